This is an optimization exercise on Yosys and OpenROAD, whose aim is small area, a short achievable clock period and few clock cycles per item, not a production implementation. Where RTL was checked, it was by simulation tests only, not by an equivalence proof against the original. Order is by start time. A run may have started before the one above it ended, and the first run may already hold edits. Some runs may be left out. An edit can pass the tests and still lose a function that they never use. Function not checked in runs 15, 17, 20, 29 and 30: the RTL went through the layout flow alone. Power figures rest on the tool's default switching activity, not on a simulated workload.

**flow/design.v**
```verilog
package aluPkg;
	localparam int operandWidth = 16;
	localparam int resultWidth = 32;
	localparam int errorWidth = 2;
	localparam int opcodeWidth = 4;
	localparam int divZeroBit = 1;
	localparam int overflowBit = 0;
	localparam logic [opcodeWidth-1:0] opAdd = 4'b1010;
	localparam logic [opcodeWidth-1:0] opSub = 4'b1011;
	localparam logic [opcodeWidth-1:0] opMul = 4'b0010;
	localparam logic [opcodeWidth-1:0] opDiv = 4'b0011;
	localparam logic [opcodeWidth-1:0] opMod = 4'b0100;
	typedef struct packed {
		logic [opcodeWidth-2:0] group;
		logic                   mode;
	} opFieldsT;
	typedef union packed {
		logic [opcodeWidth-1:0] code;
		opFieldsT               fields;
	} opcodeT;
endpackage
module operandRegister (
	input  logic                             clk,
	input  logic                             rstN,
	input  logic                             start,
	input  logic [aluPkg::operandWidth-1:0]  a,
	input  logic [aluPkg::operandWidth-1:0]  b,
	input  aluPkg::opcodeT                   op,
	output logic [aluPkg::operandWidth-1:0]  aQ,
	output logic [aluPkg::operandWidth-1:0]  bQ,
	output aluPkg::opcodeT                   opQ,
	output logic                             validQ
);
	always_ff @(posedge clk)
	begin
		if (!rstN)
			validQ <= 1'b0;
		else
			validQ <= start;
	end
	always_ff @(posedge clk)
	begin
		if (start)
		begin
			aQ  <= a;
			bQ  <= b;
			opQ <= op;
		end
	end
endmodule
import aluPkg::*;
module addSubUnit (
	input  logic [aluPkg::operandWidth-1:0] aQ,
	input  logic [aluPkg::operandWidth-1:0] bQ,
	input  aluPkg::opcodeT                  opQ,
	output logic [aluPkg::resultWidth-1:0]  addSubResult,
	output logic                            overflow
);
	logic                    mode;
	logic [operandWidth-1:0] bInv;
	logic [operandWidth-1:0] lowSum;
	logic [1:0]              topSum;
	logic                    carryIn;
	logic                    carryOut;
	assign mode = opQ.fields.mode;
	assign bInv = bQ ^ {operandWidth{mode}};
	assign lowSum  = {1'b0, aQ[operandWidth-2:0]} + {1'b0, bInv[operandWidth-2:0]} +
		{{(operandWidth-1){1'b0}}, mode};
	assign carryIn = lowSum[operandWidth-1];
	assign topSum   = {1'b0, aQ[operandWidth-1]} + {1'b0, bInv[operandWidth-1]} +
		{1'b0, carryIn};
	assign carryOut = topSum[1];
	assign overflow = mode ? (carryIn ^ carryOut) : carryOut;
	assign addSubResult = {{(resultWidth-operandWidth-1){1'b0}}, overflow,
		topSum[0], lowSum[operandWidth-2:0]};
endmodule
import aluPkg::*;
module multiplierArray (
	input  logic [aluPkg::operandWidth-1:0] aQ,
	input  logic [aluPkg::operandWidth-1:0] bQ,
	output logic [aluPkg::resultWidth-1:0]  product
);
	genvar row;
	generate
		for (row = 0; row < operandWidth; row++)
		begin : genRow
			logic [operandWidth-1:0] partial;
			logic [operandWidth:0]   rowSum;
			logic [operandWidth-1:0] acc;
			assign partial = bQ & {operandWidth{aQ[row]}};
			if (row == 0)
			begin : genFirst
				assign rowSum = {1'b0, partial};
			end
			else
			begin : genNext
				assign rowSum = {1'b0, genRow[row-1].acc} + {1'b0, partial};
			end
			assign product[row] = rowSum[0];
			assign acc          = rowSum[operandWidth:1];
		end
	endgenerate
	assign product[resultWidth-1:operandWidth] = genRow[operandWidth-1].acc;
endmodule
import aluPkg::*;
module divModUnit (
	input  logic [aluPkg::operandWidth-1:0] aQ,
	input  logic [aluPkg::operandWidth-1:0] bQ,
	output logic [aluPkg::resultWidth-1:0]  quotient,
	output logic [aluPkg::resultWidth-1:0]  remainder,
	output logic                            divZero
);
	localparam int padWidth = resultWidth - operandWidth;
	assign divZero = (bQ == '0);
	assign quotient  = divZero ? '0 : {{padWidth{1'b0}}, aQ / bQ};
	assign remainder = divZero ? '0 : {{padWidth{1'b0}}, aQ % bQ};
endmodule
import aluPkg::*;
module resultSelect (
	input  logic                           clk,
	input  logic                           rstN,
	input  logic                           validQ,
	input  aluPkg::opcodeT                 opQ,
	input  logic [aluPkg::resultWidth-1:0] addSubResult,
	input  logic                           overflow,
	input  logic [aluPkg::resultWidth-1:0] product,
	input  logic [aluPkg::resultWidth-1:0] quotient,
	input  logic [aluPkg::resultWidth-1:0] remainder,
	input  logic                           divZero,
	output logic [aluPkg::resultWidth-1:0] result,
	output logic [aluPkg::errorWidth-1:0]  error,
	output logic                           done
);
	logic [resultWidth-1:0] nextResult;
	logic [errorWidth-1:0]  nextError;
	always_comb
	begin
		nextResult = '0;
		nextError  = '0;
		case (opQ.code)
			opAdd,
			opSub:
			begin
				nextResult             = addSubResult;
				nextError[overflowBit] = overflow;
			end
			opMul:
			begin
				nextResult = product;
			end
			opDiv:
			begin
				nextResult            = quotient;
				nextError[divZeroBit] = divZero;
			end
			opMod:
			begin
				nextResult            = remainder;
				nextError[divZeroBit] = divZero;
			end
			default:
			begin
				nextResult = '0;
				nextError  = '0;
			end
		endcase
	end
	always_ff @(posedge clk)
	begin
		if (!rstN)
		begin
			result <= '0;
			error  <= '0;
			done   <= 1'b0;
		end
		else
		begin
			done <= validQ;
			if (validQ)
			begin
				result <= nextResult;
				error  <= nextError;
			end
		end
	end
endmodule
import aluPkg::*;
module aluTop (
	input  logic                            clk,
	input  logic                            rstN,
	input  logic                            start,
	input  logic [aluPkg::operandWidth-1:0] a,
	input  logic [aluPkg::operandWidth-1:0] b,
	input  aluPkg::opcodeT                  op,
	output logic                            done,
	output logic [aluPkg::resultWidth-1:0]  result,
	output logic [aluPkg::errorWidth-1:0]   error
);
	logic [operandWidth-1:0] aQ;
	logic [operandWidth-1:0] bQ;
	aluPkg::opcodeT          opQ;
	logic                    validQ;
	logic [resultWidth-1:0]  addSubResult;
	logic                    overflow;
	logic [resultWidth-1:0]  product;
	logic [resultWidth-1:0]  quotient;
	logic [resultWidth-1:0]  remainder;
	logic                    divZero;
	operandRegister operandRegister_i (
		.clk    (clk),
		.rstN   (rstN),
		.start  (start),
		.a      (a),
		.b      (b),
		.op     (op),
		.aQ     (aQ),
		.bQ     (bQ),
		.opQ    (opQ),
		.validQ (validQ)
	);
	addSubUnit addSubUnit_i (
		.aQ           (aQ),
		.bQ           (bQ),
		.opQ          (opQ),
		.addSubResult (addSubResult),
		.overflow     (overflow)
	);
	multiplierArray multiplierArray_i (
		.aQ      (aQ),
		.bQ      (bQ),
		.product (product)
	);
	divModUnit divModUnit_i (
		.aQ        (aQ),
		.bQ        (bQ),
		.quotient  (quotient),
		.remainder (remainder),
		.divZero   (divZero)
	);
	resultSelect resultSelect_i (
		.clk          (clk),
		.rstN         (rstN),
		.validQ       (validQ),
		.opQ          (opQ),
		.addSubResult (addSubResult),
		.overflow     (overflow),
		.product      (product),
		.quotient     (quotient),
		.remainder    (remainder),
		.divZero      (divZero),
		.result       (result),
		.error        (error),
		.done         (done)
	);
endmodule
```
**flow/run.sh**
```bash
#!/bin/bash
# synth_recipe.tcl (not shown) runs the flow's synth.tcl, then flattens the netlist and writes it again
# the make line also repeats each setting of config.mk as NAME=value (left out here)
make -C /OpenROAD-flow-scripts/flow DESIGN_CONFIG=/design/flow/config.mk WORK_HOME=/design/flow/orfs CLKGATE_MAP_FILE= SYNTH_SCRIPT=/design/flow/synth_recipe.tcl finish
```
**flow/config.mk**
```make
export PLATFORM = sky130hd
export DESIGN_NAME = aluTop
export DESIGN_NICKNAME = aluTop
export VERILOG_FILES = /design/flow/design.v
export SDC_FILE = /design/flow/constraint.sdc
export NUM_CORES = 4
export LEC_CHECK = 0
export CAP_MARGIN = 20
export CORE_MARGIN = 2
export CORE_UTILIZATION = 40
export SLEW_MARGIN = 20
```
**flow/constraint.sdc**
```tcl
create_clock -name core_clock -period 28.0 [get_ports {clk}]
set_input_delay 5.6000 -clock core_clock [delete_from_list [all_inputs] [get_ports {clk}]]
set_output_delay 5.6000 -clock core_clock [all_outputs]
set_load 0.01 [all_outputs]
```
==> results of run 1 <==
[metrics by stage]
stage / TNS, ns / hold WS, ns / instances / cell area, µm²
global route: -0.583 / 0.490 / 3785 / 24500
CTS: 0 / 0.463 / 3772 / 24100
detailed placement: -16.53 / 0.448 / 3749 / 23700
global placement: -3.36 / 0.439 / 3749 / 23700
finish: 0 / 0.455 / 3785 / 24500
floorplan: 0 / 0.483 / 2988 / 21800
[repair_timing]
action | CTS | global route
setup endpoints to repair | 16 | 16
resized for setup | 12 | 67
setup buffers | 7 | 13
pin swaps | 4 | 17
hold buffers | 0 | 0
[flip-flops by register name, indices dropped and copies added, names as in the netlist]
signal / flops
operandRegister_i.aQ: 16
operandRegister_i.opQ: 4
operandRegister_i.validQ: 1
resultSelect_i.error: 2
resultSelect_i.result: 32
resultSelect_i.done: 1
operandRegister_i.bQ: 16
[per-layer routing]
layer,up-vias,track usage [%]
met5,-,0
met3,175,3.77
met1,10551,35.3
li1,10991,-
met4,2,9.43
met2,725,44.6
[kinds of logic after synthesis]
| kind of cell | Yosys count | share of synthesized area (%) |
|---|---|---|
| multiplexers | 36 | 1.78 |
| AO/OA/AOI/OAI | 834 | 25.8 |
| adder cells (fa/ha/maj) | 412 | 24.2 |
| buffers and inverters | 293 | 5.15 |
| flip-flops | 72 | 8.25 |
| AND/OR/NAND/NOR | 1058 | 23.5 |
| XOR/XNOR | 283 | 11.3 |
[worst max-delay path by stage]
stage | depth (start not counted) | endpoint | slack, ns | startpoint
floorplan | 124 | resultSelect_i.result[10] | 1.19 | operandRegister_i.bQ[0]
global placement | 116 | resultSelect_i.result[5] | -0.41 | operandRegister_i.bQ[12]
detailed placement | 111 | resultSelect_i.result[15] | -1.22 | operandRegister_i.bQ[14]
CTS | 113 | resultSelect_i.result[1] | 0.03 | operandRegister_i.bQ[14]
global route | 119 | resultSelect_i.result[3] | -0.11 | operandRegister_i.bQ[12]
finish | 121 | resultSelect_i.result[5] | 1.14 | operandRegister_i.bQ[12]
[worst max-delay path: cells and delay by family, from the launching register on]
family          cells  cell delay [ns]
fa+ha+maj          15             4.64
buf+inv             9             1.66
compound gates     65            13.65
simple gates       30             5.88
mux                 2             0.50
flops               1             0.38
[Yosys cell counts (40+ instances only)]
cell | n | area (µm²)
xnor2_1 | 219 | 1920
xor2_1 | 64 | 561
o21ai_0 | 169 | 846
nand2_1 | 221 | 830
nand3_1 | 75 | 375
o21bai_1 | 40 | 300
clkbuf_1 | 69 | 259
a21o_1 | 54 | 405
a31oi_1 | 42 | 263
ha_1 | 394 | 4930
and2_1 | 150 | 938
inv_1 | 195 | 732
nor2_1 | 346 | 1300
a21oi_1 | 215 | 1080
nor2b_1 | 64 | 400
nor3_1 | 79 | 395
[area by class of cell]
type	instances	area (µm²)	area share, %
Clock buffer	11	254	1.04
Timing Repair Buffer	169	1450	5.93
Sequential cell	72	1800	7.36
Clock inverter	5	30.0	0.123
Tap cell	696	871	3.56
Multi-Input combinational cell	2623	19300	78.8
Inverter	209	785	3.20
==> impl_metrics.env, run 1 <==
export IMPL_rr_worst_depth=121
export IMPL_cts_tree="done"
export IMPL_cts_buffers=9
export IMPL_fin_nets=3535
export IMPL_finalSetupViolCount=0
export IMPL_synthCells=2988
export IMPL_ant_nets=0
export IMPL_crit_type="reg2reg"
export IMPL_synth_avg_cell_area_um2=7.31
export IMPL_top_layer_used="met5"
export IMPL_status="finished clean"
export IMPL_layout_common_cells="ha_1, nor2_1, xnor2_1"
export IMPL_cts_root_buf="clkbuf_16"
export IMPL_yosys_warnings=2
export IMPL_max_slew_margin_pct=32.8
export IMPL_ys_async_sr_fraction_pct=0
export IMPL_drcViolationCount=0
export IMPL_grt_max_degree=38
export IMPL_cp_max_fo=16
export IMPL_die_area_um2=56500
export IMPL_tightest_slew_ns=1.01
export IMPL_start_util_pct=40.5
export IMPL_max_freq_mhz=37.2
export IMPL_syn_cell_area_um2=21800
export IMPL_final_layout_size_suffix_gt1_share_pct=7.67
export IMPL_crit_reg2reg_launch="operandRegister_i.bQ[12]"
export IMPL_portBuffers=73
export IMPL_min_period_over_period_pct=95.9
export IMPL_syn2layout_area_growth_pct=12.1
export IMPL_utilization_pct=45.4
export IMPL_drv_cap=0
export IMPL_hold_end="resultSelect_i.result[28]"
export IMPL_hp_start="resultSelect_i.result[28]"
export IMPL_drt_wl_total_um=77500
export IMPL_antenna_found_initial=1
export IMPL_final_max_slew_violation_count=0
export IMPL_cp_required_ns=28.22
export IMPL_vias=22444
export IMPL_gp_congestion=0.990
export IMPL_synth_edf_count=36
export IMPL_dr_pass1_iters=7
export IMPL_num_rows=85
export IMPL_cts_sinks=72
export IMPL_via_per_inst=5.93
export IMPL_hold_violations=0
export IMPL_place_ws_ns=-1.22
export IMPL_hpwl_um=60800
export IMPL_ys_types=108
export IMPL_r2r_slack_ns=1.14
export IMPL_fin_skew_ns=0.0145
export IMPL_min_period_ns=26.86
export IMPL_core_area_um2=53900
export IMPL_min_path_cells=2
export IMPL_cp_arrival_ns=27.09
export IMPL_ys_seq_elements=72
export IMPL_final_common_cell="ha_1"
export IMPL_pin_count=74
export IMPL_crit_path_end_kind="flip-flop"
export IMPL_wl_per_cell_um=20.5
export IMPL_hold_class="reg2reg"
export IMPL_critPathLaunchType="flip-flop"
export IMPL_synth_seq_area_share_pct=8.25
export IMPL_grt_pass1_wl_um=119000
export IMPL_grt_pass1_vias=21329
export IMPL_routed_wl_met3_um=5170
export IMPL_grt_util_all_layers_pct=26.8
export IMPL_slowest_delay_ns=0.56
export IMPL_diodes=0
export IMPL_crit_slowest_cell="or4_4"
export IMPL_m1WireLength_um=34600
export IMPL_clk_latency_ns=0.38
export IMPL_r2r_end="resultSelect_i.result[5]"
export IMPL_wl_met2_um=34500
export IMPL_n_fill_cell=5368
export IMPL_ys_flop_type="edfxtp_1"
export IMPL_die_w_um=238
export IMPL_die_h_um=238
export IMPL_path_common_cell="ha_1"
export IMPL_clkTransAtPathRegs_ns=0.06
export IMPL_ctsLongestPathBuffers=2
export IMPL_htree_levels=3
export IMPL_grt_ovfl_total=0
export IMPL_syn_nets=3439
export IMPL_fin_ws_ns=1.14
export IMPL_drt_initial_drc_count=1684
Testbench counts, summed over its fixed seeds: cycles 8,008, items 8,000.
Power of run 1 is left out: the tool's default activity adds up to more than one toggle a clock period on the data nets, which glitch-free logic cannot reach.
==> inputs of run 2 (changes only) <==
==> flow/design.v (replaced) <==
module aluTop (
	input  logic        clk,
	input  logic        rstN,
	input  logic        start,
	input  logic [15:0] a,
	input  logic [15:0] b,
	input  logic [3:0]  op,
	output logic        done,
	output logic [31:0] result,
	output logic [1:0]  error
);
	logic [15:0] aQ, bQ;
	logic [3:0]  opQ;
	logic        v0;
	always_ff @(posedge clk) begin
		aQ  <= a;
		bQ  <= b;
		opQ <= op;
		v0  <= rstN & start;
	end
	logic [15:0] p1, q1, b1;
	logic        v1, d1, x1;
	logic [15:0] p2, q2, b2;
	logic        v2, d2, x2;
	logic [15:0] p3, q3, b3;
	logic        v3, d3, x3;
	logic [16:0] t1;
	assign t1 = {1'b0, bQ & {16{aQ[0]}}};
	logic [15:0] t2;
	assign t2 = t1[16:1];
	logic [16:0] t3;
	assign t3 = {1'b0, t2} + {1'b0, bQ & {16{aQ[1]}}};
	logic [15:0] t4;
	assign t4 = t3[16:1];
	logic [16:0] t5;
	assign t5 = {1'b0, t4} + {1'b0, bQ & {16{aQ[2]}}};
	logic [15:0] t6;
	assign t6 = t5[16:1];
	logic [16:0] t7;
	assign t7 = {1'b0, t6} + {1'b0, bQ & {16{aQ[3]}}};
	logic [15:0] t8;
	assign t8 = t7[16:1];
	logic t9;
	assign t9 = aQ[15];
	logic [1:0] t10;
	assign t10 = {1'b0, t9} - {1'b0, bQ[0:0]};
	logic t11;
	assign t11 = ~(|bQ[15:1]) & ~t10[1];
	logic t12;
	assign t12 = t11 ? t10[0:0] : t9;
	logic [1:0] t13;
	assign t13 = {t12, aQ[14]};
	logic [2:0] t14;
	assign t14 = {1'b0, t13} - {1'b0, bQ[1:0]};
	logic t15;
	assign t15 = ~(|bQ[15:2]) & ~t14[2];
	logic [1:0] t16;
	assign t16 = t15 ? t14[1:0] : t13;
	logic [2:0] t17;
	assign t17 = {t16, aQ[13]};
	logic [3:0] t18;
	assign t18 = {1'b0, t17} - {1'b0, bQ[2:0]};
	logic t19;
	assign t19 = ~(|bQ[15:3]) & ~t18[3];
	logic [2:0] t20;
	assign t20 = t19 ? t18[2:0] : t17;
	logic [3:0] t21;
	assign t21 = {t20, aQ[12]};
	logic [4:0] t22;
	assign t22 = {1'b0, t21} - {1'b0, bQ[3:0]};
	logic t23;
	assign t23 = ~(|bQ[15:4]) & ~t22[4];
	logic [3:0] t24;
	assign t24 = t23 ? t22[3:0] : t21;
	logic isDiv, isMod, isMul, isAdd;
	assign isDiv = (opQ == 4'h3) | (opQ == 4'h4);
	assign isMod = (opQ == 4'h4);
	assign isMul = (opQ == 4'h2);
	assign isAdd = (opQ[3:1] == 3'b101);
	logic [16:0] sum;
	logic        ovf, flag;
	logic [15:0] sumG;
	assign sum  = {1'b0, aQ} + {1'b0, bQ ^ {16{opQ[0]}}} + {16'b0, opQ[0]};
	assign ovf  = opQ[0] ? ((aQ[15] != bQ[15]) & (sum[15] != aQ[15])) : sum[16];
	assign flag = isAdd & ovf;
	assign sumG = sum[15:0] & {16{isAdd}};
	always_ff @(posedge clk) begin
		v1 <= rstN & v0;
		b1 <= bQ;
		d1 <= isDiv;
		x1 <= isDiv ? isMod : flag;
		p1 <= isDiv ? 16'(t24) : isMul ? t8 : (sumG >> 4);
		q1 <= isDiv ? {t23, t19, t15, t11, aQ[0], aQ[1], aQ[2], aQ[3], aQ[4], aQ[5], aQ[6], aQ[7], aQ[8], aQ[9], aQ[10], aQ[11]} : isMul ? {t7[0], t5[0], t3[0], t1[0], aQ[15], aQ[14], aQ[13], aQ[12], aQ[11], aQ[10], aQ[9], aQ[8], aQ[7], aQ[6], aQ[5], aQ[4]} : {sumG[3:0], 12'b0};
	end
	logic [16:0] t25;
	assign t25 = {1'b0, p1} + {1'b0, b1 & {16{q1[0]}}};
	logic [15:0] t26;
	assign t26 = t25[16:1];
	logic [16:0] t27;
	assign t27 = {1'b0, t26} + {1'b0, b1 & {16{q1[1]}}};
	logic [15:0] t28;
	assign t28 = t27[16:1];
	logic [16:0] t29;
	assign t29 = {1'b0, t28} + {1'b0, b1 & {16{q1[2]}}};
	logic [15:0] t30;
	assign t30 = t29[16:1];
	logic [16:0] t31;
	assign t31 = {1'b0, t30} + {1'b0, b1 & {16{q1[3]}}};
	logic [15:0] t32;
	assign t32 = t31[16:1];
	logic [4:0] t33;
	assign t33 = {p1[3:0], q1[0]};
	logic [5:0] t34;
	assign t34 = {1'b0, t33} - {1'b0, b1[4:0]};
	logic t35;
	assign t35 = ~(|b1[15:5]) & ~t34[5];
	logic [4:0] t36;
	assign t36 = t35 ? t34[4:0] : t33;
	logic [5:0] t37;
	assign t37 = {t36, q1[1]};
	logic [6:0] t38;
	assign t38 = {1'b0, t37} - {1'b0, b1[5:0]};
	logic t39;
	assign t39 = ~(|b1[15:6]) & ~t38[6];
	logic [5:0] t40;
	assign t40 = t39 ? t38[5:0] : t37;
	logic [6:0] t41;
	assign t41 = {t40, q1[2]};
	logic [7:0] t42;
	assign t42 = {1'b0, t41} - {1'b0, b1[6:0]};
	logic t43;
	assign t43 = ~(|b1[15:7]) & ~t42[7];
	logic [6:0] t44;
	assign t44 = t43 ? t42[6:0] : t41;
	logic [7:0] t45;
	assign t45 = {t44, q1[3]};
	logic [8:0] t46;
	assign t46 = {1'b0, t45} - {1'b0, b1[7:0]};
	logic t47;
	assign t47 = ~(|b1[15:8]) & ~t46[8];
	logic [7:0] t48;
	assign t48 = t47 ? t46[7:0] : t45;
	always_ff @(posedge clk) begin
		v2 <= rstN & v1;
		b2 <= b1;
		d2 <= d1;
		x2 <= x1;
		p2[15:8] <= t32[15:8];
		p2[7:0] <= d1 ? t48 : t32[7:0];
		q2[11:0] <= q1[15:4];
		q2[12] <= d1 ? t35 : t25[0];
		q2[13] <= d1 ? t39 : t27[0];
		q2[14] <= d1 ? t43 : t29[0];
		q2[15] <= d1 ? t47 : t31[0];
	end
	logic [16:0] t49;
	assign t49 = {1'b0, p2} + {1'b0, b2 & {16{q2[0]}}};
	logic [15:0] t50;
	assign t50 = t49[16:1];
	logic [16:0] t51;
	assign t51 = {1'b0, t50} + {1'b0, b2 & {16{q2[1]}}};
	logic [15:0] t52;
	assign t52 = t51[16:1];
	logic [16:0] t53;
	assign t53 = {1'b0, t52} + {1'b0, b2 & {16{q2[2]}}};
	logic [15:0] t54;
	assign t54 = t53[16:1];
	logic [16:0] t55;
	assign t55 = {1'b0, t54} + {1'b0, b2 & {16{q2[3]}}};
	logic [15:0] t56;
	assign t56 = t55[16:1];
	logic [8:0] t57;
	assign t57 = {p2[7:0], q2[0]};
	logic [9:0] t58;
	assign t58 = {1'b0, t57} - {1'b0, b2[8:0]};
	logic t59;
	assign t59 = ~(|b2[15:9]) & ~t58[9];
	logic [8:0] t60;
	assign t60 = t59 ? t58[8:0] : t57;
	logic [9:0] t61;
	assign t61 = {t60, q2[1]};
	logic [10:0] t62;
	assign t62 = {1'b0, t61} - {1'b0, b2[9:0]};
	logic t63;
	assign t63 = ~(|b2[15:10]) & ~t62[10];
	logic [9:0] t64;
	assign t64 = t63 ? t62[9:0] : t61;
	logic [10:0] t65;
	assign t65 = {t64, q2[2]};
	logic [11:0] t66;
	assign t66 = {1'b0, t65} - {1'b0, b2[10:0]};
	logic t67;
	assign t67 = ~(|b2[15:11]) & ~t66[11];
	logic [10:0] t68;
	assign t68 = t67 ? t66[10:0] : t65;
	logic [11:0] t69;
	assign t69 = {t68, q2[3]};
	logic [12:0] t70;
	assign t70 = {1'b0, t69} - {1'b0, b2[11:0]};
	logic t71;
	assign t71 = ~(|b2[15:12]) & ~t70[12];
	logic [11:0] t72;
	assign t72 = t71 ? t70[11:0] : t69;
	always_ff @(posedge clk) begin
		v3 <= rstN & v2;
		b3 <= b2;
		d3 <= d2;
		x3 <= x2;
		p3[15:12] <= t56[15:12];
		p3[11:0] <= d2 ? t72 : t56[11:0];
		q3[11:0] <= q2[15:4];
		q3[12] <= d2 ? t59 : t49[0];
		q3[13] <= d2 ? t63 : t51[0];
		q3[14] <= d2 ? t67 : t53[0];
		q3[15] <= d2 ? t71 : t55[0];
	end
	logic [16:0] t73;
	assign t73 = {1'b0, p3} + {1'b0, b3 & {16{q3[0]}}};
	logic [15:0] t74;
	assign t74 = t73[16:1];
	logic [16:0] t75;
	assign t75 = {1'b0, t74} + {1'b0, b3 & {16{q3[1]}}};
	logic [15:0] t76;
	assign t76 = t75[16:1];
	logic [16:0] t77;
	assign t77 = {1'b0, t76} + {1'b0, b3 & {16{q3[2]}}};
	logic [15:0] t78;
	assign t78 = t77[16:1];
	logic [16:0] t79;
	assign t79 = {1'b0, t78} + {1'b0, b3 & {16{q3[3]}}};
	logic [15:0] t80;
	assign t80 = t79[16:1];
	logic [12:0] t81;
	assign t81 = {p3[11:0], q3[0]};
	logic [13:0] t82;
	assign t82 = {1'b0, t81} - {1'b0, b3[12:0]};
	logic t83;
	assign t83 = ~(|b3[15:13]) & ~t82[13];
	logic [12:0] t84;
	assign t84 = t83 ? t82[12:0] : t81;
	logic [13:0] t85;
	assign t85 = {t84, q3[1]};
	logic [14:0] t86;
	assign t86 = {1'b0, t85} - {1'b0, b3[13:0]};
	logic t87;
	assign t87 = ~(|b3[15:14]) & ~t86[14];
	logic [13:0] t88;
	assign t88 = t87 ? t86[13:0] : t85;
	logic [14:0] t89;
	assign t89 = {t88, q3[2]};
	logic [15:0] t90;
	assign t90 = {1'b0, t89} - {1'b0, b3[14:0]};
	logic t91;
	assign t91 = ~(|b3[15:15]) & ~t90[15];
	logic [14:0] t92;
	assign t92 = t91 ? t90[14:0] : t89;
	logic [15:0] t93;
	assign t93 = {t92, q3[3]};
	logic [16:0] t94;
	assign t94 = {1'b0, t93} - {1'b0, b3[15:0]};
	logic t95;
	assign t95 = ~t94[16];
	logic [15:0] t96;
	assign t96 = t95 ? t94[15:0] : t93;
	logic [31:0] mulW;
	logic [15:0] quo, rem;
	logic        bz;
	assign mulW = {t80, {t79[0], t77[0], t75[0], t73[0], q3[15], q3[14], q3[13], q3[12], q3[11], q3[10], q3[9], q3[8], q3[7], q3[6], q3[5], q3[4]}};
	assign quo  = {q3[4], q3[5], q3[6], q3[7], q3[8], q3[9], q3[10], q3[11], q3[12], q3[13], q3[14], q3[15], t83, t87, t91, t95};
	assign rem  = t96;
	assign bz   = ~(|b3);
	always_ff @(posedge clk) begin
		done   <= rstN & v3;
		result <= d3 ? (bz ? 32'b0 : {16'b0, x3 ? rem : quo}) : (mulW | {15'b0, x3, 16'b0});
		error  <= {d3 & bz, ~d3 & x3};
	end
endmodule
==> run 2 against run 1 <==
Via count is 6.8% lower. Worst hold slack worse by 0.13 ns. Synthesized area rose by 11%. Fmax grew to 2.6 times the previous value. Sequential cell count is 153 higher. Critical path depth decreased by 81. Final cell count grew 2.3%. Utilization fell by 1.0 points. Clock-buffer cell count grew 24. Die area up 10%.
==> impl_metrics.env, run 2 <==
export IMPL_status="finished clean"
export IMPL_synth_most_common_cell="ha_1"
export IMPL_max_slew_margin_pct=45.5
export IMPL_drt_wl_total_um=63900
export IMPL_portBuffers=73
export IMPL_clkTransAtPathRegs_ns=0.06
export IMPL_rsz0062_at_grt="no"
export IMPL_synth_top_area_cell="ha_1"
export IMPL_r2r_slack_ns=17.49
export IMPL_place_inst=3824
export IMPL_total_power_w=0.00162
export IMPL_synthCells=3005
export IMPL_antenna_found_initial=2
export IMPL_min_period_ns=10.51
export IMPL_synth_avg_cell_area_um2=8.04
export IMPL_yosys_warnings=1
export IMPL_ys_flop_type="dfxtp_1"
export IMPL_die_h_um=250
export IMPL_crit_reg2reg_launch="b3[1]"
export IMPL_crit_type="reg2reg"
export IMPL_min_period_over_period_pct=37.5
export IMPL_cp_max_fo=27
export IMPL_stdcell_count=3873
export IMPL_ys_types=81
export IMPL_crit_slowest_cell="a2111o_1"
export IMPL_grt_ovfl_total=0
export IMPL_tightest_slew_ns=0.815
export IMPL_htree_levels=1
export IMPL_drv_cap=0
export IMPL_post_cts_buffers=0
export IMPL_powerDensity_nw_per_um2=60.7
export IMPL_slowest_delay_ns=0.66
export IMPL_grt_max_degree=32
export IMPL_grt_util_all_layers_pct=20.2
export IMPL_ys_seq_elements=225
export IMPL_synth_seq_area_share_pct=18.6
export IMPL_max_freq_mhz=95.2
export IMPL_final_layout_size_suffix_gt1_share_pct=5.05
export IMPL_multi_input_area_um2=18700
export IMPL_die_area_um2=62400
export IMPL_hold_end="q3[6]"
export IMPL_cts_buffers=26
export IMPL_top_usage_layer="met2"
export IMPL_cts_tree="done"
export IMPL_finalSetupTns_ns=0
export IMPL_diodes=0
export IMPL_hold_buffers=0
export IMPL_die_w_um=250
export IMPL_final_common_cell="ha_1"
export IMPL_clk_latency_ns=0.58
export IMPL_ys_async_sr_fraction_pct=0
export IMPL_min_path_cells=0
export IMPL_place_area_um2=25800
export IMPL_cts_root_buf="clkbuf_16"
export IMPL_pin_count=74
export IMPL_finalSetupViolCount=0
export IMPL_cp_required_ns=28.44
export IMPL_cts_resized=0
export IMPL_whs_ns=0.324
export IMPL_power_leakage_nw=12.4
export IMPL_crit_path_end_kind="flip-flop"
export IMPL_drt_initial_drc_count=1147
export IMPL_synth_edf_count=0
export IMPL_grt_util_met2_pct=35.6
export IMPL_largest_register_ffs=32
export IMPL_yosysTopAreaCellShare_pct=20.8
export IMPL_ant_nets=0
export IMPL_fin_nets=3542
export IMPL_grt_use_met3_pct=2.07
export IMPL_cp_arrival_ns=10.95
export IMPL_cts_sinks=225
export IMPL_critPathLaunchType="flip-flop"
export IMPL_vias=20911
export IMPL_wl_per_cell_um=16.5
export IMPL_synth_area_top_cells="ha_1, dfxtp_1, xnor2_1"
export IMPL_fin_skew_ns=0.0159
export IMPL_ir_drop_mv=0.0535
export IMPL_rr_worst_depth=40
export IMPL_hold_class="reg2reg"
export IMPL_syn2layout_area_growth_pct=10.3
export IMPL_ctsLongestPathBuffers=3
export IMPL_layout_common_cells="ha_1, nor2_1, dfxtp_1"
export IMPL_grt_pass1_wl_um=104000
export IMPL_core_area_um2=60000
export IMPL_via_per_inst=5.40
export IMPL_gp_congestion=0.884
export IMPL_final_max_slew_violation_count=0
export IMPL_hpwl_um=50800
export IMPL_hold_violations=0
export IMPL_start_util_pct=40.3
export IMPL_register_area_um2=4500
export IMPL_grt_pass1_vias=20038
export IMPL_hp_start="q2[10]"
export IMPL_syn_cell_area_um2=24200
export IMPL_synthTopCellsByCount="ha_1, nor2_1, dfxtp_1, inv_1, a21oi_1"
export IMPL_num_rows=90
export IMPL_finalInstanceArea_um2=26600
export IMPL_n_fill_cell=6066
export IMPL_use_met1_pct=26.7
export IMPL_r2r_end="result[13]"
export IMPL_path_common_cell="a31oi_1"
export IMPL_dr_pass1_iters=7
export IMPL_drcViolationCount=0
export IMPL_syn_nets=3476
export IMPL_top_register="result"
==> run 2: worst max-delay path: cells and delay by family (launching register included) <==
| family | cells | cell delay [ns] |
|---|---|---|
| flops | 1 | 0.58 |
| fa+ha+maj | 4 | 1.62 |
| mux | 2 | 0.40 |
| buf+inv | 5 | 1.17 |
| compound gates | 23 | 5.73 |
| simple gates | 6 | 0.85 |
==> run 2: logic make-up after synthesis <==
logic type | share of synthesized area (%)
buffers and inverters | 4.21
muxes | 4.47
adders and majority gates | 23.3
xor gates and xnor gates | 10.4
DFF | 18.6
AOI/OAI and AO/OA | 20.2
and+or+nand+nor | 18.7
==> run 2: how the worst max path moves through the flow <==
stage          startpoint  depth (start not counted)  slack, ns          to
2_1_floorplan       q3[0]                         42      18.80   result[4]
3_3_place_gp        b3[1]                         40      17.68  result[14]
3_5_place_dp        b3[1]                         40      17.68  result[14]
4_1_cts             b3[1]                         40      17.61  result[13]
5_1_grt             b3[1]                         40      16.77  result[13]
6_report            b3[1]                         40      17.49  result[13]
==> run 2: area by class of cell <==
class / count / area share (%)
Tap cell: 782 / 3.67
Clock inverter: 13 / 0.610
Inverter: 225 / 3.17
Timing Repair Buffer: 81 / 2.97
Sequential cell: 225 / 16.9
Clock buffer: 35 / 2.68
Multi-Input combinational cell: 2512 / 70.0
==> run 2: per-stage QoR <==
| stage | setup slack (ns) | util (%) |
|---|---|---|
| final | 17.49 | 44.4 |
| after global routing | 16.77 | 44.4 |
| after CTS | 17.61 | 44.4 |
| after detailed placement | 17.68 | 42.9 |
| after global placement | 17.68 | 42.9 |
| after floorplan | 18.80 | - |
==> run 2: where the power goes <==
group          total (W)  leakage, nW  internal [W]  switching, W
Sequential      0.000407         1.87      0.000362     0.0000449
Combinational   0.000863         10.2      0.000395      0.000468
Clock           0.000348        0.411      0.000200      0.000148
==> run 2: routing by layer <==
layer	up-vias	wire, µm	share of wire (%)
met5	-	0	0
met4	0	1280	2.0
met3	73	2240	3.5
met2	326	30000	47
met1	9705	30400	48
li1	10807	-	-
Testbench counts for the RTL of run 2, summed over its fixed seeds: cycles 8,032, items 8,000.
==> inputs of run 3 (changes only) <==
==> flow/design.v (replaced) <==
module aluTop (
	input  logic        clk,
	input  logic        rstN,
	input  logic        start,
	input  logic [15:0] a,
	input  logic [15:0] b,
	input  logic [3:0]  op,
	output logic        done,
	output logic [31:0] result,
	output logic [1:0]  error
);
	logic [15:0] aQ, bQ;
	logic [3:0]  opQ;
	logic        v0;
	always_ff @(posedge clk) begin
		aQ  <= a;
		bQ  <= b;
		opQ <= op;
		v0  <= rstN & start;
	end
	logic [15:0] p1, q1, b1;
	logic        v1, d1, x1;
	logic [15:0] p2, q2, b2;
	logic        v2, d2, x2;
	logic [15:0] p3, q3, b3;
	logic        v3, d3, x3;
	logic [16:0] t1;
	assign t1 = {1'b0, bQ & {16{aQ[0]}}};
	logic [15:0] t2;
	assign t2 = t1[16:1];
	logic [16:0] t3;
	logic [15:0] t4;
	assign t4 = bQ & {16{aQ[1]}};
	logic [16:0] t5;
	assign t5[0] = 1'b0;
	assign t3[0] = t2[0] ^ t4[0] ^ t5[0];
	assign t5[1] = (t2[0] & t4[0]) | (t5[0] & (t2[0] ^ t4[0]));
	assign t3[1] = t2[1] ^ t4[1] ^ t5[1];
	assign t5[2] = (t2[1] & t4[1]) | (t5[1] & (t2[1] ^ t4[1]));
	assign t3[2] = t2[2] ^ t4[2] ^ t5[2];
	assign t5[3] = (t2[2] & t4[2]) | (t5[2] & (t2[2] ^ t4[2]));
	assign t3[3] = t2[3] ^ t4[3] ^ t5[3];
	assign t5[4] = (t2[3] & t4[3]) | (t5[3] & (t2[3] ^ t4[3]));
	assign t3[4] = t2[4] ^ t4[4] ^ t5[4];
	assign t5[5] = (t2[4] & t4[4]) | (t5[4] & (t2[4] ^ t4[4]));
	assign t3[5] = t2[5] ^ t4[5] ^ t5[5];
	assign t5[6] = (t2[5] & t4[5]) | (t5[5] & (t2[5] ^ t4[5]));
	assign t3[6] = t2[6] ^ t4[6] ^ t5[6];
	assign t5[7] = (t2[6] & t4[6]) | (t5[6] & (t2[6] ^ t4[6]));
	assign t3[7] = t2[7] ^ t4[7] ^ t5[7];
	assign t5[8] = (t2[7] & t4[7]) | (t5[7] & (t2[7] ^ t4[7]));
	assign t3[8] = t2[8] ^ t4[8] ^ t5[8];
	assign t5[9] = (t2[8] & t4[8]) | (t5[8] & (t2[8] ^ t4[8]));
	assign t3[9] = t2[9] ^ t4[9] ^ t5[9];
	assign t5[10] = (t2[9] & t4[9]) | (t5[9] & (t2[9] ^ t4[9]));
	assign t3[10] = t2[10] ^ t4[10] ^ t5[10];
	assign t5[11] = (t2[10] & t4[10]) | (t5[10] & (t2[10] ^ t4[10]));
	assign t3[11] = t2[11] ^ t4[11] ^ t5[11];
	assign t5[12] = (t2[11] & t4[11]) | (t5[11] & (t2[11] ^ t4[11]));
	assign t3[12] = t2[12] ^ t4[12] ^ t5[12];
	assign t5[13] = (t2[12] & t4[12]) | (t5[12] & (t2[12] ^ t4[12]));
	assign t3[13] = t2[13] ^ t4[13] ^ t5[13];
	assign t5[14] = (t2[13] & t4[13]) | (t5[13] & (t2[13] ^ t4[13]));
	assign t3[14] = t2[14] ^ t4[14] ^ t5[14];
	assign t5[15] = (t2[14] & t4[14]) | (t5[14] & (t2[14] ^ t4[14]));
	assign t3[15] = t2[15] ^ t4[15] ^ t5[15];
	assign t5[16] = (t2[15] & t4[15]) | (t5[15] & (t2[15] ^ t4[15]));
	assign t3[16] = t5[16];
	logic [15:0] t6;
	assign t6 = t3[16:1];
	logic [16:0] t7;
	logic [15:0] t8;
	assign t8 = bQ & {16{aQ[2]}};
	logic [16:0] t9;
	assign t9[0] = 1'b0;
	assign t7[0] = t6[0] ^ t8[0] ^ t9[0];
	assign t9[1] = (t6[0] & t8[0]) | (t9[0] & (t6[0] ^ t8[0]));
	assign t7[1] = t6[1] ^ t8[1] ^ t9[1];
	assign t9[2] = (t6[1] & t8[1]) | (t9[1] & (t6[1] ^ t8[1]));
	assign t7[2] = t6[2] ^ t8[2] ^ t9[2];
	assign t9[3] = (t6[2] & t8[2]) | (t9[2] & (t6[2] ^ t8[2]));
	assign t7[3] = t6[3] ^ t8[3] ^ t9[3];
	assign t9[4] = (t6[3] & t8[3]) | (t9[3] & (t6[3] ^ t8[3]));
	assign t7[4] = t6[4] ^ t8[4] ^ t9[4];
	assign t9[5] = (t6[4] & t8[4]) | (t9[4] & (t6[4] ^ t8[4]));
	assign t7[5] = t6[5] ^ t8[5] ^ t9[5];
	assign t9[6] = (t6[5] & t8[5]) | (t9[5] & (t6[5] ^ t8[5]));
	assign t7[6] = t6[6] ^ t8[6] ^ t9[6];
	assign t9[7] = (t6[6] & t8[6]) | (t9[6] & (t6[6] ^ t8[6]));
	assign t7[7] = t6[7] ^ t8[7] ^ t9[7];
	assign t9[8] = (t6[7] & t8[7]) | (t9[7] & (t6[7] ^ t8[7]));
	assign t7[8] = t6[8] ^ t8[8] ^ t9[8];
	assign t9[9] = (t6[8] & t8[8]) | (t9[8] & (t6[8] ^ t8[8]));
	assign t7[9] = t6[9] ^ t8[9] ^ t9[9];
	assign t9[10] = (t6[9] & t8[9]) | (t9[9] & (t6[9] ^ t8[9]));
	assign t7[10] = t6[10] ^ t8[10] ^ t9[10];
	assign t9[11] = (t6[10] & t8[10]) | (t9[10] & (t6[10] ^ t8[10]));
	assign t7[11] = t6[11] ^ t8[11] ^ t9[11];
	assign t9[12] = (t6[11] & t8[11]) | (t9[11] & (t6[11] ^ t8[11]));
	assign t7[12] = t6[12] ^ t8[12] ^ t9[12];
	assign t9[13] = (t6[12] & t8[12]) | (t9[12] & (t6[12] ^ t8[12]));
	assign t7[13] = t6[13] ^ t8[13] ^ t9[13];
	assign t9[14] = (t6[13] & t8[13]) | (t9[13] & (t6[13] ^ t8[13]));
	assign t7[14] = t6[14] ^ t8[14] ^ t9[14];
	assign t9[15] = (t6[14] & t8[14]) | (t9[14] & (t6[14] ^ t8[14]));
	assign t7[15] = t6[15] ^ t8[15] ^ t9[15];
	assign t9[16] = (t6[15] & t8[15]) | (t9[15] & (t6[15] ^ t8[15]));
	assign t7[16] = t9[16];
	logic [15:0] t10;
	assign t10 = t7[16:1];
	logic [16:0] t11;
	logic [15:0] t12;
	assign t12 = bQ & {16{aQ[3]}};
	logic [16:0] t13;
	assign t13[0] = 1'b0;
	assign t11[0] = t10[0] ^ t12[0] ^ t13[0];
	assign t13[1] = (t10[0] & t12[0]) | (t13[0] & (t10[0] ^ t12[0]));
	assign t11[1] = t10[1] ^ t12[1] ^ t13[1];
	assign t13[2] = (t10[1] & t12[1]) | (t13[1] & (t10[1] ^ t12[1]));
	assign t11[2] = t10[2] ^ t12[2] ^ t13[2];
	assign t13[3] = (t10[2] & t12[2]) | (t13[2] & (t10[2] ^ t12[2]));
	assign t11[3] = t10[3] ^ t12[3] ^ t13[3];
	assign t13[4] = (t10[3] & t12[3]) | (t13[3] & (t10[3] ^ t12[3]));
	assign t11[4] = t10[4] ^ t12[4] ^ t13[4];
	assign t13[5] = (t10[4] & t12[4]) | (t13[4] & (t10[4] ^ t12[4]));
	assign t11[5] = t10[5] ^ t12[5] ^ t13[5];
	assign t13[6] = (t10[5] & t12[5]) | (t13[5] & (t10[5] ^ t12[5]));
	assign t11[6] = t10[6] ^ t12[6] ^ t13[6];
	assign t13[7] = (t10[6] & t12[6]) | (t13[6] & (t10[6] ^ t12[6]));
	assign t11[7] = t10[7] ^ t12[7] ^ t13[7];
	assign t13[8] = (t10[7] & t12[7]) | (t13[7] & (t10[7] ^ t12[7]));
	assign t11[8] = t10[8] ^ t12[8] ^ t13[8];
	assign t13[9] = (t10[8] & t12[8]) | (t13[8] & (t10[8] ^ t12[8]));
	assign t11[9] = t10[9] ^ t12[9] ^ t13[9];
	assign t13[10] = (t10[9] & t12[9]) | (t13[9] & (t10[9] ^ t12[9]));
	assign t11[10] = t10[10] ^ t12[10] ^ t13[10];
	assign t13[11] = (t10[10] & t12[10]) | (t13[10] & (t10[10] ^ t12[10]));
	assign t11[11] = t10[11] ^ t12[11] ^ t13[11];
	assign t13[12] = (t10[11] & t12[11]) | (t13[11] & (t10[11] ^ t12[11]));
	assign t11[12] = t10[12] ^ t12[12] ^ t13[12];
	assign t13[13] = (t10[12] & t12[12]) | (t13[12] & (t10[12] ^ t12[12]));
	assign t11[13] = t10[13] ^ t12[13] ^ t13[13];
	assign t13[14] = (t10[13] & t12[13]) | (t13[13] & (t10[13] ^ t12[13]));
	assign t11[14] = t10[14] ^ t12[14] ^ t13[14];
	assign t13[15] = (t10[14] & t12[14]) | (t13[14] & (t10[14] ^ t12[14]));
	assign t11[15] = t10[15] ^ t12[15] ^ t13[15];
	assign t13[16] = (t10[15] & t12[15]) | (t13[15] & (t10[15] ^ t12[15]));
	assign t11[16] = t13[16];
	logic [15:0] t14;
	assign t14 = t11[16:1];
	logic [0:0] t15;
	assign t15 = aQ[15];
	logic [1:0] t16;
	assign t16 = {1'b0, t15} - {1'b0, bQ[0:0]};
	logic [0:0] t17;
	assign t17 = ~(|bQ[15:1]) & ~t16[1];
	logic [0:0] t18;
	assign t18 = t17 ? t16[0:0] : t15;
	logic [1:0] t19;
	assign t19 = {t18, aQ[14]};
	logic [2:0] t20;
	assign t20 = {1'b0, t19} - {1'b0, bQ[1:0]};
	logic [0:0] t21;
	assign t21 = ~(|bQ[15:2]) & ~t20[2];
	logic [1:0] t22;
	assign t22 = t21 ? t20[1:0] : t19;
	logic [2:0] t23;
	assign t23 = {t22, aQ[13]};
	logic [3:0] t24;
	assign t24 = {1'b0, t23} - {1'b0, bQ[2:0]};
	logic [0:0] t25;
	assign t25 = ~(|bQ[15:3]) & ~t24[3];
	logic [2:0] t26;
	assign t26 = t25 ? t24[2:0] : t23;
	logic [3:0] t27;
	assign t27 = {t26, aQ[12]};
	logic [4:0] t28;
	assign t28 = {1'b0, t27} - {1'b0, bQ[3:0]};
	logic [0:0] t29;
	assign t29 = ~(|bQ[15:4]) & ~t28[4];
	logic [3:0] t30;
	assign t30 = t29 ? t28[3:0] : t27;
	logic isDiv, isMod, isMul, isAdd;
	assign isDiv = (opQ == 4'h3) | (opQ == 4'h4);
	assign isMod = (opQ == 4'h4);
	assign isMul = (opQ == 4'h2);
	assign isAdd = (opQ[3:1] == 3'b101);
	logic [16:0] sum;
	logic        ovf, flag;
	logic [15:0] sumG;
	assign sum  = {1'b0, aQ} + {1'b0, bQ ^ {16{opQ[0]}}} + {16'b0, opQ[0]};
	assign ovf  = opQ[0] ? ((aQ[15] != bQ[15]) & (sum[15] != aQ[15])) : sum[16];
	assign flag = isAdd & ovf;
	assign sumG = sum[15:0] & {16{isAdd}};
	always_ff @(posedge clk) begin
		v1 <= rstN & v0;
		b1 <= bQ;
		d1 <= isDiv;
		x1 <= isDiv ? isMod : flag;
		p1 <= isDiv ? 16'(t30) : isMul ? t14 : (sumG >> 4);
		q1 <= isDiv ? {t29, t25, t21, t17, aQ[0], aQ[1], aQ[2], aQ[3], aQ[4], aQ[5], aQ[6], aQ[7], aQ[8], aQ[9], aQ[10], aQ[11]} : isMul ? {t11[0], t7[0], t3[0], t1[0], aQ[15], aQ[14], aQ[13], aQ[12], aQ[11], aQ[10], aQ[9], aQ[8], aQ[7], aQ[6], aQ[5], aQ[4]} : {sumG[3:0], 12'b0};
	end
	logic [16:0] t31;
	logic [15:0] t32;
	assign t32 = b1 & {16{q1[0]}};
	logic [16:0] t33;
	assign t33[0] = 1'b0;
	assign t31[0] = p1[0] ^ t32[0] ^ t33[0];
	assign t33[1] = (p1[0] & t32[0]) | (t33[0] & (p1[0] ^ t32[0]));
	assign t31[1] = p1[1] ^ t32[1] ^ t33[1];
	assign t33[2] = (p1[1] & t32[1]) | (t33[1] & (p1[1] ^ t32[1]));
	assign t31[2] = p1[2] ^ t32[2] ^ t33[2];
	assign t33[3] = (p1[2] & t32[2]) | (t33[2] & (p1[2] ^ t32[2]));
	assign t31[3] = p1[3] ^ t32[3] ^ t33[3];
	assign t33[4] = (p1[3] & t32[3]) | (t33[3] & (p1[3] ^ t32[3]));
	assign t31[4] = p1[4] ^ t32[4] ^ t33[4];
	assign t33[5] = (p1[4] & t32[4]) | (t33[4] & (p1[4] ^ t32[4]));
	assign t31[5] = p1[5] ^ t32[5] ^ t33[5];
	assign t33[6] = (p1[5] & t32[5]) | (t33[5] & (p1[5] ^ t32[5]));
	assign t31[6] = p1[6] ^ t32[6] ^ t33[6];
	assign t33[7] = (p1[6] & t32[6]) | (t33[6] & (p1[6] ^ t32[6]));
	assign t31[7] = p1[7] ^ t32[7] ^ t33[7];
	assign t33[8] = (p1[7] & t32[7]) | (t33[7] & (p1[7] ^ t32[7]));
	assign t31[8] = p1[8] ^ t32[8] ^ t33[8];
	assign t33[9] = (p1[8] & t32[8]) | (t33[8] & (p1[8] ^ t32[8]));
	assign t31[9] = p1[9] ^ t32[9] ^ t33[9];
	assign t33[10] = (p1[9] & t32[9]) | (t33[9] & (p1[9] ^ t32[9]));
	assign t31[10] = p1[10] ^ t32[10] ^ t33[10];
	assign t33[11] = (p1[10] & t32[10]) | (t33[10] & (p1[10] ^ t32[10]));
	assign t31[11] = p1[11] ^ t32[11] ^ t33[11];
	assign t33[12] = (p1[11] & t32[11]) | (t33[11] & (p1[11] ^ t32[11]));
	assign t31[12] = p1[12] ^ t32[12] ^ t33[12];
	assign t33[13] = (p1[12] & t32[12]) | (t33[12] & (p1[12] ^ t32[12]));
	assign t31[13] = p1[13] ^ t32[13] ^ t33[13];
	assign t33[14] = (p1[13] & t32[13]) | (t33[13] & (p1[13] ^ t32[13]));
	assign t31[14] = p1[14] ^ t32[14] ^ t33[14];
	assign t33[15] = (p1[14] & t32[14]) | (t33[14] & (p1[14] ^ t32[14]));
	assign t31[15] = p1[15] ^ t32[15] ^ t33[15];
	assign t33[16] = (p1[15] & t32[15]) | (t33[15] & (p1[15] ^ t32[15]));
	assign t31[16] = t33[16];
	logic [15:0] t34;
	assign t34 = t31[16:1];
	logic [16:0] t35;
	logic [15:0] t36;
	assign t36 = b1 & {16{q1[1]}};
	logic [16:0] t37;
	assign t37[0] = 1'b0;
	assign t35[0] = t34[0] ^ t36[0] ^ t37[0];
	assign t37[1] = (t34[0] & t36[0]) | (t37[0] & (t34[0] ^ t36[0]));
	assign t35[1] = t34[1] ^ t36[1] ^ t37[1];
	assign t37[2] = (t34[1] & t36[1]) | (t37[1] & (t34[1] ^ t36[1]));
	assign t35[2] = t34[2] ^ t36[2] ^ t37[2];
	assign t37[3] = (t34[2] & t36[2]) | (t37[2] & (t34[2] ^ t36[2]));
	assign t35[3] = t34[3] ^ t36[3] ^ t37[3];
	assign t37[4] = (t34[3] & t36[3]) | (t37[3] & (t34[3] ^ t36[3]));
	assign t35[4] = t34[4] ^ t36[4] ^ t37[4];
	assign t37[5] = (t34[4] & t36[4]) | (t37[4] & (t34[4] ^ t36[4]));
	assign t35[5] = t34[5] ^ t36[5] ^ t37[5];
	assign t37[6] = (t34[5] & t36[5]) | (t37[5] & (t34[5] ^ t36[5]));
	assign t35[6] = t34[6] ^ t36[6] ^ t37[6];
	assign t37[7] = (t34[6] & t36[6]) | (t37[6] & (t34[6] ^ t36[6]));
	assign t35[7] = t34[7] ^ t36[7] ^ t37[7];
	assign t37[8] = (t34[7] & t36[7]) | (t37[7] & (t34[7] ^ t36[7]));
	assign t35[8] = t34[8] ^ t36[8] ^ t37[8];
	assign t37[9] = (t34[8] & t36[8]) | (t37[8] & (t34[8] ^ t36[8]));
	assign t35[9] = t34[9] ^ t36[9] ^ t37[9];
	assign t37[10] = (t34[9] & t36[9]) | (t37[9] & (t34[9] ^ t36[9]));
	assign t35[10] = t34[10] ^ t36[10] ^ t37[10];
	assign t37[11] = (t34[10] & t36[10]) | (t37[10] & (t34[10] ^ t36[10]));
	assign t35[11] = t34[11] ^ t36[11] ^ t37[11];
	assign t37[12] = (t34[11] & t36[11]) | (t37[11] & (t34[11] ^ t36[11]));
	assign t35[12] = t34[12] ^ t36[12] ^ t37[12];
	assign t37[13] = (t34[12] & t36[12]) | (t37[12] & (t34[12] ^ t36[12]));
	assign t35[13] = t34[13] ^ t36[13] ^ t37[13];
	assign t37[14] = (t34[13] & t36[13]) | (t37[13] & (t34[13] ^ t36[13]));
	assign t35[14] = t34[14] ^ t36[14] ^ t37[14];
	assign t37[15] = (t34[14] & t36[14]) | (t37[14] & (t34[14] ^ t36[14]));
	assign t35[15] = t34[15] ^ t36[15] ^ t37[15];
	assign t37[16] = (t34[15] & t36[15]) | (t37[15] & (t34[15] ^ t36[15]));
	assign t35[16] = t37[16];
	logic [15:0] t38;
	assign t38 = t35[16:1];
	logic [16:0] t39;
	logic [15:0] t40;
	assign t40 = b1 & {16{q1[2]}};
	logic [16:0] t41;
	assign t41[0] = 1'b0;
	assign t39[0] = t38[0] ^ t40[0] ^ t41[0];
	assign t41[1] = (t38[0] & t40[0]) | (t41[0] & (t38[0] ^ t40[0]));
	assign t39[1] = t38[1] ^ t40[1] ^ t41[1];
	assign t41[2] = (t38[1] & t40[1]) | (t41[1] & (t38[1] ^ t40[1]));
	assign t39[2] = t38[2] ^ t40[2] ^ t41[2];
	assign t41[3] = (t38[2] & t40[2]) | (t41[2] & (t38[2] ^ t40[2]));
	assign t39[3] = t38[3] ^ t40[3] ^ t41[3];
	assign t41[4] = (t38[3] & t40[3]) | (t41[3] & (t38[3] ^ t40[3]));
	assign t39[4] = t38[4] ^ t40[4] ^ t41[4];
	assign t41[5] = (t38[4] & t40[4]) | (t41[4] & (t38[4] ^ t40[4]));
	assign t39[5] = t38[5] ^ t40[5] ^ t41[5];
	assign t41[6] = (t38[5] & t40[5]) | (t41[5] & (t38[5] ^ t40[5]));
	assign t39[6] = t38[6] ^ t40[6] ^ t41[6];
	assign t41[7] = (t38[6] & t40[6]) | (t41[6] & (t38[6] ^ t40[6]));
	assign t39[7] = t38[7] ^ t40[7] ^ t41[7];
	assign t41[8] = (t38[7] & t40[7]) | (t41[7] & (t38[7] ^ t40[7]));
	assign t39[8] = t38[8] ^ t40[8] ^ t41[8];
	assign t41[9] = (t38[8] & t40[8]) | (t41[8] & (t38[8] ^ t40[8]));
	assign t39[9] = t38[9] ^ t40[9] ^ t41[9];
	assign t41[10] = (t38[9] & t40[9]) | (t41[9] & (t38[9] ^ t40[9]));
	assign t39[10] = t38[10] ^ t40[10] ^ t41[10];
	assign t41[11] = (t38[10] & t40[10]) | (t41[10] & (t38[10] ^ t40[10]));
	assign t39[11] = t38[11] ^ t40[11] ^ t41[11];
	assign t41[12] = (t38[11] & t40[11]) | (t41[11] & (t38[11] ^ t40[11]));
	assign t39[12] = t38[12] ^ t40[12] ^ t41[12];
	assign t41[13] = (t38[12] & t40[12]) | (t41[12] & (t38[12] ^ t40[12]));
	assign t39[13] = t38[13] ^ t40[13] ^ t41[13];
	assign t41[14] = (t38[13] & t40[13]) | (t41[13] & (t38[13] ^ t40[13]));
	assign t39[14] = t38[14] ^ t40[14] ^ t41[14];
	assign t41[15] = (t38[14] & t40[14]) | (t41[14] & (t38[14] ^ t40[14]));
	assign t39[15] = t38[15] ^ t40[15] ^ t41[15];
	assign t41[16] = (t38[15] & t40[15]) | (t41[15] & (t38[15] ^ t40[15]));
	assign t39[16] = t41[16];
	logic [15:0] t42;
	assign t42 = t39[16:1];
	logic [16:0] t43;
	logic [15:0] t44;
	assign t44 = b1 & {16{q1[3]}};
	logic [16:0] t45;
	assign t45[0] = 1'b0;
	assign t43[0] = t42[0] ^ t44[0] ^ t45[0];
	assign t45[1] = (t42[0] & t44[0]) | (t45[0] & (t42[0] ^ t44[0]));
	assign t43[1] = t42[1] ^ t44[1] ^ t45[1];
	assign t45[2] = (t42[1] & t44[1]) | (t45[1] & (t42[1] ^ t44[1]));
	assign t43[2] = t42[2] ^ t44[2] ^ t45[2];
	assign t45[3] = (t42[2] & t44[2]) | (t45[2] & (t42[2] ^ t44[2]));
	assign t43[3] = t42[3] ^ t44[3] ^ t45[3];
	assign t45[4] = (t42[3] & t44[3]) | (t45[3] & (t42[3] ^ t44[3]));
	assign t43[4] = t42[4] ^ t44[4] ^ t45[4];
	assign t45[5] = (t42[4] & t44[4]) | (t45[4] & (t42[4] ^ t44[4]));
	assign t43[5] = t42[5] ^ t44[5] ^ t45[5];
	assign t45[6] = (t42[5] & t44[5]) | (t45[5] & (t42[5] ^ t44[5]));
	assign t43[6] = t42[6] ^ t44[6] ^ t45[6];
	assign t45[7] = (t42[6] & t44[6]) | (t45[6] & (t42[6] ^ t44[6]));
	assign t43[7] = t42[7] ^ t44[7] ^ t45[7];
	assign t45[8] = (t42[7] & t44[7]) | (t45[7] & (t42[7] ^ t44[7]));
	assign t43[8] = t42[8] ^ t44[8] ^ t45[8];
	assign t45[9] = (t42[8] & t44[8]) | (t45[8] & (t42[8] ^ t44[8]));
	assign t43[9] = t42[9] ^ t44[9] ^ t45[9];
	assign t45[10] = (t42[9] & t44[9]) | (t45[9] & (t42[9] ^ t44[9]));
	assign t43[10] = t42[10] ^ t44[10] ^ t45[10];
	assign t45[11] = (t42[10] & t44[10]) | (t45[10] & (t42[10] ^ t44[10]));
	assign t43[11] = t42[11] ^ t44[11] ^ t45[11];
	assign t45[12] = (t42[11] & t44[11]) | (t45[11] & (t42[11] ^ t44[11]));
	assign t43[12] = t42[12] ^ t44[12] ^ t45[12];
	assign t45[13] = (t42[12] & t44[12]) | (t45[12] & (t42[12] ^ t44[12]));
	assign t43[13] = t42[13] ^ t44[13] ^ t45[13];
	assign t45[14] = (t42[13] & t44[13]) | (t45[13] & (t42[13] ^ t44[13]));
	assign t43[14] = t42[14] ^ t44[14] ^ t45[14];
	assign t45[15] = (t42[14] & t44[14]) | (t45[14] & (t42[14] ^ t44[14]));
	assign t43[15] = t42[15] ^ t44[15] ^ t45[15];
	assign t45[16] = (t42[15] & t44[15]) | (t45[15] & (t42[15] ^ t44[15]));
	assign t43[16] = t45[16];
	logic [15:0] t46;
	assign t46 = t43[16:1];
	logic [4:0] t47;
	assign t47 = {p1[3:0], q1[0]};
	logic [5:0] t48;
	assign t48 = {1'b0, t47} - {1'b0, b1[4:0]};
	logic [0:0] t49;
	assign t49 = ~(|b1[15:5]) & ~t48[5];
	logic [4:0] t50;
	assign t50 = t49 ? t48[4:0] : t47;
	logic [5:0] t51;
	assign t51 = {t50, q1[1]};
	logic [6:0] t52;
	assign t52 = {1'b0, t51} - {1'b0, b1[5:0]};
	logic [0:0] t53;
	assign t53 = ~(|b1[15:6]) & ~t52[6];
	logic [5:0] t54;
	assign t54 = t53 ? t52[5:0] : t51;
	logic [6:0] t55;
	assign t55 = {t54, q1[2]};
	logic [7:0] t56;
	assign t56 = {1'b0, t55} - {1'b0, b1[6:0]};
	logic [0:0] t57;
	assign t57 = ~(|b1[15:7]) & ~t56[7];
	logic [6:0] t58;
	assign t58 = t57 ? t56[6:0] : t55;
	logic [7:0] t59;
	assign t59 = {t58, q1[3]};
	logic [8:0] t60;
	assign t60 = {1'b0, t59} - {1'b0, b1[7:0]};
	logic [0:0] t61;
	assign t61 = ~(|b1[15:8]) & ~t60[8];
	logic [7:0] t62;
	assign t62 = t61 ? t60[7:0] : t59;
	always_ff @(posedge clk) begin
		v2 <= rstN & v1;
		b2 <= b1;
		d2 <= d1;
		x2 <= x1;
		p2[15:8] <= t46[15:8];
		p2[7:0] <= d1 ? t62 : t46[7:0];
		q2[11:0] <= q1[15:4];
		q2[12] <= d1 ? t49 : t31[0];
		q2[13] <= d1 ? t53 : t35[0];
		q2[14] <= d1 ? t57 : t39[0];
		q2[15] <= d1 ? t61 : t43[0];
	end
	logic [16:0] t63;
	logic [15:0] t64;
	assign t64 = b2 & {16{q2[0]}};
	logic [16:0] t65;
	assign t65[0] = 1'b0;
	assign t63[0] = p2[0] ^ t64[0] ^ t65[0];
	assign t65[1] = (p2[0] & t64[0]) | (t65[0] & (p2[0] ^ t64[0]));
	assign t63[1] = p2[1] ^ t64[1] ^ t65[1];
	assign t65[2] = (p2[1] & t64[1]) | (t65[1] & (p2[1] ^ t64[1]));
	assign t63[2] = p2[2] ^ t64[2] ^ t65[2];
	assign t65[3] = (p2[2] & t64[2]) | (t65[2] & (p2[2] ^ t64[2]));
	assign t63[3] = p2[3] ^ t64[3] ^ t65[3];
	assign t65[4] = (p2[3] & t64[3]) | (t65[3] & (p2[3] ^ t64[3]));
	assign t63[4] = p2[4] ^ t64[4] ^ t65[4];
	assign t65[5] = (p2[4] & t64[4]) | (t65[4] & (p2[4] ^ t64[4]));
	assign t63[5] = p2[5] ^ t64[5] ^ t65[5];
	assign t65[6] = (p2[5] & t64[5]) | (t65[5] & (p2[5] ^ t64[5]));
	assign t63[6] = p2[6] ^ t64[6] ^ t65[6];
	assign t65[7] = (p2[6] & t64[6]) | (t65[6] & (p2[6] ^ t64[6]));
	assign t63[7] = p2[7] ^ t64[7] ^ t65[7];
	assign t65[8] = (p2[7] & t64[7]) | (t65[7] & (p2[7] ^ t64[7]));
	assign t63[8] = p2[8] ^ t64[8] ^ t65[8];
	assign t65[9] = (p2[8] & t64[8]) | (t65[8] & (p2[8] ^ t64[8]));
	assign t63[9] = p2[9] ^ t64[9] ^ t65[9];
	assign t65[10] = (p2[9] & t64[9]) | (t65[9] & (p2[9] ^ t64[9]));
	assign t63[10] = p2[10] ^ t64[10] ^ t65[10];
	assign t65[11] = (p2[10] & t64[10]) | (t65[10] & (p2[10] ^ t64[10]));
	assign t63[11] = p2[11] ^ t64[11] ^ t65[11];
	assign t65[12] = (p2[11] & t64[11]) | (t65[11] & (p2[11] ^ t64[11]));
	assign t63[12] = p2[12] ^ t64[12] ^ t65[12];
	assign t65[13] = (p2[12] & t64[12]) | (t65[12] & (p2[12] ^ t64[12]));
	assign t63[13] = p2[13] ^ t64[13] ^ t65[13];
	assign t65[14] = (p2[13] & t64[13]) | (t65[13] & (p2[13] ^ t64[13]));
	assign t63[14] = p2[14] ^ t64[14] ^ t65[14];
	assign t65[15] = (p2[14] & t64[14]) | (t65[14] & (p2[14] ^ t64[14]));
	assign t63[15] = p2[15] ^ t64[15] ^ t65[15];
	assign t65[16] = (p2[15] & t64[15]) | (t65[15] & (p2[15] ^ t64[15]));
	assign t63[16] = t65[16];
	logic [15:0] t66;
	assign t66 = t63[16:1];
	logic [16:0] t67;
	logic [15:0] t68;
	assign t68 = b2 & {16{q2[1]}};
	logic [16:0] t69;
	assign t69[0] = 1'b0;
	assign t67[0] = t66[0] ^ t68[0] ^ t69[0];
	assign t69[1] = (t66[0] & t68[0]) | (t69[0] & (t66[0] ^ t68[0]));
	assign t67[1] = t66[1] ^ t68[1] ^ t69[1];
	assign t69[2] = (t66[1] & t68[1]) | (t69[1] & (t66[1] ^ t68[1]));
	assign t67[2] = t66[2] ^ t68[2] ^ t69[2];
	assign t69[3] = (t66[2] & t68[2]) | (t69[2] & (t66[2] ^ t68[2]));
	assign t67[3] = t66[3] ^ t68[3] ^ t69[3];
	assign t69[4] = (t66[3] & t68[3]) | (t69[3] & (t66[3] ^ t68[3]));
	assign t67[4] = t66[4] ^ t68[4] ^ t69[4];
	assign t69[5] = (t66[4] & t68[4]) | (t69[4] & (t66[4] ^ t68[4]));
	assign t67[5] = t66[5] ^ t68[5] ^ t69[5];
	assign t69[6] = (t66[5] & t68[5]) | (t69[5] & (t66[5] ^ t68[5]));
	assign t67[6] = t66[6] ^ t68[6] ^ t69[6];
	assign t69[7] = (t66[6] & t68[6]) | (t69[6] & (t66[6] ^ t68[6]));
	assign t67[7] = t66[7] ^ t68[7] ^ t69[7];
	assign t69[8] = (t66[7] & t68[7]) | (t69[7] & (t66[7] ^ t68[7]));
	assign t67[8] = t66[8] ^ t68[8] ^ t69[8];
	assign t69[9] = (t66[8] & t68[8]) | (t69[8] & (t66[8] ^ t68[8]));
	assign t67[9] = t66[9] ^ t68[9] ^ t69[9];
	assign t69[10] = (t66[9] & t68[9]) | (t69[9] & (t66[9] ^ t68[9]));
	assign t67[10] = t66[10] ^ t68[10] ^ t69[10];
	assign t69[11] = (t66[10] & t68[10]) | (t69[10] & (t66[10] ^ t68[10]));
	assign t67[11] = t66[11] ^ t68[11] ^ t69[11];
	assign t69[12] = (t66[11] & t68[11]) | (t69[11] & (t66[11] ^ t68[11]));
	assign t67[12] = t66[12] ^ t68[12] ^ t69[12];
	assign t69[13] = (t66[12] & t68[12]) | (t69[12] & (t66[12] ^ t68[12]));
	assign t67[13] = t66[13] ^ t68[13] ^ t69[13];
	assign t69[14] = (t66[13] & t68[13]) | (t69[13] & (t66[13] ^ t68[13]));
	assign t67[14] = t66[14] ^ t68[14] ^ t69[14];
	assign t69[15] = (t66[14] & t68[14]) | (t69[14] & (t66[14] ^ t68[14]));
	assign t67[15] = t66[15] ^ t68[15] ^ t69[15];
	assign t69[16] = (t66[15] & t68[15]) | (t69[15] & (t66[15] ^ t68[15]));
	assign t67[16] = t69[16];
	logic [15:0] t70;
	assign t70 = t67[16:1];
	logic [16:0] t71;
	logic [15:0] t72;
	assign t72 = b2 & {16{q2[2]}};
	logic [16:0] t73;
	assign t73[0] = 1'b0;
	assign t71[0] = t70[0] ^ t72[0] ^ t73[0];
	assign t73[1] = (t70[0] & t72[0]) | (t73[0] & (t70[0] ^ t72[0]));
	assign t71[1] = t70[1] ^ t72[1] ^ t73[1];
	assign t73[2] = (t70[1] & t72[1]) | (t73[1] & (t70[1] ^ t72[1]));
	assign t71[2] = t70[2] ^ t72[2] ^ t73[2];
	assign t73[3] = (t70[2] & t72[2]) | (t73[2] & (t70[2] ^ t72[2]));
	assign t71[3] = t70[3] ^ t72[3] ^ t73[3];
	assign t73[4] = (t70[3] & t72[3]) | (t73[3] & (t70[3] ^ t72[3]));
	assign t71[4] = t70[4] ^ t72[4] ^ t73[4];
	assign t73[5] = (t70[4] & t72[4]) | (t73[4] & (t70[4] ^ t72[4]));
	assign t71[5] = t70[5] ^ t72[5] ^ t73[5];
	assign t73[6] = (t70[5] & t72[5]) | (t73[5] & (t70[5] ^ t72[5]));
	assign t71[6] = t70[6] ^ t72[6] ^ t73[6];
	assign t73[7] = (t70[6] & t72[6]) | (t73[6] & (t70[6] ^ t72[6]));
	assign t71[7] = t70[7] ^ t72[7] ^ t73[7];
	assign t73[8] = (t70[7] & t72[7]) | (t73[7] & (t70[7] ^ t72[7]));
	assign t71[8] = t70[8] ^ t72[8] ^ t73[8];
	assign t73[9] = (t70[8] & t72[8]) | (t73[8] & (t70[8] ^ t72[8]));
	assign t71[9] = t70[9] ^ t72[9] ^ t73[9];
	assign t73[10] = (t70[9] & t72[9]) | (t73[9] & (t70[9] ^ t72[9]));
	assign t71[10] = t70[10] ^ t72[10] ^ t73[10];
	assign t73[11] = (t70[10] & t72[10]) | (t73[10] & (t70[10] ^ t72[10]));
	assign t71[11] = t70[11] ^ t72[11] ^ t73[11];
	assign t73[12] = (t70[11] & t72[11]) | (t73[11] & (t70[11] ^ t72[11]));
	assign t71[12] = t70[12] ^ t72[12] ^ t73[12];
	assign t73[13] = (t70[12] & t72[12]) | (t73[12] & (t70[12] ^ t72[12]));
	assign t71[13] = t70[13] ^ t72[13] ^ t73[13];
	assign t73[14] = (t70[13] & t72[13]) | (t73[13] & (t70[13] ^ t72[13]));
	assign t71[14] = t70[14] ^ t72[14] ^ t73[14];
	assign t73[15] = (t70[14] & t72[14]) | (t73[14] & (t70[14] ^ t72[14]));
	assign t71[15] = t70[15] ^ t72[15] ^ t73[15];
	assign t73[16] = (t70[15] & t72[15]) | (t73[15] & (t70[15] ^ t72[15]));
	assign t71[16] = t73[16];
	logic [15:0] t74;
	assign t74 = t71[16:1];
	logic [16:0] t75;
	logic [15:0] t76;
	assign t76 = b2 & {16{q2[3]}};
	logic [16:0] t77;
	assign t77[0] = 1'b0;
	assign t75[0] = t74[0] ^ t76[0] ^ t77[0];
	assign t77[1] = (t74[0] & t76[0]) | (t77[0] & (t74[0] ^ t76[0]));
	assign t75[1] = t74[1] ^ t76[1] ^ t77[1];
	assign t77[2] = (t74[1] & t76[1]) | (t77[1] & (t74[1] ^ t76[1]));
	assign t75[2] = t74[2] ^ t76[2] ^ t77[2];
	assign t77[3] = (t74[2] & t76[2]) | (t77[2] & (t74[2] ^ t76[2]));
	assign t75[3] = t74[3] ^ t76[3] ^ t77[3];
	assign t77[4] = (t74[3] & t76[3]) | (t77[3] & (t74[3] ^ t76[3]));
	assign t75[4] = t74[4] ^ t76[4] ^ t77[4];
	assign t77[5] = (t74[4] & t76[4]) | (t77[4] & (t74[4] ^ t76[4]));
	assign t75[5] = t74[5] ^ t76[5] ^ t77[5];
	assign t77[6] = (t74[5] & t76[5]) | (t77[5] & (t74[5] ^ t76[5]));
	assign t75[6] = t74[6] ^ t76[6] ^ t77[6];
	assign t77[7] = (t74[6] & t76[6]) | (t77[6] & (t74[6] ^ t76[6]));
	assign t75[7] = t74[7] ^ t76[7] ^ t77[7];
	assign t77[8] = (t74[7] & t76[7]) | (t77[7] & (t74[7] ^ t76[7]));
	assign t75[8] = t74[8] ^ t76[8] ^ t77[8];
	assign t77[9] = (t74[8] & t76[8]) | (t77[8] & (t74[8] ^ t76[8]));
	assign t75[9] = t74[9] ^ t76[9] ^ t77[9];
	assign t77[10] = (t74[9] & t76[9]) | (t77[9] & (t74[9] ^ t76[9]));
	assign t75[10] = t74[10] ^ t76[10] ^ t77[10];
	assign t77[11] = (t74[10] & t76[10]) | (t77[10] & (t74[10] ^ t76[10]));
	assign t75[11] = t74[11] ^ t76[11] ^ t77[11];
	assign t77[12] = (t74[11] & t76[11]) | (t77[11] & (t74[11] ^ t76[11]));
	assign t75[12] = t74[12] ^ t76[12] ^ t77[12];
	assign t77[13] = (t74[12] & t76[12]) | (t77[12] & (t74[12] ^ t76[12]));
	assign t75[13] = t74[13] ^ t76[13] ^ t77[13];
	assign t77[14] = (t74[13] & t76[13]) | (t77[13] & (t74[13] ^ t76[13]));
	assign t75[14] = t74[14] ^ t76[14] ^ t77[14];
	assign t77[15] = (t74[14] & t76[14]) | (t77[14] & (t74[14] ^ t76[14]));
	assign t75[15] = t74[15] ^ t76[15] ^ t77[15];
	assign t77[16] = (t74[15] & t76[15]) | (t77[15] & (t74[15] ^ t76[15]));
	assign t75[16] = t77[16];
	logic [15:0] t78;
	assign t78 = t75[16:1];
	logic [8:0] t79;
	assign t79 = {p2[7:0], q2[0]};
	logic [9:0] t80;
	assign t80 = {1'b0, t79} - {1'b0, b2[8:0]};
	logic [0:0] t81;
	assign t81 = ~(|b2[15:9]) & ~t80[9];
	logic [8:0] t82;
	assign t82 = t81 ? t80[8:0] : t79;
	logic [9:0] t83;
	assign t83 = {t82, q2[1]};
	logic [10:0] t84;
	assign t84 = {1'b0, t83} - {1'b0, b2[9:0]};
	logic [0:0] t85;
	assign t85 = ~(|b2[15:10]) & ~t84[10];
	logic [9:0] t86;
	assign t86 = t85 ? t84[9:0] : t83;
	logic [10:0] t87;
	assign t87 = {t86, q2[2]};
	logic [11:0] t88;
	assign t88 = {1'b0, t87} - {1'b0, b2[10:0]};
	logic [0:0] t89;
	assign t89 = ~(|b2[15:11]) & ~t88[11];
	logic [10:0] t90;
	assign t90 = t89 ? t88[10:0] : t87;
	logic [11:0] t91;
	assign t91 = {t90, q2[3]};
	logic [12:0] t92;
	assign t92 = {1'b0, t91} - {1'b0, b2[11:0]};
	logic [0:0] t93;
	assign t93 = ~(|b2[15:12]) & ~t92[12];
	logic [11:0] t94;
	assign t94 = t93 ? t92[11:0] : t91;
	always_ff @(posedge clk) begin
		v3 <= rstN & v2;
		b3 <= b2;
		d3 <= d2;
		x3 <= x2;
		p3[15:12] <= t78[15:12];
		p3[11:0] <= d2 ? t94 : t78[11:0];
		q3[11:0] <= q2[15:4];
		q3[12] <= d2 ? t81 : t63[0];
		q3[13] <= d2 ? t85 : t67[0];
		q3[14] <= d2 ? t89 : t71[0];
		q3[15] <= d2 ? t93 : t75[0];
	end
	logic [16:0] t95;
	logic [15:0] t96;
	assign t96 = b3 & {16{q3[0]}};
	logic [16:0] t97;
	assign t97[0] = 1'b0;
	assign t95[0] = p3[0] ^ t96[0] ^ t97[0];
	assign t97[1] = (p3[0] & t96[0]) | (t97[0] & (p3[0] ^ t96[0]));
	assign t95[1] = p3[1] ^ t96[1] ^ t97[1];
	assign t97[2] = (p3[1] & t96[1]) | (t97[1] & (p3[1] ^ t96[1]));
	assign t95[2] = p3[2] ^ t96[2] ^ t97[2];
	assign t97[3] = (p3[2] & t96[2]) | (t97[2] & (p3[2] ^ t96[2]));
	assign t95[3] = p3[3] ^ t96[3] ^ t97[3];
	assign t97[4] = (p3[3] & t96[3]) | (t97[3] & (p3[3] ^ t96[3]));
	assign t95[4] = p3[4] ^ t96[4] ^ t97[4];
	assign t97[5] = (p3[4] & t96[4]) | (t97[4] & (p3[4] ^ t96[4]));
	assign t95[5] = p3[5] ^ t96[5] ^ t97[5];
	assign t97[6] = (p3[5] & t96[5]) | (t97[5] & (p3[5] ^ t96[5]));
	assign t95[6] = p3[6] ^ t96[6] ^ t97[6];
	assign t97[7] = (p3[6] & t96[6]) | (t97[6] & (p3[6] ^ t96[6]));
	assign t95[7] = p3[7] ^ t96[7] ^ t97[7];
	assign t97[8] = (p3[7] & t96[7]) | (t97[7] & (p3[7] ^ t96[7]));
	assign t95[8] = p3[8] ^ t96[8] ^ t97[8];
	assign t97[9] = (p3[8] & t96[8]) | (t97[8] & (p3[8] ^ t96[8]));
	assign t95[9] = p3[9] ^ t96[9] ^ t97[9];
	assign t97[10] = (p3[9] & t96[9]) | (t97[9] & (p3[9] ^ t96[9]));
	assign t95[10] = p3[10] ^ t96[10] ^ t97[10];
	assign t97[11] = (p3[10] & t96[10]) | (t97[10] & (p3[10] ^ t96[10]));
	assign t95[11] = p3[11] ^ t96[11] ^ t97[11];
	assign t97[12] = (p3[11] & t96[11]) | (t97[11] & (p3[11] ^ t96[11]));
	assign t95[12] = p3[12] ^ t96[12] ^ t97[12];
	assign t97[13] = (p3[12] & t96[12]) | (t97[12] & (p3[12] ^ t96[12]));
	assign t95[13] = p3[13] ^ t96[13] ^ t97[13];
	assign t97[14] = (p3[13] & t96[13]) | (t97[13] & (p3[13] ^ t96[13]));
	assign t95[14] = p3[14] ^ t96[14] ^ t97[14];
	assign t97[15] = (p3[14] & t96[14]) | (t97[14] & (p3[14] ^ t96[14]));
	assign t95[15] = p3[15] ^ t96[15] ^ t97[15];
	assign t97[16] = (p3[15] & t96[15]) | (t97[15] & (p3[15] ^ t96[15]));
	assign t95[16] = t97[16];
	logic [15:0] t98;
	assign t98 = t95[16:1];
	logic [16:0] t99;
	logic [15:0] t100;
	assign t100 = b3 & {16{q3[1]}};
	logic [16:0] t101;
	assign t101[0] = 1'b0;
	assign t99[0] = t98[0] ^ t100[0] ^ t101[0];
	assign t101[1] = (t98[0] & t100[0]) | (t101[0] & (t98[0] ^ t100[0]));
	assign t99[1] = t98[1] ^ t100[1] ^ t101[1];
	assign t101[2] = (t98[1] & t100[1]) | (t101[1] & (t98[1] ^ t100[1]));
	assign t99[2] = t98[2] ^ t100[2] ^ t101[2];
	assign t101[3] = (t98[2] & t100[2]) | (t101[2] & (t98[2] ^ t100[2]));
	assign t99[3] = t98[3] ^ t100[3] ^ t101[3];
	assign t101[4] = (t98[3] & t100[3]) | (t101[3] & (t98[3] ^ t100[3]));
	assign t99[4] = t98[4] ^ t100[4] ^ t101[4];
	assign t101[5] = (t98[4] & t100[4]) | (t101[4] & (t98[4] ^ t100[4]));
	assign t99[5] = t98[5] ^ t100[5] ^ t101[5];
	assign t101[6] = (t98[5] & t100[5]) | (t101[5] & (t98[5] ^ t100[5]));
	assign t99[6] = t98[6] ^ t100[6] ^ t101[6];
	assign t101[7] = (t98[6] & t100[6]) | (t101[6] & (t98[6] ^ t100[6]));
	assign t99[7] = t98[7] ^ t100[7] ^ t101[7];
	assign t101[8] = (t98[7] & t100[7]) | (t101[7] & (t98[7] ^ t100[7]));
	assign t99[8] = t98[8] ^ t100[8] ^ t101[8];
	assign t101[9] = (t98[8] & t100[8]) | (t101[8] & (t98[8] ^ t100[8]));
	assign t99[9] = t98[9] ^ t100[9] ^ t101[9];
	assign t101[10] = (t98[9] & t100[9]) | (t101[9] & (t98[9] ^ t100[9]));
	assign t99[10] = t98[10] ^ t100[10] ^ t101[10];
	assign t101[11] = (t98[10] & t100[10]) | (t101[10] & (t98[10] ^ t100[10]));
	assign t99[11] = t98[11] ^ t100[11] ^ t101[11];
	assign t101[12] = (t98[11] & t100[11]) | (t101[11] & (t98[11] ^ t100[11]));
	assign t99[12] = t98[12] ^ t100[12] ^ t101[12];
	assign t101[13] = (t98[12] & t100[12]) | (t101[12] & (t98[12] ^ t100[12]));
	assign t99[13] = t98[13] ^ t100[13] ^ t101[13];
	assign t101[14] = (t98[13] & t100[13]) | (t101[13] & (t98[13] ^ t100[13]));
	assign t99[14] = t98[14] ^ t100[14] ^ t101[14];
	assign t101[15] = (t98[14] & t100[14]) | (t101[14] & (t98[14] ^ t100[14]));
	assign t99[15] = t98[15] ^ t100[15] ^ t101[15];
	assign t101[16] = (t98[15] & t100[15]) | (t101[15] & (t98[15] ^ t100[15]));
	assign t99[16] = t101[16];
	logic [15:0] t102;
	assign t102 = t99[16:1];
	logic [16:0] t103;
	logic [15:0] t104;
	assign t104 = b3 & {16{q3[2]}};
	logic [16:0] t105;
	assign t105[0] = 1'b0;
	assign t103[0] = t102[0] ^ t104[0] ^ t105[0];
	assign t105[1] = (t102[0] & t104[0]) | (t105[0] & (t102[0] ^ t104[0]));
	assign t103[1] = t102[1] ^ t104[1] ^ t105[1];
	assign t105[2] = (t102[1] & t104[1]) | (t105[1] & (t102[1] ^ t104[1]));
	assign t103[2] = t102[2] ^ t104[2] ^ t105[2];
	assign t105[3] = (t102[2] & t104[2]) | (t105[2] & (t102[2] ^ t104[2]));
	assign t103[3] = t102[3] ^ t104[3] ^ t105[3];
	assign t105[4] = (t102[3] & t104[3]) | (t105[3] & (t102[3] ^ t104[3]));
	assign t103[4] = t102[4] ^ t104[4] ^ t105[4];
	assign t105[5] = (t102[4] & t104[4]) | (t105[4] & (t102[4] ^ t104[4]));
	assign t103[5] = t102[5] ^ t104[5] ^ t105[5];
	assign t105[6] = (t102[5] & t104[5]) | (t105[5] & (t102[5] ^ t104[5]));
	assign t103[6] = t102[6] ^ t104[6] ^ t105[6];
	assign t105[7] = (t102[6] & t104[6]) | (t105[6] & (t102[6] ^ t104[6]));
	assign t103[7] = t102[7] ^ t104[7] ^ t105[7];
	assign t105[8] = (t102[7] & t104[7]) | (t105[7] & (t102[7] ^ t104[7]));
	assign t103[8] = t102[8] ^ t104[8] ^ t105[8];
	assign t105[9] = (t102[8] & t104[8]) | (t105[8] & (t102[8] ^ t104[8]));
	assign t103[9] = t102[9] ^ t104[9] ^ t105[9];
	assign t105[10] = (t102[9] & t104[9]) | (t105[9] & (t102[9] ^ t104[9]));
	assign t103[10] = t102[10] ^ t104[10] ^ t105[10];
	assign t105[11] = (t102[10] & t104[10]) | (t105[10] & (t102[10] ^ t104[10]));
	assign t103[11] = t102[11] ^ t104[11] ^ t105[11];
	assign t105[12] = (t102[11] & t104[11]) | (t105[11] & (t102[11] ^ t104[11]));
	assign t103[12] = t102[12] ^ t104[12] ^ t105[12];
	assign t105[13] = (t102[12] & t104[12]) | (t105[12] & (t102[12] ^ t104[12]));
	assign t103[13] = t102[13] ^ t104[13] ^ t105[13];
	assign t105[14] = (t102[13] & t104[13]) | (t105[13] & (t102[13] ^ t104[13]));
	assign t103[14] = t102[14] ^ t104[14] ^ t105[14];
	assign t105[15] = (t102[14] & t104[14]) | (t105[14] & (t102[14] ^ t104[14]));
	assign t103[15] = t102[15] ^ t104[15] ^ t105[15];
	assign t105[16] = (t102[15] & t104[15]) | (t105[15] & (t102[15] ^ t104[15]));
	assign t103[16] = t105[16];
	logic [15:0] t106;
	assign t106 = t103[16:1];
	logic [16:0] t107;
	logic [15:0] t108;
	assign t108 = b3 & {16{q3[3]}};
	logic [16:0] t109;
	assign t109[0] = 1'b0;
	assign t107[0] = t106[0] ^ t108[0] ^ t109[0];
	assign t109[1] = (t106[0] & t108[0]) | (t109[0] & (t106[0] ^ t108[0]));
	assign t107[1] = t106[1] ^ t108[1] ^ t109[1];
	assign t109[2] = (t106[1] & t108[1]) | (t109[1] & (t106[1] ^ t108[1]));
	assign t107[2] = t106[2] ^ t108[2] ^ t109[2];
	assign t109[3] = (t106[2] & t108[2]) | (t109[2] & (t106[2] ^ t108[2]));
	assign t107[3] = t106[3] ^ t108[3] ^ t109[3];
	assign t109[4] = (t106[3] & t108[3]) | (t109[3] & (t106[3] ^ t108[3]));
	assign t107[4] = t106[4] ^ t108[4] ^ t109[4];
	assign t109[5] = (t106[4] & t108[4]) | (t109[4] & (t106[4] ^ t108[4]));
	assign t107[5] = t106[5] ^ t108[5] ^ t109[5];
	assign t109[6] = (t106[5] & t108[5]) | (t109[5] & (t106[5] ^ t108[5]));
	assign t107[6] = t106[6] ^ t108[6] ^ t109[6];
	assign t109[7] = (t106[6] & t108[6]) | (t109[6] & (t106[6] ^ t108[6]));
	assign t107[7] = t106[7] ^ t108[7] ^ t109[7];
	assign t109[8] = (t106[7] & t108[7]) | (t109[7] & (t106[7] ^ t108[7]));
	assign t107[8] = t106[8] ^ t108[8] ^ t109[8];
	assign t109[9] = (t106[8] & t108[8]) | (t109[8] & (t106[8] ^ t108[8]));
	assign t107[9] = t106[9] ^ t108[9] ^ t109[9];
	assign t109[10] = (t106[9] & t108[9]) | (t109[9] & (t106[9] ^ t108[9]));
	assign t107[10] = t106[10] ^ t108[10] ^ t109[10];
	assign t109[11] = (t106[10] & t108[10]) | (t109[10] & (t106[10] ^ t108[10]));
	assign t107[11] = t106[11] ^ t108[11] ^ t109[11];
	assign t109[12] = (t106[11] & t108[11]) | (t109[11] & (t106[11] ^ t108[11]));
	assign t107[12] = t106[12] ^ t108[12] ^ t109[12];
	assign t109[13] = (t106[12] & t108[12]) | (t109[12] & (t106[12] ^ t108[12]));
	assign t107[13] = t106[13] ^ t108[13] ^ t109[13];
	assign t109[14] = (t106[13] & t108[13]) | (t109[13] & (t106[13] ^ t108[13]));
	assign t107[14] = t106[14] ^ t108[14] ^ t109[14];
	assign t109[15] = (t106[14] & t108[14]) | (t109[14] & (t106[14] ^ t108[14]));
	assign t107[15] = t106[15] ^ t108[15] ^ t109[15];
	assign t109[16] = (t106[15] & t108[15]) | (t109[15] & (t106[15] ^ t108[15]));
	assign t107[16] = t109[16];
	logic [15:0] t110;
	assign t110 = t107[16:1];
	logic [12:0] t111;
	assign t111 = {p3[11:0], q3[0]};
	logic [13:0] t112;
	assign t112 = {1'b0, t111} - {1'b0, b3[12:0]};
	logic [0:0] t113;
	assign t113 = ~(|b3[15:13]) & ~t112[13];
	logic [12:0] t114;
	assign t114 = t113 ? t112[12:0] : t111;
	logic [13:0] t115;
	assign t115 = {t114, q3[1]};
	logic [14:0] t116;
	assign t116 = {1'b0, t115} - {1'b0, b3[13:0]};
	logic [0:0] t117;
	assign t117 = ~(|b3[15:14]) & ~t116[14];
	logic [13:0] t118;
	assign t118 = t117 ? t116[13:0] : t115;
	logic [14:0] t119;
	assign t119 = {t118, q3[2]};
	logic [15:0] t120;
	assign t120 = {1'b0, t119} - {1'b0, b3[14:0]};
	logic [0:0] t121;
	assign t121 = ~(|b3[15:15]) & ~t120[15];
	logic [14:0] t122;
	assign t122 = t121 ? t120[14:0] : t119;
	logic [15:0] t123;
	assign t123 = {t122, q3[3]};
	logic [16:0] t124;
	assign t124 = {1'b0, t123} - {1'b0, b3[15:0]};
	logic [0:0] t125;
	assign t125 = ~t124[16];
	logic [15:0] t126;
	assign t126 = t125 ? t124[15:0] : t123;
	logic [31:0] mulW;
	logic [15:0] quo, rem;
	logic        bz;
	assign mulW = {t110, {t107[0], t103[0], t99[0], t95[0], q3[15], q3[14], q3[13], q3[12], q3[11], q3[10], q3[9], q3[8], q3[7], q3[6], q3[5], q3[4]}};
	assign quo  = {q3[4], q3[5], q3[6], q3[7], q3[8], q3[9], q3[10], q3[11], q3[12], q3[13], q3[14], q3[15], t113, t117, t121, t125};
	assign rem  = t126;
	assign bz   = ~(|b3);
	always_ff @(posedge clk) begin
		done   <= rstN & v3;
		result <= d3 ? (bz ? 32'b0 : {16'b0, x3 ? rem : quo}) : (mulW | {15'b0, x3, 16'b0});
		error  <= {d3 & bz, ~d3 & x3};
	end
endmodule
==> run 3 against run 2 <==
Sequential cell count stayed put. Utilization is 0.88 points higher. Synthesized cell count is 23% lower. Power is 1.6% lower. Global-route usage is 0.94 points higher. Die area is 13% lower. Sequential share of layout area is 2.4 points higher. Final cell count is 21% lower.
==> impl_metrics.env, run 3 <==
export IMPL_yosys_warnings=1
export IMPL_top_register="result"
export IMPL_cp_required_ns=28.45
export IMPL_max_freq_mhz=99.9
export IMPL_cts_tree="done"
export IMPL_hold_class="reg2reg"
export IMPL_pin_count=74
export IMPL_fin_nets=2827
export IMPL_cts_resized=0
export IMPL_largest_register_ffs=32
export IMPL_min_period_over_period_pct=35.8
export IMPL_synth_area_top_cells="fa_1, dfxtp_1, ha_1"
export IMPL_finalSetupTns_ns=0
export IMPL_layout_common_cells="inv_1, fa_1, dfxtp_1"
export IMPL_register_area_um2=4500
export IMPL_synth_avg_cell_area_um2=9.04
export IMPL_hpwl_um=46100
export IMPL_antenna_found_initial=0
export IMPL_place_area_um2=22400
export IMPL_grt_pass1_vias=16652
export IMPL_grt_pass1_wl_um=89900
export IMPL_synth_edf_count=0
export IMPL_rsz0062_at_grt="no"
export IMPL_crit_slowest_cell="o311ai_2"
export IMPL_r2r_end="result[8]"
export IMPL_ant_nets=0
export IMPL_min_path_cells=0
export IMPL_final_layout_size_suffix_gt1_share_pct=6.19
export IMPL_synthCells=2311
export IMPL_n_fill_cell=5023
export IMPL_portBuffers=73
export IMPL_hold_buffers=0
export IMPL_powerDensity_nw_per_um2=68.3
export IMPL_yosysTopAreaCellShare_pct=23.0
export IMPL_clk_latency_ns=0.56
export IMPL_cts_root_buf="clkbuf_16"
export IMPL_final_max_slew_violation_count=0
export IMPL_htree_levels=1
export IMPL_ir_drop_mv=0.0489
export IMPL_drcViolationCount=0
export IMPL_rr_worst_depth=32
export IMPL_tightest_slew_ns=0.905
export IMPL_min_period_ns=10.01
export IMPL_total_power_w=0.00159
export IMPL_crit_start="b3[1]"
export IMPL_fin_skew_ns=0.0178
export IMPL_wl_per_cell_um=18.5
export IMPL_drt_initial_drc_count=984
export IMPL_ys_seq_elements=225
export IMPL_grt_util_all_layers_pct=21.2
export IMPL_clkTransAtPathRegs_ns=0.07
export IMPL_cp_max_fo=18
export IMPL_slowest_delay_ns=0.72
export IMPL_place_inst=3022
export IMPL_final_common_cell="inv_1"
export IMPL_max_slew_margin_pct=39.3
export IMPL_r2r_slack_ns=17.99
export IMPL_hp_start="q2[7]"
export IMPL_finalInstanceArea_um2=23300
export IMPL_stdcell_count=3070
export IMPL_status="finished clean"
export IMPL_post_cts_buffers=0
export IMPL_crit_path_end_kind="flip-flop"
export IMPL_multi_input_area_um2=15000
export IMPL_critPathLaunchType="flip-flop"
export IMPL_utilization_pct=45.3
export IMPL_crit_reg2reg_launch="b3[1]"
export IMPL_vias=16524
export IMPL_num_rows=83
export IMPL_ys_flop_type="dfxtp_1"
export IMPL_die_h_um=233
export IMPL_power_leakage_nw=10.4
export IMPL_ys_types=81
export IMPL_cts_buffers=26
export IMPL_syn_cell_area_um2=20900
export IMPL_synth_top_area_cell="fa_1"
export IMPL_grt_ovfl_total=0
export IMPL_via_per_inst=5.38
export IMPL_grt_max_degree=26
export IMPL_die_area_um2=54100
export IMPL_synth_seq_area_share_pct=21.6
export IMPL_hold_violations=0
export IMPL_syn2layout_area_growth_pct=11.6
export IMPL_crit_type="reg2reg"
export IMPL_hold_end="q3[3]"
export IMPL_ys_async_sr_fraction_pct=0
export IMPL_gp_congestion=0.912
export IMPL_start_util_pct=40.6
export IMPL_die_w_um=233
export IMPL_syn_nets=2768
export IMPL_synthTopCellsByCount="inv_1, fa_1, dfxtp_1, nand2_1, nor2_1"
export IMPL_synth_most_common_cell="inv_1"
export IMPL_dr_pass1_iters=7
export IMPL_cts_sinks=225
export IMPL_drt_wl_total_um=56900
export IMPL_finalSetupViolCount=0
export IMPL_cp_arrival_ns=10.46
export IMPL_ctsLongestPathBuffers=3
export IMPL_diodes=0
export IMPL_drv_cap=0
export IMPL_core_area_um2=51500
==> run 3: changes by cell type after synthesis, moves of 29 or more <==
cell,delta
and2_1,-84
inv_1,+93
o21bai_1,-34
o21ai_0,-81
xor2_1,-38
fa_1,+209
nand2_1,+67
nor2_1,-168
ha_1,-223
nor3_1,-32
xnor2_1,-144
a21oi_1,-111
or3_1,-29
==> run 3: critical path, delay by kind of cell (launching register included) <==
kind / cells / cell delay (ns)
compound gates: 20 / 5.68
mux: 2 / 0.78
flops: 1 / 0.36
buf+inv: 3 / 0.89
fa+ha+maj: 4 / 1.52
simple gates: 3 / 0.63
==> run 3: worst max path at each step <==
stage                  to  slack [ns]  depth (start not counted)
2_1_floorplan  result[30]       18.47                         28
3_3_place_gp   result[14]       17.77                         32
3_5_place_dp   result[30]       17.97                         28
4_1_cts        result[30]       17.96                         28
5_1_grt        result[14]       17.36                         32
6_report        result[8]       17.99                         32
==> run 3: cell families (layout without fill, tap and decap cells) <==
| logic type | count (synthesis) | after routing | share of synthesized area, % |
|---|---|---|---|
| muxes | 70 | 70 | 3.68 |
| and+or+nand+nor | 661 | 661 | 14.8 |
| AOI/OAI and AO/OA | 459 | 459 | 15.1 |
| adders and majority gates | 418 | 418 | 33.6 |
| DFF | 225 | 225 | 21.6 |
| buffers and inverters | 372 | 451 | 6.77 |
| xor gates and xnor gates | 106 | 106 | 4.44 |
==> run 3: layout make-up <==
cell class	instances	area share, %
clock buffer	32	3.02
clock inverter	16	1.06
inverter	316	5.09
multi-input combinational	1714	64.3
sequential	225	19.3
tap	680	3.65
timing repair buffer	87	3.58
==> run 3: power breakdown <==
group / internal, W / switching, W / leakage (nW)
Clock: 0.000227 / 0.000140 / 0.466
Sequential: 0.000363 / 0.0000402 / 1.87
Combinational: 0.000351 / 0.000471 / 8.04
==> run 3: per-layer routing <==
metal	GRT usage, %	share of wire (%)	routed length [µm]
met5	0	0	0
met4	5.61	2.8	1590
met3	2.66	4.9	2770
met2	37.0	48	27400
met1	27.5	44	25100
==> run 3: through the flow <==
| stage | setup slack (ns) | hold WS (ns) |
|---|---|---|
| CTS | 17.96 | 0.326 |
| global route | 17.36 | 0.328 |
| global placement | 17.77 | 0.310 |
| floorplan | 18.47 | 0.310 |
| finish | 17.99 | 0.323 |
| detailed placement | 17.97 | 0.312 |
Testbench counts for the RTL of run 3, summed over its fixed seeds: cycles 8,032, items 8,000.
## Run 4: large edit since run 3, in outline
flow/design.v: 817 -> 2399 lines; modules unchanged: 0
  fullAdd: new, 10 lines
  halfAdd: new, 9 lines
  aluTop: edited, 817 -> 2380 lines, shown in part
==> module fullAdd as of run 4 <==
module fullAdd (
	input  logic x,
	input  logic y,
	input  logic z,
	output logic s,
	output logic c
);
	assign s = x ^ y ^ z;
	assign c = (x & y) | (z & (x ^ y));
endmodule
==> module halfAdd as of run 4 <==
module halfAdd (
	input  logic x,
	input  logic y,
	output logic s,
	output logic c
);
	assign s = x ^ y;
	assign c = x & y;
endmodule
==> module aluTop as of run 4, first 52 of 2380 lines <==
module aluTop (
	input  logic        clk,
	input  logic        rstN,
	input  logic        start,
	input  logic [15:0] a,
	input  logic [15:0] b,
	input  logic [3:0]  op,
	output logic        done,
	output logic [31:0] result,
	output logic [1:0]  error
);
	logic [15:0] aQ, bQ;
	logic [3:0]  opQ;
	logic        v0;
	always_ff @(posedge clk) begin
		aQ  <= a;
		bQ  <= b;
		opQ <= op;
		v0  <= rstN & start;
	end
	logic [3:0] r1;
	logic [15:0] q1, b1;
	logic [2:0]  o1;
	logic        v1;
	logic [6:0] r2;
	logic [15:0] q2, b2;
	logic [2:0]  o2;
	logic        v2;
	logic [9:0] r3;
	logic [15:0] q3, b3;
	logic [2:0]  o3;
	logic        v3;
	logic [11:0] r4;
	logic [15:0] q4, b4;
	logic [2:0]  o4;
	logic        v4;
	logic [13:0] r5;
	logic [15:0] q5, b5;
	logic [2:0]  o5;
	logic        v5;
	logic [2:0] cls;
	assign cls[2] = (opQ == 4'h3) | (opQ == 4'h4);
	assign cls[1] = (opQ == 4'h2) | (opQ == 4'hB);
	assign cls[0] = (opQ == 4'h4) | (opQ == 4'hA) | (opQ == 4'hB);
	wire n1 = ~bQ[0];
	wire n2 = aQ[15] & n1;
	wire n3 = aQ[15] ^ n1;
	wire n4 = n2 | n3;
	wire n5 = ~n3;
	wire n6 = ~(|bQ[15:1]) & n4;
	wire n7 = n6 ? n5 : aQ[15];
	wire n8 = ~bQ[0];
--- a/flow/config.mk
+++ b/flow/config.mk
@@ -9,3 +9,5 @@
 export CORE_MARGIN = 2
 export CORE_UTILIZATION = 40
 export SLEW_MARGIN = 20
+export SYNTH_HIERARCHICAL = 1
+export SYNTH_MINIMUM_KEEP_SIZE = 0
==> run 4 against run 3 <==
Clock-buffer cell count rose by 14. Worst hold slack got worse by 0.017 ns. Synthesized area rose by 4.8%. Critical path type is now reg2out. Global-route usage fell by 1.8 points. Sequential power rose by 22%. Fmax rose by 42%. Sequential cell count rose by 74.
==> impl_metrics.env, run 4 <==
export IMPL_largest_register_ffs=32
export IMPL_hp_start="q3[12]"
export IMPL_hpwl_um=41300
export IMPL_ys_async_sr_fraction_pct=0
export IMPL_critPathLaunchType="flip-flop"
export IMPL_pin_count=74
export IMPL_max_slew_margin_pct=28.0
export IMPL_crit_path_end_kind="output pin"
export IMPL_die_w_um=238
export IMPL_n_fill_cell=5095
export IMPL_rr_worst_depth=29
export IMPL_layout_common_cells="dfxtp_1, and2_1, fa_1"
export IMPL_syn2layout_area_growth_pct=12.5
export IMPL_fin_ws_ns=20.95
export IMPL_cts_resized=0
export IMPL_place_ws_ns=21.05
export IMPL_grt_ovfl_total=0
export IMPL_via_per_inst=5.28
export IMPL_num_rows=85
export IMPL_grt_pass1_wl_um=87400
export IMPL_crit_start="result[14]"
export IMPL_syn_cell_area_um2=21900
export IMPL_synth_area_top_cells="dfxtp_1, fa_1, ha_1"
export IMPL_fin_skew_ns=0.0284
export IMPL_clkTransAtPathRegs_ns=0.06
export IMPL_start_util_pct=40.6
export IMPL_ys_types=84
export IMPL_diodes=0
export IMPL_ir_drop_mv=0.107
export IMPL_cts_tree="done"
export IMPL_cp_max_fo=1
export IMPL_crit_reg2reg_launch="b2[0]"
export IMPL_htree_levels=2
export IMPL_grt_util_all_layers_pct=19.4
export IMPL_min_path_cells=0
export IMPL_status="finished clean"
export IMPL_ys_flop_type="dfxtp_1"
export IMPL_drcViolationCount=0
export IMPL_dr_pass1_iters=5
export IMPL_cp_required_ns=22.40
export IMPL_synth_most_common_cell="dfxtp_1"
export IMPL_portBuffers=73
export IMPL_drv_cap=0
export IMPL_synthTopCellsByCount="dfxtp_1, and2_1, fa_1, ha_1, nor2_1"
export IMPL_synthCells=2163
export IMPL_ctsLongestPathBuffers=3
export IMPL_power_leakage_nw=10.9
export IMPL_vias=15613
export IMPL_hold_class="reg2reg"
export IMPL_die_h_um=238
export IMPL_min_period_ns=7.05
export IMPL_yosysTopAreaCellShare_pct=27.3
export IMPL_multi_input_area_um2=15200
export IMPL_antenna_found_initial=0
export IMPL_total_power_w=0.00217
export IMPL_final_common_cell="dfxtp_1"
export IMPL_yosys_warnings=7
export IMPL_register_area_um2=5990
export IMPL_cts_root_buf="clkbuf_16"
export IMPL_min_period_over_period_pct=25.2
export IMPL_ant_nets=0
export IMPL_clk_latency_ns=0.56
export IMPL_top_register="result"
export IMPL_drt_initial_drc_count=872
export IMPL_syn_nets=2612
export IMPL_finalInstanceArea_um2=24600
export IMPL_synth_avg_cell_area_um2=10.1
export IMPL_ys_seq_elements=299
export IMPL_grt_pass1_vias=16441
export IMPL_path_cells="clkdlybuf4s50_1"
export IMPL_final_max_slew_violation_count=0
export IMPL_powerDensity_nw_per_um2=88.0
export IMPL_tightest_slew_ns=1.08
export IMPL_synth_top_area_cell="dfxtp_1"
export IMPL_cts_buffers=36
export IMPL_slowest_delay_ns=0.57
export IMPL_gp_congestion=0.888
export IMPL_post_cts_buffers=0
export IMPL_cp_arrival_ns=1.45
export IMPL_crit_type="reg2out"
export IMPL_core_area_um2=54000
export IMPL_die_area_um2=56700
export IMPL_drt_wl_total_um=53500
export IMPL_place_area_um2=23400
export IMPL_wl_per_cell_um=18.1
export IMPL_fin_nets=2683
export IMPL_synth_edf_count=0
export IMPL_crit_slowest_cell="clkdlybuf4s50_1"
export IMPL_hold_buffers=0
export IMPL_finalSetupViolCount=0
export IMPL_cts_sinks=299
export IMPL_cpLargestDelayFamily="buffers and inverters"
export IMPL_crit_cells=1
export IMPL_synth_seq_area_share_pct=27.3
export IMPL_rsz0062_at_grt="no"
export IMPL_final_layout_size_suffix_gt1_share_pct=8.59
export IMPL_finalSetupTns_ns=0
export IMPL_hold_violations=0
export IMPL_grt_max_degree=29
export IMPL_worst_path_buf_inv=1
export IMPL_max_freq_mhz=142
run 4: cells by family after synthesis:
logic type	Yosys count	synth area share (%)
xor+xnor	132	5.28
fa+ha+maj	410	30.7
flops	299	27.3
compound gates	391	11.9
mux	125	6.33
buf+inv	187	3.34
simple gates	619	15.2
run 4: final cells by class:
class | count | share of cell area [%]
clock buffer | 46 | 4.18
sequential | 299 | 24.3
tap | 696 | 3.53
timing repair buffer | 85 | 3.33
clock inverter | 17 | 0.934
multi-input combinational | 1677 | 61.7
inverter | 135 | 2.06
run 4: where the power goes:
part | switching [W] | internal [W] | leakage (nW) | total [W]
sequential | 0.0000303 | 0.000462 | 2.51 | 0.000492
combinational | 0.000663 | 0.000527 | 7.82 | 0.00119
clock | 0.000188 | 0.000300 | 0.610 | 0.000487
run 4: final timing paths:
| path | endpoint | slack [ns] |
|---|---|---|
| worst max-delay path | result[14] | 20.95 |
| worst min-delay path | q4[10] | 0.31 |
| worst max register to register | r3[3] | 21.03 |
| worst min register to register | q4[10] | 0.31 |
run 4: modules after synthesis (local to each module, per instance):
module | copies in the design | cells | area (µm²)
fullAdd | 195 | 1 | 20.0
aluTop | 1 | 1953 | 17800
halfAdd | 15 | 1 | 12.5
run 4: per-layer routing:
layer	share of wire, %	routed length (µm)	GRT usage, %	up-vias
li1	-	-	-	7509
met1	43	23000	24.0	7678
met2	50	26700	34.6	343
met3	4.6	2490	3.12	83
met4	2.6	1410	5.61	0
met5	0	0	0	-
run 4: through the flow:
step	hold slack, ns	util, %	cells
2_1_floorplan	0.310	-	2163
3_5_place_dp	0.312	43.3	2892
4_1_cts	0.308	45.6	2955
3_3_place_gp	0.310	43.3	2892
5_1_grt	0.310	45.6	2955
6_report	0.306	45.6	2955
Testbench counts for the RTL of run 4, summed over its fixed seeds: cycles 8,048, items 8,000.
==> inputs of run 5 (changes only) <==
--- a/flow/config.mk
+++ b/flow/config.mk
@@ -8,6 +8,7 @@
 export CAP_MARGIN = 20
 export CORE_MARGIN = 2
 export CORE_UTILIZATION = 40
+export CTS_BUF_LIST = sky130_fd_sc_hd__clkbuf_4 sky130_fd_sc_hd__clkbuf_8
 export SLEW_MARGIN = 20
 export SYNTH_HIERARCHICAL = 1
 export SYNTH_MINIMUM_KEEP_SIZE = 0
==> run 5 against run 4 <==
Clock-buffer cell count up 26. Clock power down 8.6%. Combinational power about the same. Largest power group unchanged. Clock skew up 0.030 ns. First-iteration DRC count down 0.57%. Still clean on timing, DRC and antenna. Cell area down 0.34%. Synthesized cell count unchanged. Fmax down 1.4%. Largest cell class unchanged. Critical path depth unchanged. Via count up 0.64%.
==> impl_metrics.env, run 5 <==
export IMPL_cp_required_ns=22.40
export IMPL_wl_per_cell_um=18.0
export IMPL_portBuffers=73
export IMPL_synth_seq_area_share_pct=27.3
export IMPL_fin_ws_ns=20.85
export IMPL_drcViolationCount=0
export IMPL_synth_comb_area_leader="adder cells"
export IMPL_vias=15713
export IMPL_syn_nets=2612
export IMPL_rr_worst_depth=29
export IMPL_cpLargestDelayFamily="buffers and inverters"
export IMPL_hold_violations=0
export IMPL_min_period_over_period_pct=25.5
export IMPL_max_slew_margin_pct=25.5
export IMPL_utilization_pct=45.5
export IMPL_crit_end="result[14]"
export IMPL_grt_pass1_vias=16579
export IMPL_max_freq_mhz=140
export IMPL_start_util_pct=40.6
export IMPL_worst_path_buf_inv=1
export IMPL_n_fill_cell=5126
export IMPL_path_cells="clkdlybuf4s50_1"
export IMPL_place_ws_ns=21.05
export IMPL_min_path_cells=0
export IMPL_drv_cap=0
export IMPL_r2r_slack_ns=21.04
export IMPL_largest_register_ffs=32
export IMPL_finalInstanceArea_um2=24600
export IMPL_status="finished clean"
export IMPL_multi_input_area_um2=15200
export IMPL_final_common_cell="dfxtp_1"
export IMPL_synth_xor_area_share_pct=5.28
export IMPL_clkTransAtPathRegs_ns=0.06
export IMPL_synth_compound_area_share_pct=11.9
export IMPL_hp_start="q3[14]"
export IMPL_final_layout_size_suffix_gt1_share_pct=9.88
export IMPL_cts_root_buf="clkbuf_8"
export IMPL_synth_most_common_cell="dfxtp_1"
export IMPL_slowest_delay_ns=0.57
export IMPL_ir_drop_mv=0.107
export IMPL_hpwl_um=41300
export IMPL_die_w_um=238
export IMPL_drt_wl_total_um=53800
export IMPL_top_register="result"
export IMPL_synth_area_top_cells="dfxtp_1, fa_1, ha_1"
export IMPL_core_area_um2=54000
export IMPL_yosys_warnings=7
export IMPL_synth_edf_count=0
export IMPL_hold_class="reg2reg"
export IMPL_crit_path_end_kind="output pin"
export IMPL_clk_latency_ns=0.67
export IMPL_die_area_um2=56700
export IMPL_cts_buffers=51
export IMPL_place_area_um2=23400
export IMPL_min_period_ns=7.15
export IMPL_yosys_area_share_adder_pct=30.7
export IMPL_cts_resized=0
export IMPL_grt_pass1_wl_um=87700
export IMPL_synth_top_area_cell="dfxtp_1"
export IMPL_synthTopCellsByCount="dfxtp_1, and2_1, fa_1, ha_1, nor2_1"
export IMPL_htree_levels=2
export IMPL_via_per_inst=5.26
export IMPL_grt_util_all_layers_pct=19.5
export IMPL_ys_async_sr_fraction_pct=0
export IMPL_cp_max_fo=1
export IMPL_die_h_um=238
export IMPL_finalSetupViolCount=0
export IMPL_critPathLaunchType="flip-flop"
export IMPL_layout_common_cells="dfxtp_1, and2_1, fa_1"
export IMPL_crit_cells=1
export IMPL_syn_cell_area_um2=21900
export IMPL_fin_skew_ns=0.0582
export IMPL_finalSetupTns_ns=0
export IMPL_grt_ovfl_total=0
export IMPL_hold_buffers=0
export IMPL_final_max_slew_violation_count=0
export IMPL_ctsLongestPathBuffers=3
export IMPL_synthCells=2163
export IMPL_fin_nets=2698
export IMPL_ant_nets=0
export IMPL_power_leakage_nw=10.9
export IMPL_syn2layout_area_growth_pct=12.1
export IMPL_num_rows=85
export IMPL_yosysTopAreaCellShare_pct=27.3
export IMPL_antenna_found_initial=1
export IMPL_cts_tree="done"
export IMPL_grt_max_degree=29
export IMPL_ys_types=84
export IMPL_crit_slowest_cell="clkdlybuf4s50_1"
export IMPL_gp_congestion=0.888
export IMPL_crit_start="result[14]"
export IMPL_synthSimpleGateAreaFrac_pct=15.2
export IMPL_crit_reg2reg_launch="b2[0]"
export IMPL_tightest_slew_ns=1.12
export IMPL_post_cts_buffers=0
export IMPL_synth_avg_cell_area_um2=10.1
export IMPL_ys_flop_type="dfxtp_1"
export IMPL_drt_initial_drc_count=867
export IMPL_total_power_w=0.00213
export IMPL_crit_type="reg2out"
export IMPL_rsz0062_at_grt="no"
export IMPL_ys_seq_elements=299
export IMPL_register_area_um2=5990
export IMPL_r2r_end="r3[3]"
export IMPL_pin_count=74
export IMPL_cp_arrival_ns=1.55
export IMPL_cts_sinks=299
export IMPL_synth_area_mux_share_pct=6.33
export IMPL_dr_pass1_iters=5
export IMPL_powerDensity_nw_per_um2=86.6
## run 5: worst min path at each step
stage	end	slack, ns
6_report	q4[12]	0.29
5_1_grt	q4[12]	0.31
4_1_cts	q4[12]	0.29
3_5_place_dp	o4[1]	0.31
3_3_place_gp	q5[5]	0.31
2_1_floorplan	o2[0]	0.31
## run 5: area by class of cell
type	instances	share of cell area, %
antenna	1	0.0102
clock buffer	72	3.75
clock inverter	20	1.02
inverter	135	2.06
multi-input combinational	1677	61.9
sequential	299	24.4
tap	696	3.55
timing repair buffer	85	3.34
## run 5: modules after synthesis (local to each module, per instance)
module   area [µm²]  copies in the design  cells
aluTop        17800                     1   1953
fullAdd        20.0                   195      1
halfAdd        12.5                    15      1
## run 5: cell families after synthesis
| group | after synthesis |
|---|---|
| mux | 125 |
| xor+xnor | 132 |
| simple gates | 619 |
| buf+inv | 187 |
| compound gates | 391 |
| flops | 299 |
| fa+ha+maj | 410 |
## run 5: metrics by stage
step	hold WS [ns]	cells
finish	0.293	2985
global route	0.305	2985
CTS	0.292	2984
detailed placement	0.312	2892
global placement	0.310	2892
floorplan	0.310	2163
## run 5: per-layer routing
metal,vias up,GRT usage (%),wire [µm]
met1,7688,23.9,22700
met3,93,3.19,2810
met5,-,0,0
met2,385,34.7,26800
li1,7547,-,-
met4,0,6.17,1430
## run 5: report_power, final
part           switching, W  total [W]  internal [W]
sequential        0.0000301   0.000492      0.000462
combinational      0.000665    0.00119      0.000527
clock              0.000184   0.000445      0.000261
==> inputs of run 6 (changes only) <==
==> flow/flow/run.sh (new file) <==
#!/bin/bash
# Standard ORFS layout; the resizer's setup repair aims for a margin below the
# clock period (the constraints and the clock period are unchanged).
set -euo pipefail
export SETUP_SLACK_MARGIN=21.5
bash standard.sh > standard_flow.log 2>&1
==> flow/standard.sh (new file) <==
#!/bin/bash
# synth_recipe.tcl (not shown) runs the flow's synth.tcl, then flattens the netlist and writes it again
# the make line also repeats each setting of config.mk as NAME=value (left out here)
make -C /OpenROAD-flow-scripts/flow DESIGN_CONFIG=/design/flow/config.mk WORK_HOME=/design/flow/orfs CLKGATE_MAP_FILE= SYNTH_SCRIPT=/design/flow/synth_recipe.tcl "${@:-finish}"
--- a/flow/config.mk
+++ b/flow/config.mk
@@ -8,7 +8,6 @@
 export CAP_MARGIN = 20
 export CORE_MARGIN = 2
 export CORE_UTILIZATION = 40
-export CTS_BUF_LIST = sky130_fd_sc_hd__clkbuf_4 sky130_fd_sc_hd__clkbuf_8
 export SLEW_MARGIN = 20
 export SYNTH_HIERARCHICAL = 1
 export SYNTH_MINIMUM_KEEP_SIZE = 0
removed: flow/run.sh
==> run 6 against run 5 <==
Setup slack gained 0.56 ns. Clock skew decreased by 0.027 ns. Fmax up 8.5%. Highest routed layer unchanged.
==> impl_metrics.env, run 6 <==
export IMPL_status="finished clean"
export IMPL_die_h_um=238
export IMPL_tightest_slew_ns=1.07
export IMPL_cp_required_ns=22.40
export IMPL_worst_path_buf_inv=1
export IMPL_largest_register_ffs=32
export IMPL_portBuffers=73
export IMPL_wl_per_cell_um=18.2
export IMPL_grt_max_degree=29
export IMPL_r2r_slack_ns=21.73
export IMPL_synth_avg_cell_area_um2=10.1
export IMPL_ir_drop_mv=0.107
export IMPL_hold_end="q4[10]"
export IMPL_hold_buffers=0
export IMPL_die_w_um=238
export IMPL_max_freq_mhz=152
export IMPL_diodes=0
export IMPL_top_layer_used="met4"
export IMPL_synth_edf_count=0
export IMPL_ys_flop_type="dfxtp_1"
export IMPL_ctsLongestPathBuffers=3
export IMPL_cpLargestDelayFamily="flip-flops"
export IMPL_path_cells="buf_6"
export IMPL_max_slew_margin_pct=28.8
export IMPL_critPathLaunchType="flip-flop"
export IMPL_synth_area_top_cells="dfxtp_1, fa_1, ha_1"
export IMPL_cts_root_buf="clkbuf_16"
export IMPL_final_max_slew_violation_count=0
export IMPL_pin_count=74
export IMPL_htree_levels=2
export IMPL_finalInstanceArea_um2=24700
export IMPL_hold_violations=0
export IMPL_drv_cap=0
export IMPL_drcViolationCount=0
export IMPL_r2r_end="result[12]"
export IMPL_core_area_um2=54000
export IMPL_cp_max_fo=1
export IMPL_yosys_warnings=7
export IMPL_gp_congestion=0.888
export IMPL_place_area_um2=23400
export IMPL_drt_initial_drc_count=866
export IMPL_die_area_um2=56700
export IMPL_yosysTopAreaCellShare_pct=27.3
export IMPL_grt_util_all_layers_pct=19.4
export IMPL_synthTopCellsByCount="dfxtp_1, and2_1, fa_1, ha_1, nor2_1"
export IMPL_ys_async_sr_fraction_pct=0
export IMPL_final_layout_size_suffix_gt1_share_pct=12.1
export IMPL_powerDensity_nw_per_um2=87.9
export IMPL_slowest_delay_ns=0.32
export IMPL_dr_pass1_iters=6
export IMPL_grt_pass1_wl_um=87700
export IMPL_whs_ns=0.301
export IMPL_crit_slowest_cell="dfxtp_2"
export IMPL_vias=15754
export IMPL_syn2layout_area_growth_pct=12.9
export IMPL_cts_sinks=299
export IMPL_clk_latency_ns=0.56
export IMPL_syn_nets=2612
export IMPL_synth_most_common_cell="dfxtp_1"
export IMPL_clkTransAtPathRegs_ns=0.06
export IMPL_finalSetupTns_ns=0
export IMPL_grt_pass1_vias=16481
export IMPL_synthCells=2163
export IMPL_min_period_over_period_pct=23.5
export IMPL_layout_common_cells="dfxtp_1, and2_1, fa_1"
export IMPL_syn_cell_area_um2=21900
export IMPL_rsz0062_at_grt="yes"
export IMPL_via_per_inst=5.31
export IMPL_power_leakage_nw=11.1
export IMPL_wl_met2_um=26900
export IMPL_min_period_ns=6.59
export IMPL_grt_ovfl_total=0
export IMPL_synth_seq_area_share_pct=27.3
export IMPL_fin_skew_ns=0.0314
export IMPL_crit_reg2reg_launch="b5[5]"
export IMPL_cp_arrival_ns=0.99
export IMPL_ys_types=84
export IMPL_num_rows=85
export IMPL_drt_wl_total_um=54100
export IMPL_crit_type="reg2out"
export IMPL_min_path_cells=0
export IMPL_cts_buffers=36
export IMPL_hold_class="reg2reg"
export IMPL_hp_start="q3[12]"
export IMPL_finalSetupViolCount=0
export IMPL_top_register="result"
export IMPL_hpwl_um=41300
export IMPL_cts_tree="done"
export IMPL_n_fill_cell=5101
export IMPL_routed_wl_met3_um=2670
export IMPL_ys_seq_elements=299
export IMPL_start_util_pct=40.6
export IMPL_ant_nets=0
export IMPL_antenna_found_initial=0
export IMPL_rr_worst_depth=17
export IMPL_fin_nets=2696
export IMPL_synth_top_area_cell="dfxtp_1"
export IMPL_crit_path_end_kind="output pin"
export IMPL_m1WireLength_um=23100
export IMPL_final_common_cell="dfxtp_1"
[run 6: changes by cell type in the layout (fill, tap and decap cells not counted), sizes merged]
cell and delta:
buf +47, clkdlybuf4s50 -35, clkbuf -26, clkinv -4, inv +2, a31oi +1
bufinv -1, diode -1
[run 6: how the worst max path moves through the flow]
stage,start,endpoint,slack [ns],cells past startpoint
floorplan,b2[0],r3[1],21.70,29
global placement,b2[0],r3[1],21.28,29
detailed placement,b2[0],r3[3],21.05,29
CTS,result[14],result[14],21.36,1
global route,result[12],result[12],21.37,1
finish,error[1],error[1],21.41,1
[run 6: kinds of logic after synthesis]
logic type / after synthesis / synth area share (%)
and+or+nand+nor: 619 / 15.2
buffers and inverters: 187 / 3.34
muxes: 125 / 6.33
AOI/OAI and AO/OA: 391 / 11.9
adders and majority gates: 410 / 30.7
DFF: 299 / 27.3
xor gates and xnor gates: 132 / 5.28
[run 6: repair_timing]
action,in CTS,in global routing
gates resized for setup,159,29
endpoints found under the hold margin,0,0
cloned,1,1
setup endpoints to repair,54,76
setup buffers,6,5
pin swaps,2,12
[run 6: Yosys stat by module, one instance, submodules excluded]
module   copies in the design  cell area (µm²)  cells inside  flops+latches
aluTop                      1            17800          1953            299
fullAdd                   195             20.0             1              0
halfAdd                    15             12.5             1              0
[run 6: metal layers]
layer | up-vias | track usage, %
met4 | 0 | 5.61
met3 | 85 | 3.14
met2 | 351 | 34.7
met1 | 7779 | 24.1
li1 | 7539 | -
met5 | - | 0
[run 6: layout make-up]
cell class | count | area (µm²) | share of cell area, %
Timing Repair Buffer | 97 | 771 | 3.12
Sequential cell | 299 | 6010 | 24.3
Inverter | 135 | 508 | 2.05
Clock buffer | 46 | 1030 | 4.17
Multi-Input combinational cell | 1678 | 15300 | 61.9
Clock inverter | 17 | 230 | 0.931
Tap cell | 696 | 871 | 3.52
[run 6: power breakdown]
group / switching (W) / leakage [nW] / internal [W] / total, W
Combinational: 0.000671 / 7.96 / 0.000523 / 0.00119
Clock: 0.000188 / 0.610 / 0.000300 / 0.000488
Sequential: 0.0000301 / 2.51 / 0.000462 / 0.000492
Total: 0.000889 / 11.1 / 0.00128 / 0.00217
[run 6: through the flow]
stage | cells | setup WS, ns | utilization, % | power (W)
finish | 2968 | 21.41 | 45.8 | 0.00217
global route | 2968 | 21.37 | 45.8 | 0.00236
CTS | 2962 | 21.36 | 45.5 | 0.00218
detailed placement | 2892 | 21.05 | 43.3 | 0.00169
global placement | 2892 | 21.28 | 43.3 | 0.00167
floorplan | 2163 | 21.70 | - | 0.00140
--- run 7: outline of the changes from run 6 ---
flow/design.v: 2399 -> 2569 lines; modules unchanged: 2
  ppNor: new, 7 lines
  aluTop: edited, 2380 -> 2543 lines, not shown
==> module ppNor as of run 7 <==
module ppNor (
	input  logic x,
	input  logic y,
	output logic z
);
	assign z = ~(x | y);
endmodule
==> run 7 against run 6 <==
Utilization grew 0.84 points. Wire length down 2.8%. Synthesized cell count shrank 4.8%. Still clean.
==> impl_metrics.env, run 7 <==
export IMPL_synth_avg_cell_area_um2=10.2
export IMPL_htree_levels=2
export IMPL_die_w_um=233
export IMPL_cts_root_buf="clkbuf_16"
export IMPL_r2r_slack_ns=21.77
export IMPL_synthCells=2060
export IMPL_grt_ovfl_total=0
export IMPL_finalSetupTns_ns=0
export IMPL_hpwl_um=40900
export IMPL_drv_cap=0
export IMPL_power_leakage_nw=11.0
export IMPL_via_per_inst=5.33
export IMPL_use_met1_pct=25.7
export IMPL_pin_count=74
export IMPL_hold_buffers=0
export IMPL_synth_seq_area_share_pct=28.5
export IMPL_synth_most_common_cell="nor2_1"
export IMPL_synthTopCellsByCount="nor2_1, dfxtp_1, fa_1, ha_1, inv_1"
export IMPL_syn_cell_area_um2=21000
export IMPL_core_area_um2=51600
export IMPL_crit_start="result[23]"
export IMPL_synth_top_area_cell="dfxtp_1"
export IMPL_drt_initial_drc_count=895
export IMPL_whs_ns=0.301
export IMPL_grt_util_all_layers_pct=20.1
export IMPL_cts_buffers=34
export IMPL_ir_drop_mv=0.123
export IMPL_final_layout_size_suffix_gt1_share_pct=12.9
export IMPL_ctsLongestPathBuffers=3
export IMPL_worst_path_buf_inv=1
export IMPL_crit_path_end_kind="output pin"
export IMPL_cts_sinks=299
export IMPL_status="finished clean"
export IMPL_ant_nets=0
export IMPL_fin_skew_ns=0.0376
export IMPL_synth_area_top_cells="dfxtp_1, fa_1, ha_1"
export IMPL_antenna_found_initial=0
export IMPL_min_period_over_period_pct=23.5
export IMPL_crit_slowest_cell="dfxtp_2"
export IMPL_fin_nets=2669
export IMPL_top_usage_layer="met2"
export IMPL_die_h_um=233
export IMPL_yosys_warnings=7
export IMPL_cp_arrival_ns=0.98
export IMPL_grt_use_met3_pct=3.91
export IMPL_finalSetupViolCount=0
export IMPL_portBuffers=73
export IMPL_ys_types=76
export IMPL_final_max_slew_violation_count=0
export IMPL_gp_congestion=0.906
export IMPL_num_rows=83
export IMPL_clk_latency_ns=0.55
export IMPL_start_util_pct=40.6
export IMPL_ys_flop_type="dfxtp_1"
export IMPL_drcViolationCount=0
export IMPL_top_register="result"
export IMPL_cp_max_fo=1
export IMPL_tightest_slew_ns=0.950
export IMPL_dr_pass1_iters=5
export IMPL_critPathLaunchType="flip-flop"
export IMPL_min_period_ns=6.58
export IMPL_crit_end="result[23]"
export IMPL_syn_nets=2525
export IMPL_hold_class="reg2reg"
export IMPL_hold_violations=0
export IMPL_grt_pass1_wl_um=85200
export IMPL_grt_util_met2_pct=33.9
export IMPL_crit_reg2reg_launch="b5[15]"
export IMPL_syn2layout_area_growth_pct=14.7
export IMPL_crit_cells=1
export IMPL_cpLargestDelayFamily="flip-flops"
export IMPL_rr_worst_depth=17
export IMPL_powerDensity_nw_per_um2=90.9
export IMPL_path_cells="buf_6"
export IMPL_max_slew_margin_pct=36.6
export IMPL_grt_pass1_vias=15999
export IMPL_diodes=0
export IMPL_max_freq_mhz=152
export IMPL_r2r_end="result[29]"
export IMPL_drt_wl_total_um=52600
export IMPL_vias=15502
export IMPL_ys_async_sr_fraction_pct=0
export IMPL_wl_per_cell_um=18.1
export IMPL_crit_type="reg2out"
export IMPL_cp_required_ns=22.40
export IMPL_slowest_delay_ns=0.32
export IMPL_rsz0062_at_grt="yes"
export IMPL_yosysTopAreaCellShare_pct=28.5
export IMPL_final_common_cell="nor2_1"
export IMPL_grt_max_degree=26
export IMPL_ys_seq_elements=299
export IMPL_layout_common_cells="nor2_1, dfxtp_1, fa_1"
export IMPL_clkTransAtPathRegs_ns=0.07
export IMPL_largest_register_ffs=32
export IMPL_cts_tree="done"
export IMPL_synth_edf_count=0
export IMPL_die_area_um2=54300
run 7: how the worst min path moves through the flow:
stage               startpoint     to  slack [ns]  cells past startpoint
finish                   q4[6]  q5[4]        0.30                      0
global route             q4[6]  q5[4]        0.31                      0
CTS                      q4[6]  q5[4]        0.30                      0
detailed placement       o2[0]  o3[0]        0.31                      0
global placement         aQ[6]  q1[5]        0.31                      0
floorplan                o1[0]  o2[0]        0.31                      0
run 7: cell type report:
type,count,area (µm²)
fillers,4766,27600
well taps,680,851
repair inverters,4,20.0
inverters,152,623
repair buffers,131,1070
flip-flops and latches,299,6000
clock buffers,46,977
multi-input cells,1582,14400
clock inverters,15,126
run 7: kinds of logic after synthesis:
group | after synthesis | synth area share [%]
AO/OA/AOI/OAI | 380 | 12.4
multiplexers | 96 | 5.12
adder cells (fa/ha/maj) | 426 | 34.1
AND/OR/NAND/NOR | 572 | 12.0
buffers and inverters | 179 | 3.35
flip-flops | 299 | 28.5
XOR/XNOR | 108 | 4.51
run 7: timing repair:
item                       CTS  global route
pin swaps                    1             2
gates resized for setup    157            46
setup endpoints to repair   64            85
cloned                       0             4
setup buffers               10            35
run 7: stage by stage:
step / worst slack, ns / cells / cell area (µm²) / total power, W / utilization, %
2_1_floorplan: 22.03 / 2060 / 21000 / 0.00143 / -
3_3_place_gp: 21.16 / 2799 / 22500 / 0.00172 / 43.6
3_5_place_dp: 20.96 / 2799 / 22500 / 0.00174 / 43.6
4_1_cts: 21.38 / 2870 / 23600 / 0.00218 / 45.7
5_1_grt: 21.38 / 2909 / 24100 / 0.00239 / 46.6
6_report: 21.42 / 2909 / 24100 / 0.00219 / 46.6
run 7: per-layer routing:
metal  vias to the layer above  wire [µm]
li1                       7313          -
met1                      7633      22700
met2                       466      24900
met3                        90       3400
met4                         0       1570
met5                         -          0
run 7: Yosys stat by module (local to each module, per instance):
module	cell area, µm²	cells	flops+latches	copies in the design
aluTop	15900	1594	299	1
fullAdd	20.0	1	0	195
halfAdd	12.5	1	0	15
ppNor	3.75	1	0	256
run 7: power breakdown:
part	leakage (nW)	total (W)	switching (W)	internal, W
registers	2.51	0.000486	0.0000230	0.000463
logic	8.00	0.00127	0.000730	0.000536
clock network	0.540	0.000436	0.000180	0.000256
Testbench counts for the RTL of run 7, summed over its fixed seeds: cycles 8,048, items 8,000.
==> inputs of run 8 (changes only) <==
--- a/flow/design.v
+++ b/flow/design.v
@@ -2291,279 +2291,311 @@
 	wire n1254 = fc466 ^ pp256;
 	wire n1255 = 1'b0 ^ 1'b0;
 	wire n1256 = n1195 | (n1226 & n1194);
-	wire n1257 = n1196 | (n1227 & n1195);
-	wire n1258 = n1227 & n1226;
-	wire n1259 = n1197 | (n1228 & n1196);
-	wire n1260 = n1228 & n1227;
-	wire n1261 = n1198 | (n1229 & n1197);
-	wire n1262 = n1229 & n1228;
-	wire n1263 = n1199 | (n1230 & n1198);
-	wire n1264 = n1230 & n1229;
-	wire n1265 = n1200 | (n1231 & n1199);
-	wire n1266 = n1231 & n1230;
-	wire n1267 = n1201 | (n1232 & n1200);
-	wire n1268 = n1232 & n1231;
-	wire n1269 = n1202 | (n1233 & n1201);
-	wire n1270 = n1233 & n1232;
-	wire n1271 = n1203 | (n1234 & n1202);
-	wire n1272 = n1234 & n1233;
-	wire n1273 = n1204 | (n1235 & n1203);
-	wire n1274 = n1235 & n1234;
-	wire n1275 = n1205 | (n1236 & n1204);
-	wire n1276 = n1236 & n1235;
-	wire n1277 = n1206 | (n1237 & n1205);
-	wire n1278 = n1237 & n1236;
-	wire n1279 = n1207 | (n1238 & n1206);
-	wire n1280 = n1238 & n1237;
-	wire n1281 = n1208 | (n1239 & n1207);
-	wire n1282 = n1239 & n1238;
-	wire n1283 = n1209 | (n1240 & n1208);
-	wire n1284 = n1240 & n1239;
-	wire n1285 = n1210 | (n1241 & n1209);
-	wire n1286 = n1241 & n1240;
-	wire n1287 = n1211 | (n1242 & n1210);
-	wire n1288 = n1242 & n1241;
-	wire n1289 = n1212 | (n1243 & n1211);
-	wire n1290 = n1243 & n1242;
-	wire n1291 = n1213 | (n1244 & n1212);
-	wire n1292 = n1244 & n1243;
-	wire n1293 = n1214 | (n1245 & n1213);
-	wire n1294 = n1245 & n1244;
-	wire n1295 = n1215 | (n1246 & n1214);
-	wire n1296 = n1246 & n1245;
-	wire n1297 = n1216 | (n1247 & n1215);
-	wire n1298 = n1247 & n1246;
-	wire n1299 = n1217 | (n1248 & n1216);
-	wire n1300 = n1248 & n1247;
-	wire n1301 = n1218 | (n1249 & n1217);
-	wire n1302 = n1249 & n1248;
-	wire n1303 = n1219 | (n1250 & n1218);
-	wire n1304 = n1250 & n1249;
-	wire n1305 = n1220 | (n1251 & n1219);
-	wire n1306 = n1251 & n1250;
-	wire n1307 = n1221 | (n1252 & n1220);
-	wire n1308 = n1252 & n1251;
-	wire n1309 = n1222 | (n1253 & n1221);
-	wire n1310 = n1253 & n1252;
-	wire n1311 = n1223 | (n1254 & n1222);
-	wire n1312 = n1254 & n1253;
-	wire n1313 = n1224 | (n1255 & n1223);
-	wire n1314 = n1255 & n1254;
-	wire n1315 = n1257 | (n1258 & n1194);
-	wire n1316 = n1259 | (n1260 & n1256);
-	wire n1317 = n1261 | (n1262 & n1257);
-	wire n1318 = n1262 & n1258;
-	wire n1319 = n1263 | (n1264 & n1259);
-	wire n1320 = n1264 & n1260;
-	wire n1321 = n1265 | (n1266 & n1261);
-	wire n1322 = n1266 & n1262;
-	wire n1323 = n1267 | (n1268 & n1263);
-	wire n1324 = n1268 & n1264;
-	wire n1325 = n1269 | (n1270 & n1265);
-	wire n1326 = n1270 & n1266;
-	wire n1327 = n1271 | (n1272 & n1267);
-	wire n1328 = n1272 & n1268;
-	wire n1329 = n1273 | (n1274 & n1269);
-	wire n1330 = n1274 & n1270;
-	wire n1331 = n1275 | (n1276 & n1271);
-	wire n1332 = n1276 & n1272;
-	wire n1333 = n1277 | (n1278 & n1273);
-	wire n1334 = n1278 & n1274;
-	wire n1335 = n1279 | (n1280 & n1275);
-	wire n1336 = n1280 & n1276;
-	wire n1337 = n1281 | (n1282 & n1277);
-	wire n1338 = n1282 & n1278;
-	wire n1339 = n1283 | (n1284 & n1279);
-	wire n1340 = n1284 & n1280;
-	wire n1341 = n1285 | (n1286 & n1281);
-	wire n1342 = n1286 & n1282;
-	wire n1343 = n1287 | (n1288 & n1283);
-	wire n1344 = n1288 & n1284;
-	wire n1345 = n1289 | (n1290 & n1285);
-	wire n1346 = n1290 & n1286;
-	wire n1347 = n1291 | (n1292 & n1287);
-	wire n1348 = n1292 & n1288;
-	wire n1349 = n1293 | (n1294 & n1289);
-	wire n1350 = n1294 & n1290;
-	wire n1351 = n1295 | (n1296 & n1291);
-	wire n1352 = n1296 & n1292;
-	wire n1353 = n1297 | (n1298 & n1293);
-	wire n1354 = n1298 & n1294;
-	wire n1355 = n1299 | (n1300 & n1295);
-	wire n1356 = n1300 & n1296;
-	wire n1357 = n1301 | (n1302 & n1297);
-	wire n1358 = n1302 & n1298;
-	wire n1359 = n1303 | (n1304 & n1299);
-	wire n1360 = n1304 & n1300;
-	wire n1361 = n1305 | (n1306 & n1301);
-	wire n1362 = n1306 & n1302;
-	wire n1363 = n1307 | (n1308 & n1303);
-	wire n1364 = n1308 & n1304;
-	wire n1365 = n1309 | (n1310 & n1305);
-	wire n1366 = n1310 & n1306;
-	wire n1367 = n1311 | (n1312 & n1307);
-	wire n1368 = n1312 & n1308;
-	wire n1369 = n1313 | (n1314 & n1309);
-	wire n1370 = n1314 & n1310;
-	wire n1371 = n1317 | (n1318 & n1194);
-	wire n1372 = n1319 | (n1320 & n1256);
-	wire n1373 = n1321 | (n1322 & n1315);
-	wire n1374 = n1323 | (n1324 & n1316);
-	wire n1375 = n1325 | (n1326 & n1317);
-	wire n1376 = n1326 & n1318;
-	wire n1377 = n1327 | (n1328 & n1319);
-	wire n1378 = n1328 & n1320;
-	wire n1379 = n1329 | (n1330 & n1321);
-	wire n1380 = n1330 & n1322;
-	wire n1381 = n1331 | (n1332 & n1323);
-	wire n1382 = n1332 & n1324;
-	wire n1383 = n1333 | (n1334 & n1325);
-	wire n1384 = n1334 & n1326;
-	wire n1385 = n1335 | (n1336 & n1327);
-	wire n1386 = n1336 & n1328;
-	wire n1387 = n1337 | (n1338 & n1329);
-	wire n1388 = n1338 & n1330;
-	wire n1389 = n1339 | (n1340 & n1331);
-	wire n1390 = n1340 & n1332;
-	wire n1391 = n1341 | (n1342 & n1333);
-	wire n1392 = n1342 & n1334;
-	wire n1393 = n1343 | (n1344 & n1335);
-	wire n1394 = n1344 & n1336;
-	wire n1395 = n1345 | (n1346 & n1337);
-	wire n1396 = n1346 & n1338;
-	wire n1397 = n1347 | (n1348 & n1339);
-	wire n1398 = n1348 & n1340;
-	wire n1399 = n1349 | (n1350 & n1341);
-	wire n1400 = n1350 & n1342;
-	wire n1401 = n1351 | (n1352 & n1343);
-	wire n1402 = n1352 & n1344;
-	wire n1403 = n1353 | (n1354 & n1345);
-	wire n1404 = n1354 & n1346;
-	wire n1405 = n1355 | (n1356 & n1347);
-	wire n1406 = n1356 & n1348;
-	wire n1407 = n1357 | (n1358 & n1349);
-	wire n1408 = n1358 & n1350;
-	wire n1409 = n1359 | (n1360 & n1351);
-	wire n1410 = n1360 & n1352;
-	wire n1411 = n1361 | (n1362 & n1353);
-	wire n1412 = n1362 & n1354;
-	wire n1413 = n1363 | (n1364 & n1355);
-	wire n1414 = n1364 & n1356;
-	wire n1415 = n1365 | (n1366 & n1357);
-	wire n1416 = n1366 & n1358;
-	wire n1417 = n1367 | (n1368 & n1359);
-	wire n1418 = n1368 & n1360;
-	wire n1419 = n1369 | (n1370 & n1361);
-	wire n1420 = n1370 & n1362;
-	wire n1421 = n1375 | (n1376 & n1194);
-	wire n1422 = n1377 | (n1378 & n1256);
-	wire n1423 = n1379 | (n1380 & n1315);
-	wire n1424 = n1381 | (n1382 & n1316);
-	wire n1425 = n1383 | (n1384 & n1371);
-	wire n1426 = n1385 | (n1386 & n1372);
-	wire n1427 = n1387 | (n1388 & n1373);
-	wire n1428 = n1389 | (n1390 & n1374);
-	wire n1429 = n1391 | (n1392 & n1375);
-	wire n1430 = n1392 & n1376;
-	wire n1431 = n1393 | (n1394 & n1377);
-	wire n1432 = n1394 & n1378;
-	wire n1433 = n1395 | (n1396 & n1379);
-	wire n1434 = n1396 & n1380;
-	wire n1435 = n1397 | (n1398 & n1381);
-	wire n1436 = n1398 & n1382;
-	wire n1437 = n1399 | (n1400 & n1383);
-	wire n1438 = n1400 & n1384;
-	wire n1439 = n1401 | (n1402 & n1385);
-	wire n1440 = n1402 & n1386;
-	wire n1441 = n1403 | (n1404 & n1387);
-	wire n1442 = n1404 & n1388;
-	wire n1443 = n1405 | (n1406 & n1389);
-	wire n1444 = n1406 & n1390;
-	wire n1445 = n1407 | (n1408 & n1391);
-	wire n1446 = n1408 & n1392;
-	wire n1447 = n1409 | (n1410 & n1393);
-	wire n1448 = n1410 & n1394;
-	wire n1449 = n1411 | (n1412 & n1395);
-	wire n1450 = n1412 & n1396;
-	wire n1451 = n1413 | (n1414 & n1397);
-	wire n1452 = n1414 & n1398;
-	wire n1453 = n1415 | (n1416 & n1399);
-	wire n1454 = n1416 & n1400;
-	wire n1455 = n1417 | (n1418 & n1401);
-	wire n1456 = n1418 & n1402;
-	wire n1457 = n1419 | (n1420 & n1403);
-	wire n1458 = n1420 & n1404;
-	wire n1459 = n1429 | (n1430 & n1194);
-	wire n1460 = n1431 | (n1432 & n1256);
-	wire n1461 = n1433 | (n1434 & n1315);
-	wire n1462 = n1435 | (n1436 & n1316);
-	wire n1463 = n1437 | (n1438 & n1371);
-	wire n1464 = n1439 | (n1440 & n1372);
-	wire n1465 = n1441 | (n1442 & n1373);
-	wire n1466 = n1443 | (n1444 & n1374);
-	wire n1467 = n1445 | (n1446 & n1421);
-	wire n1468 = n1447 | (n1448 & n1422);
-	wire n1469 = n1449 | (n1450 & n1423);
-	wire n1470 = n1451 | (n1452 & n1424);
-	wire n1471 = n1453 | (n1454 & n1425);
-	wire n1472 = n1455 | (n1456 & n1426);
-	wire n1473 = n1457 | (n1458 & n1427);
-	wire n1474 = n1226 ^ n1194;
-	wire n1475 = n1227 ^ n1256;
-	wire n1476 = n1228 ^ n1315;
-	wire n1477 = n1229 ^ n1316;
-	wire n1478 = n1230 ^ n1371;
-	wire n1479 = n1231 ^ n1372;
-	wire n1480 = n1232 ^ n1373;
-	wire n1481 = n1233 ^ n1374;
-	wire n1482 = n1234 ^ n1421;
-	wire n1483 = n1235 ^ n1422;
-	wire n1484 = n1236 ^ n1423;
-	wire n1485 = n1237 ^ n1424;
-	wire n1486 = n1238 ^ n1425;
-	wire n1487 = n1239 ^ n1426;
-	wire n1488 = n1240 ^ n1427;
-	wire n1489 = n1241 ^ n1428;
-	wire n1490 = n1242 ^ n1459;
-	wire n1491 = n1243 ^ n1460;
-	wire n1492 = n1244 ^ n1461;
-	wire n1493 = n1245 ^ n1462;
-	wire n1494 = n1246 ^ n1463;
-	wire n1495 = n1247 ^ n1464;
-	wire n1496 = n1248 ^ n1465;
-	wire n1497 = n1249 ^ n1466;
-	wire n1498 = n1250 ^ n1467;
-	wire n1499 = n1251 ^ n1468;
-	wire n1500 = n1252 ^ n1469;
-	wire n1501 = n1253 ^ n1470;
-	wire n1502 = n1254 ^ n1471;
-	wire n1503 = n1255 ^ n1472;
-	wire n1504 = b5[0] ^ o5[1];
-	wire n1505 = b5[1] ^ o5[1];
-	wire n1506 = b5[2] ^ o5[1];
-	wire n1507 = b5[3] ^ o5[1];
-	wire n1508 = b5[4] ^ o5[1];
-	wire n1509 = b5[5] ^ o5[1];
-	wire n1510 = b5[6] ^ o5[1];
-	wire n1511 = b5[7] ^ o5[1];
-	wire n1512 = b5[8] ^ o5[1];
-	wire n1513 = b5[9] ^ o5[1];
-	wire n1514 = b5[10] ^ o5[1];
-	wire n1515 = b5[11] ^ o5[1];
-	wire n1516 = b5[12] ^ o5[1];
-	wire n1517 = b5[13] ^ o5[1];
-	wire n1518 = b5[14] ^ o5[1];
-	wire n1519 = b5[15] ^ o5[1];
-	wire [16:0] n1520 = {1'b0, {q5[2], q5[3], q5[4], q5[5], q5[6], q5[7], q5[8], q5[9], q5[10], q5[11], q5[12], q5[13], q5[14], q5[15], q5[0], q5[1]}} + {1'b0, {n1519, n1518, n1517, n1516, n1515, n1514, n1513, n1512, n1511, n1510, n1509, n1508, n1507, n1506, n1505, n1504}} + o5[1];
-	wire n1521 = o5[1] ? ((q5[2] != b5[15]) & (n1520[15] != q5[2])) : n1520[16];
-	wire n1522 = o5 == 3'b010;
-	wire n1523 = ~o5[2] & o5[0];
-	wire n1524 = o5[2] & ~o5[0];
-	wire n1525 = o5[2] & o5[0];
-	wire n1526 = ~(|b5);
+	wire n1257 = n1226 & n1225;
+	wire n1258 = n1197 | (n1228 & n1196);
+	wire n1259 = n1228 & n1227;
+	wire n1260 = n1199 | (n1230 & n1198);
+	wire n1261 = n1230 & n1229;
+	wire n1262 = n1201 | (n1232 & n1200);
+	wire n1263 = n1232 & n1231;
+	wire n1264 = n1203 | (n1234 & n1202);
+	wire n1265 = n1234 & n1233;
+	wire n1266 = n1205 | (n1236 & n1204);
+	wire n1267 = n1236 & n1235;
+	wire n1268 = n1207 | (n1238 & n1206);
+	wire n1269 = n1238 & n1237;
+	wire n1270 = n1209 | (n1240 & n1208);
+	wire n1271 = n1240 & n1239;
+	wire n1272 = n1211 | (n1242 & n1210);
+	wire n1273 = n1242 & n1241;
+	wire n1274 = n1213 | (n1244 & n1212);
+	wire n1275 = n1244 & n1243;
+	wire n1276 = n1215 | (n1246 & n1214);
+	wire n1277 = n1246 & n1245;
+	wire n1278 = n1217 | (n1248 & n1216);
+	wire n1279 = n1248 & n1247;
+	wire n1280 = n1219 | (n1250 & n1218);
+	wire n1281 = n1250 & n1249;
+	wire n1282 = n1221 | (n1252 & n1220);
+	wire n1283 = n1252 & n1251;
+	wire n1284 = n1223 | (n1254 & n1222);
+	wire n1285 = n1254 & n1253;
+	wire n1286 = n1196 | (n1227 & n1256);
+	wire n1287 = n1227 & n1257;
+	wire n1288 = n1258 | (n1259 & n1256);
+	wire n1289 = n1259 & n1257;
+	wire n1290 = n1200 | (n1231 & n1260);
+	wire n1291 = n1231 & n1261;
+	wire n1292 = n1262 | (n1263 & n1260);
+	wire n1293 = n1263 & n1261;
+	wire n1294 = n1204 | (n1235 & n1264);
+	wire n1295 = n1235 & n1265;
+	wire n1296 = n1266 | (n1267 & n1264);
+	wire n1297 = n1267 & n1265;
+	wire n1298 = n1208 | (n1239 & n1268);
+	wire n1299 = n1239 & n1269;
+	wire n1300 = n1270 | (n1271 & n1268);
+	wire n1301 = n1271 & n1269;
+	wire n1302 = n1212 | (n1243 & n1272);
+	wire n1303 = n1243 & n1273;
+	wire n1304 = n1274 | (n1275 & n1272);
+	wire n1305 = n1275 & n1273;
+	wire n1306 = n1216 | (n1247 & n1276);
+	wire n1307 = n1247 & n1277;
+	wire n1308 = n1278 | (n1279 & n1276);
+	wire n1309 = n1279 & n1277;
+	wire n1310 = n1220 | (n1251 & n1280);
+	wire n1311 = n1251 & n1281;
+	wire n1312 = n1282 | (n1283 & n1280);
+	wire n1313 = n1283 & n1281;
+	wire n1314 = n1224 | (n1255 & n1284);
+	wire n1315 = n1255 & n1285;
+	wire n1316 = n1198 | (n1229 & n1288);
+	wire n1317 = n1229 & n1289;
+	wire n1318 = n1260 | (n1261 & n1288);
+	wire n1319 = n1261 & n1289;
+	wire n1320 = n1290 | (n1291 & n1288);
+	wire n1321 = n1291 & n1289;
+	wire n1322 = n1292 | (n1293 & n1288);
+	wire n1323 = n1293 & n1289;
+	wire n1324 = n1206 | (n1237 & n1296);
+	wire n1325 = n1237 & n1297;
+	wire n1326 = n1268 | (n1269 & n1296);
+	wire n1327 = n1269 & n1297;
+	wire n1328 = n1298 | (n1299 & n1296);
+	wire n1329 = n1299 & n1297;
+	wire n1330 = n1300 | (n1301 & n1296);
+	wire n1331 = n1301 & n1297;
+	wire n1332 = n1214 | (n1245 & n1304);
+	wire n1333 = n1245 & n1305;
+	wire n1334 = n1276 | (n1277 & n1304);
+	wire n1335 = n1277 & n1305;
+	wire n1336 = n1306 | (n1307 & n1304);
+	wire n1337 = n1307 & n1305;
+	wire n1338 = n1308 | (n1309 & n1304);
+	wire n1339 = n1309 & n1305;
+	wire n1340 = n1222 | (n1253 & n1312);
+	wire n1341 = n1253 & n1313;
+	wire n1342 = n1284 | (n1285 & n1312);
+	wire n1343 = n1285 & n1313;
+	wire n1344 = n1314 | (n1315 & n1312);
+	wire n1345 = n1315 & n1313;
+	wire n1346 = n1202 | (n1233 & n1322);
+	wire n1347 = n1233 & n1323;
+	wire n1348 = n1264 | (n1265 & n1322);
+	wire n1349 = n1265 & n1323;
+	wire n1350 = n1294 | (n1295 & n1322);
+	wire n1351 = n1295 & n1323;
+	wire n1352 = n1296 | (n1297 & n1322);
+	wire n1353 = n1297 & n1323;
+	wire n1354 = n1324 | (n1325 & n1322);
+	wire n1355 = n1325 & n1323;
+	wire n1356 = n1326 | (n1327 & n1322);
+	wire n1357 = n1327 & n1323;
+	wire n1358 = n1328 | (n1329 & n1322);
+	wire n1359 = n1329 & n1323;
+	wire n1360 = n1330 | (n1331 & n1322);
+	wire n1361 = n1331 & n1323;
+	wire n1362 = n1218 | (n1249 & n1338);
+	wire n1363 = n1249 & n1339;
+	wire n1364 = n1280 | (n1281 & n1338);
+	wire n1365 = n1281 & n1339;
+	wire n1366 = n1310 | (n1311 & n1338);
+	wire n1367 = n1311 & n1339;
+	wire n1368 = n1312 | (n1313 & n1338);
+	wire n1369 = n1313 & n1339;
+	wire n1370 = n1340 | (n1341 & n1338);
+	wire n1371 = n1341 & n1339;
+	wire n1372 = n1342 | (n1343 & n1338);
+	wire n1373 = n1343 & n1339;
+	wire n1374 = n1344 | (n1345 & n1338);
+	wire n1375 = n1345 & n1339;
+	wire n1376 = n1210 | (n1241 & n1360);
+	wire n1377 = n1241 & n1361;
+	wire n1378 = n1272 | (n1273 & n1360);
+	wire n1379 = n1273 & n1361;
+	wire n1380 = n1302 | (n1303 & n1360);
+	wire n1381 = n1303 & n1361;
+	wire n1382 = n1304 | (n1305 & n1360);
+	wire n1383 = n1305 & n1361;
+	wire n1384 = n1332 | (n1333 & n1360);
+	wire n1385 = n1333 & n1361;
+	wire n1386 = n1334 | (n1335 & n1360);
+	wire n1387 = n1335 & n1361;
+	wire n1388 = n1336 | (n1337 & n1360);
+	wire n1389 = n1337 & n1361;
+	wire n1390 = n1338 | (n1339 & n1360);
+	wire n1391 = n1339 & n1361;
+	wire n1392 = n1362 | (n1363 & n1360);
+	wire n1393 = n1363 & n1361;
+	wire n1394 = n1364 | (n1365 & n1360);
+	wire n1395 = n1365 & n1361;
+	wire n1396 = n1366 | (n1367 & n1360);
+	wire n1397 = n1367 & n1361;
+	wire n1398 = n1368 | (n1369 & n1360);
+	wire n1399 = n1369 & n1361;
+	wire n1400 = n1370 | (n1371 & n1360);
+	wire n1401 = n1371 & n1361;
+	wire n1402 = n1372 | (n1373 & n1360);
+	wire n1403 = n1373 & n1361;
+	wire n1404 = n1374 | (n1375 & n1360);
+	wire n1405 = n1375 & n1361;
+	wire n1406 = n1226 ^ n1194;
+	wire n1407 = n1227 ^ n1256;
+	wire n1408 = n1228 ^ n1286;
+	wire n1409 = n1229 ^ n1288;
+	wire n1410 = n1230 ^ n1316;
+	wire n1411 = n1231 ^ n1318;
+	wire n1412 = n1232 ^ n1320;
+	wire n1413 = n1233 ^ n1322;
+	wire n1414 = n1234 ^ n1346;
+	wire n1415 = n1235 ^ n1348;
+	wire n1416 = n1236 ^ n1350;
+	wire n1417 = n1237 ^ n1352;
+	wire n1418 = n1238 ^ n1354;
+	wire n1419 = n1239 ^ n1356;
+	wire n1420 = n1240 ^ n1358;
+	wire n1421 = n1241 ^ n1360;
+	wire n1422 = n1242 ^ n1376;
+	wire n1423 = n1243 ^ n1378;
+	wire n1424 = n1244 ^ n1380;
+	wire n1425 = n1245 ^ n1382;
+	wire n1426 = n1246 ^ n1384;
+	wire n1427 = n1247 ^ n1386;
+	wire n1428 = n1248 ^ n1388;
+	wire n1429 = n1249 ^ n1390;
+	wire n1430 = n1250 ^ n1392;
+	wire n1431 = n1251 ^ n1394;
+	wire n1432 = n1252 ^ n1396;
+	wire n1433 = n1253 ^ n1398;
+	wire n1434 = n1254 ^ n1400;
+	wire n1435 = n1255 ^ n1402;
+	wire n1436 = b5[0] ^ o5[1];
+	wire n1437 = b5[1] ^ o5[1];
+	wire n1438 = b5[2] ^ o5[1];
+	wire n1439 = b5[3] ^ o5[1];
+	wire n1440 = b5[4] ^ o5[1];
+	wire n1441 = b5[5] ^ o5[1];
+	wire n1442 = b5[6] ^ o5[1];
+	wire n1443 = b5[7] ^ o5[1];
+	wire n1444 = b5[8] ^ o5[1];
+	wire n1445 = b5[9] ^ o5[1];
+	wire n1446 = b5[10] ^ o5[1];
+	wire n1447 = b5[11] ^ o5[1];
+	wire n1448 = b5[12] ^ o5[1];
+	wire n1449 = b5[13] ^ o5[1];
+	wire n1450 = b5[14] ^ o5[1];
+	wire n1451 = b5[15] ^ o5[1];
+	wire n1452 = q5[1] & n1436;
+	wire n1453 = q5[0] & n1437;
+	wire n1454 = q5[15] & n1438;
+	wire n1455 = q5[14] & n1439;
+	wire n1456 = q5[13] & n1440;
+	wire n1457 = q5[12] & n1441;
+	wire n1458 = q5[11] & n1442;
+	wire n1459 = q5[10] & n1443;
+	wire n1460 = q5[9] & n1444;
+	wire n1461 = q5[8] & n1445;
+	wire n1462 = q5[7] & n1446;
+	wire n1463 = q5[6] & n1447;
+	wire n1464 = q5[5] & n1448;
+	wire n1465 = q5[4] & n1449;
+	wire n1466 = q5[3] & n1450;
+	wire n1467 = q5[2] & n1451;
+	wire n1468 = q5[1] ^ n1436;
+	wire n1469 = q5[0] ^ n1437;
+	wire n1470 = q5[15] ^ n1438;
+	wire n1471 = q5[14] ^ n1439;
+	wire n1472 = q5[13] ^ n1440;
+	wire n1473 = q5[12] ^ n1441;
+	wire n1474 = q5[11] ^ n1442;
+	wire n1475 = q5[10] ^ n1443;
+	wire n1476 = q5[9] ^ n1444;
+	wire n1477 = q5[8] ^ n1445;
+	wire n1478 = q5[7] ^ n1446;
+	wire n1479 = q5[6] ^ n1447;
+	wire n1480 = q5[5] ^ n1448;
+	wire n1481 = q5[4] ^ n1449;
+	wire n1482 = q5[3] ^ n1450;
+	wire n1483 = q5[2] ^ n1451;
+	wire n1484 = n1452 | (n1468 & o5[1]);
+	wire n1485 = n1453 | (n1469 & n1484);
+	wire n1486 = n1469 & n1468;
+	wire n1487 = n1455 | (n1471 & n1454);
+	wire n1488 = n1471 & n1470;
+	wire n1489 = n1457 | (n1473 & n1456);
+	wire n1490 = n1473 & n1472;
+	wire n1491 = n1459 | (n1475 & n1458);
+	wire n1492 = n1475 & n1474;
+	wire n1493 = n1461 | (n1477 & n1460);
+	wire n1494 = n1477 & n1476;
+	wire n1495 = n1463 | (n1479 & n1462);
+	wire n1496 = n1479 & n1478;
+	wire n1497 = n1465 | (n1481 & n1464);
+	wire n1498 = n1481 & n1480;
+	wire n1499 = n1467 | (n1483 & n1466);
+	wire n1500 = n1483 & n1482;
+	wire n1501 = n1487 | (n1488 & n1485);
+	wire n1502 = n1488 & n1486;
+	wire n1503 = n1491 | (n1492 & n1489);
+	wire n1504 = n1492 & n1490;
+	wire n1505 = n1495 | (n1496 & n1493);
+	wire n1506 = n1496 & n1494;
+	wire n1507 = n1499 | (n1500 & n1497);
+	wire n1508 = n1500 & n1498;
+	wire n1509 = n1503 | (n1504 & n1501);
+	wire n1510 = n1504 & n1502;
+	wire n1511 = n1507 | (n1508 & n1505);
+	wire n1512 = n1508 & n1506;
+	wire n1513 = n1511 | (n1512 & n1509);
+	wire n1514 = n1512 & n1510;
+	wire n1515 = n1505 | (n1506 & n1509);
+	wire n1516 = n1506 & n1510;
+	wire n1517 = n1489 | (n1490 & n1501);
+	wire n1518 = n1490 & n1502;
+	wire n1519 = n1493 | (n1494 & n1509);
+	wire n1520 = n1494 & n1510;
+	wire n1521 = n1497 | (n1498 & n1515);
+	wire n1522 = n1498 & n1516;
+	wire n1523 = n1454 | (n1470 & n1485);
+	wire n1524 = n1470 & n1486;
+	wire n1525 = n1456 | (n1472 & n1501);
+	wire n1526 = n1472 & n1502;
+	wire n1527 = n1458 | (n1474 & n1517);
+	wire n1528 = n1474 & n1518;
+	wire n1529 = n1460 | (n1476 & n1509);
+	wire n1530 = n1476 & n1510;
+	wire n1531 = n1462 | (n1478 & n1519);
+	wire n1532 = n1478 & n1520;
+	wire n1533 = n1464 | (n1480 & n1515);
+	wire n1534 = n1480 & n1516;
+	wire n1535 = n1466 | (n1482 & n1521);
+	wire n1536 = n1482 & n1522;
+	wire n1537 = n1468 ^ o5[1];
+	wire n1538 = n1469 ^ n1484;
+	wire n1539 = n1470 ^ n1485;
+	wire n1540 = n1471 ^ n1523;
+	wire n1541 = n1472 ^ n1501;
+	wire n1542 = n1473 ^ n1525;
+	wire n1543 = n1474 ^ n1517;
+	wire n1544 = n1475 ^ n1527;
+	wire n1545 = n1476 ^ n1509;
+	wire n1546 = n1477 ^ n1529;
+	wire n1547 = n1478 ^ n1519;
+	wire n1548 = n1479 ^ n1531;
+	wire n1549 = n1480 ^ n1515;
+	wire n1550 = n1481 ^ n1533;
+	wire n1551 = n1482 ^ n1521;
+	wire n1552 = n1483 ^ n1535;
+	wire n1553 = o5[1] ? ((q5[2] != b5[15]) & (n1552 != q5[2])) : n1513;
+	wire n1554 = o5 == 3'b010;
+	wire n1555 = ~o5[2] & o5[0];
+	wire n1556 = o5[2] & ~o5[0];
+	wire n1557 = o5[2] & o5[0];
+	wire n1558 = ~(|b5);
 	always_ff @(posedge clk) begin
 		done   <= rstN & v5;
-		result <= n1522 ? {n1503, n1502, n1501, n1500, n1499, n1498, n1497, n1496, n1495, n1494, n1493, n1492, n1491, n1490, n1489, n1488, n1487, n1486, n1485, n1484, n1483, n1482, n1481, n1480, n1479, n1478, n1477, n1476, n1475, n1474, n1225, pp1} : (n1523 ? {15'b0, n1521, {n1520[15], n1520[14], n1520[13], n1520[12], n1520[11], n1520[10], n1520[9], n1520[8], n1520[7], n1520[6], n1520[5], n1520[4], n1520[3], n1520[2], n1520[1], n1520[0]}} : (((n1524 & ~n1526) ? {16'b0, {q5[2], q5[3], q5[4], q5[5], q5[6], q5[7], q5[8], q5[9], q5[10], q5[11], q5[12], q5[13], q5[14], q5[15], n1160, n1161}} : 32'b0) | ((n1525 & ~n1526) ? {16'b0, {n1159, n1158, n1157, n1156, n1155, n1154, n1153, n1152, n1151, n1150, n1149, n1148, n1147, n1146, n1145, n1144}} : 32'b0)));
-		error  <= {(n1524 | n1525) & n1526, n1523 & n1521};
+		result <= n1554 ? {n1435, n1434, n1433, n1432, n1431, n1430, n1429, n1428, n1427, n1426, n1425, n1424, n1423, n1422, n1421, n1420, n1419, n1418, n1417, n1416, n1415, n1414, n1413, n1412, n1411, n1410, n1409, n1408, n1407, n1406, n1225, pp1} : (n1555 ? {15'b0, n1553, {n1552, n1551, n1550, n1549, n1548, n1547, n1546, n1545, n1544, n1543, n1542, n1541, n1540, n1539, n1538, n1537}} : (((n1556 & ~n1558) ? {16'b0, {q5[2], q5[3], q5[4], q5[5], q5[6], q5[7], q5[8], q5[9], q5[10], q5[11], q5[12], q5[13], q5[14], q5[15], n1160, n1161}} : 32'b0) | ((n1557 & ~n1558) ? {16'b0, {n1159, n1158, n1157, n1156, n1155, n1154, n1153, n1152, n1151, n1150, n1149, n1148, n1147, n1146, n1145, n1144}} : 32'b0)));
+		error  <= {(n1556 | n1557) & n1558, n1555 & n1553};
 	end
 endmodule
==> run 8 against run 7 <==
Clock skew decreased by 0.018 ns. Clock power increased by 5.5%. Global-route usage decreased by 0.061 points. Wire length decreased by 0.90%. Cell area decreased by 2.2%. Combinational power decreased by 17%. Sequential share of layout area increased by 0.51 points. Sequential cell count unchanged. First-iteration DRC count decreased by 2.2%. Sequential power about the same. Final cell count decreased by 2.6%. Register-to-register slack about the same. Largest cell class unchanged. Largest power group unchanged.
==> impl_metrics.env, run 8 <==
export IMPL_synth_area_top_cells="dfxtp_1, fa_1, ha_1"
export IMPL_synthCells=1992
export IMPL_finalSetupViolCount=0
export IMPL_diodes=0
export IMPL_grt_util_all_layers_pct=20.0
export IMPL_via_per_inst=5.26
export IMPL_drv_cap=0
export IMPL_grt_pass1_vias=15447
export IMPL_r2r_slack_ns=21.76
export IMPL_powerDensity_nw_per_um2=84.9
export IMPL_status="finished clean"
export IMPL_largest_register_ffs=32
export IMPL_ctsLongestPathBuffers=3
export IMPL_cts_root_buf="clkbuf_16"
export IMPL_layout_common_cells="nor2_1, dfxtp_1, fa_1"
export IMPL_tightest_slew_ns=1.05
export IMPL_utilization_pct=46.2
export IMPL_drt_initial_drc_count=875
export IMPL_max_slew_margin_pct=29.4
export IMPL_cts_buffers=35
export IMPL_crit_path_end_kind="output pin"
export IMPL_hold_buffers=0
export IMPL_n_fill_cell=4699
export IMPL_ys_types=72
export IMPL_worst_path_buf_inv=1
export IMPL_use_met1_pct=24.3
export IMPL_wl_per_cell_um=18.4
export IMPL_clk_latency_ns=0.56
export IMPL_ir_drop_mv=0.0682
export IMPL_cpLargestDelayFamily="flip-flops"
export IMPL_r2r_end="result[24]"
export IMPL_crit_slowest_cell="dfxtp_2"
export IMPL_crit_reg2reg_launch="b5[7]"
export IMPL_power_leakage_nw=10.7
export IMPL_p_int_w=0.00118
export IMPL_drcViolationCount=0
export IMPL_hold_violations=0
export IMPL_cp_required_ns=22.40
export IMPL_ant_nets=0
export IMPL_rr_worst_depth=16
export IMPL_max_freq_mhz=152
export IMPL_syn2layout_area_growth_pct=14.7
export IMPL_finalSetupTns_ns=0
export IMPL_top_usage_layer="met2"
export IMPL_synth_avg_cell_area_um2=10.3
export IMPL_path_cells="buf_6"
export IMPL_slowest_delay_ns=0.32
export IMPL_dr_pass1_iters=7
export IMPL_yosysTopAreaCellShare_pct=29.2
export IMPL_synthTopCellsByCount="nor2_1, dfxtp_1, fa_1, ha_1, inv_1"
export IMPL_synth_edf_count=0
export IMPL_ys_seq_elements=299
export IMPL_fin_nets=2601
export IMPL_grt_util_met2_pct=34.7
export IMPL_synth_comb_area_leader="adder cells"
export IMPL_ys_flop_type="dfxtp_1"
export IMPL_cp_max_fo=1
export IMPL_num_rows=83
export IMPL_portBuffers=73
export IMPL_grt_ovfl_total=0
export IMPL_synth_top_area_cell="dfxtp_1"
export IMPL_critPathLaunchType="flip-flop"
export IMPL_fin_skew_ns=0.0192
export IMPL_min_path_cells=0
export IMPL_die_area_um2=53100
export IMPL_hpwl_um=39900
export IMPL_yosys_area_share_adder_pct=35.8
export IMPL_clkTransAtPathRegs_ns=0.07
export IMPL_syn_cell_area_um2=20500
export IMPL_top_register="result"
export IMPL_synth_xor_area_share_pct=4.65
export IMPL_crit_type="reg2out"
export IMPL_grt_use_met3_pct=3.06
export IMPL_synthSimpleGateAreaFrac_pct=11.7
export IMPL_yosys_warnings=7
export IMPL_grt_max_degree=27
export IMPL_p_comb_share_pct=52.8
export IMPL_syn_nets=2466
export IMPL_die_h_um=231
export IMPL_synth_most_common_cell="nor2_1"
export IMPL_antenna_found_initial=0
export IMPL_start_util_pct=40.3
export IMPL_multi_input_area_um2=13900
export IMPL_hold_end="q1[11]"
export IMPL_register_area_um2=5990
export IMPL_core_area_um2=51000
export IMPL_htree_levels=2
export IMPL_ys_async_sr_fraction_pct=0
export IMPL_min_period_ns=6.59
export IMPL_hp_start="aQ[0]"
export IMPL_cp_arrival_ns=0.99
export IMPL_synth_seq_area_share_pct=29.2
export IMPL_final_common_cell="nor2_1"
export IMPL_final_max_slew_violation_count=0
export IMPL_synth_compound_area_share_pct=10.4
export IMPL_p_clk_share_pct=23.0
export IMPL_rsz0062_at_grt="yes"
export IMPL_seqPwrFrac_pct=24.2
export IMPL_final_layout_size_suffix_gt1_share_pct=11.6
export IMPL_drt_wl_total_um=52100
export IMPL_gp_congestion=0.951
export IMPL_cts_sinks=299
export IMPL_die_w_um=231
export IMPL_min_period_over_period_pct=23.5
export IMPL_p_switching_w=0.000814
export IMPL_synth_area_mux_share_pct=4.98
export IMPL_pin_count=74
export IMPL_cts_tree="done"
export IMPL_hold_class="reg2reg"
export IMPL_vias=14905
export IMPL_netSwitchingFraction_pct=40.7
export IMPL_grt_pass1_wl_um=83500
run 8: logic make-up (layout without fill, tap and decap cells):
logic type	count (synthesis)	after routing
and+or+nand+nor	557	557
adders and majority gates	435	435
AOI/OAI and AO/OA	318	318
DFF	299	299
buffers and inverters	180	341
xor gates and xnor gates	109	109
muxes	94	94
run 8: worst max path at each step:
stage,from,to,slack (ns),cells after the start
2_1_floorplan,done,done,22.07,0
3_3_place_gp,result[30],result[30],21.59,1
3_5_place_dp,result[29],result[29],21.57,1
4_1_cts,done,done,21.37,1
5_1_grt,done,done,21.37,1
6_report,result[3],result[3],21.41,1
run 8: area by class of cell:
type                    count  area share (%)
repair inverters            1          0.0213
clock buffers              49            4.29
flip-flops and latches    299            25.5
inverters                 157            2.71
well taps                 680            3.61
repair buffers            120            4.07
clock inverters            14           0.712
multi-input cells        1513            59.1
run 8: stage by stage:
| stage | instance area (µm²) | total power, W | worst slack [ns] | hold slack (ns) | instances |
|---|---|---|---|---|---|
| after floorplan | 20500 | 0.00127 | 22.07 | 0.310 | 1992 |
| after global placement | 22100 | 0.00151 | 21.59 | 0.311 | 2730 |
| after detailed placement | 22100 | 0.00153 | 21.57 | 0.312 | 2730 |
| after CTS | 23100 | 0.00200 | 21.37 | 0.326 | 2793 |
| after global routing | 23500 | 0.00216 | 21.37 | 0.328 | 2833 |
| final | 23500 | 0.00200 | 21.41 | 0.324 | 2833 |
run 8: per-layer routing:
metal	part of all wire (%)	wire length, µm
met1	41	21400
met4	4.7	2470
met5	0	0
met2	49	25300
met3	5.6	2930
run 8: Yosys stat by module, one instance, submodules excluded:
module	flops+latches	times used	area, µm²	cells inside
ppNor	0	256	3.75	1
fullAdd	0	195	20.0	1
halfAdd	0	15	12.5	1
aluTop	299	1	15500	1526
run 8: power groups by stage:
stage	combinational [W]	clock, W	sequential [W]
finish	0.00105	0.000460	0.000483
global route	0.00118	0.000490	0.000487
CTS	0.00104	0.000474	0.000482
detailed placement	0.00104	0	0.000492
global placement	0.00102	0	0.000491
floorplan	0.000779	0	0.000489
run 8: timing repair:
item                                    in CTS  in global routing
gates resized for setup                    142                 37
pin swaps                                    0                  3
cloned                                       0                  1
hold endpoints to repair                     0                  0
setup buffers                                0                 39
endpoints found under the setup margin      35                 87
Testbench counts for the RTL of run 8, summed over its fixed seeds: cycles 8,048, items 8,000.
==> inputs of run 9 (changes only) <==
--- a/flow/config.mk
+++ b/flow/config.mk
@@ -8,6 +8,8 @@
 export CAP_MARGIN = 20
 export CORE_MARGIN = 2
 export CORE_UTILIZATION = 40
+export CTS_CLUSTER_DIAMETER = 80
+export CTS_CLUSTER_SIZE = 30
 export SLEW_MARGIN = 20
 export SYNTH_HIERARCHICAL = 1
 export SYNTH_MINIMUM_KEEP_SIZE = 0
==> run 9 against run 8 <==
Power decreased by 3.6%. Wire length fell by 1.0%. Clock skew is 0.022 ns higher. Clock-buffer cell count is 26 lower. Still clean. Largest cell class unchanged. Worst hold slack better by 0.0044 ns. Clock power fell by 15%. Register-to-register slack is essentially flat. Combinational power about the same.
==> impl_metrics.env, run 9 <==
export IMPL_status="finished clean"
export IMPL_hpwl_um=39900
export IMPL_synth_most_common_cell="nor2_1"
export IMPL_tightest_slew_ns=1.05
export IMPL_final_max_slew_violation_count=0
export IMPL_synth_avg_cell_area_um2=10.3
export IMPL_min_period_ns=6.60
export IMPL_clkTransAtPathRegs_ns=0.10
export IMPL_min_period_over_period_pct=23.6
export IMPL_cp_required_ns=22.40
export IMPL_synth_area_mux_share_pct=4.98
export IMPL_crit_slowest_cell="dfxtp_1"
export IMPL_place_inst=2730
export IMPL_synthCells=1992
export IMPL_synth_edf_count=0
export IMPL_syn_cell_area_um2=20500
export IMPL_grt_pass1_vias=15319
export IMPL_max_freq_mhz=151
export IMPL_layout_common_cells="nor2_1, dfxtp_1, fa_1"
export IMPL_slowest_delay_ns=0.31
export IMPL_crit_type="reg2out"
export IMPL_finalSetupViolCount=0
export IMPL_grt_ovfl_total=0
export IMPL_finalSetupTns_ns=0
export IMPL_dr_pass1_iters=5
export IMPL_antenna_found_initial=0
export IMPL_drt_wl_total_um=51600
export IMPL_power_leakage_nw=10.6
export IMPL_top_register="result"
export IMPL_worst_path_buf_inv=1
export IMPL_ctsLongestPathBuffers=3
export IMPL_grt_util_all_layers_pct=19.7
export IMPL_final_common_cell="nor2_1"
export IMPL_portBuffers=73
export IMPL_synthTopCellsByCount="nor2_1, dfxtp_1, fa_1, ha_1, inv_1"
export IMPL_via_per_inst=5.27
export IMPL_ys_flop_type="dfxtp_1"
export IMPL_num_rows=83
export IMPL_n_fill_cell=4728
export IMPL_synth_seq_area_share_pct=29.2
export IMPL_start_util_pct=40.3
export IMPL_ir_drop_mv=0.0632
export IMPL_cp_arrival_ns=1.00
export IMPL_die_area_um2=53100
export IMPL_cp_max_fo=1
export IMPL_cts_buffers=23
export IMPL_hold_violations=0
export IMPL_place_ws_ns=21.57
export IMPL_fin_nets=2589
export IMPL_hold_class="reg2reg"
export IMPL_crit_reg2reg_launch="q5[0]"
export IMPL_vias=14822
export IMPL_rsz0062_at_grt="yes"
export IMPL_synth_comb_area_leader="adder cells"
export IMPL_ant_nets=0
export IMPL_synth_compound_area_share_pct=10.4
export IMPL_whs_ns=0.329
export IMPL_syn_nets=2466
export IMPL_powerDensity_nw_per_um2=82.5
export IMPL_yosys_warnings=7
export IMPL_cts_sinks=299
export IMPL_synth_area_top_cells="dfxtp_1, fa_1, ha_1"
export IMPL_hp_start="aQ[9]"
export IMPL_r2r_slack_ns=21.76
export IMPL_yosys_area_share_adder_pct=35.8
export IMPL_cpLargestDelayFamily="flip-flops"
export IMPL_finalInstanceArea_um2=23300
export IMPL_crit_start="result[6]"
export IMPL_drt_initial_drc_count=1015
export IMPL_die_w_um=231
export IMPL_drv_cap=0
export IMPL_syn2layout_area_growth_pct=13.7
export IMPL_synth_xor_area_share_pct=4.65
export IMPL_ys_types=72
export IMPL_cts_tree="done"
export IMPL_ys_async_sr_fraction_pct=0
export IMPL_final_layout_size_suffix_gt1_share_pct=11.1
export IMPL_min_path_cells=0
export IMPL_critPathLaunchType="flip-flop"
export IMPL_diodes=0
export IMPL_largest_register_ffs=32
export IMPL_synth_top_area_cell="dfxtp_1"
export IMPL_die_h_um=231
export IMPL_rr_worst_depth=16
export IMPL_path_cells="buf_2"
export IMPL_place_area_um2=22100
export IMPL_grt_max_degree=31
export IMPL_hold_buffers=0
export IMPL_synthSimpleGateAreaFrac_pct=11.7
export IMPL_pin_count=74
export IMPL_stdcell_count=2810
export IMPL_yosysTopAreaCellShare_pct=29.2
export IMPL_fin_skew_ns=0.0408
export IMPL_wl_per_cell_um=18.4
export IMPL_drcViolationCount=0
export IMPL_fin_ws_ns=21.40
export IMPL_crit_path_end_kind="output pin"
export IMPL_htree_levels=1
export IMPL_cts_root_buf="clkbuf_16"
export IMPL_core_area_um2=51000
export IMPL_max_slew_margin_pct=29.5
export IMPL_grt_pass1_wl_um=82900
export IMPL_ys_seq_elements=299
export IMPL_clk_latency_ns=0.58
export IMPL_gp_congestion=0.951
export IMPL_crit_cells=1
run 9: cell types whose count changed in the layout (fill, tap and decap cells not counted), moves of 2 or more:
cell	delta
clkinvlp_4	-3
clkbuf_1	-7
clkinv_8	+2
clkinv_16	+6
inv_16	+4
inv_6	-3
o21ai_2	+2
clkbuf_8	-6
clkinv_2	-2
clkbuf_16	-13
run 9: per-module statistics from Yosys, one instance, submodules excluded:
module | copies in the design | cells
fullAdd | 195 | 1
ppNor | 256 | 1
halfAdd | 15 | 1
aluTop | 1 | 1526
run 9: report_power, final:
part | internal, W | total (W) | switching, W
clock network | 0.000186 | 0.000389 | 0.000203
registers | 0.000461 | 0.000482 | 0.0000215
logic | 0.000455 | 0.00105 | 0.000598
run 9: final cells by class:
type,instances,area (µm²),area share [%]
sequential,299,5990,25.7
timing repair inverter,1,5.00,0.0214
timing repair buffer,119,951,4.07
clock inverter,17,393,1.68
tap,680,851,3.65
inverter,157,638,2.73
multi-input combinational,1514,13900,59.7
clock buffer,23,576,2.47
run 9: metrics by stage:
| stage | power [W] | util [%] |
|---|---|---|
| 6_report | 0.00192 | 45.8 |
| 5_1_grt | 0.00209 | 45.8 |
| 4_1_cts | 0.00193 | 44.8 |
| 3_5_place_dp | 0.00153 | 43.3 |
| 3_3_place_gp | 0.00151 | 43.3 |
| 2_1_floorplan | 0.00127 | - |
run 9: kinds of logic after synthesis:
logic type                 after synthesis
and+or+nand+nor                        557
DFF                                    299
buffers and inverters                  180
AOI/OAI and AO/OA                      318
adders and majority gates              435
muxes                                   94
xor gates and xnor gates               109
run 9: routing by layer:
layer	up-vias	part of all wire [%]	wire length, µm	track usage [%]
met3	127	5.6	2910	2.63
li1	6927	-	-	-
met5	-	0	0	0
met1	7294	41	21200	24.3
met2	474	49	25100	34.6
met4	0	4.6	2350	8.47
run 9: what timing repair did:
action | 4_1_cts | 5_1_grt
setup endpoints to repair | 36 | 82
pin swaps | 0 | 3
cloned | 0 | 2
gates resized for setup | 141 | 41
setup buffers | 0 | 38
run 9: final timing paths:
| kind | end |
|---|---|
| min | q1[2] |
| max | result[6] |
| min reg2reg | q1[2] |
| max reg2reg | result[30] |
==> inputs of run 10 (changes only) <==
--- a/flow/config.mk
+++ b/flow/config.mk
@@ -7,7 +7,7 @@
 export LEC_CHECK = 0
 export CAP_MARGIN = 20
 export CORE_MARGIN = 2
-export CORE_UTILIZATION = 40
+export CORE_UTILIZATION = 55
 export CTS_CLUSTER_DIAMETER = 80
 export CTS_CLUSTER_SIZE = 30
 export SLEW_MARGIN = 20
==> run 10 against run 9 <==
Clock power is 11% lower. Global-route usage is 7.1 points higher. Final cell count is 7.9% lower. Synthesized cell count stayed put. Clock-buffer cell count is 2 lower. Utilization is 16 points higher. Via count is 1.7% lower. Fmax is 0.23% higher. Combinational power hardly changed. Sequential power hardly changed. Critical path type unchanged. Critical endpoint is now result[30].
==> impl_metrics.env, run 10 <==
export IMPL_ys_async_sr_fraction_pct=0
export IMPL_final_max_slew_violation_count=0
export IMPL_die_area_um2=38900
export IMPL_path_cells="buf_2"
export IMPL_hp_start="aQ[11]"
export IMPL_vias=14566
export IMPL_syn_nets=2466
export IMPL_cts_sinks=299
export IMPL_syn2layout_area_growth_pct=11.2
export IMPL_fin_ws_ns=21.41
export IMPL_ys_types=72
export IMPL_crit_reg2reg_launch="b5[6]"
export IMPL_cpLargestDelayFamily="flip-flops"
export IMPL_hpwl_um=39000
export IMPL_ys_flop_type="dfxtp_1"
export IMPL_grt_pass1_wl_um=80800
export IMPL_cp_arrival_ns=0.99
export IMPL_die_h_um=197
export IMPL_cts_buffers=20
export IMPL_fin_nets=2580
export IMPL_grt_max_degree=31
export IMPL_wl_per_cell_um=19.4
export IMPL_drt_initial_drc_count=776
export IMPL_ys_seq_elements=299
export IMPL_synth_seq_area_share_pct=29.2
export IMPL_drcViolationCount=0
export IMPL_cp_required_ns=22.40
export IMPL_synthTopCellsByCount="nor2_1, dfxtp_1, fa_1, ha_1, inv_1"
export IMPL_crit_path_end_kind="output pin"
export IMPL_place_ws_ns=21.53
export IMPL_min_period_ns=6.59
export IMPL_min_period_over_period_pct=23.5
export IMPL_synth_area_top_cells="dfxtp_1, fa_1, ha_1"
export IMPL_ir_drop_mv=0.0922
export IMPL_status="finished clean"
export IMPL_drt_wl_total_um=50200
export IMPL_crit_slowest_cell="dfxtp_1"
export IMPL_finalInstanceArea_um2=22800
export IMPL_yosysTopAreaCellShare_pct=29.2
export IMPL_worst_path_buf_inv=1
export IMPL_max_slew_margin_pct=27.2
export IMPL_slowest_delay_ns=0.32
export IMPL_crit_start="result[30]"
export IMPL_critPathLaunchType="flip-flop"
export IMPL_finalSetupTns_ns=0
export IMPL_top_register="result"
export IMPL_portBuffers=73
export IMPL_grt_pass1_vias=15266
export IMPL_fin_skew_ns=0.0313
export IMPL_syn_cell_area_um2=20500
export IMPL_rsz0062_at_grt="yes"
export IMPL_power_leakage_nw=10.5
export IMPL_synth_avg_cell_area_um2=10.3
export IMPL_tightest_slew_ns=1.09
export IMPL_htree_levels=1
export IMPL_die_w_um=197
export IMPL_synthCells=1992
export IMPL_stdcell_count=2588
export IMPL_clkTransAtPathRegs_ns=0.09
export IMPL_ctsLongestPathBuffers=3
export IMPL_max_freq_mhz=152
export IMPL_finalSetupViolCount=0
export IMPL_antenna_found_initial=2
export IMPL_gp_congestion=0.895
export IMPL_crit_type="reg2out"
export IMPL_hold_violations=0
export IMPL_ant_nets=0
export IMPL_final_layout_size_suffix_gt1_share_pct=10.6
export IMPL_place_area_um2=21800
export IMPL_largest_register_ffs=32
export IMPL_powerDensity_nw_per_um2=81.8
export IMPL_drv_cap=0
export IMPL_pin_count=74
export IMPL_grt_ovfl_total=0
export IMPL_place_inst=2519
export IMPL_start_util_pct=55.9
export IMPL_core_area_um2=36700
export IMPL_total_power_w=0.00187
export IMPL_yosys_warnings=7
export IMPL_dr_pass1_iters=5
export IMPL_final_common_cell="nor2_1"
export IMPL_hold_class="reg2reg"
export IMPL_cts_root_buf="clkbuf_16"
export IMPL_cts_tree="done"
export IMPL_synth_top_area_cell="dfxtp_1"
export IMPL_grt_util_all_layers_pct=26.8
export IMPL_cp_max_fo=1
export IMPL_num_rows=70
export IMPL_via_per_inst=5.63
export IMPL_clk_latency_ns=0.55
export IMPL_synth_most_common_cell="nor2_1"
export IMPL_layout_common_cells="nor2_1, dfxtp_1, fa_1"
export IMPL_synth_edf_count=0
## run 10: cell counts after synthesis
Identical to the previous run, type by type.
## run 10: cell families after synthesis
family / synth area share [%]
xor+xnor: 4.65
mux: 4.98
compound gates: 10.4
buf+inv: 3.39
flops: 29.2
fa+ha+maj: 35.8
simple gates: 11.7
## run 10: per-module statistics from Yosys, one instance, submodules excluded
| module | cells | flops+latches | times used | cell area [µm²] |
|---|---|---|---|---|
| fullAdd | 1 | 0 | 195 | 20.0 |
| aluTop | 1526 | 299 | 1 | 15500 |
| halfAdd | 1 | 0 | 15 | 12.5 |
| ppNor | 1 | 0 | 256 | 3.75 |
## run 10: through the flow
step | hold WS [ns] | util, %
finish | 0.315 | 62.2
global route | 0.322 | 62.2
detailed placement | 0.312 | 59.4
floorplan | 0.310 | -
CTS | 0.310 | 61.2
global placement | 0.310 | 59.4
## run 10: final timing paths
| check | slack, ns | end | cells past startpoint |
|---|---|---|---|
| max reg2reg | 21.70 | result[24] | 16 |
| max | 21.41 | result[30] | 1 |
| min | 0.31 | q1[0] | 0 |
| min reg2reg | 0.31 | q1[0] | 0 |
## run 10: layout make-up
| cell class | count | area, µm² |
|---|---|---|
| sequential | 299 | 6000 |
| timing repair inverter | 1 | 5.00 |
| clock buffer | 21 | 526 |
| clock inverter | 14 | 275 |
| inverter | 157 | 631 |
| multi-input combinational | 1514 | 13900 |
| tap | 468 | 586 |
| timing repair buffer | 113 | 906 |
| antenna | 1 | 2.50 |
| fill | 3089 | 13900 |
## run 10: power by group
part / total, W / switching (W) / internal, W
logic: 0.00104 / 0.000587 / 0.000452
clock network: 0.000345 / 0.000182 / 0.000164
registers: 0.000484 / 0.0000231 / 0.000461
## run 10: timing repair
item                                    in CTS  in global routing
cloned                                       0                  2
pin swaps                                    0                  2
endpoints found under the setup margin      35                 85
setup buffers                                0                 31
hold buffers                                 0                  0
gates resized for setup                    150                 29
## run 10: routing by layer
layer	part of all wire [%]	up-vias	track usage, %
met4	5.2	2	12.7
met2	49	460	47.2
met1	40	7063	32.7
met3	5.5	137	3.19
met5	0.024	-	0
li1	-	6904	-
==> inputs of run 11 (changes only) <==
==> flow/flow/run.sh (replaced) <==
#!/bin/bash
# Standard ORFS layout with two changes to how it is made (the clock period and
# the constraints are unchanged):
#  - the resizer's setup repair aims for a margin below the clock period;
#  - clock tree synthesis clusters more sinks per buffer and adds no dummy loads.
set -euo pipefail
export SETUP_SLACK_MARGIN=21.5
export CTS_ARGS="-sink_clustering_enable -repair_clock_nets -sink_clustering_size 30 -sink_clustering_max_diameter 80 -dont_use_dummy_load"
bash standard.sh > standard_flow.log 2>&1
--- a/flow/config.mk
+++ b/flow/config.mk
@@ -7,7 +7,7 @@
 export LEC_CHECK = 0
 export CAP_MARGIN = 20
 export CORE_MARGIN = 2
-export CORE_UTILIZATION = 55
+export CORE_UTILIZATION = 40
 export CTS_CLUSTER_DIAMETER = 80
 export CTS_CLUSTER_SIZE = 30
 export SLEW_MARGIN = 20
==> run 11 against run 10 <==
Still clean on timing, DRC and antenna. Cell area up 0.53%. Synthesized area stayed put. Utilization is 17 points lower. Global-route usage is 7.1 points lower. Fmax down 0.19%. Worst hold slack got worse by 0.0072 ns. Combinational power barely moved. Largest cell class unchanged. Highest routed layer is now met4.
==> impl_metrics.env, run 11 <==
export IMPL_netSwitchingFraction_pct=41.9
export IMPL_slowest_delay_ns=0.30
export IMPL_fin_nets=2590
export IMPL_hold_class="reg2reg"
export IMPL_final_layout_size_suffix_gt1_share_pct=10.3
export IMPL_hold_violations=0
export IMPL_cts_tree="done"
export IMPL_vias=14734
export IMPL_yosys_warnings=7
export IMPL_hpwl_um=39900
export IMPL_total_power_w=0.00182
export IMPL_grt_max_degree=31
export IMPL_drt_wl_total_um=51700
export IMPL_ir_drop_mv=0.0679
export IMPL_p_int_w=0.00106
export IMPL_synth_seq_area_share_pct=29.2
export IMPL_syn_cell_area_um2=20500
export IMPL_via_per_inst=5.27
export IMPL_path_cells="buf_2"
export IMPL_htree_levels=1
export IMPL_num_rows=83
export IMPL_antenna_found_initial=0
export IMPL_grt_pass1_vias=15256
export IMPL_ctsLongestPathBuffers=3
export IMPL_finalSetupTns_ns=0
export IMPL_die_h_um=231
export IMPL_synth_comb_area_leader="adder cells"
export IMPL_grt_util_all_layers_pct=19.7
export IMPL_status="finished clean"
export IMPL_ys_flop_type="dfxtp_1"
export IMPL_fin_ws_ns=21.40
export IMPL_fin_skew_ns=0.0746
export IMPL_min_period_over_period_pct=23.6
export IMPL_synth_edf_count=0
export IMPL_critPathLaunchType="flip-flop"
export IMPL_gp_congestion=0.951
export IMPL_synth_most_common_cell="nor2_1"
export IMPL_final_max_slew_violation_count=0
export IMPL_syn_nets=2466
export IMPL_ys_seq_elements=299
export IMPL_pin_count=74
export IMPL_cts_root_buf="clkbuf_16"
export IMPL_cts_buffers=23
export IMPL_powerDensity_nw_per_um2=79.5
export IMPL_syn2layout_area_growth_pct=11.8
export IMPL_portBuffers=73
export IMPL_synth_top_area_cell="dfxtp_1"
export IMPL_yosysTopAreaCellShare_pct=29.2
export IMPL_wl_per_cell_um=18.5
export IMPL_synth_xor_area_share_pct=4.65
export IMPL_top_register="result"
export IMPL_r2r_slack_ns=21.71
export IMPL_die_area_um2=53100
export IMPL_tightest_slew_ns=1.05
export IMPL_hold_buffers=0
export IMPL_cp_required_ns=22.40
export IMPL_final_common_cell="nor2_1"
export IMPL_grt_ovfl_total=0
export IMPL_grt_pass1_wl_um=82700
export IMPL_place_area_um2=22100
export IMPL_rsz0062_at_grt="yes"
export IMPL_cp_arrival_ns=1.00
export IMPL_clkTransAtPathRegs_ns=0.09
export IMPL_layout_common_cells="nor2_1, dfxtp_1, fa_1"
export IMPL_ys_async_sr_fraction_pct=0
export IMPL_clk_latency_ns=0.58
export IMPL_worst_path_buf_inv=1
export IMPL_dr_pass1_iters=7
export IMPL_seqPwrFrac_pct=26.5
export IMPL_core_area_um2=51000
export IMPL_crit_type="reg2out"
export IMPL_largest_register_ffs=32
export IMPL_cp_max_fo=1
export IMPL_synthTopCellsByCount="nor2_1, dfxtp_1, fa_1, ha_1, inv_1"
export IMPL_max_slew_margin_pct=30.1
export IMPL_synth_compound_area_share_pct=10.4
export IMPL_diodes=0
export IMPL_p_switching_w=0.000763
export IMPL_die_w_um=231
export IMPL_drv_cap=0
export IMPL_p_clk_share_pct=15.7
export IMPL_crit_slowest_cell="dfxtp_1"
export IMPL_finalSetupViolCount=0
export IMPL_cts_sinks=299
export IMPL_synth_area_top_cells="dfxtp_1, fa_1, ha_1"
export IMPL_max_freq_mhz=152
export IMPL_cpLargestDelayFamily="flip-flops"
export IMPL_place_ws_ns=21.57
export IMPL_ys_types=72
export IMPL_min_period_ns=6.60
export IMPL_yosys_area_share_adder_pct=35.8
export IMPL_start_util_pct=40.3
export IMPL_p_comb_share_pct=57.8
export IMPL_crit_path_end_kind="output pin"
export IMPL_power_leakage_nw=10.4
export IMPL_synth_area_mux_share_pct=4.98
export IMPL_ant_nets=0
export IMPL_synth_avg_cell_area_um2=10.3
export IMPL_drt_initial_drc_count=876
export IMPL_drcViolationCount=0
export IMPL_finalInstanceArea_um2=23000
export IMPL_synthCells=1992
export IMPL_synthSimpleGateAreaFrac_pct=11.7
-- run 11: kinds of logic after synthesis --
logic type | Yosys count
AO/OA/AOI/OAI | 318
XOR/XNOR | 109
adder cells (fa/ha/maj) | 435
buffers and inverters | 180
flip-flops | 299
multiplexers | 94
AND/OR/NAND/NOR | 557
-- run 11: area by class of cell --
class	count	area [µm²]
tap	680	851
multi-input combinational	1514	13900
timing repair inverter	1	5.00
timing repair buffer	120	952
fill	4763	28000
clock buffer	23	576
sequential	299	5990
inverter	157	634
-- run 11: per-stage QoR --
step	std cells	hold slack, ns	util, %
6_report	2794	0.308	45.0
5_1_grt	2794	0.314	45.0
4_1_cts	2753	0.306	44.1
3_5_place_dp	2730	0.312	43.3
3_3_place_gp	2730	0.311	43.3
2_1_floorplan	1992	0.310	-
-- run 11: what timing repair did --
action	4_1_cts	5_1_grt
cloned	0	2
endpoints found under the setup margin	36	83
gates resized for setup	143	37
setup buffers	0	39
pin swaps	0	3
-- run 11: worst paths after layout --
kind | startpoint | endpoint | cells past startpoint
worst max-delay path | result[6] | result[6] | 1
worst min-delay path | aQ[9] | q1[2] | 0
worst min register to register | aQ[9] | q1[2] | 0
worst max register to register | q5[0] | result[24] | 17
-- run 11: worst reg2reg max path, cell delays in order, from the launching register on --
cell,delay (ns)
dfxtp_1,0.29
inv_1,0.56
nor2_1,0.16
fa_1,0.54
fa_1,0.52
fa_1,0.53
fa_1,0.47
fa_1,0.53
fa_1,0.45
ha_1,0.35
a21oi_1,0.17
o21ai_0,0.09
or2_2,0.34
or2_1,0.26
a31oi_2,0.26
o21ai_0,0.19
or3_1,0.33
and3_1,0.17
-- run 11: power groups by stage --
stage / Sequential [W] / Combinational (W) / Clock, W
3_3_place_gp: 0.000491 / 0.00102 / 0
2_1_floorplan: 0.000489 / 0.000779 / 0
3_5_place_dp: 0.000492 / 0.00104 / 0
5_1_grt: 0.000487 / 0.00118 / 0.000316
6_report: 0.000483 / 0.00105 / 0.000287
4_1_cts: 0.000482 / 0.00104 / 0.000301
-- run 11: Yosys stat by module, one instance, submodules excluded --
module   cells  area (µm²)
aluTop    1526       15500
fullAdd      1        20.0
halfAdd      1        12.5
ppNor        1        3.75
-- run 11: routing by layer --
| metal | GRT usage [%] | routed length, µm | up-vias |
|---|---|---|---|
| met3 | 2.50 | 2780 | 128 |
| met2 | 34.7 | 25200 | 420 |
| met5 | 0 | 0 | - |
| met4 | 8.21 | 2300 | 0 |
| met1 | 24.3 | 21400 | 7277 |
| li1 | - | - | 6909 |
==> inputs of run 12 (changes only) <==
==> flow/flow/run.sh (replaced) <==
#!/bin/bash
# Standard ORFS layout with these changes to how it is made (the clock period and
# the constraints are unchanged):
#  - the resizer's setup repair aims for a margin below the clock period;
#  - clock tree synthesis clusters more sinks per buffer and adds no dummy loads;
#  - the port buffers start as buf_2 (the resizer may still size them).
set -euo pipefail
export SETUP_SLACK_MARGIN=21.5
export CTS_ARGS="-sink_clustering_enable -repair_clock_nets -sink_clustering_size 30 -sink_clustering_max_diameter 80 -dont_use_dummy_load"
export BUFFER_PORTS_ARGS="-buffer_cell sky130_fd_sc_hd__buf_2"
bash standard.sh > standard_flow.log 2>&1
--- a/flow/config.mk
+++ b/flow/config.mk
@@ -7,9 +7,7 @@
 export LEC_CHECK = 0
 export CAP_MARGIN = 20
 export CORE_MARGIN = 2
-export CORE_UTILIZATION = 40
-export CTS_CLUSTER_DIAMETER = 80
-export CTS_CLUSTER_SIZE = 30
+export CORE_UTILIZATION = 65
 export SLEW_MARGIN = 20
 export SYNTH_HIERARCHICAL = 1
 export SYNTH_MINIMUM_KEEP_SIZE = 0
==> run 12 against run 11 <==
Still clean on timing, DRC and antenna. Critical path depth is the same. Global-route usage grew 11 points. Clock-buffer cell count shrank 4. Power shrank 1.7%. Fmax grew 0.57%. Non-clock buffer count grew 11. Via count grew 1.1%. Register-to-register slack gained 0.07 ns. Final cell count shrank 9.7%. Synthesized cell count is the same. Critical endpoint is now done.
==> impl_metrics.env, run 12 <==
export IMPL_ctsLongestPathBuffers=3
export IMPL_cp_arrival_ns=0.96
export IMPL_stdcell_count=2523
export IMPL_synth_area_top_cells="dfxtp_1, fa_1, ha_1"
export IMPL_grt_util_met2_pct=55.4
export IMPL_grt_pass1_wl_um=80000
export IMPL_start_util_pct=65.6
export IMPL_crit_type="reg2out"
export IMPL_fin_ws_ns=21.44
export IMPL_die_h_um=182
export IMPL_slowest_delay_ns=0.33
export IMPL_power_leakage_nw=10.4
export IMPL_cts_buffers=19
export IMPL_via_per_inst=5.90
export IMPL_syn_nets=2466
export IMPL_final_max_slew_violation_count=0
export IMPL_wl_per_cell_um=19.6
export IMPL_yosys_warnings=7
export IMPL_hpwl_um=38400
export IMPL_syn2layout_area_growth_pct=9.11
export IMPL_die_w_um=182
export IMPL_cp_max_fo=1
export IMPL_hold_violations=0
export IMPL_grt_max_degree=31
export IMPL_pin_count=74
export IMPL_top_register="result"
export IMPL_top_usage_layer="met2"
export IMPL_yosysTopAreaCellShare_pct=29.2
export IMPL_place_area_um2=21300
export IMPL_syn_cell_area_um2=20500
export IMPL_synth_avg_cell_area_um2=10.3
export IMPL_finalSetupTns_ns=0
export IMPL_die_area_um2=33000
export IMPL_drt_initial_drc_count=1035
export IMPL_use_met1_pct=36.6
export IMPL_diodes=0
export IMPL_portBuffers=73
export IMPL_synth_most_common_cell="nor2_1"
export IMPL_largest_register_ffs=32
export IMPL_cpLargestDelayFamily="flip-flops"
export IMPL_htree_levels=1
export IMPL_clkTransAtPathRegs_ns=0.10
export IMPL_place_inst=2447
export IMPL_critPathLaunchType="flip-flop"
export IMPL_hold_buffers=0
export IMPL_max_slew_margin_pct=25.1
export IMPL_place_ws_ns=21.56
export IMPL_cp_required_ns=22.40
export IMPL_path_cells="buf_6"
export IMPL_max_freq_mhz=152
export IMPL_drv_cap=0
export IMPL_synth_top_area_cell="dfxtp_1"
export IMPL_tightest_slew_ns=1.11
export IMPL_ys_seq_elements=299
export IMPL_final_layout_size_suffix_gt1_share_pct=12.5
export IMPL_grt_util_all_layers_pct=30.9
export IMPL_crit_slowest_cell="dfxtp_2"
export IMPL_worst_path_buf_inv=1
export IMPL_vias=14898
export IMPL_ys_types=72
export IMPL_ant_nets=0
export IMPL_fin_skew_ns=0.0606
export IMPL_crit_path_end_kind="output pin"
export IMPL_whs_ns=0.308
export IMPL_finalInstanceArea_um2=22400
export IMPL_final_common_cell="nor2_1"
export IMPL_cts_tree="done"
export IMPL_ys_async_sr_fraction_pct=0
export IMPL_min_period_ns=6.56
export IMPL_clk_latency_ns=0.53
export IMPL_ys_flop_type="dfxtp_1"
export IMPL_cts_sinks=299
export IMPL_grt_ovfl_total=0
export IMPL_ir_drop_mv=0.0749
export IMPL_synthTopCellsByCount="nor2_1, dfxtp_1, fa_1, ha_1, inv_1"
export IMPL_synthCells=1992
export IMPL_layout_common_cells="nor2_1, dfxtp_1, fa_1"
export IMPL_core_area_um2=31300
export IMPL_grt_pass1_vias=15572
export IMPL_finalSetupViolCount=0
export IMPL_cts_root_buf="clkbuf_16"
export IMPL_status="finished clean"
export IMPL_min_period_over_period_pct=23.4
export IMPL_drt_wl_total_um=49500
export IMPL_rsz0062_at_grt="yes"
export IMPL_dr_pass1_iters=5
export IMPL_hold_class="reg2reg"
export IMPL_drcViolationCount=0
export IMPL_synth_edf_count=0
export IMPL_grt_use_met3_pct=4.57
export IMPL_powerDensity_nw_per_um2=80.1
export IMPL_gp_congestion=0.950
export IMPL_num_rows=65
export IMPL_fin_nets=2597
export IMPL_synth_seq_area_share_pct=29.2
export IMPL_antenna_found_initial=0
-- run 12: cell counts after synthesis --
Identical to the previous run, type by type.
-- run 12: through the flow --
stage	util [%]	total power, W
floorplan	-	0.00127
global placement	68.1	0.00148
detailed placement	68.1	0.00151
CTS	69.6	0.00177
global route	71.5	0.00195
finish	71.5	0.00179
-- run 12: per-module statistics from Yosys (local to each module, per instance) --
module | flops+latches | times used
aluTop | 299 | 1
fullAdd | 0 | 195
halfAdd | 0 | 15
ppNor | 0 | 256
-- run 12: final timing paths --
check                           start        end  slack, ns  depth (start not counted)
worst min-delay path            q2[8]      q3[5]       0.31                          0
worst max register to register  b5[1]  result[4]      21.78                         17
worst min register to register  q2[8]      q3[5]       0.31                          0
worst max-delay path             done       done      21.44                          1
-- run 12: logic make-up after synthesis --
group                    count (synthesis)  share of synthesized area [%]
buffers and inverters                  180                           3.39
multiplexers                            94                           4.98
AO/OA/AOI/OAI                          318                           10.4
adder cells (fa/ha/maj)                435                           35.8
flip-flops                             299                           29.2
AND/OR/NAND/NOR                        557                           11.7
XOR/XNOR                               109                           4.65
-- run 12: cell type report --
type,instances,area (µm²)
Fill cell,2344,8920
Timing Repair inverter,1,5.00
Tap cell,402,503
Sequential cell,299,6000
Multi-Input combinational cell,1514,13900
Inverter,157,642
Timing Repair Buffer,131,870
Clock buffer,19,475
-- run 12: report_power, final --
part           leakage, nW  switching [W]  internal [W]
Sequential            2.51      0.0000222      0.000462
Clock                0.234       0.000133      0.000120
Combinational         7.69       0.000601      0.000454
Total                 10.4       0.000756       0.00104
-- run 12: repair_timing --
item / CTS / global route
pin swaps: 0 / 2
setup buffers: 0 / 54
endpoints found under the setup margin: 36 / 61
cloned: 0 / 2
hold endpoints to repair: 0 / 0
gates resized for setup: 3 / 45
-- run 12: metal layers --
metal	up-vias	wire length, µm
li1	6936	-
met1	7254	19200
met2	572	24600
met3	136	3140
met4	0	2590
met5	-	0
==> run 13: too many edits to list; what changed since run 12 <==
flow/design.v: 2601 -> 2544 lines; modules unchanged: 3
  aluTop: edited, 2575 -> 2518 lines, not shown
==> run 13 against run 12 <==
Still clean on timing, DRC and antenna. Utilization up 1.3 points. Clock power shrank 19%. Sequential share of layout area is 3.3 points lower. Register-to-register slack got worse by 0.04 ns. Setup slack got worse by 0.044 ns. Final cell count fell by 0.48%. Critical endpoint is now result[3]. Largest power group unchanged. Highest routed layer unchanged.
==> impl_metrics.env, run 13 <==
export IMPL_cpLargestDelayFamily="flip-flops"
export IMPL_min_period_over_period_pct=23.6
export IMPL_rr_worst_depth=18
export IMPL_grt_pass1_vias=15686
export IMPL_powerDensity_nw_per_um2=78.9
export IMPL_diodes=0
export IMPL_r2r_slack_ns=21.74
export IMPL_dr_pass1_iters=7
export IMPL_cts_sinks=254
export IMPL_final_max_slew_violation_count=0
export IMPL_synthTopCellsByCount="nor2_1, dfxtp_1, fa_1, ha_1, inv_1"
export IMPL_portBuffers=73
export IMPL_ctsLongestPathBuffers=3
export IMPL_final_common_cell="nor2_1"
export IMPL_vias=15145
export IMPL_synth_area_top_cells="dfxtp_1, fa_1, ha_1"
export IMPL_top_register="result"
export IMPL_cts_root_buf="clkbuf_16"
export IMPL_hp_start="b0[5]"
export IMPL_drt_wl_total_um=48700
export IMPL_pin_count=74
export IMPL_finalSetupTns_ns=0
export IMPL_synthSimpleGateAreaFrac_pct=13.3
export IMPL_status="finished clean"
export IMPL_p_int_w=0.000976
export IMPL_synth_avg_cell_area_um2=9.97
export IMPL_drv_cap=0
export IMPL_die_area_um2=32000
export IMPL_hold_end="b1[5]"
export IMPL_min_period_ns=6.61
export IMPL_top_layer_used="met4"
export IMPL_drt_initial_drc_count=1080
export IMPL_yosysTopAreaCellShare_pct=25.6
export IMPL_htree_levels=1
export IMPL_yosys_warnings=7
export IMPL_synth_comb_area_leader="adder cells"
export IMPL_min_path_cells=0
export IMPL_layout_common_cells="nor2_1, dfxtp_1, fa_1"
export IMPL_power_leakage_nw=9.95
export IMPL_synth_most_common_cell="nor2_1"
export IMPL_synth_edf_count=0
export IMPL_slowest_delay_ns=0.37
export IMPL_p_clk_share_pct=12.1
export IMPL_largest_register_ffs=32
export IMPL_fin_skew_ns=0.0593
export IMPL_total_power_w=0.00172
export IMPL_crit_reg2reg_launch="q4[10]"
export IMPL_antenna_found_initial=1
export IMPL_ys_async_sr_fraction_pct=0
export IMPL_hold_class="reg2reg"
export IMPL_core_area_um2=29900
export IMPL_critPathLaunchType="flip-flop"
export IMPL_grt_util_all_layers_pct=31.3
export IMPL_cts_tree="done"
export IMPL_crit_path_end_kind="output pin"
export IMPL_ys_seq_elements=254
export IMPL_clkTransAtPathRegs_ns=0.10
export IMPL_cp_required_ns=22.40
export IMPL_syn_cell_area_um2=19900
export IMPL_wl_met2_um=24000
export IMPL_gp_congestion=0.935
export IMPL_seqPwrFrac_pct=24.2
export IMPL_grt_max_degree=31
export IMPL_via_per_inst=6.03
export IMPL_r2r_end="result[28]"
export IMPL_tightest_slew_ns=1.12
export IMPL_start_util_pct=66.5
export IMPL_syn_nets=2455
export IMPL_die_w_um=179
export IMPL_final_layout_size_suffix_gt1_share_pct=14.0
export IMPL_wl_per_cell_um=19.4
export IMPL_synth_area_mux_share_pct=5.44
export IMPL_grt_pass1_wl_um=78200
export IMPL_hpwl_um=37000
export IMPL_hold_violations=0
export IMPL_synthCells=1992
export IMPL_stdcell_count=2511
export IMPL_ys_types=77
export IMPL_ant_nets=0
export IMPL_finalSetupViolCount=0
export IMPL_max_freq_mhz=151
export IMPL_synth_seq_area_share_pct=25.6
export IMPL_ys_flop_type="dfxtp_1"
export IMPL_drcViolationCount=0
export IMPL_path_cells="buf_6"
export IMPL_p_switching_w=0.000742
export IMPL_routed_wl_met3_um=3120
export IMPL_whs_ns=0.320
export IMPL_worst_path_buf_inv=1
export IMPL_m1WireLength_um=19800
export IMPL_synth_top_area_cell="dfxtp_1"
export IMPL_cp_max_fo=1
export IMPL_yosys_area_share_adder_pct=35.4
export IMPL_crit_type="reg2out"
export IMPL_netSwitchingFraction_pct=43.2
export IMPL_cts_buffers=15
export IMPL_p_comb_share_pct=63.7
export IMPL_num_rows=63
export IMPL_synth_xor_area_share_pct=5.78
export IMPL_max_slew_margin_pct=25.4
export IMPL_place_inst=2455
export IMPL_cp_arrival_ns=1.01
export IMPL_die_h_um=179
export IMPL_ir_drop_mv=0.102
export IMPL_grt_ovfl_total=0
export IMPL_syn2layout_area_growth_pct=9.60
export IMPL_crit_slowest_cell="dfxtp_2"
export IMPL_clk_latency_ns=0.52
export IMPL_rsz0062_at_grt="yes"
export IMPL_fin_nets=2586
export IMPL_synth_compound_area_share_pct=11.9
run 13: cell types whose count changed after synthesis, moves of 9 or more:
cell | before | now
a21oi_1 | 79 | 101
fa_1 | 253 | 229
a21o_1 | 44 | 32
xnor2_1 | 66 | 95
nand3_1 | 15 | 32
nand4_1 | 3 | 14
nor2b_1 | 14 | 27
ha_1 | 182 | 195
inv_1 | 157 | 111
o21a_1 | 12 | 21
mux2_2 | 64 | 75
dfxtp_1 | 299 | 254
run 13: power groups by stage:
stage	logic, W	clock network, W	registers (W)
3_5_place_dp	0.00107	0	0.000421
4_1_cts	0.00108	0.000213	0.000413
6_report	0.00109	0.000207	0.000416
2_1_floorplan	0.000805	0	0.000422
5_1_grt	0.00123	0.000225	0.000419
3_3_place_gp	0.00104	0	0.000420
run 13: repair_timing:
action,CTS,global route
gates resized for setup,10,60
pin swaps,2,5
hold buffers,0,0
setup buffers,12,29
endpoints found under the hold margin,0,0
setup endpoints to repair,53,81
run 13: final cells by class:
class / instances / area [µm²]
inverter: 111 / 443
tap: 390 / 488
sequential: 254 / 5110
multi-input combinational: 1604 / 14300
clock buffer: 15 / 375
timing repair buffer: 137 / 1010
fill: 2270 / 8110
run 13: how the worst max path moves through the flow:
| stage | startpoint | end | slack [ns] | depth (start not counted) |
|---|---|---|---|---|
| 6_report | result[3] | result[3] | 21.40 | 1 |
| 5_1_grt | result[3] | result[3] | 21.36 | 1 |
| 4_1_cts | result[4] | result[4] | 21.39 | 1 |
| 3_5_place_dp | b[15] | r0 | 21.00 | 5 |
| 3_3_place_gp | b[15] | r0 | 21.04 | 5 |
| 2_1_floorplan | a[15] | r0 | 21.64 | 6 |
run 13: Yosys stat by module (local to each module, per instance):
module	copies in the design	area, µm²	flip-flops and latches
aluTop	1	14800	254
halfAdd	15	12.5	0
ppNor	256	3.75	0
fullAdd	195	20.0	0
run 13: kinds of logic (layout without fill, tap and decap cells):
| logic type | after synthesis | count (layout) |
|---|---|---|
| and+or+nand+nor | 593 | 593 |
| adders and majority gates | 424 | 424 |
| AOI/OAI and AO/OA | 358 | 358 |
| DFF | 254 | 254 |
| buffers and inverters | 134 | 263 |
| xor gates and xnor gates | 131 | 131 |
| muxes | 98 | 98 |
run 13: routing by layer:
metal  up-vias  track usage, %
li1       7106               -
met1      7381            37.7
met2       526            55.8
met3       132            6.04
met4         0            11.0
met5         -               0
run 13: through the flow:
step | setup WS (ns) | util (%) | instance area [µm²]
floorplan | 21.64 | - | 19900
global placement | 21.04 | 69.5 | 20800
detailed placement | 21.00 | 69.6 | 20800
CTS | 21.39 | 71.3 | 21300
global route | 21.36 | 72.8 | 21800
finish | 21.40 | 72.8 | 21800
Testbench counts for the RTL of run 13, summed over its fixed seeds: cycles 8,040, items 8,000.
==> inputs of run 14 (changes only) <==
--- a/flow/config.mk
+++ b/flow/config.mk
@@ -7,7 +7,7 @@
 export LEC_CHECK = 0
 export CAP_MARGIN = 20
 export CORE_MARGIN = 2
-export CORE_UTILIZATION = 65
+export CORE_UTILIZATION = 75
 export SLEW_MARGIN = 20
 export SYNTH_HIERARCHICAL = 1
 export SYNTH_MINIMUM_KEEP_SIZE = 0
==> run 14 against run 13 <==
Clock skew up 0.0045 ns. Critical path depth did not move. First-iteration DRC count grew 31%. Combinational power rose by 6%. Wire length grew 5.1%. Worst hold slack gained 0.0081 ns. Sequential power hardly changed. Power up 3.2%. Still clean on timing, DRC and antenna. Final cell count down 2.3%. Sequential cell count stayed put. Setup slack improved by 0.0037 ns.
==> impl_metrics.env, run 14 <==
export IMPL_grt_pass1_vias=16377
export IMPL_top_register="result"
export IMPL_ys_async_sr_fraction_pct=0
export IMPL_synth_area_top_cells="dfxtp_1, fa_1, ha_1"
export IMPL_crit_path_end_kind="output pin"
export IMPL_clk_latency_ns=0.51
export IMPL_die_h_um=167
export IMPL_antenna_found_initial=0
export IMPL_max_slew_margin_pct=25.3
export IMPL_portBuffers=73
export IMPL_fin_nets=2584
export IMPL_cts_sinks=254
export IMPL_hold_class="reg2reg"
export IMPL_final_layout_size_suffix_gt1_share_pct=13.6
export IMPL_cp_arrival_ns=1.00
export IMPL_max_freq_mhz=151
export IMPL_clkTransAtPathRegs_ns=0.10
export IMPL_layout_common_cells="nor2_1, dfxtp_1, fa_1"
export IMPL_ctsLongestPathBuffers=3
export IMPL_yosysTopAreaCellShare_pct=25.6
export IMPL_dr_pass1_iters=6
export IMPL_syn_cell_area_um2=19900
export IMPL_synthCells=1992
export IMPL_ys_types=77
export IMPL_utilization_pct=83.1
export IMPL_slowest_delay_ns=0.38
export IMPL_finalSetupTns_ns=0
export IMPL_cts_buffers=15
export IMPL_die_w_um=167
export IMPL_cpLargestDelayFamily="flip-flops"
export IMPL_crit_slowest_cell="dfxtp_2"
export IMPL_core_area_um2=26100
export IMPL_hold_buffers=0
export IMPL_path_cells="buf_6"
export IMPL_n_fill_cell=1602
export IMPL_drcViolationCount=0
export IMPL_die_area_um2=27800
export IMPL_power_leakage_nw=9.94
export IMPL_multi_input_area_um2=14400
export IMPL_hpwl_um=37900
export IMPL_synthTopCellsByCount="nor2_1, dfxtp_1, fa_1, ha_1, inv_1"
export IMPL_via_per_inst=6.42
export IMPL_yosys_warnings=7
export IMPL_whs_ns=0.329
export IMPL_drt_initial_drc_count=1418
export IMPL_powerDensity_nw_per_um2=81.9
export IMPL_critPathLaunchType="flip-flop"
export IMPL_ys_seq_elements=254
export IMPL_synth_edf_count=0
export IMPL_synth_seq_area_share_pct=25.6
export IMPL_final_common_cell="nor2_1"
export IMPL_min_period_over_period_pct=23.6
export IMPL_synth_most_common_cell="nor2_1"
export IMPL_ys_flop_type="dfxtp_1"
export IMPL_diodes=0
export IMPL_fin_skew_ns=0.0638
export IMPL_grt_pass1_wl_um=82000
export IMPL_min_period_ns=6.60
export IMPL_cp_required_ns=22.40
export IMPL_hold_violations=0
export IMPL_pin_count=74
export IMPL_htree_levels=1
export IMPL_drv_cap=0
export IMPL_cts_root_buf="clkbuf_16"
export IMPL_vias=15745
export IMPL_status="finished clean"
export IMPL_cts_tree="done"
export IMPL_crit_type="reg2out"
export IMPL_drt_wl_total_um=51200
export IMPL_register_area_um2=5100
export IMPL_worst_path_buf_inv=1
export IMPL_synth_avg_cell_area_um2=9.97
export IMPL_wl_per_cell_um=20.8
export IMPL_grt_ovfl_total=0
export IMPL_ant_nets=0
export IMPL_grt_max_degree=31
export IMPL_finalSetupViolCount=0
export IMPL_num_rows=59
export IMPL_synth_top_area_cell="dfxtp_1"
export IMPL_syn_nets=2455
export IMPL_final_max_slew_violation_count=0
export IMPL_start_util_pct=76.2
export IMPL_largest_register_ffs=32
export IMPL_gp_congestion=0.914
export IMPL_cp_max_fo=1
export IMPL_tightest_slew_ns=1.12
export IMPL_syn2layout_area_growth_pct=9.06
export IMPL_ir_drop_mv=0.220
export IMPL_rsz0062_at_grt="yes"
export IMPL_grt_util_all_layers_pct=36.7
## run 14: cell types whose count changed in the layout (fill, tap and decap cells not counted), moves of 2 or more
| cell | previous run | this run |
|---|---|---|
| dfxtp_1 | 230 | 239 |
| o21ai_1 | 7 | 9 |
| buf_2 | 54 | 63 |
| buf_6 | 20 | 11 |
| buf_4 | 60 | 57 |
| dfxtp_2 | 24 | 15 |
## run 14: cells by family after synthesis
family / share of synthesized area (%)
AND/OR/NAND/NOR: 13.3
adder cells (fa/ha/maj): 35.4
AO/OA/AOI/OAI: 11.9
flip-flops: 25.6
buffers and inverters: 2.63
XOR/XNOR: 5.78
multiplexers: 5.44
## run 14: final timing paths
kind                                 from          to  slack, ns  cells after the start
worst min register to register      q2[6]       q3[3]       0.33                      0
worst max-delay path            result[3]   result[3]      21.40                      1
worst min-delay path                q2[6]       q3[3]       0.33                      0
worst max register to register     q4[15]  result[28]      21.61                     17
## run 14: per-module statistics from Yosys, one instance, submodules excluded
module	cells	flops+latches
ppNor	1	0
fullAdd	1	0
halfAdd	1	0
aluTop	1526	254
## run 14: area by class of cell
| cell class | count | share of cell area (%) |
|---|---|---|
| Inverter | 111 | 2.06 |
| Tap cell | 335 | 1.94 |
| Timing Repair Buffer | 135 | 4.37 |
| Sequential cell | 254 | 23.6 |
| Clock buffer | 15 | 1.73 |
| Multi-Input combinational cell | 1604 | 66.3 |
## run 14: where the power goes
part	leakage [nW]	switching, W	internal [W]
registers	2.13	0.0000231	0.000393
clock network	0.185	0.000113	0.0000959
logic	7.62	0.000659	0.000488
## run 14: stage by stage
step / cell area, µm² / power, W / worst slack, ns / cells
detailed placement: 20700 / 0.00151 / 20.95 / 2397
global route: 21700 / 0.00190 / 21.37 / 2454
global placement: 20700 / 0.00146 / 21.06 / 2397
floorplan: 19900 / 0.00123 / 21.64 / 1992
CTS: 21200 / 0.00173 / 21.40 / 2420
finish: 21700 / 0.00177 / 21.40 / 2454
## run 14: worst reg2reg max path, stage by stage, from the launching register on
cell and delay (ns):
dfxtp_1 0.53, clkinvlp_4 0.29, nor2_1 0.20, fa_1 0.46, fa_1 0.54, fa_1 0.53
fa_1 0.47, fa_1 0.52, fa_1 0.49, ha_1 0.35, and3_1 0.23, and4_1 0.20
a32oi_1 0.15, o31a_1 0.35, o21ai_1 0.25, a21o_1 0.23, a211o_1 0.28, and3_1 0.17
## run 14: routing by layer
metal / vias to the layer above / wire (µm) / global-route usage (%)
li1: 7085 / - / -
met1: 7572 / 18900 / 44.2
met2: 874 / 25300 / 64.6
met3: 214 / 4340 / 6.80
met4: 0 / 2650 / 16.1
met5: - / 0 / 0
## run 14: repair_timing
action                                 CTS  global route
pin swaps                                2             4
gates resized for setup                 15            43
cloned                                   0             0
endpoints found under the hold margin    0             0
setup endpoints to repair               42            69
setup buffers                            8            34
==> inputs of run 15 (changes only) <==
--- a/flow/design.v
+++ b/flow/design.v
@@ -15,6 +15,16 @@
 );
 	assign z = ~(x | y);
 endmodule
+module boothSel (
+	input  logic one,
+	input  logic two,
+	input  logic neg,
+	input  logic nbj,
+	input  logic nbm,
+	output logic e
+);
+	assign e = ((one & ~nbj) | (two & ~nbm)) ^ neg;
+endmodule
 module halfAdd (
 	input  logic x,
 	input  logic y,
@@ -81,91 +91,91 @@
 	wire n11 = r0[0] ^ b0[1];
 	wire n12 = n8 | n10;
 	wire n13 = n9 | (n11 & n12);
-	wire n14 = ~n10;
-	wire n15 = n11 ^ n12;
-	wire n16 = (&b0[15:2]) & n13;
-	wire n17 = n16 ? n14 : q0[0];
-	wire n18 = n16 ? n15 : r0[0];
-	wire n19 = q0[1] & b0[0];
-	wire n20 = n17 & b0[1];
-	wire n21 = n18 & b0[2];
-	wire n22 = q0[1] ^ b0[0];
-	wire n23 = n17 ^ b0[1];
-	wire n24 = n18 ^ b0[2];
-	wire n25 = n19 | n22;
-	wire n26 = n20 | (n23 & n25);
-	wire n27 = n21 | (n24 & n20);
+	wire n14 = n11 & n10;
+	wire n15 = ~n10;
+	wire n16 = n11 ^ n12;
+	wire n17 = (&b0[15:2]) & n13;
+	wire n18 = n17 ? n15 : q0[0];
+	wire n19 = n17 ? n16 : r0[0];
+	wire n20 = q0[1] & b0[0];
+	wire n21 = n18 & b0[1];
+	wire n22 = n19 & b0[2];
+	wire n23 = q0[1] ^ b0[0];
+	wire n24 = n18 ^ b0[1];
+	wire n25 = n19 ^ b0[2];
+	wire n26 = n20 | n23;
+	wire n27 = n21 | (n24 & n26);
 	wire n28 = n24 & n23;
-	wire n29 = n27 | (n28 & n25);
-	wire n30 = ~n22;
-	wire n31 = n23 ^ n25;
+	wire n29 = n22 | (n25 & n27);
+	wire n30 = n25 & n28;
+	wire n31 = ~n23;
 	wire n32 = n24 ^ n26;
-	wire n33 = (&b0[15:3]) & n29;
-	wire n34 = n33 ? n30 : q0[1];
-	wire n35 = n33 ? n31 : n17;
-	wire n36 = n33 ? n32 : n18;
-	wire n37 = q0[2] & b0[0];
-	wire n38 = n34 & b0[1];
-	wire n39 = n35 & b0[2];
-	wire n40 = n36 & b0[3];
-	wire n41 = q0[2] ^ b0[0];
-	wire n42 = n34 ^ b0[1];
-	wire n43 = n35 ^ b0[2];
-	wire n44 = n36 ^ b0[3];
-	wire n45 = n37 | n41;
-	wire n46 = n38 | (n42 & n45);
-	wire n47 = n39 | (n43 & n38);
+	wire n33 = n25 ^ n27;
+	wire n34 = (&b0[15:3]) & n29;
+	wire n35 = n34 ? n31 : q0[1];
+	wire n36 = n34 ? n32 : n18;
+	wire n37 = n34 ? n33 : n19;
+	wire n38 = q0[2] & b0[0];
+	wire n39 = n35 & b0[1];
+	wire n40 = n36 & b0[2];
+	wire n41 = n37 & b0[3];
+	wire n42 = q0[2] ^ b0[0];
+	wire n43 = n35 ^ b0[1];
+	wire n44 = n36 ^ b0[2];
+	wire n45 = n37 ^ b0[3];
+	wire n46 = n38 | n42;
+	wire n47 = n39 | (n43 & n46);
 	wire n48 = n43 & n42;
-	wire n49 = n40 | (n44 & n39);
-	wire n50 = n44 & n43;
-	wire n51 = n47 | (n48 & n45);
-	wire n52 = n49 | (n50 & n46);
-	wire n53 = ~n41;
-	wire n54 = n42 ^ n45;
-	wire n55 = n43 ^ n46;
-	wire n56 = n44 ^ n51;
-	wire n57 = (&b0[15:4]) & n52;
-	wire n58 = n57 ? n53 : q0[2];
-	wire n59 = n57 ? n54 : n34;
-	wire n60 = n57 ? n55 : n35;
-	wire n61 = n57 ? n56 : n36;
-	wire n62 = q0[3] & b0[0];
-	wire n63 = n58 & b0[1];
-	wire n64 = n59 & b0[2];
-	wire n65 = n60 & b0[3];
-	wire n66 = n61 & b0[4];
-	wire n67 = q0[3] ^ b0[0];
-	wire n68 = n58 ^ b0[1];
-	wire n69 = n59 ^ b0[2];
-	wire n70 = n60 ^ b0[3];
-	wire n71 = n61 ^ b0[4];
-	wire n72 = n62 | n67;
-	wire n73 = n63 | (n68 & n72);
-	wire n74 = n64 | (n69 & n63);
-	wire n75 = n69 & n68;
-	wire n76 = n65 | (n70 & n64);
-	wire n77 = n70 & n69;
-	wire n78 = n66 | (n71 & n65);
-	wire n79 = n71 & n70;
-	wire n80 = n74 | (n75 & n72);
-	wire n81 = n76 | (n77 & n73);
-	wire n82 = n78 | (n79 & n74);
-	wire n83 = n79 & n75;
-	wire n84 = n82 | (n83 & n72);
-	wire n85 = ~n67;
-	wire n86 = n68 ^ n72;
-	wire n87 = n69 ^ n73;
-	wire n88 = n70 ^ n80;
-	wire n89 = n71 ^ n81;
-	wire n90 = (&b0[15:5]) & n84;
+	wire n49 = n41 | (n45 & n40);
+	wire n50 = n45 & n44;
+	wire n51 = n49 | (n50 & n47);
+	wire n52 = n50 & n48;
+	wire n53 = n40 | (n44 & n47);
+	wire n54 = n44 & n48;
+	wire n55 = ~n42;
+	wire n56 = n43 ^ n46;
+	wire n57 = n44 ^ n47;
+	wire n58 = n45 ^ n53;
+	wire n59 = (&b0[15:4]) & n51;
+	wire n60 = n59 ? n55 : q0[2];
+	wire n61 = n59 ? n56 : n35;
+	wire n62 = n59 ? n57 : n36;
+	wire n63 = n59 ? n58 : n37;
+	wire n64 = q0[3] & b0[0];
+	wire n65 = n60 & b0[1];
+	wire n66 = n61 & b0[2];
+	wire n67 = n62 & b0[3];
+	wire n68 = n63 & b0[4];
+	wire n69 = q0[3] ^ b0[0];
+	wire n70 = n60 ^ b0[1];
+	wire n71 = n61 ^ b0[2];
+	wire n72 = n62 ^ b0[3];
+	wire n73 = n63 ^ b0[4];
+	wire n74 = n64 | n69;
+	wire n75 = n65 | (n70 & n74);
+	wire n76 = n70 & n69;
+	wire n77 = n67 | (n72 & n66);
+	wire n78 = n72 & n71;
+	wire n79 = n77 | (n78 & n75);
+	wire n80 = n78 & n76;
+	wire n81 = n66 | (n71 & n75);
+	wire n82 = n71 & n76;
+	wire n83 = n68 | (n73 & n79);
+	wire n84 = n73 & n80;
+	wire n85 = ~n69;
+	wire n86 = n70 ^ n74;
+	wire n87 = n71 ^ n75;
+	wire n88 = n72 ^ n81;
+	wire n89 = n73 ^ n79;
+	wire n90 = (&b0[15:5]) & n83;
 	wire n91 = n90 ? n85 : q0[3];
-	wire n92 = n90 ? n86 : n58;
-	wire n93 = n90 ? n87 : n59;
-	wire n94 = n90 ? n88 : n60;
-	wire n95 = n90 ? n89 : n61;
-	wire n96 = o0[2] ? n16 : q0[0];
-	wire n97 = o0[2] ? n33 : q0[1];
-	wire n98 = o0[2] ? n57 : q0[2];
+	wire n92 = n90 ? n86 : n60;
+	wire n93 = n90 ? n87 : n61;
+	wire n94 = n90 ? n88 : n62;
+	wire n95 = n90 ? n89 : n63;
+	wire n96 = o0[2] ? n17 : q0[0];
+	wire n97 = o0[2] ? n34 : q0[1];
+	wire n98 = o0[2] ? n59 : q0[2];
 	wire n99 = o0[2] ? n90 : q0[3];
 	always_ff @(posedge clk) begin
 		v1 <= rstN & v0;
--- a/flow/config.mk
+++ b/flow/config.mk
@@ -7,7 +7,7 @@
 export LEC_CHECK = 0
 export CAP_MARGIN = 20
 export CORE_MARGIN = 2
-export CORE_UTILIZATION = 75
+export CORE_UTILIZATION = 65
 export SLEW_MARGIN = 20
 export SYNTH_HIERARCHICAL = 1
 export SYNTH_MINIMUM_KEEP_SIZE = 0
==> run 15 against run 14 <==
Critical endpoint is now result[28]. Largest power group unchanged. Synthesized area shrank 0.81%. Sequential share of layout area shrank 0.24 points. Via count shrank 3.6%. Power shrank 3.3%. Still clean on timing, DRC and antenna. Clock skew shrank 0.0011 ns. Combinational power shrank 7%. Highest routed layer is now met5.
==> impl_metrics.env, run 15 <==
export IMPL_yosysTopAreaCellShare_pct=25.8
export IMPL_drt_initial_drc_count=1147
export IMPL_cp_arrival_ns=0.96
export IMPL_drv_cap=0
export IMPL_start_util_pct=66.3
export IMPL_gp_congestion=0.911
export IMPL_die_h_um=178
export IMPL_portBuffers=73
export IMPL_fin_nets=2579
export IMPL_min_path_cells=0
export IMPL_grt_pass1_vias=15248
export IMPL_crit_type="reg2out"
export IMPL_synth_most_common_cell="nor2_1"
export IMPL_syn_nets=2433
export IMPL_hpwl_um=37100
export IMPL_synth_area_top_cells="dfxtp_1, fa_1, ha_1"
export IMPL_cts_root_buf="clkbuf_16"
export IMPL_rsz0062_at_grt="yes"
export IMPL_cpLargestDelayFamily="flip-flops"
export IMPL_ys_seq_elements=254
export IMPL_top_register="result"
export IMPL_whs_ns=0.321
export IMPL_cts_sinks=254
export IMPL_cts_tree="done"
export IMPL_status="finished clean"
export IMPL_synthCells=1971
export IMPL_final_common_cell="nor2_1"
export IMPL_num_rows=63
export IMPL_hold_violations=0
export IMPL_hold_buffers=0
export IMPL_tightest_slew_ns=0.920
export IMPL_min_period_over_period_pct=23.4
export IMPL_htree_levels=1
export IMPL_crit_path_end_kind="output pin"
export IMPL_powerDensity_nw_per_um2=78.4
export IMPL_synth_edf_count=0
export IMPL_slowest_delay_ns=0.32
export IMPL_hp_start="o3[1]"
export IMPL_vias=15176
export IMPL_grt_ovfl_total=0
export IMPL_hold_class="reg2reg"
export IMPL_ant_nets=0
export IMPL_r2r_end="result[28]"
export IMPL_drt_wl_total_um=49300
export IMPL_yosys_warnings=7
export IMPL_syn2layout_area_growth_pct=11.1
export IMPL_crit_slowest_cell="dfxtp_1"
export IMPL_ys_types=80
export IMPL_drcViolationCount=0
export IMPL_r2r_slack_ns=21.64
export IMPL_grt_util_all_layers_pct=32.0
export IMPL_clk_latency_ns=0.52
export IMPL_clkTransAtPathRegs_ns=0.11
export IMPL_fin_skew_ns=0.0626
export IMPL_n_fill_cell=2198
export IMPL_grt_pass1_wl_um=79200
export IMPL_min_period_ns=6.56
export IMPL_worst_path_buf_inv=1
export IMPL_via_per_inst=6.06
export IMPL_cts_buffers=17
export IMPL_synth_top_area_cell="dfxtp_1"
export IMPL_path_cells="buf_2"
export IMPL_core_area_um2=29700
export IMPL_wl_per_cell_um=19.7
export IMPL_stdcell_count=2505
export IMPL_grt_max_degree=31
export IMPL_cp_max_fo=1
export IMPL_synth_avg_cell_area_um2=9.99
export IMPL_final_layout_size_suffix_gt1_share_pct=15.1
export IMPL_syn_cell_area_um2=19700
export IMPL_cp_required_ns=22.40
export IMPL_rr_worst_depth=17
export IMPL_dr_pass1_iters=5
export IMPL_diodes=0
export IMPL_ys_async_sr_fraction_pct=0
export IMPL_place_inst=2435
export IMPL_die_area_um2=31700
export IMPL_synth_seq_area_share_pct=25.8
export IMPL_crit_reg2reg_launch="q4[1]"
export IMPL_ctsLongestPathBuffers=3
export IMPL_synthTopCellsByCount="nor2_1, dfxtp_1, fa_1, ha_1, inv_1"
export IMPL_final_max_slew_violation_count=0
export IMPL_largest_register_ffs=32
export IMPL_critPathLaunchType="flip-flop"
export IMPL_power_leakage_nw=9.95
export IMPL_die_w_um=178
export IMPL_max_slew_margin_pct=38.6
export IMPL_max_freq_mhz=152
export IMPL_finalSetupTns_ns=0
export IMPL_ys_flop_type="dfxtp_1"
export IMPL_hold_end="o4[1]"
export IMPL_antenna_found_initial=1
export IMPL_ir_drop_mv=0.101
export IMPL_layout_common_cells="nor2_1, dfxtp_1, fa_1"
export IMPL_pin_count=74
export IMPL_finalSetupViolCount=0
==> run 15: layout make-up <==
class	instances	area [µm²]	share of cell area [%]
multi-input combinational	1589	14400	65.8
sequential	254	5100	23.3
timing repair buffer	147	1030	4.70
tap	390	488	2.23
inverter	108	435	1.99
clock buffer	17	425	1.94
==> run 15: layer usage <==
layer,share of wire [%],vias up,global-route usage (%)
li1,-,7044,-
met1,41,7409,41.9
met3,6.4,131,4.39
met4,3.9,2,11.5
met5,0.032,-,0
met2,48,590,54.2
==> run 15: worst max-delay path by stage <==
| stage | from | to | slack, ns | depth (start not counted) |
|---|---|---|---|---|
| floorplan | b3[0] | r4[1] | 21.56 | 29 |
| global placement | b3[0] | r4[3] | 20.23 | 28 |
| detailed placement | b3[0] | r4[8] | 20.04 | 28 |
| CTS | result[26] | result[26] | 21.42 | 1 |
| global route | b3[0] | r4[10] | 21.39 | 32 |
| finish | result[28] | result[28] | 21.44 | 1 |
==> run 15: timing repair <==
action,4_1_cts,5_1_grt
setup buffers,10,41
gates resized for setup,22,69
gates cloned,2,0
pin swaps,7,13
setup endpoints to repair,64,81
==> run 15: cells by family (layout without fill, tap and decap cells) <==
family                     Yosys count  count (layout)  synth area share, %
AOI/OAI and AO/OA                  361             362                 12.2
xor gates and xnor gates           123             123                 5.47
adders and majority gates          423             423                 35.8
buffers and inverters              130             272                 2.57
DFF                                254             254                 25.8
muxes                               93              93                 5.22
and+or+nand+nor                    587             588                 12.9
==> run 15: modules after synthesis, one instance, submodules excluded <==
module,copies in the design,flops+latches,area (µm²),cells inside
aluTop,1,254,14600,1505
fullAdd,195,0,20.0,1
halfAdd,15,0,12.5,1
ppNor,256,0,3.75,1
==> run 15: power by group <==
| part | total (W) | switching [W] | internal, W |
|---|---|---|---|
| Combinational | 0.00107 | 0.000605 | 0.000468 |
| Sequential | 0.000415 | 0.0000209 | 0.000394 |
| Clock | 0.000227 | 0.000119 | 0.000108 |
| Total | 0.00172 | 0.000745 | 0.000970 |
==> run 15: through the flow <==
| stage | setup WS (ns) | area (µm²) | util, % | power [W] |
|---|---|---|---|---|
| after floorplan | 21.56 | 19700 | - | 0.00121 |
| after global placement | 20.23 | 20600 | 69.4 | 0.00143 |
| after detailed placement | 20.04 | 20600 | 69.4 | 0.00145 |
| after CTS | 21.42 | 21300 | 71.6 | 0.00169 |
| after global routing | 21.39 | 21900 | 73.6 | 0.00188 |
| final | 21.44 | 21900 | 73.6 | 0.00172 |
==> inputs of run 16 (changes only) <==
==> flow/design.v: back to that of run 13 <==
--- a/flow/flow/run.sh
+++ b/flow/flow/run.sh
@@ -6,6 +6,6 @@
 #  - the port buffers start as buf_2 (the resizer may still size them).
 set -euo pipefail
 export SETUP_SLACK_MARGIN=21.5
-export CTS_ARGS="-sink_clustering_enable -repair_clock_nets -sink_clustering_size 30 -sink_clustering_max_diameter 80 -dont_use_dummy_load"
+export CTS_ARGS="-sink_clustering_enable -repair_clock_nets -sink_clustering_size 30 -sink_clustering_max_diameter 80 -dont_use_dummy_load -branching_point_buffers_distance 2000 -distance_between_buffers 2000"
 export BUFFER_PORTS_ARGS="-buffer_cell sky130_fd_sc_hd__buf_2"
 bash standard.sh > standard_flow.log 2>&1
==> run 16 against run 15 <==
Clock skew down 0.0034 ns. Via count down 0.20%. Setup slack worse by 0.042 ns. Final cell count up 0.24%. Critical endpoint is now result[3]. Sequential power about the same. Combinational power about the same. Still clean on timing, DRC and antenna. Highest routed layer is now met4.
==> impl_metrics.env, run 16 <==
export IMPL_status="finished clean"
export IMPL_synth_area_top_cells="dfxtp_1, fa_1, ha_1"
export IMPL_yosysTopAreaCellShare_pct=25.6
export IMPL_final_max_slew_violation_count=0
export IMPL_ys_async_sr_fraction_pct=0
export IMPL_synthSimpleGateAreaFrac_pct=13.3
export IMPL_whs_ns=0.320
export IMPL_synth_comb_area_leader="adder cells"
export IMPL_tightest_slew_ns=1.12
export IMPL_grt_pass1_vias=15686
export IMPL_synth_area_mux_share_pct=5.44
export IMPL_ys_seq_elements=254
export IMPL_grt_use_met3_pct=6.04
export IMPL_die_area_um2=32000
export IMPL_crit_path_end_kind="output pin"
export IMPL_drcViolationCount=0
export IMPL_worst_path_buf_inv=1
export IMPL_die_h_um=179
export IMPL_n_fill_cell=2270
export IMPL_fin_ws_ns=21.40
export IMPL_synth_top_area_cell="dfxtp_1"
export IMPL_drt_initial_drc_count=1080
export IMPL_die_w_um=179
export IMPL_ir_drop_mv=0.102
export IMPL_use_met1_pct=37.7
export IMPL_yosys_warnings=7
export IMPL_hold_buffers=0
export IMPL_yosys_area_share_adder_pct=35.4
export IMPL_synth_compound_area_share_pct=11.9
export IMPL_fin_nets=2586
export IMPL_syn2layout_area_growth_pct=9.60
export IMPL_portBuffers=73
export IMPL_clkTransAtPathRegs_ns=0.10
export IMPL_largest_register_ffs=32
export IMPL_start_util_pct=66.5
export IMPL_min_period_ns=6.61
export IMPL_hpwl_um=37000
export IMPL_max_slew_margin_pct=25.4
export IMPL_powerDensity_nw_per_um2=78.9
export IMPL_cp_arrival_ns=1.01
export IMPL_hold_violations=0
export IMPL_cts_tree="done"
export IMPL_drv_cap=0
export IMPL_drt_wl_total_um=48700
export IMPL_dr_pass1_iters=7
export IMPL_cts_root_buf="clkbuf_16"
export IMPL_htree_levels=1
export IMPL_cpLargestDelayFamily="flip-flops"
export IMPL_crit_type="reg2out"
export IMPL_finalSetupViolCount=0
export IMPL_wl_per_cell_um=19.4
export IMPL_multi_input_area_um2=14300
export IMPL_cts_buffers=15
export IMPL_cp_max_fo=1
export IMPL_vias=15145
export IMPL_max_freq_mhz=151
export IMPL_rsz0062_at_grt="yes"
export IMPL_grt_util_all_layers_pct=31.3
export IMPL_ys_types=77
export IMPL_synth_seq_area_share_pct=25.6
export IMPL_gp_congestion=0.935
export IMPL_crit_slowest_cell="dfxtp_2"
export IMPL_grt_ovfl_total=0
export IMPL_place_inst=2455
export IMPL_ctsLongestPathBuffers=3
export IMPL_place_ws_ns=21.00
export IMPL_path_cells="buf_6"
export IMPL_fin_skew_ns=0.0593
export IMPL_power_leakage_nw=9.95
export IMPL_grt_max_degree=31
export IMPL_synth_avg_cell_area_um2=9.97
export IMPL_syn_cell_area_um2=19900
export IMPL_synthCells=1992
export IMPL_register_area_um2=5110
export IMPL_synthTopCellsByCount="nor2_1, dfxtp_1, fa_1, ha_1, inv_1"
export IMPL_final_common_cell="nor2_1"
export IMPL_synth_most_common_cell="nor2_1"
export IMPL_via_per_inst=6.03
export IMPL_layout_common_cells="nor2_1, dfxtp_1, fa_1"
export IMPL_synth_xor_area_share_pct=5.78
export IMPL_grt_util_met2_pct=55.8
export IMPL_syn_nets=2455
export IMPL_antenna_found_initial=1
export IMPL_clk_latency_ns=0.52
export IMPL_slowest_delay_ns=0.37
export IMPL_stdcell_count=2511
export IMPL_grt_pass1_wl_um=78200
export IMPL_cts_sinks=254
export IMPL_cp_required_ns=22.40
export IMPL_core_area_um2=29900
export IMPL_pin_count=74
export IMPL_min_period_over_period_pct=23.6
export IMPL_top_usage_layer="met2"
export IMPL_critPathLaunchType="flip-flop"
export IMPL_finalSetupTns_ns=0
export IMPL_ys_flop_type="dfxtp_1"
export IMPL_hold_class="reg2reg"
export IMPL_final_layout_size_suffix_gt1_share_pct=14.0
export IMPL_top_register="result"
export IMPL_diodes=0
export IMPL_num_rows=63
export IMPL_synth_edf_count=0
export IMPL_ant_nets=0
-- run 16: layer usage --
layer | vias up | wire [µm]
met2 | 526 | 24000
met5 | - | 0
li1 | 7106 | -
met3 | 132 | 3120
met4 | 0 | 1740
met1 | 7381 | 19800
-- run 16: path summary, 6_finish.rpt --
kind                end  depth (start not counted)       from  slack [ns]
min               b1[5]                          0      b0[5]        0.32
max           result[3]                          1  result[3]       21.40
min reg2reg       b1[5]                          0      b0[5]        0.32
max reg2reg  result[28]                         18     q4[10]       21.74
-- run 16: where the power goes --
group	total (W)	switching (W)	internal (W)
clock network	0.000207	0.000111	0.0000957
logic	0.00109	0.000608	0.000486
registers	0.000416	0.0000219	0.000394
total	0.00172	0.000742	0.000976
-- run 16: cells by family (layout without fill, tap and decap cells) --
family,count (synthesis),count (layout)
XOR/XNOR,131,131
buffers and inverters,134,263
AO/OA/AOI/OAI,358,358
flip-flops,254,254
AND/OR/NAND/NOR,593,593
multiplexers,98,98
adder cells (fa/ha/maj),424,424
-- run 16: Yosys stat by module, one instance, submodules excluded --
module / times used / cells inside
aluTop: 1 / 1526
fullAdd: 195 / 1
ppNor: 256 / 1
halfAdd: 15 / 1
-- run 16: per-stage QoR --
step                total power [W]  instance area (µm²)  utilization, %
floorplan                   0.00123                19900               -
global placement            0.00146                20800            69.5
detailed placement          0.00149                20800            69.6
CTS                         0.00170                21300            71.3
global route                0.00187                21800            72.8
finish                      0.00172                21800            72.8
-- run 16: layout make-up --
cell class / count / share of cell area (%)
Multi-Input combinational cell: 1604 / 65.9
Sequential cell: 254 / 23.5
Timing Repair Buffer: 137 / 4.62
Tap cell: 390 / 2.24
Inverter: 111 / 2.04
Clock buffer: 15 / 1.72
-- run 16: timing repair --
action                                  in CTS  in global routing
pin swaps                                    2                  5
gates resized for setup                     10                 60
endpoints found under the setup margin      53                 81
setup buffers                               12                 29
Testbench counts for the RTL of run 16, summed over its fixed seeds: cycles 8,040, items 8,000.
==> run 17: too many edits to list; what changed since run 16 <==
flow/design.v: 2544 -> 2459 lines; modules unchanged: 3
  boothSel: new, 10 lines
  aluTop: edited, 2518 -> 2423 lines, not shown
==> module boothSel as of run 17 <==
module boothSel (
	input  logic one,
	input  logic two,
	input  logic neg,
	input  logic nbj,
	input  logic nbm,
	output logic e
);
	assign e = ((one & ~nbj) | (two & ~nbm)) ^ neg;
endmodule
--- a/flow/flow/run.sh
+++ b/flow/flow/run.sh
@@ -6,6 +6,6 @@
 #  - the port buffers start as buf_2 (the resizer may still size them).
 set -euo pipefail
 export SETUP_SLACK_MARGIN=21.5
-export CTS_ARGS="-sink_clustering_enable -repair_clock_nets -sink_clustering_size 30 -sink_clustering_max_diameter 80 -dont_use_dummy_load -branching_point_buffers_distance 2000 -distance_between_buffers 2000"
+export CTS_ARGS="-sink_clustering_enable -repair_clock_nets -sink_clustering_size 30 -sink_clustering_max_diameter 80 -dont_use_dummy_load"
 export BUFFER_PORTS_ARGS="-buffer_cell sky130_fd_sc_hd__buf_2"
 bash standard.sh > standard_flow.log 2>&1
==> run 17 against run 16 <==
Clock skew about the same. Sequential power about the same. Sequential share of layout area up 0.19 points. Register-to-register slack got worse by 0.08 ns. Via count is 4.4% lower. Synthesized cell count decreased by 5.3%. Sequential cell count unchanged. Fmax grew 0.64%. Final cell count decreased by 4.0%. Critical path depth did not move. Clock-buffer cell count is 2 higher. Power fell by 3.4%. Critical endpoint is now result[31].
==> impl_metrics.env, run 17 <==
export IMPL_status="finished clean"
export IMPL_min_period_ns=6.56
export IMPL_routed_wl_met3_um=3600
export IMPL_synthCells=1887
export IMPL_synth_avg_cell_area_um2=10.3
export IMPL_synthTopCellsByCount="nor2_1, fa_1, dfxtp_1, ha_1, inv_1"
export IMPL_max_slew_margin_pct=31.5
export IMPL_cp_arrival_ns=0.96
export IMPL_hpwl_um=35700
export IMPL_fin_nets=2494
export IMPL_layout_common_cells="nor2_1, fa_1, dfxtp_1"
export IMPL_crit_type="reg2out"
export IMPL_cts_root_buf="clkbuf_16"
export IMPL_portBuffers=73
export IMPL_cts_tree="done"
export IMPL_hp_start="q0[9]"
export IMPL_min_period_over_period_pct=23.4
export IMPL_wl_met2_um=22700
export IMPL_ys_flop_type="dfxtp_1"
export IMPL_n_fill_cell=2184
export IMPL_whs_ns=0.324
export IMPL_ys_types=68
export IMPL_p_int_w=0.000948
export IMPL_seqPwrFrac_pct=24.9
export IMPL_drt_wl_total_um=47500
export IMPL_start_util_pct=65.7
export IMPL_yosysTopAreaCellShare_pct=26.5
export IMPL_worst_path_buf_inv=1
export IMPL_final_max_slew_violation_count=0
export IMPL_slowest_delay_ns=0.33
export IMPL_ctsLongestPathBuffers=3
export IMPL_drv_cap=0
export IMPL_rr_worst_depth=32
export IMPL_cpLargestDelayFamily="flip-flops"
export IMPL_pin_count=74
export IMPL_die_w_um=177
export IMPL_ys_async_sr_fraction_pct=0
export IMPL_grt_max_degree=31
export IMPL_crit_path_end_kind="output pin"
export IMPL_critPathLaunchType="flip-flop"
export IMPL_cts_sinks=254
export IMPL_vias=14481
export IMPL_die_h_um=177
export IMPL_max_freq_mhz=152
export IMPL_synth_seq_area_share_pct=26.2
export IMPL_top_layer_used="met4"
export IMPL_syn2layout_area_growth_pct=11.1
export IMPL_syn_cell_area_um2=19400
export IMPL_cts_buffers=17
export IMPL_syn_nets=2359
export IMPL_cp_max_fo=1
export IMPL_power_leakage_nw=9.93
export IMPL_crit_slowest_cell="dfxtp_2"
export IMPL_r2r_slack_ns=21.66
export IMPL_hold_class="reg2reg"
export IMPL_hold_violations=0
export IMPL_die_area_um2=31200
export IMPL_fin_ws_ns=21.44
export IMPL_drcViolationCount=0
export IMPL_drt_initial_drc_count=1041
export IMPL_gp_congestion=0.911
export IMPL_tightest_slew_ns=1.03
export IMPL_crit_start="result[31]"
export IMPL_via_per_inst=6.01
export IMPL_ant_nets=0
export IMPL_synth_area_top_cells="fa_1, dfxtp_1, ha_1"
export IMPL_rsz0062_at_grt="yes"
export IMPL_grt_pass1_vias=14735
export IMPL_grt_pass1_wl_um=76300
export IMPL_htree_levels=1
export IMPL_clk_latency_ns=0.52
export IMPL_min_path_cells=0
export IMPL_final_layout_size_suffix_gt1_share_pct=15.1
export IMPL_yosys_warnings=7
export IMPL_antenna_found_initial=1
export IMPL_crit_reg2reg_launch="b2[0]"
export IMPL_finalSetupViolCount=0
export IMPL_ir_drop_mv=0.0721
export IMPL_m1WireLength_um=19500
export IMPL_p_clk_share_pct=13.5
export IMPL_finalSetupTns_ns=0
export IMPL_final_common_cell="nor2_1"
export IMPL_wl_per_cell_um=19.7
export IMPL_synth_edf_count=0
export IMPL_dr_pass1_iters=5
export IMPL_fin_skew_ns=0.0597
export IMPL_num_rows=63
export IMPL_diodes=0
export IMPL_cp_required_ns=22.40
export IMPL_synth_most_common_cell="nor2_1"
export IMPL_path_cells="buf_6"
export IMPL_top_register="result"
export IMPL_synth_top_area_cell="fa_1"
export IMPL_grt_util_all_layers_pct=31.2
export IMPL_place_ws_ns=20.17
export IMPL_netSwitchingFraction_pct=42.9
export IMPL_clkTransAtPathRegs_ns=0.10
export IMPL_hold_buffers=0
export IMPL_core_area_um2=29500
export IMPL_ys_seq_elements=254
export IMPL_hold_end="q1[5]"
export IMPL_r2r_end="r3[9]"
export IMPL_p_comb_share_pct=61.6
export IMPL_p_switching_w=0.000712
export IMPL_largest_register_ffs=32
export IMPL_powerDensity_nw_per_um2=77.1
export IMPL_grt_ovfl_total=0
[run 17: per-module statistics from Yosys (local to each module, per instance)]
module   times used  cell area, µm²  cells
ppNor           256            3.75      1
fullAdd         195            20.0      1
halfAdd          15            12.5      1
aluTop            1           14300   1421
[run 17: power groups by stage]
stage	logic [W]	registers [W]	clock network (W)
after floorplan	0.000759	0.000420	0
after detailed placement	0.000993	0.000420	0
after global routing	0.00115	0.000417	0.000242
after global placement	0.000973	0.000419	0
final	0.00102	0.000413	0.000224
after CTS	0.00101	0.000412	0.000229
[run 17: worst max path at each step]
stage	to	slack (ns)	cells past startpoint
floorplan	r3[9]	21.53	33
finish	result[31]	21.44	1
CTS	result[31]	21.42	1
detailed placement	r3[2]	20.17	29
global placement	r3[2]	20.51	29
global route	done	21.40	1
[run 17: cell type report]
type | count | area (µm²) | area share, %
well taps | 390 | 488 | 2.27
clock buffers | 17 | 425 | 1.98
repair buffers | 135 | 901 | 4.19
inverters | 146 | 574 | 2.67
flip-flops and latches | 254 | 5100 | 23.7
multi-input cells | 1468 | 14000 | 65.2
[run 17: cell families after synthesis]
family,share of synthesized area [%]
XOR/XNOR,4.52
flip-flops,26.2
AND/OR/NAND/NOR,12.2
AO/OA/AOI/OAI,9.59
adder cells (fa/ha/maj),37.9
buffers and inverters,3.32
multiplexers,6.25
[run 17: worst register-to-register path, delay by kind of cell, from the launching register on]
kind                     cells  cell delay (ns)
AO/OA/AOI/OAI               15             2.29
buffers and inverters        3             0.38
XOR/XNOR                     1             0.13
flip-flops                   1             0.35
multiplexers                 2             0.54
AND/OR/NAND/NOR              5             0.59
adder cells (fa/ha/maj)      6             1.97
[run 17: metal layers]
layer | up-vias | track usage [%]
li1 | 6622 | -
met1 | 7115 | 42.0
met2 | 604 | 52.2
met3 | 140 | 3.91
met4 | 0 | 11.0
met5 | - | 0
[run 17: per-stage QoR]
stage	total power (W)	util, %	std cells	cell area [µm²]
finish	0.00166	73.0	2410	21500
detailed placement	0.00141	68.8	2346	20300
floorplan	0.00118	-	1887	19400
CTS	0.00165	70.9	2374	20900
global route	0.00181	73.0	2410	21500
global placement	0.00139	68.8	2346	20300
[run 17: what timing repair did]
action                     in CTS  in global routing
resized for setup              34                 82
pin swaps                      12                 30
cloned                          1                  2
setup endpoints to repair      62                 97
setup buffers                  10                 34
==> inputs of run 18 (changes only) <==
--- a/flow/design.v
+++ b/flow/design.v
@@ -128,15 +128,15 @@
 	wire n48 = n43 & n42;
 	wire n49 = n41 | (n45 & n40);
 	wire n50 = n45 & n44;
-	wire n51 = n40 | (n44 & n47);
-	wire n52 = n44 & n48;
-	wire n53 = n49 | (n50 & n47);
-	wire n54 = n50 & n48;
+	wire n51 = n49 | (n50 & n47);
+	wire n52 = n50 & n48;
+	wire n53 = n40 | (n44 & n47);
+	wire n54 = n44 & n48;
 	wire n55 = ~n42;
 	wire n56 = n43 ^ n46;
 	wire n57 = n44 ^ n47;
-	wire n58 = n45 ^ n51;
-	wire n59 = (&b0[15:4]) & n53;
+	wire n58 = n45 ^ n53;
+	wire n59 = (&b0[15:4]) & n51;
 	wire n60 = n59 ? n55 : q0[2];
 	wire n61 = n59 ? n56 : n35;
 	wire n62 = n59 ? n57 : n36;
@@ -156,17 +156,17 @@
 	wire n76 = n70 & n69;
 	wire n77 = n67 | (n72 & n66);
 	wire n78 = n72 & n71;
-	wire n79 = n66 | (n71 & n75);
-	wire n80 = n71 & n76;
-	wire n81 = n77 | (n78 & n75);
-	wire n82 = n78 & n76;
-	wire n83 = n68 | (n73 & n81);
-	wire n84 = n73 & n82;
+	wire n79 = n77 | (n78 & n75);
+	wire n80 = n78 & n76;
+	wire n81 = n66 | (n71 & n75);
+	wire n82 = n71 & n76;
+	wire n83 = n68 | (n73 & n79);
+	wire n84 = n73 & n80;
 	wire n85 = ~n69;
 	wire n86 = n70 ^ n74;
 	wire n87 = n71 ^ n75;
-	wire n88 = n72 ^ n79;
-	wire n89 = n73 ^ n81;
+	wire n88 = n72 ^ n81;
+	wire n89 = n73 ^ n79;
 	wire n90 = (&b0[15:5]) & n83;
 	wire n91 = n90 ? n85 : q0[3];
 	wire n92 = n90 ? n86 : n60;
==> run 18 against run 17 <==
Via count unchanged. Wire length unchanged. Critical endpoint unchanged. Clock skew unchanged. Setup slack unchanged. Worst hold slack unchanged. First-iteration DRC count unchanged. Cell area unchanged. Sequential cell count unchanged. Largest cell class unchanged. Critical path depth unchanged.
==> impl_metrics.env, run 18 <==
export IMPL_grt_util_all_layers_pct=31.2
export IMPL_path_cells="buf_6"
export IMPL_wl_per_cell_um=19.7
export IMPL_drt_initial_drc_count=1041
export IMPL_synthSimpleGateAreaFrac_pct=12.2
export IMPL_synth_edf_count=0
export IMPL_finalSetupViolCount=0
export IMPL_largest_register_ffs=32
export IMPL_hold_buffers=0
export IMPL_tightest_slew_ns=1.03
export IMPL_fin_nets=2494
export IMPL_clk_latency_ns=0.52
export IMPL_critPathLaunchType="flip-flop"
export IMPL_crit_type="reg2out"
export IMPL_crit_cells=1
export IMPL_ir_drop_mv=0.0721
export IMPL_hold_violations=0
export IMPL_synth_seq_area_share_pct=26.2
export IMPL_r2r_end="r3[9]"
export IMPL_synth_area_mux_share_pct=6.25
export IMPL_layout_common_cells="nor2_1, fa_1, dfxtp_1"
export IMPL_max_freq_mhz=152
export IMPL_ant_nets=0
export IMPL_drcViolationCount=0
export IMPL_ctsLongestPathBuffers=3
export IMPL_power_leakage_nw=9.93
export IMPL_rsz0062_at_grt="yes"
export IMPL_diodes=0
export IMPL_crit_start="result[31]"
export IMPL_crit_reg2reg_launch="b2[0]"
export IMPL_fin_skew_ns=0.0597
export IMPL_n_fill_cell=2184
export IMPL_clkTransAtPathRegs_ns=0.10
export IMPL_stdcell_count=2410
export IMPL_synth_area_top_cells="fa_1, dfxtp_1, ha_1"
export IMPL_grt_pass1_vias=14735
export IMPL_ys_seq_elements=254
export IMPL_gp_congestion=0.911
export IMPL_cts_buffers=17
export IMPL_place_inst=2346
export IMPL_portBuffers=73
export IMPL_start_util_pct=65.7
export IMPL_synth_xor_area_share_pct=4.52
export IMPL_grt_ovfl_total=0
export IMPL_die_w_um=177
export IMPL_syn_cell_area_um2=19400
export IMPL_r2r_slack_ns=21.66
export IMPL_min_period_ns=6.56
export IMPL_hpwl_um=35700
export IMPL_max_slew_margin_pct=31.5
export IMPL_cts_tree="done"
export IMPL_die_h_um=177
export IMPL_yosys_warnings=7
export IMPL_min_period_over_period_pct=23.4
export IMPL_finalSetupTns_ns=0
export IMPL_syn_nets=2359
export IMPL_cp_arrival_ns=0.96
export IMPL_grt_pass1_wl_um=76300
export IMPL_synth_most_common_cell="nor2_1"
export IMPL_crit_slowest_cell="dfxtp_2"
export IMPL_cpLargestDelayFamily="flip-flops"
export IMPL_hold_class="reg2reg"
export IMPL_grt_max_degree=31
export IMPL_htree_levels=1
export IMPL_die_area_um2=31200
export IMPL_rr_worst_depth=32
export IMPL_yosys_area_share_adder_pct=37.9
export IMPL_ys_async_sr_fraction_pct=0
export IMPL_ys_flop_type="dfxtp_1"
export IMPL_crit_end="result[31]"
export IMPL_pin_count=74
export IMPL_cp_max_fo=1
export IMPL_syn2layout_area_growth_pct=11.1
export IMPL_vias=14481
export IMPL_antenna_found_initial=1
export IMPL_final_common_cell="nor2_1"
export IMPL_crit_path_end_kind="output pin"
export IMPL_core_area_um2=29500
export IMPL_slowest_delay_ns=0.33
export IMPL_synthTopCellsByCount="nor2_1, fa_1, dfxtp_1, ha_1, inv_1"
export IMPL_worst_path_buf_inv=1
export IMPL_drv_cap=0
export IMPL_powerDensity_nw_per_um2=77.1
export IMPL_cts_root_buf="clkbuf_16"
export IMPL_ys_types=68
export IMPL_cts_sinks=254
export IMPL_final_max_slew_violation_count=0
export IMPL_synthCells=1887
export IMPL_dr_pass1_iters=5
export IMPL_synth_avg_cell_area_um2=10.3
export IMPL_via_per_inst=6.01
export IMPL_status="finished clean"
export IMPL_final_layout_size_suffix_gt1_share_pct=15.1
export IMPL_cp_required_ns=22.40
export IMPL_drt_wl_total_um=47500
export IMPL_synth_comb_area_leader="adder cells"
export IMPL_synth_compound_area_share_pct=9.59
export IMPL_num_rows=63
export IMPL_utilization_pct=73.0
export IMPL_top_register="result"
export IMPL_synth_top_area_cell="fa_1"
export IMPL_yosysTopAreaCellShare_pct=26.5
-- run 18: cell counts after synthesis --
No cell type changed its count.
-- run 18: metal layers --
layer  vias to the layer above  track usage (%)  wire (µm)
met5                         -                0          0
met4                         0             11.0       1730
met3                       140             3.91       3600
met2                       604             52.2      22700
met1                      7115             42.0      19500
li1                       6622                -          -
-- run 18: where the power goes --
| group | internal (W) | switching (W) | total, W |
|---|---|---|---|
| Combinational | 0.000448 | 0.000575 | 0.00102 |
| Sequential | 0.000392 | 0.0000212 | 0.000413 |
| Clock | 0.000108 | 0.000116 | 0.000224 |
-- run 18: repair_timing --
item | CTS | global route
setup buffers | 10 | 34
endpoints found under the hold margin | 0 | 0
setup endpoints to repair | 62 | 97
pin swaps | 12 | 30
gates cloned | 1 | 2
resized for setup | 34 | 82
-- run 18: layout make-up --
| class | count | area [µm²] | area share, % |
|---|---|---|---|
| multi-input cells | 1468 | 14000 | 65.2 |
| flip-flops and latches | 254 | 5100 | 23.7 |
| repair buffers | 135 | 901 | 4.19 |
| inverters | 146 | 574 | 2.67 |
| well taps | 390 | 488 | 2.27 |
| clock buffers | 17 | 425 | 1.98 |
-- run 18: worst min-delay path by stage --
stage	startpoint	end	cells past startpoint	slack (ns)
6_report	q0[9]	q1[5]	0	0.32
4_1_cts	q2[4]	q3[1]	0	0.33
3_5_place_dp	q1[10]	q2[7]	0	0.31
2_1_floorplan	o0[0]	o1[0]	0	0.31
3_3_place_gp	q0[12]	q1[8]	0	0.31
5_1_grt	q1[7]	q2[4]	0	0.33
-- run 18: cells by family after synthesis --
family	after synthesis
fa+ha+maj	433
mux	112
compound gates	284
flops	254
simple gates	537
xor+xnor	100
buf+inv	167
-- run 18: Yosys stat by module (local to each module, per instance) --
module | cell area (µm²) | cells inside | copies in the design
aluTop | 14300 | 1421 | 1
fullAdd | 20.0 | 1 | 195
halfAdd | 12.5 | 1 | 15
ppNor | 3.75 | 1 | 256
-- run 18: worst reg2reg max path: cells and delay by family (launching register included) --
kind,cells,cell delay [ns]
buf+inv,3,0.38
simple gates,5,0.59
mux,2,0.54
flops,1,0.35
fa+ha+maj,6,1.97
compound gates,15,2.29
xor+xnor,1,0.13
-- run 18: stage by stage --
step / setup slack [ns] / cell area (µm²) / power [W] / hold WS, ns
floorplan: 21.53 / 19400 / 0.00118 / 0.310
global placement: 20.51 / 20300 / 0.00139 / 0.310
detailed placement: 20.17 / 20300 / 0.00141 / 0.312
CTS: 21.42 / 20900 / 0.00165 / 0.327
global route: 21.40 / 21500 / 0.00181 / 0.332
finish: 21.44 / 21500 / 0.00166 / 0.324
Testbench counts for the RTL of run 18, summed over its fixed seeds: cycles 8,040, items 8,000.
==> inputs of run 19 (changes only) <==
--- a/flow/flow/run.sh
+++ b/flow/flow/run.sh
@@ -5,7 +5,7 @@
 #  - clock tree synthesis clusters more sinks per buffer and adds no dummy loads;
 #  - the port buffers start as buf_2 (the resizer may still size them).
 set -euo pipefail
-export SETUP_SLACK_MARGIN=21.5
+export SETUP_SLACK_MARGIN=21.65
 export CTS_ARGS="-sink_clustering_enable -repair_clock_nets -sink_clustering_size 30 -sink_clustering_max_diameter 80 -dont_use_dummy_load"
 export BUFFER_PORTS_ARGS="-buffer_cell sky130_fd_sc_hd__buf_2"
 bash standard.sh > standard_flow.log 2>&1
==> run 19 against run 18 <==
Register-to-register slack better by 0.12 ns. Combinational power hardly changed. First-iteration DRC count shrank 0.48%. Utilization is 1.7 points higher. Still clean on timing, DRC and antenna. Sequential cell count stayed put.
==> impl_metrics.env, run 19 <==
export IMPL_drcViolationCount=0
export IMPL_ctsLongestPathBuffers=3
export IMPL_layout_common_cells="nor2_1, fa_1, dfxtp_1"
export IMPL_fin_nets=2531
export IMPL_grt_util_all_layers_pct=31.3
export IMPL_max_slew_margin_pct=36.1
export IMPL_synth_seq_area_share_pct=26.2
export IMPL_diodes=0
export IMPL_syn_nets=2359
export IMPL_n_fill_cell=2071
export IMPL_synth_top_area_cell="fa_1"
export IMPL_worst_path_buf_inv=1
export IMPL_fin_ws_ns=21.44
export IMPL_power_leakage_nw=10.2
export IMPL_min_period_over_period_pct=23.4
export IMPL_top_layer_used="met4"
export IMPL_syn2layout_area_growth_pct=13.6
export IMPL_synth_most_common_cell="nor2_1"
export IMPL_ys_types=68
export IMPL_dr_pass1_iters=6
export IMPL_cpLargestDelayFamily="flip-flops"
export IMPL_antenna_found_initial=0
export IMPL_routed_wl_met3_um=3420
export IMPL_crit_slowest_cell="dfxtp_2"
export IMPL_final_layout_size_suffix_gt1_share_pct=18.0
export IMPL_start_util_pct=65.7
export IMPL_wl_met2_um=23400
export IMPL_ys_flop_type="dfxtp_1"
export IMPL_status="finished clean"
export IMPL_cp_arrival_ns=0.96
export IMPL_crit_path_end_kind="output pin"
export IMPL_synth_edf_count=0
export IMPL_synth_area_top_cells="fa_1, dfxtp_1, ha_1"
export IMPL_finalSetupViolCount=0
export IMPL_core_area_um2=29500
export IMPL_min_period_ns=6.56
export IMPL_clkTransAtPathRegs_ns=0.10
export IMPL_grt_pass1_wl_um=76300
export IMPL_cts_root_buf="clkbuf_16"
export IMPL_drt_wl_total_um=48200
export IMPL_yosys_warnings=7
export IMPL_gp_congestion=0.942
export IMPL_yosysTopAreaCellShare_pct=26.5
export IMPL_final_common_cell="nor2_1"
export IMPL_die_w_um=177
export IMPL_drv_cap=0
export IMPL_cts_buffers=17
export IMPL_rsz0062_at_grt="yes"
export IMPL_pin_count=74
export IMPL_critPathLaunchType="flip-flop"
export IMPL_ys_seq_elements=254
export IMPL_syn_cell_area_um2=19400
export IMPL_grt_pass1_vias=14777
export IMPL_final_max_slew_violation_count=0
export IMPL_crit_type="reg2out"
export IMPL_vias=14434
export IMPL_fin_skew_ns=0.0607
export IMPL_finalSetupTns_ns=0
export IMPL_top_register="result"
export IMPL_largest_register_ffs=32
export IMPL_synthCells=1887
export IMPL_tightest_slew_ns=0.957
export IMPL_place_ws_ns=20.37
export IMPL_max_freq_mhz=152
export IMPL_hold_violations=0
export IMPL_portBuffers=73
export IMPL_ir_drop_mv=0.0989
export IMPL_drt_initial_drc_count=1036
export IMPL_cts_tree="done"
export IMPL_synth_avg_cell_area_um2=10.3
export IMPL_cp_max_fo=1
export IMPL_grt_ovfl_total=0
export IMPL_ant_nets=0
export IMPL_num_rows=63
export IMPL_cts_sinks=254
export IMPL_hpwl_um=35400
export IMPL_hold_buffers=0
export IMPL_htree_levels=1
export IMPL_grt_max_degree=31
export IMPL_via_per_inst=5.90
export IMPL_path_cells="buf_6"
export IMPL_die_area_um2=31200
export IMPL_m1WireLength_um=19800
export IMPL_synthTopCellsByCount="nor2_1, fa_1, dfxtp_1, ha_1, inv_1"
export IMPL_clk_latency_ns=0.52
export IMPL_die_h_um=177
export IMPL_slowest_delay_ns=0.33
export IMPL_hold_class="reg2reg"
export IMPL_powerDensity_nw_per_um2=76.5
export IMPL_ys_async_sr_fraction_pct=0
export IMPL_cp_required_ns=22.40
export IMPL_wl_per_cell_um=19.7
## run 19: cell counts after synthesis
No cell type changed its count.
## run 19: stage by stage
step	util (%)	power, W	area, µm²	cells	hold slack (ns)
global route	74.7	0.00184	22000	2447	0.327
global placement	68.8	0.00139	20300	2344	0.310
floorplan	-	0.00118	19400	1887	0.310
finish	74.7	0.00168	22000	2447	0.322
CTS	71.5	0.00165	21100	2394	0.326
detailed placement	68.8	0.00142	20300	2344	0.312
## run 19: path summary, 6_finish.rpt
kind | endpoint | depth (start not counted) | from | slack, ns
max reg2reg | r3[2] | 31 | b2[0] | 21.78
min | q1[3] | 0 | q0[7] | 0.32
max | result[31] | 1 | result[31] | 21.44
min reg2reg | q1[3] | 0 | q0[7] | 0.32
## run 19: where the power goes
| group | internal, W | switching, W |
|---|---|---|
| combinational | 0.000462 | 0.000583 |
| clock | 0.000108 | 0.000117 |
| sequential | 0.000393 | 0.0000223 |
| total | 0.000962 | 0.000722 |
## run 19: kinds of logic (layout without fill, tap and decap cells)
kind of cell	Yosys count	count (layout)	share of synthesized area, %
xor+xnor	100	100	4.52
buf+inv	167	335	3.32
simple gates	537	537	12.2
flops	254	254	26.2
compound gates	284	286	9.59
fa+ha+maj	433	433	37.9
mux	112	112	6.25
## run 19: layout make-up
class / instances / area (µm²) / area share (%)
clock buffers: 17 / 425 / 1.93
inverters: 146 / 578 / 2.63
multi-input cells: 1468 / 14200 / 64.4
flip-flops and latches: 254 / 5120 / 23.2
well taps: 390 / 488 / 2.22
repair buffers: 172 / 1220 / 5.56
## run 19: repair_timing
| item | in CTS | in global routing |
|---|---|---|
| setup buffers | 31 | 53 |
| setup endpoints to repair | 79 | 101 |
| gates cloned | 2 | 0 |
| pin swaps | 22 | 40 |
| endpoints found under the hold margin | 0 | 0 |
| resized for setup | 43 | 121 |
## run 19: per-layer routing
metal  global-route usage (%)  up-vias
met3                     5.99      126
met4                     11.0        0
li1                         -     6692
met1                     40.8     7086
met2                     52.6      530
met5                        0        -
## run 19: per-module statistics from Yosys (local to each module, per instance)
| module | cells inside | area [µm²] | times used | flops+latches |
|---|---|---|---|---|
| halfAdd | 1 | 12.5 | 15 | 0 |
| ppNor | 1 | 3.75 | 256 | 0 |
| aluTop | 1421 | 14300 | 1 | 254 |
| fullAdd | 1 | 20.0 | 195 | 0 |
==> inputs of run 20 (changes only) <==
--- a/flow/design.v
+++ b/flow/design.v
@@ -128,15 +128,15 @@
 	wire n48 = n43 & n42;
 	wire n49 = n41 | (n45 & n40);
 	wire n50 = n45 & n44;
-	wire n51 = n49 | (n50 & n47);
-	wire n52 = n50 & n48;
-	wire n53 = n40 | (n44 & n47);
-	wire n54 = n44 & n48;
+	wire n51 = n40 | (n44 & n47);
+	wire n52 = n44 & n48;
+	wire n53 = n49 | (n50 & n47);
+	wire n54 = n50 & n48;
 	wire n55 = ~n42;
 	wire n56 = n43 ^ n46;
 	wire n57 = n44 ^ n47;
-	wire n58 = n45 ^ n53;
-	wire n59 = (&b0[15:4]) & n51;
+	wire n58 = n45 ^ n51;
+	wire n59 = (&b0[15:4]) & n53;
 	wire n60 = n59 ? n55 : q0[2];
 	wire n61 = n59 ? n56 : n35;
 	wire n62 = n59 ? n57 : n36;
@@ -156,17 +156,17 @@
 	wire n76 = n70 & n69;
 	wire n77 = n67 | (n72 & n66);
 	wire n78 = n72 & n71;
-	wire n79 = n77 | (n78 & n75);
-	wire n80 = n78 & n76;
-	wire n81 = n66 | (n71 & n75);
-	wire n82 = n71 & n76;
-	wire n83 = n68 | (n73 & n79);
-	wire n84 = n73 & n80;
+	wire n79 = n66 | (n71 & n75);
+	wire n80 = n71 & n76;
+	wire n81 = n77 | (n78 & n75);
+	wire n82 = n78 & n76;
+	wire n83 = n68 | (n73 & n81);
+	wire n84 = n73 & n82;
 	wire n85 = ~n69;
 	wire n86 = n70 ^ n74;
 	wire n87 = n71 ^ n75;
-	wire n88 = n72 ^ n81;
-	wire n89 = n73 ^ n79;
+	wire n88 = n72 ^ n79;
+	wire n89 = n73 ^ n81;
 	wire n90 = (&b0[15:5]) & n83;
 	wire n91 = n90 ? n85 : q0[3];
 	wire n92 = n90 ? n86 : n60;
--- a/flow/flow/run.sh
+++ b/flow/flow/run.sh
@@ -5,7 +5,7 @@
 #  - clock tree synthesis clusters more sinks per buffer and adds no dummy loads;
 #  - the port buffers start as buf_2 (the resizer may still size them).
 set -euo pipefail
-export SETUP_SLACK_MARGIN=21.65
+export SETUP_SLACK_MARGIN=21.4
 export CTS_ARGS="-sink_clustering_enable -repair_clock_nets -sink_clustering_size 30 -sink_clustering_max_diameter 80 -dont_use_dummy_load"
 export BUFFER_PORTS_ARGS="-buffer_cell sky130_fd_sc_hd__buf_2"
 bash standard.sh > standard_flow.log 2>&1
--- a/flow/config.mk
+++ b/flow/config.mk
@@ -5,6 +5,7 @@
 export SDC_FILE = /design/flow/constraint.sdc
 export NUM_CORES = 4
 export LEC_CHECK = 0
+export ABC_AREA = 1
 export CAP_MARGIN = 20
 export CORE_MARGIN = 2
 export CORE_UTILIZATION = 65
==> run 20 against run 19 <==
Still clean. Global-route usage up 0.25 points. Sequential cell count unchanged. Wire length up 4.2%. Critical path type unchanged.
==> impl_metrics.env, run 20 <==
export IMPL_ant_nets=0
export IMPL_largest_register_ffs=32
export IMPL_powerDensity_nw_per_um2=78.1
export IMPL_num_rows=64
export IMPL_max_slew_margin_pct=28.7
export IMPL_hold_class="reg2reg"
export IMPL_final_common_cell="nand2_1"
export IMPL_synth_area_top_cells="fa_1, dfxtp_1, ha_1"
export IMPL_final_layout_size_suffix_gt1_share_pct=6.00
export IMPL_finalInstanceArea_um2=21700
export IMPL_finalSetupViolCount=0
export IMPL_cts_tree="done"
export IMPL_synth_edf_count=0
export IMPL_cp_max_fo=1
export IMPL_cts_root_buf="clkbuf_16"
export IMPL_die_h_um=181
export IMPL_portBuffers=73
export IMPL_finalSetupTns_ns=0
export IMPL_cp_required_ns=22.40
export IMPL_synthTopCellsByCount="nand2_1, nor2_1, inv_1, fa_1, dfxtp_1"
export IMPL_synth_avg_cell_area_um2=8.26
export IMPL_critPathLaunchType="flip-flop"
export IMPL_ys_flop_type="dfxtp_1"
export IMPL_ys_seq_elements=254
export IMPL_wl_per_cell_um=17.0
export IMPL_whs_ns=0.315
export IMPL_worst_path_buf_inv=1
export IMPL_hold_violations=0
export IMPL_cp_arrival_ns=0.97
export IMPL_synth_seq_area_share_pct=24.9
export IMPL_top_register="result"
export IMPL_min_period_ns=6.57
export IMPL_place_inst=2930
export IMPL_fin_skew_ns=0.0826
export IMPL_crit_reg2reg_launch="q4[0]"
export IMPL_die_area_um2=32900
export IMPL_synth_area_mux_share_pct=0.0490
export IMPL_place_ws_ns=21.43
export IMPL_power_leakage_nw=11.3
export IMPL_path_cells="buf_2"
export IMPL_syn2layout_area_growth_pct=6.40
export IMPL_crit_slowest_cell="dfxtp_1"
export IMPL_ys_async_sr_fraction_pct=0
export IMPL_die_w_um=181
export IMPL_fin_ws_ns=21.43
export IMPL_grt_max_degree=31
export IMPL_syn_cell_area_um2=20400
export IMPL_synth_top_area_cell="fa_1"
export IMPL_tightest_slew_ns=1.07
export IMPL_slowest_delay_ns=0.33
export IMPL_synthCells=2472
export IMPL_min_period_over_period_pct=23.5
export IMPL_synth_xor_area_share_pct=2.96
export IMPL_gp_congestion=0.917
export IMPL_antenna_found_initial=1
export IMPL_synth_comb_area_leader="adder cells"
export IMPL_htree_levels=1
export IMPL_drv_cap=0
export IMPL_final_max_slew_violation_count=0
export IMPL_yosys_warnings=7
export IMPL_crit_start="result[28]"
export IMPL_fin_nets=3026
export IMPL_drcViolationCount=0
export IMPL_hp_start="o1[1]"
export IMPL_ys_types=42
export IMPL_layout_common_cells="nand2_1, nor2_1, inv_1"
export IMPL_drt_initial_drc_count=1211
export IMPL_crit_type="reg2out"
export IMPL_clk_latency_ns=0.54
export IMPL_cts_sinks=254
export IMPL_max_freq_mhz=152
export IMPL_ctsLongestPathBuffers=3
export IMPL_grt_util_all_layers_pct=31.6
export IMPL_rsz0062_at_grt="no"
export IMPL_place_area_um2=21200
export IMPL_grt_ovfl_total=0
export IMPL_grt_pass1_wl_um=83100
export IMPL_synth_most_common_cell="nand2_1"
export IMPL_crit_path_end_kind="output pin"
export IMPL_via_per_inst=5.62
export IMPL_dr_pass1_iters=5
export IMPL_pin_count=74
export IMPL_ir_drop_mv=0.106
export IMPL_stdcell_count=2949
export IMPL_vias=16563
export IMPL_status="finished clean"
export IMPL_core_area_um2=30700
export IMPL_start_util_pct=66.4
export IMPL_yosysTopAreaCellShare_pct=25.2
export IMPL_synth_compound_area_share_pct=5.34
export IMPL_clkTransAtPathRegs_ns=0.11
export IMPL_syn_nets=2944
export IMPL_drt_wl_total_um=50200
export IMPL_yosys_area_share_adder_pct=36.0
export IMPL_cpLargestDelayFamily="flip-flops"
export IMPL_cts_buffers=17
export IMPL_hpwl_um=39300
export IMPL_hold_buffers=0
export IMPL_synthSimpleGateAreaFrac_pct=24.2
export IMPL_grt_pass1_vias=16863
[run 20: where the power goes]
| part | leakage [nW] | switching (W) | internal (W) | total [W] |
|---|---|---|---|---|
| Sequential | 2.13 | 0.0000206 | 0.000393 | 0.000414 |
| Clock | 0.209 | 0.000120 | 0.000108 | 0.000228 |
| Combinational | 9.01 | 0.000645 | 0.000410 | 0.00105 |
[run 20: cell families after synthesis]
kind of cell               count (synthesis)
muxes                                      1
AOI/OAI and AO/OA                        195
and+or+nand+nor                         1180
adders and majority gates                433
DFF                                      254
buffers and inverters                    340
xor gates and xnor gates                  69
[run 20: stage by stage]
step | utilization, % | total power [W]
after floorplan | - | 0.00125
after global placement | 69.1 | 0.00143
after detailed placement | 69.1 | 0.00147
after CTS | 70.4 | 0.00170
after global routing | 70.7 | 0.00189
final | 70.7 | 0.00170
[run 20: metal layers]
metal	up-vias	wire (µm)	GRT usage, %
met3	134	3640	4.92
met5	-	0	0
met1	7806	21000	40.9
met4	0	2140	12.9
li1	7934	-	-
met2	689	23500	53.2
[run 20: cell type report]
| type | instances | area (µm²) |
|---|---|---|
| Sequential cell | 254 | 5090 |
| Inverter | 313 | 1180 |
| Timing Repair Buffer | 90 | 518 |
| Multi-Input combinational cell | 1878 | 14000 |
| Fill cell | 2554 | 9020 |
| Antenna cell | 1 | 2.50 |
| Tap cell | 396 | 495 |
| Clock buffer | 17 | 425 |
[run 20: modules after synthesis, one instance, submodules excluded]
module   flops+latches  cell area [µm²]  cells inside  copies in the design
aluTop             254            15400          2006                     1
halfAdd              0             12.5             1                    15
fullAdd              0             20.0             1                   195
ppNor                0             3.75             1                   256
[run 20: path summary, 6_finish.rpt]
kind,to,cells after the start,slack (ns)
min reg2reg,o2[1],0,0.31
max,result[28],1,21.43
max reg2reg,result[18],17,21.82
min,o2[1],0,0.31
[run 20: what timing repair did]
item / CTS / global route
endpoints found under the hold margin: 0 / 0
endpoints found under the setup margin: 0 / 29
setup buffers: 0 / 1
gates resized for setup: 0 / 12
==> inputs of run 21 (changes only) <==
--- a/flow/design.v
+++ b/flow/design.v
@@ -128,15 +128,15 @@
 	wire n48 = n43 & n42;
 	wire n49 = n41 | (n45 & n40);
 	wire n50 = n45 & n44;
-	wire n51 = n40 | (n44 & n47);
-	wire n52 = n44 & n48;
-	wire n53 = n49 | (n50 & n47);
-	wire n54 = n50 & n48;
+	wire n51 = n49 | (n50 & n47);
+	wire n52 = n50 & n48;
+	wire n53 = n40 | (n44 & n47);
+	wire n54 = n44 & n48;
 	wire n55 = ~n42;
 	wire n56 = n43 ^ n46;
 	wire n57 = n44 ^ n47;
-	wire n58 = n45 ^ n51;
-	wire n59 = (&b0[15:4]) & n53;
+	wire n58 = n45 ^ n53;
+	wire n59 = (&b0[15:4]) & n51;
 	wire n60 = n59 ? n55 : q0[2];
 	wire n61 = n59 ? n56 : n35;
 	wire n62 = n59 ? n57 : n36;
@@ -156,17 +156,17 @@
 	wire n76 = n70 & n69;
 	wire n77 = n67 | (n72 & n66);
 	wire n78 = n72 & n71;
-	wire n79 = n66 | (n71 & n75);
-	wire n80 = n71 & n76;
-	wire n81 = n77 | (n78 & n75);
-	wire n82 = n78 & n76;
-	wire n83 = n68 | (n73 & n81);
-	wire n84 = n73 & n82;
+	wire n79 = n77 | (n78 & n75);
+	wire n80 = n78 & n76;
+	wire n81 = n66 | (n71 & n75);
+	wire n82 = n71 & n76;
+	wire n83 = n68 | (n73 & n79);
+	wire n84 = n73 & n80;
 	wire n85 = ~n69;
 	wire n86 = n70 ^ n74;
 	wire n87 = n71 ^ n75;
-	wire n88 = n72 ^ n79;
-	wire n89 = n73 ^ n81;
+	wire n88 = n72 ^ n81;
+	wire n89 = n73 ^ n79;
 	wire n90 = (&b0[15:5]) & n83;
 	wire n91 = n90 ? n85 : q0[3];
 	wire n92 = n90 ? n86 : n60;
--- a/flow/config.mk
+++ b/flow/config.mk
@@ -5,7 +5,6 @@
 export SDC_FILE = /design/flow/constraint.sdc
 export NUM_CORES = 4
 export LEC_CHECK = 0
-export ABC_AREA = 1
 export CAP_MARGIN = 20
 export CORE_MARGIN = 2
 export CORE_UTILIZATION = 65
==> run 21 against run 20 <==
Combinational power decreased by 4%. Still clean on timing, DRC and antenna. Final cell count decreased by 18%. First-iteration DRC count decreased by 18%. Wire length decreased by 6.6%. Clock-buffer cell count unchanged. Clock power about the same. Worst hold slack improved by 0.016 ns. Non-clock buffer count increased by 42. Register-to-register slack got worse by 0.30 ns. Fmax increased by 0.11%. Utilization increased by 1.4 points. Synthesized cell count decreased by 24%. Critical endpoint is now result[2]. Largest cell class unchanged.
==> impl_metrics.env, run 21 <==
export IMPL_drt_initial_drc_count=995
export IMPL_core_area_um2=29500
export IMPL_ys_flop_type="dfxtp_1"
export IMPL_synth_area_top_cells="fa_1, dfxtp_1, ha_1"
export IMPL_cts_tree="done"
export IMPL_netSwitchingFraction_pct=42.9
export IMPL_hold_end="q2[1]"
export IMPL_num_rows=63
export IMPL_diodes=0
export IMPL_crit_reg2reg_launch="b2[0]"
export IMPL_vias=14253
export IMPL_die_w_um=177
export IMPL_crit_type="reg2out"
export IMPL_drv_cap=0
export IMPL_total_power_w=0.00165
export IMPL_layout_common_cells="nor2_1, fa_1, dfxtp_1"
export IMPL_pin_count=74
export IMPL_seqPwrFrac_pct=25.0
export IMPL_grt_pass1_wl_um=75500
export IMPL_ir_drop_mv=0.0746
export IMPL_slowest_delay_ns=0.32
export IMPL_hp_start="q1[4]"
export IMPL_grt_ovfl_total=0
export IMPL_start_util_pct=65.7
export IMPL_syn2layout_area_growth_pct=9.66
export IMPL_synth_seq_area_share_pct=26.2
export IMPL_cts_sinks=254
export IMPL_worst_path_buf_inv=1
export IMPL_htree_levels=1
export IMPL_rr_worst_depth=32
export IMPL_clk_latency_ns=0.52
export IMPL_grt_max_degree=31
export IMPL_cp_arrival_ns=0.96
export IMPL_max_slew_margin_pct=31.7
export IMPL_cp_max_fo=1
export IMPL_synth_edf_count=0
export IMPL_hold_class="reg2reg"
export IMPL_fin_nets=2491
export IMPL_r2r_end="r3[9]"
export IMPL_wl_per_cell_um=19.5
export IMPL_ys_types=68
export IMPL_synth_most_common_cell="nor2_1"
export IMPL_hold_violations=0
export IMPL_crit_path_end_kind="output pin"
export IMPL_tightest_slew_ns=1.02
export IMPL_portBuffers=73
export IMPL_synth_avg_cell_area_um2=10.3
export IMPL_die_area_um2=31200
export IMPL_p_clk_share_pct=13.7
export IMPL_crit_slowest_cell="dfxtp_2"
export IMPL_final_common_cell="nor2_1"
export IMPL_gp_congestion=0.928
export IMPL_final_layout_size_suffix_gt1_share_pct=13.6
export IMPL_clkTransAtPathRegs_ns=0.09
export IMPL_max_freq_mhz=152
export IMPL_cp_required_ns=22.40
export IMPL_status="finished clean"
export IMPL_drt_wl_total_um=46900
export IMPL_synthTopCellsByCount="nor2_1, fa_1, dfxtp_1, ha_1, inv_1"
export IMPL_synthCells=1887
export IMPL_min_period_over_period_pct=23.4
export IMPL_r2r_slack_ns=21.52
export IMPL_cpLargestDelayFamily="flip-flops"
export IMPL_critPathLaunchType="flip-flop"
export IMPL_synth_top_area_cell="fa_1"
export IMPL_cts_buffers=17
export IMPL_syn_cell_area_um2=19400
export IMPL_utilization_pct=72.1
export IMPL_grt_util_all_layers_pct=30.9
export IMPL_dr_pass1_iters=6
export IMPL_grt_pass1_vias=14889
export IMPL_finalSetupTns_ns=0
export IMPL_drcViolationCount=0
export IMPL_min_path_cells=0
export IMPL_powerDensity_nw_per_um2=77.6
export IMPL_top_register="result"
export IMPL_p_switching_w=0.000707
export IMPL_min_period_ns=6.56
export IMPL_antenna_found_initial=1
export IMPL_die_h_um=177
export IMPL_fin_ws_ns=21.44
export IMPL_rsz0062_at_grt="yes"
export IMPL_syn_nets=2359
export IMPL_p_int_w=0.000942
export IMPL_fin_skew_ns=0.0560
export IMPL_ant_nets=0
export IMPL_hpwl_um=35500
export IMPL_final_max_slew_violation_count=0
export IMPL_ys_seq_elements=254
export IMPL_power_leakage_nw=9.89
export IMPL_place_ws_ns=20.48
export IMPL_p_comb_share_pct=61.3
export IMPL_yosys_warnings=7
export IMPL_via_per_inst=5.92
export IMPL_path_cells="buf_2"
export IMPL_yosysTopAreaCellShare_pct=26.5
export IMPL_cts_root_buf="clkbuf_16"
export IMPL_ctsLongestPathBuffers=3
export IMPL_ys_async_sr_fraction_pct=0
export IMPL_largest_register_ffs=32
export IMPL_finalSetupViolCount=0
-- run 21: logic make-up after synthesis --
family	Yosys count	synth area share, %
simple gates	537	12.2
xor+xnor	100	4.52
flops	254	26.2
mux	112	6.25
buf+inv	167	3.32
fa+ha+maj	433	37.9
compound gates	284	9.59
-- run 21: cell type report --
class,count,area (µm²)
clock buffer,17,425
timing repair buffer,132,826
tap,390,488
sequential,254,5090
inverter,146,567
multi-input combinational,1468,13900
fill,2262,8230
-- run 21: how the worst max path moves through the flow --
stage	startpoint	endpoint	slack, ns	cells after the start
2_1_floorplan	q2[0]	r3[2]	21.41	33
3_3_place_gp	b2[0]	r3[2]	20.69	30
3_5_place_dp	b2[0]	r3[7]	20.48	30
4_1_cts	b2[0]	r3[9]	21.40	30
5_1_grt	b2[0]	r3[9]	21.21	32
6_report	result[2]	result[2]	21.44	1
-- run 21: per-stage QoR --
stage / hold slack (ns) / area [µm²] / cells
2_1_floorplan: 0.310 / 19400 / 1887
3_3_place_gp: 0.310 / 20300 / 2346
3_5_place_dp: 0.312 / 20300 / 2346
4_1_cts: 0.334 / 20800 / 2368
5_1_grt: 0.338 / 21300 / 2407
6_report: 0.331 / 21300 / 2407
-- run 21: what timing repair did --
item,4_1_cts,5_1_grt
pin swaps,8,24
gates resized for setup,16,49
setup buffers,5,36
hold endpoints to repair,0,0
cloned,0,3
hold buffers,0,0
endpoints found under the setup margin,36,51
-- run 21: modules after synthesis (local to each module, per instance) --
module   cell area [µm²]  times used  cells inside
aluTop             14300           1          1421
fullAdd             20.0         195             1
halfAdd             12.5          15             1
ppNor               3.75         256             1
-- run 21: power groups by stage --
stage | registers, W | clock network [W] | logic [W]
after floorplan | 0.000420 | 0 | 0.000759
after global placement | 0.000419 | 0 | 0.000972
after detailed placement | 0.000420 | 0 | 0.000996
after CTS | 0.000412 | 0.000231 | 0.00101
after global routing | 0.000415 | 0.000243 | 0.00115
final | 0.000412 | 0.000226 | 0.00101
-- run 21: layer usage --
metal / global-route usage, % / wire [µm]
met4: 11.7 / 1930
met1: 39.9 / 19400
met5: 0 / 17
met2: 52.2 / 22200
met3: 5.46 / 3410
Testbench counts for the RTL of run 21, summed over its fixed seeds: cycles 8,040, items 8,000.
## Run 22: large edit since run 21, in outline
flow/design.v: 2459 -> 2477 lines; modules unchanged: 4
  aluTop: edited, 2423 -> 2441 lines, not shown
--- a/flow/config.mk
+++ b/flow/config.mk
@@ -5,6 +5,7 @@
 export SDC_FILE = /design/flow/constraint.sdc
 export NUM_CORES = 4
 export LEC_CHECK = 0
+export ABC_AREA = 1
 export CAP_MARGIN = 20
 export CORE_MARGIN = 2
 export CORE_UTILIZATION = 65
==> run 22 against run 21 <==
Register-to-register slack better by 0.27 ns. Combinational power is 9% higher. Clock-buffer cell count is 1 lower. Sequential cell count is 45 lower. Die area is 1.1% higher. Critical endpoint is now result[14]. Non-clock buffer count is 21 lower. Synthesized cell count is 28% higher. Critical path type unchanged. Power is 0.37% higher. Largest power group unchanged. Synthesized area is 1.1% higher.
==> impl_metrics.env, run 22 <==
export IMPL_clk_latency_ns=0.51
export IMPL_gp_congestion=0.940
export IMPL_crit_start="result[14]"
export IMPL_cts_sinks=209
export IMPL_ys_async_sr_fraction_pct=0
export IMPL_cp_required_ns=22.40
export IMPL_ys_seq_elements=209
export IMPL_drcViolationCount=0
export IMPL_syn_cell_area_um2=19600
export IMPL_htree_levels=1
export IMPL_ant_nets=0
export IMPL_status="finished clean"
export IMPL_crit_type="reg2out"
export IMPL_grt_pass1_vias=16801
export IMPL_critPathLaunchType="flip-flop"
export IMPL_max_slew_margin_pct=32.4
export IMPL_whs_ns=0.303
export IMPL_drt_wl_total_um=50700
export IMPL_hold_class="reg2reg"
export IMPL_synth_edf_count=0
export IMPL_yosys_warnings=7
export IMPL_utilization_pct=71.8
export IMPL_crit_path_end_kind="output pin"
export IMPL_grt_util_all_layers_pct=32.5
export IMPL_synth_avg_cell_area_um2=8.14
export IMPL_path_cells="buf_2"
export IMPL_yosysTopAreaCellShare_pct=24.6
export IMPL_dr_pass1_iters=6
export IMPL_finalSetupViolCount=0
export IMPL_die_area_um2=31600
export IMPL_synth_compound_area_share_pct=7.44
export IMPL_min_period_ns=6.56
export IMPL_synth_xor_area_share_pct=3.80
export IMPL_start_util_pct=66.1
export IMPL_hold_violations=0
export IMPL_wl_per_cell_um=17.4
export IMPL_synth_area_mux_share_pct=0
export IMPL_die_h_um=178
export IMPL_cts_root_buf="clkbuf_16"
export IMPL_final_common_cell="nand2_1"
export IMPL_cts_tree="done"
export IMPL_max_freq_mhz=152
export IMPL_slowest_delay_ns=0.34
export IMPL_ys_types=50
export IMPL_powerDensity_nw_per_um2=77.8
export IMPL_fin_skew_ns=0.0507
export IMPL_via_per_inst=5.72
export IMPL_drt_initial_drc_count=974
export IMPL_synthCells=2409
export IMPL_synth_comb_area_leader="adder cells"
export IMPL_fin_nets=2985
export IMPL_synth_seq_area_share_pct=21.3
export IMPL_syn_nets=2876
export IMPL_synthSimpleGateAreaFrac_pct=24.5
export IMPL_grt_pass1_wl_um=81200
export IMPL_hpwl_um=39200
export IMPL_yosys_area_share_adder_pct=36.5
export IMPL_vias=16634
export IMPL_ys_flop_type="dfxtp_1"
export IMPL_cp_arrival_ns=0.96
export IMPL_num_rows=63
export IMPL_hp_start="q1[15]"
export IMPL_cpLargestDelayFamily="flip-flops"
export IMPL_hold_buffers=0
export IMPL_syn2layout_area_growth_pct=8.59
export IMPL_rsz0062_at_grt="no"
export IMPL_synth_top_area_cell="fa_1"
export IMPL_worst_path_buf_inv=1
export IMPL_grt_max_degree=31
export IMPL_grt_ovfl_total=0
export IMPL_layout_common_cells="nand2_1, nor2_1, inv_1"
export IMPL_drv_cap=0
export IMPL_clkTransAtPathRegs_ns=0.10
export IMPL_crit_slowest_cell="dfxtp_2"
export IMPL_pin_count=74
export IMPL_largest_register_ffs=32
export IMPL_top_register="result"
export IMPL_finalSetupTns_ns=0
export IMPL_ctsLongestPathBuffers=3
export IMPL_power_leakage_nw=11.0
export IMPL_synthTopCellsByCount="nand2_1, nor2_1, inv_1, fa_1, dfxtp_1"
export IMPL_cts_buffers=16
export IMPL_final_layout_size_suffix_gt1_share_pct=10.9
export IMPL_portBuffers=73
export IMPL_tightest_slew_ns=1.01
export IMPL_die_w_um=178
export IMPL_cp_max_fo=1
export IMPL_antenna_found_initial=0
export IMPL_synth_area_top_cells="fa_1, dfxtp_1, ha_1"
export IMPL_core_area_um2=29600
export IMPL_final_max_slew_violation_count=0
export IMPL_crit_reg2reg_launch="b2[0]"
export IMPL_ir_drop_mv=0.0746
export IMPL_min_period_over_period_pct=23.4
export IMPL_synth_most_common_cell="nand2_1"
-- run 22: timing repair --
action | 4_1_cts | 5_1_grt
setup endpoints to repair | 49 | 55
pin swaps | 0 | 17
gates resized for setup | 19 | 67
setup buffers | 0 | 23
cloned | 0 | 3
-- run 22: area by class of cell --
type	count	area (µm²)
Antenna cell	1	2.50
Clock buffer	16	400
Fill cell	2435	8350
Inverter	289	1100
Multi-Input combinational cell	1890	14400
Sequential cell	209	4220
Tap cell	390	488
Timing Repair Buffer	111	669
Timing Repair inverter	1	7.51
-- run 22: where the power goes --
group | internal [W] | total (W) | switching, W | leakage [nW]
sequential | 0.000326 | 0.000347 | 0.0000210 | 1.75
clock | 0.000101 | 0.000206 | 0.000105 | 0.197
combinational | 0.000435 | 0.00110 | 0.000668 | 9.06
total | 0.000862 | 0.00166 | 0.000794 | 11.0
-- run 22: worst paths after layout --
kind                 to  slack (ns)  cells after the start
min reg2reg      q2[11]        0.30                      0
max reg2reg       r3[9]       21.79                     38
min              q2[11]        0.30                      0
max          result[14]       21.44                      1
-- run 22: cell families (layout without fill, tap and decap cells) --
family                   after synthesis  after routing
flip-flops                           209            209
other                                  0              1
AND/OR/NAND/NOR                     1120           1122
XOR/XNOR                              85             85
AO/OA/AOI/OAI                        255            255
buffers and inverters                312            417
adder cells (fa/ha/maj)              428            428
-- run 22: Yosys stat by module, one instance, submodules excluded --
module | times used | flip-flops and latches | cells | cell area, µm²
aluTop | 1 | 209 | 1943 | 14600
fullAdd | 195 | 0 | 1 | 20.0
halfAdd | 15 | 0 | 1 | 12.5
ppNor | 256 | 0 | 1 | 3.75
-- run 22: per-layer routing --
metal | wire length [µm] | track usage [%]
met5 | 0 | 0
met4 | 2040 | 12.0
met1 | 19700 | 38.9
met3 | 3360 | 4.58
met2 | 25500 | 59.1
-- run 22: stage by stage --
stage	area (µm²)	cells	setup slack [ns]	power (W)
after floorplan	19600	2409	21.66	0.00118
after global placement	20400	2864	21.00	0.00138
after detailed placement	20400	2864	20.93	0.00143
after CTS	20800	2880	21.41	0.00165
after global routing	21300	2906	21.35	0.00183
final	21300	2907	21.44	0.00166
Testbench counts for the RTL of run 22, summed over its fixed seeds: cycles 8,032, items 8,000.
==> inputs of run 23 (changes only) <==
--- a/flow/flow/run.sh
+++ b/flow/flow/run.sh
@@ -5,7 +5,7 @@
 #  - clock tree synthesis clusters more sinks per buffer and adds no dummy loads;
 #  - the port buffers start as buf_2 (the resizer may still size them).
 set -euo pipefail
-export SETUP_SLACK_MARGIN=21.4
+export SETUP_SLACK_MARGIN=21.3
 export CTS_ARGS="-sink_clustering_enable -repair_clock_nets -sink_clustering_size 30 -sink_clustering_max_diameter 80 -dont_use_dummy_load"
 export BUFFER_PORTS_ARGS="-buffer_cell sky130_fd_sc_hd__buf_2"
 bash standard.sh > standard_flow.log 2>&1
==> run 23 against run 22 <==
Still clean on timing, DRC and antenna. Power down 0.29%. Global-route usage about the same. Final cell count down 0.14%. Combinational power about the same. Sequential share of layout area about the same. Synthesized area unchanged. Critical path depth unchanged. Critical path type unchanged. Largest cell class unchanged. Largest power group unchanged. Highest routed layer unchanged.
==> impl_metrics.env, run 23 <==
export IMPL_fin_nets=2981
export IMPL_die_h_um=178
export IMPL_min_period_ns=6.61
export IMPL_rr_worst_depth=34
export IMPL_htree_levels=1
export IMPL_grt_ovfl_total=0
export IMPL_die_area_um2=31600
export IMPL_cts_buffers=16
export IMPL_vias=16564
export IMPL_utilization_pct=71.4
export IMPL_drv_cap=0
export IMPL_final_max_slew_violation_count=0
export IMPL_gp_congestion=0.940
export IMPL_grt_util_all_layers_pct=32.5
export IMPL_crit_slowest_cell="dfxtp_1"
export IMPL_grt_max_degree=31
export IMPL_hold_violations=0
export IMPL_pin_count=74
export IMPL_r2r_end="r2[1]"
export IMPL_cp_arrival_ns=1.01
export IMPL_hpwl_um=39200
export IMPL_yosys_warnings=7
export IMPL_powerDensity_nw_per_um2=78.0
export IMPL_num_rows=63
export IMPL_cp_required_ns=22.40
export IMPL_finalSetupTns_ns=0
export IMPL_hold_class="reg2reg"
export IMPL_die_w_um=178
export IMPL_crit_start="result[5]"
export IMPL_total_power_w=0.00165
export IMPL_crit_type="reg2out"
export IMPL_ctsLongestPathBuffers=3
export IMPL_layout_common_cells="nand2_1, nor2_1, inv_1"
export IMPL_yosys_area_share_adder_pct=36.5
export IMPL_antenna_found_initial=0
export IMPL_synth_edf_count=0
export IMPL_tightest_slew_ns=1.02
export IMPL_synthSimpleGateAreaFrac_pct=24.5
export IMPL_crit_cells=1
export IMPL_max_freq_mhz=151
export IMPL_grt_pass1_vias=16796
export IMPL_cts_sinks=209
export IMPL_synth_top_area_cell="fa_1"
export IMPL_synthTopCellsByCount="nand2_1, nor2_1, inv_1, fa_1, dfxtp_1"
export IMPL_min_period_over_period_pct=23.6
export IMPL_top_register="result"
export IMPL_syn_nets=2876
export IMPL_synthCells=2409
export IMPL_cts_tree="done"
export IMPL_ys_seq_elements=209
export IMPL_ys_types=50
export IMPL_start_util_pct=66.1
export IMPL_wl_per_cell_um=17.4
export IMPL_synth_compound_area_share_pct=7.44
export IMPL_power_leakage_nw=11.0
export IMPL_ys_async_sr_fraction_pct=0
export IMPL_r2r_slack_ns=21.68
export IMPL_finalSetupViolCount=0
export IMPL_synth_area_mux_share_pct=0
export IMPL_crit_reg2reg_launch="b1[14]"
export IMPL_critPathLaunchType="flip-flop"
export IMPL_cts_root_buf="clkbuf_16"
export IMPL_drcViolationCount=0
export IMPL_drt_initial_drc_count=890
export IMPL_worst_path_buf_inv=1
export IMPL_max_slew_margin_pct=31.9
export IMPL_ant_nets=0
export IMPL_ys_flop_type="dfxtp_1"
export IMPL_portBuffers=73
export IMPL_crit_end="result[5]"
export IMPL_synth_seq_area_share_pct=21.3
export IMPL_crit_path_end_kind="output pin"
export IMPL_synth_comb_area_leader="adder cells"
export IMPL_clkTransAtPathRegs_ns=0.10
export IMPL_synth_most_common_cell="nand2_1"
export IMPL_slowest_delay_ns=0.36
export IMPL_path_cells="buf_2"
export IMPL_syn_cell_area_um2=19600
export IMPL_grt_pass1_wl_um=81100
export IMPL_synth_area_top_cells="fa_1, dfxtp_1, ha_1"
export IMPL_clk_latency_ns=0.51
export IMPL_yosysTopAreaCellShare_pct=24.6
export IMPL_cpLargestDelayFamily="flip-flops"
export IMPL_cp_max_fo=1
export IMPL_final_common_cell="nand2_1"
export IMPL_status="finished clean"
export IMPL_core_area_um2=29600
export IMPL_synth_xor_area_share_pct=3.80
export IMPL_rsz0062_at_grt="no"
export IMPL_dr_pass1_iters=5
export IMPL_syn2layout_area_growth_pct=8.02
export IMPL_fin_skew_ns=0.0520
export IMPL_synth_avg_cell_area_um2=8.14
export IMPL_largest_register_ffs=32
export IMPL_via_per_inst=5.71
export IMPL_final_layout_size_suffix_gt1_share_pct=9.99
export IMPL_drt_wl_total_um=50400
export IMPL_ir_drop_mv=0.0754
## run 23: cell counts after synthesis
Identical to the previous run, type by type.
## run 23: logic make-up (layout without fill, tap and decap cells)
group,Yosys count,after routing
other,0,1
adders and majority gates,428,428
DFF,209,209
xor gates and xnor gates,85,85
and+or+nand+nor,1120,1121
buffers and inverters,312,414
AOI/OAI and AO/OA,255,255
## run 23: worst min path at each step
stage | endpoint | slack [ns] | from | cells after the start
final | q2[11] | 0.30 | q1[15] | 0
after global routing | q2[9] | 0.30 | q1[13] | 0
after CTS | q2[11] | 0.30 | q1[15] | 0
after detailed placement | q2[11] | 0.31 | q1[15] | 0
after global placement | q2[0] | 0.31 | q1[4] | 0
after floorplan | o1[0] | 0.31 | o0[0] | 0
## run 23: power breakdown
part | leakage (nW) | switching (W) | total, W | internal (W)
clock | 0.197 | 0.000104 | 0.000205 | 0.000101
combinational | 9.03 | 0.000668 | 0.00110 | 0.000432
sequential | 1.75 | 0.0000206 | 0.000345 | 0.000325
total | 11.0 | 0.000792 | 0.00165 | 0.000858
## run 23: worst reg2reg max path: cells and delay by family (launching register included)
family,cells,cell delay [ns]
and+or+nand+nor,18,2.86
AOI/OAI and AO/OA,10,1.48
adders and majority gates,3,1.14
buffers and inverters,3,0.38
DFF,1,0.35
## run 23: metrics by stage
stage	hold WS, ns	setup WS, ns	cells	area [µm²]
6_report	0.303	21.39	2903	21200
5_1_grt	0.304	21.24	2902	21200
4_1_cts	0.304	21.30	2880	20800
3_5_place_dp	0.312	20.93	2864	20400
3_3_place_gp	0.310	21.00	2864	20400
2_1_floorplan	0.310	21.66	2409	19600
## run 23: layout make-up
cell class | count | area [µm²]
Inverter | 289 | 1100
Timing Repair inverter | 1 | 7.51
Tap cell | 390 | 488
Sequential cell | 209 | 4200
Clock buffer | 16 | 400
Fill cell | 2443 | 8460
Antenna cell | 1 | 2.50
Multi-Input combinational cell | 1889 | 14400
Timing Repair Buffer | 108 | 628
## run 23: per-module statistics from Yosys, one instance, submodules excluded
module / flops+latches / cells inside / times used / cell area [µm²]
halfAdd: 0 / 1 / 15 / 12.5
ppNor: 0 / 1 / 256 / 3.75
fullAdd: 0 / 1 / 195 / 20.0
aluTop: 209 / 1943 / 1 / 14600
## run 23: what timing repair did
item | 4_1_cts | 5_1_grt
gates resized for setup | 9 | 50
hold endpoints to repair | 0 | 0
setup buffers | 0 | 20
pin swaps | 0 | 12
hold buffers | 0 | 0
cloned | 0 | 2
setup endpoints to repair | 34 | 48
## run 23: layer usage
layer,global-route usage [%],part of all wire (%),routed length [µm],up-vias
li1,-,-,-,7904
met1,38.8,39,19800,7957
met2,59.0,51,25600,559
met3,4.73,6.3,3160,144
met4,12.1,3.8,1900,0
met5,0,0,0,-
==> inputs of run 24 (changes only) <==
==> flow/design.v: back to that of run 18 <==
--- a/flow/flow/run.sh
+++ b/flow/flow/run.sh
@@ -6,6 +6,6 @@
 #  - the port buffers start as buf_2 (the resizer may still size them).
 set -euo pipefail
 export SETUP_SLACK_MARGIN=21.3
-export CTS_ARGS="-sink_clustering_enable -repair_clock_nets -sink_clustering_size 30 -sink_clustering_max_diameter 80 -dont_use_dummy_load"
+export CTS_ARGS="-sink_clustering_enable -repair_clock_nets -sink_clustering_size 40 -sink_clustering_max_diameter 80 -dont_use_dummy_load"
 export BUFFER_PORTS_ARGS="-buffer_cell sky130_fd_sc_hd__buf_2"
 bash standard.sh > standard_flow.log 2>&1
--- a/flow/config.mk
+++ b/flow/config.mk
@@ -5,7 +5,6 @@
 export SDC_FILE = /design/flow/constraint.sdc
 export NUM_CORES = 4
 export LEC_CHECK = 0
-export ABC_AREA = 1
 export CAP_MARGIN = 20
 export CORE_MARGIN = 2
 export CORE_UTILIZATION = 65
==> run 24 against run 23 <==
Utilization grew 0.49 points. Clock skew rose by 0.040 ns. Setup slack improved by 0.036 ns. Power shrank 0.11%. Final cell count down 17%. Sequential cell count is 45 higher. Sequential share of layout area rose by 4.1 points. Fmax rose by 0.55%. Global-route usage is 1.2 points lower. Synthesized cell count down 22%. Largest power group unchanged.
==> impl_metrics.env, run 24 <==
export IMPL_final_common_cell="nor2_1"
export IMPL_ys_types=68
export IMPL_portBuffers=73
export IMPL_cp_arrival_ns=0.97
export IMPL_ctsLongestPathBuffers=3
export IMPL_ys_seq_elements=254
export IMPL_synthTopCellsByCount="nor2_1, fa_1, dfxtp_1, ha_1, inv_1"
export IMPL_crit_path_end_kind="output pin"
export IMPL_grt_pass1_wl_um=76500
export IMPL_fin_nets=2487
export IMPL_drcViolationCount=0
export IMPL_utilization_pct=71.9
export IMPL_cpLargestDelayFamily="flip-flops"
export IMPL_syn_cell_area_um2=19400
export IMPL_grt_pass1_vias=14714
export IMPL_pin_count=74
export IMPL_slowest_delay_ns=0.33
export IMPL_register_area_um2=5090
export IMPL_stdcell_count=2403
export IMPL_cp_required_ns=22.40
export IMPL_drt_wl_total_um=46800
export IMPL_grt_util_all_layers_pct=31.3
export IMPL_hold_violations=0
export IMPL_hpwl_um=35400
export IMPL_finalSetupViolCount=0
export IMPL_power_leakage_nw=9.88
export IMPL_n_fill_cell=2215
export IMPL_die_area_um2=31200
export IMPL_ys_flop_type="dfxtp_1"
export IMPL_synthCells=1887
export IMPL_max_freq_mhz=152
export IMPL_vias=14189
export IMPL_die_w_um=177
export IMPL_syn2layout_area_growth_pct=9.42
export IMPL_crit_slowest_cell="dfxtp_1"
export IMPL_grt_max_degree=41
export IMPL_synth_avg_cell_area_um2=10.3
export IMPL_layout_common_cells="nor2_1, fa_1, dfxtp_1"
export IMPL_final_layout_size_suffix_gt1_share_pct=13.0
export IMPL_multi_input_area_um2=13800
export IMPL_clk_latency_ns=0.54
export IMPL_top_register="result"
export IMPL_dr_pass1_iters=8
export IMPL_antenna_found_initial=0
export IMPL_diodes=0
export IMPL_cts_tree="done"
export IMPL_gp_congestion=0.911
export IMPL_syn_nets=2359
export IMPL_ys_async_sr_fraction_pct=0
export IMPL_critPathLaunchType="flip-flop"
export IMPL_rsz0062_at_grt="yes"
export IMPL_min_period_over_period_pct=23.5
export IMPL_yosys_warnings=7
export IMPL_synth_area_top_cells="fa_1, dfxtp_1, ha_1"
export IMPL_start_util_pct=65.7
export IMPL_fin_skew_ns=0.0917
export IMPL_place_inst=2348
export IMPL_hold_class="reg2reg"
export IMPL_grt_ovfl_total=0
export IMPL_cts_root_buf="clkbuf_16"
export IMPL_finalSetupTns_ns=0
export IMPL_max_slew_margin_pct=28.5
export IMPL_tightest_slew_ns=1.07
export IMPL_status="finished clean"
export IMPL_via_per_inst=5.90
export IMPL_largest_register_ffs=32
export IMPL_cp_max_fo=1
export IMPL_synth_edf_count=0
export IMPL_final_max_slew_violation_count=0
export IMPL_die_h_um=177
export IMPL_synth_seq_area_share_pct=26.2
export IMPL_num_rows=63
export IMPL_cts_sinks=254
export IMPL_min_period_ns=6.57
export IMPL_clkTransAtPathRegs_ns=0.12
export IMPL_hold_buffers=0
export IMPL_path_cells="buf_2"
export IMPL_drt_initial_drc_count=1167
export IMPL_ir_drop_mv=0.0820
export IMPL_wl_per_cell_um=19.5
export IMPL_drv_cap=0
export IMPL_ant_nets=0
export IMPL_powerDensity_nw_per_um2=77.7
export IMPL_crit_type="reg2out"
export IMPL_yosysTopAreaCellShare_pct=26.5
export IMPL_htree_levels=1
export IMPL_cts_buffers=17
export IMPL_synth_top_area_cell="fa_1"
export IMPL_worst_path_buf_inv=1
export IMPL_synth_most_common_cell="nor2_1"
export IMPL_core_area_um2=29500
[run 24: changes by cell type after synthesis, moves of 46 or more]
cell     before  now
mux2i_1       0   46
inv_1       279  146
nand3_1     175   18
nand2_1     478   67
a21oi_1     117   63
mux2_2        0   64
[run 24: cell type report]
| type | instances | share of cell area [%] |
|---|---|---|
| clock buffers | 17 | 2.01 |
| multi-input cells | 1467 | 65.3 |
| flip-flops and latches | 254 | 24.0 |
| inverters | 146 | 2.60 |
| repair buffers | 129 | 3.83 |
| well taps | 390 | 2.30 |
[run 24: repair_timing]
action                                  CTS  global route
gates cloned                              1             1
setup buffers                             4            32
pin swaps                                 7            25
endpoints found under the setup margin   35            40
resized for setup                        15            46
[run 24: metrics by stage]
stage	setup WS, ns	area [µm²]	hold slack [ns]	total power [W]
final	21.43	21200	0.254	0.00165
after global routing	21.20	21200	0.229	0.00180
after CTS	21.30	20800	0.237	0.00165
after detailed placement	20.39	20300	0.312	0.00141
after global placement	20.62	20300	0.310	0.00139
after floorplan	21.35	19400	0.310	0.00118
[run 24: power by group]
group / total (W) / switching (W) / internal, W
Sequential: 0.000412 / 0.0000203 / 0.000392
Combinational: 0.00101 / 0.000569 / 0.000442
Clock: 0.000226 / 0.000118 / 0.000108
[run 24: worst paths after layout]
path | slack (ns) | end | startpoint | cells after the start
setup reg to reg | 21.56 | r3[2] | b2[0] | 31
setup / recovery | 21.43 | result[30] | result[30] | 1
hold reg to reg | 0.25 | q4[5] | q3[8] | 0
hold / removal | 0.25 | q4[5] | q3[8] | 0
[run 24: routing by layer]
metal  vias to the layer above  GRT usage [%]  part of all wire [%]  wire (µm)
li1                       6606              -                     -          -
met1                      6905           41.9                    42      19800
met2                       543           51.2                    46      21700
met3                       135           5.39                   7.2       3370
met4                         0           11.8                   4.2       1970
met5                         -              0                     0          0
[run 24: Yosys stat by module, one instance, submodules excluded]
| module | times used | cells |
|---|---|---|
| aluTop | 1 | 1421 |
| ppNor | 256 | 1 |
| fullAdd | 195 | 1 |
| halfAdd | 15 | 1 |
[run 24: logic make-up (layout without fill, tap and decap cells)]
kind of cell             after synthesis  count (layout)  synth area share, %
multiplexers                         112             112                 6.25
AND/OR/NAND/NOR                      537             537                 12.2
buffers and inverters                167             292                 3.32
AO/OA/AOI/OAI                        284             285                 9.59
flip-flops                           254             254                 26.2
XOR/XNOR                             100             100                 4.52
adder cells (fa/ha/maj)              433             433                 37.9
Testbench counts for the RTL of run 24, summed over its fixed seeds: cycles 8,040, items 8,000.
==> inputs of run 25 (changes only) <==
--- a/flow/flow/run.sh
+++ b/flow/flow/run.sh
@@ -6,6 +6,6 @@
 #  - the port buffers start as buf_2 (the resizer may still size them).
 set -euo pipefail
 export SETUP_SLACK_MARGIN=21.3
-export CTS_ARGS="-sink_clustering_enable -repair_clock_nets -sink_clustering_size 40 -sink_clustering_max_diameter 80 -dont_use_dummy_load"
+export CTS_ARGS="-sink_clustering_enable -repair_clock_nets -sink_clustering_size 25 -sink_clustering_max_diameter 60 -dont_use_dummy_load"
 export BUFFER_PORTS_ARGS="-buffer_cell sky130_fd_sc_hd__buf_2"
 bash standard.sh > standard_flow.log 2>&1
==> run 25 against run 24 <==
Critical path depth is the same. Non-clock buffer count is 3 lower. Utilization rose by 0.34 points. Via count up 0.16%. Setup slack better by 0.011 ns. First-iteration DRC count shrank 15%. Global-route usage up 0.085 points. Fmax increased by 0.17%. Cell area is 0.47% higher. Highest routed layer unchanged. Register-to-register slack barely moved. Final cell count grew 0.12%. Clock-buffer cell count is 6 higher. Critical path type unchanged. Still clean.
==> impl_metrics.env, run 25 <==
export IMPL_status="finished clean"
export IMPL_htree_levels=1
export IMPL_drcViolationCount=0
export IMPL_min_period_over_period_pct=23.4
export IMPL_ir_drop_mv=0.0830
export IMPL_grt_pass1_vias=14829
export IMPL_powerDensity_nw_per_um2=79.4
export IMPL_worst_path_buf_inv=1
export IMPL_max_slew_margin_pct=25.5
export IMPL_diodes=0
export IMPL_ys_seq_elements=254
export IMPL_fin_nets=2490
export IMPL_total_power_w=0.00169
export IMPL_syn_nets=2359
export IMPL_rsz0062_at_grt="no"
export IMPL_antenna_found_initial=0
export IMPL_crit_slowest_cell="dfxtp_1"
export IMPL_final_common_cell="nor2_1"
export IMPL_finalSetupTns_ns=0
export IMPL_pin_count=74
export IMPL_ys_flop_type="dfxtp_1"
export IMPL_cp_required_ns=22.40
export IMPL_grt_ovfl_total=0
export IMPL_n_fill_cell=2198
export IMPL_hpwl_um=35400
export IMPL_vias=14212
export IMPL_dr_pass1_iters=5
export IMPL_largest_register_ffs=32
export IMPL_multi_input_area_um2=13800
export IMPL_tightest_slew_ns=1.12
export IMPL_min_period_ns=6.56
export IMPL_num_rows=63
export IMPL_critPathLaunchType="flip-flop"
export IMPL_hold_buffers=0
export IMPL_cts_sinks=254
export IMPL_synth_top_area_cell="fa_1"
export IMPL_synth_area_top_cells="fa_1, dfxtp_1, ha_1"
export IMPL_start_util_pct=65.7
export IMPL_yosysTopAreaCellShare_pct=26.5
export IMPL_top_register="result"
export IMPL_synth_most_common_cell="nor2_1"
export IMPL_yosys_warnings=7
export IMPL_whs_ns=0.291
export IMPL_path_cells="buf_2"
export IMPL_synthCells=1887
export IMPL_core_area_um2=29500
export IMPL_max_freq_mhz=152
export IMPL_hold_violations=0
export IMPL_cpLargestDelayFamily="flip-flops"
export IMPL_crit_path_end_kind="output pin"
export IMPL_synth_seq_area_share_pct=26.2
export IMPL_die_w_um=177
export IMPL_portBuffers=73
export IMPL_grt_util_all_layers_pct=31.4
export IMPL_slowest_delay_ns=0.32
export IMPL_wl_per_cell_um=19.5
export IMPL_synthTopCellsByCount="nor2_1, fa_1, dfxtp_1, ha_1, inv_1"
export IMPL_cts_buffers=23
export IMPL_cts_tree="done"
export IMPL_hold_class="reg2reg"
export IMPL_crit_type="reg2out"
export IMPL_cp_max_fo=1
export IMPL_final_max_slew_violation_count=0
export IMPL_gp_congestion=0.911
export IMPL_layout_common_cells="nor2_1, fa_1, dfxtp_1"
export IMPL_syn2layout_area_growth_pct=9.93
export IMPL_via_per_inst=5.91
export IMPL_drt_wl_total_um=46800
export IMPL_drv_cap=0
export IMPL_cts_root_buf="clkbuf_16"
export IMPL_drt_initial_drc_count=990
export IMPL_ys_async_sr_fraction_pct=0
export IMPL_ys_types=68
export IMPL_register_area_um2=5090
export IMPL_clk_latency_ns=0.54
export IMPL_stdcell_count=2406
export IMPL_finalSetupViolCount=0
export IMPL_synth_edf_count=0
export IMPL_die_h_um=177
export IMPL_ctsLongestPathBuffers=3
export IMPL_grt_pass1_wl_um=76900
export IMPL_grt_max_degree=27
export IMPL_ant_nets=0
export IMPL_syn_cell_area_um2=19400
export IMPL_synth_avg_cell_area_um2=10.3
export IMPL_die_area_um2=31200
export IMPL_final_layout_size_suffix_gt1_share_pct=12.9
export IMPL_clkTransAtPathRegs_ns=0.08
export IMPL_cp_arrival_ns=0.96
export IMPL_place_inst=2348
export IMPL_power_leakage_nw=9.94
export IMPL_fin_skew_ns=0.0653
run 25: cell count changes in the layout (fill, tap and decap cells not counted), moves of 2 or more:
cell / previous run / this run
nor2_1: 317 / 319
clkbuf_16: 17 / 23
ha_1: 173 / 175
buf_4: 50 / 48
ha_4: 2 / 0
run 25: per-module statistics from Yosys, one instance, submodules excluded:
module,flip-flops and latches,cells
halfAdd,0,1
ppNor,0,1
fullAdd,0,1
aluTop,254,1421
run 25: metal layers:
layer	up-vias	part of all wire (%)	GRT usage, %
met5	-	0	0
met4	0	3.6	10.8
met3	136	7.2	5.24
met2	554	46	52.1
met1	6925	43	41.9
li1	6597	-	-
run 25: kinds of logic after synthesis:
| kind of cell | count (synthesis) | share of synthesized area [%] |
|---|---|---|
| AO/OA/AOI/OAI | 284 | 9.59 |
| AND/OR/NAND/NOR | 537 | 12.2 |
| XOR/XNOR | 100 | 4.52 |
| buffers and inverters | 167 | 3.32 |
| multiplexers | 112 | 6.25 |
| adder cells (fa/ha/maj) | 433 | 37.9 |
| flip-flops | 254 | 26.2 |
run 25: power by group:
group          switching (W)  internal (W)
Combinational       0.000571      0.000441
Sequential         0.0000203      0.000392
Clock               0.000124      0.000144
run 25: path summary, 6_finish.rpt:
kind	startpoint	end	slack (ns)	cells after the start
setup reg to reg	q4[14]	result[27]	21.57	17
hold reg to reg	q3[8]	q4[5]	0.29	0
setup / recovery	result[12]	result[12]	21.44	1
hold / removal	q3[8]	q4[5]	0.29	0
run 25: what timing repair did:
item / CTS / global route
resized for setup: 17 / 36
endpoints found under the setup margin: 35 / 43
pin swaps: 8 / 18
cloned: 1 / 0
setup buffers: 3 / 31
run 25: area by class of cell:
class | count | area share (%)
clock buffers | 23 | 2.70
inverters | 146 | 2.59
multi-input cells | 1467 | 64.9
flip-flops and latches | 254 | 23.9
well taps | 390 | 2.29
repair buffers | 126 | 3.68
run 25: through the flow:
stage	utilization, %	area (µm²)	setup slack (ns)
2_1_floorplan	-	19400	21.35
5_1_grt	72.3	21300	21.26
6_report	72.3	21300	21.44
3_5_place_dp	68.8	20300	20.39
4_1_cts	71.0	20900	21.32
3_3_place_gp	68.8	20300	20.62
==> inputs of run 26 (changes only) <==
--- a/flow/flow/run.sh
+++ b/flow/flow/run.sh
@@ -6,6 +6,6 @@
 #  - the port buffers start as buf_2 (the resizer may still size them).
 set -euo pipefail
 export SETUP_SLACK_MARGIN=21.3
-export CTS_ARGS="-sink_clustering_enable -repair_clock_nets -sink_clustering_size 25 -sink_clustering_max_diameter 60 -dont_use_dummy_load"
+export CTS_ARGS="-sink_clustering_enable -repair_clock_nets -sink_clustering_size 30 -sink_clustering_max_diameter 80 -dont_use_dummy_load"
 export BUFFER_PORTS_ARGS="-buffer_cell sky130_fd_sc_hd__buf_2"
 bash standard.sh > standard_flow.log 2>&1
==> run 26 against run 25 <==
Still clean. Clock power shrank 13%. Critical path depth unchanged. Clock skew increased by 0.026 ns. Final cell count shrank 0.12%. Utilization shrank 0.42 points. Combinational power hardly changed. Largest power group unchanged. Highest routed layer unchanged.
==> impl_metrics.env, run 26 <==
export IMPL_status="finished clean"
export IMPL_drv_cap=0
export IMPL_whs_ns=0.290
export IMPL_ys_async_sr_fraction_pct=0
export IMPL_drt_wl_total_um=46500
export IMPL_finalSetupTns_ns=0
export IMPL_cpLargestDelayFamily="flip-flops"
export IMPL_ys_flop_type="dfxtp_1"
export IMPL_gp_congestion=0.911
export IMPL_synthTopCellsByCount="nor2_1, fa_1, dfxtp_1, ha_1, inv_1"
export IMPL_seqPwrFrac_pct=24.9
export IMPL_largest_register_ffs=32
export IMPL_via_per_inst=5.91
export IMPL_netSwitchingFraction_pct=42.8
export IMPL_n_fill_cell=2219
export IMPL_min_period_ns=6.59
export IMPL_utilization_pct=71.9
export IMPL_min_path_cells=0
export IMPL_syn_cell_area_um2=19400
export IMPL_crit_reg2reg_launch="b2[0]"
export IMPL_synth_top_area_cell="fa_1"
export IMPL_crit_path_end_kind="output pin"
export IMPL_drt_initial_drc_count=1124
export IMPL_die_w_um=177
export IMPL_die_h_um=177
export IMPL_tightest_slew_ns=1.08
export IMPL_num_rows=63
export IMPL_max_freq_mhz=152
export IMPL_cts_buffers=18
export IMPL_p_int_w=0.000947
export IMPL_core_area_um2=29500
export IMPL_p_clk_share_pct=14.1
export IMPL_cp_arrival_ns=0.99
export IMPL_power_leakage_nw=9.88
export IMPL_worst_path_buf_inv=1
export IMPL_ctsLongestPathBuffers=3
export IMPL_critPathLaunchType="flip-flop"
export IMPL_max_slew_margin_pct=28.1
export IMPL_synth_avg_cell_area_um2=10.3
export IMPL_p_switching_w=0.000709
export IMPL_hpwl_um=35400
export IMPL_vias=14196
export IMPL_portBuffers=73
export IMPL_diodes=0
export IMPL_ys_types=68
export IMPL_hold_buffers=0
export IMPL_hp_start="q3[8]"
export IMPL_clkTransAtPathRegs_ns=0.10
export IMPL_crit_slowest_cell="dfxtp_1"
export IMPL_rsz0062_at_grt="yes"
export IMPL_grt_max_degree=31
export IMPL_synth_most_common_cell="nor2_1"
export IMPL_yosys_warnings=7
export IMPL_ys_seq_elements=254
export IMPL_powerDensity_nw_per_um2=78.2
export IMPL_dr_pass1_iters=5
export IMPL_cts_tree="done"
export IMPL_synth_seq_area_share_pct=26.2
export IMPL_synthCells=1887
export IMPL_p_comb_share_pct=61.0
export IMPL_cp_max_fo=1
export IMPL_wl_per_cell_um=19.4
export IMPL_layout_common_cells="nor2_1, fa_1, dfxtp_1"
export IMPL_path_cells="buf_2"
export IMPL_place_inst=2348
export IMPL_ant_nets=0
export IMPL_min_period_over_period_pct=23.5
export IMPL_grt_ovfl_total=0
export IMPL_r2r_slack_ns=21.59
export IMPL_start_util_pct=65.7
export IMPL_fin_skew_ns=0.0909
export IMPL_final_layout_size_suffix_gt1_share_pct=12.8
export IMPL_finalSetupViolCount=0
export IMPL_hold_class="reg2reg"
export IMPL_htree_levels=1
export IMPL_die_area_um2=31200
export IMPL_pin_count=74
export IMPL_stdcell_count=2403
export IMPL_hold_violations=0
export IMPL_yosysTopAreaCellShare_pct=26.5
export IMPL_synth_area_top_cells="fa_1, dfxtp_1, ha_1"
export IMPL_cts_sinks=254
export IMPL_r2r_end="r3[9]"
export IMPL_cp_required_ns=22.40
export IMPL_ir_drop_mv=0.0820
export IMPL_syn_nets=2359
export IMPL_slowest_delay_ns=0.33
export IMPL_rr_worst_depth=32
export IMPL_cts_root_buf="clkbuf_16"
export IMPL_synth_edf_count=0
export IMPL_hold_end="q4[5]"
export IMPL_antenna_found_initial=0
export IMPL_grt_pass1_wl_um=76600
export IMPL_clk_latency_ns=0.54
export IMPL_crit_type="reg2out"
export IMPL_grt_pass1_vias=14752
export IMPL_drcViolationCount=0
export IMPL_fin_nets=2487
export IMPL_syn2layout_area_growth_pct=9.30
export IMPL_top_register="result"
export IMPL_grt_util_all_layers_pct=31.3
export IMPL_final_common_cell="nor2_1"
export IMPL_final_max_slew_violation_count=0
-- run 26: cell counts after synthesis --
Identical to the previous run, type by type.
-- run 26: logic make-up after synthesis --
group,after synthesis,synth area share (%)
AND/OR/NAND/NOR,537,12.2
adder cells (fa/ha/maj),433,37.9
AO/OA/AOI/OAI,284,9.59
flip-flops,254,26.2
buffers and inverters,167,3.32
multiplexers,112,6.25
XOR/XNOR,100,4.52
-- run 26: routing by layer --
layer  vias up  part of all wire (%)  global-route usage, %
met5         -                     0                      0
met4         0                   3.8                   10.8
met3       122                   7.2                   5.13
met2       533                    47                   51.9
met1      6939                    42                   41.8
li1       6602                     -                      -
-- run 26: area by class of cell --
cell class	instances	area, µm²	area share [%]
multi-input combinational	1467	13800	65.2
sequential	254	5090	24.0
clock buffer	18	450	2.13
tap	390	488	2.30
timing repair buffer	128	800	3.77
inverter	146	552	2.60
-- run 26: timing repair --
| action | CTS | global route |
|---|---|---|
| setup buffers | 4 | 32 |
| cloned | 1 | 0 |
| setup endpoints to repair | 35 | 39 |
| pin swaps | 6 | 21 |
| resized for setup | 15 | 36 |
-- run 26: modules after synthesis, one instance, submodules excluded --
module   flip-flops and latches  cells  area [µm²]
fullAdd                       0      1        20.0
aluTop                      254   1421       14300
ppNor                         0      1        3.75
halfAdd                       0      1        12.5
-- run 26: metrics by stage --
stage / power [W] / worst slack, ns / instance area (µm²)
2_1_floorplan: 0.00118 / 21.35 / 19400
3_5_place_dp: 0.00141 / 20.39 / 20300
3_3_place_gp: 0.00139 / 20.62 / 20300
4_1_cts: 0.00165 / 21.31 / 20800
6_report: 0.00166 / 21.41 / 21200
5_1_grt: 0.00181 / 21.23 / 21200
-- run 26: how the worst max path moves through the flow --
stage          startpoint  slack (ns)  cells after the start         end
2_1_floorplan       q2[0]       21.35                     33       r3[2]
4_1_cts             b2[0]       21.31                     32       r3[9]
5_1_grt             b2[0]       21.23                     32       r3[9]
3_3_place_gp        b2[0]       20.62                     30       r3[2]
6_report       result[31]       21.41                      1  result[31]
3_5_place_dp        b2[0]       20.39                     30      r3[10]
-- run 26: power by group through the flow --
| stage | registers (W) | clock network, W | logic [W] |
|---|---|---|---|
| after detailed placement | 0.000420 | 0 | 0.000991 |
| after CTS | 0.000412 | 0.000240 | 0.00100 |
| after global placement | 0.000419 | 0 | 0.000972 |
| after global routing | 0.000415 | 0.000251 | 0.00114 |
| after floorplan | 0.000420 | 0 | 0.000759 |
| final | 0.000412 | 0.000234 | 0.00101 |
==> inputs of run 27 (changes only) <==
--- a/flow/flow/run.sh
+++ b/flow/flow/run.sh
@@ -6,6 +6,6 @@
 #  - the port buffers start as buf_2 (the resizer may still size them).
 set -euo pipefail
 export SETUP_SLACK_MARGIN=21.3
-export CTS_ARGS="-sink_clustering_enable -repair_clock_nets -sink_clustering_size 30 -sink_clustering_max_diameter 80 -dont_use_dummy_load"
+export CTS_ARGS="-repair_clock_nets -dont_use_dummy_load"
 export BUFFER_PORTS_ARGS="-buffer_cell sky130_fd_sc_hd__buf_2"
 bash standard.sh > standard_flow.log 2>&1
==> run 27 against run 26 <==
Combinational power about the same. Wire length rose by 3.9%. Utilization rose by 2.9 points. Synthesized area stayed put. Final cell count increased by 1.5%. Power up 14%. Register-to-register slack worse by 0.10 ns. Largest power group unchanged.
==> impl_metrics.env, run 27 <==
export IMPL_min_period_over_period_pct=23.6
export IMPL_fin_skew_ns=0.0240
export IMPL_core_area_um2=29500
export IMPL_drv_cap=0
export IMPL_cts_buffers=49
export IMPL_multi_input_area_um2=13800
export IMPL_cp_max_fo=1
export IMPL_htree_levels=5
export IMPL_max_freq_mhz=152
export IMPL_max_slew_margin_pct=27.8
export IMPL_cp_arrival_ns=1.00
export IMPL_synth_most_common_cell="nor2_1"
export IMPL_cts_tree="done"
export IMPL_total_power_w=0.00189
export IMPL_path_cells="buf_2"
export IMPL_crit_path_end_kind="output pin"
export IMPL_pin_count=74
export IMPL_register_area_um2=5080
export IMPL_final_common_cell="nor2_1"
export IMPL_syn2layout_area_growth_pct=13.7
export IMPL_final_max_slew_violation_count=0
export IMPL_via_per_inst=5.95
export IMPL_hp_start="q1[14]"
export IMPL_tightest_slew_ns=1.08
export IMPL_syn_nets=2359
export IMPL_finalSetupTns_ns=0
export IMPL_start_util_pct=65.7
export IMPL_ctsLongestPathBuffers=3
export IMPL_die_h_um=177
export IMPL_vias=14506
export IMPL_grt_use_met3_pct=7.35
export IMPL_hold_class="reg2reg"
export IMPL_hpwl_um=35400
export IMPL_hold_buffers=0
export IMPL_ys_types=68
export IMPL_place_ws_ns=20.39
export IMPL_drt_initial_drc_count=1009
export IMPL_portBuffers=73
export IMPL_ys_flop_type="dfxtp_1"
export IMPL_crit_start="result[31]"
export IMPL_cpLargestDelayFamily="flip-flops"
export IMPL_power_leakage_nw=10.3
export IMPL_ant_nets=0
export IMPL_fin_ws_ns=21.40
export IMPL_layout_common_cells="nor2_1, fa_1, dfxtp_1"
export IMPL_synth_top_area_cell="fa_1"
export IMPL_grt_util_met2_pct=52.9
export IMPL_synth_avg_cell_area_um2=10.3
export IMPL_hold_violations=0
export IMPL_synth_edf_count=0
export IMPL_crit_reg2reg_launch="b2[0]"
export IMPL_antenna_found_initial=0
export IMPL_slowest_delay_ns=0.31
export IMPL_ir_drop_mv=0.0814
export IMPL_cts_root_buf="clkbuf_16"
export IMPL_drcViolationCount=0
export IMPL_die_area_um2=31200
export IMPL_worst_path_buf_inv=1
export IMPL_synthTopCellsByCount="nor2_1, fa_1, dfxtp_1, ha_1, inv_1"
export IMPL_finalInstanceArea_um2=22000
export IMPL_num_rows=63
export IMPL_drt_wl_total_um=48300
export IMPL_whs_ns=0.298
export IMPL_yosysTopAreaCellShare_pct=26.5
export IMPL_syn_cell_area_um2=19400
export IMPL_ys_seq_elements=254
export IMPL_critPathLaunchType="flip-flop"
export IMPL_rsz0062_at_grt="no"
export IMPL_clk_latency_ns=0.57
export IMPL_status="finished clean"
export IMPL_grt_pass1_wl_um=78200
export IMPL_powerDensity_nw_per_um2=85.8
export IMPL_top_usage_layer="met2"
export IMPL_grt_pass1_vias=15156
export IMPL_synthCells=1887
export IMPL_crit_slowest_cell="dfxtp_1"
export IMPL_gp_congestion=0.911
export IMPL_grt_ovfl_total=0
export IMPL_grt_util_all_layers_pct=32.5
export IMPL_min_period_ns=6.60
export IMPL_synth_area_top_cells="fa_1, dfxtp_1, ha_1"
export IMPL_final_layout_size_suffix_gt1_share_pct=14.3
export IMPL_grt_max_degree=27
export IMPL_n_fill_cell=2074
export IMPL_crit_type="reg2out"
export IMPL_die_w_um=177
export IMPL_largest_register_ffs=32
export IMPL_place_area_um2=20300
export IMPL_top_register="result"
export IMPL_clkTransAtPathRegs_ns=0.06
export IMPL_dr_pass1_iters=6
export IMPL_wl_per_cell_um=19.8
export IMPL_yosys_warnings=7
export IMPL_cts_sinks=254
export IMPL_fin_nets=2521
export IMPL_use_met1_pct=42.0
export IMPL_cp_required_ns=22.40
export IMPL_finalSetupViolCount=0
export IMPL_synth_seq_area_share_pct=26.2
export IMPL_ys_async_sr_fraction_pct=0
## run 27: path summary, 6_finish.rpt
kind	to	slack, ns	depth (start not counted)
worst max-delay path	result[31]	21.40	1
worst min-delay path	q2[11]	0.30	0
worst max register to register	r3[9]	21.49	33
worst min register to register	q2[11]	0.30	0
## run 27: logic make-up after synthesis
group                    count (synthesis)  share of synthesized area (%)
adder cells (fa/ha/maj)                433                           37.9
flip-flops                             254                           26.2
buffers and inverters                  167                           3.32
XOR/XNOR                               100                           4.52
AO/OA/AOI/OAI                          284                           9.59
AND/OR/NAND/NOR                        537                           12.2
multiplexers                           112                           6.25
## run 27: through the flow
step,std cells,util [%]
global placement,2348,68.8
global route,2437,74.7
floorplan,1887,-
CTS,2401,73.2
detailed placement,2348,68.8
finish,2439,74.7
## run 27: cell type report
cell class	instances	share of cell area, %
multi-input cells	1466	62.8
flip-flops and latches	254	23.1
clock buffers	49	5.57
repair buffers	132	3.77
inverters	146	2.50
well taps	390	2.21
diodes	2	0.0227
## run 27: power by group
part / internal (W) / switching (W)
logic: 0.000443 / 0.000573
clock network: 0.000303 / 0.000159
registers: 0.000393 / 0.0000205
## run 27: routing by layer
| layer | routed length (µm) | share of wire, % |
|---|---|---|
| met5 | 0 | 0 |
| met4 | 1850 | 3.8 |
| met3 | 3890 | 8.0 |
| met2 | 22700 | 47 |
| met1 | 19900 | 41 |
## run 27: repair_timing
item | 4_1_cts | 5_1_grt
setup buffers | 4 | 34
resized for setup | 18 | 41
setup endpoints to repair | 33 | 40
cloned | 0 | 2
pin swaps | 8 | 23
## run 27: Yosys stat by module (local to each module, per instance)
module / times used / cells inside / flip-flops and latches
halfAdd: 15 / 1 / 0
fullAdd: 195 / 1 / 0
ppNor: 256 / 1 / 0
aluTop: 1 / 1421 / 254
==> inputs of run 28 (changes only) <==
--- a/flow/flow/run.sh
+++ b/flow/flow/run.sh
@@ -6,6 +6,6 @@
 #  - the port buffers start as buf_2 (the resizer may still size them).
 set -euo pipefail
 export SETUP_SLACK_MARGIN=21.3
-export CTS_ARGS="-repair_clock_nets -dont_use_dummy_load"
+export CTS_ARGS="-sink_clustering_enable -repair_clock_nets -sink_clustering_size 30 -sink_clustering_max_diameter 80 -dont_use_dummy_load -sink_clustering_levels 1"
 export BUFFER_PORTS_ARGS="-buffer_cell sky130_fd_sc_hd__buf_2"
 bash standard.sh > standard_flow.log 2>&1
==> run 28 against run 27 <==
Register-to-register slack improved by 0.10 ns. Sequential power about the same. Sequential cell count unchanged. Synthesized area unchanged. Fmax about the same. Sequential share of layout area increased by 0.94 points. Global-route usage decreased by 1.3 points. Utilization decreased by 2.9 points. Critical path depth unchanged. Via count decreased by 2.1%. Critical path type unchanged. Critical endpoint unchanged.
==> impl_metrics.env, run 28 <==
export IMPL_clkTransAtPathRegs_ns=0.10
export IMPL_ant_nets=0
export IMPL_die_area_um2=31200
export IMPL_pin_count=74
export IMPL_via_per_inst=5.91
export IMPL_gp_congestion=0.911
export IMPL_min_period_ns=6.59
export IMPL_final_layout_size_suffix_gt1_share_pct=12.8
export IMPL_top_usage_layer="met2"
export IMPL_clk_latency_ns=0.54
export IMPL_cts_sinks=254
export IMPL_antenna_found_initial=0
export IMPL_fin_ws_ns=21.41
export IMPL_final_max_slew_violation_count=0
export IMPL_path_cells="buf_2"
export IMPL_ys_flop_type="dfxtp_1"
export IMPL_ys_async_sr_fraction_pct=0
export IMPL_final_common_cell="nor2_1"
export IMPL_max_freq_mhz=152
export IMPL_powerDensity_nw_per_um2=78.2
export IMPL_crit_type="reg2out"
export IMPL_synth_top_area_cell="fa_1"
export IMPL_diodes=0
export IMPL_synth_seq_area_share_pct=26.2
export IMPL_slowest_delay_ns=0.33
export IMPL_tightest_slew_ns=1.08
export IMPL_grt_use_met3_pct=5.13
export IMPL_num_rows=63
export IMPL_dr_pass1_iters=5
export IMPL_drt_initial_drc_count=1124
export IMPL_rsz0062_at_grt="yes"
export IMPL_synth_edf_count=0
export IMPL_portBuffers=73
export IMPL_status="finished clean"
export IMPL_synthCells=1887
export IMPL_ys_seq_elements=254
export IMPL_ir_drop_mv=0.0820
export IMPL_finalSetupViolCount=0
export IMPL_synth_area_top_cells="fa_1, dfxtp_1, ha_1"
export IMPL_synthTopCellsByCount="nor2_1, fa_1, dfxtp_1, ha_1, inv_1"
export IMPL_finalSetupTns_ns=0
export IMPL_grt_util_all_layers_pct=31.3
export IMPL_hold_class="reg2reg"
export IMPL_drv_cap=0
export IMPL_cts_root_buf="clkbuf_16"
export IMPL_syn_nets=2359
export IMPL_fin_nets=2487
export IMPL_drt_wl_total_um=46500
export IMPL_start_util_pct=65.7
export IMPL_min_period_over_period_pct=23.5
export IMPL_wl_per_cell_um=19.4
export IMPL_die_h_um=177
export IMPL_worst_path_buf_inv=1
export IMPL_syn_cell_area_um2=19400
export IMPL_grt_pass1_wl_um=76600
export IMPL_hold_violations=0
export IMPL_place_area_um2=20300
export IMPL_crit_path_end_kind="output pin"
export IMPL_grt_ovfl_total=0
export IMPL_cts_tree="done"
export IMPL_critPathLaunchType="flip-flop"
export IMPL_place_ws_ns=20.39
export IMPL_ys_types=68
export IMPL_hpwl_um=35400
export IMPL_finalInstanceArea_um2=21200
export IMPL_cts_buffers=18
export IMPL_cp_max_fo=1
export IMPL_drcViolationCount=0
export IMPL_yosys_warnings=7
export IMPL_grt_pass1_vias=14752
export IMPL_fin_skew_ns=0.0909
export IMPL_power_leakage_nw=9.88
export IMPL_top_register="result"
export IMPL_die_w_um=177
export IMPL_ctsLongestPathBuffers=3
export IMPL_max_slew_margin_pct=28.1
export IMPL_htree_levels=1
export IMPL_synth_avg_cell_area_um2=10.3
export IMPL_cp_arrival_ns=0.99
export IMPL_use_met1_pct=41.8
export IMPL_synth_most_common_cell="nor2_1"
export IMPL_syn2layout_area_growth_pct=9.30
export IMPL_layout_common_cells="nor2_1, fa_1, dfxtp_1"
export IMPL_cp_required_ns=22.40
export IMPL_grt_util_met2_pct=51.9
export IMPL_crit_slowest_cell="dfxtp_1"
export IMPL_cpLargestDelayFamily="flip-flops"
export IMPL_vias=14196
export IMPL_core_area_um2=29500
export IMPL_grt_max_degree=31
export IMPL_largest_register_ffs=32
export IMPL_yosysTopAreaCellShare_pct=26.5
run 28: cell counts after synthesis:
Identical to the previous run, type by type.
run 28: layer usage:
| metal | vias to the layer above | wire length, µm |
|---|---|---|
| li1 | 6602 | - |
| met1 | 6939 | 19800 |
| met2 | 533 | 21700 |
| met3 | 122 | 3350 |
| met4 | 0 | 1750 |
| met5 | - | 0 |
run 28: report_power, final:
part	total [W]	switching (W)	internal (W)
clock	0.000234	0.000120	0.000114
combinational	0.00101	0.000569	0.000441
sequential	0.000412	0.0000202	0.000392
total	0.00166	0.000709	0.000947
run 28: repair_timing:
item,CTS,global route
setup buffers,4,32
hold endpoints to repair,0,0
endpoints found under the setup margin,35,39
hold buffers,0,0
pin swaps,6,21
gates cloned,1,0
resized for setup,15,36
run 28: metrics by stage:
step	total power, W	std cells	util (%)	hold slack (ns)
finish	0.00166	2403	71.9	0.290
global placement	0.00139	2348	68.8	0.310
global route	0.00181	2403	71.9	0.279
CTS	0.00165	2371	70.6	0.290
detailed placement	0.00141	2348	68.8	0.312
floorplan	0.00118	1887	-	0.310
run 28: path summary, 6_finish.rpt:
path	from	to	slack (ns)	cells after the start
setup reg to reg	b2[0]	r3[9]	21.59	32
setup / recovery	result[31]	result[31]	21.41	1
hold / removal	q3[8]	q4[5]	0.29	0
hold reg to reg	q3[8]	q4[5]	0.29	0
run 28: kinds of logic (layout without fill, tap and decap cells):
logic type / Yosys count / in the layout / share of synthesized area, %
fa+ha+maj: 433 / 433 / 37.9
buf+inv: 167 / 292 / 3.32
simple gates: 537 / 537 / 12.2
xor+xnor: 100 / 100 / 4.52
flops: 254 / 254 / 26.2
compound gates: 284 / 285 / 9.59
mux: 112 / 112 / 6.25
run 28: area by class of cell:
type                       instances  area (µm²)
clock buffer                      18         450
fill                            2219        8300
inverter                         146         552
multi-input combinational       1467       13800
sequential                       254        5090
tap                              390         488
timing repair buffer             128         800
run 28: per-module statistics from Yosys (local to each module, per instance):
module   cell area (µm²)  flops+latches  cells
fullAdd             20.0              0      1
halfAdd             12.5              0      1
aluTop             14300            254   1421
ppNor               3.75              0      1
==> inputs of run 29 (changes only) <==
--- a/flow/design.v
+++ b/flow/design.v
@@ -917,755 +917,731 @@
 	wire n809 = n793 & n792;
 	wire n810 = n780 | (n795 & n779);
 	wire n811 = n795 & n794;
-	wire n812 = n769 | (n784 & n798);
-	wire n813 = n784 & n799;
-	wire n814 = n800 | (n801 & n798);
-	wire n815 = n801 & n799;
-	wire n816 = n773 | (n788 & n802);
-	wire n817 = n788 & n803;
-	wire n818 = n804 | (n805 & n802);
-	wire n819 = n805 & n803;
-	wire n820 = n777 | (n792 & n806);
-	wire n821 = n792 & n807;
-	wire n822 = n808 | (n809 & n806);
-	wire n823 = n809 & n807;
-	wire n824 = n781 | (n796 & n810);
-	wire n825 = n796 & n811;
-	wire n826 = n771 | (n786 & n814);
-	wire n827 = n786 & n815;
-	wire n828 = n802 | (n803 & n814);
-	wire n829 = n803 & n815;
-	wire n830 = n816 | (n817 & n814);
-	wire n831 = n817 & n815;
-	wire n832 = n818 | (n819 & n814);
-	wire n833 = n819 & n815;
-	wire n834 = n779 | (n794 & n822);
-	wire n835 = n794 & n823;
-	wire n836 = n810 | (n811 & n822);
-	wire n837 = n811 & n823;
-	wire n838 = n824 | (n825 & n822);
-	wire n839 = n825 & n823;
-	wire n840 = n775 | (n790 & n832);
-	wire n841 = n790 & n833;
-	wire n842 = n806 | (n807 & n832);
-	wire n843 = n807 & n833;
-	wire n844 = n820 | (n821 & n832);
-	wire n845 = n821 & n833;
-	wire n846 = n822 | (n823 & n832);
-	wire n847 = n823 & n833;
-	wire n848 = n834 | (n835 & n832);
-	wire n849 = n835 & n833;
-	wire n850 = n836 | (n837 & n832);
-	wire n851 = n837 & n833;
-	wire n852 = n838 | (n839 & n832);
-	wire n853 = n839 & n833;
-	wire n854 = ~n782;
-	wire n855 = n783 ^ n797;
-	wire n856 = n784 ^ n798;
-	wire n857 = n785 ^ n812;
-	wire n858 = n786 ^ n814;
-	wire n859 = n787 ^ n826;
-	wire n860 = n788 ^ n828;
-	wire n861 = n789 ^ n830;
-	wire n862 = n790 ^ n832;
-	wire n863 = n791 ^ n840;
-	wire n864 = n792 ^ n842;
-	wire n865 = n793 ^ n844;
-	wire n866 = n794 ^ n846;
-	wire n867 = n795 ^ n848;
-	wire n868 = n796 ^ n850;
-	wire n869 = (&b4[15:15]) & n852;
-	wire n870 = n869 ? n854 : q4[0];
-	wire n871 = n869 ? n855 : r4[0];
-	wire n872 = n869 ? n856 : r4[1];
-	wire n873 = n869 ? n857 : r4[2];
-	wire n874 = n869 ? n858 : r4[3];
-	wire n875 = n869 ? n859 : r4[4];
-	wire n876 = n869 ? n860 : r4[5];
-	wire n877 = n869 ? n861 : r4[6];
-	wire n878 = n869 ? n862 : r4[7];
-	wire n879 = n869 ? n863 : r4[8];
-	wire n880 = n869 ? n864 : r4[9];
-	wire n881 = n869 ? n865 : r4[10];
-	wire n882 = n869 ? n866 : r4[11];
-	wire n883 = n869 ? n867 : r4[12];
-	wire n884 = n869 ? n868 : r4[13];
-	wire n885 = q4[1] & b4[0];
-	wire n886 = n870 & b4[1];
-	wire n887 = n871 & b4[2];
-	wire n888 = n872 & b4[3];
-	wire n889 = n873 & b4[4];
-	wire n890 = n874 & b4[5];
-	wire n891 = n875 & b4[6];
-	wire n892 = n876 & b4[7];
-	wire n893 = n877 & b4[8];
-	wire n894 = n878 & b4[9];
-	wire n895 = n879 & b4[10];
-	wire n896 = n880 & b4[11];
-	wire n897 = n881 & b4[12];
-	wire n898 = n882 & b4[13];
-	wire n899 = n883 & b4[14];
-	wire n900 = n884 & b4[15];
-	wire n901 = q4[1] ^ b4[0];
-	wire n902 = n870 ^ b4[1];
-	wire n903 = n871 ^ b4[2];
-	wire n904 = n872 ^ b4[3];
-	wire n905 = n873 ^ b4[4];
-	wire n906 = n874 ^ b4[5];
-	wire n907 = n875 ^ b4[6];
-	wire n908 = n876 ^ b4[7];
-	wire n909 = n877 ^ b4[8];
-	wire n910 = n878 ^ b4[9];
-	wire n911 = n879 ^ b4[10];
-	wire n912 = n880 ^ b4[11];
-	wire n913 = n881 ^ b4[12];
-	wire n914 = n882 ^ b4[13];
-	wire n915 = n883 ^ b4[14];
-	wire n916 = n884 ^ b4[15];
-	wire n917 = n885 | n901;
-	wire n918 = n886 | (n902 & n917);
+	wire n812 = n800 | (n801 & n798);
+	wire n813 = n801 & n799;
+	wire n814 = n804 | (n805 & n802);
+	wire n815 = n805 & n803;
+	wire n816 = n808 | (n809 & n806);
+	wire n817 = n809 & n807;
+	wire n818 = n814 | (n815 & n812);
+	wire n819 = n815 & n813;
+	wire n820 = n816 | (n817 & n818);
+	wire n821 = n817 & n819;
+	wire n822 = n802 | (n803 & n812);
+	wire n823 = n803 & n813;
+	wire n824 = n806 | (n807 & n818);
+	wire n825 = n807 & n819;
+	wire n826 = n810 | (n811 & n820);
+	wire n827 = n811 & n821;
+	wire n828 = n769 | (n784 & n798);
+	wire n829 = n784 & n799;
+	wire n830 = n771 | (n786 & n812);
+	wire n831 = n786 & n813;
+	wire n832 = n773 | (n788 & n822);
+	wire n833 = n788 & n823;
+	wire n834 = n775 | (n790 & n818);
+	wire n835 = n790 & n819;
+	wire n836 = n777 | (n792 & n824);
+	wire n837 = n792 & n825;
+	wire n838 = n779 | (n794 & n820);
+	wire n839 = n794 & n821;
+	wire n840 = n781 | (n796 & n826);
+	wire n841 = n796 & n827;
+	wire n842 = ~n782;
+	wire n843 = n783 ^ n797;
+	wire n844 = n784 ^ n798;
+	wire n845 = n785 ^ n828;
+	wire n846 = n786 ^ n812;
+	wire n847 = n787 ^ n830;
+	wire n848 = n788 ^ n822;
+	wire n849 = n789 ^ n832;
+	wire n850 = n790 ^ n818;
+	wire n851 = n791 ^ n834;
+	wire n852 = n792 ^ n824;
+	wire n853 = n793 ^ n836;
+	wire n854 = n794 ^ n820;
+	wire n855 = n795 ^ n838;
+	wire n856 = n796 ^ n826;
+	wire n857 = (&b4[15:15]) & n840;
+	wire n858 = n857 ? n842 : q4[0];
+	wire n859 = n857 ? n843 : r4[0];
+	wire n860 = n857 ? n844 : r4[1];
+	wire n861 = n857 ? n845 : r4[2];
+	wire n862 = n857 ? n846 : r4[3];
+	wire n863 = n857 ? n847 : r4[4];
+	wire n864 = n857 ? n848 : r4[5];
+	wire n865 = n857 ? n849 : r4[6];
+	wire n866 = n857 ? n850 : r4[7];
+	wire n867 = n857 ? n851 : r4[8];
+	wire n868 = n857 ? n852 : r4[9];
+	wire n869 = n857 ? n853 : r4[10];
+	wire n870 = n857 ? n854 : r4[11];
+	wire n871 = n857 ? n855 : r4[12];
+	wire n872 = n857 ? n856 : r4[13];
+	wire n873 = q4[1] & b4[0];
+	wire n874 = n858 & b4[1];
+	wire n875 = n859 & b4[2];
+	wire n876 = n860 & b4[3];
+	wire n877 = n861 & b4[4];
+	wire n878 = n862 & b4[5];
+	wire n879 = n863 & b4[6];
+	wire n880 = n864 & b4[7];
+	wire n881 = n865 & b4[8];
+	wire n882 = n866 & b4[9];
+	wire n883 = n867 & b4[10];
+	wire n884 = n868 & b4[11];
+	wire n885 = n869 & b4[12];
+	wire n886 = n870 & b4[13];
+	wire n887 = n871 & b4[14];
+	wire n888 = n872 & b4[15];
+	wire n889 = q4[1] ^ b4[0];
+	wire n890 = n858 ^ b4[1];
+	wire n891 = n859 ^ b4[2];
+	wire n892 = n860 ^ b4[3];
+	wire n893 = n861 ^ b4[4];
+	wire n894 = n862 ^ b4[5];
+	wire n895 = n863 ^ b4[6];
+	wire n896 = n864 ^ b4[7];
+	wire n897 = n865 ^ b4[8];
+	wire n898 = n866 ^ b4[9];
+	wire n899 = n867 ^ b4[10];
+	wire n900 = n868 ^ b4[11];
+	wire n901 = n869 ^ b4[12];
+	wire n902 = n870 ^ b4[13];
+	wire n903 = n871 ^ b4[14];
+	wire n904 = n872 ^ b4[15];
+	wire n905 = n873 | n889;
+	wire n906 = n874 | (n890 & n905);
+	wire n907 = n890 & n889;
+	wire n908 = n876 | (n892 & n875);
+	wire n909 = n892 & n891;
+	wire n910 = n878 | (n894 & n877);
+	wire n911 = n894 & n893;
+	wire n912 = n880 | (n896 & n879);
+	wire n913 = n896 & n895;
+	wire n914 = n882 | (n898 & n881);
+	wire n915 = n898 & n897;
+	wire n916 = n884 | (n900 & n883);
+	wire n917 = n900 & n899;
+	wire n918 = n886 | (n902 & n885);
 	wire n919 = n902 & n901;
 	wire n920 = n888 | (n904 & n887);
 	wire n921 = n904 & n903;
-	wire n922 = n890 | (n906 & n889);
-	wire n923 = n906 & n905;
-	wire n924 = n892 | (n908 & n891);
-	wire n925 = n908 & n907;
-	wire n926 = n894 | (n910 & n893);
-	wire n927 = n910 & n909;
-	wire n928 = n896 | (n912 & n895);
-	wire n929 = n912 & n911;
-	wire n930 = n898 | (n914 & n897);
-	wire n931 = n914 & n913;
-	wire n932 = n900 | (n916 & n899);
-	wire n933 = n916 & n915;
-	wire n934 = n887 | (n903 & n918);
-	wire n935 = n903 & n919;
-	wire n936 = n920 | (n921 & n918);
-	wire n937 = n921 & n919;
-	wire n938 = n891 | (n907 & n922);
-	wire n939 = n907 & n923;
-	wire n940 = n924 | (n925 & n922);
-	wire n941 = n925 & n923;
-	wire n942 = n895 | (n911 & n926);
-	wire n943 = n911 & n927;
-	wire n944 = n928 | (n929 & n926);
-	wire n945 = n929 & n927;
-	wire n946 = n899 | (n915 & n930);
-	wire n947 = n915 & n931;
-	wire n948 = n932 | (n933 & n930);
-	wire n949 = n933 & n931;
-	wire n950 = n889 | (n905 & n936);
-	wire n951 = n905 & n937;
-	wire n952 = n922 | (n923 & n936);
-	wire n953 = n923 & n937;
-	wire n954 = n938 | (n939 & n936);
-	wire n955 = n939 & n937;
-	wire n956 = n940 | (n941 & n936);
-	wire n957 = n941 & n937;
-	wire n958 = n897 | (n913 & n944);
-	wire n959 = n913 & n945;
-	wire n960 = n930 | (n931 & n944);
-	wire n961 = n931 & n945;
-	wire n962 = n946 | (n947 & n944);
-	wire n963 = n947 & n945;
-	wire n964 = n948 | (n949 & n944);
-	wire n965 = n949 & n945;
-	wire n966 = n893 | (n909 & n956);
-	wire n967 = n909 & n957;
-	wire n968 = n926 | (n927 & n956);
-	wire n969 = n927 & n957;
-	wire n970 = n942 | (n943 & n956);
-	wire n971 = n943 & n957;
-	wire n972 = n944 | (n945 & n956);
-	wire n973 = n945 & n957;
-	wire n974 = n958 | (n959 & n956);
-	wire n975 = n959 & n957;
-	wire n976 = n960 | (n961 & n956);
-	wire n977 = n961 & n957;
-	wire n978 = n962 | (n963 & n956);
-	wire n979 = n963 & n957;
-	wire n980 = n964 | (n965 & n956);
-	wire n981 = n965 & n957;
-	wire n982 = ~n901;
-	wire n983 = n902 ^ n917;
-	wire n984 = n903 ^ n918;
-	wire n985 = n904 ^ n934;
-	wire n986 = n905 ^ n936;
-	wire n987 = n906 ^ n950;
-	wire n988 = n907 ^ n952;
-	wire n989 = n908 ^ n954;
-	wire n990 = n909 ^ n956;
-	wire n991 = n910 ^ n966;
-	wire n992 = n911 ^ n968;
-	wire n993 = n912 ^ n970;
-	wire n994 = n913 ^ n972;
-	wire n995 = n914 ^ n974;
-	wire n996 = n915 ^ n976;
-	wire n997 = n916 ^ n978;
-	wire n998 = n980;
-	wire n999 = n998 ? n982 : q4[1];
-	wire n1000 = n998 ? n983 : n870;
-	wire n1001 = n998 ? n984 : n871;
-	wire n1002 = n998 ? n985 : n872;
-	wire n1003 = n998 ? n986 : n873;
-	wire n1004 = n998 ? n987 : n874;
-	wire n1005 = n998 ? n988 : n875;
-	wire n1006 = n998 ? n989 : n876;
-	wire n1007 = n998 ? n990 : n877;
-	wire n1008 = n998 ? n991 : n878;
-	wire n1009 = n998 ? n992 : n879;
-	wire n1010 = n998 ? n993 : n880;
-	wire n1011 = n998 ? n994 : n881;
-	wire n1012 = n998 ? n995 : n882;
-	wire n1013 = n998 ? n996 : n883;
-	wire n1014 = n998 ? n997 : n884;
-	wire n1015 = o4[2] ? n869 : q4[0];
-	wire n1016 = o4[2] ? n998 : q4[1];
-	wire n1017 = ~b4[0];
-	wire n1018 = ~b4[1];
-	wire n1019 = ~b4[2];
-	wire n1020 = ~b4[3];
-	wire n1021 = ~b4[4];
-	wire n1022 = ~b4[5];
-	wire n1023 = ~b4[6];
-	wire n1024 = ~b4[7];
-	wire n1025 = ~b4[8];
-	wire n1026 = ~b4[9];
-	wire n1027 = ~b4[10];
-	wire n1028 = ~b4[11];
-	wire n1029 = ~b4[12];
-	wire n1030 = ~b4[13];
-	wire n1031 = ~b4[14];
-	wire n1032 = ~b4[15];
-	wire n1033 = ~q4[1];
-	wire n1034 = ~q4[0];
-	wire n1035 = ~q4[15];
-	wire n1036 = ~q4[14];
-	wire n1037 = ~q4[13];
-	wire n1038 = ~q4[12];
-	wire n1039 = ~q4[11];
-	wire n1040 = ~q4[10];
-	wire n1041 = ~q4[9];
-	wire n1042 = ~q4[8];
-	wire n1043 = ~q4[7];
-	wire n1044 = ~q4[6];
-	wire n1045 = ~q4[5];
-	wire n1046 = ~q4[4];
-	wire n1047 = ~q4[3];
-	wire n1048 = ~q4[2];
+	wire n922 = n908 | (n909 & n906);
+	wire n923 = n909 & n907;
+	wire n924 = n912 | (n913 & n910);
+	wire n925 = n913 & n911;
+	wire n926 = n916 | (n917 & n914);
+	wire n927 = n917 & n915;
+	wire n928 = n920 | (n921 & n918);
+	wire n929 = n921 & n919;
+	wire n930 = n924 | (n925 & n922);
+	wire n931 = n925 & n923;
+	wire n932 = n928 | (n929 & n926);
+	wire n933 = n929 & n927;
+	wire n934 = n932 | (n933 & n930);
+	wire n935 = n933 & n931;
+	wire n936 = n926 | (n927 & n930);
+	wire n937 = n927 & n931;
+	wire n938 = n910 | (n911 & n922);
+	wire n939 = n911 & n923;
+	wire n940 = n914 | (n915 & n930);
+	wire n941 = n915 & n931;
+	wire n942 = n918 | (n919 & n936);
+	wire n943 = n919 & n937;
+	wire n944 = n875 | (n891 & n906);
+	wire n945 = n891 & n907;
+	wire n946 = n877 | (n893 & n922);
+	wire n947 = n893 & n923;
+	wire n948 = n879 | (n895 & n938);
+	wire n949 = n895 & n939;
+	wire n950 = n881 | (n897 & n930);
+	wire n951 = n897 & n931;
+	wire n952 = n883 | (n899 & n940);
+	wire n953 = n899 & n941;
+	wire n954 = n885 | (n901 & n936);
+	wire n955 = n901 & n937;
+	wire n956 = n887 | (n903 & n942);
+	wire n957 = n903 & n943;
+	wire n958 = ~n889;
+	wire n959 = n890 ^ n905;
+	wire n960 = n891 ^ n906;
+	wire n961 = n892 ^ n944;
+	wire n962 = n893 ^ n922;
+	wire n963 = n894 ^ n946;
+	wire n964 = n895 ^ n938;
+	wire n965 = n896 ^ n948;
+	wire n966 = n897 ^ n930;
+	wire n967 = n898 ^ n950;
+	wire n968 = n899 ^ n940;
+	wire n969 = n900 ^ n952;
+	wire n970 = n901 ^ n936;
+	wire n971 = n902 ^ n954;
+	wire n972 = n903 ^ n942;
+	wire n973 = n904 ^ n956;
+	wire n974 = n934;
+	wire n975 = n974 ? n958 : q4[1];
+	wire n976 = n974 ? n959 : n858;
+	wire n977 = n974 ? n960 : n859;
+	wire n978 = n974 ? n961 : n860;
+	wire n979 = n974 ? n962 : n861;
+	wire n980 = n974 ? n963 : n862;
+	wire n981 = n974 ? n964 : n863;
+	wire n982 = n974 ? n965 : n864;
+	wire n983 = n974 ? n966 : n865;
+	wire n984 = n974 ? n967 : n866;
+	wire n985 = n974 ? n968 : n867;
+	wire n986 = n974 ? n969 : n868;
+	wire n987 = n974 ? n970 : n869;
+	wire n988 = n974 ? n971 : n870;
+	wire n989 = n974 ? n972 : n871;
+	wire n990 = n974 ? n973 : n872;
+	wire n991 = o4[2] ? n857 : q4[0];
+	wire n992 = o4[2] ? n974 : q4[1];
+	wire n993 = ~b4[0];
+	wire n994 = ~b4[1];
+	wire n995 = ~b4[2];
+	wire n996 = ~b4[3];
+	wire n997 = ~b4[4];
+	wire n998 = ~b4[5];
+	wire n999 = ~b4[6];
+	wire n1000 = ~b4[7];
+	wire n1001 = ~b4[8];
+	wire n1002 = ~b4[9];
+	wire n1003 = ~b4[10];
+	wire n1004 = ~b4[11];
+	wire n1005 = ~b4[12];
+	wire n1006 = ~b4[13];
+	wire n1007 = ~b4[14];
+	wire n1008 = ~b4[15];
+	wire n1009 = ~q4[1];
+	wire n1010 = ~q4[0];
+	wire n1011 = ~q4[15];
+	wire n1012 = ~q4[14];
+	wire n1013 = ~q4[13];
+	wire n1014 = ~q4[12];
+	wire n1015 = ~q4[11];
+	wire n1016 = ~q4[10];
+	wire n1017 = ~q4[9];
+	wire n1018 = ~q4[8];
+	wire n1019 = ~q4[7];
+	wire n1020 = ~q4[6];
+	wire n1021 = ~q4[5];
+	wire n1022 = ~q4[4];
+	wire n1023 = ~q4[3];
+	wire n1024 = ~q4[2];
 	wire pp1;
-	ppNor pn1 (.x(n1033), .y(b4[0]), .z(pp1));
+	ppNor pn1 (.x(n1009), .y(b4[0]), .z(pp1));
 	wire pp2;
-	ppNor pn2 (.x(n1033), .y(b4[1]), .z(pp2));
+	ppNor pn2 (.x(n1009), .y(b4[1]), .z(pp2));
 	wire pp3;
-	ppNor pn3 (.x(n1033), .y(b4[2]), .z(pp3));
+	ppNor pn3 (.x(n1009), .y(b4[2]), .z(pp3));
 	wire pp4;
-	ppNor pn4 (.x(n1033), .y(b4[3]), .z(pp4));
+	ppNor pn4 (.x(n1009), .y(b4[3]), .z(pp4));
 	wire pp5;
-	ppNor pn5 (.x(n1033), .y(b4[4]), .z(pp5));
+	ppNor pn5 (.x(n1009), .y(b4[4]), .z(pp5));
 	wire pp6;
-	ppNor pn6 (.x(n1033), .y(b4[5]), .z(pp6));
+	ppNor pn6 (.x(n1009), .y(b4[5]), .z(pp6));
 	wire pp7;
-	ppNor pn7 (.x(n1033), .y(b4[6]), .z(pp7));
+	ppNor pn7 (.x(n1009), .y(b4[6]), .z(pp7));
 	wire pp8;
-	ppNor pn8 (.x(n1033), .y(b4[7]), .z(pp8));
+	ppNor pn8 (.x(n1009), .y(b4[7]), .z(pp8));
 	wire pp9;
-	ppNor pn9 (.x(n1033), .y(b4[8]), .z(pp9));
+	ppNor pn9 (.x(n1009), .y(b4[8]), .z(pp9));
 	wire pp10;
-	ppNor pn10 (.x(n1033), .y(b4[9]), .z(pp10));
+	ppNor pn10 (.x(n1009), .y(b4[9]), .z(pp10));
 	wire pp11;
-	ppNor pn11 (.x(n1033), .y(b4[10]), .z(pp11));
+	ppNor pn11 (.x(n1009), .y(b4[10]), .z(pp11));
 	wire pp12;
-	ppNor pn12 (.x(n1033), .y(b4[11]), .z(pp12));
+	ppNor pn12 (.x(n1009), .y(b4[11]), .z(pp12));
 	wire pp13;
-	ppNor pn13 (.x(n1033), .y(b4[12]), .z(pp13));
+	ppNor pn13 (.x(n1009), .y(b4[12]), .z(pp13));
 	wire pp14;
-	ppNor pn14 (.x(n1033), .y(b4[13]), .z(pp14));
+	ppNor pn14 (.x(n1009), .y(b4[13]), .z(pp14));
 	wire pp15;
-	ppNor pn15 (.x(n1033), .y(b4[14]), .z(pp15));
+	ppNor pn15 (.x(n1009), .y(b4[14]), .z(pp15));
 	wire pp16;
-	ppNor pn16 (.x(n1033), .y(b4[15]), .z(pp16));
+	ppNor pn16 (.x(n1009), .y(b4[15]), .z(pp16));
 	wire pp17;
-	ppNor pn17 (.x(n1034), .y(b4[0]), .z(pp17));
+	ppNor pn17 (.x(n1010), .y(b4[0]), .z(pp17));
 	wire pp18;
-	ppNor pn18 (.x(n1034), .y(b4[1]), .z(pp18));
+	ppNor pn18 (.x(n1010), .y(b4[1]), .z(pp18));
 	wire pp19;
-	ppNor pn19 (.x(n1034), .y(b4[2]), .z(pp19));
+	ppNor pn19 (.x(n1010), .y(b4[2]), .z(pp19));
 	wire pp20;
-	ppNor pn20 (.x(n1034), .y(b4[3]), .z(pp20));
+	ppNor pn20 (.x(n1010), .y(b4[3]), .z(pp20));
 	wire pp21;
-	ppNor pn21 (.x(n1034), .y(b4[4]), .z(pp21));
+	ppNor pn21 (.x(n1010), .y(b4[4]), .z(pp21));
 	wire pp22;
-	ppNor pn22 (.x(n1034), .y(b4[5]), .z(pp22));
+	ppNor pn22 (.x(n1010), .y(b4[5]), .z(pp22));
 	wire pp23;
-	ppNor pn23 (.x(n1034), .y(b4[6]), .z(pp23));
+	ppNor pn23 (.x(n1010), .y(b4[6]), .z(pp23));
 	wire pp24;
-	ppNor pn24 (.x(n1034), .y(b4[7]), .z(pp24));
+	ppNor pn24 (.x(n1010), .y(b4[7]), .z(pp24));
 	wire pp25;
-	ppNor pn25 (.x(n1034), .y(b4[8]), .z(pp25));
+	ppNor pn25 (.x(n1010), .y(b4[8]), .z(pp25));
 	wire pp26;
-	ppNor pn26 (.x(n1034), .y(b4[9]), .z(pp26));
+	ppNor pn26 (.x(n1010), .y(b4[9]), .z(pp26));
 	wire pp27;
-	ppNor pn27 (.x(n1034), .y(b4[10]), .z(pp27));
+	ppNor pn27 (.x(n1010), .y(b4[10]), .z(pp27));
 	wire pp28;
-	ppNor pn28 (.x(n1034), .y(b4[11]), .z(pp28));
+	ppNor pn28 (.x(n1010), .y(b4[11]), .z(pp28));
 	wire pp29;
-	ppNor pn29 (.x(n1034), .y(b4[12]), .z(pp29));
+	ppNor pn29 (.x(n1010), .y(b4[12]), .z(pp29));
 	wire pp30;
-	ppNor pn30 (.x(n1034), .y(b4[13]), .z(pp30));
+	ppNor pn30 (.x(n1010), .y(b4[13]), .z(pp30));
 	wire pp31;
-	ppNor pn31 (.x(n1034), .y(b4[14]), .z(pp31));
+	ppNor pn31 (.x(n1010), .y(b4[14]), .z(pp31));
 	wire pp32;
-	ppNor pn32 (.x(n1034), .y(b4[15]), .z(pp32));
+	ppNor pn32 (.x(n1010), .y(b4[15]), .z(pp32));
 	wire pp33;
-	ppNor pn33 (.x(n1035), .y(b4[0]), .z(pp33));
+	ppNor pn33 (.x(n1011), .y(b4[0]), .z(pp33));
 	wire pp34;
-	ppNor pn34 (.x(n1035), .y(b4[1]), .z(pp34));
+	ppNor pn34 (.x(n1011), .y(b4[1]), .z(pp34));
 	wire pp35;
-	ppNor pn35 (.x(n1035), .y(b4[2]), .z(pp35));
+	ppNor pn35 (.x(n1011), .y(b4[2]), .z(pp35));
 	wire pp36;
-	ppNor pn36 (.x(n1035), .y(b4[3]), .z(pp36));
+	ppNor pn36 (.x(n1011), .y(b4[3]), .z(pp36));
 	wire pp37;
-	ppNor pn37 (.x(n1035), .y(b4[4]), .z(pp37));
+	ppNor pn37 (.x(n1011), .y(b4[4]), .z(pp37));
 	wire pp38;
-	ppNor pn38 (.x(n1035), .y(b4[5]), .z(pp38));
+	ppNor pn38 (.x(n1011), .y(b4[5]), .z(pp38));
 	wire pp39;
-	ppNor pn39 (.x(n1035), .y(b4[6]), .z(pp39));
+	ppNor pn39 (.x(n1011), .y(b4[6]), .z(pp39));
 	wire pp40;
-	ppNor pn40 (.x(n1035), .y(b4[7]), .z(pp40));
+	ppNor pn40 (.x(n1011), .y(b4[7]), .z(pp40));
 	wire pp41;
-	ppNor pn41 (.x(n1035), .y(b4[8]), .z(pp41));
+	ppNor pn41 (.x(n1011), .y(b4[8]), .z(pp41));
 	wire pp42;
-	ppNor pn42 (.x(n1035), .y(b4[9]), .z(pp42));
+	ppNor pn42 (.x(n1011), .y(b4[9]), .z(pp42));
 	wire pp43;
-	ppNor pn43 (.x(n1035), .y(b4[10]), .z(pp43));
+	ppNor pn43 (.x(n1011), .y(b4[10]), .z(pp43));
 	wire pp44;
-	ppNor pn44 (.x(n1035), .y(b4[11]), .z(pp44));
+	ppNor pn44 (.x(n1011), .y(b4[11]), .z(pp44));
 	wire pp45;
-	ppNor pn45 (.x(n1035), .y(b4[12]), .z(pp45));
+	ppNor pn45 (.x(n1011), .y(b4[12]), .z(pp45));
 	wire pp46;
-	ppNor pn46 (.x(n1035), .y(b4[13]), .z(pp46));
+	ppNor pn46 (.x(n1011), .y(b4[13]), .z(pp46));
 	wire pp47;
-	ppNor pn47 (.x(n1035), .y(b4[14]), .z(pp47));
+	ppNor pn47 (.x(n1011), .y(b4[14]), .z(pp47));
 	wire pp48;
-	ppNor pn48 (.x(n1035), .y(b4[15]), .z(pp48));
+	ppNor pn48 (.x(n1011), .y(b4[15]), .z(pp48));
 	wire pp49;
-	ppNor pn49 (.x(n1036), .y(b4[0]), .z(pp49));
+	ppNor pn49 (.x(n1012), .y(b4[0]), .z(pp49));
 	wire pp50;
-	ppNor pn50 (.x(n1036), .y(b4[1]), .z(pp50));
+	ppNor pn50 (.x(n1012), .y(b4[1]), .z(pp50));
 	wire pp51;
-	ppNor pn51 (.x(n1036), .y(b4[2]), .z(pp51));
+	ppNor pn51 (.x(n1012), .y(b4[2]), .z(pp51));
 	wire pp52;
-	ppNor pn52 (.x(n1036), .y(b4[3]), .z(pp52));
+	ppNor pn52 (.x(n1012), .y(b4[3]), .z(pp52));
 	wire pp53;
-	ppNor pn53 (.x(n1036), .y(b4[4]), .z(pp53));
+	ppNor pn53 (.x(n1012), .y(b4[4]), .z(pp53));
 	wire pp54;
-	ppNor pn54 (.x(n1036), .y(b4[5]), .z(pp54));
+	ppNor pn54 (.x(n1012), .y(b4[5]), .z(pp54));
 	wire pp55;
-	ppNor pn55 (.x(n1036), .y(b4[6]), .z(pp55));
+	ppNor pn55 (.x(n1012), .y(b4[6]), .z(pp55));
 	wire pp56;
-	ppNor pn56 (.x(n1036), .y(b4[7]), .z(pp56));
+	ppNor pn56 (.x(n1012), .y(b4[7]), .z(pp56));
 	wire pp57;
-	ppNor pn57 (.x(n1036), .y(b4[8]), .z(pp57));
+	ppNor pn57 (.x(n1012), .y(b4[8]), .z(pp57));
 	wire pp58;
-	ppNor pn58 (.x(n1036), .y(b4[9]), .z(pp58));
+	ppNor pn58 (.x(n1012), .y(b4[9]), .z(pp58));
 	wire pp59;
-	ppNor pn59 (.x(n1036), .y(b4[10]), .z(pp59));
+	ppNor pn59 (.x(n1012), .y(b4[10]), .z(pp59));
 	wire pp60;
-	ppNor pn60 (.x(n1036), .y(b4[11]), .z(pp60));
+	ppNor pn60 (.x(n1012), .y(b4[11]), .z(pp60));
 	wire pp61;
-	ppNor pn61 (.x(n1036), .y(b4[12]), .z(pp61));
+	ppNor pn61 (.x(n1012), .y(b4[12]), .z(pp61));
 	wire pp62;
-	ppNor pn62 (.x(n1036), .y(b4[13]), .z(pp62));
+	ppNor pn62 (.x(n1012), .y(b4[13]), .z(pp62));
 	wire pp63;
-	ppNor pn63 (.x(n1036), .y(b4[14]), .z(pp63));
+	ppNor pn63 (.x(n1012), .y(b4[14]), .z(pp63));
 	wire pp64;
-	ppNor pn64 (.x(n1036), .y(b4[15]), .z(pp64));
+	ppNor pn64 (.x(n1012), .y(b4[15]), .z(pp64));
 	wire pp65;
-	ppNor pn65 (.x(n1037), .y(b4[0]), .z(pp65));
+	ppNor pn65 (.x(n1013), .y(b4[0]), .z(pp65));
 	wire pp66;
-	ppNor pn66 (.x(n1037), .y(b4[1]), .z(pp66));
+	ppNor pn66 (.x(n1013), .y(b4[1]), .z(pp66));
 	wire pp67;
-	ppNor pn67 (.x(n1037), .y(b4[2]), .z(pp67));
+	ppNor pn67 (.x(n1013), .y(b4[2]), .z(pp67));
 	wire pp68;
-	ppNor pn68 (.x(n1037), .y(b4[3]), .z(pp68));
+	ppNor pn68 (.x(n1013), .y(b4[3]), .z(pp68));
 	wire pp69;
-	ppNor pn69 (.x(n1037), .y(b4[4]), .z(pp69));
+	ppNor pn69 (.x(n1013), .y(b4[4]), .z(pp69));
 	wire pp70;
-	ppNor pn70 (.x(n1037), .y(b4[5]), .z(pp70));
+	ppNor pn70 (.x(n1013), .y(b4[5]), .z(pp70));
 	wire pp71;
-	ppNor pn71 (.x(n1037), .y(b4[6]), .z(pp71));
+	ppNor pn71 (.x(n1013), .y(b4[6]), .z(pp71));
 	wire pp72;
-	ppNor pn72 (.x(n1037), .y(b4[7]), .z(pp72));
+	ppNor pn72 (.x(n1013), .y(b4[7]), .z(pp72));
 	wire pp73;
-	ppNor pn73 (.x(n1037), .y(b4[8]), .z(pp73));
+	ppNor pn73 (.x(n1013), .y(b4[8]), .z(pp73));
 	wire pp74;
-	ppNor pn74 (.x(n1037), .y(b4[9]), .z(pp74));
+	ppNor pn74 (.x(n1013), .y(b4[9]), .z(pp74));
 	wire pp75;
-	ppNor pn75 (.x(n1037), .y(b4[10]), .z(pp75));
+	ppNor pn75 (.x(n1013), .y(b4[10]), .z(pp75));
 	wire pp76;
-	ppNor pn76 (.x(n1037), .y(b4[11]), .z(pp76));
+	ppNor pn76 (.x(n1013), .y(b4[11]), .z(pp76));
 	wire pp77;
-	ppNor pn77 (.x(n1037), .y(b4[12]), .z(pp77));
+	ppNor pn77 (.x(n1013), .y(b4[12]), .z(pp77));
 	wire pp78;
-	ppNor pn78 (.x(n1037), .y(b4[13]), .z(pp78));
+	ppNor pn78 (.x(n1013), .y(b4[13]), .z(pp78));
 	wire pp79;
-	ppNor pn79 (.x(n1037), .y(b4[14]), .z(pp79));
+	ppNor pn79 (.x(n1013), .y(b4[14]), .z(pp79));
 	wire pp80;
-	ppNor pn80 (.x(n1037), .y(b4[15]), .z(pp80));
+	ppNor pn80 (.x(n1013), .y(b4[15]), .z(pp80));
 	wire pp81;
-	ppNor pn81 (.x(n1038), .y(b4[0]), .z(pp81));
+	ppNor pn81 (.x(n1014), .y(b4[0]), .z(pp81));
 	wire pp82;
-	ppNor pn82 (.x(n1038), .y(b4[1]), .z(pp82));
+	ppNor pn82 (.x(n1014), .y(b4[1]), .z(pp82));
 	wire pp83;
-	ppNor pn83 (.x(n1038), .y(b4[2]), .z(pp83));
+	ppNor pn83 (.x(n1014), .y(b4[2]), .z(pp83));
 	wire pp84;
-	ppNor pn84 (.x(n1038), .y(b4[3]), .z(pp84));
+	ppNor pn84 (.x(n1014), .y(b4[3]), .z(pp84));
 	wire pp85;
-	ppNor pn85 (.x(n1038), .y(b4[4]), .z(pp85));
+	ppNor pn85 (.x(n1014), .y(b4[4]), .z(pp85));
 	wire pp86;
-	ppNor pn86 (.x(n1038), .y(b4[5]), .z(pp86));
+	ppNor pn86 (.x(n1014), .y(b4[5]), .z(pp86));
 	wire pp87;
-	ppNor pn87 (.x(n1038), .y(b4[6]), .z(pp87));
+	ppNor pn87 (.x(n1014), .y(b4[6]), .z(pp87));
 	wire pp88;
-	ppNor pn88 (.x(n1038), .y(b4[7]), .z(pp88));
+	ppNor pn88 (.x(n1014), .y(b4[7]), .z(pp88));
 	wire pp89;
-	ppNor pn89 (.x(n1038), .y(b4[8]), .z(pp89));
+	ppNor pn89 (.x(n1014), .y(b4[8]), .z(pp89));
 	wire pp90;
-	ppNor pn90 (.x(n1038), .y(b4[9]), .z(pp90));
+	ppNor pn90 (.x(n1014), .y(b4[9]), .z(pp90));
 	wire pp91;
-	ppNor pn91 (.x(n1038), .y(b4[10]), .z(pp91));
+	ppNor pn91 (.x(n1014), .y(b4[10]), .z(pp91));
 	wire pp92;
-	ppNor pn92 (.x(n1038), .y(b4[11]), .z(pp92));
+	ppNor pn92 (.x(n1014), .y(b4[11]), .z(pp92));
 	wire pp93;
-	ppNor pn93 (.x(n1038), .y(b4[12]), .z(pp93));
+	ppNor pn93 (.x(n1014), .y(b4[12]), .z(pp93));
 	wire pp94;
-	ppNor pn94 (.x(n1038), .y(b4[13]), .z(pp94));
+	ppNor pn94 (.x(n1014), .y(b4[13]), .z(pp94));
 	wire pp95;
-	ppNor pn95 (.x(n1038), .y(b4[14]), .z(pp95));
+	ppNor pn95 (.x(n1014), .y(b4[14]), .z(pp95));
 	wire pp96;
-	ppNor pn96 (.x(n1038), .y(b4[15]), .z(pp96));
+	ppNor pn96 (.x(n1014), .y(b4[15]), .z(pp96));
 	wire pp97;
-	ppNor pn97 (.x(n1039), .y(b4[0]), .z(pp97));
+	ppNor pn97 (.x(n1015), .y(b4[0]), .z(pp97));
 	wire pp98;
-	ppNor pn98 (.x(n1039), .y(b4[1]), .z(pp98));
+	ppNor pn98 (.x(n1015), .y(b4[1]), .z(pp98));
 	wire pp99;
-	ppNor pn99 (.x(n1039), .y(b4[2]), .z(pp99));
+	ppNor pn99 (.x(n1015), .y(b4[2]), .z(pp99));
 	wire pp100;
-	ppNor pn100 (.x(n1039), .y(b4[3]), .z(pp100));
+	ppNor pn100 (.x(n1015), .y(b4[3]), .z(pp100));
 	wire pp101;
-	ppNor pn101 (.x(n1039), .y(b4[4]), .z(pp101));
+	ppNor pn101 (.x(n1015), .y(b4[4]), .z(pp101));
 	wire pp102;
-	ppNor pn102 (.x(n1039), .y(b4[5]), .z(pp102));
+	ppNor pn102 (.x(n1015), .y(b4[5]), .z(pp102));
 	wire pp103;
-	ppNor pn103 (.x(n1039), .y(b4[6]), .z(pp103));
+	ppNor pn103 (.x(n1015), .y(b4[6]), .z(pp103));
 	wire pp104;
-	ppNor pn104 (.x(n1039), .y(b4[7]), .z(pp104));
+	ppNor pn104 (.x(n1015), .y(b4[7]), .z(pp104));
 	wire pp105;
-	ppNor pn105 (.x(n1039), .y(b4[8]), .z(pp105));
+	ppNor pn105 (.x(n1015), .y(b4[8]), .z(pp105));
 	wire pp106;
-	ppNor pn106 (.x(n1039), .y(b4[9]), .z(pp106));
+	ppNor pn106 (.x(n1015), .y(b4[9]), .z(pp106));
 	wire pp107;
-	ppNor pn107 (.x(n1039), .y(b4[10]), .z(pp107));
+	ppNor pn107 (.x(n1015), .y(b4[10]), .z(pp107));
 	wire pp108;
-	ppNor pn108 (.x(n1039), .y(b4[11]), .z(pp108));
+	ppNor pn108 (.x(n1015), .y(b4[11]), .z(pp108));
 	wire pp109;
-	ppNor pn109 (.x(n1039), .y(b4[12]), .z(pp109));
+	ppNor pn109 (.x(n1015), .y(b4[12]), .z(pp109));
 	wire pp110;
-	ppNor pn110 (.x(n1039), .y(b4[13]), .z(pp110));
+	ppNor pn110 (.x(n1015), .y(b4[13]), .z(pp110));
 	wire pp111;
-	ppNor pn111 (.x(n1039), .y(b4[14]), .z(pp111));
+	ppNor pn111 (.x(n1015), .y(b4[14]), .z(pp111));
 	wire pp112;
-	ppNor pn112 (.x(n1039), .y(b4[15]), .z(pp112));
+	ppNor pn112 (.x(n1015), .y(b4[15]), .z(pp112));
 	wire pp113;
-	ppNor pn113 (.x(n1040), .y(b4[0]), .z(pp113));
+	ppNor pn113 (.x(n1016), .y(b4[0]), .z(pp113));
 	wire pp114;
-	ppNor pn114 (.x(n1040), .y(b4[1]), .z(pp114));
+	ppNor pn114 (.x(n1016), .y(b4[1]), .z(pp114));
 	wire pp115;
-	ppNor pn115 (.x(n1040), .y(b4[2]), .z(pp115));
+	ppNor pn115 (.x(n1016), .y(b4[2]), .z(pp115));
 	wire pp116;
-	ppNor pn116 (.x(n1040), .y(b4[3]), .z(pp116));
+	ppNor pn116 (.x(n1016), .y(b4[3]), .z(pp116));
 	wire pp117;
-	ppNor pn117 (.x(n1040), .y(b4[4]), .z(pp117));
+	ppNor pn117 (.x(n1016), .y(b4[4]), .z(pp117));
 	wire pp118;
-	ppNor pn118 (.x(n1040), .y(b4[5]), .z(pp118));
+	ppNor pn118 (.x(n1016), .y(b4[5]), .z(pp118));
 	wire pp119;
-	ppNor pn119 (.x(n1040), .y(b4[6]), .z(pp119));
+	ppNor pn119 (.x(n1016), .y(b4[6]), .z(pp119));
 	wire pp120;
-	ppNor pn120 (.x(n1040), .y(b4[7]), .z(pp120));
+	ppNor pn120 (.x(n1016), .y(b4[7]), .z(pp120));
 	wire pp121;
-	ppNor pn121 (.x(n1040), .y(b4[8]), .z(pp121));
+	ppNor pn121 (.x(n1016), .y(b4[8]), .z(pp121));
 	wire pp122;
-	ppNor pn122 (.x(n1040), .y(b4[9]), .z(pp122));
+	ppNor pn122 (.x(n1016), .y(b4[9]), .z(pp122));
 	wire pp123;
-	ppNor pn123 (.x(n1040), .y(b4[10]), .z(pp123));
+	ppNor pn123 (.x(n1016), .y(b4[10]), .z(pp123));
 	wire pp124;
-	ppNor pn124 (.x(n1040), .y(b4[11]), .z(pp124));
+	ppNor pn124 (.x(n1016), .y(b4[11]), .z(pp124));
 	wire pp125;
-	ppNor pn125 (.x(n1040), .y(b4[12]), .z(pp125));
+	ppNor pn125 (.x(n1016), .y(b4[12]), .z(pp125));
 	wire pp126;
-	ppNor pn126 (.x(n1040), .y(b4[13]), .z(pp126));
+	ppNor pn126 (.x(n1016), .y(b4[13]), .z(pp126));
 	wire pp127;
-	ppNor pn127 (.x(n1040), .y(b4[14]), .z(pp127));
+	ppNor pn127 (.x(n1016), .y(b4[14]), .z(pp127));
 	wire pp128;
-	ppNor pn128 (.x(n1040), .y(b4[15]), .z(pp128));
+	ppNor pn128 (.x(n1016), .y(b4[15]), .z(pp128));
 	wire pp129;
-	ppNor pn129 (.x(n1041), .y(b4[0]), .z(pp129));
+	ppNor pn129 (.x(n1017), .y(b4[0]), .z(pp129));
 	wire pp130;
-	ppNor pn130 (.x(n1041), .y(b4[1]), .z(pp130));
+	ppNor pn130 (.x(n1017), .y(b4[1]), .z(pp130));
 	wire pp131;
-	ppNor pn131 (.x(n1041), .y(b4[2]), .z(pp131));
+	ppNor pn131 (.x(n1017), .y(b4[2]), .z(pp131));
 	wire pp132;
-	ppNor pn132 (.x(n1041), .y(b4[3]), .z(pp132));
+	ppNor pn132 (.x(n1017), .y(b4[3]), .z(pp132));
 	wire pp133;
-	ppNor pn133 (.x(n1041), .y(b4[4]), .z(pp133));
+	ppNor pn133 (.x(n1017), .y(b4[4]), .z(pp133));
 	wire pp134;
-	ppNor pn134 (.x(n1041), .y(b4[5]), .z(pp134));
+	ppNor pn134 (.x(n1017), .y(b4[5]), .z(pp134));
 	wire pp135;
-	ppNor pn135 (.x(n1041), .y(b4[6]), .z(pp135));
+	ppNor pn135 (.x(n1017), .y(b4[6]), .z(pp135));
 	wire pp136;
-	ppNor pn136 (.x(n1041), .y(b4[7]), .z(pp136));
+	ppNor pn136 (.x(n1017), .y(b4[7]), .z(pp136));
 	wire pp137;
-	ppNor pn137 (.x(n1041), .y(b4[8]), .z(pp137));
+	ppNor pn137 (.x(n1017), .y(b4[8]), .z(pp137));
 	wire pp138;
-	ppNor pn138 (.x(n1041), .y(b4[9]), .z(pp138));
+	ppNor pn138 (.x(n1017), .y(b4[9]), .z(pp138));
 	wire pp139;
-	ppNor pn139 (.x(n1041), .y(b4[10]), .z(pp139));
+	ppNor pn139 (.x(n1017), .y(b4[10]), .z(pp139));
 	wire pp140;
-	ppNor pn140 (.x(n1041), .y(b4[11]), .z(pp140));
+	ppNor pn140 (.x(n1017), .y(b4[11]), .z(pp140));
 	wire pp141;
-	ppNor pn141 (.x(n1041), .y(b4[12]), .z(pp141));
+	ppNor pn141 (.x(n1017), .y(b4[12]), .z(pp141));
 	wire pp142;
-	ppNor pn142 (.x(n1041), .y(b4[13]), .z(pp142));
+	ppNor pn142 (.x(n1017), .y(b4[13]), .z(pp142));
 	wire pp143;
-	ppNor pn143 (.x(n1041), .y(b4[14]), .z(pp143));
+	ppNor pn143 (.x(n1017), .y(b4[14]), .z(pp143));
 	wire pp144;
-	ppNor pn144 (.x(n1041), .y(b4[15]), .z(pp144));
+	ppNor pn144 (.x(n1017), .y(b4[15]), .z(pp144));
 	wire pp145;
-	ppNor pn145 (.x(n1042), .y(b4[0]), .z(pp145));
+	ppNor pn145 (.x(n1018), .y(b4[0]), .z(pp145));
 	wire pp146;
-	ppNor pn146 (.x(n1042), .y(b4[1]), .z(pp146));
+	ppNor pn146 (.x(n1018), .y(b4[1]), .z(pp146));
 	wire pp147;
-	ppNor pn147 (.x(n1042), .y(b4[2]), .z(pp147));
+	ppNor pn147 (.x(n1018), .y(b4[2]), .z(pp147));
 	wire pp148;
-	ppNor pn148 (.x(n1042), .y(b4[3]), .z(pp148));
+	ppNor pn148 (.x(n1018), .y(b4[3]), .z(pp148));
 	wire pp149;
-	ppNor pn149 (.x(n1042), .y(b4[4]), .z(pp149));
+	ppNor pn149 (.x(n1018), .y(b4[4]), .z(pp149));
 	wire pp150;
-	ppNor pn150 (.x(n1042), .y(b4[5]), .z(pp150));
+	ppNor pn150 (.x(n1018), .y(b4[5]), .z(pp150));
 	wire pp151;
-	ppNor pn151 (.x(n1042), .y(b4[6]), .z(pp151));
+	ppNor pn151 (.x(n1018), .y(b4[6]), .z(pp151));
 	wire pp152;
-	ppNor pn152 (.x(n1042), .y(b4[7]), .z(pp152));
+	ppNor pn152 (.x(n1018), .y(b4[7]), .z(pp152));
 	wire pp153;
-	ppNor pn153 (.x(n1042), .y(b4[8]), .z(pp153));
+	ppNor pn153 (.x(n1018), .y(b4[8]), .z(pp153));
 	wire pp154;
-	ppNor pn154 (.x(n1042), .y(b4[9]), .z(pp154));
+	ppNor pn154 (.x(n1018), .y(b4[9]), .z(pp154));
 	wire pp155;
-	ppNor pn155 (.x(n1042), .y(b4[10]), .z(pp155));
+	ppNor pn155 (.x(n1018), .y(b4[10]), .z(pp155));
 	wire pp156;
-	ppNor pn156 (.x(n1042), .y(b4[11]), .z(pp156));
+	ppNor pn156 (.x(n1018), .y(b4[11]), .z(pp156));
 	wire pp157;
-	ppNor pn157 (.x(n1042), .y(b4[12]), .z(pp157));
+	ppNor pn157 (.x(n1018), .y(b4[12]), .z(pp157));
 	wire pp158;
-	ppNor pn158 (.x(n1042), .y(b4[13]), .z(pp158));
+	ppNor pn158 (.x(n1018), .y(b4[13]), .z(pp158));
 	wire pp159;
-	ppNor pn159 (.x(n1042), .y(b4[14]), .z(pp159));
+	ppNor pn159 (.x(n1018), .y(b4[14]), .z(pp159));
 	wire pp160;
-	ppNor pn160 (.x(n1042), .y(b4[15]), .z(pp160));
+	ppNor pn160 (.x(n1018), .y(b4[15]), .z(pp160));
 	wire pp161;
-	ppNor pn161 (.x(n1043), .y(b4[0]), .z(pp161));
+	ppNor pn161 (.x(n1019), .y(b4[0]), .z(pp161));
 	wire pp162;
-	ppNor pn162 (.x(n1043), .y(b4[1]), .z(pp162));
+	ppNor pn162 (.x(n1019), .y(b4[1]), .z(pp162));
 	wire pp163;
-	ppNor pn163 (.x(n1043), .y(b4[2]), .z(pp163));
+	ppNor pn163 (.x(n1019), .y(b4[2]), .z(pp163));
 	wire pp164;
-	ppNor pn164 (.x(n1043), .y(b4[3]), .z(pp164));
+	ppNor pn164 (.x(n1019), .y(b4[3]), .z(pp164));
 	wire pp165;
-	ppNor pn165 (.x(n1043), .y(b4[4]), .z(pp165));
+	ppNor pn165 (.x(n1019), .y(b4[4]), .z(pp165));
 	wire pp166;
-	ppNor pn166 (.x(n1043), .y(b4[5]), .z(pp166));
+	ppNor pn166 (.x(n1019), .y(b4[5]), .z(pp166));
 	wire pp167;
-	ppNor pn167 (.x(n1043), .y(b4[6]), .z(pp167));
+	ppNor pn167 (.x(n1019), .y(b4[6]), .z(pp167));
 	wire pp168;
-	ppNor pn168 (.x(n1043), .y(b4[7]), .z(pp168));
+	ppNor pn168 (.x(n1019), .y(b4[7]), .z(pp168));
 	wire pp169;
-	ppNor pn169 (.x(n1043), .y(b4[8]), .z(pp169));
+	ppNor pn169 (.x(n1019), .y(b4[8]), .z(pp169));
 	wire pp170;
-	ppNor pn170 (.x(n1043), .y(b4[9]), .z(pp170));
+	ppNor pn170 (.x(n1019), .y(b4[9]), .z(pp170));
 	wire pp171;
-	ppNor pn171 (.x(n1043), .y(b4[10]), .z(pp171));
+	ppNor pn171 (.x(n1019), .y(b4[10]), .z(pp171));
 	wire pp172;
-	ppNor pn172 (.x(n1043), .y(b4[11]), .z(pp172));
+	ppNor pn172 (.x(n1019), .y(b4[11]), .z(pp172));
 	wire pp173;
-	ppNor pn173 (.x(n1043), .y(b4[12]), .z(pp173));
+	ppNor pn173 (.x(n1019), .y(b4[12]), .z(pp173));
 	wire pp174;
-	ppNor pn174 (.x(n1043), .y(b4[13]), .z(pp174));
+	ppNor pn174 (.x(n1019), .y(b4[13]), .z(pp174));
 	wire pp175;
-	ppNor pn175 (.x(n1043), .y(b4[14]), .z(pp175));
+	ppNor pn175 (.x(n1019), .y(b4[14]), .z(pp175));
 	wire pp176;
-	ppNor pn176 (.x(n1043), .y(b4[15]), .z(pp176));
+	ppNor pn176 (.x(n1019), .y(b4[15]), .z(pp176));
 	wire pp177;
-	ppNor pn177 (.x(n1044), .y(b4[0]), .z(pp177));
+	ppNor pn177 (.x(n1020), .y(b4[0]), .z(pp177));
 	wire pp178;
-	ppNor pn178 (.x(n1044), .y(b4[1]), .z(pp178));
+	ppNor pn178 (.x(n1020), .y(b4[1]), .z(pp178));
 	wire pp179;
-	ppNor pn179 (.x(n1044), .y(b4[2]), .z(pp179));
+	ppNor pn179 (.x(n1020), .y(b4[2]), .z(pp179));
 	wire pp180;
-	ppNor pn180 (.x(n1044), .y(b4[3]), .z(pp180));
+	ppNor pn180 (.x(n1020), .y(b4[3]), .z(pp180));
 	wire pp181;
-	ppNor pn181 (.x(n1044), .y(b4[4]), .z(pp181));
+	ppNor pn181 (.x(n1020), .y(b4[4]), .z(pp181));
 	wire pp182;
-	ppNor pn182 (.x(n1044), .y(b4[5]), .z(pp182));
+	ppNor pn182 (.x(n1020), .y(b4[5]), .z(pp182));
 	wire pp183;
-	ppNor pn183 (.x(n1044), .y(b4[6]), .z(pp183));
+	ppNor pn183 (.x(n1020), .y(b4[6]), .z(pp183));
 	wire pp184;
-	ppNor pn184 (.x(n1044), .y(b4[7]), .z(pp184));
+	ppNor pn184 (.x(n1020), .y(b4[7]), .z(pp184));
 	wire pp185;
-	ppNor pn185 (.x(n1044), .y(b4[8]), .z(pp185));
+	ppNor pn185 (.x(n1020), .y(b4[8]), .z(pp185));
 	wire pp186;
-	ppNor pn186 (.x(n1044), .y(b4[9]), .z(pp186));
+	ppNor pn186 (.x(n1020), .y(b4[9]), .z(pp186));
 	wire pp187;
-	ppNor pn187 (.x(n1044), .y(b4[10]), .z(pp187));
+	ppNor pn187 (.x(n1020), .y(b4[10]), .z(pp187));
 	wire pp188;
-	ppNor pn188 (.x(n1044), .y(b4[11]), .z(pp188));
+	ppNor pn188 (.x(n1020), .y(b4[11]), .z(pp188));
 	wire pp189;
-	ppNor pn189 (.x(n1044), .y(b4[12]), .z(pp189));
+	ppNor pn189 (.x(n1020), .y(b4[12]), .z(pp189));
 	wire pp190;
-	ppNor pn190 (.x(n1044), .y(b4[13]), .z(pp190));
+	ppNor pn190 (.x(n1020), .y(b4[13]), .z(pp190));
 	wire pp191;
-	ppNor pn191 (.x(n1044), .y(b4[14]), .z(pp191));
+	ppNor pn191 (.x(n1020), .y(b4[14]), .z(pp191));
 	wire pp192;
-	ppNor pn192 (.x(n1044), .y(b4[15]), .z(pp192));
+	ppNor pn192 (.x(n1020), .y(b4[15]), .z(pp192));
 	wire pp193;
-	ppNor pn193 (.x(n1045), .y(b4[0]), .z(pp193));
+	ppNor pn193 (.x(n1021), .y(b4[0]), .z(pp193));
 	wire pp194;
-	ppNor pn194 (.x(n1045), .y(b4[1]), .z(pp194));
+	ppNor pn194 (.x(n1021), .y(b4[1]), .z(pp194));
 	wire pp195;
-	ppNor pn195 (.x(n1045), .y(b4[2]), .z(pp195));
+	ppNor pn195 (.x(n1021), .y(b4[2]), .z(pp195));
 	wire pp196;
-	ppNor pn196 (.x(n1045), .y(b4[3]), .z(pp196));
+	ppNor pn196 (.x(n1021), .y(b4[3]), .z(pp196));
 	wire pp197;
-	ppNor pn197 (.x(n1045), .y(b4[4]), .z(pp197));
+	ppNor pn197 (.x(n1021), .y(b4[4]), .z(pp197));
 	wire pp198;
-	ppNor pn198 (.x(n1045), .y(b4[5]), .z(pp198));
+	ppNor pn198 (.x(n1021), .y(b4[5]), .z(pp198));
 	wire pp199;
-	ppNor pn199 (.x(n1045), .y(b4[6]), .z(pp199));
+	ppNor pn199 (.x(n1021), .y(b4[6]), .z(pp199));
 	wire pp200;
-	ppNor pn200 (.x(n1045), .y(b4[7]), .z(pp200));
+	ppNor pn200 (.x(n1021), .y(b4[7]), .z(pp200));
 	wire pp201;
-	ppNor pn201 (.x(n1045), .y(b4[8]), .z(pp201));
+	ppNor pn201 (.x(n1021), .y(b4[8]), .z(pp201));
 	wire pp202;
-	ppNor pn202 (.x(n1045), .y(b4[9]), .z(pp202));
+	ppNor pn202 (.x(n1021), .y(b4[9]), .z(pp202));
 	wire pp203;
-	ppNor pn203 (.x(n1045), .y(b4[10]), .z(pp203));
+	ppNor pn203 (.x(n1021), .y(b4[10]), .z(pp203));
 	wire pp204;
-	ppNor pn204 (.x(n1045), .y(b4[11]), .z(pp204));
+	ppNor pn204 (.x(n1021), .y(b4[11]), .z(pp204));
 	wire pp205;
-	ppNor pn205 (.x(n1045), .y(b4[12]), .z(pp205));
+	ppNor pn205 (.x(n1021), .y(b4[12]), .z(pp205));
 	wire pp206;
-	ppNor pn206 (.x(n1045), .y(b4[13]), .z(pp206));
+	ppNor pn206 (.x(n1021), .y(b4[13]), .z(pp206));
 	wire pp207;
-	ppNor pn207 (.x(n1045), .y(b4[14]), .z(pp207));
+	ppNor pn207 (.x(n1021), .y(b4[14]), .z(pp207));
 	wire pp208;
-	ppNor pn208 (.x(n1045), .y(b4[15]), .z(pp208));
+	ppNor pn208 (.x(n1021), .y(b4[15]), .z(pp208));
 	wire pp209;
-	ppNor pn209 (.x(n1046), .y(b4[0]), .z(pp209));
+	ppNor pn209 (.x(n1022), .y(b4[0]), .z(pp209));
 	wire pp210;
-	ppNor pn210 (.x(n1046), .y(b4[1]), .z(pp210));
+	ppNor pn210 (.x(n1022), .y(b4[1]), .z(pp210));
 	wire pp211;
-	ppNor pn211 (.x(n1046), .y(b4[2]), .z(pp211));
+	ppNor pn211 (.x(n1022), .y(b4[2]), .z(pp211));
 	wire pp212;
-	ppNor pn212 (.x(n1046), .y(b4[3]), .z(pp212));
+	ppNor pn212 (.x(n1022), .y(b4[3]), .z(pp212));
 	wire pp213;
-	ppNor pn213 (.x(n1046), .y(b4[4]), .z(pp213));
+	ppNor pn213 (.x(n1022), .y(b4[4]), .z(pp213));
 	wire pp214;
-	ppNor pn214 (.x(n1046), .y(b4[5]), .z(pp214));
+	ppNor pn214 (.x(n1022), .y(b4[5]), .z(pp214));
 	wire pp215;
-	ppNor pn215 (.x(n1046), .y(b4[6]), .z(pp215));
+	ppNor pn215 (.x(n1022), .y(b4[6]), .z(pp215));
 	wire pp216;
-	ppNor pn216 (.x(n1046), .y(b4[7]), .z(pp216));
+	ppNor pn216 (.x(n1022), .y(b4[7]), .z(pp216));
 	wire pp217;
-	ppNor pn217 (.x(n1046), .y(b4[8]), .z(pp217));
+	ppNor pn217 (.x(n1022), .y(b4[8]), .z(pp217));
 	wire pp218;
-	ppNor pn218 (.x(n1046), .y(b4[9]), .z(pp218));
+	ppNor pn218 (.x(n1022), .y(b4[9]), .z(pp218));
 	wire pp219;
-	ppNor pn219 (.x(n1046), .y(b4[10]), .z(pp219));
+	ppNor pn219 (.x(n1022), .y(b4[10]), .z(pp219));
 	wire pp220;
-	ppNor pn220 (.x(n1046), .y(b4[11]), .z(pp220));
+	ppNor pn220 (.x(n1022), .y(b4[11]), .z(pp220));
 	wire pp221;
-	ppNor pn221 (.x(n1046), .y(b4[12]), .z(pp221));
+	ppNor pn221 (.x(n1022), .y(b4[12]), .z(pp221));
 	wire pp222;
-	ppNor pn222 (.x(n1046), .y(b4[13]), .z(pp222));
+	ppNor pn222 (.x(n1022), .y(b4[13]), .z(pp222));
 	wire pp223;
-	ppNor pn223 (.x(n1046), .y(b4[14]), .z(pp223));
+	ppNor pn223 (.x(n1022), .y(b4[14]), .z(pp223));
 	wire pp224;
-	ppNor pn224 (.x(n1046), .y(b4[15]), .z(pp224));
+	ppNor pn224 (.x(n1022), .y(b4[15]), .z(pp224));
 	wire pp225;
-	ppNor pn225 (.x(n1047), .y(b4[0]), .z(pp225));
+	ppNor pn225 (.x(n1023), .y(b4[0]), .z(pp225));
 	wire pp226;
-	ppNor pn226 (.x(n1047), .y(b4[1]), .z(pp226));
+	ppNor pn226 (.x(n1023), .y(b4[1]), .z(pp226));
 	wire pp227;
-	ppNor pn227 (.x(n1047), .y(b4[2]), .z(pp227));
+	ppNor pn227 (.x(n1023), .y(b4[2]), .z(pp227));
 	wire pp228;
-	ppNor pn228 (.x(n1047), .y(b4[3]), .z(pp228));
+	ppNor pn228 (.x(n1023), .y(b4[3]), .z(pp228));
 	wire pp229;
-	ppNor pn229 (.x(n1047), .y(b4[4]), .z(pp229));
+	ppNor pn229 (.x(n1023), .y(b4[4]), .z(pp229));
 	wire pp230;
-	ppNor pn230 (.x(n1047), .y(b4[5]), .z(pp230));
+	ppNor pn230 (.x(n1023), .y(b4[5]), .z(pp230));
 	wire pp231;
-	ppNor pn231 (.x(n1047), .y(b4[6]), .z(pp231));
+	ppNor pn231 (.x(n1023), .y(b4[6]), .z(pp231));
 	wire pp232;
-	ppNor pn232 (.x(n1047), .y(b4[7]), .z(pp232));
+	ppNor pn232 (.x(n1023), .y(b4[7]), .z(pp232));
 	wire pp233;
-	ppNor pn233 (.x(n1047), .y(b4[8]), .z(pp233));
+	ppNor pn233 (.x(n1023), .y(b4[8]), .z(pp233));
 	wire pp234;
-	ppNor pn234 (.x(n1047), .y(b4[9]), .z(pp234));
+	ppNor pn234 (.x(n1023), .y(b4[9]), .z(pp234));
 	wire pp235;
-	ppNor pn235 (.x(n1047), .y(b4[10]), .z(pp235));
+	ppNor pn235 (.x(n1023), .y(b4[10]), .z(pp235));
 	wire pp236;
-	ppNor pn236 (.x(n1047), .y(b4[11]), .z(pp236));
+	ppNor pn236 (.x(n1023), .y(b4[11]), .z(pp236));
 	wire pp237;
-	ppNor pn237 (.x(n1047), .y(b4[12]), .z(pp237));
+	ppNor pn237 (.x(n1023), .y(b4[12]), .z(pp237));
 	wire pp238;
-	ppNor pn238 (.x(n1047), .y(b4[13]), .z(pp238));
+	ppNor pn238 (.x(n1023), .y(b4[13]), .z(pp238));
 	wire pp239;
-	ppNor pn239 (.x(n1047), .y(b4[14]), .z(pp239));
+	ppNor pn239 (.x(n1023), .y(b4[14]), .z(pp239));
 	wire pp240;
-	ppNor pn240 (.x(n1047), .y(b4[15]), .z(pp240));
+	ppNor pn240 (.x(n1023), .y(b4[15]), .z(pp240));
 	wire pp241;
-	ppNor pn241 (.x(n1048), .y(b4[0]), .z(pp241));
+	ppNor pn241 (.x(n1024), .y(b4[0]), .z(pp241));
 	wire pp242;
-	ppNor pn242 (.x(n1048), .y(b4[1]), .z(pp242));
+	ppNor pn242 (.x(n1024), .y(b4[1]), .z(pp242));
 	wire pp243;
-	ppNor pn243 (.x(n1048), .y(b4[2]), .z(pp243));
+	ppNor pn243 (.x(n1024), .y(b4[2]), .z(pp243));
 	wire pp244;
-	ppNor pn244 (.x(n1048), .y(b4[3]), .z(pp244));
+	ppNor pn244 (.x(n1024), .y(b4[3]), .z(pp244));
 	wire pp245;
-	ppNor pn245 (.x(n1048), .y(b4[4]), .z(pp245));
+	ppNor pn245 (.x(n1024), .y(b4[4]), .z(pp245));
 	wire pp246;
-	ppNor pn246 (.x(n1048), .y(b4[5]), .z(pp246));
+	ppNor pn246 (.x(n1024), .y(b4[5]), .z(pp246));
 	wire pp247;
-	ppNor pn247 (.x(n1048), .y(b4[6]), .z(pp247));
+	ppNor pn247 (.x(n1024), .y(b4[6]), .z(pp247));
 	wire pp248;
-	ppNor pn248 (.x(n1048), .y(b4[7]), .z(pp248));
+	ppNor pn248 (.x(n1024), .y(b4[7]), .z(pp248));
 	wire pp249;
-	ppNor pn249 (.x(n1048), .y(b4[8]), .z(pp249));
+	ppNor pn249 (.x(n1024), .y(b4[8]), .z(pp249));
 	wire pp250;
-	ppNor pn250 (.x(n1048), .y(b4[9]), .z(pp250));
+	ppNor pn250 (.x(n1024), .y(b4[9]), .z(pp250));
 	wire pp251;
-	ppNor pn251 (.x(n1048), .y(b4[10]), .z(pp251));
+	ppNor pn251 (.x(n1024), .y(b4[10]), .z(pp251));
 	wire pp252;
-	ppNor pn252 (.x(n1048), .y(b4[11]), .z(pp252));
+	ppNor pn252 (.x(n1024), .y(b4[11]), .z(pp252));
 	wire pp253;
-	ppNor pn253 (.x(n1048), .y(b4[12]), .z(pp253));
+	ppNor pn253 (.x(n1024), .y(b4[12]), .z(pp253));
 	wire pp254;
-	ppNor pn254 (.x(n1048), .y(b4[13]), .z(pp254));
+	ppNor pn254 (.x(n1024), .y(b4[13]), .z(pp254));
 	wire pp255;
-	ppNor pn255 (.x(n1048), .y(b4[14]), .z(pp255));
+	ppNor pn255 (.x(n1024), .y(b4[14]), .z(pp255));
 	wire pp256;
-	ppNor pn256 (.x(n1048), .y(b4[15]), .z(pp256));
+	ppNor pn256 (.x(n1024), .y(b4[15]), .z(pp256));
 	wire hs257, hc257;
 	halfAdd ha257 (.x(pp14), .y(pp29), .s(hs257), .c(hc257));
 	wire fs258, fc258;
@@ -2086,374 +2062,374 @@
 	fullAdd fa465 (.x(fc437), .y(fs438), .z(pp254), .s(fs465), .c(fc465));
 	wire fs466, fc466;
 	fullAdd fa466 (.x(fc438), .y(pp240), .z(pp255), .s(fs466), .c(fc466));
-	wire n1049 = pp2 & pp17;
-	wire n1050 = hs439 & pp33;
-	wire n1051 = hc439 & fs440;
-	wire n1052 = fc440 & fs441;
-	wire n1053 = fc441 & fs442;
-	wire n1054 = fc442 & fs443;
-	wire n1055 = fc443 & fs444;
-	wire n1056 = fc444 & fs445;
-	wire n1057 = fc445 & fs446;
-	wire n1058 = fc446 & fs447;
-	wire n1059 = fc447 & fs448;
-	wire n1060 = fc448 & fs449;
-	wire n1061 = fc449 & fs450;
-	wire n1062 = fc450 & fs451;
-	wire n1063 = fc451 & fs452;
-	wire n1064 = fc452 & fs453;
-	wire n1065 = fc453 & fs454;
-	wire n1066 = fc454 & fs455;
-	wire n1067 = fc455 & fs456;
-	wire n1068 = fc456 & fs457;
-	wire n1069 = fc457 & fs458;
-	wire n1070 = fc458 & fs459;
-	wire n1071 = fc459 & fs460;
-	wire n1072 = fc460 & fs461;
-	wire n1073 = fc461 & fs462;
-	wire n1074 = fc462 & fs463;
-	wire n1075 = fc463 & fs464;
-	wire n1076 = fc464 & fs465;
-	wire n1077 = fc465 & fs466;
-	wire n1078 = fc466 & pp256;
-	wire n1079 = 1'b0 & 1'b0;
-	wire n1080 = pp2 ^ pp17;
-	wire n1081 = hs439 ^ pp33;
-	wire n1082 = hc439 ^ fs440;
-	wire n1083 = fc440 ^ fs441;
-	wire n1084 = fc441 ^ fs442;
-	wire n1085 = fc442 ^ fs443;
-	wire n1086 = fc443 ^ fs444;
-	wire n1087 = fc444 ^ fs445;
-	wire n1088 = fc445 ^ fs446;
-	wire n1089 = fc446 ^ fs447;
-	wire n1090 = fc447 ^ fs448;
-	wire n1091 = fc448 ^ fs449;
-	wire n1092 = fc449 ^ fs450;
-	wire n1093 = fc450 ^ fs451;
-	wire n1094 = fc451 ^ fs452;
-	wire n1095 = fc452 ^ fs453;
-	wire n1096 = fc453 ^ fs454;
-	wire n1097 = fc454 ^ fs455;
-	wire n1098 = fc455 ^ fs456;
-	wire n1099 = fc456 ^ fs457;
-	wire n1100 = fc457 ^ fs458;
-	wire n1101 = fc458 ^ fs459;
-	wire n1102 = fc459 ^ fs460;
-	wire n1103 = fc460 ^ fs461;
-	wire n1104 = fc461 ^ fs462;
-	wire n1105 = fc462 ^ fs463;
-	wire n1106 = fc463 ^ fs464;
-	wire n1107 = fc464 ^ fs465;
-	wire n1108 = fc465 ^ fs466;
-	wire n1109 = fc466 ^ pp256;
-	wire n1110 = 1'b0 ^ 1'b0;
+	wire n1025 = pp2 & pp17;
+	wire n1026 = hs439 & pp33;
+	wire n1027 = hc439 & fs440;
+	wire n1028 = fc440 & fs441;
+	wire n1029 = fc441 & fs442;
+	wire n1030 = fc442 & fs443;
+	wire n1031 = fc443 & fs444;
+	wire n1032 = fc444 & fs445;
+	wire n1033 = fc445 & fs446;
+	wire n1034 = fc446 & fs447;
+	wire n1035 = fc447 & fs448;
+	wire n1036 = fc448 & fs449;
+	wire n1037 = fc449 & fs450;
+	wire n1038 = fc450 & fs451;
+	wire n1039 = fc451 & fs452;
+	wire n1040 = fc452 & fs453;
+	wire n1041 = fc453 & fs454;
+	wire n1042 = fc454 & fs455;
+	wire n1043 = fc455 & fs456;
+	wire n1044 = fc456 & fs457;
+	wire n1045 = fc457 & fs458;
+	wire n1046 = fc458 & fs459;
+	wire n1047 = fc459 & fs460;
+	wire n1048 = fc460 & fs461;
+	wire n1049 = fc461 & fs462;
+	wire n1050 = fc462 & fs463;
+	wire n1051 = fc463 & fs464;
+	wire n1052 = fc464 & fs465;
+	wire n1053 = fc465 & fs466;
+	wire n1054 = fc466 & pp256;
+	wire n1055 = 1'b0 & 1'b0;
+	wire n1056 = pp2 ^ pp17;
+	wire n1057 = hs439 ^ pp33;
+	wire n1058 = hc439 ^ fs440;
+	wire n1059 = fc440 ^ fs441;
+	wire n1060 = fc441 ^ fs442;
+	wire n1061 = fc442 ^ fs443;
+	wire n1062 = fc443 ^ fs444;
+	wire n1063 = fc444 ^ fs445;
+	wire n1064 = fc445 ^ fs446;
+	wire n1065 = fc446 ^ fs447;
+	wire n1066 = fc447 ^ fs448;
+	wire n1067 = fc448 ^ fs449;
+	wire n1068 = fc449 ^ fs450;
+	wire n1069 = fc450 ^ fs451;
+	wire n1070 = fc451 ^ fs452;
+	wire n1071 = fc452 ^ fs453;
+	wire n1072 = fc453 ^ fs454;
+	wire n1073 = fc454 ^ fs455;
+	wire n1074 = fc455 ^ fs456;
+	wire n1075 = fc456 ^ fs457;
+	wire n1076 = fc457 ^ fs458;
+	wire n1077 = fc458 ^ fs459;
+	wire n1078 = fc459 ^ fs460;
+	wire n1079 = fc460 ^ fs461;
+	wire n1080 = fc461 ^ fs462;
+	wire n1081 = fc462 ^ fs463;
+	wire n1082 = fc463 ^ fs464;
+	wire n1083 = fc464 ^ fs465;
+	wire n1084 = fc465 ^ fs466;
+	wire n1085 = fc466 ^ pp256;
+	wire n1086 = 1'b0 ^ 1'b0;
+	wire n1087 = n1026 | (n1057 & n1025);
+	wire n1088 = n1057 & n1056;
+	wire n1089 = n1028 | (n1059 & n1027);
+	wire n1090 = n1059 & n1058;
+	wire n1091 = n1030 | (n1061 & n1029);
+	wire n1092 = n1061 & n1060;
+	wire n1093 = n1032 | (n1063 & n1031);
+	wire n1094 = n1063 & n1062;
+	wire n1095 = n1034 | (n1065 & n1033);
+	wire n1096 = n1065 & n1064;
+	wire n1097 = n1036 | (n1067 & n1035);
+	wire n1098 = n1067 & n1066;
+	wire n1099 = n1038 | (n1069 & n1037);
+	wire n1100 = n1069 & n1068;
+	wire n1101 = n1040 | (n1071 & n1039);
+	wire n1102 = n1071 & n1070;
+	wire n1103 = n1042 | (n1073 & n1041);
+	wire n1104 = n1073 & n1072;
+	wire n1105 = n1044 | (n1075 & n1043);
+	wire n1106 = n1075 & n1074;
+	wire n1107 = n1046 | (n1077 & n1045);
+	wire n1108 = n1077 & n1076;
+	wire n1109 = n1048 | (n1079 & n1047);
+	wire n1110 = n1079 & n1078;
 	wire n1111 = n1050 | (n1081 & n1049);
 	wire n1112 = n1081 & n1080;
 	wire n1113 = n1052 | (n1083 & n1051);
 	wire n1114 = n1083 & n1082;
 	wire n1115 = n1054 | (n1085 & n1053);
 	wire n1116 = n1085 & n1084;
-	wire n1117 = n1056 | (n1087 & n1055);
-	wire n1118 = n1087 & n1086;
-	wire n1119 = n1058 | (n1089 & n1057);
-	wire n1120 = n1089 & n1088;
-	wire n1121 = n1060 | (n1091 & n1059);
-	wire n1122 = n1091 & n1090;
-	wire n1123 = n1062 | (n1093 & n1061);
-	wire n1124 = n1093 & n1092;
-	wire n1125 = n1064 | (n1095 & n1063);
-	wire n1126 = n1095 & n1094;
-	wire n1127 = n1066 | (n1097 & n1065);
-	wire n1128 = n1097 & n1096;
-	wire n1129 = n1068 | (n1099 & n1067);
-	wire n1130 = n1099 & n1098;
-	wire n1131 = n1070 | (n1101 & n1069);
-	wire n1132 = n1101 & n1100;
-	wire n1133 = n1072 | (n1103 & n1071);
-	wire n1134 = n1103 & n1102;
-	wire n1135 = n1074 | (n1105 & n1073);
-	wire n1136 = n1105 & n1104;
-	wire n1137 = n1076 | (n1107 & n1075);
-	wire n1138 = n1107 & n1106;
-	wire n1139 = n1078 | (n1109 & n1077);
-	wire n1140 = n1109 & n1108;
+	wire n1117 = n1027 | (n1058 & n1087);
+	wire n1118 = n1058 & n1088;
+	wire n1119 = n1089 | (n1090 & n1087);
+	wire n1120 = n1090 & n1088;
+	wire n1121 = n1031 | (n1062 & n1091);
+	wire n1122 = n1062 & n1092;
+	wire n1123 = n1093 | (n1094 & n1091);
+	wire n1124 = n1094 & n1092;
+	wire n1125 = n1035 | (n1066 & n1095);
+	wire n1126 = n1066 & n1096;
+	wire n1127 = n1097 | (n1098 & n1095);
+	wire n1128 = n1098 & n1096;
+	wire n1129 = n1039 | (n1070 & n1099);
+	wire n1130 = n1070 & n1100;
+	wire n1131 = n1101 | (n1102 & n1099);
+	wire n1132 = n1102 & n1100;
+	wire n1133 = n1043 | (n1074 & n1103);
+	wire n1134 = n1074 & n1104;
+	wire n1135 = n1105 | (n1106 & n1103);
+	wire n1136 = n1106 & n1104;
+	wire n1137 = n1047 | (n1078 & n1107);
+	wire n1138 = n1078 & n1108;
+	wire n1139 = n1109 | (n1110 & n1107);
+	wire n1140 = n1110 & n1108;
 	wire n1141 = n1051 | (n1082 & n1111);
 	wire n1142 = n1082 & n1112;
 	wire n1143 = n1113 | (n1114 & n1111);
 	wire n1144 = n1114 & n1112;
 	wire n1145 = n1055 | (n1086 & n1115);
 	wire n1146 = n1086 & n1116;
-	wire n1147 = n1117 | (n1118 & n1115);
-	wire n1148 = n1118 & n1116;
-	wire n1149 = n1059 | (n1090 & n1119);
-	wire n1150 = n1090 & n1120;
+	wire n1147 = n1029 | (n1060 & n1119);
+	wire n1148 = n1060 & n1120;
+	wire n1149 = n1091 | (n1092 & n1119);
+	wire n1150 = n1092 & n1120;
 	wire n1151 = n1121 | (n1122 & n1119);
 	wire n1152 = n1122 & n1120;
-	wire n1153 = n1063 | (n1094 & n1123);
-	wire n1154 = n1094 & n1124;
-	wire n1155 = n1125 | (n1126 & n1123);
-	wire n1156 = n1126 & n1124;
-	wire n1157 = n1067 | (n1098 & n1127);
-	wire n1158 = n1098 & n1128;
+	wire n1153 = n1123 | (n1124 & n1119);
+	wire n1154 = n1124 & n1120;
+	wire n1155 = n1037 | (n1068 & n1127);
+	wire n1156 = n1068 & n1128;
+	wire n1157 = n1099 | (n1100 & n1127);
+	wire n1158 = n1100 & n1128;
 	wire n1159 = n1129 | (n1130 & n1127);
 	wire n1160 = n1130 & n1128;
-	wire n1161 = n1071 | (n1102 & n1131);
-	wire n1162 = n1102 & n1132;
-	wire n1163 = n1133 | (n1134 & n1131);
-	wire n1164 = n1134 & n1132;
-	wire n1165 = n1075 | (n1106 & n1135);
-	wire n1166 = n1106 & n1136;
+	wire n1161 = n1131 | (n1132 & n1127);
+	wire n1162 = n1132 & n1128;
+	wire n1163 = n1045 | (n1076 & n1135);
+	wire n1164 = n1076 & n1136;
+	wire n1165 = n1107 | (n1108 & n1135);
+	wire n1166 = n1108 & n1136;
 	wire n1167 = n1137 | (n1138 & n1135);
 	wire n1168 = n1138 & n1136;
-	wire n1169 = n1079 | (n1110 & n1139);
-	wire n1170 = n1110 & n1140;
+	wire n1169 = n1139 | (n1140 & n1135);
+	wire n1170 = n1140 & n1136;
 	wire n1171 = n1053 | (n1084 & n1143);
 	wire n1172 = n1084 & n1144;
 	wire n1173 = n1115 | (n1116 & n1143);
 	wire n1174 = n1116 & n1144;
 	wire n1175 = n1145 | (n1146 & n1143);
 	wire n1176 = n1146 & n1144;
-	wire n1177 = n1147 | (n1148 & n1143);
-	wire n1178 = n1148 & n1144;
-	wire n1179 = n1061 | (n1092 & n1151);
-	wire n1180 = n1092 & n1152;
-	wire n1181 = n1123 | (n1124 & n1151);
-	wire n1182 = n1124 & n1152;
-	wire n1183 = n1153 | (n1154 & n1151);
-	wire n1184 = n1154 & n1152;
-	wire n1185 = n1155 | (n1156 & n1151);
-	wire n1186 = n1156 & n1152;
-	wire n1187 = n1069 | (n1100 & n1159);
-	wire n1188 = n1100 & n1160;
-	wire n1189 = n1131 | (n1132 & n1159);
-	wire n1190 = n1132 & n1160;
-	wire n1191 = n1161 | (n1162 & n1159);
-	wire n1192 = n1162 & n1160;
-	wire n1193 = n1163 | (n1164 & n1159);
-	wire n1194 = n1164 & n1160;
-	wire n1195 = n1077 | (n1108 & n1167);
-	wire n1196 = n1108 & n1168;
-	wire n1197 = n1139 | (n1140 & n1167);
-	wire n1198 = n1140 & n1168;
-	wire n1199 = n1169 | (n1170 & n1167);
-	wire n1200 = n1170 & n1168;
-	wire n1201 = n1057 | (n1088 & n1177);
-	wire n1202 = n1088 & n1178;
-	wire n1203 = n1119 | (n1120 & n1177);
-	wire n1204 = n1120 & n1178;
-	wire n1205 = n1149 | (n1150 & n1177);
-	wire n1206 = n1150 & n1178;
-	wire n1207 = n1151 | (n1152 & n1177);
-	wire n1208 = n1152 & n1178;
-	wire n1209 = n1179 | (n1180 & n1177);
-	wire n1210 = n1180 & n1178;
-	wire n1211 = n1181 | (n1182 & n1177);
-	wire n1212 = n1182 & n1178;
-	wire n1213 = n1183 | (n1184 & n1177);
-	wire n1214 = n1184 & n1178;
-	wire n1215 = n1185 | (n1186 & n1177);
-	wire n1216 = n1186 & n1178;
-	wire n1217 = n1073 | (n1104 & n1193);
-	wire n1218 = n1104 & n1194;
-	wire n1219 = n1135 | (n1136 & n1193);
-	wire n1220 = n1136 & n1194;
-	wire n1221 = n1165 | (n1166 & n1193);
-	wire n1222 = n1166 & n1194;
-	wire n1223 = n1167 | (n1168 & n1193);
-	wire n1224 = n1168 & n1194;
-	wire n1225 = n1195 | (n1196 & n1193);
-	wire n1226 = n1196 & n1194;
-	wire n1227 = n1197 | (n1198 & n1193);
-	wire n1228 = n1198 & n1194;
-	wire n1229 = n1199 | (n1200 & n1193);
-	wire n1230 = n1200 & n1194;
-	wire n1231 = n1065 | (n1096 & n1215);
-	wire n1232 = n1096 & n1216;
-	wire n1233 = n1127 | (n1128 & n1215);
-	wire n1234 = n1128 & n1216;
-	wire n1235 = n1157 | (n1158 & n1215);
-	wire n1236 = n1158 & n1216;
-	wire n1237 = n1159 | (n1160 & n1215);
-	wire n1238 = n1160 & n1216;
-	wire n1239 = n1187 | (n1188 & n1215);
-	wire n1240 = n1188 & n1216;
-	wire n1241 = n1189 | (n1190 & n1215);
-	wire n1242 = n1190 & n1216;
-	wire n1243 = n1191 | (n1192 & n1215);
-	wire n1244 = n1192 & n1216;
-	wire n1245 = n1193 | (n1194 & n1215);
-	wire n1246 = n1194 & n1216;
-	wire n1247 = n1217 | (n1218 & n1215);
-	wire n1248 = n1218 & n1216;
-	wire n1249 = n1219 | (n1220 & n1215);
-	wire n1250 = n1220 & n1216;
-	wire n1251 = n1221 | (n1222 & n1215);
-	wire n1252 = n1222 & n1216;
-	wire n1253 = n1223 | (n1224 & n1215);
-	wire n1254 = n1224 & n1216;
-	wire n1255 = n1225 | (n1226 & n1215);
-	wire n1256 = n1226 & n1216;
-	wire n1257 = n1227 | (n1228 & n1215);
-	wire n1258 = n1228 & n1216;
-	wire n1259 = n1229 | (n1230 & n1215);
-	wire n1260 = n1230 & n1216;
-	wire n1261 = n1081 ^ n1049;
-	wire n1262 = n1082 ^ n1111;
-	wire n1263 = n1083 ^ n1141;
-	wire n1264 = n1084 ^ n1143;
-	wire n1265 = n1085 ^ n1171;
-	wire n1266 = n1086 ^ n1173;
-	wire n1267 = n1087 ^ n1175;
-	wire n1268 = n1088 ^ n1177;
-	wire n1269 = n1089 ^ n1201;
-	wire n1270 = n1090 ^ n1203;
-	wire n1271 = n1091 ^ n1205;
-	wire n1272 = n1092 ^ n1207;
-	wire n1273 = n1093 ^ n1209;
-	wire n1274 = n1094 ^ n1211;
-	wire n1275 = n1095 ^ n1213;
-	wire n1276 = n1096 ^ n1215;
-	wire n1277 = n1097 ^ n1231;
-	wire n1278 = n1098 ^ n1233;
-	wire n1279 = n1099 ^ n1235;
-	wire n1280 = n1100 ^ n1237;
-	wire n1281 = n1101 ^ n1239;
-	wire n1282 = n1102 ^ n1241;
-	wire n1283 = n1103 ^ n1243;
-	wire n1284 = n1104 ^ n1245;
-	wire n1285 = n1105 ^ n1247;
-	wire n1286 = n1106 ^ n1249;
-	wire n1287 = n1107 ^ n1251;
-	wire n1288 = n1108 ^ n1253;
-	wire n1289 = n1109 ^ n1255;
-	wire n1290 = n1110 ^ n1257;
-	wire n1291 = ~(b4[0] ^ o4[1]);
-	wire n1292 = ~(b4[1] ^ o4[1]);
-	wire n1293 = ~(b4[2] ^ o4[1]);
-	wire n1294 = ~(b4[3] ^ o4[1]);
-	wire n1295 = ~(b4[4] ^ o4[1]);
-	wire n1296 = ~(b4[5] ^ o4[1]);
-	wire n1297 = ~(b4[6] ^ o4[1]);
-	wire n1298 = ~(b4[7] ^ o4[1]);
-	wire n1299 = ~(b4[8] ^ o4[1]);
-	wire n1300 = ~(b4[9] ^ o4[1]);
-	wire n1301 = ~(b4[10] ^ o4[1]);
-	wire n1302 = ~(b4[11] ^ o4[1]);
-	wire n1303 = ~(b4[12] ^ o4[1]);
-	wire n1304 = ~(b4[13] ^ o4[1]);
-	wire n1305 = ~(b4[14] ^ o4[1]);
-	wire n1306 = ~(b4[15] ^ o4[1]);
-	wire n1307 = q4[1] & n1291;
-	wire n1308 = q4[0] & n1292;
-	wire n1309 = q4[15] & n1293;
-	wire n1310 = q4[14] & n1294;
-	wire n1311 = q4[13] & n1295;
-	wire n1312 = q4[12] & n1296;
-	wire n1313 = q4[11] & n1297;
-	wire n1314 = q4[10] & n1298;
-	wire n1315 = q4[9] & n1299;
-	wire n1316 = q4[8] & n1300;
-	wire n1317 = q4[7] & n1301;
-	wire n1318 = q4[6] & n1302;
-	wire n1319 = q4[5] & n1303;
-	wire n1320 = q4[4] & n1304;
-	wire n1321 = q4[3] & n1305;
-	wire n1322 = q4[2] & n1306;
-	wire n1323 = q4[1] ^ n1291;
-	wire n1324 = q4[0] ^ n1292;
-	wire n1325 = q4[15] ^ n1293;
-	wire n1326 = q4[14] ^ n1294;
-	wire n1327 = q4[13] ^ n1295;
-	wire n1328 = q4[12] ^ n1296;
-	wire n1329 = q4[11] ^ n1297;
-	wire n1330 = q4[10] ^ n1298;
-	wire n1331 = q4[9] ^ n1299;
-	wire n1332 = q4[8] ^ n1300;
-	wire n1333 = q4[7] ^ n1301;
-	wire n1334 = q4[6] ^ n1302;
-	wire n1335 = q4[5] ^ n1303;
-	wire n1336 = q4[4] ^ n1304;
-	wire n1337 = q4[3] ^ n1305;
-	wire n1338 = q4[2] ^ n1306;
-	wire n1339 = n1307 | (n1323 & o4[1]);
-	wire n1340 = n1308 | (n1324 & n1339);
-	wire n1341 = n1324 & n1323;
-	wire n1342 = n1310 | (n1326 & n1309);
-	wire n1343 = n1326 & n1325;
-	wire n1344 = n1312 | (n1328 & n1311);
-	wire n1345 = n1328 & n1327;
-	wire n1346 = n1314 | (n1330 & n1313);
-	wire n1347 = n1330 & n1329;
-	wire n1348 = n1316 | (n1332 & n1315);
-	wire n1349 = n1332 & n1331;
-	wire n1350 = n1318 | (n1334 & n1317);
-	wire n1351 = n1334 & n1333;
-	wire n1352 = n1320 | (n1336 & n1319);
-	wire n1353 = n1336 & n1335;
-	wire n1354 = n1322 | (n1338 & n1321);
-	wire n1355 = n1338 & n1337;
-	wire n1356 = n1342 | (n1343 & n1340);
-	wire n1357 = n1343 & n1341;
-	wire n1358 = n1346 | (n1347 & n1344);
-	wire n1359 = n1347 & n1345;
-	wire n1360 = n1350 | (n1351 & n1348);
-	wire n1361 = n1351 & n1349;
-	wire n1362 = n1354 | (n1355 & n1352);
-	wire n1363 = n1355 & n1353;
-	wire n1364 = n1358 | (n1359 & n1356);
-	wire n1365 = n1359 & n1357;
-	wire n1366 = n1362 | (n1363 & n1360);
-	wire n1367 = n1363 & n1361;
-	wire n1368 = n1366 | (n1367 & n1364);
-	wire n1369 = n1367 & n1365;
-	wire n1370 = n1360 | (n1361 & n1364);
-	wire n1371 = n1361 & n1365;
-	wire n1372 = n1344 | (n1345 & n1356);
-	wire n1373 = n1345 & n1357;
-	wire n1374 = n1348 | (n1349 & n1364);
-	wire n1375 = n1349 & n1365;
-	wire n1376 = n1352 | (n1353 & n1370);
-	wire n1377 = n1353 & n1371;
-	wire n1378 = n1309 | (n1325 & n1340);
-	wire n1379 = n1325 & n1341;
-	wire n1380 = n1311 | (n1327 & n1356);
-	wire n1381 = n1327 & n1357;
-	wire n1382 = n1313 | (n1329 & n1372);
-	wire n1383 = n1329 & n1373;
-	wire n1384 = n1315 | (n1331 & n1364);
-	wire n1385 = n1331 & n1365;
-	wire n1386 = n1317 | (n1333 & n1374);
-	wire n1387 = n1333 & n1375;
-	wire n1388 = n1319 | (n1335 & n1370);
-	wire n1389 = n1335 & n1371;
-	wire n1390 = n1321 | (n1337 & n1376);
-	wire n1391 = n1337 & n1377;
-	wire n1392 = n1323 ^ o4[1];
-	wire n1393 = n1324 ^ n1339;
-	wire n1394 = n1325 ^ n1340;
-	wire n1395 = n1326 ^ n1378;
-	wire n1396 = n1327 ^ n1356;
-	wire n1397 = n1328 ^ n1380;
-	wire n1398 = n1329 ^ n1372;
-	wire n1399 = n1330 ^ n1382;
-	wire n1400 = n1331 ^ n1364;
-	wire n1401 = n1332 ^ n1384;
-	wire n1402 = n1333 ^ n1374;
-	wire n1403 = n1334 ^ n1386;
-	wire n1404 = n1335 ^ n1370;
-	wire n1405 = n1336 ^ n1388;
-	wire n1406 = n1337 ^ n1376;
-	wire n1407 = n1338 ^ n1390;
-	wire n1408 = o4[1] ? ((q4[2] != n1032) & (n1407 != q4[2])) : n1368;
-	wire n1409 = o4 == 3'b010;
-	wire n1410 = ~o4[2] & o4[0];
-	wire n1411 = o4[2] & ~o4[0];
-	wire n1412 = o4[2] & o4[0];
-	wire n1413 = &b4;
+	wire n1177 = n1033 | (n1064 & n1153);
+	wire n1178 = n1064 & n1154;
+	wire n1179 = n1095 | (n1096 & n1153);
+	wire n1180 = n1096 & n1154;
+	wire n1181 = n1125 | (n1126 & n1153);
+	wire n1182 = n1126 & n1154;
+	wire n1183 = n1127 | (n1128 & n1153);
+	wire n1184 = n1128 & n1154;
+	wire n1185 = n1155 | (n1156 & n1153);
+	wire n1186 = n1156 & n1154;
+	wire n1187 = n1157 | (n1158 & n1153);
+	wire n1188 = n1158 & n1154;
+	wire n1189 = n1159 | (n1160 & n1153);
+	wire n1190 = n1160 & n1154;
+	wire n1191 = n1161 | (n1162 & n1153);
+	wire n1192 = n1162 & n1154;
+	wire n1193 = n1049 | (n1080 & n1169);
+	wire n1194 = n1080 & n1170;
+	wire n1195 = n1111 | (n1112 & n1169);
+	wire n1196 = n1112 & n1170;
+	wire n1197 = n1141 | (n1142 & n1169);
+	wire n1198 = n1142 & n1170;
+	wire n1199 = n1143 | (n1144 & n1169);
+	wire n1200 = n1144 & n1170;
+	wire n1201 = n1171 | (n1172 & n1169);
+	wire n1202 = n1172 & n1170;
+	wire n1203 = n1173 | (n1174 & n1169);
+	wire n1204 = n1174 & n1170;
+	wire n1205 = n1175 | (n1176 & n1169);
+	wire n1206 = n1176 & n1170;
+	wire n1207 = n1041 | (n1072 & n1191);
+	wire n1208 = n1072 & n1192;
+	wire n1209 = n1103 | (n1104 & n1191);
+	wire n1210 = n1104 & n1192;
+	wire n1211 = n1133 | (n1134 & n1191);
+	wire n1212 = n1134 & n1192;
+	wire n1213 = n1135 | (n1136 & n1191);
+	wire n1214 = n1136 & n1192;
+	wire n1215 = n1163 | (n1164 & n1191);
+	wire n1216 = n1164 & n1192;
+	wire n1217 = n1165 | (n1166 & n1191);
+	wire n1218 = n1166 & n1192;
+	wire n1219 = n1167 | (n1168 & n1191);
+	wire n1220 = n1168 & n1192;
+	wire n1221 = n1169 | (n1170 & n1191);
+	wire n1222 = n1170 & n1192;
+	wire n1223 = n1193 | (n1194 & n1191);
+	wire n1224 = n1194 & n1192;
+	wire n1225 = n1195 | (n1196 & n1191);
+	wire n1226 = n1196 & n1192;
+	wire n1227 = n1197 | (n1198 & n1191);
+	wire n1228 = n1198 & n1192;
+	wire n1229 = n1199 | (n1200 & n1191);
+	wire n1230 = n1200 & n1192;
+	wire n1231 = n1201 | (n1202 & n1191);
+	wire n1232 = n1202 & n1192;
+	wire n1233 = n1203 | (n1204 & n1191);
+	wire n1234 = n1204 & n1192;
+	wire n1235 = n1205 | (n1206 & n1191);
+	wire n1236 = n1206 & n1192;
+	wire n1237 = n1057 ^ n1025;
+	wire n1238 = n1058 ^ n1087;
+	wire n1239 = n1059 ^ n1117;
+	wire n1240 = n1060 ^ n1119;
+	wire n1241 = n1061 ^ n1147;
+	wire n1242 = n1062 ^ n1149;
+	wire n1243 = n1063 ^ n1151;
+	wire n1244 = n1064 ^ n1153;
+	wire n1245 = n1065 ^ n1177;
+	wire n1246 = n1066 ^ n1179;
+	wire n1247 = n1067 ^ n1181;
+	wire n1248 = n1068 ^ n1183;
+	wire n1249 = n1069 ^ n1185;
+	wire n1250 = n1070 ^ n1187;
+	wire n1251 = n1071 ^ n1189;
+	wire n1252 = n1072 ^ n1191;
+	wire n1253 = n1073 ^ n1207;
+	wire n1254 = n1074 ^ n1209;
+	wire n1255 = n1075 ^ n1211;
+	wire n1256 = n1076 ^ n1213;
+	wire n1257 = n1077 ^ n1215;
+	wire n1258 = n1078 ^ n1217;
+	wire n1259 = n1079 ^ n1219;
+	wire n1260 = n1080 ^ n1221;
+	wire n1261 = n1081 ^ n1223;
+	wire n1262 = n1082 ^ n1225;
+	wire n1263 = n1083 ^ n1227;
+	wire n1264 = n1084 ^ n1229;
+	wire n1265 = n1085 ^ n1231;
+	wire n1266 = n1086 ^ n1233;
+	wire n1267 = ~(b4[0] ^ o4[1]);
+	wire n1268 = ~(b4[1] ^ o4[1]);
+	wire n1269 = ~(b4[2] ^ o4[1]);
+	wire n1270 = ~(b4[3] ^ o4[1]);
+	wire n1271 = ~(b4[4] ^ o4[1]);
+	wire n1272 = ~(b4[5] ^ o4[1]);
+	wire n1273 = ~(b4[6] ^ o4[1]);
+	wire n1274 = ~(b4[7] ^ o4[1]);
+	wire n1275 = ~(b4[8] ^ o4[1]);
+	wire n1276 = ~(b4[9] ^ o4[1]);
+	wire n1277 = ~(b4[10] ^ o4[1]);
+	wire n1278 = ~(b4[11] ^ o4[1]);
+	wire n1279 = ~(b4[12] ^ o4[1]);
+	wire n1280 = ~(b4[13] ^ o4[1]);
+	wire n1281 = ~(b4[14] ^ o4[1]);
+	wire n1282 = ~(b4[15] ^ o4[1]);
+	wire n1283 = q4[1] & n1267;
+	wire n1284 = q4[0] & n1268;
+	wire n1285 = q4[15] & n1269;
+	wire n1286 = q4[14] & n1270;
+	wire n1287 = q4[13] & n1271;
+	wire n1288 = q4[12] & n1272;
+	wire n1289 = q4[11] & n1273;
+	wire n1290 = q4[10] & n1274;
+	wire n1291 = q4[9] & n1275;
+	wire n1292 = q4[8] & n1276;
+	wire n1293 = q4[7] & n1277;
+	wire n1294 = q4[6] & n1278;
+	wire n1295 = q4[5] & n1279;
+	wire n1296 = q4[4] & n1280;
+	wire n1297 = q4[3] & n1281;
+	wire n1298 = q4[2] & n1282;
+	wire n1299 = q4[1] ^ n1267;
+	wire n1300 = q4[0] ^ n1268;
+	wire n1301 = q4[15] ^ n1269;
+	wire n1302 = q4[14] ^ n1270;
+	wire n1303 = q4[13] ^ n1271;
+	wire n1304 = q4[12] ^ n1272;
+	wire n1305 = q4[11] ^ n1273;
+	wire n1306 = q4[10] ^ n1274;
+	wire n1307 = q4[9] ^ n1275;
+	wire n1308 = q4[8] ^ n1276;
+	wire n1309 = q4[7] ^ n1277;
+	wire n1310 = q4[6] ^ n1278;
+	wire n1311 = q4[5] ^ n1279;
+	wire n1312 = q4[4] ^ n1280;
+	wire n1313 = q4[3] ^ n1281;
+	wire n1314 = q4[2] ^ n1282;
+	wire n1315 = n1283 | (n1299 & o4[1]);
+	wire n1316 = n1284 | (n1300 & n1315);
+	wire n1317 = n1300 & n1299;
+	wire n1318 = n1286 | (n1302 & n1285);
+	wire n1319 = n1302 & n1301;
+	wire n1320 = n1288 | (n1304 & n1287);
+	wire n1321 = n1304 & n1303;
+	wire n1322 = n1290 | (n1306 & n1289);
+	wire n1323 = n1306 & n1305;
+	wire n1324 = n1292 | (n1308 & n1291);
+	wire n1325 = n1308 & n1307;
+	wire n1326 = n1294 | (n1310 & n1293);
+	wire n1327 = n1310 & n1309;
+	wire n1328 = n1296 | (n1312 & n1295);
+	wire n1329 = n1312 & n1311;
+	wire n1330 = n1298 | (n1314 & n1297);
+	wire n1331 = n1314 & n1313;
+	wire n1332 = n1318 | (n1319 & n1316);
+	wire n1333 = n1319 & n1317;
+	wire n1334 = n1322 | (n1323 & n1320);
+	wire n1335 = n1323 & n1321;
+	wire n1336 = n1326 | (n1327 & n1324);
+	wire n1337 = n1327 & n1325;
+	wire n1338 = n1330 | (n1331 & n1328);
+	wire n1339 = n1331 & n1329;
+	wire n1340 = n1334 | (n1335 & n1332);
+	wire n1341 = n1335 & n1333;
+	wire n1342 = n1338 | (n1339 & n1336);
+	wire n1343 = n1339 & n1337;
+	wire n1344 = n1342 | (n1343 & n1340);
+	wire n1345 = n1343 & n1341;
+	wire n1346 = n1336 | (n1337 & n1340);
+	wire n1347 = n1337 & n1341;
+	wire n1348 = n1320 | (n1321 & n1332);
+	wire n1349 = n1321 & n1333;
+	wire n1350 = n1324 | (n1325 & n1340);
+	wire n1351 = n1325 & n1341;
+	wire n1352 = n1328 | (n1329 & n1346);
+	wire n1353 = n1329 & n1347;
+	wire n1354 = n1285 | (n1301 & n1316);
+	wire n1355 = n1301 & n1317;
+	wire n1356 = n1287 | (n1303 & n1332);
+	wire n1357 = n1303 & n1333;
+	wire n1358 = n1289 | (n1305 & n1348);
+	wire n1359 = n1305 & n1349;
+	wire n1360 = n1291 | (n1307 & n1340);
+	wire n1361 = n1307 & n1341;
+	wire n1362 = n1293 | (n1309 & n1350);
+	wire n1363 = n1309 & n1351;
+	wire n1364 = n1295 | (n1311 & n1346);
+	wire n1365 = n1311 & n1347;
+	wire n1366 = n1297 | (n1313 & n1352);
+	wire n1367 = n1313 & n1353;
+	wire n1368 = n1299 ^ o4[1];
+	wire n1369 = n1300 ^ n1315;
+	wire n1370 = n1301 ^ n1316;
+	wire n1371 = n1302 ^ n1354;
+	wire n1372 = n1303 ^ n1332;
+	wire n1373 = n1304 ^ n1356;
+	wire n1374 = n1305 ^ n1348;
+	wire n1375 = n1306 ^ n1358;
+	wire n1376 = n1307 ^ n1340;
+	wire n1377 = n1308 ^ n1360;
+	wire n1378 = n1309 ^ n1350;
+	wire n1379 = n1310 ^ n1362;
+	wire n1380 = n1311 ^ n1346;
+	wire n1381 = n1312 ^ n1364;
+	wire n1382 = n1313 ^ n1352;
+	wire n1383 = n1314 ^ n1366;
+	wire n1384 = o4[1] ? ((q4[2] != n1008) & (n1383 != q4[2])) : n1344;
+	wire n1385 = o4 == 3'b010;
+	wire n1386 = ~o4[2] & o4[0];
+	wire n1387 = o4[2] & ~o4[0];
+	wire n1388 = o4[2] & o4[0];
+	wire n1389 = &b4;
 	always_ff @(posedge clk) begin
 		done   <= rstN & v4;
-		result <= n1409 ? {n1290, n1289, n1288, n1287, n1286, n1285, n1284, n1283, n1282, n1281, n1280, n1279, n1278, n1277, n1276, n1275, n1274, n1273, n1272, n1271, n1270, n1269, n1268, n1267, n1266, n1265, n1264, n1263, n1262, n1261, n1080, pp1} : (n1410 ? {15'b0, n1408, {n1407, n1406, n1405, n1404, n1403, n1402, n1401, n1400, n1399, n1398, n1397, n1396, n1395, n1394, n1393, n1392}} : (((n1411 & ~n1413) ? {16'b0, {q4[2], q4[3], q4[4], q4[5], q4[6], q4[7], q4[8], q4[9], q4[10], q4[11], q4[12], q4[13], q4[14], q4[15], n1015, n1016}} : 32'b0) | ((n1412 & ~n1413) ? {16'b0, {n1014, n1013, n1012, n1011, n1010, n1009, n1008, n1007, n1006, n1005, n1004, n1003, n1002, n1001, n1000, n999}} : 32'b0)));
-		error  <= {(n1411 | n1412) & n1413, n1410 & n1408};
+		result <= n1385 ? {n1266, n1265, n1264, n1263, n1262, n1261, n1260, n1259, n1258, n1257, n1256, n1255, n1254, n1253, n1252, n1251, n1250, n1249, n1248, n1247, n1246, n1245, n1244, n1243, n1242, n1241, n1240, n1239, n1238, n1237, n1056, pp1} : (n1386 ? {15'b0, n1384, {n1383, n1382, n1381, n1380, n1379, n1378, n1377, n1376, n1375, n1374, n1373, n1372, n1371, n1370, n1369, n1368}} : (((n1387 & ~n1389) ? {16'b0, {q4[2], q4[3], q4[4], q4[5], q4[6], q4[7], q4[8], q4[9], q4[10], q4[11], q4[12], q4[13], q4[14], q4[15], n991, n992}} : 32'b0) | ((n1388 & ~n1389) ? {16'b0, {n990, n989, n988, n987, n986, n985, n984, n983, n982, n981, n980, n979, n978, n977, n976, n975}} : 32'b0)));
+		error  <= {(n1387 | n1388) & n1389, n1386 & n1384};
 	end
 endmodule
--- a/flow/flow/run.sh
+++ b/flow/flow/run.sh
@@ -6,6 +6,6 @@
 #  - the port buffers start as buf_2 (the resizer may still size them).
 set -euo pipefail
 export SETUP_SLACK_MARGIN=21.3
-export CTS_ARGS="-sink_clustering_enable -repair_clock_nets -sink_clustering_size 30 -sink_clustering_max_diameter 80 -dont_use_dummy_load -sink_clustering_levels 1"
+export CTS_ARGS="-sink_clustering_enable -repair_clock_nets -sink_clustering_size 30 -sink_clustering_max_diameter 80 -dont_use_dummy_load"
 export BUFFER_PORTS_ARGS="-buffer_cell sky130_fd_sc_hd__buf_2"
 bash standard.sh > standard_flow.log 2>&1
==> run 29 against run 28 <==
Synthesized cell count is 1.6% higher. Cell area is 1.7% higher. Utilization is 1.0 points higher. Sequential power hardly changed. Worst hold slack better by 0.023 ns. Sequential cell count stayed put. Clock-buffer cell count is 2 lower.
==> impl_metrics.env, run 29 <==
export IMPL_portBuffers=73
export IMPL_grt_max_degree=32
export IMPL_syn2layout_area_growth_pct=10.6
export IMPL_grt_ovfl_total=0
export IMPL_cp_max_fo=1
export IMPL_drt_wl_total_um=46900
export IMPL_synthCells=1917
export IMPL_grt_util_all_layers_pct=30.7
export IMPL_ctsLongestPathBuffers=3
export IMPL_seqPwrFrac_pct=24.4
export IMPL_power_leakage_nw=10.1
export IMPL_p_clk_share_pct=12.9
export IMPL_cp_required_ns=22.40
export IMPL_synth_seq_area_share_pct=26.1
export IMPL_ys_async_sr_fraction_pct=0
export IMPL_final_layout_size_suffix_gt1_share_pct=13.7
export IMPL_hold_buffers=0
export IMPL_p_comb_share_pct=62.7
export IMPL_synth_area_mux_share_pct=4.90
export IMPL_pin_count=74
export IMPL_clkTransAtPathRegs_ns=0.10
export IMPL_max_slew_margin_pct=32.0
export IMPL_synth_compound_area_share_pct=10.1
export IMPL_rsz0062_at_grt="no"
export IMPL_p_switching_w=0.000744
export IMPL_fin_nets=2535
export IMPL_largest_register_ffs=32
export IMPL_ir_drop_mv=0.0592
export IMPL_cts_root_buf="clkbuf_16"
export IMPL_drv_cap=0
export IMPL_ys_types=72
export IMPL_ant_nets=0
export IMPL_cp_arrival_ns=0.97
export IMPL_drcViolationCount=0
export IMPL_synth_xor_area_share_pct=4.00
export IMPL_num_rows=63
export IMPL_total_power_w=0.00169
export IMPL_tightest_slew_ns=1.02
export IMPL_cts_sinks=254
export IMPL_hp_start="q0[9]"
export IMPL_crit_slowest_cell="dfxtp_1"
export IMPL_grt_pass1_vias=14821
export IMPL_slowest_delay_ns=0.37
export IMPL_synth_most_common_cell="nor2_1"
export IMPL_dr_pass1_iters=6
export IMPL_via_per_inst=5.92
export IMPL_powerDensity_nw_per_um2=78.3
export IMPL_drt_initial_drc_count=768
export IMPL_layout_common_cells="nor2_1, fa_1, dfxtp_1"
export IMPL_max_freq_mhz=152
export IMPL_synthSimpleGateAreaFrac_pct=13.2
export IMPL_diodes=0
export IMPL_wl_per_cell_um=19.2
export IMPL_finalSetupTns_ns=0
export IMPL_die_h_um=177
export IMPL_yosys_warnings=7
export IMPL_start_util_pct=65.9
export IMPL_crit_type="reg2out"
export IMPL_final_common_cell="nor2_1"
export IMPL_synth_top_area_cell="fa_1"
export IMPL_ys_seq_elements=254
export IMPL_synth_area_top_cells="fa_1, dfxtp_1, ha_1"
export IMPL_critPathLaunchType="flip-flop"
export IMPL_clk_latency_ns=0.53
export IMPL_crit_path_end_kind="output pin"
export IMPL_core_area_um2=29600
export IMPL_syn_nets=2396
export IMPL_cpLargestDelayFamily="flip-flops"
export IMPL_crit_reg2reg_launch="q2[0]"
export IMPL_min_period_over_period_pct=23.5
export IMPL_cts_tree="done"
export IMPL_cts_buffers=16
export IMPL_syn_cell_area_um2=19500
export IMPL_min_period_ns=6.57
export IMPL_synth_comb_area_leader="adder cells"
export IMPL_p_int_w=0.000944
export IMPL_yosysTopAreaCellShare_pct=27.2
export IMPL_top_register="result"
export IMPL_yosys_area_share_adder_pct=38.5
export IMPL_synth_avg_cell_area_um2=10.2
export IMPL_fin_ws_ns=21.43
export IMPL_htree_levels=1
export IMPL_synth_edf_count=0
export IMPL_hold_class="reg2reg"
export IMPL_die_w_um=177
export IMPL_final_max_slew_violation_count=0
export IMPL_ys_flop_type="dfxtp_1"
export IMPL_die_area_um2=31400
export IMPL_crit_start="result[2]"
export IMPL_hold_violations=0
export IMPL_place_ws_ns=20.09
export IMPL_stdcell_count=2444
export IMPL_vias=14460
export IMPL_place_inst=2377
export IMPL_antenna_found_initial=0
export IMPL_worst_path_buf_inv=1
export IMPL_fin_skew_ns=0.0920
export IMPL_finalSetupViolCount=0
export IMPL_path_cells="buf_2"
export IMPL_gp_congestion=0.923
export IMPL_synthTopCellsByCount="nor2_1, fa_1, dfxtp_1, ha_1, inv_1"
export IMPL_hpwl_um=35400
export IMPL_status="finished clean"
export IMPL_grt_pass1_wl_um=75500
export IMPL_netSwitchingFraction_pct=44.1
## run 29: changes by cell type after synthesis, moves of 7 or more
| cell | delta |
|---|---|
| mux2_2 | -21 |
| or2_2 | +9 |
| nor2_1 | +8 |
| xnor2_1 | -15 |
| o21ai_0 | +17 |
| nand3_1 | +8 |
| fa_1 | +8 |
| nand2_1 | +12 |
| clkbuf_1 | +7 |
## run 29: through the flow
step / util (%) / hold slack (ns) / instance area (µm²)
2_1_floorplan: - / 0.310 / 19500
3_3_place_gp: 69.1 / 0.310 / 20400
3_5_place_dp: 69.1 / 0.312 / 20400
4_1_cts: 71.1 / 0.313 / 21000
5_1_grt: 72.9 / 0.325 / 21500
6_report: 72.9 / 0.314 / 21500
## run 29: path summary, 6_finish.rpt
path,slack (ns),endpoint,cells past startpoint
setup / recovery,21.43,result[2],1
setup reg to reg,21.57,q3[15],35
hold / removal,0.31,q1[5],0
hold reg to reg,0.31,q1[5],0
## run 29: routing by layer
metal | vias to the layer above | wire (µm) | track usage (%) | share of wire [%]
met5 | - | 0 | 0 | 0
met4 | 0 | 2110 | 12.4 | 4.5
met3 | 144 | 2800 | 4.51 | 6.0
met2 | 478 | 23300 | 53.8 | 50
met1 | 7125 | 18700 | 38.2 | 40
li1 | 6713 | - | - | -
## run 29: cell type report
cell class / count / area, µm²
well taps: 390 / 488
clock buffers: 16 / 400
inverters: 140 / 529
flip-flops and latches: 254 / 5090
multi-input cells: 1496 / 14100
repair buffers: 148 / 973
fillers: 2181 / 8010
## run 29: Yosys stat by module (local to each module, per instance)
module | cells inside | flip-flops and latches | copies in the design
halfAdd | 1 | 0 | 15
ppNor | 1 | 0 | 256
aluTop | 1451 | 254 | 1
fullAdd | 1 | 0 | 195
## run 29: what timing repair did
item                       4_1_cts  5_1_grt
setup buffers                   13       37
setup endpoints to repair       42       48
gates resized for setup         29       67
cloned                           0        1
pin swaps                        7       34
## run 29: logic make-up (layout without fill, tap and decap cells)
family / count (synthesis) / in the layout
AND/OR/NAND/NOR: 580 / 580
adder cells (fa/ha/maj): 440 / 440
XOR/XNOR: 89 / 89
AO/OA/AOI/OAI: 298 / 298
flip-flops: 254 / 254
buffers and inverters: 167 / 304
multiplexers: 89 / 89
## run 29: power groups by stage
stage	sequential (W)	combinational [W]	clock, W
floorplan	0.000422	0.000771	0
global placement	0.000420	0.000998	0
detailed placement	0.000420	0.00103	0
CTS	0.000412	0.00104	0.000222
global route	0.000416	0.00119	0.000235
finish	0.000412	0.00106	0.000217
## run 29: worst register-to-register path, delay by kind of cell, from the launching register on
kind,cells,cell delay [ns]
compound gates,16,2.42
fa+ha+maj,5,1.61
buf+inv,6,0.82
simple gates,6,0.73
mux,2,0.45
flops,1,0.34
## Run 30: large edit since run 29, in outline
flow/design.v: 2435 -> 2445 lines; modules unchanged: 4
  aluTop: edited, 2399 -> 2409 lines, not shown
--- a/flow/flow/run.sh
+++ b/flow/flow/run.sh
@@ -5,7 +5,7 @@
 #  - clock tree synthesis clusters more sinks per buffer and adds no dummy loads;
 #  - the port buffers start as buf_2 (the resizer may still size them).
 set -euo pipefail
-export SETUP_SLACK_MARGIN=21.3
+export SETUP_SLACK_MARGIN=21.4
 export CTS_ARGS="-sink_clustering_enable -repair_clock_nets -sink_clustering_size 30 -sink_clustering_max_diameter 80 -dont_use_dummy_load"
 export BUFFER_PORTS_ARGS="-buffer_cell sky130_fd_sc_hd__buf_2"
 bash standard.sh > standard_flow.log 2>&1
--- a/flow/config.mk
+++ b/flow/config.mk
@@ -5,6 +5,7 @@
 export SDC_FILE = /design/flow/constraint.sdc
 export NUM_CORES = 4
 export LEC_CHECK = 0
+export ABC_AREA = 1
 export CAP_MARGIN = 20
 export CORE_MARGIN = 2
 export CORE_UTILIZATION = 65
==> run 30 against run 29 <==
Synthesized cell count grew 21%. Sequential share of layout area shrank 3.9 points. Die area decreased by 0.36%. Clock skew shrank 0.034 ns. Sequential cell count shrank 45. Worst hold slack got worse by 0.013 ns. Critical endpoint is now result[8]. Fmax barely moved. Still clean. Global-route usage up 2.4 points. Sequential power down 17%. Via count up 12%. Utilization shrank 0.66 points.
==> impl_metrics.env, run 30 <==
export IMPL_cp_max_fo=1
export IMPL_synthCells=2323
export IMPL_die_area_um2=31300
export IMPL_crit_end="result[8]"
export IMPL_portBuffers=73
export IMPL_r2r_slack_ns=21.73
export IMPL_crit_path_end_kind="output pin"
export IMPL_slowest_delay_ns=0.35
export IMPL_drt_initial_drc_count=1332
export IMPL_antenna_found_initial=1
export IMPL_diodes=0
export IMPL_fin_nets=2921
export IMPL_start_util_pct=65.7
export IMPL_ys_async_sr_fraction_pct=0
export IMPL_ys_flop_type="dfxtp_1"
export IMPL_synth_area_top_cells="fa_1, dfxtp_1, ha_1"
export IMPL_powerDensity_nw_per_um2=75.4
export IMPL_cts_buffers=16
export IMPL_status="finished clean"
export IMPL_hold_violations=0
export IMPL_final_max_slew_violation_count=0
export IMPL_yosys_warnings=7
export IMPL_cpLargestDelayFamily="flip-flops"
export IMPL_synth_most_common_cell="nand2_1"
export IMPL_crit_reg2reg_launch="b3[9]"
export IMPL_vias=16260
export IMPL_crit_cells=1
export IMPL_critPathLaunchType="flip-flop"
export IMPL_drt_wl_total_um=50700
export IMPL_ys_types=55
export IMPL_min_period_ns=6.56
export IMPL_p_comb_share_pct=66.1
export IMPL_cts_sinks=209
export IMPL_final_layout_size_suffix_gt1_share_pct=12.0
export IMPL_syn_nets=2800
export IMPL_max_slew_margin_pct=31.1
export IMPL_synth_edf_count=0
export IMPL_power_leakage_nw=10.8
export IMPL_cts_tree="done"
export IMPL_clkTransAtPathRegs_ns=0.09
export IMPL_netSwitchingFraction_pct=47.7
export IMPL_max_freq_mhz=152
export IMPL_cts_root_buf="clkbuf_16"
export IMPL_ys_seq_elements=209
export IMPL_n_fill_cell=2350
export IMPL_drcViolationCount=0
export IMPL_pin_count=74
export IMPL_p_int_w=0.000842
export IMPL_gp_congestion=0.947
export IMPL_utilization_pct=72.2
export IMPL_ctsLongestPathBuffers=3
export IMPL_hold_class="reg2reg"
export IMPL_fin_skew_ns=0.0578
export IMPL_crit_start="result[8]"
export IMPL_crit_slowest_cell="dfxtp_1"
export IMPL_hpwl_um=38400
export IMPL_rr_worst_depth=38
export IMPL_synthTopCellsByCount="nand2_1, nor2_1, inv_1, fa_1, dfxtp_1"
export IMPL_dr_pass1_iters=5
export IMPL_finalSetupTns_ns=0
export IMPL_hold_buffers=0
export IMPL_core_area_um2=29600
export IMPL_finalSetupViolCount=0
export IMPL_yosysTopAreaCellShare_pct=26.0
export IMPL_synth_avg_cell_area_um2=8.36
export IMPL_grt_util_all_layers_pct=33.2
export IMPL_min_period_over_period_pct=23.4
export IMPL_die_w_um=177
export IMPL_grt_pass1_wl_um=81100
export IMPL_p_switching_w=0.000768
export IMPL_cp_required_ns=22.40
export IMPL_crit_type="reg2out"
export IMPL_grt_pass1_vias=15810
export IMPL_clk_latency_ns=0.51
export IMPL_ant_nets=0
export IMPL_largest_register_ffs=32
export IMPL_grt_max_degree=31
export IMPL_wl_per_cell_um=17.9
export IMPL_final_common_cell="nand2_1"
export IMPL_rsz0062_at_grt="yes"
export IMPL_grt_ovfl_total=0
export IMPL_r2r_end="result[1]"
export IMPL_p_clk_share_pct=12.6
export IMPL_syn_cell_area_um2=19400
export IMPL_worst_path_buf_inv=1
export IMPL_synth_top_area_cell="fa_1"
export IMPL_htree_levels=1
export IMPL_path_cells="buf_2"
export IMPL_tightest_slew_ns=1.03
export IMPL_drv_cap=0
export IMPL_via_per_inst=5.74
export IMPL_cp_arrival_ns=0.96
export IMPL_top_register="result"
export IMPL_die_h_um=177
export IMPL_syn2layout_area_growth_pct=9.96
export IMPL_layout_common_cells="nand2_1, nor2_1, inv_1"
export IMPL_ir_drop_mv=0.0981
export IMPL_num_rows=63
export IMPL_seqPwrFrac_pct=21.3
export IMPL_synth_seq_area_share_pct=21.5
## run 30: kinds of logic (layout without fill, tap and decap cells)
family,Yosys count,after routing,synth area share (%)
and+or+nand+nor,1030,1031,22.7
adders and majority gates,438,438,38.0
buffers and inverters,305,423,6.23
AOI/OAI and AO/OA,255,255,7.73
DFF,209,209,21.5
xor gates and xnor gates,86,86,3.88
## run 30: per-module statistics from Yosys (local to each module, per instance)
module | area (µm²) | times used | flops+latches
aluTop | 14400 | 1 | 209
fullAdd | 20.0 | 195 | 0
halfAdd | 12.5 | 15 | 0
ppNor | 3.75 | 256 | 0
## run 30: worst min-delay path by stage
| stage | from | to | slack (ns) | depth (start not counted) |
|---|---|---|---|---|
| floorplan | o0[0] | o1[0] | 0.31 | 0 |
| global placement | q2[5] | q3[2] | 0.31 | 0 |
| detailed placement | q0[10] | q1[5] | 0.31 | 0 |
| CTS | q1[4] | q2[0] | 0.30 | 0 |
| global route | q1[4] | q2[0] | 0.30 | 0 |
| finish | q1[4] | q2[0] | 0.30 | 0 |
## run 30: layout make-up
class / instances / area [µm²] / share of cell area, %
clock buffer: 16 / 400 / 1.87
inverter: 279 / 1060 / 4.97
tap: 390 / 488 / 2.29
timing repair inverter: 2 / 12.5 / 0.0586
sequential: 209 / 4200 / 19.7
multi-input combinational: 1810 / 14400 / 67.3
timing repair buffer: 126 / 828 / 3.88
## run 30: through the flow
step | cell area [µm²] | cells | setup WS, ns | power (W) | hold slack [ns]
floorplan | 19400 | 2323 | 21.40 | 0.00113 | 0.310
global placement | 20200 | 2777 | 20.30 | 0.00134 | 0.310
detailed placement | 20200 | 2777 | 20.11 | 0.00137 | 0.312
CTS | 20900 | 2809 | 21.40 | 0.00159 | 0.301
global route | 21400 | 2832 | 21.22 | 0.00177 | 0.305
finish | 21400 | 2832 | 21.44 | 0.00161 | 0.300
## run 30: what timing repair did
item / CTS / global route
cloned: 2 / 1
resized for setup: 27 / 70
setup buffers: 14 / 22
pin swaps: 3 / 24
setup endpoints to repair: 34 / 48
## run 30: routing by layer
layer / vias up / routed length [µm] / track usage, %
li1: 7692 / - / -
met1: 7724 / 21400 / 45.1
met2: 713 / 23400 / 54.0
met3: 131 / 4000 / 4.90
met4: 0 / 1900 / 12.3
met5: - / 0 / 0
## run 30: power by group through the flow
stage	registers (W)	clock network (W)	logic (W)
after global placement	0.000348	0	0.000988
after CTS	0.000342	0.000207	0.00104
after detailed placement	0.000349	0	0.00102
after floorplan	0.000352	0	0.000781
after global routing	0.000345	0.000219	0.00121
final	0.000343	0.000203	0.00106
==> inputs of run 31 (changes only) <==
==> flow/design.v: back to that of run 18 <==
==> flow/flow/run.sh (replaced) <==
#!/bin/bash
# Standard ORFS layout with these changes to how it is made (the clock period and
# the constraints are unchanged):
#  - the resizer's setup repair aims for a margin below the clock period, by sizing only;
#  - clock tree synthesis clusters more sinks per buffer and adds no dummy loads;
#  - the port buffers start as buf_2 (the resizer may still size them).
set -euo pipefail
export SETUP_SLACK_MARGIN=21.3
export SETUP_MOVE_SEQUENCE="unbuffer,size_down,sizeup,swap"
export CTS_ARGS="-sink_clustering_enable -repair_clock_nets -sink_clustering_size 30 -sink_clustering_max_diameter 80 -dont_use_dummy_load"
export BUFFER_PORTS_ARGS="-buffer_cell sky130_fd_sc_hd__buf_2"
bash standard.sh > standard_flow.log 2>&1
--- a/flow/config.mk
+++ b/flow/config.mk
@@ -5,7 +5,6 @@
 export SDC_FILE = /design/flow/constraint.sdc
 export NUM_CORES = 4
 export LEC_CHECK = 0
-export ABC_AREA = 1
 export CAP_MARGIN = 20
 export CORE_MARGIN = 2
 export CORE_UTILIZATION = 65
==> run 31 against run 30 <==
Register-to-register slack got worse by 0.41 ns. Still clean on timing, DRC and antenna. Synthesized cell count fell by 19%. Largest cell class unchanged. First-iteration DRC count fell by 20%. Global-route usage fell by 1.9 points.
==> impl_metrics.env, run 31 <==
export IMPL_status="finished clean"
export IMPL_fin_nets=2450
export IMPL_yosysTopAreaCellShare_pct=26.5
export IMPL_cp_arrival_ns=7.10
export IMPL_synth_most_common_cell="nor2_1"
export IMPL_synth_edf_count=0
export IMPL_min_path_cells=0
export IMPL_ys_seq_elements=254
export IMPL_max_slew_margin_pct=28.4
export IMPL_min_period_over_period_pct=23.9
export IMPL_htree_levels=1
export IMPL_max_freq_mhz=150
export IMPL_finalSetupViolCount=0
export IMPL_start_util_pct=65.7
export IMPL_syn2layout_area_growth_pct=9.04
export IMPL_final_max_slew_violation_count=0
export IMPL_hold_buffers=0
export IMPL_clkTransAtPathRegs_ns=0.10
export IMPL_synthCells=1887
export IMPL_die_w_um=177
export IMPL_final_layout_size_suffix_gt1_share_pct=12.4
export IMPL_largest_register_ffs=32
export IMPL_grt_pass1_wl_um=76400
export IMPL_hold_class="reg2reg"
export IMPL_n_fill_cell=2219
export IMPL_wl_per_cell_um=19.6
export IMPL_layout_common_cells="nor2_1, fa_1, dfxtp_1"
export IMPL_cpLargestDelayFamily="compound AO/OA/AOI/OAI gates"
export IMPL_fin_skew_ns=0.0884
export IMPL_drcViolationCount=0
export IMPL_cts_sinks=254
export IMPL_synth_area_top_cells="fa_1, dfxtp_1, ha_1"
export IMPL_slowest_delay_ns=0.50
export IMPL_tightest_slew_ns=1.07
export IMPL_synthTopCellsByCount="nor2_1, fa_1, dfxtp_1, ha_1, inv_1"
export IMPL_place_ws_ns=20.39
export IMPL_min_period_ns=6.68
export IMPL_ir_drop_mv=0.0820
export IMPL_rsz0062_at_grt="yes"
export IMPL_cts_root_buf="clkbuf_16"
export IMPL_drt_wl_total_um=46400
export IMPL_crit_path_end_kind="flip-flop"
export IMPL_critPathLaunchType="flip-flop"
export IMPL_diodes=0
export IMPL_ant_nets=0
export IMPL_crit_type="reg2reg"
export IMPL_ctsLongestPathBuffers=3
export IMPL_drv_cap=0
export IMPL_final_common_cell="nor2_1"
export IMPL_hold_violations=0
export IMPL_syn_cell_area_um2=19400
export IMPL_cts_tree="done"
export IMPL_pin_count=74
export IMPL_grt_max_degree=31
export IMPL_hold_end="q4[5]"
export IMPL_yosys_warnings=7
export IMPL_crit_reg2reg_launch="b2[0]"
export IMPL_num_rows=63
export IMPL_ys_async_sr_fraction_pct=0
export IMPL_total_power_w=0.00166
export IMPL_crit_slowest_cell="nand3b_1"
export IMPL_antenna_found_initial=0
export IMPL_grt_util_all_layers_pct=31.2
export IMPL_dr_pass1_iters=5
export IMPL_fin_ws_ns=21.32
export IMPL_synth_avg_cell_area_um2=10.3
export IMPL_synth_top_area_cell="fa_1"
export IMPL_finalSetupTns_ns=0
export IMPL_cp_max_fo=18
export IMPL_hp_start="q3[8]"
export IMPL_grt_ovfl_total=0
export IMPL_synth_seq_area_share_pct=26.2
export IMPL_core_area_um2=29500
export IMPL_clk_latency_ns=0.53
export IMPL_powerDensity_nw_per_um2=78.5
export IMPL_ys_types=68
export IMPL_r2r_slack_ns=21.32
export IMPL_grt_pass1_vias=14682
export IMPL_ys_flop_type="dfxtp_1"
export IMPL_cp_required_ns=28.41
export IMPL_vias=14063
export IMPL_hpwl_um=35400
export IMPL_portBuffers=73
export IMPL_rr_worst_depth=32
export IMPL_path_common_cell="fa_2"
export IMPL_crit_start="b2[0]"
export IMPL_r2r_end="r3[9]"
export IMPL_via_per_inst=5.94
export IMPL_power_leakage_nw=9.79
export IMPL_gp_congestion=0.911
export IMPL_syn_nets=2359
export IMPL_drt_initial_drc_count=1070
export IMPL_die_area_um2=31200
export IMPL_die_h_um=177
export IMPL_cts_buffers=18
export IMPL_worst_path_buf_inv=2
export IMPL_top_register="result"
==> run 31: cell types whose count changed after synthesis, moves of 46 or more <==
| cell | delta |
|---|---|
| nand2_1 | -375 |
| inv_1 | -124 |
| nand3_1 | -105 |
| mux2_2 | +64 |
| a21oi_1 | -53 |
| mux2i_1 | +46 |
==> run 31: cells by family (layout without fill, tap and decap cells) <==
kind of cell / Yosys count / after routing / synth area share [%]
fa+ha+maj: 433 / 433 / 37.9
flops: 254 / 254 / 26.2
simple gates: 537 / 537 / 12.2
mux: 112 / 112 / 6.25
compound gates: 284 / 284 / 9.59
buf+inv: 167 / 256 / 3.32
xor+xnor: 100 / 100 / 4.52
==> run 31: worst max path at each step <==
| stage | cells after the start | to | slack (ns) |
|---|---|---|---|
| 6_report | 32 | r3[9] | 21.32 |
| 4_1_cts | 32 | r3[9] | 21.22 |
| 5_1_grt | 30 | r3[9] | 20.95 |
| 3_3_place_gp | 30 | r3[2] | 20.62 |
| 3_5_place_dp | 30 | r3[10] | 20.39 |
| 2_1_floorplan | 33 | r3[2] | 21.35 |
==> run 31: per-layer routing <==
metal	track usage, %	part of all wire, %
met4	10.8	3.8
met5	0	0
met2	51.6	47
met1	41.9	42
met3	5.13	6.8
==> run 31: worst register-to-register path, delay by kind of cell (launching register included) <==
family	cells	cell delay, ns
adder cells (fa/ha/maj)	6	2.00
buffers and inverters	2	0.21
XOR/XNOR	1	0.12
AND/OR/NAND/NOR	6	1.15
multiplexers	2	0.56
AO/OA/AOI/OAI	15	2.15
flip-flops	1	0.36
==> run 31: power breakdown <==
part | leakage, nW | switching, W | internal (W)
combinational | 7.44 | 0.000572 | 0.000443
clock | 0.222 | 0.000119 | 0.000114
sequential | 2.13 | 0.0000204 | 0.000392
==> run 31: per-stage QoR <==
| step | util [%] | cell area (µm²) | hold slack (ns) | cells |
|---|---|---|---|---|
| after floorplan | - | 19400 | 0.310 | 1887 |
| after global placement | 68.8 | 20300 | 0.310 | 2348 |
| after detailed placement | 68.8 | 20300 | 0.312 | 2348 |
| after CTS | 70.7 | 20800 | 0.290 | 2366 |
| after global routing | 71.7 | 21100 | 0.279 | 2366 |
| final | 71.7 | 21100 | 0.287 | 2366 |
==> run 31: Yosys stat by module, one instance, submodules excluded <==
module | flops+latches | copies in the design
ppNor | 0 | 256
fullAdd | 0 | 195
halfAdd | 0 | 15
aluTop | 254 | 1
==> run 31: what timing repair did <==
action                     CTS  global route
setup endpoints to repair   35            39
resized for setup           77           143
pin swaps                   22            22
setup buffers                0             0
==> run 31: final cells by class <==
cell class | count | area, µm² | area share [%]
inverter | 146 | 554 | 2.62
tap | 390 | 488 | 2.31
multi-input combinational | 1466 | 14000 | 66.4
sequential | 254 | 5090 | 24.1
clock buffer | 18 | 450 | 2.13
timing repair buffer | 92 | 515 | 2.44
Testbench counts for the RTL of run 31, summed over its fixed seeds: cycles 8,040, items 8,000.
==> inputs of run 32 (changes only) <==
==> flow/design.v: back to that of run 22 <==
--- a/flow/flow/run.sh
+++ b/flow/flow/run.sh
@@ -5,7 +5,7 @@
 #  - clock tree synthesis clusters more sinks per buffer and adds no dummy loads;
 #  - the port buffers start as buf_2 (the resizer may still size them).
 set -euo pipefail
-export SETUP_SLACK_MARGIN=21.3
+export SETUP_SLACK_MARGIN=21.4
 export SETUP_MOVE_SEQUENCE="unbuffer,size_down,sizeup,swap"
 export CTS_ARGS="-sink_clustering_enable -repair_clock_nets -sink_clustering_size 30 -sink_clustering_max_diameter 80 -dont_use_dummy_load"
 export BUFFER_PORTS_ARGS="-buffer_cell sky130_fd_sc_hd__buf_2"
--- a/flow/config.mk
+++ b/flow/config.mk
@@ -5,6 +5,7 @@
 export SDC_FILE = /design/flow/constraint.sdc
 export NUM_CORES = 4
 export LEC_CHECK = 0
+export ABC_AREA = 1
 export CAP_MARGIN = 20
 export CORE_MARGIN = 2
 export CORE_UTILIZATION = 65
==> run 32 against run 31 <==
Largest cell class unchanged. Sequential cell count fell by 45. Critical path depth fell by 31. Largest power group unchanged. Still clean on timing, DRC and antenna. Sequential power fell by 16%. Global-route usage rose by 1.3 points. Clock-buffer cell count fell by 2. Register-to-register slack improved by 0.36 ns. Die area rose by 1.1%. First-iteration DRC count fell by 14%.
==> impl_metrics.env, run 32 <==
export IMPL_status="finished clean"
export IMPL_critPathLaunchType="flip-flop"
export IMPL_cp_max_fo=1
export IMPL_tightest_slew_ns=1.02
export IMPL_path_cells="buf_2"
export IMPL_top_register="result"
export IMPL_ys_seq_elements=209
export IMPL_drt_wl_total_um=50500
export IMPL_die_w_um=178
export IMPL_final_layout_size_suffix_gt1_share_pct=11.0
export IMPL_num_rows=63
export IMPL_place_area_um2=20400
export IMPL_layout_common_cells="nand2_1, nor2_1, inv_1"
export IMPL_final_common_cell="nand2_1"
export IMPL_cts_tree="done"
export IMPL_gp_congestion=0.940
export IMPL_hold_violations=0
export IMPL_largest_register_ffs=32
export IMPL_synthCells=2409
export IMPL_cp_arrival_ns=0.97
export IMPL_synth_most_common_cell="nand2_1"
export IMPL_n_fill_cell=2433
export IMPL_grt_pass1_vias=16801
export IMPL_grt_pass1_wl_um=81200
export IMPL_synth_edf_count=0
export IMPL_max_freq_mhz=152
export IMPL_fin_skew_ns=0.0499
export IMPL_powerDensity_nw_per_um2=77.9
export IMPL_crit_slowest_cell="dfxtp_1"
export IMPL_finalInstanceArea_um2=21200
export IMPL_crit_type="reg2out"
export IMPL_drt_initial_drc_count=919
export IMPL_vias=16513
export IMPL_grt_util_all_layers_pct=32.5
export IMPL_antenna_found_initial=0
export IMPL_dr_pass1_iters=5
export IMPL_die_area_um2=31600
export IMPL_syn_nets=2876
export IMPL_ir_drop_mv=0.0754
export IMPL_yosysTopAreaCellShare_pct=24.6
export IMPL_min_period_ns=6.57
export IMPL_drcViolationCount=0
export IMPL_ys_async_sr_fraction_pct=0
export IMPL_ys_flop_type="dfxtp_1"
export IMPL_synth_area_top_cells="fa_1, dfxtp_1, ha_1"
export IMPL_pin_count=74
export IMPL_yosys_warnings=7
export IMPL_cp_required_ns=22.40
export IMPL_core_area_um2=29600
export IMPL_cpLargestDelayFamily="flip-flops"
export IMPL_hold_buffers=0
export IMPL_power_leakage_nw=10.9
export IMPL_wl_per_cell_um=17.5
export IMPL_die_h_um=178
export IMPL_hpwl_um=39200
export IMPL_ant_nets=0
export IMPL_finalSetupViolCount=0
export IMPL_syn2layout_area_growth_pct=8.39
export IMPL_final_max_slew_violation_count=0
export IMPL_synthTopCellsByCount="nand2_1, nor2_1, inv_1, fa_1, dfxtp_1"
export IMPL_worst_path_buf_inv=1
export IMPL_htree_levels=1
export IMPL_synth_top_area_cell="fa_1"
export IMPL_post_cts_buffers=0
export IMPL_cts_buffers=16
export IMPL_grt_max_degree=31
export IMPL_max_slew_margin_pct=32.1
export IMPL_drv_cap=0
export IMPL_ctsLongestPathBuffers=3
export IMPL_ys_types=50
export IMPL_syn_cell_area_um2=19600
export IMPL_crit_path_end_kind="output pin"
export IMPL_min_period_over_period_pct=23.4
export IMPL_slowest_delay_ns=0.35
export IMPL_clkTransAtPathRegs_ns=0.10
export IMPL_synth_avg_cell_area_um2=8.14
export IMPL_grt_ovfl_total=0
export IMPL_synth_seq_area_share_pct=21.3
export IMPL_finalSetupTns_ns=0
export IMPL_cts_root_buf="clkbuf_16"
export IMPL_cts_sinks=209
export IMPL_via_per_inst=5.73
export IMPL_fin_nets=2959
export IMPL_clk_latency_ns=0.51
export IMPL_hold_class="reg2reg"
export IMPL_rsz0062_at_grt="no"
export IMPL_start_util_pct=66.1
export IMPL_portBuffers=73
[run 32: Yosys stat by module (local to each module, per instance)]
| module | cell area (µm²) | cells | flops+latches | copies in the design |
|---|---|---|---|---|
| halfAdd | 12.5 | 1 | 0 | 15 |
| ppNor | 3.75 | 1 | 0 | 256 |
| fullAdd | 20.0 | 1 | 0 | 195 |
| aluTop | 14600 | 1943 | 209 | 1 |
[run 32: final timing paths]
| kind | from | to | slack, ns | cells after the start |
|---|---|---|---|---|
| worst max-delay path | result[1] | result[1] | 21.43 | 1 |
| worst min-delay path | q1[15] | q2[11] | 0.30 | 0 |
| worst max register to register | b0[0] | r1[5] | 21.68 | 42 |
| worst min register to register | q1[15] | q2[11] | 0.30 | 0 |
[run 32: report_power, final]
group	internal (W)	total [W]	leakage (nW)	switching (W)
registers	0.000325	0.000347	1.76	0.0000212
logic	0.000433	0.00110	8.97	0.000668
clock network	0.000102	0.000207	0.197	0.000105
total	0.000860	0.00165	10.9	0.000795
[run 32: cells by family (layout without fill, tap and decap cells)]
logic type               count (synthesis)  after routing  share of synthesized area [%]
AND/OR/NAND/NOR                       1120           1120                           24.5
XOR/XNOR                                85             85                           3.80
other                                    0              1                              0
adder cells (fa/ha/maj)                428            428                           36.5
buffers and inverters                  312            393                           6.36
AO/OA/AOI/OAI                          255            255                           7.44
flip-flops                             209            209                           21.3
[run 32: area by class of cell]
cell class / instances / area, µm² / share of cell area (%)
Tap cell: 390 / 488 / 2.30
Clock buffer: 16 / 400 / 1.88
Sequential cell: 209 / 4230 / 19.9
Multi-Input combinational cell: 1888 / 14500 / 68.4
Antenna cell: 1 / 2.50 / 0.0118
Timing Repair Buffer: 88 / 497 / 2.34
Inverter: 289 / 1110 / 5.21
[run 32: what timing repair did]
| action | CTS | global route |
|---|---|---|
| hold endpoints to repair | 0 | 0 |
| resized for setup | 27 | 224 |
| endpoints found under the setup margin | 49 | 55 |
| pin swaps | 0 | 40 |
[run 32: per-layer routing]
layer	wire length [µm]	GRT usage, %	vias up
li1	-	-	7866
met1	20000	38.9	7939
met2	25800	59.1	562
met3	2970	4.58	146
met4	1740	12.0	0
met5	0	0	-
[run 32: through the flow]
step	instances	hold slack, ns	power, W	worst slack (ns)	util, %
after floorplan	2409	0.310	0.00118	21.66	-
after CTS	2880	0.304	0.00165	21.41	70.3
after global routing	2880	0.302	0.00182	21.25	71.7
after detailed placement	2864	0.312	0.00143	20.93	68.9
after global placement	2864	0.310	0.00138	21.00	68.9
final	2881	0.303	0.00165	21.43	71.7
Testbench counts for the RTL of run 32, summed over its fixed seeds: cycles 8,032, items 8,000.

-- static timing again, ports no longer ideal --
How much do the figures lean on ideal ports? The routed layouts below were timed once more, with nothing changed but the port constraints.
Step 1 (the two cells are an assumption about what drives the block):
set clk [get_ports {clk}]
set_driving_cell -lib_cell sky130_fd_sc_hd__clkbuf_16 $clk
set_driving_cell -lib_cell sky130_fd_sc_hd__buf_2 [delete_from_list [all_inputs] $clk]
Step 2 moves the port delays by t, midway between the first and last clock arrival at a register: inputs arrive t later, outputs are due t later. That takes back most of the time a late clock gives input paths.
Slacks: ideal / step 1 / step 2; pairs: ideal / step 1.
run	t (ns)	setup slack, ns	worst setup path at the end	worst slew at a driven data input, ns
run 1	0.422	1.138 / 1.138 / 1.138	register to register	0.06
run 2	0.629	17.493 / 17.493 / 17.493	register to register	0.03
run 3	0.603	17.989 / 17.989 / 17.989	register to register	0.05
run 4	0.601	20.953 / 20.898 / 21.031	register to register	0.03
run 5	0.694	20.851 / 20.800 / 21.042	register to register	0.03
run 6	0.603	21.409 / 21.355 / 21.614	input to register	0.03
run 7	0.592	21.418 / 21.358 / 21.590	input to register	0.05
run 8	0.607	21.412 / 21.359 / 21.627	input to register	0.03
run 9	0.607	21.399 / 21.347 / 21.631	input to register	0.04
run 10	0.591	21.414 / 21.361 / 21.597	input to register	0.04
run 11	0.595	21.401 / 21.350 / 21.610	input to register	0.03
run 12	0.555	21.439 / 21.388 / 21.779	register to register	0.04
run 13	0.543	21.395 / 21.341 / 21.126	input to register	0.04
run 14	0.534	21.399 / 21.348 / 21.156	input to register	0.04
run 15	0.543	21.437 / 21.385 / 21.497	input to register	0.03
run 16	0.543	21.395 / 21.341 / 21.126	input to register	0.04
run 17	0.542	21.437 / 21.386 / 21.424	input to register	0.04
run 18	0.542	21.437 / 21.386 / 21.424	input to register	0.04
run 19	0.539	21.439 / 21.390 / 21.401	input to register	0.03
run 20	0.549	21.432 / 21.381 / 21.464	input to register	0.03
run 21	0.547	21.440 / 21.387 / 21.365	input to register	0.05
run 22	0.539	21.437 / 21.384 / 21.089	input to register	0.04
run 23	0.539	21.389 / 21.337 / 21.059	input to register	0.04
run 24	0.546	21.425 / 21.372 / 21.403	input to register	0.05
run 25	0.557	21.436 / 21.387 / 21.330	input to register	0.05
run 26	0.542	21.407 / 21.357 / 21.414	input to register	0.05
run 27	0.611	21.403 / 21.351 / 21.334	input to register	0.04
run 28	0.542	21.407 / 21.357 / 21.414	input to register	0.05
run 29	0.532	21.429 / 21.379 / 21.080	input to register	0.04
run 30	0.535	21.435 / 21.385 / 21.402	input to register	0.03
run 31	0.542	21.319 / 21.319 / 21.319	register to register	0.05
run 32	0.539	21.434 / 21.381 / 21.082	input to register	0.04
After both steps setup and hold are still met in every run listed. The setup slack of run 32, which loses most, moves by -0.053 ns with the drivers and by -0.352 ns with both steps.
